Source: an optimization exercise on an open RTL-to-GDS flow (aim: small area). Production flows keep margins and buffers that such runs may drop.
RTL that was checked went through simulation tests only; none was proved equivalent to the original.
The runs stand in the order in which they began. Some may have run side by side, so a run need not build on the results above it, and the first need not be the original design.
Some runs may be left out. An edit can pass the tests and still lose a function that they never use.
No functional check of the RTL was part of runs 5, 10 and 19.
Power is estimated from default activity; no workload was simulated.

File: flow/config.mk
export PLATFORM = sky130hd
export DESIGN_NAME = fft_peak_detect
export DESIGN_NICKNAME = fft_peak_detect
export VERILOG_FILES = /design/flow/design.v
export SDC_FILE = /design/flow/constraint.sdc
export NUM_CORES = 4
export LEC_CHECK = 0
export CAP_MARGIN = 20
export CORE_MARGIN = 2
export CORE_UTILIZATION = 40
export SLEW_MARGIN = 20
File: flow/constraint.sdc
create_clock -name core_clock -period 8.0 [get_ports {clk}]
set_input_delay 1.6000 -clock core_clock [delete_from_list [all_inputs] [get_ports {clk}]]
set_output_delay 1.6000 -clock core_clock [all_outputs]
set_load 0.01 [all_outputs]
File: flow/design.v
module fft_peak_detect #(
    parameter int width   = 16,
    parameter int N_2     = 5,
    parameter int SKIP_DC = 1
) (
    input  logic                 clk,
    input  logic                 reset,
    input  logic                 in_valid,
    input  logic [2*width-1:0]   in_data,
    input  logic [2*width-1:0]   threshold,
    output logic                 busy,
    output logic                 result_valid,
    input  logic                 result_ack,
    output logic [N_2-1:0]       peak_idx,
    output logic [2*width-1:0]   peak_mag,
    output logic                 peak_found
);
    localparam int PW = 2 * width;
    localparam logic [N_2-1:0] HALF  = {1'b1, {(N_2-1){1'b0}}};
    localparam logic [N_2-1:0] FIRST = (SKIP_DC != 0) ? {{(N_2-1){1'b0}}, 1'b1} : '0;
    typedef enum logic [1:0] {
        S_IDLE  = 2'd0,
        S_ACCUM = 2'd1,
        S_DRAIN = 2'd2,
        S_HOLD  = 2'd3
    } state_t;
    function automatic logic [PW-1:0] f_mag(input logic signed [PW-1:0] a,
                                            input logic signed [PW-1:0] b);
        f_mag = $unsigned(a) + $unsigned(b);
    endfunction
    state_t                r_state;
    state_t                w_next;
    logic [N_2-1:0]        r_cnt;
    logic                  w_accept;
    logic                  w_cnt_wrap;
    logic                  w_drain_done;
    logic signed [PW-1:0]  w_re;
    logic signed [PW-1:0]  w_im;
    logic                  r_vld_p1;
    logic signed [PW-1:0]  r_re2_p1;
    logic signed [PW-1:0]  r_im2_p1;
    logic [N_2-1:0]        r_idx_p1;
    logic                  r_cons_p1;
    logic                  r_last_p1;
    logic [PW-1:0]         w_mag_p1;
    logic                  w_upd;
    logic                  r_last_p2;
    logic [PW-1:0]         r_max_mag_p2;
    logic [N_2-1:0]        r_max_idx_p2;
    logic                  r_max_found_p2;
    assign w_re         = {{width{in_data[PW-1]}},    in_data[PW-1:width]};
    assign w_im         = {{width{in_data[width-1]}}, in_data[width-1:0]};
    assign w_accept     = in_valid && ((r_state == S_IDLE) || (r_state == S_ACCUM));
    assign w_cnt_wrap   = w_accept && (r_cnt == '1);
    assign w_drain_done = (r_state == S_DRAIN) && r_last_p2;
    always_ff @(posedge clk) begin
        if (!reset) begin
            r_state <= S_IDLE;
        end else begin
            r_state <= w_next;
        end
    end
    always_comb begin
        w_next = r_state;
        case (r_state)
            S_IDLE:  if (w_accept)     w_next = S_ACCUM;
            S_ACCUM: if (w_cnt_wrap)   w_next = S_DRAIN;
            S_DRAIN: if (w_drain_done) w_next = S_HOLD;
            S_HOLD:  if (result_ack)   w_next = S_IDLE;
            default:                   w_next = S_IDLE;
        endcase
    end
    always_comb begin
        busy         = (r_state == S_ACCUM) || (r_state == S_DRAIN);
        result_valid = (r_state == S_HOLD);
    end
    always_ff @(posedge clk) begin
        if (!reset) begin
            r_cnt     <= '0;
            r_vld_p1  <= 1'b0;
            r_last_p2 <= 1'b0;
        end else begin
            if (w_accept) begin
                r_cnt <= r_cnt + 1'b1;
            end
            r_vld_p1  <= w_accept;
            r_last_p2 <= r_vld_p1 && r_last_p1;
        end
    end
    always_ff @(posedge clk) begin
        if (w_accept) begin
            r_re2_p1  <= w_re * w_re;
            r_im2_p1  <= w_im * w_im;
            r_idx_p1  <= r_cnt;
            r_cons_p1 <= (r_cnt < HALF) && !((SKIP_DC != 0) && (r_cnt == '0));
            r_last_p1 <= (r_cnt == '1);
        end
    end
    assign w_mag_p1 = f_mag(r_re2_p1, r_im2_p1);
    assign w_upd    = r_vld_p1 && r_cons_p1 &&
                      ((r_idx_p1 == FIRST) || (w_mag_p1 > r_max_mag_p2));
    always_ff @(posedge clk) begin
        if (w_upd) begin
            r_max_mag_p2   <= w_mag_p1;
            r_max_idx_p2   <= r_idx_p1;
            r_max_found_p2 <= (w_mag_p1 > threshold);
        end
    end
    always_ff @(posedge clk) begin
        if (!reset) begin
            peak_idx   <= '0;
            peak_mag   <= '0;
            peak_found <= 1'b0;
        end else if (w_drain_done) begin
            peak_idx   <= r_max_idx_p2;
            peak_mag   <= r_max_mag_p2;
            peak_found <= r_max_found_p2;
        end
    end
endmodule
File: flow/run.sh
#!/bin/bash
# synth_recipe.tcl (not shown) runs the flow's synth.tcl, then flattens the netlist and writes it again
# the make line also repeats each setting of config.mk as NAME=value (left out here)
make -C /OpenROAD-flow-scripts/flow DESIGN_CONFIG=/design/flow/config.mk WORK_HOME=/design/flow/orfs CLKGATE_MAP_FILE= SYNTH_SCRIPT=/design/flow/synth_recipe.tcl finish
==> impl_results.md, run 1 <==
* Initial DRC Count at 852
* Number of diodes at 0
* Synth top cells by count: inv_1 (724), fa_1 (468), ha_1 (279), nand2_1 (256), nor2_1 (111)
* Top_reg_cell synth: edfxtp_1
* Crit path launch type: input port
* CTS Buf Count at 17
* Grt total ovfl at 0
* Final Hold Vio Count at 0
* Count of input and output buffers at 107
* Period minus WS final at 7.639 ns
* DR WL/cell at 15.59 µm
* Fillers at 6006
* Final WS setup at 0.3610 ns
* Die Ht at 257.6 µm
* Total track usage at 18.37%
* Delay-heaviest family, CP: adder cells
* Synthesized area at 0.02573 mm²
* CTS root buf: clkbuf_16
* Hold WS at 0.4384 ns
* Slew margin rel. at 34.71%
* Maximum clock rate at 130.9 MHz
* Post-cts sizing count at 0
* Share of cells above drive strength 1 at 5.424%
* CP arrival at 7.81 ns
* # IOs at 108
* Distinct cells, synth at 68
* Buf/Inv on CP at 4
* Skew final at 0.02152 ns
* Post-layout util at 45.81%
* Clk buf depth at 2
* Rows at 92
* Mapped Avg Cell Area at 9.630 µm²
* CP dominant cell by count: fa_1
* P&R area growth vs syn at 12.72%
* Hpwl dp at 49.90 mm
* Unrepaired setup endpoints after global routing: false
* Core area at 0.06331 mm²
* M2 GR Usage at 33.60%
* Status: finished clean
* Place WS at -0.1395 ns
* Clock sink count at 154
* Worst skew pair latency at 0.44 ns
* Fin crit share at 95.49%
* Initial Util at 40.64%
* Synth area leader: fa_1
* Synth top area cells: fa_1 (36%), ha_1 (14%), edfxtp_1 (12%), inv_1 (11%), nand2_1 (3.7%)
* First-pass GRT wire length at 98.25 mm
* Slew Viols, Final at 0
* Sequential share of the synthesized area at 16.14%
* GR Util met3 at 1.993%
* CP Class: in2reg
* Slew @ Worst Pin at 0.9793 ns
* Crit-path slowest cell: clkdlybuf4s50_1
* Via count at 17940
* Ys Warns at 1
* Synth top area share at 36.41%
* Post-synth ARST share at 0%
* Synthesized flop and latch total at 154
* Mapped Cells at 2672
* Grt peak-use layer: met2
* Drt via density at 4.868
* Placed cells at 3653
* Hold buffer count at cts at 0
* Die area at 0.06637 mm²
* Critical path cell sequence: clkdlybuf4s50_1, nand2_1, fa_1, fa_1, fa_1, inv_1, fa_1, fa_1, inv_1, fa_1, inv_1, ha_1, a21oi_1, nand2_1, a311oi_2, o211ai_1, nand2_1, a311o_1, o2111ai_1, a21oi_1, xnor2_1
* Initial DRT Pass Iterations at 5
* Initial antenna violation count at 0
* CP endpoint kind: flip-flop
* Crit path max fanout at 10
* # H-tree levels at 4
* Largest net degree at the start of global routing at 76
* Maxcap violations at 0
* Clock transition at path regs at 0.07 ns
* Total setup buffers inserted after CTS at 0
* Cell Count, Final, Fillers Out at 3685
* ANT nets after route at 0
* Worst R2R Setup Slack at 2.46 ns
* CP max stage delay at 0.80 ns
* DRT Wirelength at 57.44 mm
* DR DRC count at 0
* Most frequent cell after synthesis: inv_1
* Setup Viol. Count Final at 0
* Hold WC Path Type: reg2reg
* Nets@finish at 3641
* Post-synth EDFFs at 107
* Vias in the first global route at 19910
* Gp weighted congestion at 0.9127
* Die Width at 257.6 µm
* Worst Path Required at 8.17 ns
* Met1 GRT Util at 23.28%
* CTS tree: done
-- worst register-to-register path: stages, from the launching register on --
cell,delay (ns)
edfxtp_1,0.40
ha_1,0.36
o21ai_1,0.10
o21a_1,0.22
o31ai_4,0.33
o31a_4,0.22
a2bb2oi_4,0.24
nor2_8,0.06
a2111oi_4,0.39
a21oi_2,0.11
xnor2_1,0.60
ha_1,0.24
nand4_1,0.12
nor2_1,0.19
nand2_1,0.11
nor3_1,0.32
o21ai_0,0.25
a21oi_4,0.49
buf_4,0.44
-- path summary, 6_finish.rpt --
check	start	end	cells after the start
worst min register to register	r_idx_p1[3]	r_max_idx_p2[3]	0
worst max register to register	r_im2_p1[4]	r_max_mag_p2[7]	18
worst min-delay path	r_idx_p1[3]	r_max_idx_p2[3]	0
worst max-delay path	in_data[26]	r_re2_p1[30]	21
-- layout by cell type (no fill, tap or decap), types with 13 or more instances in the layout --
cell	count
inv_1	723
fa_1	468
ha_1	279
nand2_1	255
nor2_1	111
clkdlybuf4s50_1	107
edfxtp_1	107
xnor2_1	86
buf_4	82
and2_1	80
a21oi_1	78
dfxtp_1	47
a21o_1	45
a21boi_0	42
o21ai_0	34
o21a_1	24
xor2_1	24
nor2b_1	20
nand3_1	18
nand2b_1	17
nand4_1	17
clkbuf_16	17
nor3_1	16
o21bai_1	13
-- sequential cells by signal, indices dropped and copies added, names as in the netlist --
name / flops
peak_mag: 32
r_max_mag_p2: 32
r_im2_p1: 31
r_re2_p1: 31
peak_idx: 5
r_cnt: 5
r_idx_p1: 5
r_max_idx_p2: 5
r_state: 2
peak_found: 1
r_cons_p1: 1
r_last_p1: 1
r_last_p2: 1
r_max_found_p2: 1
r_vld_p1: 1
-- area by class of cell --
class | count | area (µm²) | share of cell area [%]
flip-flops and latches | 154 | 4154 | 14.32
repair buffers | 197 | 1847 | 6.368
well taps | 846 | 1059 | 3.650
inverters | 724 | 2718 | 9.370
clock inverters | 14 | 150.1 | 0.5177
clock buffers | 18 | 429.2 | 1.480
multi-input cells | 1732 | 18650 | 64.29
-- metrics by stage --
stage	TNS [ns]	cell area, µm²
after global placement	-0.1925	28410
after global routing	0	29000
after CTS	0	29000
after floorplan	0	25730
after detailed placement	-0.3209	28420
final	0	29000
-- cell families (layout without fill, tap and decap cells) --
kind of cell	after synthesis	in the layout	synth area share, %
buf+inv	786	953	11.47
fa+ha+maj	747	747	49.98
simple gates	557	557	9.886
compound gates	315	315	8.665
flops	154	154	16.14
xor+xnor	110	110	3.744
mux	3	3	0.1167
-- per-layer routing --
layer  part of all wire [%]  vias up
met5                      0        -
met1                     42     9045
met4                    2.0        0
met3                    3.6       71
met2                     52      341
li1                       -     8482
Power of run 1 is not shown: default switching activity piles up to over one toggle a cycle in this logic, so the estimate is an artifact.
==> inputs of run 2 (changes only) <==
==> flow/design.v (replaced) <==
module fft_peak_detect #(
    parameter int width   = 16,
    parameter int N_2     = 5,
    parameter int SKIP_DC = 1
) (
    input  logic                 clk,
    input  logic                 reset,
    input  logic                 in_valid,
    input  logic [2*width-1:0]   in_data,
    input  logic [2*width-1:0]   threshold,
    output logic                 busy,
    output logic                 result_valid,
    input  logic                 result_ack,
    output logic [N_2-1:0]       peak_idx,
    output logic [2*width-1:0]   peak_mag,
    output logic                 peak_found
);
    localparam int PW = 2 * width;
    logic [5:0]            r_pos;
    logic                  w_hold;
    logic [width-1:0]      w_re;
    logic [width-1:0]      w_im;
    logic [PW-1:0]         w_mag;
    logic [PW-1:0]         r_mag;       
    logic                  r_vld;       
    logic [3:0]            w_idx;       
    logic                  w_first;
    logic [PW:0]           w_gt;        
    logic                  w_upd;
    logic [PW-1:0]         r_max_mag;
    logic [3:0]            r_max_idx;
    logic [PW:0]           w_fnd;       
    logic                  r_found;
    assign w_hold = r_pos[5] & r_pos[1];
    always_ff @(posedge clk) begin
        if (!reset) begin
            r_pos <= '0;
        end else if (!r_pos[5]) begin
            r_pos <= r_pos + {5'd0, in_valid};
        end else if (!r_pos[1]) begin
            r_pos <= r_pos + 6'd1;
        end else if (result_ack) begin
            r_pos <= '0;
        end
    end
    assign busy         = (r_pos != '0) & !w_hold;
    assign result_valid = w_hold;
    assign w_re = in_data[PW-1:width];
    assign w_im = in_data[width-1:0];
    logic p1, p2, p3, p4, p5, p6, p7, p8, p9, p10, p11, p12;
    logic p13, p14, p15, p16, p17, p18, p19, p20, p21, p22, p23, p24;
    logic p25, p26, p27, p28, p29, p30, p31, p32, p33, p34, p35, p36;
    logic p37, p38, p39, p40, p41, p42, p43, p44, p45, p46, p47, p48;
    logic p49, p50, p51, p52, p53, p54, p55, p56, p57, p58, p59, p60;
    logic p61, p62, p63, p64, p65, p66, p67, p68, p69, p70, p71, p72;
    logic p73, p74, p75, p76, p77, p78, p79, p80, p81, p82, p83, p84;
    logic p85, p86, p87, p88, p89, p90, p91, p92, p93, p94, p95, p96;
    logic p97, p98, p99, p100, p101, p102, p103, p104, p105, p106, p107, p108;
    logic p109, p110, p111, p112, p113, p114, p115, p116, p117, p118, p119, p120;
    logic p121, p122, p123, p124, p125, p126, p127, p128, p129, p130, p131, p132;
    logic p133, p134, p135, p136, p137, p138, p139, p140, p141, p142, p143, p144;
    logic p145, p146, p147, p148, p149, p150, p151, p152, p153, p154, p155, p156;
    logic p157, p158, p159, p160, p161, p162, p163, p164, p165, p166, p167, p168;
    logic p169, p170, p171, p172, p173, p174, p175, p176, p177, p178, p179, p180;
    logic p181, p182, p183, p184, p185, p186, p187, p188, p189, p190, p191, p192;
    logic p193, p194, p195, p196, p197, p198, p199, p200, p201, p202, p203, p204;
    logic p205, p206, p207, p208, p209, p210, p211, p212, p213, p214, p215, p216;
    logic p217, p218, p219, p220, p221, p222, p223, p224, p225, p226, p227, p228;
    logic p229, p230, p231, p232, p233, p234, p235, p236, p237, p238, p239, p240;
    logic p241, p242, p243, p244, p245, p246, p247, p248, p249, p250, p251, p252;
    logic p253, p254, p255, p256, p257, p258, p259, p260, p261, p262, p263, p264;
    logic p265, p266, p267, p268, p269, p270, p271, p272, s273, c274, s275, c276;
    logic s277, c278, s279, c280, s281, c282, s283, c284, s285, c286, s287, c288;
    logic s289, c290, s291, c292, s293, c294, s295, c296, s297, c298, s299, c300;
    logic s301, c302, s303, c304, s305, c306, s307, c308, s309, c310, s311, c312;
    logic s313, c314, s315, c316, s317, c318, s319, c320, s321, c322, s323, c324;
    logic s325, c326, s327, c328, s329, c330, s331, c332, s333, c334, s335, c336;
    logic s337, c338, s339, c340, s341, c342, s343, c344, s345, c346, s347, c348;
    logic s349, c350, s351, c352, s353, c354, s355, c356, s357, c358, s359, c360;
    logic s361, c362, s363, c364, s365, c366, s367, c368, s369, c370, s371, c372;
    logic s373, c374, s375, c376, s377, c378, s379, c380, s381, c382, s383, c384;
    logic s385, c386, s387, c388, s389, c390, s391, c392, s393, c394, s395, c396;
    logic s397, c398, s399, c400, s401, c402, s403, c404, s405, c406, s407, c408;
    logic s409, c410, s411, c412, s413, c414, s415, c416, s417, c418, s419, c420;
    logic s421, c422, s423, c424, s425, c426, s427, c428, s429, c430, s431, c432;
    logic s433, c434, s435, c436, s437, c438, s439, c440, s441, c442, s443, c444;
    logic s445, c446, s447, c448, s449, c450, s451, c452, s453, c454, s455, c456;
    logic s457, c458, s459, c460, s461, c462, s463, c464, s465, c466, s467, c468;
    logic s469, c470, s471, c472, s473, c474, s475, c476, s477, c478, s479, c480;
    logic s481, c482, s483, c484, s485, c486, s487, c488, s489, c490, s491, c492;
    logic s493, c494, s495, c496, s497, c498, s499, c500, s501, c502, s503, c504;
    logic s505, c506, s507, c508, s509, c510, s511, c512, s513, c514, s515, c516;
    logic s517, c518, s519, c520, s521, c522, s523, c524, s525, c526, s527, c528;
    logic s529, c530, s531, c532, s533, c534, s535, c536, s537, c538, s539, c540;
    logic s541, c542, s543, c544, s545, c546, s547, c548, s549, c550, s551, c552;
    logic s553, c554, s555, c556, s557, c558, s559, c560, s561, c562, s563, c564;
    logic s565, c566, s567, c568, s569, c570, s571, c572, s573, c574, s575, c576;
    logic s577, c578, s579, c580, s581, c582, s583, c584, s585, c586, s587, c588;
    logic s589, c590, s591, c592, s593, c594, s595, c596, s597, c598, s599, c600;
    logic s601, c602, s603, c604, s605, c606, s607, c608, s609, c610, s611, c612;
    logic s613, c614, s615, c616, s617, c618, s619, c620, s621, c622, s623, c624;
    logic s625, c626, s627, c628, s629, c630, s631, c632, s633, c634, s635, c636;
    logic s637, c638, s639, c640, s641, c642, s643, c644, s645, c646, s647, c648;
    logic s649, c650, s651, c652, s653, c654, s655, c656, s657, c658, s659, c660;
    logic s661, c662, s663, c664, s665, c666, s667, c668, s669, c670, s671, c672;
    logic s673, c674, s675, c676, s677, c678, s679, c680, s681, c682, s683, c684;
    logic s685, c686, s687, c688, s689, c690, s691, c692, s693, c694, s695, c696;
    logic s697, c698, s699, c700, s701, c702, s703, c704, s705, c706, s707, c708;
    logic s709, c710, s711, c712, s713, c714, s715, c716, s717, c718, s719, c720;
    logic s721, c722, s723, c724, s725, c726, s727, c728, s729, c730, s731, c732;
    logic s733, c734, s735, c736, s737, c738, s739, c740, s741, c742, s743, c744;
    logic s745, c746, g747, g748, g749, g750, g751, g752, g753, g754, g755, g756;
    logic g757, g758, g759, g760, g761, g762, g763, g764, g765, g766, g767, g768;
    logic g769, g770, t771, t772, t773, t774, t775, t776, t777, t778, t779, t780;
    logic t781, t782, t783, t784, t785, t786, t787, t788, t789, t790, t791, t792;
    logic t793, t794, g795, g796, q797, g798, q799, g800, q801, g802, q803, g804;
    logic q805, g806, q807, g808, q809, g810, q811, g812, q813, g814, q815, g816;
    logic q817, g818, q819, g820, q821, g822, q823, g824, q825, g826, q827, g828;
    logic q829, g830, q831, g832, q833, g834, q835, g836, q837, g838, q839, g840;
    logic q841, g842, q843, g844, q845, g846, q847, g848, q849, g850, q851, g852;
    logic q853, g854, q855, g856, q857, g858, q859, g860, q861, g862, q863, g864;
    logic q865, g866, q867, g868, q869, g870, q871, g872, q873, g874, q875, g876;
    logic q877, m878, m879, m880, m881, m882, m883, m884, m885, m886, m887, m888;
    logic m889, m890, m891, m892, m893, m894, m895, m896, m897, m898, m899, m900;
    logic m901;
    assign p1 = ~(w_re[0] & w_re[2]);
    assign p2 = ~(w_re[0] & w_re[3]);
    assign p3 = ~(w_re[0] & w_re[4]);
    assign p4 = ~(w_re[0] & w_re[5]);
    assign p5 = ~(w_re[0] & w_re[6]);
    assign p6 = ~(w_re[0] & w_re[7]);
    assign p7 = ~(w_re[0] & w_re[8]);
    assign p8 = ~(w_re[0] & w_re[9]);
    assign p9 = ~(w_re[0] & w_re[10]);
    assign p10 = ~(w_re[0] & w_re[11]);
    assign p11 = ~(w_re[0] & w_re[12]);
    assign p12 = ~(w_re[0] & w_re[13]);
    assign p13 = ~(w_re[0] & w_re[14]);
    assign p14 = ~(w_re[1] & w_re[3]);
    assign p15 = ~(w_re[1] & w_re[4]);
    assign p16 = ~(w_re[1] & w_re[5]);
    assign p17 = ~(w_re[1] & w_re[6]);
    assign p18 = ~(w_re[1] & w_re[7]);
    assign p19 = ~(w_re[1] & w_re[8]);
    assign p20 = ~(w_re[1] & w_re[9]);
    assign p21 = ~(w_re[1] & w_re[10]);
    assign p22 = ~(w_re[1] & w_re[11]);
    assign p23 = ~(w_re[1] & w_re[12]);
    assign p24 = ~(w_re[1] & w_re[13]);
    assign p25 = ~(w_re[1] & w_re[14]);
    assign p26 = ~(w_re[2] & w_re[4]);
    assign p27 = ~(w_re[2] & w_re[5]);
    assign p28 = ~(w_re[2] & w_re[6]);
    assign p29 = ~(w_re[2] & w_re[7]);
    assign p30 = ~(w_re[2] & w_re[8]);
    assign p31 = ~(w_re[2] & w_re[9]);
    assign p32 = ~(w_re[2] & w_re[10]);
    assign p33 = ~(w_re[2] & w_re[11]);
    assign p34 = ~(w_re[2] & w_re[12]);
    assign p35 = ~(w_re[2] & w_re[13]);
    assign p36 = ~(w_re[2] & w_re[14]);
    assign p37 = ~(w_re[3] & w_re[5]);
    assign p38 = ~(w_re[3] & w_re[6]);
    assign p39 = ~(w_re[3] & w_re[7]);
    assign p40 = ~(w_re[3] & w_re[8]);
    assign p41 = ~(w_re[3] & w_re[9]);
    assign p42 = ~(w_re[3] & w_re[10]);
    assign p43 = ~(w_re[3] & w_re[11]);
    assign p44 = ~(w_re[3] & w_re[12]);
    assign p45 = ~(w_re[3] & w_re[13]);
    assign p46 = ~(w_re[3] & w_re[14]);
    assign p47 = ~(w_re[4] & w_re[6]);
    assign p48 = ~(w_re[4] & w_re[7]);
    assign p49 = ~(w_re[4] & w_re[8]);
    assign p50 = ~(w_re[4] & w_re[9]);
    assign p51 = ~(w_re[4] & w_re[10]);
    assign p52 = ~(w_re[4] & w_re[11]);
    assign p53 = ~(w_re[4] & w_re[12]);
    assign p54 = ~(w_re[4] & w_re[13]);
    assign p55 = ~(w_re[4] & w_re[14]);
    assign p56 = ~(w_re[5] & w_re[7]);
    assign p57 = ~(w_re[5] & w_re[8]);
    assign p58 = ~(w_re[5] & w_re[9]);
    assign p59 = ~(w_re[5] & w_re[10]);
    assign p60 = ~(w_re[5] & w_re[11]);
    assign p61 = ~(w_re[5] & w_re[12]);
    assign p62 = ~(w_re[5] & w_re[13]);
    assign p63 = ~(w_re[5] & w_re[14]);
    assign p64 = ~(w_re[6] & w_re[8]);
    assign p65 = ~(w_re[6] & w_re[9]);
    assign p66 = ~(w_re[6] & w_re[10]);
    assign p67 = ~(w_re[6] & w_re[11]);
    assign p68 = ~(w_re[6] & w_re[12]);
    assign p69 = ~(w_re[6] & w_re[13]);
    assign p70 = ~(w_re[6] & w_re[14]);
    assign p71 = ~(w_re[7] & w_re[9]);
    assign p72 = ~(w_re[7] & w_re[10]);
    assign p73 = ~(w_re[7] & w_re[11]);
    assign p74 = ~(w_re[7] & w_re[12]);
    assign p75 = ~(w_re[7] & w_re[13]);
    assign p76 = ~(w_re[7] & w_re[14]);
    assign p77 = ~(w_re[8] & w_re[10]);
    assign p78 = ~(w_re[8] & w_re[11]);
    assign p79 = ~(w_re[8] & w_re[12]);
    assign p80 = ~(w_re[8] & w_re[13]);
    assign p81 = ~(w_re[8] & w_re[14]);
    assign p82 = ~(w_re[9] & w_re[11]);
    assign p83 = ~(w_re[9] & w_re[12]);
    assign p84 = ~(w_re[9] & w_re[13]);
    assign p85 = ~(w_re[9] & w_re[14]);
    assign p86 = ~(w_re[10] & w_re[12]);
    assign p87 = ~(w_re[10] & w_re[13]);
    assign p88 = ~(w_re[10] & w_re[14]);
    assign p89 = ~(w_re[11] & w_re[13]);
    assign p90 = ~(w_re[11] & w_re[14]);
    assign p91 = ~(w_re[12] & w_re[14]);
    assign p92 = ~w_re[0];
    assign p93 = ~(w_re[1] & ~w_re[0]);
    assign p94 = ~(w_re[1] & w_re[0]);
    assign p95 = ~(w_re[2] & ~w_re[1]);
    assign p96 = ~(w_re[2] & w_re[1]);
    assign p97 = ~(w_re[3] & ~w_re[2]);
    assign p98 = ~(w_re[3] & w_re[2]);
    assign p99 = ~(w_re[4] & ~w_re[3]);
    assign p100 = ~(w_re[4] & w_re[3]);
    assign p101 = ~(w_re[5] & ~w_re[4]);
    assign p102 = ~(w_re[5] & w_re[4]);
    assign p103 = ~(w_re[6] & ~w_re[5]);
    assign p104 = ~(w_re[6] & w_re[5]);
    assign p105 = ~(w_re[7] & ~w_re[6]);
    assign p106 = ~(w_re[7] & w_re[6]);
    assign p107 = ~(w_re[8] & ~w_re[7]);
    assign p108 = ~(w_re[8] & w_re[7]);
    assign p109 = ~(w_re[9] & ~w_re[8]);
    assign p110 = ~(w_re[9] & w_re[8]);
    assign p111 = ~(w_re[10] & ~w_re[9]);
    assign p112 = ~(w_re[10] & w_re[9]);
    assign p113 = ~(w_re[11] & ~w_re[10]);
    assign p114 = ~(w_re[11] & w_re[10]);
    assign p115 = ~(w_re[12] & ~w_re[11]);
    assign p116 = ~(w_re[12] & w_re[11]);
    assign p117 = ~(w_re[13] & ~w_re[12]);
    assign p118 = ~(w_re[13] & w_re[12]);
    assign p119 = ~(w_re[14] & ~w_re[13]);
    assign p120 = ~(w_re[14] & w_re[13]);
    assign p121 = (w_re[15] & w_re[0]);
    assign p122 = (w_re[15] & w_re[1]);
    assign p123 = (w_re[15] & w_re[2]);
    assign p124 = (w_re[15] & w_re[3]);
    assign p125 = (w_re[15] & w_re[4]);
    assign p126 = (w_re[15] & w_re[5]);
    assign p127 = (w_re[15] & w_re[6]);
    assign p128 = (w_re[15] & w_re[7]);
    assign p129 = (w_re[15] & w_re[8]);
    assign p130 = (w_re[15] & w_re[9]);
    assign p131 = (w_re[15] & w_re[10]);
    assign p132 = (w_re[15] & w_re[11]);
    assign p133 = (w_re[15] & w_re[12]);
    assign p134 = (w_re[15] & w_re[13]);
    assign p135 = (w_re[15] & w_re[14]);
    assign p136 = ~w_re[15];
    assign p137 = ~(w_im[0] & w_im[2]);
    assign p138 = ~(w_im[0] & w_im[3]);
    assign p139 = ~(w_im[0] & w_im[4]);
    assign p140 = ~(w_im[0] & w_im[5]);
    assign p141 = ~(w_im[0] & w_im[6]);
    assign p142 = ~(w_im[0] & w_im[7]);
    assign p143 = ~(w_im[0] & w_im[8]);
    assign p144 = ~(w_im[0] & w_im[9]);
    assign p145 = ~(w_im[0] & w_im[10]);
    assign p146 = ~(w_im[0] & w_im[11]);
    assign p147 = ~(w_im[0] & w_im[12]);
    assign p148 = ~(w_im[0] & w_im[13]);
    assign p149 = ~(w_im[0] & w_im[14]);
    assign p150 = ~(w_im[1] & w_im[3]);
    assign p151 = ~(w_im[1] & w_im[4]);
    assign p152 = ~(w_im[1] & w_im[5]);
    assign p153 = ~(w_im[1] & w_im[6]);
    assign p154 = ~(w_im[1] & w_im[7]);
    assign p155 = ~(w_im[1] & w_im[8]);
    assign p156 = ~(w_im[1] & w_im[9]);
    assign p157 = ~(w_im[1] & w_im[10]);
    assign p158 = ~(w_im[1] & w_im[11]);
    assign p159 = ~(w_im[1] & w_im[12]);
    assign p160 = ~(w_im[1] & w_im[13]);
    assign p161 = ~(w_im[1] & w_im[14]);
    assign p162 = ~(w_im[2] & w_im[4]);
    assign p163 = ~(w_im[2] & w_im[5]);
    assign p164 = ~(w_im[2] & w_im[6]);
    assign p165 = ~(w_im[2] & w_im[7]);
    assign p166 = ~(w_im[2] & w_im[8]);
    assign p167 = ~(w_im[2] & w_im[9]);
    assign p168 = ~(w_im[2] & w_im[10]);
    assign p169 = ~(w_im[2] & w_im[11]);
    assign p170 = ~(w_im[2] & w_im[12]);
    assign p171 = ~(w_im[2] & w_im[13]);
    assign p172 = ~(w_im[2] & w_im[14]);
    assign p173 = ~(w_im[3] & w_im[5]);
    assign p174 = ~(w_im[3] & w_im[6]);
    assign p175 = ~(w_im[3] & w_im[7]);
    assign p176 = ~(w_im[3] & w_im[8]);
    assign p177 = ~(w_im[3] & w_im[9]);
    assign p178 = ~(w_im[3] & w_im[10]);
    assign p179 = ~(w_im[3] & w_im[11]);
    assign p180 = ~(w_im[3] & w_im[12]);
    assign p181 = ~(w_im[3] & w_im[13]);
    assign p182 = ~(w_im[3] & w_im[14]);
    assign p183 = ~(w_im[4] & w_im[6]);
    assign p184 = ~(w_im[4] & w_im[7]);
    assign p185 = ~(w_im[4] & w_im[8]);
    assign p186 = ~(w_im[4] & w_im[9]);
    assign p187 = ~(w_im[4] & w_im[10]);
    assign p188 = ~(w_im[4] & w_im[11]);
    assign p189 = ~(w_im[4] & w_im[12]);
    assign p190 = ~(w_im[4] & w_im[13]);
    assign p191 = ~(w_im[4] & w_im[14]);
    assign p192 = ~(w_im[5] & w_im[7]);
    assign p193 = ~(w_im[5] & w_im[8]);
    assign p194 = ~(w_im[5] & w_im[9]);
    assign p195 = ~(w_im[5] & w_im[10]);
    assign p196 = ~(w_im[5] & w_im[11]);
    assign p197 = ~(w_im[5] & w_im[12]);
    assign p198 = ~(w_im[5] & w_im[13]);
    assign p199 = ~(w_im[5] & w_im[14]);
    assign p200 = ~(w_im[6] & w_im[8]);
    assign p201 = ~(w_im[6] & w_im[9]);
    assign p202 = ~(w_im[6] & w_im[10]);
    assign p203 = ~(w_im[6] & w_im[11]);
    assign p204 = ~(w_im[6] & w_im[12]);
    assign p205 = ~(w_im[6] & w_im[13]);
    assign p206 = ~(w_im[6] & w_im[14]);
    assign p207 = ~(w_im[7] & w_im[9]);
    assign p208 = ~(w_im[7] & w_im[10]);
    assign p209 = ~(w_im[7] & w_im[11]);
    assign p210 = ~(w_im[7] & w_im[12]);
    assign p211 = ~(w_im[7] & w_im[13]);
    assign p212 = ~(w_im[7] & w_im[14]);
    assign p213 = ~(w_im[8] & w_im[10]);
    assign p214 = ~(w_im[8] & w_im[11]);
    assign p215 = ~(w_im[8] & w_im[12]);
    assign p216 = ~(w_im[8] & w_im[13]);
    assign p217 = ~(w_im[8] & w_im[14]);
    assign p218 = ~(w_im[9] & w_im[11]);
    assign p219 = ~(w_im[9] & w_im[12]);
    assign p220 = ~(w_im[9] & w_im[13]);
    assign p221 = ~(w_im[9] & w_im[14]);
    assign p222 = ~(w_im[10] & w_im[12]);
    assign p223 = ~(w_im[10] & w_im[13]);
    assign p224 = ~(w_im[10] & w_im[14]);
    assign p225 = ~(w_im[11] & w_im[13]);
    assign p226 = ~(w_im[11] & w_im[14]);
    assign p227 = ~(w_im[12] & w_im[14]);
    assign p228 = ~w_im[0];
    assign p229 = ~(w_im[1] & ~w_im[0]);
    assign p230 = ~(w_im[1] & w_im[0]);
    assign p231 = ~(w_im[2] & ~w_im[1]);
    assign p232 = ~(w_im[2] & w_im[1]);
    assign p233 = ~(w_im[3] & ~w_im[2]);
    assign p234 = ~(w_im[3] & w_im[2]);
    assign p235 = ~(w_im[4] & ~w_im[3]);
    assign p236 = ~(w_im[4] & w_im[3]);
    assign p237 = ~(w_im[5] & ~w_im[4]);
    assign p238 = ~(w_im[5] & w_im[4]);
    assign p239 = ~(w_im[6] & ~w_im[5]);
    assign p240 = ~(w_im[6] & w_im[5]);
    assign p241 = ~(w_im[7] & ~w_im[6]);
    assign p242 = ~(w_im[7] & w_im[6]);
    assign p243 = ~(w_im[8] & ~w_im[7]);
    assign p244 = ~(w_im[8] & w_im[7]);
    assign p245 = ~(w_im[9] & ~w_im[8]);
    assign p246 = ~(w_im[9] & w_im[8]);
    assign p247 = ~(w_im[10] & ~w_im[9]);
    assign p248 = ~(w_im[10] & w_im[9]);
    assign p249 = ~(w_im[11] & ~w_im[10]);
    assign p250 = ~(w_im[11] & w_im[10]);
    assign p251 = ~(w_im[12] & ~w_im[11]);
    assign p252 = ~(w_im[12] & w_im[11]);
    assign p253 = ~(w_im[13] & ~w_im[12]);
    assign p254 = ~(w_im[13] & w_im[12]);
    assign p255 = ~(w_im[14] & ~w_im[13]);
    assign p256 = ~(w_im[14] & w_im[13]);
    assign p257 = (w_im[15] & w_im[0]);
    assign p258 = (w_im[15] & w_im[1]);
    assign p259 = (w_im[15] & w_im[2]);
    assign p260 = (w_im[15] & w_im[3]);
    assign p261 = (w_im[15] & w_im[4]);
    assign p262 = (w_im[15] & w_im[5]);
    assign p263 = (w_im[15] & w_im[6]);
    assign p264 = (w_im[15] & w_im[7]);
    assign p265 = (w_im[15] & w_im[8]);
    assign p266 = (w_im[15] & w_im[9]);
    assign p267 = (w_im[15] & w_im[10]);
    assign p268 = (w_im[15] & w_im[11]);
    assign p269 = (w_im[15] & w_im[12]);
    assign p270 = (w_im[15] & w_im[13]);
    assign p271 = (w_im[15] & w_im[14]);
    assign p272 = ~w_im[15];
    fpd_fa u_s273 (.a(p11), .b(p22), .c(1'b1), .s(s273), .co(c274));
    fpd_fa u_s275 (.a(p12), .b(p23), .c(p33), .s(s275), .co(c276));
    fpd_fa u_s277 (.a(p13), .b(p24), .c(p34), .s(s277), .co(c278));
    fpd_fa u_s279 (.a(p43), .b(p51), .c(p58), .s(s279), .co(c280));
    fpd_fa u_s281 (.a(p25), .b(p35), .c(p44), .s(s281), .co(c282));
    fpd_fa u_s283 (.a(p52), .b(p59), .c(p65), .s(s283), .co(c284));
    fpd_fa u_s285 (.a(p107), .b(p121), .c(1'b1), .s(s285), .co(c286));
    fpd_fa u_s287 (.a(p36), .b(p45), .c(p53), .s(s287), .co(c288));
    fpd_fa u_s289 (.a(p60), .b(p66), .c(p71), .s(s289), .co(c290));
    fpd_fa u_s291 (.a(p108), .b(p122), .c(p172), .s(s291), .co(c292));
    fpd_fa u_s293 (.a(p181), .b(p189), .c(1'b1), .s(s293), .co(c294));
    fpd_fa u_s295 (.a(p46), .b(p54), .c(p61), .s(s295), .co(c296));
    fpd_fa u_s297 (.a(p67), .b(p72), .c(p109), .s(s297), .co(c298));
    fpd_fa u_s299 (.a(p123), .b(p182), .c(1'b1), .s(s299), .co(c300));
    fpd_fa u_s301 (.a(p55), .b(p62), .c(p68), .s(s301), .co(c302));
    fpd_fa u_s303 (.a(p73), .b(p77), .c(p110), .s(s303), .co(c304));
    fpd_fa u_s305 (.a(p63), .b(p69), .c(1'b1), .s(s305), .co(c306));
    fpd_fa u_s307 (.a(p7), .b(p18), .c(1'b1), .s(s307), .co(c308));
    fpd_fa u_s309 (.a(p8), .b(p19), .c(p29), .s(s309), .co(c310));
    fpd_fa u_s311 (.a(p9), .b(p20), .c(p30), .s(s311), .co(c312));
    fpd_fa u_s313 (.a(p39), .b(p47), .c(p102), .s(s313), .co(c314));
    fpd_fa u_s315 (.a(p10), .b(p21), .c(p31), .s(s315), .co(c316));
    fpd_fa u_s317 (.a(p40), .b(p48), .c(p103), .s(s317), .co(c318));
    fpd_fa u_s319 (.a(p146), .b(p157), .c(1'b1), .s(s319), .co(c320));
    fpd_fa u_s321 (.a(s273), .b(p32), .c(p41), .s(s321), .co(c322));
    fpd_fa u_s323 (.a(p49), .b(p56), .c(p104), .s(s323), .co(c324));
    fpd_fa u_s325 (.a(p147), .b(p158), .c(p168), .s(s325), .co(c326));
    fpd_fa u_s327 (.a(p177), .b(p185), .c(1'b1), .s(s327), .co(c328));
    fpd_fa u_s329 (.a(c274), .b(s275), .c(p42), .s(s329), .co(c330));
    fpd_fa u_s331 (.a(p50), .b(p57), .c(p105), .s(s331), .co(c332));
    fpd_fa u_s333 (.a(p148), .b(p159), .c(p169), .s(s333), .co(c334));
    fpd_fa u_s335 (.a(p178), .b(p186), .c(p193), .s(s335), .co(c336));
    fpd_fa u_s337 (.a(c276), .b(s277), .c(s279), .s(s337), .co(c338));
    fpd_fa u_s339 (.a(p64), .b(p106), .c(p149), .s(s339), .co(c340));
    fpd_fa u_s341 (.a(p160), .b(p170), .c(p179), .s(s341), .co(c342));
    fpd_fa u_s343 (.a(p187), .b(p194), .c(p200), .s(s343), .co(c344));
    fpd_fa u_s345 (.a(c278), .b(c280), .c(s281), .s(s345), .co(c346));
    fpd_fa u_s347 (.a(s283), .b(s285), .c(p161), .s(s347), .co(c348));
    fpd_fa u_s349 (.a(p171), .b(p180), .c(p188), .s(s349), .co(c350));
    fpd_fa u_s351 (.a(p195), .b(p201), .c(p243), .s(s351), .co(c352));
    fpd_fa u_s353 (.a(c282), .b(c284), .c(c286), .s(s353), .co(c354));
    fpd_fa u_s355 (.a(s287), .b(s289), .c(s291), .s(s355), .co(c356));
    fpd_fa u_s357 (.a(s293), .b(p196), .c(p202), .s(s357), .co(c358));
    fpd_fa u_s359 (.a(p207), .b(p244), .c(p258), .s(s359), .co(c360));
    fpd_fa u_s361 (.a(c288), .b(c290), .c(c292), .s(s361), .co(c362));
    fpd_fa u_s363 (.a(c294), .b(s295), .c(s297), .s(s363), .co(c364));
    fpd_fa u_s365 (.a(s299), .b(p190), .c(p197), .s(s365), .co(c366));
    fpd_fa u_s367 (.a(p203), .b(p208), .c(p245), .s(s367), .co(c368));
    fpd_fa u_s369 (.a(c296), .b(c298), .c(c300), .s(s369), .co(c370));
    fpd_fa u_s371 (.a(s301), .b(s303), .c(p124), .s(s371), .co(c372));
    fpd_fa u_s373 (.a(p191), .b(p198), .c(p204), .s(s373), .co(c374));
    fpd_fa u_s375 (.a(p209), .b(p213), .c(p246), .s(s375), .co(c376));
    fpd_fa u_s377 (.a(c302), .b(c304), .c(s305), .s(s377), .co(c378));
    fpd_fa u_s379 (.a(p74), .b(p78), .c(p111), .s(s379), .co(c380));
    fpd_fa u_s381 (.a(p125), .b(p199), .c(p205), .s(s381), .co(c382));
    fpd_fa u_s383 (.a(p210), .b(p214), .c(p247), .s(s383), .co(c384));
    fpd_fa u_s385 (.a(c306), .b(p70), .c(p75), .s(s385), .co(c386));
    fpd_fa u_s387 (.a(p79), .b(p82), .c(p112), .s(s387), .co(c388));
    fpd_fa u_s389 (.a(p126), .b(p206), .c(p211), .s(s389), .co(c390));
    fpd_fa u_s391 (.a(p215), .b(p218), .c(p248), .s(s391), .co(c392));
    fpd_fa u_s393 (.a(p76), .b(p80), .c(p83), .s(s393), .co(c394));
    fpd_fa u_s395 (.a(p113), .b(p127), .c(p212), .s(s395), .co(c396));
    fpd_fa u_s397 (.a(p216), .b(p219), .c(1'b1), .s(s397), .co(c398));
    fpd_fa u_s399 (.a(p81), .b(p84), .c(p86), .s(s399), .co(c400));
    fpd_fa u_s401 (.a(p114), .b(p128), .c(p217), .s(s401), .co(c402));
    fpd_fa u_s403 (.a(p85), .b(p87), .c(1'b1), .s(s403), .co(c404));
    fpd_fa u_s405 (.a(p5), .b(p16), .c(p26), .s(s405), .co(c406));
    fpd_fa u_s407 (.a(p6), .b(p17), .c(p27), .s(s407), .co(c408));
    fpd_fa u_s409 (.a(p99), .b(p142), .c(1'b1), .s(s409), .co(c410));
    fpd_fa u_s411 (.a(s307), .b(p28), .c(p37), .s(s411), .co(c412));
    fpd_fa u_s413 (.a(p100), .b(p143), .c(p154), .s(s413), .co(c414));
    fpd_fa u_s415 (.a(p164), .b(p173), .c(1'b1), .s(s415), .co(c416));
    fpd_fa u_s417 (.a(c308), .b(s309), .c(p38), .s(s417), .co(c418));
    fpd_fa u_s419 (.a(p101), .b(p144), .c(p155), .s(s419), .co(c420));
    fpd_fa u_s421 (.a(p165), .b(p174), .c(p237), .s(s421), .co(c422));
    fpd_fa u_s423 (.a(c310), .b(s311), .c(s313), .s(s423), .co(c424));
    fpd_fa u_s425 (.a(p145), .b(p156), .c(p166), .s(s425), .co(c426));
    fpd_fa u_s427 (.a(p175), .b(p183), .c(p238), .s(s427), .co(c428));
    fpd_fa u_s429 (.a(c312), .b(c314), .c(s315), .s(s429), .co(c430));
    fpd_fa u_s431 (.a(s317), .b(s319), .c(p167), .s(s431), .co(c432));
    fpd_fa u_s433 (.a(p176), .b(p184), .c(p239), .s(s433), .co(c434));
    fpd_fa u_s435 (.a(c316), .b(c318), .c(c320), .s(s435), .co(c436));
    fpd_fa u_s437 (.a(s321), .b(s323), .c(s325), .s(s437), .co(c438));
    fpd_fa u_s439 (.a(s327), .b(p192), .c(p240), .s(s439), .co(c440));
    fpd_fa u_s441 (.a(c322), .b(c324), .c(c326), .s(s441), .co(c442));
    fpd_fa u_s443 (.a(c328), .b(s329), .c(s331), .s(s443), .co(c444));
    fpd_fa u_s445 (.a(s333), .b(s335), .c(p241), .s(s445), .co(c446));
    fpd_fa u_s447 (.a(c330), .b(c332), .c(c334), .s(s447), .co(c448));
    fpd_fa u_s449 (.a(c336), .b(s337), .c(s339), .s(s449), .co(c450));
    fpd_fa u_s451 (.a(s341), .b(s343), .c(p242), .s(s451), .co(c452));
    fpd_fa u_s453 (.a(c338), .b(c340), .c(c342), .s(s453), .co(c454));
    fpd_fa u_s455 (.a(c344), .b(s345), .c(s347), .s(s455), .co(c456));
    fpd_fa u_s457 (.a(s349), .b(s351), .c(p257), .s(s457), .co(c458));
    fpd_fa u_s459 (.a(c346), .b(c348), .c(c350), .s(s459), .co(c460));
    fpd_fa u_s461 (.a(c352), .b(s353), .c(s355), .s(s461), .co(c462));
    fpd_fa u_s463 (.a(s357), .b(s359), .c(1'b0), .s(s463), .co(c464));
    fpd_fa u_s465 (.a(c354), .b(c356), .c(c358), .s(s465), .co(c466));
    fpd_fa u_s467 (.a(c360), .b(s361), .c(s363), .s(s467), .co(c468));
    fpd_fa u_s469 (.a(s365), .b(s367), .c(p259), .s(s469), .co(c470));
    fpd_fa u_s471 (.a(c362), .b(c364), .c(c366), .s(s471), .co(c472));
    fpd_fa u_s473 (.a(c368), .b(s369), .c(s371), .s(s473), .co(c474));
    fpd_fa u_s475 (.a(s373), .b(s375), .c(p260), .s(s475), .co(c476));
    fpd_fa u_s477 (.a(c370), .b(c372), .c(c374), .s(s477), .co(c478));
    fpd_fa u_s479 (.a(c376), .b(s377), .c(s379), .s(s479), .co(c480));
    fpd_fa u_s481 (.a(s381), .b(s383), .c(p261), .s(s481), .co(c482));
    fpd_fa u_s483 (.a(c378), .b(c380), .c(c382), .s(s483), .co(c484));
    fpd_fa u_s485 (.a(c384), .b(s385), .c(s387), .s(s485), .co(c486));
    fpd_fa u_s487 (.a(s389), .b(s391), .c(p262), .s(s487), .co(c488));
    fpd_fa u_s489 (.a(c386), .b(c388), .c(c390), .s(s489), .co(c490));
    fpd_fa u_s491 (.a(c392), .b(s393), .c(s395), .s(s491), .co(c492));
    fpd_fa u_s493 (.a(s397), .b(p249), .c(p263), .s(s493), .co(c494));
    fpd_fa u_s495 (.a(c394), .b(c396), .c(c398), .s(s495), .co(c496));
    fpd_fa u_s497 (.a(s399), .b(s401), .c(p220), .s(s497), .co(c498));
    fpd_fa u_s499 (.a(p222), .b(p250), .c(p264), .s(s499), .co(c500));
    fpd_fa u_s501 (.a(c400), .b(c402), .c(s403), .s(s501), .co(c502));
    fpd_fa u_s503 (.a(p115), .b(p129), .c(p221), .s(s503), .co(c504));
    fpd_fa u_s505 (.a(p223), .b(p251), .c(p265), .s(s505), .co(c506));
    fpd_fa u_s507 (.a(c404), .b(p88), .c(p89), .s(s507), .co(c508));
    fpd_fa u_s509 (.a(p116), .b(p130), .c(p224), .s(s509), .co(c510));
    fpd_fa u_s511 (.a(p225), .b(p252), .c(p266), .s(s511), .co(c512));
    fpd_fa u_s513 (.a(p90), .b(p117), .c(p131), .s(s513), .co(c514));
    fpd_fa u_s515 (.a(p226), .b(p253), .c(1'b1), .s(s515), .co(c516));
    fpd_fa u_s517 (.a(p91), .b(p118), .c(p132), .s(s517), .co(c518));
    fpd_fa u_s519 (.a(p3), .b(p14), .c(p96), .s(s519), .co(c520));
    fpd_fa u_s521 (.a(p4), .b(p15), .c(p97), .s(s521), .co(c522));
    fpd_fa u_s523 (.a(p140), .b(p151), .c(1'b1), .s(s523), .co(c524));
    fpd_fa u_s525 (.a(s405), .b(p98), .c(p141), .s(s525), .co(c526));
    fpd_fa u_s527 (.a(p152), .b(p162), .c(p234), .s(s527), .co(c528));
    fpd_fa u_s529 (.a(c406), .b(s407), .c(s409), .s(s529), .co(c530));
    fpd_fa u_s531 (.a(p153), .b(p163), .c(p235), .s(s531), .co(c532));
    fpd_fa u_s533 (.a(c408), .b(c410), .c(s411), .s(s533), .co(c534));
    fpd_fa u_s535 (.a(s413), .b(s415), .c(p236), .s(s535), .co(c536));
    fpd_fa u_s537 (.a(c412), .b(c414), .c(c416), .s(s537), .co(c538));
    fpd_fa u_s539 (.a(s417), .b(s419), .c(s421), .s(s539), .co(c540));
    fpd_fa u_s541 (.a(c418), .b(c420), .c(c422), .s(s541), .co(c542));
    fpd_fa u_s543 (.a(s423), .b(s425), .c(s427), .s(s543), .co(c544));
    fpd_fa u_s545 (.a(c424), .b(c426), .c(c428), .s(s545), .co(c546));
    fpd_fa u_s547 (.a(s429), .b(s431), .c(s433), .s(s547), .co(c548));
    fpd_fa u_s549 (.a(c430), .b(c432), .c(c434), .s(s549), .co(c550));
    fpd_fa u_s551 (.a(s435), .b(s437), .c(s439), .s(s551), .co(c552));
    fpd_fa u_s553 (.a(c436), .b(c438), .c(c440), .s(s553), .co(c554));
    fpd_fa u_s555 (.a(s441), .b(s443), .c(s445), .s(s555), .co(c556));
    fpd_fa u_s557 (.a(c442), .b(c444), .c(c446), .s(s557), .co(c558));
    fpd_fa u_s559 (.a(s447), .b(s449), .c(s451), .s(s559), .co(c560));
    fpd_fa u_s561 (.a(c448), .b(c450), .c(c452), .s(s561), .co(c562));
    fpd_fa u_s563 (.a(s453), .b(s455), .c(s457), .s(s563), .co(c564));
    fpd_fa u_s565 (.a(c454), .b(c456), .c(c458), .s(s565), .co(c566));
    fpd_fa u_s567 (.a(s459), .b(s461), .c(s463), .s(s567), .co(c568));
    fpd_fa u_s569 (.a(c460), .b(c462), .c(c464), .s(s569), .co(c570));
    fpd_fa u_s571 (.a(s465), .b(s467), .c(s469), .s(s571), .co(c572));
    fpd_fa u_s573 (.a(c466), .b(c468), .c(c470), .s(s573), .co(c574));
    fpd_fa u_s575 (.a(s471), .b(s473), .c(s475), .s(s575), .co(c576));
    fpd_fa u_s577 (.a(c472), .b(c474), .c(c476), .s(s577), .co(c578));
    fpd_fa u_s579 (.a(s477), .b(s479), .c(s481), .s(s579), .co(c580));
    fpd_fa u_s581 (.a(c478), .b(c480), .c(c482), .s(s581), .co(c582));
    fpd_fa u_s583 (.a(s483), .b(s485), .c(s487), .s(s583), .co(c584));
    fpd_fa u_s585 (.a(c484), .b(c486), .c(c488), .s(s585), .co(c586));
    fpd_fa u_s587 (.a(s489), .b(s491), .c(s493), .s(s587), .co(c588));
    fpd_fa u_s589 (.a(c490), .b(c492), .c(c494), .s(s589), .co(c590));
    fpd_fa u_s591 (.a(s495), .b(s497), .c(s499), .s(s591), .co(c592));
    fpd_fa u_s593 (.a(c496), .b(c498), .c(c500), .s(s593), .co(c594));
    fpd_fa u_s595 (.a(s501), .b(s503), .c(s505), .s(s595), .co(c596));
    fpd_fa u_s597 (.a(c502), .b(c504), .c(c506), .s(s597), .co(c598));
    fpd_fa u_s599 (.a(s507), .b(s509), .c(s511), .s(s599), .co(c600));
    fpd_fa u_s601 (.a(c508), .b(c510), .c(c512), .s(s601), .co(c602));
    fpd_fa u_s603 (.a(s513), .b(s515), .c(p267), .s(s603), .co(c604));
    fpd_fa u_s605 (.a(c514), .b(c516), .c(s517), .s(s605), .co(c606));
    fpd_fa u_s607 (.a(p227), .b(p254), .c(p268), .s(s607), .co(c608));
    fpd_fa u_s609 (.a(c518), .b(p119), .c(p133), .s(s609), .co(c610));
    fpd_fa u_s611 (.a(p255), .b(p269), .c(1'b1), .s(s611), .co(c612));
    fpd_fa u_s613 (.a(p120), .b(p134), .c(p256), .s(s613), .co(c614));
    fpd_fa u_s615 (.a(p135), .b(p136), .c(1'b1), .s(s615), .co(c616));
    fpd_fa u_s617 (.a(p1), .b(p94), .c(1'b1), .s(s617), .co(c618));
    fpd_fa u_s619 (.a(p2), .b(p95), .c(p138), .s(s619), .co(c620));
    fpd_fa u_s621 (.a(s519), .b(p139), .c(p150), .s(s621), .co(c622));
    fpd_fa u_s623 (.a(c520), .b(s521), .c(s523), .s(s623), .co(c624));
    fpd_fa u_s625 (.a(c522), .b(c524), .c(s525), .s(s625), .co(c626));
    fpd_fa u_s627 (.a(c526), .b(c528), .c(s529), .s(s627), .co(c628));
    fpd_fa u_s629 (.a(c530), .b(c532), .c(s533), .s(s629), .co(c630));
    fpd_fa u_s631 (.a(c534), .b(c536), .c(s537), .s(s631), .co(c632));
    fpd_fa u_s633 (.a(c538), .b(c540), .c(s541), .s(s633), .co(c634));
    fpd_fa u_s635 (.a(c542), .b(c544), .c(s545), .s(s635), .co(c636));
    fpd_fa u_s637 (.a(c546), .b(c548), .c(s549), .s(s637), .co(c638));
    fpd_fa u_s639 (.a(c550), .b(c552), .c(s553), .s(s639), .co(c640));
    fpd_fa u_s641 (.a(c554), .b(c556), .c(s557), .s(s641), .co(c642));
    fpd_fa u_s643 (.a(c558), .b(c560), .c(s561), .s(s643), .co(c644));
    fpd_fa u_s645 (.a(c562), .b(c564), .c(s565), .s(s645), .co(c646));
    fpd_fa u_s647 (.a(c566), .b(c568), .c(s569), .s(s647), .co(c648));
    fpd_fa u_s649 (.a(c570), .b(c572), .c(s573), .s(s649), .co(c650));
    fpd_fa u_s651 (.a(c574), .b(c576), .c(s577), .s(s651), .co(c652));
    fpd_fa u_s653 (.a(c578), .b(c580), .c(s581), .s(s653), .co(c654));
    fpd_fa u_s655 (.a(c582), .b(c584), .c(s585), .s(s655), .co(c656));
    fpd_fa u_s657 (.a(c586), .b(c588), .c(s589), .s(s657), .co(c658));
    fpd_fa u_s659 (.a(c590), .b(c592), .c(s593), .s(s659), .co(c660));
    fpd_fa u_s661 (.a(c594), .b(c596), .c(s597), .s(s661), .co(c662));
    fpd_fa u_s663 (.a(c598), .b(c600), .c(s601), .s(s663), .co(c664));
    fpd_fa u_s665 (.a(c602), .b(c604), .c(s605), .s(s665), .co(c666));
    fpd_fa u_s667 (.a(c606), .b(c608), .c(s609), .s(s667), .co(c668));
    fpd_fa u_s669 (.a(c610), .b(c612), .c(s613), .s(s669), .co(c670));
    fpd_fa u_s671 (.a(c614), .b(s615), .c(p271), .s(s671), .co(c672));
    fpd_fa u_s673 (.a(s617), .b(p137), .c(1'b1), .s(s673), .co(c674));
    fpd_fa u_s675 (.a(c618), .b(s619), .c(p231), .s(s675), .co(c676));
    fpd_fa u_s677 (.a(c620), .b(s621), .c(p232), .s(s677), .co(c678));
    fpd_fa u_s679 (.a(c622), .b(s623), .c(p233), .s(s679), .co(c680));
    fpd_fa u_s681 (.a(c624), .b(s625), .c(s527), .s(s681), .co(c682));
    fpd_fa u_s683 (.a(c626), .b(s627), .c(s531), .s(s683), .co(c684));
    fpd_fa u_s685 (.a(c628), .b(s629), .c(s535), .s(s685), .co(c686));
    fpd_fa u_s687 (.a(c630), .b(s631), .c(s539), .s(s687), .co(c688));
    fpd_fa u_s689 (.a(c632), .b(s633), .c(s543), .s(s689), .co(c690));
    fpd_fa u_s691 (.a(c634), .b(s635), .c(s547), .s(s691), .co(c692));
    fpd_fa u_s693 (.a(c636), .b(s637), .c(s551), .s(s693), .co(c694));
    fpd_fa u_s695 (.a(c638), .b(s639), .c(s555), .s(s695), .co(c696));
    fpd_fa u_s697 (.a(c640), .b(s641), .c(s559), .s(s697), .co(c698));
    fpd_fa u_s699 (.a(c642), .b(s643), .c(s563), .s(s699), .co(c700));
    fpd_fa u_s701 (.a(c644), .b(s645), .c(s567), .s(s701), .co(c702));
    fpd_fa u_s703 (.a(c646), .b(s647), .c(s571), .s(s703), .co(c704));
    fpd_fa u_s705 (.a(c648), .b(s649), .c(s575), .s(s705), .co(c706));
    fpd_fa u_s707 (.a(c650), .b(s651), .c(s579), .s(s707), .co(c708));
    fpd_fa u_s709 (.a(c652), .b(s653), .c(s583), .s(s709), .co(c710));
    fpd_fa u_s711 (.a(c654), .b(s655), .c(s587), .s(s711), .co(c712));
    fpd_fa u_s713 (.a(c656), .b(s657), .c(s591), .s(s713), .co(c714));
    fpd_fa u_s715 (.a(c658), .b(s659), .c(s595), .s(s715), .co(c716));
    fpd_fa u_s717 (.a(c660), .b(s661), .c(s599), .s(s717), .co(c718));
    fpd_fa u_s719 (.a(c662), .b(s663), .c(s603), .s(s719), .co(c720));
    fpd_fa u_s721 (.a(c664), .b(s665), .c(s607), .s(s721), .co(c722));
    fpd_fa u_s723 (.a(c666), .b(s667), .c(s611), .s(s723), .co(c724));
    fpd_fa u_s725 (.a(c668), .b(s669), .c(p270), .s(s725), .co(c726));
    fpd_fa u_s727 (.a(c670), .b(s671), .c(p272), .s(s727), .co(c728));
    fpd_fa u_s729 (.a(c672), .b(c616), .c(1'b1), .s(s729), .co(c730));
    fpd_fa u_s731 (.a(p92), .b(p228), .c(1'b1), .s(s731), .co(c732));
    fpd_fa u_s733 (.a(1'b1), .b(1'b1), .c(c732), .s(s733), .co(c734));
    fpd_fa u_s735 (.a(p93), .b(p229), .c(c734), .s(s735), .co(c736));
    fpd_fa u_s737 (.a(s673), .b(p230), .c(c736), .s(s737), .co(c738));
    fpd_fa u_s739 (.a(c674), .b(s675), .c(c738), .s(s739), .co(c740));
    fpd_fa u_s741 (.a(c676), .b(s677), .c(c740), .s(s741), .co(c742));
    fpd_fa u_s743 (.a(c678), .b(s679), .c(c742), .s(s743), .co(c744));
    fpd_fa u_s745 (.a(c680), .b(s681), .c(c744), .s(s745), .co(c746));
    assign g747 = c682 & s683;
    assign g748 = c684 & s685;
    assign g749 = c686 & s687;
    assign g750 = c688 & s689;
    assign g751 = c690 & s691;
    assign g752 = c692 & s693;
    assign g753 = c694 & s695;
    assign g754 = c696 & s697;
    assign g755 = c698 & s699;
    assign g756 = c700 & s701;
    assign g757 = c702 & s703;
    assign g758 = c704 & s705;
    assign g759 = c706 & s707;
    assign g760 = c708 & s709;
    assign g761 = c710 & s711;
    assign g762 = c712 & s713;
    assign g763 = c714 & s715;
    assign g764 = c716 & s717;
    assign g765 = c718 & s719;
    assign g766 = c720 & s721;
    assign g767 = c722 & s723;
    assign g768 = c724 & s725;
    assign g769 = c726 & s727;
    assign g770 = c728 & s729;
    assign t771 = c682 ^ s683;
    assign t772 = c684 ^ s685;
    assign t773 = c686 ^ s687;
    assign t774 = c688 ^ s689;
    assign t775 = c690 ^ s691;
    assign t776 = c692 ^ s693;
    assign t777 = c694 ^ s695;
    assign t778 = c696 ^ s697;
    assign t779 = c698 ^ s699;
    assign t780 = c700 ^ s701;
    assign t781 = c702 ^ s703;
    assign t782 = c704 ^ s705;
    assign t783 = c706 ^ s707;
    assign t784 = c708 ^ s709;
    assign t785 = c710 ^ s711;
    assign t786 = c712 ^ s713;
    assign t787 = c714 ^ s715;
    assign t788 = c716 ^ s717;
    assign t789 = c718 ^ s719;
    assign t790 = c720 ^ s721;
    assign t791 = c722 ^ s723;
    assign t792 = c724 ^ s725;
    assign t793 = c726 ^ s727;
    assign t794 = c728 ^ s729;
    assign g795 = g747 | (t771 & c746);
    assign g796 = g748 | (t772 & g795);
    assign q797 = t772 & t771;
    assign g798 = g750 | (t774 & g749);
    assign q799 = t774 & t773;
    assign g800 = g752 | (t776 & g751);
    assign q801 = t776 & t775;
    assign g802 = g754 | (t778 & g753);
    assign q803 = t778 & t777;
    assign g804 = g756 | (t780 & g755);
    assign q805 = t780 & t779;
    assign g806 = g758 | (t782 & g757);
    assign q807 = t782 & t781;
    assign g808 = g760 | (t784 & g759);
    assign q809 = t784 & t783;
    assign g810 = g762 | (t786 & g761);
    assign q811 = t786 & t785;
    assign g812 = g764 | (t788 & g763);
    assign q813 = t788 & t787;
    assign g814 = g766 | (t790 & g765);
    assign q815 = t790 & t789;
    assign g816 = g768 | (t792 & g767);
    assign q817 = t792 & t791;
    assign g818 = g770 | (t794 & g769);
    assign q819 = t794 & t793;
    assign g820 = g798 | (q799 & g796);
    assign q821 = q799 & q797;
    assign g822 = g802 | (q803 & g800);
    assign q823 = q803 & q801;
    assign g824 = g806 | (q807 & g804);
    assign q825 = q807 & q805;
    assign g826 = g810 | (q811 & g808);
    assign q827 = q811 & q809;
    assign g828 = g814 | (q815 & g812);
    assign q829 = q815 & q813;
    assign g830 = g818 | (q819 & g816);
    assign q831 = q819 & q817;
    assign g832 = g822 | (q823 & g820);
    assign q833 = q823 & q821;
    assign g834 = g826 | (q827 & g824);
    assign q835 = q827 & q825;
    assign g836 = g830 | (q831 & g828);
    assign q837 = q831 & q829;
    assign g838 = g834 | (q835 & g832);
    assign q839 = q835 & q833;
    assign g840 = g836 | (q837 & g838);
    assign q841 = q837 & q839;
    assign g842 = g824 | (q825 & g832);
    assign q843 = q825 & q833;
    assign g844 = g828 | (q829 & g838);
    assign q845 = q829 & q839;
    assign g846 = g800 | (q801 & g820);
    assign q847 = q801 & q821;
    assign g848 = g804 | (q805 & g832);
    assign q849 = q805 & q833;
    assign g850 = g808 | (q809 & g842);
    assign q851 = q809 & q843;
    assign g852 = g812 | (q813 & g838);
    assign q853 = q813 & q839;
    assign g854 = g816 | (q817 & g844);
    assign q855 = q817 & q845;
    assign g856 = g749 | (t773 & g796);
    assign q857 = t773 & q797;
    assign g858 = g751 | (t775 & g820);
    assign q859 = t775 & q821;
    assign g860 = g753 | (t777 & g846);
    assign q861 = t777 & q847;
    assign g862 = g755 | (t779 & g832);
    assign q863 = t779 & q833;
    assign g864 = g757 | (t781 & g848);
    assign q865 = t781 & q849;
    assign g866 = g759 | (t783 & g842);
    assign q867 = t783 & q843;
    assign g868 = g761 | (t785 & g850);
    assign q869 = t785 & q851;
    assign g870 = g763 | (t787 & g838);
    assign q871 = t787 & q839;
    assign g872 = g765 | (t789 & g852);
    assign q873 = t789 & q853;
    assign g874 = g767 | (t791 & g844);
    assign q875 = t791 & q845;
    assign g876 = g769 | (t793 & g854);
    assign q877 = t793 & q855;
    assign m878 = t771 ^ c746;
    assign m879 = t772 ^ g795;
    assign m880 = t773 ^ g796;
    assign m881 = t774 ^ g856;
    assign m882 = t775 ^ g820;
    assign m883 = t776 ^ g858;
    assign m884 = t777 ^ g846;
    assign m885 = t778 ^ g860;
    assign m886 = t779 ^ g832;
    assign m887 = t780 ^ g862;
    assign m888 = t781 ^ g848;
    assign m889 = t782 ^ g864;
    assign m890 = t783 ^ g842;
    assign m891 = t784 ^ g866;
    assign m892 = t785 ^ g850;
    assign m893 = t786 ^ g868;
    assign m894 = t787 ^ g838;
    assign m895 = t788 ^ g870;
    assign m896 = t789 ^ g852;
    assign m897 = t790 ^ g872;
    assign m898 = t791 ^ g844;
    assign m899 = t792 ^ g874;
    assign m900 = t793 ^ g854;
    assign m901 = t794 ^ g876;
    assign w_mag = ~{m901, m900, m899, m898, m897, m896, m895, m894, m893, m892, m891, m890, m889, m888, m887, m886, m885, m884, m883, m882, m881, m880, m879, m878, s745, s743, s741, s739, s737, s735, s733, s731};
    always_ff @(posedge clk) begin
        r_mag <= w_mag;
        r_vld <= reset && in_valid && (r_pos[5:4] == 2'd0) && (r_pos[3:0] != 4'd0);
    end
    assign w_idx   = r_pos[3:0] - 4'd1;
    assign w_first = (r_pos[3:0] == 4'd2);
    assign w_gt[0]  = 1'b0;
    assign w_fnd[0] = 1'b0;
    for (genvar i = 0; i < PW; i++) begin : g_cmp
        assign w_gt[i+1]  = (r_mag[i] & ~r_max_mag[i]) | ((r_mag[i] | ~r_max_mag[i]) & w_gt[i]);
        assign w_fnd[i+1] = (r_max_mag[i] & ~threshold[i]) |
                            ((r_max_mag[i] | ~threshold[i]) & w_fnd[i]);
    end
    assign w_upd = r_vld && (w_first || w_gt[PW]);
    always_ff @(posedge clk) begin
        if (w_upd) begin
            r_max_mag <= r_mag;
            r_max_idx <= w_idx;
        end
        r_found <= w_fnd[PW];
    end
    assign peak_mag   = r_max_mag;
    assign peak_idx   = {1'b0, r_max_idx};
    assign peak_found = r_found;
endmodule
module fpd_fa (
    input  logic a,
    input  logic b,
    input  logic c,
    output logic s,
    output logic co
);
    assign s  = a ^ b ^ c;
    assign co = (a & b) | (a & c) | (b & c);
endmodule
--- a/flow/config.mk
+++ b/flow/config.mk
@@ -9,3 +9,4 @@
 export CORE_MARGIN = 2
 export CORE_UTILIZATION = 40
 export SLEW_MARGIN = 20
+export SYNTH_HIERARCHICAL = 1
==> run 2 against run 1 <==
Against the previous run: hold slack worse by 0.010 ns; maximum frequency is 0.24% lower; register-to-register slack better by 1.9 ns.
==> impl_results.md, run 2 <==
* Most frequent cells in the layout: fa_1 (247), nand2_1 (232), clkdlybuf4s50_1 (105)
* Ys Warns at 7 (+6)
* Post-layout util at 48.91% (+3.1 points)
* CTS Buf Count at 9 (-8)
* Share of cells above drive strength 1 at 6.828% (+1.4 points)
* Synth area leader: fa_1
* Hold WS at 0.4282 ns (-0.01024 ns)
* Worst Path Required at 8.21 ns (+0.04 ns)
* Slew Viols, Final at 0 (unchanged)
* Logic gate share of total power at 76.5%
* Slew margin rel. at 37.81% (+3.1 points)
* Sequential share of the synthesized area at 18.12% (+2.0 points)
* Cell-internal power at 2.665 mW
* CP max stage delay at 0.57 ns (-0.23 ns)
* Switching power as a share of total power at 43.67%
* Via count at 7113 (-60%)
* Initial DRT Pass Iterations at 5 (unchanged)
* Vias in the first global route at 7701 (-61%)
* Cell Count, Final, Fillers Out at 1443 (-61%)
* Tot Pwr at 4.731 mW
* CTS root buf: clkbuf_16
* Maxcap violations at 0 (unchanged)
* # H-tree levels at 3 (-1)
* Static Leakage at 4.726 nW
* Nets@finish at 1451 (-60%)
* Maximum clock rate at 130.6 MHz (-0.24%)
* P&R area growth vs syn at 19.26%
* CTS tree: done
* DRT Wirelength at 24.74 mm (-57%)
* Clock sink count at 76 (-51%)
* Number of diodes at 0 (unchanged)
* ANT nets after route at 0 (unchanged)
* Area after DPL at 0.01205 mm² (-58%)
* Hpwl dp at 20.90 mm (-58%)
* Delay-heaviest family, CP: adder cells
* Unrepaired setup endpoints after global routing: false
* CP dominant cell by count: fa_1
* Period minus WS final at 7.658 ns (+0.01847 ns)
* Die Ht at 165.1 µm (-36%)
* Initial antenna violation count at 0 (unchanged)
* Crit path launch type: input port
* Skew final at 0.01064 ns (-0.01088 ns)
* Critical path cell sequence: clkdlybuf4s50_1, nand2_1, fa_1, fa_1, fa_1, fa_1, fa_2, fa_1, fa_2, fa_2, inv_1, fa_1, nor2b_1, o21ai_1, a21boi_0, o21a_1, o31ai_2, buf_4, a21oi_1, o211ai_1, nand3_1, a41oi_2, nor2b_4, fa_1
* Clk buf depth at 2 (unchanged)
* Status: finished clean
* Distinct cells, synth at 57 (-16%)
* Post-synth EDFFs at 36 (-66%)
* CP arrival at 7.86 ns (+0.05 ns)
* Final instance area at 0.01239 mm² (-57%)
* Synthesized area at 0.01039 mm² (-60%)
* Initial Util at 41.01% (+0.37 points)
* Total setup buffers inserted after CTS at 0 (unchanged)
* Post-synth ARST share at 0% (unchanged)
* DR WL/cell at 17.14 µm (+10%)
* Setup Viol. Count Final at 0 (unchanged)
* Synth top area share at 48.18% (+12 points)
* Clock transition at path regs at 0.06 ns (about the same)
* Commonest non-fill, non-tap cell in the layout: fa_1
* Die Width at 165.1 µm (-36%)
* Pwr Density at 381.9 mW/mm²
* Sequential Power Share at 14.8%
* Largest net degree at the start of global routing at 37 (-51%)
* First-pass GRT wire length at 39.67 mm (-60%)
* Core area at 0.02533 mm² (-60%)
* CP endpoint kind: flip-flop
* Synth top area cells: fa_1 (48%), edfxtp_1 (10%), nand2_1 (8.4%), dfxtp_1 (7.7%), ha_1 (3.0%)
* Rows at 58 (-37%)
* Slew @ Worst Pin at 0.9328 ns (-0.04646 ns)
* Crit path max fanout at 2 (-8)
* Synthesized flop and latch total at 76 (-51%)
* Mapped Cells at 986 (-63%)
* Hold WC Path Type: reg2reg
* Fin crit share at 95.72% (+0.23 points)
* Final WS setup at 0.3425 ns (-0.01847 ns)
* Most frequent cell after synthesis: fa_1
* Final Hold Vio Count at 0 (unchanged)
* Total track usage at 18.78% (+0.41 points)
* Buf/Inv on CP at 3 (-1)
* Placed cells at 1427 (-61%)
* Worst skew pair latency at 0.33 ns (-0.11 ns)
* Top_reg_cell synth: dfxtp_1
* Mapped Avg Cell Area at 10.53 µm² (+9.4%)
* Clk pwr share at 8.7%
* Count of input and output buffers at 106 (-0.93%)
* Grt total ovfl at 0 (unchanged)
* Synth top cells by count: fa_1 (250), nand2_1 (232), inv_1 (74), clkbuf_1 (61), nand2b_1 (45)
* Regs by FF count: r_mag (32), r_max_mag (32), r_pos (6)
* Place WS at -0.3786 ns (-0.2390 ns)
* Switching power of the nets at 2.066 mW
* Drt via density at 4.929 (+1.3%)
* Gp weighted congestion at 0.8202 (-10%)
* Crit-path slowest cell: fa_1
* # IOs at 108 (unchanged)
* Hold buffer count at cts at 0 (unchanged)
* Die area at 0.02727 mm² (-59%)
* CP Class: in2reg
* TNS Setup at 0 ns (unchanged)
* Initial DRC Count at 387 (-55%)
* DR DRC count at 0 (unchanged)
* Worst VDD drop at 289.7 µV
## run 2: cell count changes after synthesis, sizes merged, moves of 44 or more
cell    previous run  this run
a21o              45         1
a21oi             82        17
and2              80        32
edfxtp           107        36
fa               468       250
ha               279        25
inv              724        75
nor2             112        18
xnor2             86         7
## run 2: worst register-to-register path, stage by stage (launching register included)
cell and delay, ns:
edfxtp_1 0.40, inv_1 0.08, a221o_1 0.35, a211oi_2 0.21
o31ai_1 0.17, a2111oi_2 0.37, nor2_1 0.12, maj3_2 0.33
maj3_2 0.31, maj3_2 0.30, o31a_2 0.65
## run 2: area by class of cell
| class | instances | area, µm² |
|---|---|---|
| Clock inverter | 5 | 57.56 |
| Inverter | 75 | 281.5 |
| Clock buffer | 11 | 254.0 |
| Timing Repair Buffer | 151 | 1401 |
| Tap cell | 330 | 412.9 |
| Multi-Input combinational cell | 795 | 8099 |
| Sequential cell | 76 | 1882 |
| Fill cell | 2366 | 12940 |
## run 2: cell families after synthesis
logic type,Yosys count,share of synthesized area [%]
buffers and inverters,137,4.987
xor gates and xnor gates,14,1.180
and+or+nand+nor,367,15.94
DFF,76,18.12
adders and majority gates,299,53.55
AOI/OAI and AO/OA,91,6.155
other,2,0.07230
## run 2: Yosys stat by module, one instance, submodules excluded
module	cells	cell area, µm²
fft_peak_detect	749	5643
fpd_fa	1	20.02
## run 2: routing by layer
metal	global-route usage (%)	wire length, µm
met1	26.49	11750
met2	31.12	11440
met3	2.323	1204
met4	4.427	344
met5	0	0
## run 2: final timing paths
path / from / to / slack [ns] / cells after the start
min reg2reg: r_mag[0] / r_max_mag[0] / 0.43 / 0
max reg2reg: r_max_mag[6] / r_max_mag[10] / 4.32 / 10
min: r_mag[0] / r_max_mag[0] / 0.43 / 0
max: in_data[18] / r_mag[28] / 0.34 / 24
## run 2: what timing repair did
item / 4_1_cts / 5_1_grt
pin swaps: 0 / 4
resized for setup: 1 / 8
endpoints found under the setup margin: 1 / 7
## run 2: power groups by stage
stage / logic (mW) / registers [mW] / clock network [mW]
global placement: 3.47 / 0.704 / 0
finish: 3.62 / 0.699 / 0.412
floorplan: 2.72 / 0.689 / 0
CTS: 3.62 / 0.701 / 0.425
global route: 4.19 / 0.715 / 0.439
detailed placement: 3.59 / 0.709 / 0
==> inputs of run 3 (changes only) <==
==> flow/flow/run.sh (new file) <==
#!/bin/bash
set -e
cp standard.sh standard_sh_copy.txt
cp config.mk config_mk_copy.txt
export BUFFER_PORTS_ARGS="-buffer_cell sky130_fd_sc_hd__buf_1"
bash standard.sh > standard.log 2>&1
==> flow/standard.sh (new file) <==
#!/bin/bash
# synth_recipe.tcl (not shown) runs the flow's synth.tcl, then flattens the netlist and writes it again
# the make line also repeats each setting of config.mk as NAME=value (left out here)
make -C /OpenROAD-flow-scripts/flow DESIGN_CONFIG=/design/flow/config.mk WORK_HOME=/design/flow/orfs CLKGATE_MAP_FILE= SYNTH_SCRIPT=/design/flow/synth_recipe.tcl "${@:-finish}"
removed: flow/run.sh
==> run 3 against run 2 <==
Against the previous run: highest routed layer unchanged; die area unchanged; design area decreased by 5.9%; sequential share of layout area increased by 0.96 points; final cell count decreased by 0.42%; critical path depth unchanged; synthesized cell count unchanged; maximum frequency increased by 1.6%; count of clock-buffer cells in the layout increased by 3; clock skew increased by 0.00068 ns; first-iteration DRC count increased by 30%; global-route usage increased by 0.059 points.
==> impl_results.md, run 3 <==
* Post-synth ARST share at 0% (unchanged)
* Maxcap violations at 0 (unchanged)
* CP dominant cell by count: fa_1
* Pwr Density at 396.3 mW/mm² (+3.7%)
* Static Leakage at 4.391 nW (-7.1%)
* Clock transition at path regs at 0.06 ns (about the same)
* Count of input and output buffers at 106 (unchanged)
* Place WS at -0.09597 ns (+0.2826 ns)
* Post-synth EDFFs at 36 (unchanged)
* Slew @ Worst Pin at 0.9210 ns (-0.01186 ns)
* Clock sink count at 76 (unchanged)
* Via count at 7207 (+1.3%)
* ANT nets after route at 0 (unchanged)
* Synthesized area at 0.01039 mm² (unchanged)
* Vias in the first global route at 7741 (+0.52%)
* # IOs at 108 (unchanged)
* Initial Util at 41.01% (unchanged)
* Post-layout util at 46.02% (-2.9 points)
* DRT Wirelength at 24.44 mm (-1.2%)
* CTS Buf Count at 9 (unchanged)
* DR WL/cell at 17.00 µm (-0.82%)
* Period minus WS final at 7.534 ns (-0.1233 ns)
* Synth top area share at 48.18% (unchanged)
* Distinct cells, synth at 57 (unchanged)
* Worst VDD drop at 292.0 µV (+0.79%)
* CP endpoint kind: flip-flop
* CP arrival at 7.73 ns (-0.13 ns)
* Clk buf depth at 2 (unchanged)
* Top_reg_cell synth: dfxtp_1
* CTS root buf: clkbuf_16
* Mapped Avg Cell Area at 10.53 µm² (unchanged)
* Critical path cell sequence: clkbuf_2, nand2_1, fa_1, fa_1, fa_1, fa_1, fa_1, fa_1, fa_1, fa_1, inv_1, fa_1, nor2b_1, o21ai_2, a21boi_0, o21a_1, o31ai_2, buf_4, a21oi_1, o211ai_1, nand3_1, a41oi_2, nor2b_1, fa_1
* Status: finished clean
* Die Ht at 165.1 µm (unchanged)
* Final WS setup at 0.4658 ns (+0.1233 ns)
* Hold WS at 0.4255 ns (-0.002719 ns)
* Sequential share of the synthesized area at 18.12% (unchanged)
* Drt via density at 5.015 (+1.7%)
* Worst Path Required at 8.20 ns (about the same)
* Fin crit share at 94.18% (-1.5 points)
* Grt total ovfl at 0 (unchanged)
* Most frequent cell after synthesis: fa_1
* Synth top area cells: fa_1 (48%), edfxtp_1 (10%), nand2_1 (8.4%), dfxtp_1 (7.7%), ha_1 (3.0%)
* Synth area leader: fa_1
* # H-tree levels at 3 (unchanged)
* Largest net degree at the start of global routing at 37 (unchanged)
* Regs by FF count: r_mag (32), r_max_mag (32), r_pos (6)
* Worst skew pair latency at 0.33 ns (about the same)
* CP Class: in2reg
* Total track usage at 18.84% (+0.059 points)
* Crit-path slowest cell: fa_1
* Nets@finish at 1445 (-0.41%)
* Initial DRC Count at 502 (+30%)
* Core area at 0.02533 mm² (unchanged)
* Buf/Inv on CP at 3 (unchanged)
* Setup Viol. Count Final at 0 (unchanged)
* P&R area growth vs syn at 12.20%
* Most frequent cells in the layout: fa_1 (250), nand2_1 (232), buf_1 (105)
* Unrepaired setup endpoints after global routing: false
* Synthesized flop and latch total at 76 (unchanged)
* Commonest non-fill, non-tap cell in the layout: fa_1
* CP max stage delay at 0.52 ns (-0.05 ns)
* Final Hold Vio Count at 0 (unchanged)
* Skew final at 0.01132 ns (+0.0006758 ns)
* Slew Viols, Final at 0 (unchanged)
* Cell Count, Final, Fillers Out at 1437 (-0.42%)
* Mapped Cells at 986 (unchanged)
* Number of diodes at 0 (unchanged)
* Initial antenna violation count at 0 (unchanged)
* Crit path launch type: input port
* Rows at 58 (unchanged)
* Synth top cells by count: fa_1 (250), nand2_1 (232), inv_1 (74), clkbuf_1 (61), nand2b_1 (45)
* Maximum clock rate at 132.7 MHz (+1.6%)
* Hpwl dp at 20.67 mm (-1.1%)
* Die area at 0.02727 mm² (unchanged)
* DR DRC count at 0 (unchanged)
* Slew margin rel. at 38.60% (+0.79 points)
* Share of cells above drive strength 1 at 5.962% (-0.87 points)
* First-pass GRT wire length at 39.76 mm (+0.24%)
* Gp weighted congestion at 0.8296 (+1.1%)
* CTS tree: done
* Ys Warns at 7 (unchanged)
* Hold WC Path Type: reg2reg
* Die Width at 165.1 µm (unchanged)
* Initial DRT Pass Iterations at 5 (unchanged)
* Crit path max fanout at 3 (+1)
* Delay-heaviest family, CP: adder cells
* Placed cells at 1421 (-0.42%)
[run 3: cell count changes in the layout (fill, tap and decap cells not counted), moves of 3 or more]
cell,previous run,this run
buf_1,0,105
buf_4,45,39
clkdlybuf4s50_1,105,0
fa_1,247,250
fa_2,3,0
[run 3: final cells by class]
type,instances,area (µm²)
clock buffers,14,264.0
clock inverters,2,35.03
fillers,2386,13670
inverters,75,281.5
multi-input cells,795,8088
flip-flops and latches,76,1882
well taps,330,412.9
repair buffers,145,691.9
[run 3: logic make-up after synthesis]
family	share of synthesized area, %
xor gates and xnor gates	1.180
buffers and inverters	4.987
other	0.07230
and+or+nand+nor	15.94
AOI/OAI and AO/OA	6.155
adders and majority gates	53.55
DFF	18.12
[run 3: worst paths after layout]
path	end	depth (start not counted)	startpoint	slack [ns]
worst max-delay path	r_mag[28]	24	in_data[16]	0.47
worst min register to register	r_max_mag[0]	0	r_mag[0]	0.43
worst min-delay path	r_max_mag[0]	0	r_mag[0]	0.43
worst max register to register	r_max_mag[14]	10	r_max_mag[6]	4.33
[run 3: what timing repair did]
| action | in CTS | in global routing |
|---|---|---|
| hold buffers | 0 | 0 |
| setup buffers | 0 | 0 |
| resized for setup | 0 | 5 |
| endpoints found under the setup margin | 0 | 7 |
[run 3: per-stage QoR]
step / cell area [µm²] / total power [mW] / TNS (ns)
6_report: 11650 / 4.618 / 0
5_1_grt: 11650 / 5.272 / 0
4_1_cts: 11640 / 4.649 / 0
3_5_place_dp: 11340 / 4.217 / -0.2153
3_3_place_gp: 11340 / 4.077 / 0
2_1_floorplan: 10470 / 3.408 / 0
[run 3: report_power, final]
group	leakage (nW)	switching (mW)	internal (mW)	total, mW
Combinational	3.58	1.83	1.69	3.52
Sequential	0.661	0.0738	0.624	0.698
Clock	0.147	0.143	0.258	0.402
Total	4.39	2.05	2.57	4.62
[run 3: worst reg2reg max path: stages (launching register included)]
cell and delay (ns):
edfxtp_1 0.40, inv_1 0.08, a221o_1 0.36, a211oi_2 0.19, o31ai_1 0.17, a2111oi_2 0.37
nor2_1 0.11, maj3_2 0.33, maj3_2 0.32, maj3_2 0.30, o31a_2 0.65
[run 3: routing by layer]
metal	global-route usage, %	share of wire [%]
met2	31.40	48
met1	26.04	46
met3	2.772	5.2
met5	0	0
met4	4.664	1.6
[run 3: per-module statistics from Yosys (local to each module, per instance)]
module / cell area [µm²] / copies in the design / flops+latches / cells inside
fft_peak_detect: 5643 / 1 / 76 / 749
fpd_fa: 20.02 / 237 / 0 / 1
==> inputs of run 4 (changes only) <==
==> flow/flow/run.sh (replaced) <==
#!/bin/bash
set -e
export BUFFER_PORTS_ARGS="-buffer_cell sky130_fd_sc_hd__buf_1"
export CTS_ARGS="-sink_clustering_enable -repair_clock_nets -dont_use_dummy_load -buf_list sky130_fd_sc_hd__clkbuf_8 -sink_clustering_size 20"
bash standard.sh > standard.log 2>&1
--- a/flow/config.mk
+++ b/flow/config.mk
@@ -7,6 +7,6 @@
 export LEC_CHECK = 0
 export CAP_MARGIN = 20
 export CORE_MARGIN = 2
-export CORE_UTILIZATION = 40
+export CORE_UTILIZATION = 60
 export SLEW_MARGIN = 20
 export SYNTH_HIERARCHICAL = 1
==> run 4 against run 3 <==
Against the previous run: highest routed layer unchanged; sequential cell count is the same; design area decreased by 2.9%; final cell count down 7.9%; wire length down 3.3%.
==> impl_results.md, run 4 <==
* Area share of and/or/nand/nor cells after synthesis at 15.94% (unchanged)
* End of the worst register-to-register path: r_max_mag[1]
* Reg2Reg Depth at 10 (unchanged)
* Worst VDD drop at 219.2 µV (-25%)
* Largest net degree at the start of global routing at 37 (unchanged)
* Post-synth EDFFs at 36 (unchanged)
* Fillers at 1444 (-39%)
* DR DRC count at 0 (unchanged)
* Most frequent cells in the layout: fa_1 (250), nand2_1 (232), buf_1 (106)
* Reg area at 0.001882 mm² (unchanged)
* Rows at 48 (-17%)
* Top_reg_cell synth: dfxtp_1
* Crit path launch type: input port
* Fin crit share at 95.11% (+0.93 points)
* Initial DRC Count at 404 (-20%)
* Initial Util at 60.69% (+20 points)
* Multi-input gate area at 0.008071 mm² (-0.20%)
* Die Width at 135.6 µm (-18%)
* Worst R2R Setup Slack at 4.41 ns (+0.08 ns)
* Total track usage at 27.43% (+8.6 points)
* Synth top area cells: fa_1 (48%), edfxtp_1 (10%), nand2_1 (8.4%), dfxtp_1 (7.7%), ha_1 (3.0%)
* # IOs at 108 (unchanged)
* Synth top cells by count: fa_1 (250), nand2_1 (232), inv_1 (74), clkbuf_1 (61), nand2b_1 (45)
* ANT nets after route at 0 (unchanged)
* DR WL/cell at 17.86 µm (+5.0%)
* Xor/xnor share of the synthesized area at 1.180% (unchanged)
* Maxcap violations at 0 (unchanged)
* Ys Warns at 7 (unchanged)
* Hold depth at 0 (unchanged)
* Core area at 0.01712 mm² (-32%)
* Clock sink count at 76 (unchanged)
* Area fraction in compound gates after synthesis at 6.155% (unchanged)
* Initial antenna violation count at 0 (unchanged)
* WHS Endpoint: r_max_mag[25]
* Slew @ Worst Pin at 0.9020 ns (-0.01900 ns)
* Synthesized area at 0.01039 mm² (unchanged)
* Crit path max fanout at 7 (+4)
* Post-synth ARST share at 0% (unchanged)
* Count of input and output buffers at 106 (unchanged)
* Mapped Cells at 986 (unchanged)
* Worst Path Required at 8.22 ns (+0.02 ns)
* Number of diodes at 0 (unchanged)
* CTS root buf: clkbuf_8
* Status: finished clean
* Slew margin rel. at 39.87% (+1.3 points)
* # H-tree levels at 3 (unchanged)
* Distinct cells, synth at 57 (unchanged)
* TNS Setup at 0 ns (unchanged)
* Hold buffer count at cts at 0 (unchanged)
* Static Leakage at 4.296 nW (-2.2%)
* Unrepaired setup endpoints after global routing: false
* Total setup buffers inserted after CTS at 0 (unchanged)
* CP endpoint kind: flip-flop
* Largest family of logic cells by synthesized area: adder cells
* Skew final at 0.01721 ns (+0.005890 ns)
* Worst skew pair latency at 0.34 ns (about the same)
* Hpwl dp at 20.04 mm (-3.1%)
* Die Ht at 135.6 µm (-18%)
* Grt total ovfl at 0 (unchanged)
* CP arrival at 7.83 ns (+0.10 ns)
* Mux contribution to synthesized area at 0% (unchanged)
* DRT Wirelength at 23.63 mm (-3.3%)
* HP Start: r_mag[25]
* Regs by FF count: r_mag (32), r_max_mag (32), r_pos (6)
* Sequential share of the synthesized area at 18.12% (unchanged)
* Via count at 7177 (-0.42%)
* First-pass GRT wire length at 38.39 mm (-3.5%)
* Maximum clock rate at 131.4 MHz (-0.98%)
* Pwr Density at 387.8 mW/mm² (-2.1%)
* Vias in the first global route at 7309 (-5.6%)
* Share of cells above drive strength 1 at 5.100% (-0.86 points)
* Post-cts sizing count at 0 (unchanged)
* Initial DRT Pass Iterations at 5 (unchanged)
* Clock transition at path regs at 0.07 ns (about the same)
* Synthesized flop and latch total at 76 (unchanged)
* Worst R2R Start: r_max_mag[6]
* CTS Buf Count at 9 (unchanged)
* Drt via density at 5.425 (+8.2%)
* CTS tree: done
* Tot Pwr at 4.388 mW (-5.0%)
* P&R area growth vs syn at 8.938%
* Final Hold Vio Count at 0 (unchanged)
* Slew Viols, Final at 0 (unchanged)
* Clk buf depth at 2 (unchanged)
* Most frequent cell after synthesis: fa_1
* Setup Viol. Count Final at 0 (unchanged)
* Die area at 0.01838 mm² (-33%)
* Nets@finish at 1443 (-0.14%)
* Synth top area share at 48.18% (unchanged)
* Synth area leader: fa_1
* CP Class: in2reg
* Mapped Avg Cell Area at 10.53 µm² (unchanged)
* Commonest non-fill, non-tap cell in the layout: fa_1
* Adder-cell share of the synthesized area at 53.55% (unchanged)
* Hold WC Path Type: reg2reg
* Period minus WS final at 7.609 ns (+0.07478 ns)
* Gp weighted congestion at 0.8816 (+6.3%)
[run 4: metrics by stage]
| step | setup WS [ns] | hold slack (ns) | cells | util, % | area (µm²) |
|---|---|---|---|---|---|
| finish | 0.3910 | 0.4308 | 1323 | 66.11 | 11320 |
| global route | 0.005000 | 0.4511 | 1323 | 66.11 | 11320 |
| detailed placement | 0.0005773 | 0.4176 | 1314 | 65.39 | 11190 |
| floorplan | 0.3887 | 0.4005 | 1008 | - | 10470 |
| CTS | 0.3630 | 0.4314 | 1323 | 66.11 | 11320 |
| global placement | 0.06937 | 0.4152 | 1314 | 65.39 | 11190 |
[run 4: Yosys stat by module (local to each module, per instance)]
module | area (µm²) | times used | cells | flops+latches
fft_peak_detect | 5643 | 1 | 749 | 76
fpd_fa | 20.02 | 237 | 1 | 0
[run 4: cells by family (layout without fill, tap and decap cells)]
group,after synthesis,in the layout
simple gates,367,367
fa+ha+maj,299,299
flops,76,76
compound gates,91,91
other cells,2,24
buf+inv,137,227
xor+xnor,14,14
[run 4: cell type report]
| class | instances | area share, % |
|---|---|---|
| Clock buffer | 9 | 1.095 |
| Sequential cell | 76 | 16.63 |
| Tap cell | 225 | 2.488 |
| Timing Repair Buffer | 143 | 5.971 |
| Multi-Input combinational cell | 795 | 71.33 |
| Inverter | 75 | 2.488 |
[run 4: how the worst max path moves through the flow]
stage / from / endpoint
2_1_floorplan: in_data[16] / r_mag[28]
3_3_place_gp: in_data[16] / r_mag[28]
3_5_place_dp: in_data[16] / r_mag[28]
4_1_cts: in_data[16] / r_mag[28]
5_1_grt: in_data[16] / r_mag[28]
6_report: in_data[16] / r_mag[28]
[run 4: metal layers]
layer / GRT usage, % / up-vias / share of wire, %
li1: - / 3305 / -
met1: 42.61 / 3592 / 48
met2: 41.92 / 250 / 45
met3: 3.816 / 30 / 6.3
met4: 5.729 / 0 / 1.6
met5: 0 / - / 0
[run 4: worst max-delay path: stages]
cell and delay [ns]:
buf_1 0.07, buf_4 0.17, nand2_1 0.09, fa_1 0.51, fa_1 0.52, fa_1 0.44, fa_1 0.39, fa_1 0.39
fa_1 0.38, fa_1 0.39, fa_1 0.36, inv_1 0.08, fa_1 0.18, nor2b_1 0.05, o21ai_0 0.19, a21boi_0 0.12
o21a_1 0.19, o31ai_1 0.30, a21oi_1 0.15, o211ai_1 0.23, nand3_1 0.14, a41oi_1 0.27, nor2b_1 0.19, fa_1 0.42
[run 4: where the power goes]
part           switching [mW]  internal (mW)  leakage [nW]
clock                   0.112          0.100        0.0647
sequential             0.0734          0.623         0.661
combinational            1.82           1.66          3.57
==> inputs of run 5 (changes only) <==
==> flow/design.v (replaced) <==
module fft_peak_detect #(
    parameter int width   = 16,
    parameter int N_2     = 5,
    parameter int SKIP_DC = 1
) (
    input  logic                 clk,
    input  logic                 reset,
    input  logic                 in_valid,
    input  logic [2*width-1:0]   in_data,
    input  logic [2*width-1:0]   threshold,
    output logic                 busy,
    output logic                 result_valid,
    input  logic                 result_ack,
    output logic [N_2-1:0]       peak_idx,
    output logic [2*width-1:0]   peak_mag,
    output logic                 peak_found
);
    localparam int PW = 2 * width;
    logic [5:0]            r_pos;
    logic                  w_hold;
    logic [width-1:0]      w_re;
    logic [width-1:0]      w_im;
    logic [PW-1:0]         w_mag;
    logic [PW-1:0]         r_mag;       
    logic                  r_vld;       
    logic [3:0]            w_idx;       
    logic                  w_first;
    logic [PW:0]           w_gt;        
    logic                  w_upd;
    logic [PW-1:0]         r_max_mag;
    logic [3:0]            r_max_idx;
    logic [PW:0]           w_fnd;       
    logic                  r_found;
    assign w_hold = r_pos[5] & r_pos[1];
    always_ff @(posedge clk) begin
        if (!reset) begin
            r_pos <= '0;
        end else if (!r_pos[5]) begin
            r_pos <= r_pos + {5'd0, in_valid};
        end else if (!r_pos[1]) begin
            r_pos <= r_pos + 6'd1;
        end else if (result_ack) begin
            r_pos <= '0;
        end
    end
    assign busy         = (r_pos != '0) & !w_hold;
    assign result_valid = w_hold;
    assign w_re = in_data[PW-1:width];
    assign w_im = in_data[width-1:0];
    logic p1, p2, p3, p4, p5, p6, p7, p8, p9, p10, p11, p12;
    logic p13, p14, p15, p16, p17, p18, p19, p20, p21, p22, p23, p24;
    logic p25, p26, p27, p28, p29, p30, p31, p32, p33, p34, p35, p36;
    logic p37, p38, p39, p40, p41, p42, p43, p44, p45, p46, p47, p48;
    logic p49, p50, p51, p52, p53, p54, p55, p56, p57, p58, p59, p60;
    logic p61, p62, p63, p64, p65, p66, p67, p68, p69, p70, p71, p72;
    logic p73, p74, p75, p76, p77, p78, p79, p80, p81, p82, p83, p84;
    logic p85, p86, p87, p88, p89, p90, p91, p92, p93, p94, p95, p96;
    logic p97, p98, p99, p100, p101, p102, p103, p104, p105, p106, p107, p108;
    logic p109, p110, p111, p112, p113, p114, p115, p116, p117, p118, p119, p120;
    logic p121, p122, p123, p124, p125, p126, p127, p128, p129, p130, p131, p132;
    logic p133, p134, p135, p136, p137, p138, p139, p140, p141, p142, p143, p144;
    logic p145, p146, p147, p148, p149, p150, p151, p152, p153, p154, p155, p156;
    logic p157, p158, p159, p160, p161, p162, p163, p164, p165, p166, p167, p168;
    logic p169, p170, p171, p172, p173, p174, p175, p176, p177, p178, p179, p180;
    logic p181, p182, p183, p184, p185, p186, p187, p188, p189, p190, p191, p192;
    logic p193, p194, p195, p196, p197, p198, p199, p200, p201, p202, p203, p204;
    logic p205, p206, p207, p208, p209, p210, p211, p212, p213, p214, p215, p216;
    logic p217, p218, p219, p220, p221, p222, p223, p224, p225, p226, p227, p228;
    logic p229, p230, p231, p232, p233, p234, p235, p236, p237, p238, p239, p240;
    logic p241, p242, p243, p244, p245, p246, p247, p248, p249, p250, p251, p252;
    logic p253, p254, p255, p256, p257, p258, p259, p260, p261, p262, p263, p264;
    logic p265, p266, p267, p268, p269, p270, p271, p272, s273, c274, s275, c276;
    logic s277, c278, s279, c280, s281, c282, s283, c284, s285, c286, s287, c288;
    logic s289, c290, s291, c292, s293, c294, s295, c296, s297, c298, s299, c300;
    logic s301, c302, s303, c304, s305, c306, s307, c308, s309, c310, s311, c312;
    logic s313, c314, s315, c316, s317, c318, s319, c320, s321, c322, s323, c324;
    logic s325, c326, s327, c328, s329, c330, s331, c332, s333, c334, s335, c336;
    logic s337, c338, s339, c340, s341, c342, s343, c344, s345, c346, s347, c348;
    logic s349, c350, s351, c352, s353, c354, s355, c356, s357, c358, s359, c360;
    logic s361, c362, s363, c364, s365, c366, s367, c368, s369, c370, s371, c372;
    logic s373, c374, s375, c376, s377, c378, s379, c380, s381, c382, s383, c384;
    logic s385, c386, s387, c388, s389, c390, s391, c392, s393, c394, s395, c396;
    logic s397, c398, s399, c400, s401, c402, s403, c404, s405, c406, s407, c408;
    logic s409, c410, s411, c412, s413, c414, s415, c416, s417, c418, s419, c420;
    logic s421, c422, s423, c424, s425, c426, s427, c428, s429, c430, s431, c432;
    logic s433, c434, s435, c436, s437, c438, s439, c440, s441, c442, s443, c444;
    logic s445, c446, s447, c448, s449, c450, s451, c452, s453, c454, s455, c456;
    logic s457, c458, s459, c460, s461, c462, s463, c464, s465, c466, s467, c468;
    logic s469, c470, s471, c472, s473, c474, s475, c476, s477, c478, s479, c480;
    logic s481, c482, s483, c484, s485, c486, s487, c488, s489, c490, s491, c492;
    logic s493, c494, s495, c496, s497, c498, s499, c500, s501, c502, s503, c504;
    logic s505, c506, s507, c508, s509, c510, s511, c512, s513, c514, s515, c516;
    logic s517, c518, s519, c520, s521, c522, s523, c524, s525, c526, s527, c528;
    logic s529, c530, s531, c532, s533, c534, s535, c536, s537, c538, s539, c540;
    logic s541, c542, s543, c544, s545, c546, s547, c548, s549, c550, s551, c552;
    logic s553, c554, s555, c556, s557, c558, s559, c560, s561, c562, s563, c564;
    logic s565, c566, s567, c568, s569, c570, s571, c572, s573, c574, s575, c576;
    logic s577, c578, s579, c580, s581, c582, s583, c584, s585, c586, s587, c588;
    logic s589, c590, s591, c592, s593, c594, s595, c596, s597, c598, s599, c600;
    logic s601, c602, s603, c604, s605, c606, s607, c608, s609, c610, s611, c612;
    logic s613, c614, s615, c616, s617, c618, s619, c620, s621, c622, s623, c624;
    logic s625, c626, s627, c628, s629, c630, s631, c632, s633, c634, s635, c636;
    logic s637, c638, s639, c640, s641, c642, s643, c644, s645, c646, s647, c648;
    logic s649, c650, s651, c652, s653, c654, s655, c656, s657, c658, s659, c660;
    logic s661, c662, s663, c664, s665, c666, s667, c668, s669, c670, s671, c672;
    logic s673, c674, s675, c676, s677, c678, s679, c680, s681, c682, s683, c684;
    logic s685, c686, s687, c688, s689, c690, s691, c692, s693, c694, s695, c696;
    logic s697, c698, s699, c700, s701, c702, s703, c704, s705, c706, s707, c708;
    logic s709, c710, s711, c712, s713, c714, s715, c716, s717, c718, s719, c720;
    logic s721, c722, s723, c724, s725, c726, s727, c728, s729, c730, s731, c732;
    logic s733, c734, s735, c736, s737, c738, g739, g740, g741, g742, g743, g744;
    logic g745, g746, g747, g748, g749, g750, g751, g752, g753, g754, g755, g756;
    logic g757, g758, g759, g760, g761, g762, t763, t764, t765, t766, t767, t768;
    logic t769, t770, t771, t772, t773, t774, t775, t776, t777, t778, t779, t780;
    logic t781, t782, t783, t784, t785, t786, g787, g788, q789, g790, q791, g792;
    logic q793, g794, q795, g796, q797, g798, q799, g800, q801, g802, q803, g804;
    logic q805, g806, q807, g808, q809, g810, q811, g812, q813, g814, q815, g816;
    logic q817, g818, q819, g820, q821, g822, q823, g824, q825, g826, q827, g828;
    logic q829, g830, q831, g832, q833, g834, q835, g836, q837, g838, q839, g840;
    logic q841, g842, q843, g844, q845, g846, q847, g848, q849, g850, q851, g852;
    logic q853, g854, q855, g856, q857, g858, q859, g860, q861, g862, q863, g864;
    logic q865, g866, q867, g868, q869, m870, m871, m872, m873, m874, m875, m876;
    logic m877, m878, m879, m880, m881, m882, m883, m884, m885, m886, m887, m888;
    logic m889, m890, m891, m892, m893;
    assign p1 = ~(w_re[0] & w_re[1]);
    assign p2 = ~(w_re[0] & w_re[2]);
    assign p3 = ~(w_re[0] & w_re[3]);
    assign p4 = ~(w_re[0] & w_re[4]);
    assign p5 = ~(w_re[0] & w_re[5]);
    assign p6 = ~(w_re[0] & w_re[6]);
    assign p7 = ~(w_re[0] & w_re[7]);
    assign p8 = ~(w_re[0] & w_re[8]);
    assign p9 = ~(w_re[0] & w_re[9]);
    assign p10 = ~(w_re[0] & w_re[10]);
    assign p11 = ~(w_re[0] & w_re[11]);
    assign p12 = ~(w_re[0] & w_re[12]);
    assign p13 = ~(w_re[0] & w_re[13]);
    assign p14 = ~(w_re[0] & w_re[14]);
    assign p15 = ~(w_re[1] & w_re[2]);
    assign p16 = ~(w_re[1] & w_re[3]);
    assign p17 = ~(w_re[1] & w_re[4]);
    assign p18 = ~(w_re[1] & w_re[5]);
    assign p19 = ~(w_re[1] & w_re[6]);
    assign p20 = ~(w_re[1] & w_re[7]);
    assign p21 = ~(w_re[1] & w_re[8]);
    assign p22 = ~(w_re[1] & w_re[9]);
    assign p23 = ~(w_re[1] & w_re[10]);
    assign p24 = ~(w_re[1] & w_re[11]);
    assign p25 = ~(w_re[1] & w_re[12]);
    assign p26 = ~(w_re[1] & w_re[13]);
    assign p27 = ~(w_re[1] & w_re[14]);
    assign p28 = ~(w_re[2] & w_re[3]);
    assign p29 = ~(w_re[2] & w_re[4]);
    assign p30 = ~(w_re[2] & w_re[5]);
    assign p31 = ~(w_re[2] & w_re[6]);
    assign p32 = ~(w_re[2] & w_re[7]);
    assign p33 = ~(w_re[2] & w_re[8]);
    assign p34 = ~(w_re[2] & w_re[9]);
    assign p35 = ~(w_re[2] & w_re[10]);
    assign p36 = ~(w_re[2] & w_re[11]);
    assign p37 = ~(w_re[2] & w_re[12]);
    assign p38 = ~(w_re[2] & w_re[13]);
    assign p39 = ~(w_re[2] & w_re[14]);
    assign p40 = ~(w_re[3] & w_re[4]);
    assign p41 = ~(w_re[3] & w_re[5]);
    assign p42 = ~(w_re[3] & w_re[6]);
    assign p43 = ~(w_re[3] & w_re[7]);
    assign p44 = ~(w_re[3] & w_re[8]);
    assign p45 = ~(w_re[3] & w_re[9]);
    assign p46 = ~(w_re[3] & w_re[10]);
    assign p47 = ~(w_re[3] & w_re[11]);
    assign p48 = ~(w_re[3] & w_re[12]);
    assign p49 = ~(w_re[3] & w_re[13]);
    assign p50 = ~(w_re[3] & w_re[14]);
    assign p51 = ~(w_re[4] & w_re[5]);
    assign p52 = ~(w_re[4] & w_re[6]);
    assign p53 = ~(w_re[4] & w_re[7]);
    assign p54 = ~(w_re[4] & w_re[8]);
    assign p55 = ~(w_re[4] & w_re[9]);
    assign p56 = ~(w_re[4] & w_re[10]);
    assign p57 = ~(w_re[4] & w_re[11]);
    assign p58 = ~(w_re[4] & w_re[12]);
    assign p59 = ~(w_re[4] & w_re[13]);
    assign p60 = ~(w_re[4] & w_re[14]);
    assign p61 = ~(w_re[5] & w_re[6]);
    assign p62 = ~(w_re[5] & w_re[7]);
    assign p63 = ~(w_re[5] & w_re[8]);
    assign p64 = ~(w_re[5] & w_re[9]);
    assign p65 = ~(w_re[5] & w_re[10]);
    assign p66 = ~(w_re[5] & w_re[11]);
    assign p67 = ~(w_re[5] & w_re[12]);
    assign p68 = ~(w_re[5] & w_re[13]);
    assign p69 = ~(w_re[5] & w_re[14]);
    assign p70 = ~(w_re[6] & w_re[7]);
    assign p71 = ~(w_re[6] & w_re[8]);
    assign p72 = ~(w_re[6] & w_re[9]);
    assign p73 = ~(w_re[6] & w_re[10]);
    assign p74 = ~(w_re[6] & w_re[11]);
    assign p75 = ~(w_re[6] & w_re[12]);
    assign p76 = ~(w_re[6] & w_re[13]);
    assign p77 = ~(w_re[6] & w_re[14]);
    assign p78 = ~(w_re[7] & w_re[8]);
    assign p79 = ~(w_re[7] & w_re[9]);
    assign p80 = ~(w_re[7] & w_re[10]);
    assign p81 = ~(w_re[7] & w_re[11]);
    assign p82 = ~(w_re[7] & w_re[12]);
    assign p83 = ~(w_re[7] & w_re[13]);
    assign p84 = ~(w_re[7] & w_re[14]);
    assign p85 = ~(w_re[8] & w_re[9]);
    assign p86 = ~(w_re[8] & w_re[10]);
    assign p87 = ~(w_re[8] & w_re[11]);
    assign p88 = ~(w_re[8] & w_re[12]);
    assign p89 = ~(w_re[8] & w_re[13]);
    assign p90 = ~(w_re[8] & w_re[14]);
    assign p91 = ~(w_re[9] & w_re[10]);
    assign p92 = ~(w_re[9] & w_re[11]);
    assign p93 = ~(w_re[9] & w_re[12]);
    assign p94 = ~(w_re[9] & w_re[13]);
    assign p95 = ~(w_re[9] & w_re[14]);
    assign p96 = ~(w_re[10] & w_re[11]);
    assign p97 = ~(w_re[10] & w_re[12]);
    assign p98 = ~(w_re[10] & w_re[13]);
    assign p99 = ~(w_re[10] & w_re[14]);
    assign p100 = ~(w_re[11] & w_re[12]);
    assign p101 = ~(w_re[11] & w_re[13]);
    assign p102 = ~(w_re[11] & w_re[14]);
    assign p103 = ~(w_re[12] & w_re[13]);
    assign p104 = ~(w_re[12] & w_re[14]);
    assign p105 = ~(w_re[13] & w_re[14]);
    assign p106 = ~w_re[0];
    assign p107 = ~w_re[1];
    assign p108 = ~w_re[2];
    assign p109 = ~w_re[3];
    assign p110 = ~w_re[4];
    assign p111 = ~w_re[5];
    assign p112 = ~w_re[6];
    assign p113 = ~w_re[7];
    assign p114 = ~w_re[8];
    assign p115 = ~w_re[9];
    assign p116 = ~w_re[10];
    assign p117 = ~w_re[11];
    assign p118 = ~w_re[12];
    assign p119 = ~w_re[13];
    assign p120 = ~w_re[14];
    assign p121 = (w_re[15] & w_re[0]);
    assign p122 = (w_re[15] & w_re[1]);
    assign p123 = (w_re[15] & w_re[2]);
    assign p124 = (w_re[15] & w_re[3]);
    assign p125 = (w_re[15] & w_re[4]);
    assign p126 = (w_re[15] & w_re[5]);
    assign p127 = (w_re[15] & w_re[6]);
    assign p128 = (w_re[15] & w_re[7]);
    assign p129 = (w_re[15] & w_re[8]);
    assign p130 = (w_re[15] & w_re[9]);
    assign p131 = (w_re[15] & w_re[10]);
    assign p132 = (w_re[15] & w_re[11]);
    assign p133 = (w_re[15] & w_re[12]);
    assign p134 = (w_re[15] & w_re[13]);
    assign p135 = (w_re[15] & w_re[14]);
    assign p136 = ~w_re[15];
    assign p137 = ~(w_im[0] & w_im[1]);
    assign p138 = ~(w_im[0] & w_im[2]);
    assign p139 = ~(w_im[0] & w_im[3]);
    assign p140 = ~(w_im[0] & w_im[4]);
    assign p141 = ~(w_im[0] & w_im[5]);
    assign p142 = ~(w_im[0] & w_im[6]);
    assign p143 = ~(w_im[0] & w_im[7]);
    assign p144 = ~(w_im[0] & w_im[8]);
    assign p145 = ~(w_im[0] & w_im[9]);
    assign p146 = ~(w_im[0] & w_im[10]);
    assign p147 = ~(w_im[0] & w_im[11]);
    assign p148 = ~(w_im[0] & w_im[12]);
    assign p149 = ~(w_im[0] & w_im[13]);
    assign p150 = ~(w_im[0] & w_im[14]);
    assign p151 = ~(w_im[1] & w_im[2]);
    assign p152 = ~(w_im[1] & w_im[3]);
    assign p153 = ~(w_im[1] & w_im[4]);
    assign p154 = ~(w_im[1] & w_im[5]);
    assign p155 = ~(w_im[1] & w_im[6]);
    assign p156 = ~(w_im[1] & w_im[7]);
    assign p157 = ~(w_im[1] & w_im[8]);
    assign p158 = ~(w_im[1] & w_im[9]);
    assign p159 = ~(w_im[1] & w_im[10]);
    assign p160 = ~(w_im[1] & w_im[11]);
    assign p161 = ~(w_im[1] & w_im[12]);
    assign p162 = ~(w_im[1] & w_im[13]);
    assign p163 = ~(w_im[1] & w_im[14]);
    assign p164 = ~(w_im[2] & w_im[3]);
    assign p165 = ~(w_im[2] & w_im[4]);
    assign p166 = ~(w_im[2] & w_im[5]);
    assign p167 = ~(w_im[2] & w_im[6]);
    assign p168 = ~(w_im[2] & w_im[7]);
    assign p169 = ~(w_im[2] & w_im[8]);
    assign p170 = ~(w_im[2] & w_im[9]);
    assign p171 = ~(w_im[2] & w_im[10]);
    assign p172 = ~(w_im[2] & w_im[11]);
    assign p173 = ~(w_im[2] & w_im[12]);
    assign p174 = ~(w_im[2] & w_im[13]);
    assign p175 = ~(w_im[2] & w_im[14]);
    assign p176 = ~(w_im[3] & w_im[4]);
    assign p177 = ~(w_im[3] & w_im[5]);
    assign p178 = ~(w_im[3] & w_im[6]);
    assign p179 = ~(w_im[3] & w_im[7]);
    assign p180 = ~(w_im[3] & w_im[8]);
    assign p181 = ~(w_im[3] & w_im[9]);
    assign p182 = ~(w_im[3] & w_im[10]);
    assign p183 = ~(w_im[3] & w_im[11]);
    assign p184 = ~(w_im[3] & w_im[12]);
    assign p185 = ~(w_im[3] & w_im[13]);
    assign p186 = ~(w_im[3] & w_im[14]);
    assign p187 = ~(w_im[4] & w_im[5]);
    assign p188 = ~(w_im[4] & w_im[6]);
    assign p189 = ~(w_im[4] & w_im[7]);
    assign p190 = ~(w_im[4] & w_im[8]);
    assign p191 = ~(w_im[4] & w_im[9]);
    assign p192 = ~(w_im[4] & w_im[10]);
    assign p193 = ~(w_im[4] & w_im[11]);
    assign p194 = ~(w_im[4] & w_im[12]);
    assign p195 = ~(w_im[4] & w_im[13]);
    assign p196 = ~(w_im[4] & w_im[14]);
    assign p197 = ~(w_im[5] & w_im[6]);
    assign p198 = ~(w_im[5] & w_im[7]);
    assign p199 = ~(w_im[5] & w_im[8]);
    assign p200 = ~(w_im[5] & w_im[9]);
    assign p201 = ~(w_im[5] & w_im[10]);
    assign p202 = ~(w_im[5] & w_im[11]);
    assign p203 = ~(w_im[5] & w_im[12]);
    assign p204 = ~(w_im[5] & w_im[13]);
    assign p205 = ~(w_im[5] & w_im[14]);
    assign p206 = ~(w_im[6] & w_im[7]);
    assign p207 = ~(w_im[6] & w_im[8]);
    assign p208 = ~(w_im[6] & w_im[9]);
    assign p209 = ~(w_im[6] & w_im[10]);
    assign p210 = ~(w_im[6] & w_im[11]);
    assign p211 = ~(w_im[6] & w_im[12]);
    assign p212 = ~(w_im[6] & w_im[13]);
    assign p213 = ~(w_im[6] & w_im[14]);
    assign p214 = ~(w_im[7] & w_im[8]);
    assign p215 = ~(w_im[7] & w_im[9]);
    assign p216 = ~(w_im[7] & w_im[10]);
    assign p217 = ~(w_im[7] & w_im[11]);
    assign p218 = ~(w_im[7] & w_im[12]);
    assign p219 = ~(w_im[7] & w_im[13]);
    assign p220 = ~(w_im[7] & w_im[14]);
    assign p221 = ~(w_im[8] & w_im[9]);
    assign p222 = ~(w_im[8] & w_im[10]);
    assign p223 = ~(w_im[8] & w_im[11]);
    assign p224 = ~(w_im[8] & w_im[12]);
    assign p225 = ~(w_im[8] & w_im[13]);
    assign p226 = ~(w_im[8] & w_im[14]);
    assign p227 = ~(w_im[9] & w_im[10]);
    assign p228 = ~(w_im[9] & w_im[11]);
    assign p229 = ~(w_im[9] & w_im[12]);
    assign p230 = ~(w_im[9] & w_im[13]);
    assign p231 = ~(w_im[9] & w_im[14]);
    assign p232 = ~(w_im[10] & w_im[11]);
    assign p233 = ~(w_im[10] & w_im[12]);
    assign p234 = ~(w_im[10] & w_im[13]);
    assign p235 = ~(w_im[10] & w_im[14]);
    assign p236 = ~(w_im[11] & w_im[12]);
    assign p237 = ~(w_im[11] & w_im[13]);
    assign p238 = ~(w_im[11] & w_im[14]);
    assign p239 = ~(w_im[12] & w_im[13]);
    assign p240 = ~(w_im[12] & w_im[14]);
    assign p241 = ~(w_im[13] & w_im[14]);
    assign p242 = ~w_im[0];
    assign p243 = ~w_im[1];
    assign p244 = ~w_im[2];
    assign p245 = ~w_im[3];
    assign p246 = ~w_im[4];
    assign p247 = ~w_im[5];
    assign p248 = ~w_im[6];
    assign p249 = ~w_im[7];
    assign p250 = ~w_im[8];
    assign p251 = ~w_im[9];
    assign p252 = ~w_im[10];
    assign p253 = ~w_im[11];
    assign p254 = ~w_im[12];
    assign p255 = ~w_im[13];
    assign p256 = ~w_im[14];
    assign p257 = (w_im[15] & w_im[0]);
    assign p258 = (w_im[15] & w_im[1]);
    assign p259 = (w_im[15] & w_im[2]);
    assign p260 = (w_im[15] & w_im[3]);
    assign p261 = (w_im[15] & w_im[4]);
    assign p262 = (w_im[15] & w_im[5]);
    assign p263 = (w_im[15] & w_im[6]);
    assign p264 = (w_im[15] & w_im[7]);
    assign p265 = (w_im[15] & w_im[8]);
    assign p266 = (w_im[15] & w_im[9]);
    assign p267 = (w_im[15] & w_im[10]);
    assign p268 = (w_im[15] & w_im[11]);
    assign p269 = (w_im[15] & w_im[12]);
    assign p270 = (w_im[15] & w_im[13]);
    assign p271 = (w_im[15] & w_im[14]);
    assign p272 = ~w_im[15];
    assign s273 = ~(p11 ^ p23);
    assign c274 = p11 | p23;
    fpd_fa u_s275 (.a(p13), .b(p25), .c(p36), .s(s275), .co(c276));
    assign s277 = ~(p46 ^ p55);
    assign c278 = p46 | p55;
    fpd_fa u_s279 (.a(p14), .b(p26), .c(p37), .s(s279), .co(c280));
    assign s281 = ~(p47 ^ p56);
    assign c282 = p47 | p56;
    fpd_fa u_s283 (.a(p27), .b(p38), .c(p48), .s(s283), .co(c284));
    fpd_fa u_s285 (.a(p57), .b(p65), .c(p72), .s(s285), .co(c286));
    fpd_fa u_s287 (.a(p78), .b(p114), .c(p121), .s(s287), .co(c288));
    assign s289 = ~(p163 ^ p174);
    assign c290 = p163 | p174;
    fpd_fa u_s291 (.a(p39), .b(p49), .c(p58), .s(s291), .co(c292));
    fpd_fa u_s293 (.a(p66), .b(p73), .c(p79), .s(s293), .co(c294));
    fpd_fa u_s295 (.a(p122), .b(p175), .c(p185), .s(s295), .co(c296));
    fpd_fa u_s297 (.a(p50), .b(p59), .c(p67), .s(s297), .co(c298));
    fpd_fa u_s299 (.a(p74), .b(p80), .c(p85), .s(s299), .co(c300));
    fpd_fa u_s301 (.a(p115), .b(p123), .c(p186), .s(s301), .co(c302));
    fpd_fa u_s303 (.a(p60), .b(p68), .c(p75), .s(s303), .co(c304));
    fpd_fa u_s305 (.a(p69), .b(p76), .c(p82), .s(s305), .co(c306));
    assign s307 = ~(p7 ^ p19);
    assign c308 = p7 | p19;
    fpd_fa u_s309 (.a(p9), .b(p21), .c(p32), .s(s309), .co(c310));
    assign s311 = ~(p42 ^ p51);
    assign c312 = p42 | p51;
    fpd_fa u_s313 (.a(p10), .b(p22), .c(p33), .s(s313), .co(c314));
    assign s315 = ~(p43 ^ p52);
    assign c316 = p43 | p52;
    fpd_fa u_s317 (.a(s273), .b(p34), .c(p44), .s(s317), .co(c318));
    fpd_fa u_s319 (.a(p53), .b(p61), .c(p112), .s(s319), .co(c320));
    fpd_fa u_s321 (.a(p147), .b(p159), .c(p170), .s(s321), .co(c322));
    fpd_fa u_s323 (.a(c274), .b(p12), .c(p24), .s(s323), .co(c324));
    fpd_fa u_s325 (.a(p35), .b(p45), .c(p54), .s(s325), .co(c326));
    fpd_fa u_s327 (.a(p62), .b(p148), .c(p160), .s(s327), .co(c328));
    assign s329 = ~(p171 ^ p181);
    assign c330 = p171 | p181;
    fpd_fa u_s331 (.a(s275), .b(s277), .c(p63), .s(s331), .co(c332));
    fpd_fa u_s333 (.a(p70), .b(p113), .c(p149), .s(s333), .co(c334));
    fpd_fa u_s335 (.a(p161), .b(p172), .c(p182), .s(s335), .co(c336));
    fpd_fa u_s337 (.a(p191), .b(p199), .c(p206), .s(s337), .co(c338));
    fpd_fa u_s339 (.a(c276), .b(c278), .c(s279), .s(s339), .co(c340));
    fpd_fa u_s341 (.a(s281), .b(p64), .c(p71), .s(s341), .co(c342));
    fpd_fa u_s343 (.a(p150), .b(p162), .c(p173), .s(s343), .co(c344));
    fpd_fa u_s345 (.a(p183), .b(p192), .c(p200), .s(s345), .co(c346));
    fpd_fa u_s347 (.a(c280), .b(c282), .c(s283), .s(s347), .co(c348));
    fpd_fa u_s349 (.a(s285), .b(s287), .c(s289), .s(s349), .co(c350));
    fpd_fa u_s351 (.a(p184), .b(p193), .c(p201), .s(s351), .co(c352));
    fpd_fa u_s353 (.a(p208), .b(p214), .c(p250), .s(s353), .co(c354));
    fpd_fa u_s355 (.a(c284), .b(c286), .c(c288), .s(s355), .co(c356));
    fpd_fa u_s357 (.a(c290), .b(s291), .c(s293), .s(s357), .co(c358));
    fpd_fa u_s359 (.a(s295), .b(p194), .c(p202), .s(s359), .co(c360));
    fpd_fa u_s361 (.a(p209), .b(p215), .c(p258), .s(s361), .co(c362));
    fpd_fa u_s363 (.a(c292), .b(c294), .c(c296), .s(s363), .co(c364));
    fpd_fa u_s365 (.a(s297), .b(s299), .c(s301), .s(s365), .co(c366));
    fpd_fa u_s367 (.a(p195), .b(p203), .c(p210), .s(s367), .co(c368));
    fpd_fa u_s369 (.a(p216), .b(p221), .c(p251), .s(s369), .co(c370));
    fpd_fa u_s371 (.a(c298), .b(c300), .c(c302), .s(s371), .co(c372));
    fpd_fa u_s373 (.a(s303), .b(p81), .c(p86), .s(s373), .co(c374));
    fpd_fa u_s375 (.a(p124), .b(p196), .c(p204), .s(s375), .co(c376));
    fpd_fa u_s377 (.a(p211), .b(p217), .c(p222), .s(s377), .co(c378));
    fpd_fa u_s379 (.a(c304), .b(s305), .c(p87), .s(s379), .co(c380));
    fpd_fa u_s381 (.a(p91), .b(p116), .c(p125), .s(s381), .co(c382));
    fpd_fa u_s383 (.a(p205), .b(p212), .c(p218), .s(s383), .co(c384));
    fpd_fa u_s385 (.a(p223), .b(p227), .c(p252), .s(s385), .co(c386));
    fpd_fa u_s387 (.a(c306), .b(p77), .c(p83), .s(s387), .co(c388));
    fpd_fa u_s389 (.a(p88), .b(p92), .c(p126), .s(s389), .co(c390));
    fpd_fa u_s391 (.a(p213), .b(p219), .c(p224), .s(s391), .co(c392));
    fpd_fa u_s393 (.a(p84), .b(p89), .c(p93), .s(s393), .co(c394));
    fpd_fa u_s395 (.a(p96), .b(p117), .c(p127), .s(s395), .co(c396));
    fpd_fa u_s397 (.a(p220), .b(p225), .c(p229), .s(s397), .co(c398));
    fpd_fa u_s399 (.a(p90), .b(p94), .c(p97), .s(s399), .co(c400));
    fpd_fa u_s401 (.a(p95), .b(p98), .c(p100), .s(s401), .co(c402));
    fpd_fa u_s403 (.a(p5), .b(p17), .c(p28), .s(s403), .co(c404));
    assign s405 = ~(p6 ^ p18);
    assign c406 = p6 | p18;
    fpd_fa u_s407 (.a(s307), .b(p30), .c(p40), .s(s407), .co(c408));
    fpd_fa u_s409 (.a(p110), .b(p143), .c(p155), .s(s409), .co(c410));
    fpd_fa u_s411 (.a(c308), .b(p8), .c(p20), .s(s411), .co(c412));
    fpd_fa u_s413 (.a(p31), .b(p41), .c(p144), .s(s413), .co(c414));
    assign s415 = ~(p156 ^ p167);
    assign c416 = p156 | p167;
    fpd_fa u_s417 (.a(s309), .b(s311), .c(p111), .s(s417), .co(c418));
    fpd_fa u_s419 (.a(p145), .b(p157), .c(p168), .s(s419), .co(c420));
    fpd_fa u_s421 (.a(p178), .b(p187), .c(p247), .s(s421), .co(c422));
    fpd_fa u_s423 (.a(c310), .b(c312), .c(s313), .s(s423), .co(c424));
    fpd_fa u_s425 (.a(s315), .b(p146), .c(p158), .s(s425), .co(c426));
    fpd_fa u_s427 (.a(p169), .b(p179), .c(p188), .s(s427), .co(c428));
    fpd_fa u_s429 (.a(c314), .b(c316), .c(s317), .s(s429), .co(c430));
    fpd_fa u_s431 (.a(s319), .b(s321), .c(p180), .s(s431), .co(c432));
    fpd_fa u_s433 (.a(p189), .b(p197), .c(p248), .s(s433), .co(c434));
    fpd_fa u_s435 (.a(c318), .b(c320), .c(c322), .s(s435), .co(c436));
    fpd_fa u_s437 (.a(s323), .b(s325), .c(s327), .s(s437), .co(c438));
    fpd_fa u_s439 (.a(s329), .b(p190), .c(p198), .s(s439), .co(c440));
    fpd_fa u_s441 (.a(c324), .b(c326), .c(c328), .s(s441), .co(c442));
    fpd_fa u_s443 (.a(c330), .b(s331), .c(s333), .s(s443), .co(c444));
    fpd_fa u_s445 (.a(s335), .b(s337), .c(p249), .s(s445), .co(c446));
    fpd_fa u_s447 (.a(c332), .b(c334), .c(c336), .s(s447), .co(c448));
    fpd_fa u_s449 (.a(c338), .b(s339), .c(s341), .s(s449), .co(c450));
    fpd_fa u_s451 (.a(s343), .b(s345), .c(p207), .s(s451), .co(c452));
    fpd_fa u_s453 (.a(c340), .b(c342), .c(c344), .s(s453), .co(c454));
    fpd_fa u_s455 (.a(c346), .b(s347), .c(s349), .s(s455), .co(c456));
    fpd_fa u_s457 (.a(s351), .b(s353), .c(p257), .s(s457), .co(c458));
    fpd_fa u_s459 (.a(c348), .b(c350), .c(c352), .s(s459), .co(c460));
    fpd_fa u_s461 (.a(c354), .b(s355), .c(s357), .s(s461), .co(c462));
    fpd_ha u_s463 (.a(s359), .b(s361), .s(s463), .co(c464));
    fpd_fa u_s465 (.a(c356), .b(c358), .c(c360), .s(s465), .co(c466));
    fpd_fa u_s467 (.a(c362), .b(s363), .c(s365), .s(s467), .co(c468));
    fpd_fa u_s469 (.a(s367), .b(s369), .c(p259), .s(s469), .co(c470));
    fpd_fa u_s471 (.a(c364), .b(c366), .c(c368), .s(s471), .co(c472));
    fpd_fa u_s473 (.a(c370), .b(s371), .c(s373), .s(s473), .co(c474));
    fpd_fa u_s475 (.a(s375), .b(s377), .c(p260), .s(s475), .co(c476));
    fpd_fa u_s477 (.a(c372), .b(c374), .c(c376), .s(s477), .co(c478));
    fpd_fa u_s479 (.a(c378), .b(s379), .c(s381), .s(s479), .co(c480));
    fpd_fa u_s481 (.a(s383), .b(s385), .c(p261), .s(s481), .co(c482));
    fpd_fa u_s483 (.a(c380), .b(c382), .c(c384), .s(s483), .co(c484));
    fpd_fa u_s485 (.a(c386), .b(s387), .c(s389), .s(s485), .co(c486));
    fpd_fa u_s487 (.a(s391), .b(p228), .c(p262), .s(s487), .co(c488));
    fpd_fa u_s489 (.a(c388), .b(c390), .c(c392), .s(s489), .co(c490));
    fpd_fa u_s491 (.a(s393), .b(s395), .c(s397), .s(s491), .co(c492));
    fpd_fa u_s493 (.a(p232), .b(p253), .c(p263), .s(s493), .co(c494));
    fpd_fa u_s495 (.a(c394), .b(c396), .c(c398), .s(s495), .co(c496));
    fpd_fa u_s497 (.a(s399), .b(p128), .c(p226), .s(s497), .co(c498));
    fpd_fa u_s499 (.a(p230), .b(p233), .c(p264), .s(s499), .co(c500));
    fpd_fa u_s501 (.a(c400), .b(s401), .c(p118), .s(s501), .co(c502));
    fpd_fa u_s503 (.a(p129), .b(p231), .c(p234), .s(s503), .co(c504));
    fpd_fa u_s505 (.a(p236), .b(p254), .c(p265), .s(s505), .co(c506));
    fpd_fa u_s507 (.a(c402), .b(p99), .c(p101), .s(s507), .co(c508));
    fpd_fa u_s509 (.a(p130), .b(p235), .c(p237), .s(s509), .co(c510));
    fpd_fa u_s511 (.a(p102), .b(p103), .c(p119), .s(s511), .co(c512));
    fpd_fa u_s513 (.a(p131), .b(p238), .c(p239), .s(s513), .co(c514));
    fpd_fa u_s515 (.a(p3), .b(p15), .c(p108), .s(s515), .co(c516));
    assign s517 = ~(p4 ^ p16);
    assign c518 = p4 | p16;
    fpd_fa u_s519 (.a(s403), .b(p109), .c(p141), .s(s519), .co(c520));
    assign s521 = ~(p153 ^ p164);
    assign c522 = p153 | p164;
    fpd_fa u_s523 (.a(c404), .b(s405), .c(p29), .s(s523), .co(c524));
    fpd_fa u_s525 (.a(p142), .b(p154), .c(p165), .s(s525), .co(c526));
    fpd_fa u_s527 (.a(c406), .b(s407), .c(s409), .s(s527), .co(c528));
    fpd_fa u_s529 (.a(p166), .b(p176), .c(p246), .s(s529), .co(c530));
    fpd_fa u_s531 (.a(c408), .b(c410), .c(s411), .s(s531), .co(c532));
    fpd_fa u_s533 (.a(s413), .b(s415), .c(p177), .s(s533), .co(c534));
    fpd_fa u_s535 (.a(c412), .b(c414), .c(c416), .s(s535), .co(c536));
    fpd_fa u_s537 (.a(s417), .b(s419), .c(s421), .s(s537), .co(c538));
    fpd_fa u_s539 (.a(c418), .b(c420), .c(c422), .s(s539), .co(c540));
    fpd_fa u_s541 (.a(s423), .b(s425), .c(s427), .s(s541), .co(c542));
    fpd_fa u_s543 (.a(c424), .b(c426), .c(c428), .s(s543), .co(c544));
    fpd_fa u_s545 (.a(s429), .b(s431), .c(s433), .s(s545), .co(c546));
    fpd_fa u_s547 (.a(c430), .b(c432), .c(c434), .s(s547), .co(c548));
    fpd_fa u_s549 (.a(s435), .b(s437), .c(s439), .s(s549), .co(c550));
    fpd_fa u_s551 (.a(c436), .b(c438), .c(c440), .s(s551), .co(c552));
    fpd_fa u_s553 (.a(s441), .b(s443), .c(s445), .s(s553), .co(c554));
    fpd_fa u_s555 (.a(c442), .b(c444), .c(c446), .s(s555), .co(c556));
    fpd_fa u_s557 (.a(s447), .b(s449), .c(s451), .s(s557), .co(c558));
    fpd_fa u_s559 (.a(c448), .b(c450), .c(c452), .s(s559), .co(c560));
    fpd_fa u_s561 (.a(s453), .b(s455), .c(s457), .s(s561), .co(c562));
    fpd_fa u_s563 (.a(c454), .b(c456), .c(c458), .s(s563), .co(c564));
    fpd_fa u_s565 (.a(s459), .b(s461), .c(s463), .s(s565), .co(c566));
    fpd_fa u_s567 (.a(c460), .b(c462), .c(c464), .s(s567), .co(c568));
    fpd_fa u_s569 (.a(s465), .b(s467), .c(s469), .s(s569), .co(c570));
    fpd_fa u_s571 (.a(c466), .b(c468), .c(c470), .s(s571), .co(c572));
    fpd_fa u_s573 (.a(s471), .b(s473), .c(s475), .s(s573), .co(c574));
    fpd_fa u_s575 (.a(c472), .b(c474), .c(c476), .s(s575), .co(c576));
    fpd_fa u_s577 (.a(s477), .b(s479), .c(s481), .s(s577), .co(c578));
    fpd_fa u_s579 (.a(c478), .b(c480), .c(c482), .s(s579), .co(c580));
    fpd_fa u_s581 (.a(s483), .b(s485), .c(s487), .s(s581), .co(c582));
    fpd_fa u_s583 (.a(c484), .b(c486), .c(c488), .s(s583), .co(c584));
    fpd_fa u_s585 (.a(s489), .b(s491), .c(s493), .s(s585), .co(c586));
    fpd_fa u_s587 (.a(c490), .b(c492), .c(c494), .s(s587), .co(c588));
    fpd_fa u_s589 (.a(s495), .b(s497), .c(s499), .s(s589), .co(c590));
    fpd_fa u_s591 (.a(c496), .b(c498), .c(c500), .s(s591), .co(c592));
    fpd_fa u_s593 (.a(s501), .b(s503), .c(s505), .s(s593), .co(c594));
    fpd_fa u_s595 (.a(c502), .b(c504), .c(c506), .s(s595), .co(c596));
    fpd_fa u_s597 (.a(s507), .b(s509), .c(p266), .s(s597), .co(c598));
    fpd_fa u_s599 (.a(c508), .b(c510), .c(s511), .s(s599), .co(c600));
    fpd_fa u_s601 (.a(s513), .b(p255), .c(p267), .s(s601), .co(c602));
    fpd_fa u_s603 (.a(c512), .b(c514), .c(p104), .s(s603), .co(c604));
    fpd_fa u_s605 (.a(p132), .b(p240), .c(p268), .s(s605), .co(c606));
    fpd_fa u_s607 (.a(p105), .b(p120), .c(p133), .s(s607), .co(c608));
    fpd_fa u_s609 (.a(p241), .b(p256), .c(p269), .s(s609), .co(c610));
    assign s611 = ~(p1 ^ p107);
    assign c612 = p1 | p107;
    assign s613 = ~(s515 ^ p139);
    assign c614 = s515 | p139;
    fpd_fa u_s615 (.a(c516), .b(s517), .c(p140), .s(s615), .co(c616));
    fpd_fa u_s617 (.a(c518), .b(s519), .c(s521), .s(s617), .co(c618));
    fpd_fa u_s619 (.a(c520), .b(c522), .c(s523), .s(s619), .co(c620));
    fpd_fa u_s621 (.a(c524), .b(c526), .c(s527), .s(s621), .co(c622));
    fpd_fa u_s623 (.a(c528), .b(c530), .c(s531), .s(s623), .co(c624));
    fpd_fa u_s625 (.a(c532), .b(c534), .c(s535), .s(s625), .co(c626));
    fpd_fa u_s627 (.a(c536), .b(c538), .c(s539), .s(s627), .co(c628));
    fpd_fa u_s629 (.a(c540), .b(c542), .c(s543), .s(s629), .co(c630));
    fpd_fa u_s631 (.a(c544), .b(c546), .c(s547), .s(s631), .co(c632));
    fpd_fa u_s633 (.a(c548), .b(c550), .c(s551), .s(s633), .co(c634));
    fpd_fa u_s635 (.a(c552), .b(c554), .c(s555), .s(s635), .co(c636));
    fpd_fa u_s637 (.a(c556), .b(c558), .c(s559), .s(s637), .co(c638));
    fpd_fa u_s639 (.a(c560), .b(c562), .c(s563), .s(s639), .co(c640));
    fpd_fa u_s641 (.a(c564), .b(c566), .c(s567), .s(s641), .co(c642));
    fpd_fa u_s643 (.a(c568), .b(c570), .c(s571), .s(s643), .co(c644));
    fpd_fa u_s645 (.a(c572), .b(c574), .c(s575), .s(s645), .co(c646));
    fpd_fa u_s647 (.a(c576), .b(c578), .c(s579), .s(s647), .co(c648));
    fpd_fa u_s649 (.a(c580), .b(c582), .c(s583), .s(s649), .co(c650));
    fpd_fa u_s651 (.a(c584), .b(c586), .c(s587), .s(s651), .co(c652));
    fpd_fa u_s653 (.a(c588), .b(c590), .c(s591), .s(s653), .co(c654));
    fpd_fa u_s655 (.a(c592), .b(c594), .c(s595), .s(s655), .co(c656));
    fpd_fa u_s657 (.a(c596), .b(c598), .c(s599), .s(s657), .co(c658));
    fpd_fa u_s659 (.a(c600), .b(c602), .c(s603), .s(s659), .co(c660));
    fpd_fa u_s661 (.a(c604), .b(c606), .c(s607), .s(s661), .co(c662));
    fpd_fa u_s663 (.a(c608), .b(c610), .c(p134), .s(s663), .co(c664));
    fpd_fa u_s665 (.a(p135), .b(p136), .c(p271), .s(s665), .co(c666));
    assign s667 = ~(s611 ^ p137);
    assign c668 = s611 | p137;
    fpd_fa u_s669 (.a(c612), .b(p2), .c(p138), .s(s669), .co(c670));
    fpd_fa u_s671 (.a(s613), .b(p151), .c(p244), .s(s671), .co(c672));
    fpd_fa u_s673 (.a(c614), .b(s615), .c(p152), .s(s673), .co(c674));
    fpd_fa u_s675 (.a(c616), .b(s617), .c(p245), .s(s675), .co(c676));
    fpd_fa u_s677 (.a(c618), .b(s619), .c(s525), .s(s677), .co(c678));
    fpd_fa u_s679 (.a(c620), .b(s621), .c(s529), .s(s679), .co(c680));
    fpd_fa u_s681 (.a(c622), .b(s623), .c(s533), .s(s681), .co(c682));
    fpd_fa u_s683 (.a(c624), .b(s625), .c(s537), .s(s683), .co(c684));
    fpd_fa u_s685 (.a(c626), .b(s627), .c(s541), .s(s685), .co(c686));
    fpd_fa u_s687 (.a(c628), .b(s629), .c(s545), .s(s687), .co(c688));
    fpd_fa u_s689 (.a(c630), .b(s631), .c(s549), .s(s689), .co(c690));
    fpd_fa u_s691 (.a(c632), .b(s633), .c(s553), .s(s691), .co(c692));
    fpd_fa u_s693 (.a(c634), .b(s635), .c(s557), .s(s693), .co(c694));
    fpd_fa u_s695 (.a(c636), .b(s637), .c(s561), .s(s695), .co(c696));
    fpd_fa u_s697 (.a(c638), .b(s639), .c(s565), .s(s697), .co(c698));
    fpd_fa u_s699 (.a(c640), .b(s641), .c(s569), .s(s699), .co(c700));
    fpd_fa u_s701 (.a(c642), .b(s643), .c(s573), .s(s701), .co(c702));
    fpd_fa u_s703 (.a(c644), .b(s645), .c(s577), .s(s703), .co(c704));
    fpd_fa u_s705 (.a(c646), .b(s647), .c(s581), .s(s705), .co(c706));
    fpd_fa u_s707 (.a(c648), .b(s649), .c(s585), .s(s707), .co(c708));
    fpd_fa u_s709 (.a(c650), .b(s651), .c(s589), .s(s709), .co(c710));
    fpd_fa u_s711 (.a(c652), .b(s653), .c(s593), .s(s711), .co(c712));
    fpd_fa u_s713 (.a(c654), .b(s655), .c(s597), .s(s713), .co(c714));
    fpd_fa u_s715 (.a(c656), .b(s657), .c(s601), .s(s715), .co(c716));
    fpd_fa u_s717 (.a(c658), .b(s659), .c(s605), .s(s717), .co(c718));
    fpd_fa u_s719 (.a(c660), .b(s661), .c(s609), .s(s719), .co(c720));
    fpd_fa u_s721 (.a(c662), .b(s663), .c(p270), .s(s721), .co(c722));
    fpd_fa u_s723 (.a(c664), .b(s665), .c(p272), .s(s723), .co(c724));
    assign s725 = ~(p106 ^ p242);
    assign c726 = p106 | p242;
    assign s727 = ~(s667 ^ p243);
    assign c728 = s667 | p243;
    fpd_fa u_s729 (.a(c668), .b(s669), .c(c728), .s(s729), .co(c730));
    fpd_fa u_s731 (.a(c670), .b(s671), .c(c730), .s(s731), .co(c732));
    fpd_fa u_s733 (.a(c672), .b(s673), .c(c732), .s(s733), .co(c734));
    fpd_fa u_s735 (.a(c674), .b(s675), .c(c734), .s(s735), .co(c736));
    fpd_fa u_s737 (.a(c676), .b(s677), .c(c736), .s(s737), .co(c738));
    assign g739 = c678 & s679;
    assign g740 = c680 & s681;
    assign g741 = c682 & s683;
    assign g742 = c684 & s685;
    assign g743 = c686 & s687;
    assign g744 = c688 & s689;
    assign g745 = c690 & s691;
    assign g746 = c692 & s693;
    assign g747 = c694 & s695;
    assign g748 = c696 & s697;
    assign g749 = c698 & s699;
    assign g750 = c700 & s701;
    assign g751 = c702 & s703;
    assign g752 = c704 & s705;
    assign g753 = c706 & s707;
    assign g754 = c708 & s709;
    assign g755 = c710 & s711;
    assign g756 = c712 & s713;
    assign g757 = c714 & s715;
    assign g758 = c716 & s717;
    assign g759 = c718 & s719;
    assign g760 = c720 & s721;
    assign g761 = c722 & s723;
    assign g762 = c724 & c666;
    assign t763 = c678 ^ s679;
    assign t764 = c680 ^ s681;
    assign t765 = c682 ^ s683;
    assign t766 = c684 ^ s685;
    assign t767 = c686 ^ s687;
    assign t768 = c688 ^ s689;
    assign t769 = c690 ^ s691;
    assign t770 = c692 ^ s693;
    assign t771 = c694 ^ s695;
    assign t772 = c696 ^ s697;
    assign t773 = c698 ^ s699;
    assign t774 = c700 ^ s701;
    assign t775 = c702 ^ s703;
    assign t776 = c704 ^ s705;
    assign t777 = c706 ^ s707;
    assign t778 = c708 ^ s709;
    assign t779 = c710 ^ s711;
    assign t780 = c712 ^ s713;
    assign t781 = c714 ^ s715;
    assign t782 = c716 ^ s717;
    assign t783 = c718 ^ s719;
    assign t784 = c720 ^ s721;
    assign t785 = c722 ^ s723;
    assign t786 = c724 ^ c666;
    assign g787 = g739 | (t763 & c738);
    assign g788 = g740 | (t764 & g787);
    assign q789 = t764 & t763;
    assign g790 = g742 | (t766 & g741);
    assign q791 = t766 & t765;
    assign g792 = g744 | (t768 & g743);
    assign q793 = t768 & t767;
    assign g794 = g746 | (t770 & g745);
    assign q795 = t770 & t769;
    assign g796 = g748 | (t772 & g747);
    assign q797 = t772 & t771;
    assign g798 = g750 | (t774 & g749);
    assign q799 = t774 & t773;
    assign g800 = g752 | (t776 & g751);
    assign q801 = t776 & t775;
    assign g802 = g754 | (t778 & g753);
    assign q803 = t778 & t777;
    assign g804 = g756 | (t780 & g755);
    assign q805 = t780 & t779;
    assign g806 = g758 | (t782 & g757);
    assign q807 = t782 & t781;
    assign g808 = g760 | (t784 & g759);
    assign q809 = t784 & t783;
    assign g810 = g762 | (t786 & g761);
    assign q811 = t786 & t785;
    assign g812 = g790 | (q791 & g788);
    assign q813 = q791 & q789;
    assign g814 = g794 | (q795 & g792);
    assign q815 = q795 & q793;
    assign g816 = g798 | (q799 & g796);
    assign q817 = q799 & q797;
    assign g818 = g802 | (q803 & g800);
    assign q819 = q803 & q801;
    assign g820 = g806 | (q807 & g804);
    assign q821 = q807 & q805;
    assign g822 = g810 | (q811 & g808);
    assign q823 = q811 & q809;
    assign g824 = g814 | (q815 & g812);
    assign q825 = q815 & q813;
    assign g826 = g818 | (q819 & g816);
    assign q827 = q819 & q817;
    assign g828 = g822 | (q823 & g820);
    assign q829 = q823 & q821;
    assign g830 = g826 | (q827 & g824);
    assign q831 = q827 & q825;
    assign g832 = g828 | (q829 & g830);
    assign q833 = q829 & q831;
    assign g834 = g816 | (q817 & g824);
    assign q835 = q817 & q825;
    assign g836 = g820 | (q821 & g830);
    assign q837 = q821 & q831;
    assign g838 = g792 | (q793 & g812);
    assign q839 = q793 & q813;
    assign g840 = g796 | (q797 & g824);
    assign q841 = q797 & q825;
    assign g842 = g800 | (q801 & g834);
    assign q843 = q801 & q835;
    assign g844 = g804 | (q805 & g830);
    assign q845 = q805 & q831;
    assign g846 = g808 | (q809 & g836);
    assign q847 = q809 & q837;
    assign g848 = g741 | (t765 & g788);
    assign q849 = t765 & q789;
    assign g850 = g743 | (t767 & g812);
    assign q851 = t767 & q813;
    assign g852 = g745 | (t769 & g838);
    assign q853 = t769 & q839;
    assign g854 = g747 | (t771 & g824);
    assign q855 = t771 & q825;
    assign g856 = g749 | (t773 & g840);
    assign q857 = t773 & q841;
    assign g858 = g751 | (t775 & g834);
    assign q859 = t775 & q835;
    assign g860 = g753 | (t777 & g842);
    assign q861 = t777 & q843;
    assign g862 = g755 | (t779 & g830);
    assign q863 = t779 & q831;
    assign g864 = g757 | (t781 & g844);
    assign q865 = t781 & q845;
    assign g866 = g759 | (t783 & g836);
    assign q867 = t783 & q837;
    assign g868 = g761 | (t785 & g846);
    assign q869 = t785 & q847;
    assign m870 = t763 ^ c738;
    assign m871 = t764 ^ g787;
    assign m872 = t765 ^ g788;
    assign m873 = t766 ^ g848;
    assign m874 = t767 ^ g812;
    assign m875 = t768 ^ g850;
    assign m876 = t769 ^ g838;
    assign m877 = t770 ^ g852;
    assign m878 = t771 ^ g824;
    assign m879 = t772 ^ g854;
    assign m880 = t773 ^ g840;
    assign m881 = t774 ^ g856;
    assign m882 = t775 ^ g834;
    assign m883 = t776 ^ g858;
    assign m884 = t777 ^ g842;
    assign m885 = t778 ^ g860;
    assign m886 = t779 ^ g830;
    assign m887 = t780 ^ g862;
    assign m888 = t781 ^ g844;
    assign m889 = t782 ^ g864;
    assign m890 = t783 ^ g836;
    assign m891 = t784 ^ g866;
    assign m892 = t785 ^ g846;
    assign m893 = t786 ^ g868;
    assign w_mag = ~{m893, m892, m891, m890, m889, m888, m887, m886, m885, m884, m883, m882, m881, m880, m879, m878, m877, m876, m875, m874, m873, m872, m871, m870, s737, s735, s733, s731, s729, s727, c726, s725};
    always_ff @(posedge clk) begin
        r_mag <= w_mag;
        r_vld <= reset && in_valid && (r_pos[5:4] == 2'd0) && (r_pos[3:0] != 4'd0);
    end
    assign w_idx   = r_pos[3:0] - 4'd1;
    assign w_first = (r_pos[3:0] == 4'd2);
    assign w_gt[0]  = 1'b0;
    assign w_fnd[0] = 1'b0;
    for (genvar i = 0; i < PW; i++) begin : g_cmp
        assign w_gt[i+1]  = (r_mag[i] & ~r_max_mag[i]) | ((r_mag[i] | ~r_max_mag[i]) & w_gt[i]);
        assign w_fnd[i+1] = (r_max_mag[i] & ~threshold[i]) |
                            ((r_max_mag[i] | ~threshold[i]) & w_fnd[i]);
    end
    assign w_upd = r_vld && (w_first || w_gt[PW]);
    always_ff @(posedge clk) begin
        if (w_upd) begin
            r_max_mag <= r_mag;
            r_max_idx <= w_idx;
        end
        r_found <= w_fnd[PW];
    end
    assign peak_mag   = r_max_mag;
    assign peak_idx   = {1'b0, r_max_idx};
    assign peak_found = r_found;
endmodule
module fpd_fa (
    input  logic a,
    input  logic b,
    input  logic c,
    output logic s,
    output logic co
);
    assign s  = a ^ b ^ c;
    assign co = (a & b) | (a & c) | (b & c);
endmodule
module fpd_ha (
    input  logic a,
    input  logic b,
    output logic s,
    output logic co
);
    assign s  = a ^ b;
    assign co = a & b;
endmodule
==> flow/flow/run.sh (replaced) <==
#!/bin/bash
set -e
export BUFFER_PORTS_ARGS="-buffer_cell sky130_fd_sc_hd__buf_1"
export CTS_ARGS="-sink_clustering_enable -repair_clock_nets -dont_use_dummy_load -buf_list sky130_fd_sc_hd__clkbuf_4 -sink_clustering_size 25"
bash standard.sh > standard.log 2>&1
--- a/flow/config.mk
+++ b/flow/config.mk
@@ -5,8 +5,8 @@
 export SDC_FILE = /design/flow/constraint.sdc
 export NUM_CORES = 4
 export LEC_CHECK = 0
-export CAP_MARGIN = 20
+export CAP_MARGIN = 0
 export CORE_MARGIN = 2
 export CORE_UTILIZATION = 60
-export SLEW_MARGIN = 20
+export SLEW_MARGIN = 0
 export SYNTH_HIERARCHICAL = 1
==> run 5 against run 4 <==
Against the previous run: still clean; design area down 2.8%; non-clock buffer count is 6 higher; die area is 3.1% lower; core utilization up 0.71 points; synthesized area fell by 3.2%; final cell count decreased by 0.76%; global-route usage hardly changed; wire length fell by 2.1%; setup slack better by 0.041 ns; critical path depth increased by 1; critical endpoint is now r_mag[30]; highest routed layer unchanged.
==> impl_results.md, run 5 <==
* First-pass GRT wire length at 37.65 mm (-1.9%)
* Most frequent cells in the layout: fa_1 (228), nand2_1 (197), inv_1 (131)
* CTS tree: done
* Maximum clock rate at 132.1 MHz (+0.54%)
* Grt total ovfl at 0 (unchanged)
* Static Leakage at 4.408 nW (+2.6%)
* TNS Setup at 0 ns (unchanged)
* Period minus WS final at 7.568 ns (-0.04127 ns)
* Setup Viol. Count Final at 0 (unchanged)
* # IOs at 108 (unchanged)
* Distinct cells, synth at 56 (-1.8%)
* Pwr Density at 373.4 mW/mm² (-3.7%)
* Count of input and output buffers at 106 (unchanged)
* Final instance area at 0.01100 mm² (-2.8%)
* Share of cells above drive strength 1 at 5.581% (+0.48 points)
* Hpwl dp at 20.15 mm (+0.55%)
* Gp weighted congestion at 0.9067 (+2.8%)
* Die Width at 133.5 µm (-1.6%)
* P&R area growth vs syn at 9.406%
* Status: finished clean
* Initial DRC Count at 433 (+7.2%)
* CP endpoint kind: flip-flop
* Ys Warns at 7 (unchanged)
* Via count at 7129 (-0.67%)
* Most frequent cell after synthesis: fa_1
* Largest net degree at the start of global routing at 21 (-43%)
* Hold WC Path Type: reg2reg
* Die Ht at 133.5 µm (-1.6%)
* Worst R2R Setup Slack at 4.50 ns (+0.09 ns)
* Die area at 0.01781 mm² (-3.1%)
* Maxcap violations at 0 (unchanged)
* Rows at 47 (-2.1%)
* Total setup buffers inserted after CTS at 0 (unchanged)
* Synth top area cells: fa_1 (45%), edfxtp_1 (11%), dfxtp_1 (8.0%), nand2_1 (7.4%), ha_1 (5.2%)
* CTS Buf Count at 9 (unchanged)
* Drt via density at 5.430 (about the same)
* Worst R2R Start: r_max_mag[29]
* Post-cts sizing count at 0 (unchanged)
* Cell Count, Final, Fillers Out at 1313 (-0.76%)
* Clock sink count at 76 (unchanged)
* Number of diodes at 0 (unchanged)
* Synthesized flop and latch total at 76 (unchanged)
* Buf/Inv on CP at 5 (+2)
* Unrepaired setup endpoints after global routing: false
* DR WL/cell at 17.61 µm (-1.4%)
* Delay-heaviest family, CP: adder cells
* Regs by FF count: r_mag (32), r_max_mag (32), r_pos (6)
* CP dominant cell by count: fa_1
* ANT nets after route at 0 (unchanged)
* Mapped Cells at 970 (-1.6%)
* Initial DRT Pass Iterations at 5 (unchanged)
* Final WS setup at 0.4322 ns (+0.04127 ns)
* Skew final at 0.03427 ns (+0.01706 ns)
* Commonest non-fill, non-tap cell in the layout: fa_1
* CTS root buf: clkbuf_4
* Mapped Avg Cell Area at 10.37 µm² (-1.6%)
* Slew Viols, Final at 0 (unchanged)
* Place WS at -0.03135 ns (-0.03193 ns)
* Synthesized area at 0.01006 mm² (-3.2%)
* Crit path to: r_mag[30]
* Clk buf depth at 2 (unchanged)
* Sequential share of the synthesized area at 18.71% (+0.60 points)
* Synth top cells by count: fa_1 (228), nand2_1 (197), inv_1 (131), nor2_1 (51), ha_1 (42)
* Initial antenna violation count at 0 (unchanged)
* Crit-path slowest cell: fa_1
* Slew @ Worst Pin at 0.9941 ns (+0.09218 ns)
* Area after DPL at 0.01094 mm² (-2.3%)
* CP arrival at 7.85 ns (+0.02 ns)
* Slew margin rel. at 32.01% (-7.9 points)
* Core area at 0.01647 mm² (-3.8%)
* Critical path depth in cells at 25 (+4.2%)
* CP max stage delay at 0.51 ns (about the same)
* Synth top area share at 45.38% (-2.8 points)
* Worst VDD drop at 274.8 µV (+25%)
* Crit path max fanout at 6 (-1)
* Vias in the first global route at 7334 (+0.34%)
* Hold buffer count at cts at 0 (unchanged)
* Worst Path Required at 8.29 ns (+0.07 ns)
* Total track usage at 27.40% (about the same)
* End of the worst register-to-register path: r_max_mag[6]
* Initial Util at 61.08% (+0.39 points)
* Synth area leader: fa_1
* Post-synth ARST share at 0% (unchanged)
* CP Class: in2reg
* DRT Wirelength at 23.12 mm (-2.1%)
* Worst Setup SP: in_data[17]
* Reg2Reg Depth at 9 (-1)
* Crit path launch type: input port
* Fillers at 1372 (-5.0%)
* Nets@finish at 1433 (-0.69%)
* DR DRC count at 0 (unchanged)
* Final Hold Vio Count at 0 (unchanged)
* # H-tree levels at 3 (unchanged)
* Top_reg_cell synth: dfxtp_1
* Clock transition at path regs at 0.11 ns (+0.04 ns)
* Worst skew pair latency at 0.40 ns (+0.06 ns)
* Placed cells at 1304 (-0.76%)
* Post-synth EDFFs at 36 (unchanged)
* Fin crit share at 94.60% (-0.52 points)
-- run 5: changes by cell type after synthesis, sizes merged, moves of 12 or more --
cell,previous run,this run
ha,25,42
and2,32,20
nand2b,45,14
inv,75,132
clkbuf,61,32
fa,250,228
nor2,18,51
nand2,232,197
-- run 5: cell families after synthesis --
logic type	after synthesis	share of synthesized area, %
compound gates	102	7.328
xor+xnor	14	1.219
fa+ha+maj	293	52.92
buf+inv	167	6.270
flops	76	18.71
other cells	1	0.03729
simple gates	317	13.51
-- run 5: per-module statistics from Yosys (local to each module, per instance) --
module | cells | times used | area [µm²]
fpd_fa | 1 | 215 | 20.02
fft_peak_detect | 754 | 1 | 5741
fpd_ha | 1 | 1 | 12.51
-- run 5: final cells by class --
| type | instances | area (µm²) | share of cell area (%) |
|---|---|---|---|
| timing repair buffer | 149 | 720.7 | 6.550 |
| sequential | 76 | 1882 | 17.10 |
| tap | 220 | 275.3 | 2.502 |
| inverter | 132 | 495.5 | 4.503 |
| multi-input combinational | 727 | 7562 | 68.73 |
| clock buffer | 9 | 67.56 | 0.6141 |
-- run 5: metrics by stage --
| stage | total power, mW | utilization (%) | hold WS (ns) |
|---|---|---|---|
| 3_5_place_dp | 4.009 | 66.41 | 0.4238 |
| 4_1_cts | 4.178 | 66.82 | 0.4496 |
| 6_report | 4.109 | 66.82 | 0.4453 |
| 3_3_place_gp | 3.918 | 66.41 | 0.4136 |
| 2_1_floorplan | 3.268 | - | 0.4005 |
| 5_1_grt | 4.711 | 66.82 | 0.4615 |
-- run 5: power by group --
group	leakage, nW	internal (mW)	total [mW]	switching [mW]
clock network	0.0414	0.0524	0.159	0.107
logic	3.71	1.59	3.26	1.67
registers	0.661	0.614	0.689	0.0748
-- run 5: routing by layer --
layer  vias up  part of all wire (%)  GRT usage, %
met4         0                   2.5         7.388
met2       288                    43         42.33
met1      3497                    47         41.57
met3        35                   6.7         3.767
met5         -                     0             0
li1       3309                     -             -
-- run 5: worst min-delay path by stage --
stage	from	endpoint	cells past startpoint
2_1_floorplan	r_mag[0]	r_max_mag[0]	0
3_3_place_gp	r_mag[13]	r_max_mag[13]	0
3_5_place_dp	r_mag[9]	r_max_mag[9]	0
4_1_cts	r_mag[9]	r_max_mag[9]	0
5_1_grt	r_mag[5]	r_max_mag[5]	0
6_report	r_mag[9]	r_max_mag[9]	0
==> inputs of run 6 (changes only) <==
--- a/flow/design.v
+++ b/flow/design.v
@@ -107,21 +107,22 @@
     logic s685, c686, s687, c688, s689, c690, s691, c692, s693, c694, s695, c696;
     logic s697, c698, s699, c700, s701, c702, s703, c704, s705, c706, s707, c708;
     logic s709, c710, s711, c712, s713, c714, s715, c716, s717, c718, s719, c720;
-    logic s721, c722, s723, c724, s725, c726, s727, c728, s729, c730, s731, c732;
-    logic s733, c734, s735, c736, s737, c738, g739, g740, g741, g742, g743, g744;
-    logic g745, g746, g747, g748, g749, g750, g751, g752, g753, g754, g755, g756;
-    logic g757, g758, g759, g760, g761, g762, t763, t764, t765, t766, t767, t768;
-    logic t769, t770, t771, t772, t773, t774, t775, t776, t777, t778, t779, t780;
-    logic t781, t782, t783, t784, t785, t786, g787, g788, q789, g790, q791, g792;
-    logic q793, g794, q795, g796, q797, g798, q799, g800, q801, g802, q803, g804;
-    logic q805, g806, q807, g808, q809, g810, q811, g812, q813, g814, q815, g816;
-    logic q817, g818, q819, g820, q821, g822, q823, g824, q825, g826, q827, g828;
-    logic q829, g830, q831, g832, q833, g834, q835, g836, q837, g838, q839, g840;
-    logic q841, g842, q843, g844, q845, g846, q847, g848, q849, g850, q851, g852;
-    logic q853, g854, q855, g856, q857, g858, q859, g860, q861, g862, q863, g864;
-    logic q865, g866, q867, g868, q869, m870, m871, m872, m873, m874, m875, m876;
-    logic m877, m878, m879, m880, m881, m882, m883, m884, m885, m886, m887, m888;
-    logic m889, m890, m891, m892, m893;
+    logic s721, c722, s723, c724, s725, c726, s727, c728, s729, c730, t731, g732;
+    logic t733, g734, t735, g736, t737, g738, t739, g740, t741, g742, t743, g744;
+    logic t745, g746, t747, g748, t749, g750, t751, g752, t753, g754, t755, g756;
+    logic t757, g758, t759, g760, t761, g762, t763, g764, t765, g766, t767, g768;
+    logic t769, g770, t771, g772, t773, g774, t775, g776, t777, g778, t779, g780;
+    logic t781, g782, t783, g784, t785, g786, c787, g788, g789, q790, g791, q792;
+    logic g793, q794, g795, q796, g797, q798, g799, q800, g801, q802, g803, q804;
+    logic g805, q806, g807, q808, g809, q810, g811, q812, g813, q814, g815, q816;
+    logic g817, q818, g819, q820, g821, q822, g823, q824, g825, q826, g827, q828;
+    logic g829, q830, g831, q832, g833, q834, g835, q836, g837, q838, g839, q840;
+    logic g841, q842, g843, q844, g845, q846, g847, q848, g849, q850, g851, q852;
+    logic g853, q854, g855, q856, g857, q858, g859, q860, g861, q862, g863, q864;
+    logic g865, q866, g867, q868, g869, q870, g871, q872, g873, q874, g875, q876;
+    logic g877, q878, g879, q880, g881, q882, g883, q884, m885, m886, m887, m888;
+    logic m889, m890, m891, m892, m893, m894, m895, m896, m897, m898, m899, m900;
+    logic m901, m902, m903, m904, m905, m906, m907, m908, m909, m910, m911, m912;
     assign p1 = ~(w_re[0] & w_re[1]);
     assign p2 = ~(w_re[0] & w_re[2]);
     assign p3 = ~(w_re[0] & w_re[3]);
@@ -394,19 +395,19 @@
     assign p270 = (w_im[15] & w_im[13]);
     assign p271 = (w_im[15] & w_im[14]);
     assign p272 = ~w_im[15];
-    assign s273 = ~(p11 ^ p23);
-    assign c274 = p11 | p23;
+    fpd_xn u_s273 (.a(p11), .b(p23), .y(s273));
+    fpd_or u_c274 (.a(p11), .b(p23), .y(c274));
     fpd_fa u_s275 (.a(p13), .b(p25), .c(p36), .s(s275), .co(c276));
-    assign s277 = ~(p46 ^ p55);
-    assign c278 = p46 | p55;
+    fpd_xn u_s277 (.a(p46), .b(p55), .y(s277));
+    fpd_or u_c278 (.a(p46), .b(p55), .y(c278));
     fpd_fa u_s279 (.a(p14), .b(p26), .c(p37), .s(s279), .co(c280));
-    assign s281 = ~(p47 ^ p56);
-    assign c282 = p47 | p56;
+    fpd_xn u_s281 (.a(p47), .b(p56), .y(s281));
+    fpd_or u_c282 (.a(p47), .b(p56), .y(c282));
     fpd_fa u_s283 (.a(p27), .b(p38), .c(p48), .s(s283), .co(c284));
     fpd_fa u_s285 (.a(p57), .b(p65), .c(p72), .s(s285), .co(c286));
     fpd_fa u_s287 (.a(p78), .b(p114), .c(p121), .s(s287), .co(c288));
-    assign s289 = ~(p163 ^ p174);
-    assign c290 = p163 | p174;
+    fpd_xn u_s289 (.a(p163), .b(p174), .y(s289));
+    fpd_or u_c290 (.a(p163), .b(p174), .y(c290));
     fpd_fa u_s291 (.a(p39), .b(p49), .c(p58), .s(s291), .co(c292));
     fpd_fa u_s293 (.a(p66), .b(p73), .c(p79), .s(s293), .co(c294));
     fpd_fa u_s295 (.a(p122), .b(p175), .c(p185), .s(s295), .co(c296));
@@ -415,22 +416,22 @@
     fpd_fa u_s301 (.a(p115), .b(p123), .c(p186), .s(s301), .co(c302));
     fpd_fa u_s303 (.a(p60), .b(p68), .c(p75), .s(s303), .co(c304));
     fpd_fa u_s305 (.a(p69), .b(p76), .c(p82), .s(s305), .co(c306));
-    assign s307 = ~(p7 ^ p19);
-    assign c308 = p7 | p19;
+    fpd_xn u_s307 (.a(p7), .b(p19), .y(s307));
+    fpd_or u_c308 (.a(p7), .b(p19), .y(c308));
     fpd_fa u_s309 (.a(p9), .b(p21), .c(p32), .s(s309), .co(c310));
-    assign s311 = ~(p42 ^ p51);
-    assign c312 = p42 | p51;
+    fpd_xn u_s311 (.a(p42), .b(p51), .y(s311));
+    fpd_or u_c312 (.a(p42), .b(p51), .y(c312));
     fpd_fa u_s313 (.a(p10), .b(p22), .c(p33), .s(s313), .co(c314));
-    assign s315 = ~(p43 ^ p52);
-    assign c316 = p43 | p52;
+    fpd_xn u_s315 (.a(p43), .b(p52), .y(s315));
+    fpd_or u_c316 (.a(p43), .b(p52), .y(c316));
     fpd_fa u_s317 (.a(s273), .b(p34), .c(p44), .s(s317), .co(c318));
     fpd_fa u_s319 (.a(p53), .b(p61), .c(p112), .s(s319), .co(c320));
     fpd_fa u_s321 (.a(p147), .b(p159), .c(p170), .s(s321), .co(c322));
     fpd_fa u_s323 (.a(c274), .b(p12), .c(p24), .s(s323), .co(c324));
     fpd_fa u_s325 (.a(p35), .b(p45), .c(p54), .s(s325), .co(c326));
     fpd_fa u_s327 (.a(p62), .b(p148), .c(p160), .s(s327), .co(c328));
-    assign s329 = ~(p171 ^ p181);
-    assign c330 = p171 | p181;
+    fpd_xn u_s329 (.a(p171), .b(p181), .y(s329));
+    fpd_or u_c330 (.a(p171), .b(p181), .y(c330));
     fpd_fa u_s331 (.a(s275), .b(s277), .c(p63), .s(s331), .co(c332));
     fpd_fa u_s333 (.a(p70), .b(p113), .c(p149), .s(s333), .co(c334));
     fpd_fa u_s335 (.a(p161), .b(p172), .c(p182), .s(s335), .co(c336));
@@ -468,14 +469,14 @@
     fpd_fa u_s399 (.a(p90), .b(p94), .c(p97), .s(s399), .co(c400));
     fpd_fa u_s401 (.a(p95), .b(p98), .c(p100), .s(s401), .co(c402));
     fpd_fa u_s403 (.a(p5), .b(p17), .c(p28), .s(s403), .co(c404));
-    assign s405 = ~(p6 ^ p18);
-    assign c406 = p6 | p18;
+    fpd_xn u_s405 (.a(p6), .b(p18), .y(s405));
+    fpd_or u_c406 (.a(p6), .b(p18), .y(c406));
     fpd_fa u_s407 (.a(s307), .b(p30), .c(p40), .s(s407), .co(c408));
     fpd_fa u_s409 (.a(p110), .b(p143), .c(p155), .s(s409), .co(c410));
     fpd_fa u_s411 (.a(c308), .b(p8), .c(p20), .s(s411), .co(c412));
     fpd_fa u_s413 (.a(p31), .b(p41), .c(p144), .s(s413), .co(c414));
-    assign s415 = ~(p156 ^ p167);
-    assign c416 = p156 | p167;
+    fpd_xn u_s415 (.a(p156), .b(p167), .y(s415));
+    fpd_or u_c416 (.a(p156), .b(p167), .y(c416));
     fpd_fa u_s417 (.a(s309), .b(s311), .c(p111), .s(s417), .co(c418));
     fpd_fa u_s419 (.a(p145), .b(p157), .c(p168), .s(s419), .co(c420));
     fpd_fa u_s421 (.a(p178), .b(p187), .c(p247), .s(s421), .co(c422));
@@ -526,11 +527,11 @@
     fpd_fa u_s511 (.a(p102), .b(p103), .c(p119), .s(s511), .co(c512));
     fpd_fa u_s513 (.a(p131), .b(p238), .c(p239), .s(s513), .co(c514));
     fpd_fa u_s515 (.a(p3), .b(p15), .c(p108), .s(s515), .co(c516));
-    assign s517 = ~(p4 ^ p16);
-    assign c518 = p4 | p16;
+    fpd_xn u_s517 (.a(p4), .b(p16), .y(s517));
+    fpd_or u_c518 (.a(p4), .b(p16), .y(c518));
     fpd_fa u_s519 (.a(s403), .b(p109), .c(p141), .s(s519), .co(c520));
-    assign s521 = ~(p153 ^ p164);
-    assign c522 = p153 | p164;
+    fpd_xn u_s521 (.a(p153), .b(p164), .y(s521));
+    fpd_or u_c522 (.a(p153), .b(p164), .y(c522));
     fpd_fa u_s523 (.a(c404), .b(s405), .c(p29), .s(s523), .co(c524));
     fpd_fa u_s525 (.a(p142), .b(p154), .c(p165), .s(s525), .co(c526));
     fpd_fa u_s527 (.a(c406), .b(s407), .c(s409), .s(s527), .co(c528));
@@ -575,10 +576,10 @@
     fpd_fa u_s605 (.a(p132), .b(p240), .c(p268), .s(s605), .co(c606));
     fpd_fa u_s607 (.a(p105), .b(p120), .c(p133), .s(s607), .co(c608));
     fpd_fa u_s609 (.a(p241), .b(p256), .c(p269), .s(s609), .co(c610));
-    assign s611 = ~(p1 ^ p107);
-    assign c612 = p1 | p107;
-    assign s613 = ~(s515 ^ p139);
-    assign c614 = s515 | p139;
+    fpd_xn u_s611 (.a(p1), .b(p107), .y(s611));
+    fpd_or u_c612 (.a(p1), .b(p107), .y(c612));
+    fpd_xn u_s613 (.a(s515), .b(p139), .y(s613));
+    fpd_or u_c614 (.a(s515), .b(p139), .y(c614));
     fpd_fa u_s615 (.a(c516), .b(s517), .c(p140), .s(s615), .co(c616));
     fpd_fa u_s617 (.a(c518), .b(s519), .c(s521), .s(s617), .co(c618));
     fpd_fa u_s619 (.a(c520), .b(c522), .c(s523), .s(s619), .co(c620));
@@ -605,8 +606,8 @@
     fpd_fa u_s661 (.a(c604), .b(c606), .c(s607), .s(s661), .co(c662));
     fpd_fa u_s663 (.a(c608), .b(c610), .c(p134), .s(s663), .co(c664));
     fpd_fa u_s665 (.a(p135), .b(p136), .c(p271), .s(s665), .co(c666));
-    assign s667 = ~(s611 ^ p137);
-    assign c668 = s611 | p137;
+    fpd_xn u_s667 (.a(s611), .b(p137), .y(s667));
+    fpd_or u_c668 (.a(s611), .b(p137), .y(c668));
     fpd_fa u_s669 (.a(c612), .b(p2), .c(p138), .s(s669), .co(c670));
     fpd_fa u_s671 (.a(s613), .b(p151), .c(p244), .s(s671), .co(c672));
     fpd_fa u_s673 (.a(c614), .b(s615), .c(p152), .s(s673), .co(c674));
@@ -635,171 +636,194 @@
     fpd_fa u_s719 (.a(c660), .b(s661), .c(s609), .s(s719), .co(c720));
     fpd_fa u_s721 (.a(c662), .b(s663), .c(p270), .s(s721), .co(c722));
     fpd_fa u_s723 (.a(c664), .b(s665), .c(p272), .s(s723), .co(c724));
-    assign s725 = ~(p106 ^ p242);
-    assign c726 = p106 | p242;
-    assign s727 = ~(s667 ^ p243);
-    assign c728 = s667 | p243;
+    fpd_xn u_s725 (.a(p106), .b(p242), .y(s725));
+    fpd_or u_c726 (.a(p106), .b(p242), .y(c726));
+    fpd_xn u_s727 (.a(s667), .b(p243), .y(s727));
+    fpd_or u_c728 (.a(s667), .b(p243), .y(c728));
     fpd_fa u_s729 (.a(c668), .b(s669), .c(c728), .s(s729), .co(c730));
-    fpd_fa u_s731 (.a(c670), .b(s671), .c(c730), .s(s731), .co(c732));
-    fpd_fa u_s733 (.a(c672), .b(s673), .c(c732), .s(s733), .co(c734));
-    fpd_fa u_s735 (.a(c674), .b(s675), .c(c734), .s(s735), .co(c736));
-    fpd_fa u_s737 (.a(c676), .b(s677), .c(c736), .s(s737), .co(c738));
-    assign g739 = c678 & s679;
-    assign g740 = c680 & s681;
-    assign g741 = c682 & s683;
-    assign g742 = c684 & s685;
-    assign g743 = c686 & s687;
-    assign g744 = c688 & s689;
-    assign g745 = c690 & s691;
-    assign g746 = c692 & s693;
-    assign g747 = c694 & s695;
-    assign g748 = c696 & s697;
-    assign g749 = c698 & s699;
-    assign g750 = c700 & s701;
-    assign g751 = c702 & s703;
-    assign g752 = c704 & s705;
-    assign g753 = c706 & s707;
-    assign g754 = c708 & s709;
-    assign g755 = c710 & s711;
-    assign g756 = c712 & s713;
-    assign g757 = c714 & s715;
-    assign g758 = c716 & s717;
-    assign g759 = c718 & s719;
-    assign g760 = c720 & s721;
-    assign g761 = c722 & s723;
-    assign g762 = c724 & c666;
-    assign t763 = c678 ^ s679;
-    assign t764 = c680 ^ s681;
-    assign t765 = c682 ^ s683;
-    assign t766 = c684 ^ s685;
-    assign t767 = c686 ^ s687;
-    assign t768 = c688 ^ s689;
-    assign t769 = c690 ^ s691;
-    assign t770 = c692 ^ s693;
-    assign t771 = c694 ^ s695;
-    assign t772 = c696 ^ s697;
-    assign t773 = c698 ^ s699;
-    assign t774 = c700 ^ s701;
-    assign t775 = c702 ^ s703;
-    assign t776 = c704 ^ s705;
-    assign t777 = c706 ^ s707;
-    assign t778 = c708 ^ s709;
-    assign t779 = c710 ^ s711;
-    assign t780 = c712 ^ s713;
-    assign t781 = c714 ^ s715;
-    assign t782 = c716 ^ s717;
-    assign t783 = c718 ^ s719;
-    assign t784 = c720 ^ s721;
-    assign t785 = c722 ^ s723;
-    assign t786 = c724 ^ c666;
-    assign g787 = g739 | (t763 & c738);
-    assign g788 = g740 | (t764 & g787);
-    assign q789 = t764 & t763;
-    assign g790 = g742 | (t766 & g741);
-    assign q791 = t766 & t765;
-    assign g792 = g744 | (t768 & g743);
-    assign q793 = t768 & t767;
-    assign g794 = g746 | (t770 & g745);
-    assign q795 = t770 & t769;
-    assign g796 = g748 | (t772 & g747);
-    assign q797 = t772 & t771;
-    assign g798 = g750 | (t774 & g749);
-    assign q799 = t774 & t773;
-    assign g800 = g752 | (t776 & g751);
-    assign q801 = t776 & t775;
-    assign g802 = g754 | (t778 & g753);
-    assign q803 = t778 & t777;
-    assign g804 = g756 | (t780 & g755);
-    assign q805 = t780 & t779;
-    assign g806 = g758 | (t782 & g757);
-    assign q807 = t782 & t781;
-    assign g808 = g760 | (t784 & g759);
-    assign q809 = t784 & t783;
-    assign g810 = g762 | (t786 & g761);
-    assign q811 = t786 & t785;
-    assign g812 = g790 | (q791 & g788);
-    assign q813 = q791 & q789;
-    assign g814 = g794 | (q795 & g792);
-    assign q815 = q795 & q793;
-    assign g816 = g798 | (q799 & g796);
-    assign q817 = q799 & q797;
-    assign g818 = g802 | (q803 & g800);
-    assign q819 = q803 & q801;
-    assign g820 = g806 | (q807 & g804);
-    assign q821 = q807 & q805;
-    assign g822 = g810 | (q811 & g808);
-    assign q823 = q811 & q809;
-    assign g824 = g814 | (q815 & g812);
-    assign q825 = q815 & q813;
-    assign g826 = g818 | (q819 & g816);
-    assign q827 = q819 & q817;
-    assign g828 = g822 | (q823 & g820);
-    assign q829 = q823 & q821;
-    assign g830 = g826 | (q827 & g824);
-    assign q831 = q827 & q825;
-    assign g832 = g828 | (q829 & g830);
-    assign q833 = q829 & q831;
-    assign g834 = g816 | (q817 & g824);
-    assign q835 = q817 & q825;
-    assign g836 = g820 | (q821 & g830);
-    assign q837 = q821 & q831;
-    assign g838 = g792 | (q793 & g812);
-    assign q839 = q793 & q813;
-    assign g840 = g796 | (q797 & g824);
-    assign q841 = q797 & q825;
-    assign g842 = g800 | (q801 & g834);
-    assign q843 = q801 & q835;
-    assign g844 = g804 | (q805 & g830);
-    assign q845 = q805 & q831;
-    assign g846 = g808 | (q809 & g836);
-    assign q847 = q809 & q837;
-    assign g848 = g741 | (t765 & g788);
-    assign q849 = t765 & q789;
-    assign g850 = g743 | (t767 & g812);
-    assign q851 = t767 & q813;
-    assign g852 = g745 | (t769 & g838);
-    assign q853 = t769 & q839;
-    assign g854 = g747 | (t771 & g824);
-    assign q855 = t771 & q825;
-    assign g856 = g749 | (t773 & g840);
-    assign q857 = t773 & q841;
-    assign g858 = g751 | (t775 & g834);
-    assign q859 = t775 & q835;
-    assign g860 = g753 | (t777 & g842);
-    assign q861 = t777 & q843;
-    assign g862 = g755 | (t779 & g830);
-    assign q863 = t779 & q831;
-    assign g864 = g757 | (t781 & g844);
-    assign q865 = t781 & q845;
-    assign g866 = g759 | (t783 & g836);
-    assign q867 = t783 & q837;
-    assign g868 = g761 | (t785 & g846);
-    assign q869 = t785 & q847;
-    assign m870 = t763 ^ c738;
-    assign m871 = t764 ^ g787;
-    assign m872 = t765 ^ g788;
-    assign m873 = t766 ^ g848;
-    assign m874 = t767 ^ g812;
-    assign m875 = t768 ^ g850;
-    assign m876 = t769 ^ g838;
-    assign m877 = t770 ^ g852;
-    assign m878 = t771 ^ g824;
-    assign m879 = t772 ^ g854;
-    assign m880 = t773 ^ g840;
-    assign m881 = t774 ^ g856;
-    assign m882 = t775 ^ g834;
-    assign m883 = t776 ^ g858;
-    assign m884 = t777 ^ g842;
-    assign m885 = t778 ^ g860;
-    assign m886 = t779 ^ g830;
-    assign m887 = t780 ^ g862;
-    assign m888 = t781 ^ g844;
-    assign m889 = t782 ^ g864;
-    assign m890 = t783 ^ g836;
-    assign m891 = t784 ^ g866;
-    assign m892 = t785 ^ g846;
-    assign m893 = t786 ^ g868;
-    assign w_mag = ~{m893, m892, m891, m890, m889, m888, m887, m886, m885, m884, m883, m882, m881, m880, m879, m878, m877, m876, m875, m874, m873, m872, m871, m870, s737, s735, s733, s731, s729, s727, c726, s725};
+    fpd_xo u_t731 (.a(c670), .b(s671), .y(t731));
+    fpd_nr u_g732 (.a(c670), .b(s671), .y(g732));
+    fpd_xo u_t733 (.a(c672), .b(s673), .y(t733));
+    fpd_nr u_g734 (.a(c672), .b(s673), .y(g734));
+    fpd_xo u_t735 (.a(c674), .b(s675), .y(t735));
+    fpd_nr u_g736 (.a(c674), .b(s675), .y(g736));
+    fpd_xo u_t737 (.a(c676), .b(s677), .y(t737));
+    fpd_nr u_g738 (.a(c676), .b(s677), .y(g738));
+    fpd_xo u_t739 (.a(c678), .b(s679), .y(t739));
+    fpd_nr u_g740 (.a(c678), .b(s679), .y(g740));
+    fpd_xo u_t741 (.a(c680), .b(s681), .y(t741));
+    fpd_nr u_g742 (.a(c680), .b(s681), .y(g742));
+    fpd_xo u_t743 (.a(c682), .b(s683), .y(t743));
+    fpd_nr u_g744 (.a(c682), .b(s683), .y(g744));
+    fpd_xo u_t745 (.a(c684), .b(s685), .y(t745));
+    fpd_nr u_g746 (.a(c684), .b(s685), .y(g746));
+    fpd_xo u_t747 (.a(c686), .b(s687), .y(t747));
+    fpd_nr u_g748 (.a(c686), .b(s687), .y(g748));
+    fpd_xo u_t749 (.a(c688), .b(s689), .y(t749));
+    fpd_nr u_g750 (.a(c688), .b(s689), .y(g750));
+    fpd_xo u_t751 (.a(c690), .b(s691), .y(t751));
+    fpd_nr u_g752 (.a(c690), .b(s691), .y(g752));
+    fpd_xo u_t753 (.a(c692), .b(s693), .y(t753));
+    fpd_nr u_g754 (.a(c692), .b(s693), .y(g754));
+    fpd_xo u_t755 (.a(c694), .b(s695), .y(t755));
+    fpd_nr u_g756 (.a(c694), .b(s695), .y(g756));
+    fpd_xo u_t757 (.a(c696), .b(s697), .y(t757));
+    fpd_nr u_g758 (.a(c696), .b(s697), .y(g758));
+    fpd_xo u_t759 (.a(c698), .b(s699), .y(t759));
+    fpd_nr u_g760 (.a(c698), .b(s699), .y(g760));
+    fpd_xo u_t761 (.a(c700), .b(s701), .y(t761));
+    fpd_nr u_g762 (.a(c700), .b(s701), .y(g762));
+    fpd_xo u_t763 (.a(c702), .b(s703), .y(t763));
+    fpd_nr u_g764 (.a(c702), .b(s703), .y(g764));
+    fpd_xo u_t765 (.a(c704), .b(s705), .y(t765));
+    fpd_nr u_g766 (.a(c704), .b(s705), .y(g766));
+    fpd_xo u_t767 (.a(c706), .b(s707), .y(t767));
+    fpd_nr u_g768 (.a(c706), .b(s707), .y(g768));
+    fpd_xo u_t769 (.a(c708), .b(s709), .y(t769));
+    fpd_nr u_g770 (.a(c708), .b(s709), .y(g770));
+    fpd_xo u_t771 (.a(c710), .b(s711), .y(t771));
+    fpd_nr u_g772 (.a(c710), .b(s711), .y(g772));
+    fpd_xo u_t773 (.a(c712), .b(s713), .y(t773));
+    fpd_nr u_g774 (.a(c712), .b(s713), .y(g774));
+    fpd_xo u_t775 (.a(c714), .b(s715), .y(t775));
+    fpd_nr u_g776 (.a(c714), .b(s715), .y(g776));
+    fpd_xo u_t777 (.a(c716), .b(s717), .y(t777));
+    fpd_nr u_g778 (.a(c716), .b(s717), .y(g778));
+    fpd_xo u_t779 (.a(c718), .b(s719), .y(t779));
+    fpd_nr u_g780 (.a(c718), .b(s719), .y(g780));
+    fpd_xo u_t781 (.a(c720), .b(s721), .y(t781));
+    fpd_nr u_g782 (.a(c720), .b(s721), .y(g782));
+    fpd_xo u_t783 (.a(c722), .b(s723), .y(t783));
+    fpd_nr u_g784 (.a(c722), .b(s723), .y(g784));
+    fpd_xo u_t785 (.a(c724), .b(c666), .y(t785));
+    fpd_nr u_g786 (.a(c724), .b(c666), .y(g786));
+    assign c787 = ~c730;
+    assign g788 = g732 | (t731 & c787);
+    assign g789 = g734 | (t733 & g788);
+    assign q790 = t733 & t731;
+    assign g791 = g738 | (t737 & g736);
+    assign q792 = t737 & t735;
+    assign g793 = g742 | (t741 & g740);
+    assign q794 = t741 & t739;
+    assign g795 = g746 | (t745 & g744);
+    assign q796 = t745 & t743;
+    assign g797 = g750 | (t749 & g748);
+    assign q798 = t749 & t747;
+    assign g799 = g754 | (t753 & g752);
+    assign q800 = t753 & t751;
+    assign g801 = g758 | (t757 & g756);
+    assign q802 = t757 & t755;
+    assign g803 = g762 | (t761 & g760);
+    assign q804 = t761 & t759;
+    assign g805 = g766 | (t765 & g764);
+    assign q806 = t765 & t763;
+    assign g807 = g770 | (t769 & g768);
+    assign q808 = t769 & t767;
+    assign g809 = g774 | (t773 & g772);
+    assign q810 = t773 & t771;
+    assign g811 = g778 | (t777 & g776);
+    assign q812 = t777 & t775;
+    assign g813 = g782 | (t781 & g780);
+    assign q814 = t781 & t779;
+    assign g815 = g786 | (t785 & g784);
+    assign q816 = t785 & t783;
+    assign g817 = g791 | (q792 & g789);
+    assign q818 = q792 & q790;
+    assign g819 = g795 | (q796 & g793);
+    assign q820 = q796 & q794;
+    assign g821 = g799 | (q800 & g797);
+    assign q822 = q800 & q798;
+    assign g823 = g803 | (q804 & g801);
+    assign q824 = q804 & q802;
+    assign g825 = g807 | (q808 & g805);
+    assign q826 = q808 & q806;
+    assign g827 = g811 | (q812 & g809);
+    assign q828 = q812 & q810;
+    assign g829 = g815 | (q816 & g813);
+    assign q830 = q816 & q814;
+    assign g831 = g819 | (q820 & g817);
+    assign q832 = q820 & q818;
+    assign g833 = g823 | (q824 & g821);
+    assign q834 = q824 & q822;
+    assign g835 = g827 | (q828 & g825);
+    assign q836 = q828 & q826;
+    assign g837 = g833 | (q834 & g831);
+    assign q838 = q834 & q832;
+    assign g839 = g835 | (q836 & g837);
+    assign q840 = q836 & q838;
+    assign g841 = g821 | (q822 & g831);
+    assign q842 = q822 & q832;
+    assign g843 = g825 | (q826 & g837);
+    assign q844 = q826 & q838;
+    assign g845 = g829 | (q830 & g839);
+    assign q846 = q830 & q840;
+    assign g847 = g793 | (q794 & g817);
+    assign q848 = q794 & q818;
+    assign g849 = g797 | (q798 & g831);
+    assign q850 = q798 & q832;
+    assign g851 = g801 | (q802 & g841);
+    assign q852 = q802 & q842;
+    assign g853 = g805 | (q806 & g837);
+    assign q854 = q806 & q838;
+    assign g855 = g809 | (q810 & g843);
+    assign q856 = q810 & q844;
+    assign g857 = g813 | (q814 & g839);
+    assign q858 = q814 & q840;
+    assign g859 = g736 | (t735 & g789);
+    assign q860 = t735 & q790;
+    assign g861 = g740 | (t739 & g817);
+    assign q862 = t739 & q818;
+    assign g863 = g744 | (t743 & g847);
+    assign q864 = t743 & q848;
+    assign g865 = g748 | (t747 & g831);
+    assign q866 = t747 & q832;
+    assign g867 = g752 | (t751 & g849);
+    assign q868 = t751 & q850;
+    assign g869 = g756 | (t755 & g841);
+    assign q870 = t755 & q842;
+    assign g871 = g760 | (t759 & g851);
+    assign q872 = t759 & q852;
+    assign g873 = g764 | (t763 & g837);
+    assign q874 = t763 & q838;
+    assign g875 = g768 | (t767 & g853);
+    assign q876 = t767 & q854;
+    assign g877 = g772 | (t771 & g843);
+    assign q878 = t771 & q844;
+    assign g879 = g776 | (t775 & g855);
+    assign q880 = t775 & q856;
+    assign g881 = g780 | (t779 & g839);
+    assign q882 = t779 & q840;
+    assign g883 = g784 | (t783 & g857);
+    assign q884 = t783 & q858;
+    assign m885 = t731 ^ c787;
+    assign m886 = t733 ^ g788;
+    assign m887 = t735 ^ g789;
+    assign m888 = t737 ^ g859;
+    assign m889 = t739 ^ g817;
+    assign m890 = t741 ^ g861;
+    assign m891 = t743 ^ g847;
+    assign m892 = t745 ^ g863;
+    assign m893 = t747 ^ g831;
+    assign m894 = t749 ^ g865;
+    assign m895 = t751 ^ g849;
+    assign m896 = t753 ^ g867;
+    assign m897 = t755 ^ g841;
+    assign m898 = t757 ^ g869;
+    assign m899 = t759 ^ g851;
+    assign m900 = t761 ^ g871;
+    assign m901 = t763 ^ g837;
+    assign m902 = t765 ^ g873;
+    assign m903 = t767 ^ g853;
+    assign m904 = t769 ^ g875;
+    assign m905 = t771 ^ g843;
+    assign m906 = t773 ^ g877;
+    assign m907 = t775 ^ g855;
+    assign m908 = t777 ^ g879;
+    assign m909 = t779 ^ g839;
+    assign m910 = t781 ^ g881;
+    assign m911 = t783 ^ g857;
+    assign m912 = t785 ^ g883;
+    assign w_mag = {m912, m911, m910, m909, m908, m907, m906, m905, m904, m903, m902, m901, m900, m899, m898, m897, m896, m895, m894, m893, m892, m891, m890, m889, m888, m887, m886, m885, ~s729, ~s727, ~c726, ~s725};
     always_ff @(posedge clk) begin
         r_mag <= w_mag;
         r_vld <= reset && in_valid && (r_pos[5:4] == 2'd0) && (r_pos[3:0] != 4'd0);
@@ -844,3 +868,31 @@
     assign s  = a ^ b;
     assign co = a & b;
 endmodule
+module fpd_xn (
+    input  logic a,
+    input  logic b,
+    output logic y
+);
+    assign y = ~(a ^ b);
+endmodule
+module fpd_or (
+    input  logic a,
+    input  logic b,
+    output logic y
+);
+    assign y = a | b;
+endmodule
+module fpd_xo (
+    input  logic a,
+    input  logic b,
+    output logic y
+);
+    assign y = a ^ b;
+endmodule
+module fpd_nr (
+    input  logic a,
+    input  logic b,
+    output logic y
+);
+    assign y = ~(a | b);
+endmodule
==> flow/flow/run.sh (replaced) <==
#!/bin/bash
set -e
export BUFFER_PORTS_ARGS="-buffer_cell sky130_fd_sc_hd__buf_1"
export CTS_ARGS="-sink_clustering_enable -repair_clock_nets -dont_use_dummy_load -buf_list sky130_fd_sc_hd__clkbuf_4 -sink_clustering_size 12"
bash standard.sh > standard.log 2>&1
==> run 6 against run 5 <==
Against the previous run: design area shrank 1.9%; clock power hardly changed; still clean on timing, DRC and antenna; critical endpoint is now r_mag[31]; core utilization fell by 1.0 points; largest power group unchanged; hold slack got worse by 0.0099 ns.
==> impl_results.md, run 6 <==
* Die Width at 132.7 µm (-0.61%)
* Clk buf depth at 2 (unchanged)
* Drt via density at 5.504 (+1.4%)
* DRT Wirelength at 23.43 mm (+1.3%)
* CP endpoint kind: flip-flop
* DR WL/cell at 17.56 µm (-0.25%)
* Vias in the first global route at 7652 (+4.3%)
* Crit path launch type: input port
* Most frequent cells in the layout: nand2_1 (236), fa_1 (211), buf_1 (106)
* Maximum clock rate at 141.2 MHz (+6.9%)
* Unrepaired setup endpoints after global routing: false
* Placed cells at 1324 (+1.5%)
* Fin crit share at 88.51% (-6.1 points)
* Initial antenna violation count at 1 (+1)
* Synth area leader: fa_1
* DR DRC count at 0 (unchanged)
* TNS Setup at 0 ns (unchanged)
* Pwr Density at 379.5 mW/mm² (+1.6%)
* Via count at 7342 (+3.0%)
* # IOs at 108 (unchanged)
* Hold WS at 0.4354 ns (-0.009905 ns)
* Slew Viols, Final at 0 (unchanged)
* CP Class: in2reg
* Rows at 47 (unchanged)
* First-pass GRT wire length at 38.71 mm (+2.8%)
* Skew final at 0.02551 ns (-0.008760 ns)
* Count of input and output buffers at 106 (unchanged)
* Status: finished clean
* Worst VDD drop at 320.8 µV (+17%)
* Maxcap violations at 0 (unchanged)
* Crit path max fanout at 10 (+4)
* Top_reg_cell synth: dfxtp_1
* Post-synth ARST share at 0% (unchanged)
* Period minus WS final at 7.081 ns (-0.4868 ns)
* Synth top area cells: fa_1 (43%), edfxtp_1 (11%), nand2_1 (8.9%), dfxtp_1 (8.1%), inv_1 (3.1%)
* Die Ht at 132.7 µm (-0.61%)
* DR WL met3 at 1.617 mm (+4.1%)
* Ys Warns at 7 (unchanged)
* Share of cells above drive strength 1 at 4.942% (-0.64 points)
* Total track usage at 28.27% (+0.87 points)
* Initial DRC Count at 515 (+19%)
* Post-cts sizing count at 0 (unchanged)
* Regs by FF count: r_mag (32), r_max_mag (32), r_pos (6)
* Nets@finish at 1415 (-1.3%)
* Area after DPL at 0.01072 mm² (-1.9%)
* P&R area growth vs syn at 8.693%
* ANT nets after route at 0 (unchanged)
* Clock transition at path regs at 0.11 ns (about the same)
* Hold buffer count at cts at 0 (unchanged)
* CTS tree: done
* Hpwl dp at 20.23 mm (+0.40%)
* CTS root buf: clkbuf_4
* Total setup buffers inserted after CTS at 0 (unchanged)
* Met2 wire length at 10.51 mm (+4.6%)
* Final instance area at 0.01079 mm² (-1.9%)
* Die area at 0.01760 mm² (-1.2%)
* Mapped Cells at 1001 (+3.2%)
* Initial Util at 60.53% (-0.55 points)
* Worst Path Required at 8.35 ns (+0.06 ns)
* CTS Buf Count at 9 (unchanged)
* CP arrival at 7.43 ns (-0.42 ns)
* Worst skew pair latency at 0.41 ns (about the same)
* Grt total ovfl at 0 (unchanged)
* Slew @ Worst Pin at 1.152 ns (+0.1580 ns)
* Largest net degree at the start of global routing at 37 (+76%)
* Core area at 0.01641 mm² (-0.36%)
* Synthesized flop and latch total at 76 (unchanged)
* Cell Count, Final, Fillers Out at 1334 (+1.6%)
* # H-tree levels at 3 (unchanged)
* Clock sink count at 76 (unchanged)
* Synth top area share at 42.53% (-2.8 points)
* Synth top cells by count: nand2_1 (236), fa_1 (211), inv_1 (83), nor2_1 (82), dfxtp_1 (40)
* Sequential share of the synthesized area at 18.95% (+0.24 points)
* Hold WC Path Type: reg2reg
* Fillers at 1431 (+4.3%)
* Post-synth EDFFs at 36 (unchanged)
* Commonest non-fill, non-tap cell in the layout: nand2_1
* Slew margin rel. at 22.90% (-9.1 points)
* Initial DRT Pass Iterations at 5 (unchanged)
* Static Leakage at 4.149 nW (-5.9%)
* Met1 WL at 10.50 mm (-4.1%)
* Setup Viol. Count Final at 0 (unchanged)
* Most frequent cell after synthesis: nand2_1
* Distinct cells, synth at 60 (+7.1%)
* Final Hold Vio Count at 0 (unchanged)
* Uppermost layer routed: met4
* Synthesized area at 0.009931 mm² (-1.3%)
* Gp weighted congestion at 0.9036 (-0.34%)
* Mapped Avg Cell Area at 9.921 µm² (-4.3%)
## run 6: changes by cell type after synthesis, sizes merged, moves of 21 or more
cell   before  now
inv       132   84
nand2     197  236
nor2       51   82
xnor2       7   30
xor2        7   30
ha         42   21
## run 6: worst paths after layout
check / depth (start not counted) / endpoint / startpoint / slack (ns)
max reg2reg: 8 / r_max_mag[14] / r_max_mag[12] / 4.50
max: 20 / r_mag[31] / in_data[27] / 0.92
min reg2reg: 0 / r_max_mag[13] / r_mag[13] / 0.44
min: 0 / r_max_mag[13] / r_mag[13] / 0.44
## run 6: kinds of logic (layout without fill, tap and decap cells)
logic type | after synthesis | after routing | share of synthesized area, %
compound gates | 96 | 96 | 6.867
xor+xnor | 60 | 60 | 5.292
fa+ha+maj | 256 | 256 | 47.68
buf+inv | 121 | 233 | 4.611
flops | 76 | 76 | 18.95
other cells | 1 | 2 | 0.03776
simple gates | 391 | 391 | 16.57
## run 6: power breakdown
group	internal, mW	leakage (nW)	switching, mW
Sequential	0.614	0.662	0.0734
Clock	0.0523	0.0414	0.104
Combinational	1.50	3.45	1.76
## run 6: modules after synthesis, one instance, submodules excluded
module           area [µm²]  copies in the design
fpd_or                6.256                    17
fpd_xn                8.758                    17
fpd_xo                8.758                    28
fpd_fa                20.02                   211
fpd_nr                3.754                    27
fpd_ha                12.51                     1
fft_peak_detect        5092                     1
## run 6: stage by stage
stage               util, %  power (mW)  setup slack (ns)
finish                65.79       4.096            0.9190
floorplan                 -       3.229            0.9792
detailed placement    65.36       3.957            0.4971
global placement      65.36       3.888            0.6366
CTS                   65.77       4.143            0.9618
global route          65.79       4.615            0.6031
## run 6: routing by layer
| metal | GRT usage [%] | vias to the layer above |
|---|---|---|
| met5 | 0 | - |
| met4 | 10.45 | 0 |
| met3 | 5.172 | 42 |
| met2 | 43.84 | 290 |
| met1 | 40.38 | 3620 |
| li1 | - | 3390 |
## run 6: cell type report
cell class	instances	area, µm²	area share (%)
Timing Repair Buffer	139	645.6	5.981
Clock buffer	9	67.56	0.6259
Sequential cell	76	1882	17.43
Antenna cell	1	2.502	0.02318
Inverter	85	319.1	2.956
Multi-Input combinational cell	804	7602	70.43
Tap cell	220	275.3	2.550
## run 6: critical path: stages
cell and delay (ns):
buf_1 0.36, nand2_1 0.14, fa_1 0.54, fa_1 0.60
fa_1 0.44, fa_1 0.44, fa_1 0.55, fa_1 0.45
xor2_1 0.21, a211oi_1 0.25, nand2_1 0.10, a221oi_1 0.30
o211ai_1 0.19, a41o_1 0.28, o31a_1 0.26, a21boi_1 0.18
o21ai_1 0.10, ha_1 0.18, nor2_1 0.12, xnor2_1 0.12
==> inputs of run 7 (changes only) <==
==> flow/flow/run.sh (replaced) <==
#!/bin/bash
set -e
export BUFFER_PORTS_ARGS="-buffer_cell sky130_fd_sc_hd__buf_1"
export CTS_ARGS="-sink_clustering_enable -repair_clock_nets -dont_use_dummy_load -buf_list sky130_fd_sc_hd__clkbuf_8 -sink_clustering_size 20"
bash standard.sh > standard.log 2>&1
==> run 7 against run 6 <==
Against the previous run: power increased by 1.6%; first-iteration DRC count is 3.9% lower; clock power is 35% higher; largest power group unchanged; highest routed layer unchanged.
==> impl_results.md, run 7 <==
* Status: finished clean
* Top_reg_cell synth: dfxtp_1
* Synth top cells by count: nand2_1 (236), fa_1 (211), inv_1 (83), nor2_1 (82), dfxtp_1 (40)
* # IOs at 108 (unchanged)
* Sequential Power Share at 16.5% (-0.3 points)
* Period minus WS final at 7.137 ns (+0.05580 ns)
* DR WL/cell at 17.65 µm (+0.46%)
* Vias in the first global route at 7657 (+0.065%)
* Uppermost layer routed: met4
* Die Ht at 132.7 µm (unchanged)
* CP arrival at 7.41 ns (-0.02 ns)
* Nets@finish at 1415 (unchanged)
* Hpwl dp at 20.23 mm (unchanged)
* Crit path launch type: input port
* CTS tree: done
* Worst skew pair latency at 0.34 ns (-0.07 ns)
* Distinct cells, synth at 60 (unchanged)
* CP Class: in2reg
* ANT nets after route at 0 (unchanged)
* Most frequent cells in the layout: nand2_1 (236), fa_1 (211), buf_1 (106)
* Rows at 47 (unchanged)
* Logic gate share of total power at 78.4% (-1.0 points)
* Static Leakage at 4.173 nW (+0.56%)
* Regs by FF count: r_mag (32), r_max_mag (32), r_pos (6)
* Grt total ovfl at 0 (unchanged)
* Switching power as a share of total power at 46.82% (-0.38 points)
* Pwr Density at 383.5 mW/mm² (+1.1%)
* Die Width at 132.7 µm (unchanged)
* Clock transition at path regs at 0.07 ns (-0.04 ns)
* Synthesized area at 0.009931 mm² (unchanged)
* Final Hold Vio Count at 0 (unchanged)
* P&R area growth vs syn at 9.235%
* Cell Count, Final, Fillers Out at 1333 (-0.075%)
* CTS root buf: clkbuf_8
* Post-synth ARST share at 0% (unchanged)
* Delay-heaviest family, CP: adder cells
* Post-cts sizing count at 0 (unchanged)
* Unrepaired setup endpoints after global routing: false
* Crit path max fanout at 10 (unchanged)
* Worst VDD drop at 334.0 µV (+4.1%)
* Cell-internal power at 2.213 mW (+2.3%)
* Gp weighted congestion at 0.9036 (unchanged)
* Slew @ Worst Pin at 1.149 ns (-0.002803 ns)
* Sequential share of the synthesized area at 18.95% (unchanged)
* Total setup buffers inserted after CTS at 0 (unchanged)
* Critical path cell sequence: buf_1, nand2_1, fa_1, fa_1, fa_1, fa_1, fa_1, fa_1, xor2_1, a211oi_1, nand2_1, a221oi_1, o211ai_1, a41o_1, o31a_1, a21boi_1, o21ai_1, ha_1, nor2_1, xnor2_1
* Die area at 0.01760 mm² (unchanged)
* Share of cells above drive strength 1 at 4.942% (unchanged)
* Largest net degree at the start of global routing at 37 (unchanged)
* Synth top area share at 42.53% (unchanged)
* Hold buffer count at cts at 0 (unchanged)
* Initial antenna violation count at 0 (-1)
* Number of diodes at 0 (-1)
* CP dominant cell by count: fa_1
* DR DRC count at 0 (unchanged)
* Mapped Cells at 1001 (unchanged)
* Core area at 0.01641 mm² (unchanged)
* Worst Path Required at 8.28 ns (-0.07 ns)
* Crit-path slowest cell: fa_1
* Clk pwr share at 5.1% (+1.3 points)
* DRT Wirelength at 23.52 mm (+0.38%)
* Via count at 7375 (+0.45%)
* Initial Util at 60.53% (unchanged)
* Count of input and output buffers at 106 (unchanged)
* First-pass GRT wire length at 38.73 mm (about the same)
* TNS Setup at 0 ns (unchanged)
* Skew final at 0.01592 ns (-0.009594 ns)
* Post-synth EDFFs at 36 (unchanged)
* Slew margin rel. at 23.09% (+0.19 points)
* Placed cells at 1324 (unchanged)
* Slew Viols, Final at 0 (unchanged)
* Ys Warns at 7 (unchanged)
* Hold WC Path Type: reg2reg
* Fin crit share at 89.21% (+0.70 points)
* Clk buf depth at 2 (unchanged)
* Initial DRT Pass Iterations at 5 (unchanged)
* Total track usage at 28.30% (+0.034 points)
* Buf/Inv on CP at 1 (unchanged)
* Clock sink count at 76 (unchanged)
* Met2 wire length at 10.52 mm (about the same)
* CP max stage delay at 0.59 ns (about the same)
* Setup Viol. Count Final at 0 (unchanged)
* Synthesized flop and latch total at 76 (unchanged)
* Synth top area cells: fa_1 (43%), edfxtp_1 (11%), nand2_1 (8.9%), dfxtp_1 (8.1%), inv_1 (3.1%)
* Commonest non-fill, non-tap cell in the layout: nand2_1
* Fillers at 1426 (-0.35%)
* Met1 WL at 10.40 mm (-0.95%)
* # H-tree levels at 3 (unchanged)
* Most frequent cell after synthesis: nand2_1
* CTS Buf Count at 9 (unchanged)
* Switching power of the nets at 1.948 mW (+0.74%)
* Maximum clock rate at 140.1 MHz (-0.78%)
* Mapped Avg Cell Area at 9.921 µm² (unchanged)
* CP endpoint kind: flip-flop
* Initial DRC Count at 495 (-3.9%)
* DR WL met3 at 1.853 mm (+15%)
* Maxcap violations at 0 (unchanged)
* Drt via density at 5.533 (+0.52%)
* Synth area leader: fa_1
## run 7: cell counts after synthesis
Identical to the previous run, type by type.
## run 7: cell families (layout without fill, tap and decap cells)
| logic type | after synthesis | after routing | synth area share (%) |
|---|---|---|---|
| XOR/XNOR | 60 | 60 | 5.292 |
| flip-flops | 76 | 76 | 18.95 |
| buffers and inverters | 121 | 233 | 4.611 |
| other | 1 | 1 | 0.03776 |
| adder cells (fa/ha/maj) | 256 | 256 | 47.68 |
| AND/OR/NAND/NOR | 391 | 391 | 16.57 |
| AO/OA/AOI/OAI | 96 | 96 | 6.867 |
## run 7: cell type report
class                      instances  area [µm²]  share of cell area [%]
inverter                          85       319.1                   2.941
sequential                        76        1882                   17.35
clock buffer                       9       123.9                   1.142
multi-input combinational        804        7602                   70.08
tap                              220       275.3                   2.537
timing repair buffer             139       645.6                   5.952
## run 7: worst reg2reg max path: stages, from the launching register on
cell	delay (ns)
edfxtp_1	0.42
inv_1	0.12
nor2_1	0.06
maj3_1	0.35
a2111oi_0	0.67
nand3_1	0.18
o21ai_1	0.27
a2111oi_1	0.16
o21ai_4	0.90
## run 7: routing by layer
layer | GRT usage, % | up-vias
li1 | - | 3381
met1 | 40.38 | 3654
met2 | 43.98 | 304
met3 | 5.249 | 36
met4 | 10.27 | 0
met5 | 0 | -
## run 7: metrics by stage
stage	power [mW]	area, µm²	utilization [%]	worst slack (ns)	hold WS, ns
floorplan	3.229	9931	-	0.9792	0.4005
global placement	3.888	10720	65.36	0.6366	0.4130
detailed placement	3.957	10720	65.36	0.4971	0.4193
CTS	4.200	10850	66.12	0.8736	0.4347
global route	4.671	10850	66.12	0.5090	0.4432
finish	4.160	10850	66.12	0.8632	0.4305
## run 7: Yosys stat by module, one instance, submodules excluded
module	area, µm²	flip-flops and latches
fft_peak_detect	5092	76
fpd_fa	20.02	0
fpd_ha	12.51	0
fpd_nr	3.754	0
fpd_or	6.256	0
fpd_xn	8.758	0
fpd_xo	8.758	0
## run 7: power by group through the flow
stage	Sequential, mW	Combinational (mW)	Clock (mW)
2_1_floorplan	0.685	2.54	0
6_report	0.688	3.26	0.211
4_1_cts	0.689	3.29	0.223
3_5_place_dp	0.698	3.26	0
3_3_place_gp	0.693	3.19	0
5_1_grt	0.703	3.73	0.235
## run 7: final timing paths
kind	slack [ns]	startpoint	to	cells past startpoint
min	0.43	r_mag[13]	r_max_mag[13]	0
max	0.86	in_data[27]	r_mag[31]	20
min reg2reg	0.43	r_mag[13]	r_max_mag[13]	0
max reg2reg	4.47	r_max_mag[12]	r_max_mag[1]	8
==> inputs of run 8 (changes only) <==
==> flow/flow/run.sh (replaced) <==
#!/bin/bash
set -e
export BUFFER_PORTS_ARGS="-buffer_cell sky130_fd_sc_hd__buf_1"
export CTS_ARGS="-sink_clustering_enable -repair_clock_nets -dont_use_dummy_load -buf_list sky130_fd_sc_hd__clkbuf_4 -sink_clustering_size 8"
bash standard.sh > standard.log 2>&1
==> run 8 against run 7 <==
Against the previous run: still clean; power fell by 1.5%; clock skew rose by 0.0096 ns; maximum frequency increased by 0.79%; global-route usage barely moved; critical path depth unchanged; wire length fell by 0.38%; synthesized area did not move; sequential power hardly changed; core utilization down 0.33 points; largest power group unchanged.
==> impl_results.md, run 8 <==
* Switching power as a share of total power at 47.20% (+0.38 points)
* Final instance area at 0.01079 mm² (-0.50%)
* Core area at 0.01641 mm² (unchanged)
* Synth area leader: fa_1
* CTS root buf: clkbuf_4
* Cell-internal power at 2.163 mW (-2.3%)
* Count of input and output buffers at 106 (unchanged)
* Crit path launch type: input port
* Clock sink count at 76 (unchanged)
* Synthesized flop and latch total at 76 (unchanged)
* Post-layout util at 65.79% (-0.33 points)
* First-pass GRT wire length at 38.71 mm (about the same)
* Nets@finish at 1415 (unchanged)
* CP dominant cell by count: fa_1
* Via count at 7342 (-0.45%)
* Critical path cell sequence: buf_1, nand2_1, fa_1, fa_1, fa_1, fa_1, fa_1, fa_1, xor2_1, a211oi_1, nand2_1, a221oi_1, o211ai_1, a41o_1, o31a_1, a21boi_1, o21ai_1, ha_1, nor2_1, xnor2_1
* Grt total ovfl at 0 (unchanged)
* CTS Buf Count at 9 (unchanged)
* Top_reg_cell synth: dfxtp_1
* Logic gate share of total power at 79.4% (+1.0 points)
* Post-synth EDFFs at 36 (unchanged)
* Tot Pwr at 4.096 mW (-1.5%)
* Synth top area cells: fa_1 (43%), edfxtp_1 (11%), nand2_1 (8.9%), dfxtp_1 (8.1%), inv_1 (3.1%)
* Hold WC Path Type: reg2reg
* Commonest non-fill, non-tap cell in the layout: nand2_1
* Distinct cells, synth at 60 (unchanged)
* Switching power of the nets at 1.933 mW (-0.74%)
* Hold buffer count at cts at 0 (unchanged)
* Period minus WS final at 7.081 ns (-0.05580 ns)
* Clk buf depth at 2 (unchanged)
* Sequential Power Share at 16.8% (+0.3 points)
* CP Class: in2reg
* CP arrival at 7.43 ns (+0.02 ns)
* Die Width at 132.7 µm (unchanged)
* Worst Path Required at 8.35 ns (+0.07 ns)
* Share of cells above drive strength 1 at 4.942% (unchanged)
* Area after DPL at 0.01072 mm² (unchanged)
* Synth top cells by count: nand2_1 (236), fa_1 (211), inv_1 (83), nor2_1 (82), dfxtp_1 (40)
* Unrepaired setup endpoints after global routing: false
* Status: finished clean
* # IOs at 108 (unchanged)
* Crit path max fanout at 10 (unchanged)
* CP max stage delay at 0.60 ns (about the same)
* Most frequent cells in the layout: nand2_1 (236), fa_1 (211), buf_1 (106)
* Initial DRT Pass Iterations at 5 (unchanged)
* TNS Setup at 0 ns (unchanged)
* Worst VDD drop at 320.8 µV (-3.9%)
* Post-synth ARST share at 0% (unchanged)
* Maximum clock rate at 141.2 MHz (+0.79%)
* Crit-path slowest cell: fa_1
* Worst skew pair latency at 0.41 ns (+0.07 ns)
* DRT Wirelength at 23.43 mm (-0.38%)
* Skew final at 0.02551 ns (+0.009594 ns)
* Maxcap violations at 0 (unchanged)
* Initial antenna violation count at 1 (+1)
* Final Hold Vio Count at 0 (unchanged)
* P&R area growth vs syn at 8.693%
* Hpwl dp at 20.23 mm (unchanged)
* Place WS at 0.4971 ns (unchanged)
* Initial DRC Count at 515 (+4.0%)
* Buf/Inv on CP at 1 (unchanged)
* Final WS setup at 0.9190 ns (+0.05580 ns)
* Total track usage at 28.27% (-0.034 points)
* Most frequent cell after synthesis: nand2_1
* Slew margin rel. at 22.90% (-0.19 points)
* Slew Viols, Final at 0 (unchanged)
* Sequential share of the synthesized area at 18.95% (unchanged)
* Initial Util at 60.53% (unchanged)
* Die area at 0.01760 mm² (unchanged)
* Fin crit share at 88.51% (-0.70 points)
* Drt via density at 5.504 (-0.52%)
* Synthesized area at 0.009931 mm² (unchanged)
* ANT nets after route at 0 (unchanged)
* Post-cts sizing count at 0 (unchanged)
* Mapped Cells at 1001 (unchanged)
* Clk pwr share at 3.8% (-1.3 points)
* Clock transition at path regs at 0.11 ns (+0.04 ns)
* Worst R2R Setup Slack at 4.50 ns (+0.03 ns)
* Rows at 47 (unchanged)
* DR DRC count at 0 (unchanged)
* Vias in the first global route at 7652 (-0.065%)
* Static Leakage at 4.149 nW (-0.56%)
* CTS tree: done
* # H-tree levels at 3 (unchanged)
* Die Ht at 132.7 µm (unchanged)
* Total setup buffers inserted after CTS at 0 (unchanged)
* Ys Warns at 7 (unchanged)
* Setup Viol. Count Final at 0 (unchanged)
* Delay-heaviest family, CP: adder cells
* Largest net degree at the start of global routing at 37 (unchanged)
* Slew @ Worst Pin at 1.152 ns (+0.002803 ns)
* Synth top area share at 42.53% (unchanged)
* Pwr Density at 379.5 mW/mm² (-1.1%)
* Regs by FF count: r_mag (32), r_max_mag (32), r_pos (6)
* Gp weighted congestion at 0.9036 (unchanged)
* CP endpoint kind: flip-flop
* Mapped Avg Cell Area at 9.921 µm² (unchanged)
* DR WL/cell at 17.56 µm (-0.46%)
## run 8: changes by cell type in the layout (fill, tap and decap cells not counted)
cell / change
clkbuf_8: -9
diode_2: +1
clkbuf_4: +9
## run 8: routing by layer
| metal | wire length, µm | GRT usage [%] | share of wire, % | vias up |
|---|---|---|---|---|
| met4 | 805 | 10.45 | 3.4 | 0 |
| li1 | - | - | - | 3390 |
| met3 | 1617 | 5.172 | 6.9 | 42 |
| met5 | 0 | 0 | 0 | - |
| met2 | 10510 | 43.84 | 45 | 290 |
| met1 | 10500 | 40.38 | 45 | 3620 |
## run 8: worst reg2reg max path, cell delays in order, from the launching register on
cell and delay, ns:
edfxtp_1 0.43, inv_1 0.12, nor2_1 0.06, maj3_1 0.35
a2111oi_0 0.65, nand3_1 0.18, o21ai_1 0.26, a2111oi_1 0.16
o21ai_4 0.90
## run 8: metrics by stage
step                      cells  hold slack (ns)
after floorplan            1001           0.4005
after global placement     1324           0.4130
after detailed placement   1324           0.4193
after CTS                  1333           0.4419
after global routing       1334           0.4520
final                      1334           0.4354
## run 8: Yosys stat by module, one instance, submodules excluded
module,cells,copies in the design,flip-flops and latches
fpd_fa,1,211,0
fpd_nr,1,27,0
fpd_xo,1,28,0
fpd_or,1,17,0
fpd_ha,1,1,0
fpd_xn,1,17,0
fft_peak_detect,700,1,76
## run 8: power by group through the flow
| stage | logic [mW] | registers [mW] | clock network, mW |
|---|---|---|---|
| 2_1_floorplan | 2.54 | 0.685 | 0 |
| 3_3_place_gp | 3.19 | 0.693 | 0 |
| 3_5_place_dp | 3.26 | 0.698 | 0 |
| 4_1_cts | 3.29 | 0.688 | 0.168 |
| 5_1_grt | 3.73 | 0.702 | 0.180 |
| 6_report | 3.25 | 0.687 | 0.156 |
## run 8: worst paths after layout
kind,from,endpoint,depth (start not counted)
max,in_data[27],r_mag[31],20
min reg2reg,r_mag[13],r_max_mag[13],0
min,r_mag[13],r_max_mag[13],0
max reg2reg,r_max_mag[12],r_max_mag[14],8
## run 8: final cells by class
type                            instances  area [µm²]
Antenna cell                            1       2.502
Clock buffer                            9       67.56
Fill cell                            1431        5613
Inverter                               85       319.1
Multi-Input combinational cell        804        7602
Sequential cell                        76        1882
Tap cell                              220       275.3
Timing Repair Buffer                  139       645.6
## run 8: logic make-up after synthesis
family / count (synthesis) / share of synthesized area [%]
compound gates: 96 / 6.867
xor+xnor: 60 / 5.292
fa+ha+maj: 256 / 47.68
buf+inv: 121 / 4.611
flops: 76 / 18.95
other cells: 1 / 0.03776
simple gates: 391 / 16.57
==> inputs of run 9 (changes only) <==
==> flow/flow/run.sh (replaced) <==
#!/bin/bash
set -e
export BUFFER_PORTS_ARGS="-buffer_cell sky130_fd_sc_hd__buf_1"
export CTS_ARGS="-sink_clustering_enable -repair_clock_nets -dont_use_dummy_load -buf_list sky130_fd_sc_hd__clkbuf_8 -sink_clustering_size 20"
bash standard.sh > standard.log 2>&1
--- a/flow/config.mk
+++ b/flow/config.mk
@@ -8,5 +8,6 @@
 export CAP_MARGIN = 0
 export CORE_MARGIN = 2
 export CORE_UTILIZATION = 60
+export GPL_TIMING_DRIVEN = 0
 export SLEW_MARGIN = 0
 export SYNTH_HIERARCHICAL = 1
==> run 9 against run 8 <==
Against the previous run: clock skew increased by 0.0060 ns; setup slack got worse by 0.43 ns; largest cell class unchanged; power increased by 0.94%; clock power increased by 37%; die area unchanged; wire length decreased by 3.3%.
==> impl_results.md, run 9 <==
* Status: finished clean
* Number of diodes at 0 (-1)
* Final WS setup at 0.4905 ns (-0.4285 ns)
* Crit path max fanout at 10 (unchanged)
* Synth top cells by count: nand2_1 (236), fa_1 (211), inv_1 (83), nor2_1 (82), dfxtp_1 (40)
* Most frequent cells in the layout: nand2_1 (236), fa_1 (211), buf_1 (108)
* Hold WC Path Type: reg2reg
* Drt via density at 5.442 (-1.1%)
* Sequential share of the synthesized area at 18.95% (unchanged)
* Synth top area share at 42.53% (unchanged)
* Hpwl dp at 19.77 mm (-2.3%)
* CP arrival at 7.78 ns (+0.35 ns)
* Worst R2R Setup Slack at 4.95 ns (+0.45 ns)
* Slew @ Worst Pin at 0.7354 ns (-0.4168 ns)
* ANT nets after route at 0 (unchanged)
* P&R area growth vs syn at 8.341%
* Gp weighted congestion at 0.8911 (-1.4%)
* Slew margin rel. at 49.71% (+27 points)
* End of the worst register-to-register path: r_max_mag[15]
* Skew final at 0.03146 ns (+0.005953 ns)
* Tot Pwr at 4.135 mW (+0.94%)
* Nets@finish at 1419 (+0.28%)
* Via count at 7276 (-0.90%)
* Setup Viol. Count Final at 0 (unchanged)
* Fillers at 1414 (-1.2%)
* Post-synth ARST share at 0% (unchanged)
* Clk buf depth at 2 (unchanged)
* Slew Viols, Final at 0 (unchanged)
* Maxcap violations at 0 (unchanged)
* # H-tree levels at 3 (unchanged)
* Core area at 0.01641 mm² (unchanged)
* Initial DRT Pass Iterations at 4 (-1)
* Top_reg_cell synth: dfxtp_1
* Worst VDD drop at 218.5 µV (-32%)
* Maximum clock rate at 133.2 MHz (-5.7%)
* Pwr Density at 384.3 mW/mm² (+1.3%)
* TNS Setup at 0 ns (unchanged)
* Clock sink count at 76 (unchanged)
* Mapped Cells at 1001 (unchanged)
* WHS Endpoint: r_max_mag[0]
* Die Width at 132.7 µm (unchanged)
* HP Start: r_mag[0]
* Grt total ovfl at 0 (unchanged)
* Most frequent cell after synthesis: nand2_1
* Count of input and output buffers at 106 (unchanged)
* Static Leakage at 4.069 nW (-1.9%)
* Largest net degree at the start of global routing at 30 (-19%)
* Final instance area at 0.01076 mm² (-0.32%)
* Hold buffer count at cts at 0 (unchanged)
* CP max stage delay at 0.59 ns (about the same)
* Worst Path Required at 8.27 ns (-0.08 ns)
* DR WL/cell at 16.94 µm (-3.6%)
* Reg2Reg Depth at 9 (+1)
* Ys Warns at 7 (unchanged)
* Crit-path slowest cell: fa_1
* CTS Buf Count at 9 (unchanged)
* Post-cts sizing count at 0 (unchanged)
* Die area at 0.01760 mm² (unchanged)
* Commonest non-fill, non-tap cell in the layout: nand2_1
* First-pass GRT wire length at 37.20 mm (-3.9%)
* Cell Count, Final, Fillers Out at 1337 (+0.22%)
* Synth area leader: fa_1
* CTS tree: done
* Synth top area cells: fa_1 (43%), edfxtp_1 (11%), nand2_1 (8.9%), dfxtp_1 (8.1%), inv_1 (3.1%)
* Place WS at 0.1231 ns (-0.3740 ns)
* CTS root buf: clkbuf_8
* Rows at 47 (unchanged)
* # IOs at 108 (unchanged)
* Initial antenna violation count at 0 (-1)
* Area after DPL at 0.01064 mm² (-0.83%)
* Initial Util at 60.53% (unchanged)
* Regs by FF count: r_mag (32), r_max_mag (32), r_pos (6)
* Unrepaired setup endpoints after global routing: false
* Mapped Avg Cell Area at 9.921 µm² (unchanged)
* Worst skew pair latency at 0.35 ns (-0.06 ns)
* Synthesized area at 0.009931 mm² (unchanged)
* Placed cells at 1328 (+0.30%)
* CP Class: in2reg
* Crit path launch type: input port
* Synthesized flop and latch total at 76 (unchanged)
* Worst R2R Start: r_max_mag[12]
* Total setup buffers inserted after CTS at 0 (unchanged)
* Hold depth at 0 (unchanged)
* Die Ht at 132.7 µm (unchanged)
* Distinct cells, synth at 60 (unchanged)
* Share of cells above drive strength 1 at 2.149% (-2.8 points)
* Initial DRC Count at 455 (-12%)
* DRT Wirelength at 22.65 mm (-3.3%)
* Post-synth EDFFs at 36 (unchanged)
* Critical path cell sequence: buf_1, clkbuf_1, nand2_1, fa_1, fa_1, fa_1, fa_1, fa_1, fa_1, xor2_1, a211oi_1, nand2_1, a221oi_1, o211ai_1, a41o_1, o31a_1, a21boi_1, o21ai_1, ha_1, nor2_1, xnor2_1
* Period minus WS final at 7.510 ns (+0.4285 ns)
* DR DRC count at 0 (unchanged)
* CP endpoint kind: flip-flop
* CP dominant cell by count: fa_1
* Total track usage at 27.03% (-1.2 points)
* Vias in the first global route at 7410 (-3.2%)
* Final Hold Vio Count at 0 (unchanged)
* Clock transition at path regs at 0.07 ns (-0.04 ns)
* Fin crit share at 93.87% (+5.4 points)
run 9: how the worst max path moves through the flow:
stage / startpoint / endpoint / slack (ns) / depth (start not counted)
6_report: in_data[18] / r_mag[31] / 0.49 / 21
5_1_grt: in_data[29] / r_mag[31] / 0.13 / 21
4_1_cts: in_data[18] / r_mag[31] / 0.50 / 21
3_5_place_dp: in_data[18] / r_mag[31] / 0.12 / 21
3_3_place_gp: in_data[18] / r_mag[31] / 0.17 / 21
2_1_floorplan: in_data[29] / r_mag[31] / 0.98 / 20
run 9: kinds of logic after synthesis:
group                      share of synthesized area (%)
buffers and inverters                              4.611
and+or+nand+nor                                    16.57
AOI/OAI and AO/OA                                  6.867
DFF                                                18.95
adders and majority gates                          47.68
xor gates and xnor gates                           5.292
other                                            0.03776
run 9: metrics by stage:
step	hold WS, ns	util, %
6_report	0.4257	65.58
5_1_grt	0.4399	65.58
4_1_cts	0.4350	65.58
3_5_place_dp	0.4202	64.82
3_3_place_gp	0.4159	64.63
2_1_floorplan	0.4005	-
run 9: area by class of cell:
type	count	area [µm²]	area share [%]
Multi-Input combinational cell	804	7602	70.66
Sequential cell	76	1882	17.49
Timing Repair Buffer	107	417.9	3.884
Inverter	85	319.1	2.965
Tap cell	220	275.3	2.558
Buffer	36	138.9	1.291
Clock buffer	9	123.9	1.151
run 9: worst max-delay path: cells and delay by family:
family	cells	cell delay (ns)
adder cells (fa/ha/maj)	7	3.15
AND/OR/NAND/NOR	3	0.36
AO/OA/AOI/OAI	7	1.61
XOR/XNOR	2	0.34
buffers and inverters	2	0.72
run 9: routing by layer:
layer / up-vias / global-route usage, % / part of all wire, %
met5: - / 0 / 0
met2: 250 / 43.24 / 45
li1: 3405 / - / -
met1: 3599 / 39.43 / 46
met3: 22 / 3.946 / 6.4
met4: 0 / 7.049 / 2.0
run 9: where the power goes:
| group | switching [mW] | internal (mW) |
|---|---|---|
| clock | 0.113 | 0.100 |
| combinational | 1.74 | 1.49 |
| sequential | 0.0743 | 0.614 |
run 9: Yosys stat by module (local to each module, per instance):
module           copies in the design  cell area (µm²)  cells inside  flip-flops and latches
fpd_xo                             28            8.758             1                       0
fpd_nr                             27            3.754             1                       0
fpd_xn                             17            8.758             1                       0
fpd_ha                              1            12.51             1                       0
fpd_or                             17            6.256             1                       0
fft_peak_detect                     1             5092           700                      76
fpd_fa                            211            20.02             1                       0
==> inputs of run 10 (changes only) <==
--- a/flow/design.v
+++ b/flow/design.v
@@ -29,7 +29,7 @@
     logic                  w_upd;
     logic [PW-1:0]         r_max_mag;
     logic [3:0]            r_max_idx;
-    logic [PW:0]           w_fnd;       
+    logic                  w_sel;       
     logic                  r_found;
     assign w_hold = r_pos[5] & r_pos[1];
     always_ff @(posedge clk) begin
@@ -824,18 +824,16 @@
     assign m911 = t783 ^ g857;
     assign m912 = t785 ^ g883;
     assign w_mag = {m912, m911, m910, m909, m908, m907, m906, m905, m904, m903, m902, m901, m900, m899, m898, m897, m896, m895, m894, m893, m892, m891, m890, m889, m888, m887, m886, m885, ~s729, ~s727, ~c726, ~s725};
+    assign w_sel = in_valid && (r_pos[5:4] == 2'd0) && (r_pos[3:0] != 4'd0);
     always_ff @(posedge clk) begin
-        r_mag <= w_mag;
-        r_vld <= reset && in_valid && (r_pos[5:4] == 2'd0) && (r_pos[3:0] != 4'd0);
+        r_mag <= w_sel ? w_mag : threshold;
+        r_vld <= reset && w_sel;
     end
     assign w_idx   = r_pos[3:0] - 4'd1;
     assign w_first = (r_pos[3:0] == 4'd2);
-    assign w_gt[0]  = 1'b0;
-    assign w_fnd[0] = 1'b0;
+    assign w_gt[0] = !r_vld;
     for (genvar i = 0; i < PW; i++) begin : g_cmp
-        assign w_gt[i+1]  = (r_mag[i] & ~r_max_mag[i]) | ((r_mag[i] | ~r_max_mag[i]) & w_gt[i]);
-        assign w_fnd[i+1] = (r_max_mag[i] & ~threshold[i]) |
-                            ((r_max_mag[i] | ~threshold[i]) & w_fnd[i]);
+        assign w_gt[i+1] = (r_mag[i] & ~r_max_mag[i]) | ((r_mag[i] | ~r_max_mag[i]) & w_gt[i]);
     end
     assign w_upd = r_vld && (w_first || w_gt[PW]);
     always_ff @(posedge clk) begin
@@ -843,7 +841,7 @@
             r_max_mag <= r_mag;
             r_max_idx <= w_idx;
         end
-        r_found <= w_fnd[PW];
+        r_found <= !w_gt[PW];
     end
     assign peak_mag   = r_max_mag;
     assign peak_idx   = {1'b0, r_max_idx};
==> run 10 against run 9 <==
Against the previous run: non-clock buffer count up 3; synthesized cell count down 1.0%; count of clock-buffer cells in the layout unchanged; register-to-register slack about the same; sequential cell count unchanged; power up 3.7%; via count down 2.0%; largest cell class unchanged; highest routed layer unchanged.
==> impl_results.md, run 10 <==
* Number of diodes at 0 (unchanged)
* Total setup buffers inserted after CTS at 0 (unchanged)
* DR WL/cell at 17.73 µm (+4.7%)
* Hpwl dp at 20.44 mm (+3.4%)
* Worst VDD drop at 258.1 µV (+18%)
* CP arrival at 7.42 ns (-0.36 ns)
* Share of cells above drive strength 1 at 3.523% (+1.4 points)
* Gp weighted congestion at 0.9346 (+4.9%)
* Clk buf depth at 2 (unchanged)
* Post-cts sizing count at 0 (unchanged)
* Switching power of the nets at 2.146 mW (+11%)
* DR DRC count at 0 (unchanged)
* Fillers at 1375 (-2.8%)
* Synthesized area at 0.009818 mm² (-1.1%)
* Crit path launch type: input port
* Mapped Cells at 991 (-1.0%)
* Clk pwr share at 5.0% (-0.2 points)
* First-pass GRT wire length at 38.63 mm (+3.8%)
* Switching power as a share of total power at 50.06% (+3.4 points)
* Cell-internal power at 2.141 mW (-2.8%)
* Slew Viols, Final at 0 (unchanged)
* Sequential share of the synthesized area at 19.17% (+0.22 points)
* Commonest non-fill, non-tap cell in the layout: nand2_1
* Crit path max fanout at 10 (unchanged)
* Via count at 7131 (-2.0%)
* Sequential Power Share at 13.7% (-2.9 points)
* Period minus WS final at 7.220 ns (-0.2894 ns)
* Synth top cells by count: nand2_1 (251), fa_1 (211), nor2_1 (90), inv_1 (70), xor2_1 (42)
* Top_reg_cell synth: dfxtp_1
* Pwr Density at 402.5 mW/mm² (+4.7%)
* Unrepaired setup endpoints after global routing: false
* Maximum clock rate at 138.5 MHz (+4.0%)
* Post-synth EDFFs at 36 (unchanged)
* Slew @ Worst Pin at 0.9641 ns (+0.2287 ns)
* Regs by FF count: r_mag (32), r_max_mag (32), r_pos (6)
* Synthesized flop and latch total at 76 (unchanged)
* Logic gate share of total power at 81.3% (+3.1 points)
* Hold WC Path Type: reg2reg
* Status: finished clean
* TNS Setup at 0 ns (unchanged)
* Hold WS at 0.4306 ns (+0.004944 ns)
* Skew final at 0.01734 ns (-0.01413 ns)
* Total track usage at 28.54% (+1.5 points)
* Synth area leader: fa_1
* CTS Buf Count at 9 (unchanged)
* Post-layout util at 66.81% (+1.2 points)
* Rows at 46 (-2.1%)
* Hold buffer count at cts at 0 (unchanged)
* CTS tree: done
* Final Hold Vio Count at 0 (unchanged)
* CP Class: in2reg
* Setup Viol. Count Final at 0 (unchanged)
* Synth top area cells: fa_1 (43%), edfxtp_1 (11%), nand2_1 (9.6%), dfxtp_1 (8.2%), xor2_1 (3.7%)
* Worst skew pair latency at 0.35 ns (about the same)
* Worst Path Required at 8.20 ns (-0.07 ns)
* Ys Warns at 7 (unchanged)
* Slew margin rel. at 35.73% (-14 points)
* Post-synth ARST share at 0% (unchanged)
* # IOs at 108 (unchanged)
* Initial antenna violation count at 0 (unchanged)
* Distinct cells, synth at 58 (-3.3%)
* Mapped Avg Cell Area at 9.907 µm² (-0.14%)
* CP endpoint kind: flip-flop
* Tot Pwr at 4.287 mW (+3.7%)
* P&R area growth vs syn at 8.488%
* Grt total ovfl at 0 (unchanged)
* Maxcap violations at 0 (unchanged)
* Most frequent cells in the layout: nand2_1 (251), fa_1 (211), buf_1 (108)
* Vias in the first global route at 7484 (+1.0%)
* Die Ht at 131.9 µm (-0.55%)
* Die area at 0.01740 mm² (-1.1%)
* Clock transition at path regs at 0.07 ns (about the same)
* Fin crit share at 90.25% (-3.6 points)
* # H-tree levels at 3 (unchanged)
* Drt via density at 5.390 (-0.96%)
* Count of input and output buffers at 106 (unchanged)
* Nets@finish at 1409 (-0.70%)
* Most frequent cell after synthesis: nand2_1
* CTS root buf: clkbuf_8
* Static Leakage at 4.051 nW (-0.44%)
* Initial Util at 61.58% (+1.1 points)
* Synth top area share at 43.02% (+0.49 points)
* Clock sink count at 76 (unchanged)
* Largest net degree at the start of global routing at 21 (-30%)
* Core area at 0.01594 mm² (-2.8%)
* DRT Wirelength at 23.46 mm (+3.6%)
* Die Width at 131.9 µm (-0.55%)
* Initial DRT Pass Iterations at 5 (+1)
* ANT nets after route at 0 (unchanged)
* Initial DRC Count at 532 (+17%)
==> run 10: final timing paths <==
check | startpoint | to | slack (ns) | cells past startpoint
max reg2reg | r_max_mag[0] | r_max_mag[8] | 4.96 | 7
min reg2reg | r_mag[3] | r_max_mag[3] | 0.43 | 0
min | r_mag[3] | r_max_mag[3] | 0.43 | 0
max | in_data[19] | r_mag[31] | 0.78 | 20
==> run 10: metrics by stage <==
stage	area (µm²)	setup WS (ns)	instances
CTS	10650	0.7653	1323
floorplan	9818	1.226	991
global route	10650	0.4332	1323
detailed placement	10530	0.3983	1314
finish	10650	0.7799	1323
global placement	10490	0.4151	1313
==> run 10: kinds of logic after synthesis <==
group | after synthesis | synth area share (%)
AOI/OAI and AO/OA | 96 | 6.589
DFF | 76 | 19.17
buffers and inverters | 109 | 4.218
adders and majority gates | 238 | 46.34
and+or+nand+nor | 394 | 16.36
xor gates and xnor gates | 60 | 5.352
muxes | 17 | 1.937
other | 1 | 0.03819
==> run 10: Yosys stat by module, one instance, submodules excluded <==
module / cells / area [µm²] / flip-flops and latches / times used
fpd_ha: 1 / 12.51 / 0 / 1
fpd_or: 1 / 6.256 / 0 / 17
fpd_xo: 1 / 8.758 / 0 / 28
fpd_xn: 1 / 8.758 / 0 / 17
fpd_nr: 1 / 3.754 / 0 / 27
fft_peak_detect: 690 / 4980 / 76 / 1
fpd_fa: 1 / 20.02 / 0 / 211
==> run 10: critical path: stages <==
cell and delay, ns:
buf_1 0.33, clkbuf_1 0.44, nand2_1 0.13, fa_1 0.53, fa_1 0.44, fa_1 0.52
fa_1 0.43, fa_1 0.56, fa_1 0.46, xor2_1 0.23, a21o_1 0.20, a21oi_1 0.23
nand4_1 0.14, a2bb2oi_2 0.19, nor3_1 0.26, o31ai_1 0.13, ha_1 0.19, nor2_1 0.12
xor2_1 0.17, o21ai_0 0.08
==> run 10: metal layers <==
metal / track usage [%] / part of all wire (%) / vias to the layer above
li1: - / - / 3360
met2: 45.60 / 46 / 253
met1: 40.94 / 45 / 3505
met5: 0 / 0 / -
met3: 5.498 / 7.1 / 13
met4: 6.763 / 1.6 / 0
==> run 10: final cells by class <==
type | count | area, µm² | area share, %
multi-input cells | 806 | 7536 | 70.75
repair buffers | 107 | 425.4 | 3.994
plain buffers | 39 | 151.4 | 1.421
clock buffers | 9 | 123.9 | 1.163
inverters | 70 | 262.8 | 2.467
well taps | 216 | 270.3 | 2.537
flip-flops and latches | 76 | 1882 | 17.67
==> run 10: power by group through the flow <==
stage	logic, mW	registers [mW]	clock network, mW
5_1_grt	3.98	0.601	0.237
4_1_cts	3.50	0.588	0.222
6_report	3.48	0.589	0.214
3_5_place_dp	3.47	0.597	0
3_3_place_gp	3.40	0.596	0
2_1_floorplan	2.62	0.588	0
==> inputs of run 11 (changes only) <==
--- a/flow/design.v
+++ b/flow/design.v
@@ -107,8 +107,8 @@
     logic s685, c686, s687, c688, s689, c690, s691, c692, s693, c694, s695, c696;
     logic s697, c698, s699, c700, s701, c702, s703, c704, s705, c706, s707, c708;
     logic s709, c710, s711, c712, s713, c714, s715, c716, s717, c718, s719, c720;
-    logic s721, c722, s723, c724, s725, c726, s727, c728, s729, c730, t731, g732;
-    logic t733, g734, t735, g736, t737, g738, t739, g740, t741, g742, t743, g744;
+    logic s721, c722, s723, c724, s725, c726, s727, c728, s729, c730, s731, c732;
+    logic s733, c734, s735, c736, s737, c738, s739, c740, s741, c742, t743, g744;
     logic t745, g746, t747, g748, t749, g750, t751, g752, t753, g754, t755, g756;
     logic t757, g758, t759, g760, t761, g762, t763, g764, t765, g766, t767, g768;
     logic t769, g770, t771, g772, t773, g774, t775, g776, t777, g778, t779, g780;
@@ -118,11 +118,9 @@
     logic g817, q818, g819, q820, g821, q822, g823, q824, g825, q826, g827, q828;
     logic g829, q830, g831, q832, g833, q834, g835, q836, g837, q838, g839, q840;
     logic g841, q842, g843, q844, g845, q846, g847, q848, g849, q850, g851, q852;
-    logic g853, q854, g855, q856, g857, q858, g859, q860, g861, q862, g863, q864;
-    logic g865, q866, g867, q868, g869, q870, g871, q872, g873, q874, g875, q876;
-    logic g877, q878, g879, q880, g881, q882, g883, q884, m885, m886, m887, m888;
-    logic m889, m890, m891, m892, m893, m894, m895, m896, m897, m898, m899, m900;
-    logic m901, m902, m903, m904, m905, m906, m907, m908, m909, m910, m911, m912;
+    logic g853, q854, g855, q856, g857, q858, g859, q860, m861, m862, m863, m864;
+    logic m865, m866, m867, m868, m869, m870, m871, m872, m873, m874, m875, m876;
+    logic m877, m878, m879, m880, m881, m882;
     assign p1 = ~(w_re[0] & w_re[1]);
     assign p2 = ~(w_re[0] & w_re[2]);
     assign p3 = ~(w_re[0] & w_re[3]);
@@ -641,18 +639,12 @@
     fpd_xn u_s727 (.a(s667), .b(p243), .y(s727));
     fpd_or u_c728 (.a(s667), .b(p243), .y(c728));
     fpd_fa u_s729 (.a(c668), .b(s669), .c(c728), .s(s729), .co(c730));
-    fpd_xo u_t731 (.a(c670), .b(s671), .y(t731));
-    fpd_nr u_g732 (.a(c670), .b(s671), .y(g732));
-    fpd_xo u_t733 (.a(c672), .b(s673), .y(t733));
-    fpd_nr u_g734 (.a(c672), .b(s673), .y(g734));
-    fpd_xo u_t735 (.a(c674), .b(s675), .y(t735));
-    fpd_nr u_g736 (.a(c674), .b(s675), .y(g736));
-    fpd_xo u_t737 (.a(c676), .b(s677), .y(t737));
-    fpd_nr u_g738 (.a(c676), .b(s677), .y(g738));
-    fpd_xo u_t739 (.a(c678), .b(s679), .y(t739));
-    fpd_nr u_g740 (.a(c678), .b(s679), .y(g740));
-    fpd_xo u_t741 (.a(c680), .b(s681), .y(t741));
-    fpd_nr u_g742 (.a(c680), .b(s681), .y(g742));
+    fpd_fa u_s731 (.a(c670), .b(s671), .c(c730), .s(s731), .co(c732));
+    fpd_fa u_s733 (.a(c672), .b(s673), .c(c732), .s(s733), .co(c734));
+    fpd_fa u_s735 (.a(c674), .b(s675), .c(c734), .s(s735), .co(c736));
+    fpd_fa u_s737 (.a(c676), .b(s677), .c(c736), .s(s737), .co(c738));
+    fpd_fa u_s739 (.a(c678), .b(s679), .c(c738), .s(s739), .co(c740));
+    fpd_fa u_s741 (.a(c680), .b(s681), .c(c740), .s(s741), .co(c742));
     fpd_xo u_t743 (.a(c682), .b(s683), .y(t743));
     fpd_nr u_g744 (.a(c682), .b(s683), .y(g744));
     fpd_xo u_t745 (.a(c684), .b(s685), .y(t745));
@@ -697,133 +689,103 @@
     fpd_nr u_g784 (.a(c722), .b(s723), .y(g784));
     fpd_xo u_t785 (.a(c724), .b(c666), .y(t785));
     fpd_nr u_g786 (.a(c724), .b(c666), .y(g786));
-    assign c787 = ~c730;
-    assign g788 = g732 | (t731 & c787);
-    assign g789 = g734 | (t733 & g788);
-    assign q790 = t733 & t731;
-    assign g791 = g738 | (t737 & g736);
-    assign q792 = t737 & t735;
-    assign g793 = g742 | (t741 & g740);
-    assign q794 = t741 & t739;
-    assign g795 = g746 | (t745 & g744);
-    assign q796 = t745 & t743;
-    assign g797 = g750 | (t749 & g748);
-    assign q798 = t749 & t747;
-    assign g799 = g754 | (t753 & g752);
-    assign q800 = t753 & t751;
-    assign g801 = g758 | (t757 & g756);
-    assign q802 = t757 & t755;
-    assign g803 = g762 | (t761 & g760);
-    assign q804 = t761 & t759;
-    assign g805 = g766 | (t765 & g764);
-    assign q806 = t765 & t763;
-    assign g807 = g770 | (t769 & g768);
-    assign q808 = t769 & t767;
-    assign g809 = g774 | (t773 & g772);
-    assign q810 = t773 & t771;
-    assign g811 = g778 | (t777 & g776);
-    assign q812 = t777 & t775;
-    assign g813 = g782 | (t781 & g780);
-    assign q814 = t781 & t779;
-    assign g815 = g786 | (t785 & g784);
-    assign q816 = t785 & t783;
-    assign g817 = g791 | (q792 & g789);
-    assign q818 = q792 & q790;
-    assign g819 = g795 | (q796 & g793);
-    assign q820 = q796 & q794;
-    assign g821 = g799 | (q800 & g797);
-    assign q822 = q800 & q798;
-    assign g823 = g803 | (q804 & g801);
-    assign q824 = q804 & q802;
-    assign g825 = g807 | (q808 & g805);
-    assign q826 = q808 & q806;
-    assign g827 = g811 | (q812 & g809);
-    assign q828 = q812 & q810;
-    assign g829 = g815 | (q816 & g813);
-    assign q830 = q816 & q814;
-    assign g831 = g819 | (q820 & g817);
-    assign q832 = q820 & q818;
-    assign g833 = g823 | (q824 & g821);
-    assign q834 = q824 & q822;
-    assign g835 = g827 | (q828 & g825);
-    assign q836 = q828 & q826;
-    assign g837 = g833 | (q834 & g831);
-    assign q838 = q834 & q832;
-    assign g839 = g835 | (q836 & g837);
-    assign q840 = q836 & q838;
-    assign g841 = g821 | (q822 & g831);
-    assign q842 = q822 & q832;
-    assign g843 = g825 | (q826 & g837);
-    assign q844 = q826 & q838;
-    assign g845 = g829 | (q830 & g839);
-    assign q846 = q830 & q840;
-    assign g847 = g793 | (q794 & g817);
-    assign q848 = q794 & q818;
-    assign g849 = g797 | (q798 & g831);
-    assign q850 = q798 & q832;
-    assign g851 = g801 | (q802 & g841);
-    assign q852 = q802 & q842;
-    assign g853 = g805 | (q806 & g837);
-    assign q854 = q806 & q838;
-    assign g855 = g809 | (q810 & g843);
-    assign q856 = q810 & q844;
-    assign g857 = g813 | (q814 & g839);
-    assign q858 = q814 & q840;
-    assign g859 = g736 | (t735 & g789);
-    assign q860 = t735 & q790;
-    assign g861 = g740 | (t739 & g817);
-    assign q862 = t739 & q818;
-    assign g863 = g744 | (t743 & g847);
-    assign q864 = t743 & q848;
-    assign g865 = g748 | (t747 & g831);
-    assign q866 = t747 & q832;
-    assign g867 = g752 | (t751 & g849);
-    assign q868 = t751 & q850;
-    assign g869 = g756 | (t755 & g841);
-    assign q870 = t755 & q842;
-    assign g871 = g760 | (t759 & g851);
-    assign q872 = t759 & q852;
-    assign g873 = g764 | (t763 & g837);
-    assign q874 = t763 & q838;
-    assign g875 = g768 | (t767 & g853);
-    assign q876 = t767 & q854;
-    assign g877 = g772 | (t771 & g843);
-    assign q878 = t771 & q844;
-    assign g879 = g776 | (t775 & g855);
-    assign q880 = t775 & q856;
-    assign g881 = g780 | (t779 & g839);
-    assign q882 = t779 & q840;
-    assign g883 = g784 | (t783 & g857);
-    assign q884 = t783 & q858;
-    assign m885 = t731 ^ c787;
-    assign m886 = t733 ^ g788;
-    assign m887 = t735 ^ g789;
-    assign m888 = t737 ^ g859;
-    assign m889 = t739 ^ g817;
-    assign m890 = t741 ^ g861;
-    assign m891 = t743 ^ g847;
-    assign m892 = t745 ^ g863;
-    assign m893 = t747 ^ g831;
-    assign m894 = t749 ^ g865;
-    assign m895 = t751 ^ g849;
-    assign m896 = t753 ^ g867;
-    assign m897 = t755 ^ g841;
-    assign m898 = t757 ^ g869;
-    assign m899 = t759 ^ g851;
-    assign m900 = t761 ^ g871;
-    assign m901 = t763 ^ g837;
-    assign m902 = t765 ^ g873;
-    assign m903 = t767 ^ g853;
-    assign m904 = t769 ^ g875;
-    assign m905 = t771 ^ g843;
-    assign m906 = t773 ^ g877;
-    assign m907 = t775 ^ g855;
-    assign m908 = t777 ^ g879;
-    assign m909 = t779 ^ g839;
-    assign m910 = t781 ^ g881;
-    assign m911 = t783 ^ g857;
-    assign m912 = t785 ^ g883;
-    assign w_mag = {m912, m911, m910, m909, m908, m907, m906, m905, m904, m903, m902, m901, m900, m899, m898, m897, m896, m895, m894, m893, m892, m891, m890, m889, m888, m887, m886, m885, ~s729, ~s727, ~c726, ~s725};
+    assign c787 = ~c742;
+    assign g788 = g744 | (t743 & c787);
+    assign g789 = g746 | (t745 & g788);
+    assign q790 = t745 & t743;
+    assign g791 = g750 | (t749 & g748);
+    assign q792 = t749 & t747;
+    assign g793 = g754 | (t753 & g752);
+    assign q794 = t753 & t751;
+    assign g795 = g758 | (t757 & g756);
+    assign q796 = t757 & t755;
+    assign g797 = g762 | (t761 & g760);
+    assign q798 = t761 & t759;
+    assign g799 = g766 | (t765 & g764);
+    assign q800 = t765 & t763;
+    assign g801 = g770 | (t769 & g768);
+    assign q802 = t769 & t767;
+    assign g803 = g774 | (t773 & g772);
+    assign q804 = t773 & t771;
+    assign g805 = g778 | (t777 & g776);
+    assign q806 = t777 & t775;
+    assign g807 = g782 | (t781 & g780);
+    assign q808 = t781 & t779;
+    assign g809 = g786 | (t785 & g784);
+    assign q810 = t785 & t783;
+    assign g811 = g791 | (q792 & g789);
+    assign q812 = q792 & q790;
+    assign g813 = g795 | (q796 & g793);
+    assign q814 = q796 & q794;
+    assign g815 = g799 | (q800 & g797);
+    assign q816 = q800 & q798;
+    assign g817 = g803 | (q804 & g801);
+    assign q818 = q804 & q802;
+    assign g819 = g807 | (q808 & g805);
+    assign q820 = q808 & q806;
+    assign g821 = g813 | (q814 & g811);
+    assign q822 = q814 & q812;
+    assign g823 = g817 | (q818 & g815);
+    assign q824 = q818 & q816;
+    assign g825 = g823 | (q824 & g821);
+    assign q826 = q824 & q822;
+    assign g827 = g815 | (q816 & g821);
+    assign q828 = q816 & q822;
+    assign g829 = g819 | (q820 & g825);
+    assign q830 = q820 & q826;
+    assign g831 = g793 | (q794 & g811);
+    assign q832 = q794 & q812;
+    assign g833 = g797 | (q798 & g821);
+    assign q834 = q798 & q822;
+    assign g835 = g801 | (q802 & g827);
+    assign q836 = q802 & q828;
+    assign g837 = g805 | (q806 & g825);
+    assign q838 = q806 & q826;
+    assign g839 = g809 | (q810 & g829);
+    assign q840 = q810 & q830;
+    assign g841 = g748 | (t747 & g789);
+    assign q842 = t747 & q790;
+    assign g843 = g752 | (t751 & g811);
+    assign q844 = t751 & q812;
+    assign g845 = g756 | (t755 & g831);
+    assign q846 = t755 & q832;
+    assign g847 = g760 | (t759 & g821);
+    assign q848 = t759 & q822;
+    assign g849 = g764 | (t763 & g833);
+    assign q850 = t763 & q834;
+    assign g851 = g768 | (t767 & g827);
+    assign q852 = t767 & q828;
+    assign g853 = g772 | (t771 & g835);
+    assign q854 = t771 & q836;
+    assign g855 = g776 | (t775 & g825);
+    assign q856 = t775 & q826;
+    assign g857 = g780 | (t779 & g837);
+    assign q858 = t779 & q838;
+    assign g859 = g784 | (t783 & g829);
+    assign q860 = t783 & q830;
+    assign m861 = t743 ^ c787;
+    assign m862 = t745 ^ g788;
+    assign m863 = t747 ^ g789;
+    assign m864 = t749 ^ g841;
+    assign m865 = t751 ^ g811;
+    assign m866 = t753 ^ g843;
+    assign m867 = t755 ^ g831;
+    assign m868 = t757 ^ g845;
+    assign m869 = t759 ^ g821;
+    assign m870 = t761 ^ g847;
+    assign m871 = t763 ^ g833;
+    assign m872 = t765 ^ g849;
+    assign m873 = t767 ^ g827;
+    assign m874 = t769 ^ g851;
+    assign m875 = t771 ^ g835;
+    assign m876 = t773 ^ g853;
+    assign m877 = t775 ^ g825;
+    assign m878 = t777 ^ g855;
+    assign m879 = t779 ^ g837;
+    assign m880 = t781 ^ g857;
+    assign m881 = t783 ^ g829;
+    assign m882 = t785 ^ g859;
+    assign w_mag = {m882, m881, m880, m879, m878, m877, m876, m875, m874, m873, m872, m871, m870, m869, m868, m867, m866, m865, m864, m863, m862, m861, ~s741, ~s739, ~s737, ~s735, ~s733, ~s731, ~s729, ~s727, ~c726, ~s725};
     assign w_sel = in_valid && (r_pos[5:4] == 2'd0) && (r_pos[3:0] != 4'd0);
     always_ff @(posedge clk) begin
         r_mag <= w_sel ? w_mag : threshold;
==> run 11 against run 10 <==
Against the previous run: non-clock buffer count is 2 higher; clock skew is 0.0050 ns higher; wire length is 0.37% lower; sequential cell count stayed put; count of clock-buffer cells in the layout stayed put; power is 6.7% lower; setup slack worse by 0.47 ns; final cell count is 2.7% lower; critical path depth is 4 higher.
==> impl_results.md, run 11 <==
* Synthesized area at 0.009696 mm² (-1.2%)
* Period minus WS final at 7.687 ns (+0.4672 ns)
* Vias in the first global route at 7215 (-3.6%)
* DR DRC count at 0 (unchanged)
* Sequential share of the synthesized area at 19.41% (+0.24 points)
* Hpwl dp at 20.17 mm (-1.3%)
* CP arrival at 7.94 ns (+0.52 ns)
* Initial antenna violation count at 0 (unchanged)
* Crit path max fanout at 10 (unchanged)
* Regs by FF count: r_mag (32), r_max_mag (32), r_pos (6)
* Commonest non-fill, non-tap cell in the layout: nand2_1
* Initial DRT Pass Iterations at 5 (unchanged)
* Distinct cells, synth at 59 (+1.7%)
* CTS root buf: clkbuf_8
* Number of diodes at 0 (unchanged)
* HP Start: r_mag[14]
* Pwr Density at 379.6 mW/mm² (-5.7%)
* Die Width at 131.1 µm (-0.61%)
* Total track usage at 27.97% (-0.57 points)
* Area after DPL at 0.01040 mm² (-1.2%)
* Core area at 0.01583 mm² (-0.72%)
* Synth top area share at 44.81% (+1.8 points)
* Slew margin rel. at 54.80% (+19 points)
* Setup Viol. Count Final at 0 (unchanged)
* Gp weighted congestion at 0.9318 (-0.30%)
* Largest net degree at the start of global routing at 32 (+52%)
* Worst VDD drop at 225.4 µV (-13%)
* Mapped Avg Cell Area at 10.15 µm² (+2.5%)
* ANT nets after route at 0 (unchanged)
* DRT Wirelength at 23.37 mm (-0.37%)
* Post-cts sizing count at 0 (unchanged)
* Fillers at 1356 (-1.4%)
* Initial Util at 61.26% (-0.33 points)
* WHS Endpoint: r_max_mag[14]
* Grt total ovfl at 0 (unchanged)
* Clock transition at path regs at 0.08 ns (about the same)
* Clk buf depth at 2 (unchanged)
* Reg area at 0.001882 mm² (unchanged)
* Worst R2R Start: r_max_mag[2]
* Hold WC Path Type: reg2reg
* Fin crit share at 96.09% (+5.8 points)
* Synth top area cells: fa_1 (45%), edfxtp_1 (11%), nand2_1 (9.4%), dfxtp_1 (8.3%), xor2_1 (3.1%)
* Crit path launch type: input port
* Top_reg_cell synth: dfxtp_1
* # H-tree levels at 3 (unchanged)
* Synthesized flop and latch total at 76 (unchanged)
* Die Ht at 131.1 µm (-0.61%)
* Mapped Cells at 955 (-3.6%)
* Hold buffer count at cts at 0 (unchanged)
* Unrepaired setup endpoints after global routing: false
* Synth top cells by count: nand2_1 (244), fa_1 (217), nor2_1 (73), inv_1 (71), dfxtp_1 (40)
* Final Hold Vio Count at 0 (unchanged)
* Post-layout util at 66.54% (-0.27 points)
* Slew Viols, Final at 0 (unchanged)
* Multi-input gate area at 0.007407 mm² (-1.7%)
* # IOs at 108 (unchanged)
* Die area at 0.01719 mm² (-1.2%)
* CP Class: in2reg
* Worst skew pair latency at 0.35 ns (about the same)
* CP endpoint kind: flip-flop
* Worst Path Required at 8.25 ns (+0.05 ns)
* End of the worst register-to-register path: r_max_mag[14]
* Static Leakage at 3.995 nW (-1.4%)
* Worst R2R Setup Slack at 5.39 ns (+0.43 ns)
* Most frequent cells in the layout: nand2_1 (244), fa_1 (217), buf_1 (108)
* Slew @ Worst Pin at 0.6780 ns (-0.2861 ns)
* CTS Buf Count at 9 (unchanged)
* Count of input and output buffers at 106 (unchanged)
* Share of cells above drive strength 1 at 3.735% (+0.21 points)
* Post-synth EDFFs at 36 (unchanged)
* Most frequent cell after synthesis: nand2_1
* Rows at 46 (unchanged)
* First-pass GRT wire length at 37.42 mm (-3.1%)
* Synth area leader: fa_1
* Skew final at 0.02239 ns (+0.005049 ns)
* Initial DRC Count at 525 (-1.3%)
* Ys Warns at 7 (unchanged)
* DR WL/cell at 18.16 µm (+2.4%)
* Hold depth at 0 (unchanged)
* Final instance area at 0.01053 mm² (-1.1%)
* Reg2Reg Depth at 8 (+1)
* Tot Pwr at 3.998 mW (-6.7%)
* CTS tree: done
* Nets@finish at 1376 (-2.3%)
* Total setup buffers inserted after CTS at 0 (unchanged)
* Drt via density at 5.502 (+2.1%)
* Maximum clock rate at 130.1 MHz (-6.1%)
* Via count at 7081 (-0.70%)
* Clock sink count at 76 (unchanged)
* P&R area growth vs syn at 8.621%
* Status: finished clean
* Post-synth ARST share at 0% (unchanged)
* Maxcap violations at 0 (unchanged)
[run 11: layout make-up]
class | instances | area share (%)
sequential | 76 | 17.87
tap | 216 | 2.566
timing repair buffer | 107 | 3.968
buffer | 41 | 1.556
inverter | 71 | 2.531
clock buffer | 9 | 1.176
multi-input combinational | 767 | 70.33
[run 11: per-module statistics from Yosys, one instance, submodules excluded]
module,area (µm²),cells inside,flip-flops and latches,copies in the design
fft_peak_detect,4812,660,76,1
fpd_xn,8.758,1,0,17
fpd_or,6.256,1,0,17
fpd_fa,20.02,1,0,217
fpd_xo,8.758,1,0,22
fpd_ha,12.51,1,0,1
fpd_nr,3.754,1,0,21
[run 11: power breakdown]
group | switching (mW) | internal, mW
Sequential | 0.0634 | 0.523
Combinational | 1.74 | 1.46
Clock | 0.116 | 0.100
Total | 1.92 | 2.08
[run 11: logic make-up after synthesis]
| family | Yosys count | share of synthesized area (%) |
|---|---|---|
| AND/OR/NAND/NOR | 373 | 15.85 |
| adder cells (fa/ha/maj) | 243 | 47.97 |
| buffers and inverters | 112 | 4.388 |
| AO/OA/AOI/OAI | 86 | 6.246 |
| flip-flops | 76 | 19.41 |
| XOR/XNOR | 51 | 4.607 |
| multiplexers | 13 | 1.497 |
| other | 1 | 0.03868 |
[run 11: how the worst max path moves through the flow]
stage	start	to	slack, ns
floorplan	in_data[21]	r_mag[30]	0.71
global placement	in_data[17]	r_mag[30]	-0.15
detailed placement	in_data[16]	r_mag[30]	-0.22
CTS	in_data[16]	r_mag[30]	0.15
global route	in_data[17]	r_mag[31]	0.002
finish	in_data[17]	r_mag[30]	0.31
[run 11: worst max-delay path, cell delays in order]
cell	delay, ns
buf_1	0.30
clkbuf_2	0.32
nand2_1	0.11
fa_1	0.52
fa_1	0.59
fa_1	0.44
fa_1	0.49
fa_1	0.42
fa_1	0.39
fa_1	0.40
fa_1	0.39
inv_1	0.07
ha_1	0.13
or2_2	0.10
ha_1	0.15
o211a_1	0.17
o211ai_1	0.15
or3b_1	0.25
a31oi_2	0.12
a21oi_2	0.17
nand3_1	0.09
nand2_1	0.08
ha_1	0.22
mux2_2	0.26
[run 11: metal layers]
| metal | wire length (µm) | up-vias | global-route usage [%] |
|---|---|---|---|
| met3 | 1484 | 29 | 3.974 |
| met4 | 476 | 0 | 6.944 |
| met2 | 10940 | 280 | 45.44 |
| met5 | 0 | - | 0 |
| met1 | 10470 | 3543 | 40.39 |
| li1 | - | 3229 | - |
[run 11: per-stage QoR]
stage	hold slack (ns)	setup WS [ns]	cells	setup TNS, ns
after floorplan	0.4018	0.7088	955	0
after global placement	0.4113	-0.1521	1277	-0.2800
after detailed placement	0.4156	-0.2175	1278	-0.5254
after CTS	0.4290	0.1536	1287	0
after global routing	0.4376	0.002427	1287	0
final	0.4281	0.3127	1287	0
==> inputs of run 12 (changes only) <==
==> flow/flow/run.sh (replaced) <==
#!/bin/bash
set -e
export BUFFER_PORTS_ARGS="-buffer_cell sky130_fd_sc_hd__buf_1"
export CTS_ARGS="-sink_clustering_enable -repair_clock_nets -dont_use_dummy_load -buf_list sky130_fd_sc_hd__clkbuf_8 -sink_clustering_size 40 -sink_clustering_max_diameter 120"
bash standard.sh > standard.log 2>&1
==> run 12 against run 11 <==
Against the previous run: synthesized cell count unchanged; clock skew unchanged; die area unchanged; sequential cell count is the same; synthesized area unchanged; sequential power barely moved; count of clock-buffer cells in the layout did not move; largest cell class unchanged; clock power hardly changed; design area unchanged; via count is the same; non-clock buffer count unchanged.
==> impl_results.md, run 12 <==
* Status: finished clean
* Mapped Cells at 955 (unchanged)
* Hold WC Path Type: reg2reg
* CP arrival at 7.94 ns (about the same)
* ANT nets after route at 0 (unchanged)
* Fin crit share at 96.09% (unchanged)
* Ys Warns at 7 (unchanged)
* Crit path launch type: input port
* Synth top area share at 44.81% (unchanged)
* Synth area leader: fa_1
* Hold buffer count at cts at 0 (unchanged)
* Slew Viols, Final at 0 (unchanged)
* DR WL/cell at 18.16 µm (unchanged)
* CTS Buf Count at 9 (unchanged)
* Initial Util at 61.26% (unchanged)
* Maxcap violations at 0 (unchanged)
* Period minus WS final at 7.687 ns (unchanged)
* Maximum clock rate at 130.1 MHz (unchanged)
* Fillers at 1356 (unchanged)
* Number of diodes at 0 (unchanged)
* Final instance area at 0.01053 mm² (unchanged)
* Skew final at 0.02239 ns (unchanged)
* Static Leakage at 3.995 nW (unchanged)
* Die Width at 131.1 µm (unchanged)
* Grt total ovfl at 0 (unchanged)
* Hold WS at 0.4281 ns (unchanged)
* Synth top area cells: fa_1 (45%), edfxtp_1 (11%), nand2_1 (9.4%), dfxtp_1 (8.3%), xor2_1 (3.1%)
* Clock transition at path regs at 0.08 ns (about the same)
* Regs by FF count: r_mag (32), r_max_mag (32), r_pos (6)
* Distinct cells, synth at 59 (unchanged)
* Share of cells above drive strength 1 at 3.735% (unchanged)
* Total track usage at 27.97% (unchanged)
* Final Hold Vio Count at 0 (unchanged)
* Via count at 7081 (unchanged)
* Gp weighted congestion at 0.9318 (unchanged)
* CTS tree: done
* Drt via density at 5.502 (unchanged)
* Setup Viol. Count Final at 0 (unchanged)
* Pwr Density at 379.6 mW/mm² (unchanged)
* Most frequent cells in the layout: nand2_1 (244), fa_1 (217), buf_1 (108)
* Top_reg_cell synth: dfxtp_1
* Most frequent cell after synthesis: nand2_1
* Initial DRT Pass Iterations at 5 (unchanged)
* Initial antenna violation count at 0 (unchanged)
* Worst skew pair latency at 0.35 ns (about the same)
* Clock sink count at 76 (unchanged)
* Post-synth ARST share at 0% (unchanged)
* CP Class: in2reg
* Commonest non-fill, non-tap cell in the layout: nand2_1
* Core area at 0.01583 mm² (unchanged)
* Synthesized area at 0.009696 mm² (unchanged)
* Clk buf depth at 2 (unchanged)
* Slew margin rel. at 54.80% (unchanged)
* Die area at 0.01719 mm² (unchanged)
* CP endpoint kind: flip-flop
* Synth top cells by count: nand2_1 (244), fa_1 (217), nor2_1 (73), inv_1 (71), dfxtp_1 (40)
* Initial DRC Count at 525 (unchanged)
* Hpwl dp at 20.17 mm (unchanged)
* # H-tree levels at 3 (unchanged)
* CTS root buf: clkbuf_8
* Synthesized flop and latch total at 76 (unchanged)
* Sequential share of the synthesized area at 19.41% (unchanged)
* First-pass GRT wire length at 37.42 mm (unchanged)
* Count of input and output buffers at 106 (unchanged)
* Rows at 46 (unchanged)
* Unrepaired setup endpoints after global routing: false
* P&R area growth vs syn at 8.621% (unchanged)
* Worst Path Required at 8.25 ns (about the same)
* Post-synth EDFFs at 36 (unchanged)
* Largest net degree at the start of global routing at 32 (unchanged)
* DRT Wirelength at 23.37 mm (unchanged)
* DR DRC count at 0 (unchanged)
* Die Ht at 131.1 µm (unchanged)
* Area after DPL at 0.01040 mm² (unchanged)
* Mapped Avg Cell Area at 10.15 µm² (unchanged)
* # IOs at 108 (unchanged)
* Slew @ Worst Pin at 0.6780 ns (unchanged)
* Crit path max fanout at 10 (unchanged)
* Worst VDD drop at 225.4 µV (unchanged)
* Nets@finish at 1376 (unchanged)
* Vias in the first global route at 7215 (unchanged)
## run 12: cell counts after synthesis
No cell type changed its count.
## run 12: where the power goes
part | switching [mW] | leakage (nW) | internal (mW)
Combinational | 1.74 | 3.27 | 1.46
Clock | 0.116 | 0.0647 | 0.100
Sequential | 0.0634 | 0.662 | 0.523
## run 12: metal layers
| layer | wire length (µm) | share of wire [%] | global-route usage [%] | up-vias |
|---|---|---|---|---|
| met4 | 476 | 2.0 | 6.944 | 0 |
| met5 | 0 | 0 | 0 | - |
| met2 | 10940 | 47 | 45.44 | 280 |
| met1 | 10470 | 45 | 40.39 | 3543 |
| li1 | - | - | - | 3229 |
| met3 | 1484 | 6.3 | 3.974 | 29 |
## run 12: layout make-up
type | instances | area (µm²) | share of cell area [%]
Multi-Input combinational cell | 767 | 7407 | 70.33
Sequential cell | 76 | 1882 | 17.87
Timing Repair Buffer | 107 | 417.9 | 3.968
Tap cell | 216 | 270.3 | 2.566
Inverter | 71 | 266.5 | 2.531
Buffer | 41 | 163.9 | 1.556
Clock buffer | 9 | 123.9 | 1.176
## run 12: logic make-up after synthesis
| group | count (synthesis) | share of synthesized area (%) |
|---|---|---|
| adder cells (fa/ha/maj) | 243 | 47.97 |
| flip-flops | 76 | 19.41 |
| other | 1 | 0.03868 |
| AO/OA/AOI/OAI | 86 | 6.246 |
| XOR/XNOR | 51 | 4.607 |
| AND/OR/NAND/NOR | 373 | 15.85 |
| buffers and inverters | 112 | 4.388 |
| multiplexers | 13 | 1.497 |
## run 12: timing repair
| item | CTS | global route |
|---|---|---|
| setup buffers | 0 | 0 |
| gates resized for setup | 0 | 8 |
| setup endpoints to repair | 0 | 2 |
## run 12: modules after synthesis, one instance, submodules excluded
module | cell area (µm²) | cells | times used | flops+latches
fpd_ha | 12.51 | 1 | 1 | 0
fpd_nr | 3.754 | 1 | 21 | 0
fft_peak_detect | 4812 | 660 | 1 | 76
fpd_xo | 8.758 | 1 | 22 | 0
fpd_or | 6.256 | 1 | 17 | 0
fpd_xn | 8.758 | 1 | 17 | 0
fpd_fa | 20.02 | 1 | 217 | 0
## run 12: worst max-delay path, stage by stage
cell and delay [ns]:
buf_1 0.30, clkbuf_2 0.32, nand2_1 0.11, fa_1 0.52, fa_1 0.59, fa_1 0.44, fa_1 0.49, fa_1 0.42
fa_1 0.39, fa_1 0.40, fa_1 0.39, inv_1 0.07, ha_1 0.13, or2_2 0.10, ha_1 0.15, o211a_1 0.17
o211ai_1 0.15, or3b_1 0.25, a31oi_2 0.12, a21oi_2 0.17, nand3_1 0.09, nand2_1 0.08, ha_1 0.22, mux2_2 0.26
## run 12: worst paths after layout
| check | depth (start not counted) | slack, ns | to | startpoint |
|---|---|---|---|---|
| max | 24 | 0.31 | r_mag[30] | in_data[17] |
| min | 0 | 0.43 | r_max_mag[14] | r_mag[14] |
| max reg2reg | 8 | 5.39 | r_max_mag[14] | r_max_mag[2] |
| min reg2reg | 0 | 0.43 | r_max_mag[14] | r_mag[14] |
## run 12: through the flow
step / instances / utilization (%) / TNS [ns] / worst slack [ns] / total power, mW
after floorplan: 955 / - / 0 / 0.7088 / 3.089
after global placement: 1277 / 65.48 / -0.2800 / -0.1521 / 3.720
after detailed placement: 1278 / 65.72 / -0.5254 / -0.2175 / 3.790
after CTS: 1287 / 66.51 / 0 / 0.1536 / 4.034
after global routing: 1287 / 66.54 / 0 / 0.002427 / 4.516
final: 1287 / 66.54 / 0 / 0.3127 / 3.998
==> inputs of run 13 (changes only) <==
==> flow/flow/run.sh (replaced) <==
#!/bin/bash
set -e
export REMOVE_ABC_BUFFERS=1
export BUFFER_PORTS_ARGS="-buffer_cell sky130_fd_sc_hd__buf_1"
export CTS_ARGS="-sink_clustering_enable -repair_clock_nets -dont_use_dummy_load -buf_list sky130_fd_sc_hd__clkbuf_8 -sink_clustering_size 20"
bash standard.sh > standard.log 2>&1
==> run 13 against run 12 <==
Against the previous run: still clean; sequential share of layout area up 0.23 points; clock skew decreased by 0.0028 ns; via count is 1.9% lower; maximum frequency grew 2.9%; largest cell class unchanged; largest power group unchanged; highest routed layer unchanged.
==> impl_results.md, run 13 <==
* Initial DRC Count at 456 (-13%)
* Maximum clock rate at 133.9 MHz (+2.9%)
* Drt via density at 5.569 (+1.2%)
* Rows at 46 (unchanged)
* Worst R2R Start: r_max_mag[28]
* Logic gate share of total power at 80.3% (+0.4 points)
* Maxcap violations at 0 (unchanged)
* Crit path max fanout at 15 (+5)
* Multi-input gate area at 0.007412 mm² (about the same)
* Switching power of the nets at 1.964 mW (+2.4%)
* Skew final at 0.01955 ns (-0.002839 ns)
* Core area at 0.01583 mm² (unchanged)
* Vias in the first global route at 7312 (+1.3%)
* Die Ht at 131.1 µm (unchanged)
* Worst Path Required at 8.24 ns (about the same)
* CP endpoint kind: flip-flop
* Worst R2R Setup Slack at 5.43 ns (+0.04 ns)
* Largest net degree at the start of global routing at 42 (+31%)
* Static Leakage at 3.959 nW (-0.92%)
* Synth top cells by count: nand2_1 (244), fa_1 (217), nor2_1 (73), inv_1 (71), dfxtp_1 (40)
* Total track usage at 28.23% (+0.27 points)
* Clk pwr share at 5.3% (about the same)
* Initial antenna violation count at 0 (unchanged)
* Uppermost layer routed: met4
* Tot Pwr at 4.056 mW (+1.5%)
* Clk buf depth at 2 (unchanged)
* Post-synth EDFFs at 36 (unchanged)
* Synth top area cells: fa_1 (45%), edfxtp_1 (11%), nand2_1 (9.4%), dfxtp_1 (8.3%), xor2_1 (3.1%)
* Reg area at 0.001882 mm² (unchanged)
* Crit path to: r_mag[30]
* Most frequent cell after synthesis: nand2_1
* Hold buffer count at cts at 0 (unchanged)
* Clock transition at path regs at 0.07 ns (about the same)
* Grt total ovfl at 0 (unchanged)
* Slew Viols, Final at 0 (unchanged)
* Number of diodes at 0 (unchanged)
* CTS root buf: clkbuf_8
* Fin crit share at 93.36% (-2.7 points)
* Worst skew pair latency at 0.35 ns (about the same)
* Die area at 0.01719 mm² (unchanged)
* Period minus WS final at 7.469 ns (-0.2184 ns)
* Die Width at 131.1 µm (unchanged)
* First-pass GRT wire length at 37.70 mm (+0.76%)
* Pwr Density at 390.0 mW/mm² (+2.7%)
* Share of cells above drive strength 1 at 4.074% (+0.34 points)
* Switching power as a share of total power at 48.42% (+0.44 points)
* CTS Buf Count at 9 (unchanged)
* Gp weighted congestion at 0.8753 (-6.1%)
* # IOs at 108 (unchanged)
* Initial Util at 61.26% (unchanged)
* CP Class: in2reg
* Ys Warns at 7 (unchanged)
* Met2 wire length at 10.86 mm (-0.72%)
* Hold depth at 0 (unchanged)
* ANT nets after route at 0 (unchanged)
* Most frequent cells in the layout: nand2_1 (244), fa_1 (217), buf_1 (100)
* DR WL/cell at 18.68 µm (+2.9%)
* Hold WC Path Type: reg2reg
* Top_reg_cell synth: dfxtp_1
* Fillers at 1331 (-1.8%)
* Synthesized flop and latch total at 76 (unchanged)
* Unrepaired setup endpoints after global routing: false
* Status: finished clean
* DR DRC count at 0 (unchanged)
* Area after DPL at 0.01027 mm² (-1.3%)
* DR WL met3 at 1.622 mm (+9.3%)
* CTS tree: done
* Via count at 6945 (-1.9%)
* Synth area leader: fa_1
* Mapped Cells at 955 (unchanged)
* Worst VDD drop at 205.7 µV (-8.7%)
* Synthesized area at 0.009696 mm² (unchanged)
* Distinct cells, synth at 59 (unchanged)
* Slew @ Worst Pin at 0.9796 ns (+0.3016 ns)
* Regs by FF count: r_mag (32), r_max_mag (32), r_pos (6)
* Setup Viol. Count Final at 0 (unchanged)
* Initial DRT Pass Iterations at 5 (unchanged)
* Hpwl dp at 18.32 mm (-9.2%)
* Sequential share of the synthesized area at 19.41% (unchanged)
* Cell-internal power at 2.092 mW (+0.60%)
* Final instance area at 0.01040 mm² (-1.2%)
* End of the worst register-to-register path: r_max_mag[5]
* Clock sink count at 76 (unchanged)
* Final Hold Vio Count at 0 (unchanged)
* Synth top area share at 44.81% (unchanged)
* Reg2Reg Depth at 8 (unchanged)
* TNS Setup at 0 ns (unchanged)
* CP arrival at 7.70 ns (-0.24 ns)
* Hold WS at 0.4203 ns (-0.007763 ns)
* Nets@finish at 1336 (-2.9%)
* P&R area growth vs syn at 7.266%
* DRT Wirelength at 23.29 mm (-0.35%)
* Sequential Power Share at 14.4% (-0.3 points)
* Worst Setup SP: in_data[21]
* Slew margin rel. at 34.70% (-20 points)
* Met1 WL at 10.17 mm (-2.9%)
* Commonest non-fill, non-tap cell in the layout: nand2_1
* Crit path launch type: input port
* Count of input and output buffers at 106 (unchanged)
* # H-tree levels at 3 (unchanged)
* Post-synth ARST share at 0% (unchanged)
* Mapped Avg Cell Area at 10.15 µm² (unchanged)
[run 13: changes by cell type in the layout (fill, tap and decap cells not counted), sizes merged]
| cell | delta |
|---|---|
| buf | -9 |
| clkbuf | -31 |
[run 13: area by class of cell]
class                   count  share of cell area, %
clock buffers               9                  1.191
inverters                  71                  2.563
multi-input cells         767                  71.27
flip-flops and latches     76                  18.09
well taps                 216                  2.599
repair buffers            108                  4.283
[run 13: cells by family (layout without fill, tap and decap cells)]
family / count (synthesis) / after routing / share of synthesized area (%)
other: 1 / 1 / 0.03868
DFF: 76 / 76 / 19.41
and+or+nand+nor: 373 / 373 / 15.85
muxes: 13 / 13 / 1.497
buffers and inverters: 112 / 188 / 4.388
adders and majority gates: 243 / 243 / 47.97
xor gates and xnor gates: 51 / 51 / 4.607
AOI/OAI and AO/OA: 86 / 86 / 6.246
[run 13: timing repair]
action	4_1_cts	5_1_grt
setup buffers	0	0
gates resized for setup	0	11
endpoints found under the setup margin	0	5
[run 13: how the worst min path moves through the flow]
stage / start / end / slack [ns]
2_1_floorplan: r_mag[0] / r_max_mag[0] / 0.40
3_3_place_gp: r_mag[16] / r_max_mag[16] / 0.41
3_5_place_dp: r_mag[17] / r_max_mag[17] / 0.42
4_1_cts: r_mag[17] / r_max_mag[17] / 0.42
5_1_grt: r_mag[14] / r_max_mag[14] / 0.43
6_report: r_mag[16] / r_max_mag[16] / 0.42
[run 13: power by group through the flow]
stage / logic, mW / registers (mW) / clock network (mW)
6_report: 3.26 / 0.584 / 0.214
5_1_grt: 3.71 / 0.597 / 0.235
4_1_cts: 3.29 / 0.583 / 0.221
3_5_place_dp: 3.26 / 0.592 / 0
3_3_place_gp: 3.23 / 0.591 / 0
2_1_floorplan: 2.49 / 0.581 / 0
[run 13: per-module statistics from Yosys, one instance, submodules excluded]
| module | area, µm² | cells |
|---|---|---|
| fft_peak_detect | 4812 | 660 |
| fpd_nr | 3.754 | 1 |
| fpd_xo | 8.758 | 1 |
| fpd_or | 6.256 | 1 |
| fpd_ha | 12.51 | 1 |
| fpd_fa | 20.02 | 1 |
| fpd_xn | 8.758 | 1 |
[run 13: routing by layer]
layer	track usage [%]	up-vias
met5	0	-
met3	3.549	34
met1	40.66	3458
met2	45.12	303
met4	9.601	0
li1	-	3150
[run 13: worst max-delay path, cell delays in order]
cell      delay (ns)
clkbuf_2        0.34
nand2_1         0.15
fa_1            0.52
fa_1            0.59
fa_1            0.45
fa_1            0.49
fa_1            0.42
fa_1            0.38
fa_1            0.41
fa_1            0.37
inv_1           0.06
ha_1            0.13
or2_2           0.10
ha_1            0.14
o211a_1         0.20
o211ai_1        0.15
or3b_1          0.26
a31oi_2         0.12
a21oi_2         0.17
nand3_1         0.09
nand2_1         0.07
ha_1            0.22
mux2_2          0.27
[run 13: stage by stage]
stage               std cells  utilization (%)  setup slack [ns]
global placement         1236            64.47           -0.1477
finish                   1247            65.71            0.5311
CTS                      1247            65.66            0.1461
detailed placement       1238            64.88           -0.2136
global route             1247            65.71            0.1653
floorplan                 914                -             1.019
==> inputs of run 14 (changes only) <==
--- a/flow/config.mk
+++ b/flow/config.mk
@@ -7,7 +7,8 @@
 export LEC_CHECK = 0
 export CAP_MARGIN = 0
 export CORE_MARGIN = 2
-export CORE_UTILIZATION = 60
+export CORE_UTILIZATION = 75
 export GPL_TIMING_DRIVEN = 0
+export PLACE_DENSITY = 0.8
 export SLEW_MARGIN = 0
 export SYNTH_HIERARCHICAL = 1
==> run 14 against run 13 <==
Against the previous run: combinational power is essentially flat; non-clock buffer count shrank 1; hold slack better by 0.0015 ns; via count increased by 3.0%; global-route usage up 6.5 points; setup slack got worse by 0.11 ns; count of clock-buffer cells in the layout stayed put; highest routed layer unchanged.
==> impl_results.md, run 14 <==
* Status: finished clean
* Maximum clock rate at 131.9 MHz (-1.5%)
* Hpwl dp at 17.92 mm (-2.2%)
* Total track usage at 34.76% (+6.5 points)
* Ys Warns at 7 (unchanged)
* GR Util met3 at 5.281% (+1.7 points)
* Worst VDD drop at 294.4 µV (+43%)
* CP endpoint kind: flip-flop
* P&R area growth vs syn at 6.491%
* Maxcap violations at 0 (unchanged)
* First-pass GRT wire length at 37.57 mm (-0.35%)
* Worst skew pair latency at 0.34 ns (about the same)
* Count of input and output buffers at 106 (unchanged)
* Synth top cells by count: nand2_1 (244), fa_1 (217), nor2_1 (73), inv_1 (71), dfxtp_1 (40)
* Post-synth EDFFs at 36 (unchanged)
* Hold WC Path Type: reg2reg
* Fin crit share at 94.77% (+1.4 points)
* Top_reg_cell synth: dfxtp_1
* Most frequent cell after synthesis: nand2_1
* Xor/xnor share of the synthesized area at 4.607% (unchanged)
* Mapped Avg Cell Area at 10.15 µm² (unchanged)
* Unrepaired setup endpoints after global routing: false
* Nets@finish at 1335 (-0.075%)
* Worst Path Required at 8.18 ns (-0.06 ns)
* DRT Wirelength at 22.60 mm (-3.0%)
* Share of cells above drive strength 1 at 3.981% (-0.093 points)
* Crit path max fanout at 15 (unchanged)
* Area share of and/or/nand/nor cells after synthesis at 15.85% (unchanged)
* Slew @ Worst Pin at 0.9793 ns (-0.0002374 ns)
* Clock transition at path regs at 0.06 ns (about the same)
* Core area at 0.01262 mm² (-20%)
* Grt peak-use layer: met2
* Synth area leader: fa_1
* Hold buffer count at cts at 0 (unchanged)
* CP Class: in2reg
* Post-cts sizing count at 0 (unchanged)
* Mux contribution to synthesized area at 1.497% (unchanged)
* Sequential share of the synthesized area at 19.41% (unchanged)
* Gp weighted congestion at 0.9159 (+4.6%)
* Skew final at 0.01708 ns (-0.002468 ns)
* Static Leakage at 3.948 nW (-0.26%)
* Rows at 41 (-11%)
* M2 GR Usage at 57.30% (+12 points)
* # H-tree levels at 3 (unchanged)
* Synthesized area at 0.009696 mm² (unchanged)
* Total setup buffers inserted after CTS at 0 (unchanged)
* Initial DRT Pass Iterations at 5 (unchanged)
* Grt total ovfl at 0 (unchanged)
* Initial DRC Count at 628 (+38%)
* Cell Count, Final, Fillers Out at 1202 (-3.6%)
* Die Width at 117.7 µm (-10%)
* Slew margin rel. at 34.71% (about the same)
* Synth top area share at 44.81% (unchanged)
* ANT nets after route at 0 (unchanged)
* Placed cells at 1193 (-3.6%)
* Adder-cell share of the synthesized area at 47.97% (unchanged)
* DR WL/cell at 18.80 µm (+0.67%)
* Distinct cells, synth at 59 (unchanged)
* CTS root buf: clkbuf_8
* Setup Viol. Count Final at 0 (unchanged)
* Hold WS at 0.4218 ns (+0.001535 ns)
* Synthesized flop and latch total at 76 (unchanged)
* Die area at 0.01385 mm² (-19%)
* Area fraction in compound gates after synthesis at 6.246% (unchanged)
* Via count at 7154 (+3.0%)
* Mapped Cells at 955 (unchanged)
* Initial antenna violation count at 0 (unchanged)
* Regs by FF count: r_mag (32), r_max_mag (32), r_pos (6)
* Clock sink count at 76 (unchanged)
* Vias in the first global route at 7660 (+4.8%)
* Die Ht at 117.7 µm (-10%)
* Synth top area cells: fa_1 (45%), edfxtp_1 (11%), nand2_1 (9.4%), dfxtp_1 (8.3%), xor2_1 (3.1%)
* Final Hold Vio Count at 0 (unchanged)
* Crit path launch type: input port
* Largest family of logic cells by synthesized area: adder cells
* Commonest non-fill, non-tap cell in the layout: nand2_1
* Period minus WS final at 7.581 ns (+0.1124 ns)
* Largest net degree at the start of global routing at 54 (+29%)
* Fillers at 818 (-39%)
* Clk buf depth at 2 (unchanged)
* Drt via density at 5.952 (+6.9%)
* CTS Buf Count at 9 (unchanged)
* Most frequent cells in the layout: nand2_1 (244), fa_1 (217), buf_1 (100)
* # IOs at 108 (unchanged)
* Initial Util at 76.83% (+16 points)
* Number of diodes at 0 (unchanged)
* Met1 GRT Util at 47.53% (+6.9 points)
* DR DRC count at 0 (unchanged)
* Pwr Density at 395.3 mW/mm² (+1.4%)
* Post-synth ARST share at 0% (unchanged)
* CTS tree: done
* Slew Viols, Final at 0 (unchanged)
* CP arrival at 7.76 ns (+0.06 ns)
run 14: final cells by class:
cell class | count | area, µm² | area share, %
timing repair buffer | 107 | 425.4 | 4.120
tap | 172 | 215.2 | 2.084
clock buffer | 9 | 123.9 | 1.200
multi-input combinational | 767 | 7412 | 71.79
inverter | 71 | 266.5 | 2.581
sequential | 76 | 1882 | 18.23
run 14: cells by family after synthesis:
logic type      after synthesis
other cells                   1
buf+inv                     112
mux                          13
compound gates               86
fa+ha+maj                   243
xor+xnor                     51
simple gates                373
flops                        76
run 14: report_power, final:
group	switching, mW	internal, mW	total (mW)
registers	0.0637	0.523	0.587
logic	1.81	1.47	3.29
clock network	0.109	0.100	0.209
run 14: critical path, stage by stage:
cell,delay (ns)
buf_1,0.62
nand2_1,0.21
xnor2_1,0.27
fa_1,0.46
fa_1,0.54
fa_1,0.44
fa_1,0.55
fa_1,0.19
fa_1,0.16
inv_1,0.04
ha_1,0.17
or2_2,0.27
ha_1,0.20
o211a_1,0.27
o211ai_1,0.25
or3b_1,0.44
a31oi_2,0.22
a21oi_2,0.09
nand3_1,0.08
nand2_1,0.06
ha_1,0.19
nor2_1,0.15
xor2_1,0.20
o21ai_0,0.10
run 14: final timing paths:
| path | startpoint | to | slack (ns) | cells after the start |
|---|---|---|---|---|
| min | r_mag[14] | r_max_mag[14] | 0.42 | 0 |
| min reg2reg | r_mag[14] | r_max_mag[14] | 0.42 | 0 |
| max | in_data[22] | r_mag[31] | 0.42 | 24 |
| max reg2reg | r_max_mag[2] | r_max_mag[13] | 5.46 | 8 |
run 14: routing by layer:
layer | routed length, µm | share of wire [%] | vias up
li1 | - | - | 3150
met1 | 8855 | 39 | 3494
met2 | 10890 | 48 | 452
met3 | 2094 | 9.3 | 58
met4 | 767 | 3.4 | 0
met5 | 0 | 0 | -
run 14: Yosys stat by module, one instance, submodules excluded:
module	flip-flops and latches	cell area, µm²	cells
fpd_nr	0	3.754	1
fpd_xo	0	8.758	1
fpd_ha	0	12.51	1
fpd_or	0	6.256	1
fft_peak_detect	76	4812	660
fpd_xn	0	8.758	1
fpd_fa	0	20.02	1
run 14: metrics by stage:
step	util [%]	TNS, ns	instance area (µm²)	total power [mW]	setup WS, ns
after floorplan	-	0	9537	3.071	1.019
after detailed placement	80.78	-0.2847	10190	3.856	-0.1370
final	81.82	0	10320	4.081	0.4187
after global routing	81.82	0	10320	4.590	0.1330
after CTS	81.76	0	10320	4.090	0.2009
after global placement	80.43	-0.2229	10150	3.734	-0.1178
==> inputs of run 15 (changes only) <==
--- a/flow/config.mk
+++ b/flow/config.mk
@@ -7,7 +7,7 @@
 export LEC_CHECK = 0
 export CAP_MARGIN = 0
 export CORE_MARGIN = 2
-export CORE_UTILIZATION = 75
+export CORE_UTILIZATION = 60
 export GPL_TIMING_DRIVEN = 0
 export PLACE_DENSITY = 0.8
 export SLEW_MARGIN = 0
==> run 15 against run 14 <==
Against the previous run: maximum frequency about the same; first-iteration DRC count shrank 17%; synthesized cell count unchanged; largest power group unchanged; power down 0.14%; hold slack gained 0.0028 ns; sequential share of layout area is 0.14 points lower; largest cell class unchanged; wire length increased by 4.9%; critical path type unchanged; design area increased by 0.80%.
==> impl_results.md, run 15 <==
* Synth top area cells: fa_1 (45%), edfxtp_1 (11%), nand2_1 (9.4%), dfxtp_1 (8.3%), xor2_1 (3.1%)
* Adder-cell share of the synthesized area at 47.97% (unchanged)
* Synth top cells by count: nand2_1 (244), fa_1 (217), nor2_1 (73), inv_1 (71), dfxtp_1 (40)
* Mapped Cells at 955 (unchanged)
* # H-tree levels at 3 (unchanged)
* Slew @ Worst Pin at 0.9978 ns (+0.01847 ns)
* Worst Setup SP: in_data[17]
* Nets@finish at 1336 (+0.075%)
* Count of input and output buffers at 106 (unchanged)
* Grt total ovfl at 0 (unchanged)
* Hpwl dp at 18.53 mm (+3.4%)
* Synth top area share at 44.81% (unchanged)
* CP endpoint kind: flip-flop
* Reg2Reg Depth at 8 (unchanged)
* WHS Endpoint: r_max_mag[0]
* Fin crit share at 94.83% (about the same)
* Largest family of logic cells by synthesized area: adder cells
* CP arrival at 7.83 ns (+0.07 ns)
* Post-synth ARST share at 0% (unchanged)
* Core area at 0.01583 mm² (+25%)
* CTS root buf: clkbuf_8
* Clk buf depth at 2 (unchanged)
* Synthesized flop and latch total at 76 (unchanged)
* Synthesized area at 0.009696 mm² (unchanged)
* Clock sink count at 76 (unchanged)
* End of the worst register-to-register path: r_max_mag[30]
* Area share of and/or/nand/nor cells after synthesis at 15.85% (unchanged)
* Share of cells above drive strength 1 at 4.074% (+0.093 points)
* Most frequent cell after synthesis: nand2_1
* Total track usage at 28.38% (-6.4 points)
* Final Hold Vio Count at 0 (unchanged)
* Crit path launch type: input port
* Area after DPL at 0.01028 mm² (+0.81%)
* Initial antenna violation count at 0 (unchanged)
* Drt via density at 5.774 (-3.0%)
* Setup Viol. Count Final at 0 (unchanged)
* Die area at 0.01719 mm² (+24%)
* Slew Viols, Final at 0 (unchanged)
* Maxcap violations at 0 (unchanged)
* Pwr Density at 391.6 mW/mm² (-0.94%)
* Vias in the first global route at 7561 (-1.3%)
* Initial DRT Pass Iterations at 6 (+1)
* CTS tree: done
* Via count at 7200 (+0.64%)
* Die Ht at 131.1 µm (+11%)
* Fillers at 1270 (+55%)
* # IOs at 108 (unchanged)
* Area fraction in compound gates after synthesis at 6.246% (unchanged)
* Maximum clock rate at 131.8 MHz (about the same)
* Hold buffer count at cts at 0 (unchanged)
* Reg area at 0.001882 mm² (unchanged)
* CP Class: in2reg
* Multi-input gate area at 0.007412 mm² (unchanged)
* Period minus WS final at 7.587 ns (+0.005456 ns)
* Die Width at 131.1 µm (+11%)
* Gp weighted congestion at 0.9026 (-1.5%)
* First-pass GRT wire length at 38.05 mm (+1.3%)
* Hold WC Path Type: reg2reg
* CTS Buf Count at 9 (unchanged)
* Post-synth EDFFs at 36 (unchanged)
* Worst R2R Start: r_max_mag[2]
* Worst R2R Setup Slack at 5.20 ns (-0.26 ns)
* Mux contribution to synthesized area at 1.497% (unchanged)
* Synth area leader: fa_1
* Status: finished clean
* Place WS at -0.3009 ns (-0.1639 ns)
* Distinct cells, synth at 59 (unchanged)
* Clock transition at path regs at 0.07 ns (about the same)
* Tot Pwr at 4.075 mW (-0.14%)
* Ys Warns at 7 (unchanged)
* Static Leakage at 3.962 nW (+0.34%)
* Worst skew pair latency at 0.36 ns (+0.02 ns)
* Most frequent cells in the layout: nand2_1 (244), fa_1 (217), buf_1 (100)
* Hold WS at 0.4246 ns (+0.002784 ns)
* Skew final at 0.02955 ns (+0.01247 ns)
* P&R area growth vs syn at 7.343%
* Mapped Avg Cell Area at 10.15 µm² (unchanged)
* Largest net degree at the start of global routing at 53 (-1.9%)
* Unrepaired setup endpoints after global routing: false
* TNS Setup at 0 ns (unchanged)
* DRT Wirelength at 23.72 mm (+4.9%)
* ANT nets after route at 0 (unchanged)
* Top_reg_cell synth: dfxtp_1
* Number of diodes at 0 (unchanged)
* Hold depth at 0 (unchanged)
* Xor/xnor share of the synthesized area at 4.607% (unchanged)
* HP Start: r_mag[0]
* Slew margin rel. at 33.48% (-1.2 points)
* Worst VDD drop at 272.2 µV (-7.6%)
* Sequential share of the synthesized area at 19.41% (unchanged)
* Initial DRC Count at 523 (-17%)
* Crit path max fanout at 15 (unchanged)
* Final WS setup at 0.4133 ns (-0.005456 ns)
* Rows at 46 (+12%)
* Initial Util at 61.26% (-16 points)
* Final instance area at 0.01041 mm² (+0.80%)
* Worst Path Required at 8.25 ns (+0.07 ns)
* DR DRC count at 0 (unchanged)
* Commonest non-fill, non-tap cell in the layout: nand2_1
* DR WL/cell at 19.02 µm (+1.1%)
* Regs by FF count: r_mag (32), r_max_mag (32), r_pos (6)
## run 15: logic make-up (layout without fill, tap and decap cells)
kind of cell,count (synthesis),in the layout
other,1,1
AO/OA/AOI/OAI,86,86
adder cells (fa/ha/maj),243,243
buffers and inverters,112,188
XOR/XNOR,51,51
flip-flops,76,76
multiplexers,13,13
AND/OR/NAND/NOR,373,373
## run 15: through the flow
stage	std cells	utilization [%]
final	1247	65.75
after global routing	1247	65.75
after CTS	1247	65.71
after detailed placement	1238	64.92
after global placement	1236	64.47
after floorplan	914	-
## run 15: final cells by class
type	count	share of cell area [%]
multi-input cells	767	71.22
flip-flops and latches	76	18.08
repair buffers	108	4.352
well taps	216	2.597
inverters	71	2.561
clock buffers	9	1.190
## run 15: critical path, cell delays in order
cell and delay [ns]:
clkbuf_2 0.34, nand2_1 0.13, fa_1 0.50, fa_1 0.58
fa_1 0.46, fa_1 0.51, fa_1 0.42, fa_1 0.40
fa_1 0.41, fa_1 0.37, inv_1 0.06, ha_1 0.14
or2_2 0.10, ha_1 0.15, o211a_1 0.21, o211ai_1 0.17
or3b_1 0.26, a31oi_2 0.12, a21oi_2 0.17, nand3_1 0.09
nand2_1 0.08, ha_1 0.14, nor2_1 0.05, xor2_1 0.15
o21ai_0 0.24
## run 15: how the worst max path moves through the flow
| stage | end | slack (ns) | cells after the start |
|---|---|---|---|
| finish | r_mag[31] | 0.41 | 25 |
| global route | r_mag[31] | 0.02 | 25 |
| CTS | r_mag[31] | 0.06 | 25 |
| detailed placement | r_mag[31] | -0.30 | 25 |
| global placement | r_mag[31] | -0.24 | 26 |
| floorplan | r_mag[30] | 1.02 | 22 |
## run 15: per-layer routing
layer  wire length, µm  up-vias  GRT usage, %
met5                 0        -             0
met4               720        0         9.903
met1              9056     3582         36.82
met2             11830      403         48.65
met3              2110       66         4.977
li1                  -     3149             -
## run 15: Yosys stat by module, one instance, submodules excluded
module,area (µm²),cells inside,flops+latches,copies in the design
fpd_xo,8.758,1,0,22
fpd_fa,20.02,1,0,217
fpd_or,6.256,1,0,17
fpd_xn,8.758,1,0,17
fpd_nr,3.754,1,0,21
fft_peak_detect,4812,660,76,1
fpd_ha,12.51,1,0,1
## run 15: what timing repair did
| action | CTS | global route |
|---|---|---|
| setup buffers | 0 | 0 |
| endpoints found under the setup margin | 0 | 3 |
| gates resized for setup | 0 | 8 |
| hold endpoints to repair | 0 | 0 |
## run 15: power by group
part / internal, mW / switching (mW)
logic: 1.46 / 1.81
registers: 0.523 / 0.0603
clock network: 0.100 / 0.115
==> inputs of run 16 (changes only) <==
--- a/flow/design.v
+++ b/flow/design.v
@@ -30,7 +30,6 @@
     logic [PW-1:0]         r_max_mag;
     logic [3:0]            r_max_idx;
     logic                  w_sel;       
-    logic                  r_found;
     assign w_hold = r_pos[5] & r_pos[1];
     always_ff @(posedge clk) begin
         if (!reset) begin
@@ -803,11 +802,10 @@
             r_max_mag <= r_mag;
             r_max_idx <= w_idx;
         end
-        r_found <= !w_gt[PW];
     end
     assign peak_mag   = r_max_mag;
     assign peak_idx   = {1'b0, r_max_idx};
-    assign peak_found = r_found;
+    assign peak_found = !w_gt[PW];
 endmodule
 module fpd_fa (
     input  logic a,
--- a/flow/config.mk
+++ b/flow/config.mk
@@ -7,7 +7,7 @@
 export LEC_CHECK = 0
 export CAP_MARGIN = 0
 export CORE_MARGIN = 2
-export CORE_UTILIZATION = 60
+export CORE_UTILIZATION = 75
 export GPL_TIMING_DRIVEN = 0
 export PLACE_DENSITY = 0.8
 export SLEW_MARGIN = 0
==> run 16 against run 15 <==
Against the previous run: largest power group unchanged; die area decreased by 20%; critical path type unchanged; power is 1.1% higher; global-route usage up 5.9 points; highest routed layer unchanged; register-to-register slack improved by 0.23 ns; final cell count down 3.6%; count of clock-buffer cells in the layout unchanged; still clean.
==> impl_results.md, run 16 <==
* CTS tree: done
* Slew margin rel. at 34.10% (+0.62 points)
* Number of diodes at 0 (unchanged)
* # IOs at 108 (unchanged)
* Synth top area cells: fa_1 (45%), edfxtp_1 (11%), nand2_1 (9.5%), dfxtp_1 (8.1%), xor2_1 (3.1%)
* Hpwl dp at 17.55 mm (-5.3%)
* Setup Viol. Count Final at 0 (unchanged)
* Top_reg_cell synth: dfxtp_1
* Reg area at 0.001862 mm² (-1.1%)
* Crit path launch type: input port
* Share of cells above drive strength 1 at 4.078% (about the same)
* ANT nets after route at 0 (unchanged)
* Maxcap violations at 0 (unchanged)
* WHS Endpoint: r_max_mag[21]
* Initial antenna violation count at 0 (unchanged)
* Rows at 41 (-11%)
* Final instance area at 0.01032 mm² (-0.79%)
* Ys Warns at 7 (unchanged)
* DR DRC count at 0 (unchanged)
* CP endpoint kind: flip-flop
* First-pass GRT wire length at 36.60 mm (-3.8%)
* Initial Util at 76.67% (+15 points)
* Post-synth EDFFs at 36 (unchanged)
* CTS root buf: clkbuf_8
* Slew Viols, Final at 0 (unchanged)
* Slew @ Worst Pin at 0.9885 ns (-0.009258 ns)
* CTS Buf Count at 9 (unchanged)
* Total setup buffers inserted after CTS at 0 (unchanged)
* P&R area growth vs syn at 6.711%
* Worst R2R Start: r_max_mag[28]
* Clock sink count at 75 (-1.3%)
* Initial DRC Count at 659 (+26%)
* Reg2Reg Depth at 8 (unchanged)
* # H-tree levels at 3 (unchanged)
* CP Class: in2reg
* Multi-input gate area at 0.007412 mm² (unchanged)
* Largest net degree at the start of global routing at 43 (-19%)
* Fillers at 822 (-35%)
* Distinct cells, synth at 59 (unchanged)
* Count of input and output buffers at 106 (unchanged)
* Pwr Density at 399.0 mW/mm² (+1.9%)
* Most frequent cell after synthesis: nand2_1
* Mapped Avg Cell Area at 10.14 µm² (-0.10%)
* Die Width at 117.6 µm (-10%)
* Unrepaired setup endpoints after global routing: false
* Regs by FF count: r_mag (32), r_max_mag (32), r_pos (6)
* Hold buffer count at cts at 0 (unchanged)
* Period minus WS final at 7.493 ns (-0.09383 ns)
* Final Hold Vio Count at 0 (unchanged)
* CP arrival at 7.72 ns (-0.11 ns)
* Sequential share of the synthesized area at 19.24% (-0.17 points)
* Skew final at 0.01879 ns (-0.01076 ns)
* Hold depth at 0 (unchanged)
* Area after DPL at 0.01019 mm² (-0.80%)
* End of the worst register-to-register path: r_max_mag[4]
* Nets@finish at 1335 (-0.075%)
* Die Ht at 117.6 µm (-10%)
* DRT Wirelength at 22.51 mm (-5.1%)
* Core area at 0.01262 mm² (-20%)
* Drt via density at 6.005 (+4.0%)
* Commonest non-fill, non-tap cell in the layout: nand2_1
* Initial DRT Pass Iterations at 5 (-1)
* Synthesized area at 0.009676 mm² (-0.21%)
* Place WS at -0.1467 ns (+0.1542 ns)
* Via count at 7218 (+0.25%)
* Grt total ovfl at 0 (unchanged)
* Status: finished clean
* Final WS setup at 0.5071 ns (+0.09383 ns)
* Clk buf depth at 2 (unchanged)
* DR WL/cell at 18.73 µm (-1.5%)
* Maximum clock rate at 133.5 MHz (+1.3%)
* Synth top cells by count: nand2_1 (244), fa_1 (217), nor2_1 (73), inv_1 (71), dfxtp_1 (39)
* Most frequent cells in the layout: nand2_1 (244), fa_1 (217), buf_1 (100)
* Synthesized flop and latch total at 75 (-1.3%)
* Crit path max fanout at 15 (unchanged)
* Static Leakage at 3.950 nW (-0.30%)
* Total track usage at 34.28% (+5.9 points)
* HP Start: r_mag[21]
* Post-synth ARST share at 0% (unchanged)
* Gp weighted congestion at 0.9236 (+2.3%)
* Fin crit share at 93.66% (-1.2 points)
* Synth top area share at 44.90% (+0.093 points)
* Clock transition at path regs at 0.06 ns (about the same)
* Post-cts sizing count at 0 (unchanged)
* Worst Path Required at 8.22 ns (-0.03 ns)
* Worst VDD drop at 240.6 µV (-12%)
* Hold WC Path Type: reg2reg
* Vias in the first global route at 7475 (-1.1%)
* Worst skew pair latency at 0.35 ns (about the same)
* Post-layout util at 81.82% (+16 points)
* Mapped Cells at 954 (-0.10%)
* Synth area leader: fa_1
* Worst R2R Setup Slack at 5.43 ns (+0.23 ns)
* Die area at 0.01383 mm² (-20%)
-- run 16: cell count changes after synthesis --
cell     before  now
dfxtp_1      40   39
-- run 16: metrics by stage --
step	setup TNS (ns)	std cells	total power [mW]	hold WS, ns
6_report	0	1202	4.119	0.4312
3_5_place_dp	-0.2171	1193	3.868	0.4122
3_3_place_gp	-0.2931	1191	3.750	0.4045
5_1_grt	0	1202	4.564	0.4425
2_1_floorplan	0	913	3.063	0.4018
4_1_cts	0	1202	4.107	0.4307
-- run 16: worst max-delay path by stage --
stage | start | endpoint
floorplan | in_data[21] | r_mag[30]
finish | in_data[21] | r_mag[30]
global route | in_data[23] | r_mag[31]
detailed placement | in_data[21] | r_mag[30]
CTS | in_data[21] | r_mag[30]
global placement | in_data[21] | r_mag[30]
-- run 16: critical path, stage by stage --
cell and delay [ns]:
clkbuf_2 0.32, nand2_1 0.14, fa_1 0.52, fa_1 0.57, fa_1 0.44, fa_1 0.49, fa_1 0.43, fa_1 0.39
fa_1 0.39, fa_1 0.36, inv_1 0.06, ha_1 0.14, or2_2 0.10, ha_1 0.15, o211a_1 0.21, o211ai_1 0.14
or3b_1 0.26, a31oi_2 0.12, a21oi_2 0.17, nand3_1 0.10, nand2_1 0.08, ha_1 0.24, mux2_2 0.28
-- run 16: Yosys stat by module, one instance, submodules excluded --
module	cells inside	flops+latches	copies in the design	cell area [µm²]
fpd_xn	1	0	17	8.758
fpd_ha	1	0	1	12.51
fpd_or	1	0	17	6.256
fpd_xo	1	0	22	8.758
fft_peak_detect	659	75	1	4792
fpd_nr	1	0	21	3.754
fpd_fa	1	0	217	20.02
-- run 16: report_power, final --
group	internal (mW)	switching [mW]
Combinational	1.49	1.84
Sequential	0.516	0.0648
Clock	0.100	0.113
Total	2.10	2.01
-- run 16: routing by layer --
metal  global-route usage [%]  vias to the layer above  wire length (µm)
met5                        0                        -                 0
met4                    13.25                        0               866
met3                    6.977                       71              2211
met2                    54.97                      462             10500
met1                    47.03                     3544              8929
li1                         -                     3141                 -
-- run 16: area by class of cell --
class,count,area share (%)
well taps,172,2.084
repair buffers,108,4.314
clock buffers,9,1.200
multi-input cells,767,71.79
flip-flops and latches,75,18.03
inverters,71,2.581
-- run 16: cell families (layout without fill, tap and decap cells) --
family / Yosys count / in the layout / synth area share, %
other cells: 1 / 1 / 0.03876
compound gates: 86 / 86 / 6.259
buf+inv: 112 / 188 / 4.397
xor+xnor: 51 / 51 / 4.617
fa+ha+maj: 243 / 243 / 48.07
simple gates: 373 / 373 / 15.88
flops: 75 / 75 / 19.24
mux: 13 / 13 / 1.500
==> inputs of run 17 (changes only) <==
--- a/flow/config.mk
+++ b/flow/config.mk
@@ -7,8 +7,8 @@
 export LEC_CHECK = 0
 export CAP_MARGIN = 0
 export CORE_MARGIN = 2
-export CORE_UTILIZATION = 75
+export CORE_UTILIZATION = 85
 export GPL_TIMING_DRIVEN = 0
-export PLACE_DENSITY = 0.8
+export PLACE_DENSITY = 0.9
 export SLEW_MARGIN = 0
 export SYNTH_HIERARCHICAL = 1
==> run 17 against run 16 <==
Against the previous run: still clean on timing, DRC and antenna; clock skew is 0.0020 ns lower; critical path depth did not move; synthesized cell count unchanged; hold slack got worse by 0.00054 ns; sequential share of layout area up 0.14 points.
==> impl_results.md, run 17 <==
* CP max stage delay at 0.59 ns (+0.02 ns)
* Clock transition at path regs at 0.08 ns (+0.02 ns)
* DRT Wirelength at 30.44 mm (+35%)
* Sequential share of the synthesized area at 19.24% (unchanged)
* Nets@finish at 1333 (-0.15%)
* Rows at 38 (-7.3%)
* Commonest non-fill, non-tap cell in the layout: nand2_1
* M2 GR Usage at 79.88% (+25 points)
* Reg2Reg Depth at 7 (-1)
* Final WS setup at 0.1710 ns (-0.3361 ns)
* Clk buf depth at 2 (unchanged)
* P&R area growth vs syn at 5.897%
* Clock sink count at 75 (unchanged)
* CTS tree: done
* Initial antenna violation count at 0 (unchanged)
* Initial Util at 88.10% (+11 points)
* Maxcap violations at 0 (unchanged)
* Hold depth at 0 (unchanged)
* Drt via density at 7.188 (+20%)
* Synth top area cells: fa_1 (45%), edfxtp_1 (11%), nand2_1 (9.5%), dfxtp_1 (8.1%), xor2_1 (3.1%)
* Synthesized flop and latch total at 75 (unchanged)
* Unrepaired setup endpoints after global routing: false
* Hold WC Path Type: reg2reg
* Synth area leader: fa_1
* Mapped Cells at 954 (unchanged)
* Setup Viol. Count Final at 0 (unchanged)
* Delay-heaviest family, CP: adder cells
* Top_reg_cell synth: dfxtp_1
* Post-synth ARST share at 0% (unchanged)
* Via count at 8395 (+16%)
* CP dominant cell by count: fa_1
* Synth top cells by count: nand2_1 (244), fa_1 (217), nor2_1 (73), inv_1 (71), dfxtp_1 (39)
* Distinct cells, synth at 59 (unchanged)
* Final instance area at 0.01025 mm² (-0.76%)
* Worst Path Required at 8.22 ns (about the same)
* CP endpoint kind: flip-flop
* Regs by FF count: r_mag (32), r_max_mag (32), r_pos (6)
* Grt total ovfl at 0 (unchanged)
* # H-tree levels at 3 (unchanged)
* Crit path launch type: input port
* DR WL/cell at 26.06 µm (+39%)
* Core area at 0.01098 mm² (-13%)
* Vias in the first global route at 9393 (+26%)
* Ys Warns at 7 (unchanged)
* GR Util met3 at 16.62% (+9.6 points)
* Fin crit share at 97.86% (+4.2 points)
* Critical path depth in cells at 23 (unchanged)
* Initial DRC Count at 1546 (+130%)
* Maximum clock rate at 127.7 MHz (-4.3%)
* ANT nets after route at 0 (unchanged)
* Count of input and output buffers at 106 (unchanged)
* Share of cells above drive strength 1 at 3.988% (-0.089 points)
* Die Width at 110.7 µm (-5.9%)
* Slew margin rel. at 27.03% (-7.1 points)
* # IOs at 108 (unchanged)
* Grt peak-use layer: met2
* Post-synth EDFFs at 36 (unchanged)
* First-pass GRT wire length at 48.11 mm (+31%)
* Crit path max fanout at 15 (unchanged)
* CP Class: in2reg
* Buf/Inv on CP at 2 (unchanged)
* Number of diodes at 0 (unchanged)
* Synthesized area at 0.009676 mm² (unchanged)
* DR DRC count at 0 (unchanged)
* Most frequent cell after synthesis: nand2_1
* Die Ht at 110.7 µm (-5.9%)
* Total track usage at 52.16% (+18 points)
* Hpwl dp at 21.45 mm (+22%)
* Hold buffer count at cts at 0 (unchanged)
* Gp weighted congestion at 0.9257 (+0.23%)
* CTS root buf: clkbuf_8
* CTS Buf Count at 9 (unchanged)
* Crit-path slowest cell: fa_1
* Synth top area share at 44.90% (unchanged)
* Critical path cell sequence: buf_2, nand2_1, fa_1, fa_1, fa_1, fa_1, fa_1, fa_1, fa_1, fa_1, inv_1, ha_1, or2_2, ha_1, o211a_1, o211ai_1, or3b_1, a31oi_2, a21oi_2, nand3_1, nand2_1, ha_1, mux2_2
* Place WS at -0.2992 ns (-0.1525 ns)
* Mapped Avg Cell Area at 10.14 µm² (unchanged)
* Worst skew pair latency at 0.34 ns (about the same)
* Largest net degree at the start of global routing at 54 (+26%)
* Die area at 0.01225 mm² (-11%)
* Period minus WS final at 7.829 ns (+0.3361 ns)
* Most frequent cells in the layout: nand2_1 (244), fa_1 (217), buf_1 (99)
* CP arrival at 8.05 ns (+0.33 ns)
* Met1 GRT Util at 60.68% (+14 points)
* Slew @ Worst Pin at 1.095 ns (+0.1061 ns)
* Final Hold Vio Count at 0 (unchanged)
* Area after DPL at 0.01011 mm² (-0.79%)
* Slew Viols, Final at 0 (unchanged)
* Skew final at 0.01678 ns (-0.002015 ns)
* Total setup buffers inserted after CTS at 0 (unchanged)
* Status: finished clean
* Initial DRT Pass Iterations at 9 (+4)
[run 17: cell counts after synthesis]
No cell type changed its count.
[run 17: routing by layer]
layer  share of wire, %  vias up
met2                 45     1059
met4                 11        0
met5                  0        -
li1                   -     3147
met3                 15      354
met1                 29     3835
[run 17: cell type report]
| type | instances | area [µm²] |
|---|---|---|
| multi-input cells | 767 | 7412 |
| clock buffers | 9 | 123.9 |
| well taps | 140 | 175.2 |
| fillers | 369 | 737.0 |
| flip-flops and latches | 75 | 1862 |
| repair buffers | 106 | 406.6 |
| inverters | 71 | 266.5 |
[run 17: path summary, 6_finish.rpt]
| path | from | end | slack [ns] |
|---|---|---|---|
| hold / removal | r_mag[13] | r_max_mag[13] | 0.43 |
| hold reg to reg | r_mag[13] | r_max_mag[13] | 0.43 |
| setup / recovery | in_data[21] | r_mag[30] | 0.17 |
| setup reg to reg | r_max_mag[28] | r_max_mag[4] | 4.92 |
[run 17: repair_timing]
| action | 4_1_cts | 5_1_grt |
|---|---|---|
| endpoints found under the setup margin | 2 | 9 |
| resized for setup | 5 | 2 |
| cloned | 0 | 0 |
[run 17: cell families (layout without fill, tap and decap cells)]
| group | after synthesis | after routing | share of synthesized area (%) |
|---|---|---|---|
| compound gates | 86 | 86 | 6.259 |
| xor+xnor | 51 | 51 | 4.617 |
| fa+ha+maj | 243 | 243 | 48.07 |
| buf+inv | 112 | 186 | 4.397 |
| flops | 75 | 75 | 19.24 |
| mux | 13 | 13 | 1.500 |
| other cells | 1 | 1 | 0.03876 |
| simple gates | 373 | 373 | 15.88 |
[run 17: Yosys stat by module, one instance, submodules excluded]
module           area (µm²)  flops+latches
fft_peak_detect        4792             75
fpd_fa                20.02              0
fpd_ha                12.51              0
fpd_nr                3.754              0
fpd_or                6.256              0
fpd_xn                8.758              0
fpd_xo                8.758              0
[run 17: worst register-to-register path, delay by kind of cell (launching register included)]
kind | cells | cell delay, ns
adders and majority gates | 1 | 0.38
DFF | 1 | 0.44
AOI/OAI and AO/OA | 4 | 1.56
and+or+nand+nor | 2 | 0.31
[run 17: through the flow]
stage               std cells  hold WS, ns  setup TNS, ns  util, %
global placement         1159       0.4059        -0.1338    91.87
floorplan                 913       0.4018              0        -
finish                   1168       0.4307              0    93.29
CTS                      1168       0.4285              0    93.27
global route             1168       0.4355              0    93.29
detailed placement       1159       0.4155         -1.032    92.08
Power of run 17 is not shown: the default activity estimate is doubtful for this run.
==> inputs of run 18 (changes only) <==
==> flow/flow/run.sh (replaced) <==
#!/bin/bash
set -e
export REMOVE_ABC_BUFFERS=1
export BUFFER_PORTS_ARGS="-buffer_cell sky130_fd_sc_hd__buf_1"
export CTS_ARGS="-sink_clustering_enable -repair_clock_nets -dont_use_dummy_load -root_buf sky130_fd_sc_hd__clkbuf_4 -buf_list sky130_fd_sc_hd__clkbuf_8 -sink_clustering_size 20"
bash standard.sh > standard.log 2>&1
--- a/flow/config.mk
+++ b/flow/config.mk
@@ -7,8 +7,8 @@
 export LEC_CHECK = 0
 export CAP_MARGIN = 0
 export CORE_MARGIN = 2
-export CORE_UTILIZATION = 85
+export CORE_UTILIZATION = 75
 export GPL_TIMING_DRIVEN = 0
-export PLACE_DENSITY = 0.9
+export PLACE_DENSITY = 0.8
 export SLEW_MARGIN = 0
 export SYNTH_HIERARCHICAL = 1
==> run 18 against run 17 <==
Against the previous run: highest routed layer unchanged; first-iteration DRC count down 60%; sequential cell count unchanged; critical path depth up 1; synthesized area unchanged; global-route usage down 18 points; core utilization down 12 points; sequential share of layout area about the same.
==> impl_results.md, run 18 <==
* Buf/Inv on CP at 2 (unchanged)
* CTS tree: done
* DRT Wirelength at 22.31 mm (-27%)
* # IOs at 108 (unchanged)
* Slew margin rel. at 32.07% (+5.0 points)
* Critical path cell sequence: buf_1, nand2_1, fa_1, xnor2_1, fa_1, fa_1, fa_1, fa_1, fa_1, fa_1, fa_1, inv_1, ha_1, or2_2, ha_1, o211a_1, o211ai_1, or3b_1, a31oi_2, a21oi_2, nand3_1, nand2_1, ha_1, mux2_2
* Post-synth EDFFs at 36 (unchanged)
* Maxcap violations at 0 (unchanged)
* Most frequent cell after synthesis: nand2_1
* Die Width at 117.6 µm (+6.2%)
* Synth top cells by count: nand2_1 (244), fa_1 (217), nor2_1 (73), inv_1 (71), dfxtp_1 (39)
* Distinct cells, synth at 59 (unchanged)
* Commonest non-fill, non-tap cell in the layout: nand2_1
* CP dominant cell by count: fa_1
* Vias in the first global route at 7432 (-21%)
* Worst R2R Setup Slack at 5.42 ns (+0.50 ns)
* Clock sink count at 75 (unchanged)
* Initial DRT Pass Iterations at 5 (-4)
* Adder-cell share of the synthesized area at 48.07% (unchanged)
* Slew @ Worst Pin at 1.019 ns (-0.07569 ns)
* Skew final at 0.03134 ns (+0.01456 ns)
* Maximum clock rate at 129.4 MHz (+1.3%)
* Gp weighted congestion at 0.9236 (-0.23%)
* Worst skew pair latency at 0.42 ns (+0.08 ns)
* CP arrival at 8.02 ns (-0.03 ns)
* Synth top area share at 44.90% (unchanged)
* Post-layout util at 81.34% (-12 points)
* Area share of and/or/nand/nor cells after synthesis at 15.88% (unchanged)
* Area fraction in compound gates after synthesis at 6.259% (unchanged)
* Hold WC Path Type: reg2reg
* M2 GR Usage at 53.76% (-26 points)
* Pwr Density at 394.3 mW/mm²
* Count of input and output buffers at 106 (unchanged)
* Setup Viol. Count Final at 0 (unchanged)
* Crit path max fanout at 15 (unchanged)
* Number of diodes at 0 (unchanged)
* # H-tree levels at 3 (unchanged)
* Top_reg_cell synth: dfxtp_1
* DR WL/cell at 18.56 µm (-29%)
* Worst R2R Start: r_max_mag[28]
* Nets@finish at 1335 (+0.15%)
* Slew Viols, Final at 0 (unchanged)
* Status: finished clean
* CTS Buf Count at 9 (unchanged)
* Drt via density at 5.958 (-17%)
* Xor/xnor share of the synthesized area at 4.617% (unchanged)
* Worst Path Required at 8.29 ns (+0.07 ns)
* CP max stage delay at 0.59 ns (about the same)
* Hpwl dp at 17.55 mm (-18%)
* GR Util met3 at 6.734% (-9.9 points)
* Synth area leader: fa_1
* Initial Util at 76.67% (-11 points)
* Mapped Avg Cell Area at 10.14 µm² (unchanged)
* Clk buf depth at 2 (unchanged)
* Hold depth at 0 (unchanged)
* Unrepaired setup endpoints after global routing: false
* HP Start: r_mag[0]
* Fin crit share at 96.59% (-1.3 points)
* TNS Setup at 0 ns (unchanged)
* CP endpoint kind: flip-flop
* Grt peak-use layer: met2
* Total track usage at 33.84% (-18 points)
* Largest family of logic cells by synthesized area: adder cells
* First-pass GRT wire length at 36.23 mm (-25%)
* Final instance area at 0.01026 mm² (+0.18%)
* Area after DPL at 0.01019 mm² (+0.79%)
* CTS root buf: clkbuf_4
* ANT nets after route at 0 (unchanged)
* Post-synth ARST share at 0% (unchanged)
* Ys Warns at 7 (unchanged)
* Crit-path slowest cell: buf_1
* Via count at 7162 (-15%)
* Fillers at 841 (+130%)
* Mapped Cells at 954 (unchanged)
* Delay-heaviest family, CP: adder cells
* Final Hold Vio Count at 0 (unchanged)
* P&R area growth vs syn at 6.090%
* Period minus WS final at 7.727 ns (-0.1016 ns)
* Largest net degree at the start of global routing at 43 (-20%)
* Crit path launch type: input port
* Static Leakage at 3.918 nW
* Share of cells above drive strength 1 at 3.786% (-0.20 points)
* Reg2Reg Depth at 8 (+1)
* Worst VDD drop at 244.2 µV
* Met1 GRT Util at 46.67% (-14 points)
* CP Class: in2reg
* Rows at 41 (+7.9%)
* Initial antenna violation count at 0 (unchanged)
* Grt total ovfl at 0 (unchanged)
* End of the worst register-to-register path: r_max_mag[6]
* WHS Endpoint: r_max_mag[0]
* Initial DRC Count at 624 (-60%)
* Die Ht at 117.6 µm (+6.2%)
* DR DRC count at 0 (unchanged)
* Synth top area cells: fa_1 (45%), edfxtp_1 (11%), nand2_1 (9.5%), dfxtp_1 (8.1%), xor2_1 (3.1%)
* Core area at 0.01262 mm² (+15%)
* Synthesized flop and latch total at 75 (unchanged)
* Clock transition at path regs at 0.09 ns (about the same)
* Sequential share of the synthesized area at 19.24% (unchanged)
* Most frequent cells in the layout: nand2_1 (244), fa_1 (217), buf_1 (103)
* Synthesized area at 0.009676 mm² (unchanged)
* Die area at 0.01383 mm² (+13%)
* Regs by FF count: r_mag (32), r_max_mag (32), r_pos (6)
* Total setup buffers inserted after CTS at 0 (unchanged)
* Mux contribution to synthesized area at 1.500% (unchanged)
[run 18: per-stage QoR]
stage,power (mW),worst slack (ns),std cells,hold slack [ns]
finish,4.048,0.2726,1202,0.4360
global placement,3.750,-0.1572,1191,0.4045
global route,4.507,0.008487,1202,0.4451
floorplan,3.063,1.019,913,0.4018
CTS,4.042,0.2745,1202,0.4336
detailed placement,3.868,-0.1467,1193,0.4122
[run 18: timing repair]
item | in CTS | in global routing
hold buffers | 0 | 0
endpoints found under the setup margin | 0 | 1
resized for setup | 0 | 3
[run 18: worst reg2reg max path: stages (launching register included)]
cell       delay (ns)
edfxtp_1         0.43
nand2b_1         0.18
maj3_1           0.36
o221ai_1         0.15
nor4_1           0.13
o21ai_1          0.19
o221ai_1         0.27
o2bb2ai_4        0.30
buf_12           0.24
[run 18: metal layers]
| layer | up-vias | wire length (µm) |
|---|---|---|
| li1 | 3149 | - |
| met1 | 3473 | 8913 |
| met2 | 463 | 10340 |
| met3 | 77 | 2167 |
| met4 | 0 | 893 |
| met5 | - | 0 |
[run 18: kinds of logic after synthesis]
family	after synthesis
adders and majority gates	243
buffers and inverters	112
and+or+nand+nor	373
xor gates and xnor gates	51
other	1
AOI/OAI and AO/OA	86
muxes	13
DFF	75
[run 18: Yosys stat by module, one instance, submodules excluded]
module           cell area, µm²  cells inside  times used
fpd_ha                    12.51             1           1
fpd_xo                    8.758             1          22
fpd_nr                    3.754             1          21
fpd_fa                    20.02             1         217
fpd_or                    6.256             1          17
fft_peak_detect            4792           659           1
fpd_xn                    8.758             1          17
[run 18: report_power, final]
| group | switching (mW) | internal, mW | leakage [nW] | total (mW) |
|---|---|---|---|---|
| clock | 0.105 | 0.0522 | 0.0414 | 0.158 |
| sequential | 0.0637 | 0.515 | 0.654 | 0.578 |
| combinational | 1.83 | 1.49 | 3.22 | 3.31 |
[run 18: final cells by class]
type | instances | area [µm²] | area share (%)
clock buffer | 9 | 67.56 | 0.6582
inverter | 71 | 266.5 | 2.596
multi-input combinational | 767 | 7412 | 72.21
sequential | 75 | 1862 | 18.14
tap | 172 | 215.2 | 2.097
timing repair buffer | 108 | 441.7 | 4.303
[run 18: worst max path at each step]
| stage | start | end | slack, ns | cells past startpoint |
|---|---|---|---|---|
| after floorplan | in_data[21] | r_mag[30] | 1.02 | 22 |
| after global placement | in_data[21] | r_mag[30] | -0.16 | 23 |
| after detailed placement | in_data[21] | r_mag[30] | -0.15 | 23 |
| after CTS | in_data[21] | r_mag[30] | 0.27 | 23 |
| after global routing | in_data[19] | r_mag[30] | 0.008 | 24 |
| final | in_data[19] | r_mag[30] | 0.27 | 24 |
==> inputs of run 19 (changes only) <==
--- a/flow/design.v
+++ b/flow/design.v
@@ -21,7 +21,8 @@
     logic [width-1:0]      w_re;
     logic [width-1:0]      w_im;
     logic [PW-1:0]         w_mag;
-    logic [PW-1:0]         r_mag;       
+    logic [PW-1:0]         r_magn;      
+    logic [PW-1:0]         w_cand;      
     logic                  r_vld;       
     logic [3:0]            w_idx;       
     logic                  w_first;
@@ -787,19 +788,20 @@
     assign w_mag = {m882, m881, m880, m879, m878, m877, m876, m875, m874, m873, m872, m871, m870, m869, m868, m867, m866, m865, m864, m863, m862, m861, ~s741, ~s739, ~s737, ~s735, ~s733, ~s731, ~s729, ~s727, ~c726, ~s725};
     assign w_sel = in_valid && (r_pos[5:4] == 2'd0) && (r_pos[3:0] != 4'd0);
     always_ff @(posedge clk) begin
-        r_mag <= w_sel ? w_mag : threshold;
+        r_magn <= ~(w_sel ? w_mag : threshold);
         r_vld <= reset && w_sel;
     end
     assign w_idx   = r_pos[3:0] - 4'd1;
     assign w_first = (r_pos[3:0] == 4'd2);
+    assign w_cand  = ~r_magn;
     assign w_gt[0] = !r_vld;
     for (genvar i = 0; i < PW; i++) begin : g_cmp
-        assign w_gt[i+1] = (r_mag[i] & ~r_max_mag[i]) | ((r_mag[i] | ~r_max_mag[i]) & w_gt[i]);
+        assign w_gt[i+1] = (w_cand[i] & ~r_max_mag[i]) | ((w_cand[i] | ~r_max_mag[i]) & w_gt[i]);
     end
     assign w_upd = r_vld && (w_first || w_gt[PW]);
     always_ff @(posedge clk) begin
         if (w_upd) begin
-            r_max_mag <= r_mag;
+            r_max_mag <= w_cand;
             r_max_idx <= w_idx;
         end
     end
==> run 19 against run 18 <==
Against the previous run: setup slack improved by 0.057 ns; synthesized cell count rose by 1.5%; still clean on timing, DRC and antenna; hold slack improved by 0.040 ns; critical path depth rose by 3; critical endpoint is now r_magn[31]; non-clock buffer count rose by 3; first-iteration DRC count rose by 3.5%.
==> impl_results.md, run 19 <==
* Worst Setup SP: in_data[19]
* Slew Viols, Final at 0 (unchanged)
* CTS root buf: clkbuf_4
* Initial Util at 76.71% (about the same)
* First-pass GRT wire length at 37.57 mm (+3.7%)
* # IOs at 108 (unchanged)
* Crit-path slowest cell: fa_1
* Clk buf depth at 2 (unchanged)
* DRT Wirelength at 23.01 mm (+3.1%)
* Hold WC Path Type: reg2reg
* Status: finished clean
* Largest family of logic cells by synthesized area: adder cells
* Regs by FF count: r_magn (32), r_max_mag (32), r_pos (6)
* Share of cells above drive strength 1 at 4.015% (+0.23 points)
* Crit path max fanout at 15 (unchanged)
* Synthesized area at 0.009642 mm² (-0.35%)
* Maxcap violations at 0 (unchanged)
* Initial antenna violation count at 0 (unchanged)
* Count of input and output buffers at 106 (unchanged)
* Vias in the first global route at 7722 (+3.9%)
* CP endpoint kind: flip-flop
* Ys Warns at 7 (unchanged)
* # H-tree levels at 3 (unchanged)
* Fin crit share at 95.88% (-0.71 points)
* Slew margin rel. at 33.29% (+1.2 points)
* Mux contribution to synthesized area at 1.350% (-0.15 points)
* CTS tree: done
* Mapped Avg Cell Area at 9.960 µm² (-1.8%)
* Pwr Density at 402.9 mW/mm² (+2.2%)
* Worst R2R Setup Slack at 4.82 ns (-0.60 ns)
* ANT nets after route at 0 (unchanged)
* Synthesized flop and latch total at 75 (unchanged)
* Synth top cells by count: nand2_1 (232), fa_1 (217), nor2_1 (100), inv_1 (73), dfxtp_1 (39)
* Critical path depth in cells at 27 (+13%)
* Synth top area cells: fa_1 (45%), edfxtp_1 (11%), nand2_1 (9.0%), dfxtp_1 (8.1%), nor2_1 (3.9%)
* Worst VDD drop at 268.9 µV (+10%)
* Post-synth EDFFs at 36 (unchanged)
* Most frequent cell after synthesis: nand2_1
* Synth area leader: fa_1
* Synth top area share at 45.06% (+0.16 points)
* Total track usage at 35.04% (+1.2 points)
* Final instance area at 0.01032 mm² (+0.59%)
* Distinct cells, synth at 50 (-15%)
* Commonest non-fill, non-tap cell in the layout: nand2_1
* Die Ht at 117.4 µm (-0.17%)
* Area fraction in compound gates after synthesis at 6.592% (+0.33 points)
* Initial DRT Pass Iterations at 7 (+2)
* Area share of and/or/nand/nor cells after synthesis at 15.95% (+0.069 points)
* Clock transition at path regs at 0.10 ns (about the same)
* CP Class: in2reg
* Buf/Inv on CP at 2 (unchanged)
* CP dominant cell by count: fa_1
* Worst Path Required at 8.28 ns (about the same)
* Delay-heaviest family, CP: adder cells
* Post-synth ARST share at 0% (unchanged)
* Place WS at -0.8527 ns (-0.7060 ns)
* Number of diodes at 0 (unchanged)
* Slew @ Worst Pin at 1.001 ns (-0.01821 ns)
* HP Start: r_magn[29]
* Crit path launch type: input port
* Static Leakage at 4.041 nW (+3.1%)
* Mapped Cells at 968 (+1.5%)
* CTS Buf Count at 9 (unchanged)
* Via count at 7419 (+3.6%)
* Adder-cell share of the synthesized area at 47.60% (-0.47 points)
* Worst skew pair latency at 0.40 ns (-0.02 ns)
* TNS Setup at 0 ns (unchanged)
* Setup Viol. Count Final at 0 (unchanged)
* Final WS setup at 0.3294 ns (+0.05683 ns)
* Hpwl dp at 18.04 mm (+2.8%)
* Core area at 0.01257 mm² (-0.41%)
* Worst R2R Start: r_max_mag[28]
* Hold buffer count at cts at 0 (unchanged)
* Largest net degree at the start of global routing at 36 (-16%)
* Crit path to: r_magn[31]
* Hold WS at 0.4764 ns (+0.04044 ns)
* Sequential share of the synthesized area at 19.31% (+0.067 points)
* Top_reg_cell synth: dfxtp_1
* DR WL/cell at 18.89 µm (+1.8%)
* Drt via density at 6.091 (+2.2%)
* Initial DRC Count at 646 (+3.5%)
* CP max stage delay at 0.57 ns (-0.02 ns)
* Skew final at 0.02236 ns (-0.008980 ns)
* Reg2Reg Depth at 8 (unchanged)
* Rows at 41 (unchanged)
* Most frequent cells in the layout: nand2_1 (232), fa_1 (215), nor2_1 (100)
* Xor/xnor share of the synthesized area at 4.633% (+0.016 points)
* Period minus WS final at 7.671 ns (-0.05683 ns)
* Gp weighted congestion at 0.9736 (+5.4%)
* Area after DPL at 0.01016 mm² (-0.32%)
* Die Width at 117.4 µm (-0.17%)
* Tot Pwr at 4.160 mW (+2.8%)
* P&R area growth vs syn at 7.085%
* Final Hold Vio Count at 0 (unchanged)
* Maximum clock rate at 130.4 MHz (+0.74%)
* End of the worst register-to-register path: r_max_mag[4]
* Grt total ovfl at 0 (unchanged)
* CP arrival at 7.95 ns (-0.07 ns)
* Clock sink count at 75 (unchanged)
* Nets@finish at 1351 (+1.2%)
* DR DRC count at 0 (unchanged)
* Die area at 0.01378 mm² (-0.34%)
[run 19: per-module statistics from Yosys (local to each module, per instance)]
module           times used  cells inside  area [µm²]
fft_peak_detect           1           673        4758
fpd_fa                  217             1       20.02
fpd_ha                    1             1       12.51
fpd_nr                   21             1       3.754
fpd_or                   17             1       6.256
fpd_xn                   17             1       8.758
fpd_xo                   22             1       8.758
[run 19: metrics by stage]
stage	util [%]	std cells
2_1_floorplan	-	926
3_3_place_gp	80.30	1204
3_5_place_dp	80.85	1207
6_report	82.15	1218
4_1_cts	81.55	1216
5_1_grt	82.15	1218
[run 19: worst register-to-register path, stage by stage, from the launching register on]
cell and delay (ns):
edfxtp_1 0.46, a222oi_1 0.42, o21ai_0 0.18, a211oi_1 0.37, o21ai_1 0.23, o2111ai_1 0.18, nand2_1 0.16, a311oi_4 0.60
buf_8 0.27
[run 19: cell families after synthesis]
family | Yosys count
DFF | 75
other | 1
muxes | 13
buffers and inverters | 115
AOI/OAI and AO/OA | 98
xor gates and xnor gates | 51
adders and majority gates | 237
and+or+nand+nor | 378
[run 19: repair_timing]
| action | CTS | global route |
|---|---|---|
| setup endpoints to repair | 5 | 3 |
| gates cloned | 0 | 0 |
| setup buffers | 0 | 2 |
| pin swaps | 0 | 10 |
| gates resized for setup | 12 | 21 |
[run 19: cell type report]
cell class | instances | area [µm²]
Multi-Input combinational cell | 778 | 7388
Fill cell | 792 | 2243
Sequential cell | 75 | 1862
Timing Repair Buffer | 111 | 518.0
Inverter | 73 | 274.0
Tap cell | 172 | 215.2
Clock buffer | 9 | 67.56
[run 19: metal layers]
layer,routed length (µm),GRT usage [%],share of wire (%)
met4,691,14.16,3.0
met5,0,0,0
met2,11560,59.10,50
met3,2090,6.274,9.1
met1,8665,45.71,38
[run 19: worst min-delay path by stage]
stage,endpoint,slack (ns),cells past startpoint
floorplan,r_max_mag[29],0.44,1
global placement,r_max_mag[0],0.45,1
detailed placement,r_max_mag[6],0.45,1
CTS,r_max_mag[29],0.46,1
global route,r_max_mag[29],0.48,1
finish,r_max_mag[29],0.48,1
[run 19: report_power, final]
group	internal, mW	switching (mW)	leakage, nW
Sequential	0.509	0.0714	0.653
Combinational	1.53	1.89	3.35
Clock	0.0524	0.107	0.0414

[afterwards: timing with drivers on the ports]
No port has a modelled driver above. Below, the same layouts with a new extraction and two added sets of constraints. Step 1, drivers: a clkbuf_16 drives clk and a buf_2 each remaining input, both assumed. Step 2 moves the port delays by t, midway between the first and last clock arrival at a register: inputs arrive t later, outputs are due t later. That takes back most of the time a late clock gives input paths. Slacks: ideal ports / drivers / drivers and shift; pairs: ideal ports / drivers.
run | t, ns | setup WS [ns] | hold slack, ns | slew at the worst register clock pin (ns) | pins driven straight from the clock port
run 1 | 0.478 | 0.361 / 0.387 / -0.091 | 0.438 / 0.438 / 0.438 | 0.08 / 0.08 | 1
run 2 | 0.367 | 0.342 / 0.359 / -0.009 | 0.428 / 0.428 / 0.428 | 0.06 / 0.06 | 1
run 3 | 0.360 | 0.466 / 0.484 / 0.123 | 0.425 / 0.426 / 0.426 | 0.06 / 0.06 | 1
run 4 | 0.362 | 0.391 / 0.399 / 0.036 | 0.431 / 0.431 / 0.431 | 0.07 / 0.07 | 1
run 5 | 0.417 | 0.432 / 0.441 / 0.024 | 0.445 / 0.445 / 0.445 | 0.12 / 0.12 | 1
run 6 | 0.427 | 0.919 / 0.930 / 0.503 | 0.435 / 0.435 / 0.435 | 0.11 / 0.11 | 1
run 7 | 0.364 | 0.863 / 0.872 / 0.508 | 0.430 / 0.430 / 0.430 | 0.07 / 0.07 | 1
run 8 | 0.427 | 0.919 / 0.930 / 0.503 | 0.435 / 0.435 / 0.435 | 0.11 / 0.11 | 1
run 9 | 0.369 | 0.490 / 0.501 / 0.132 | 0.426 / 0.426 / 0.426 | 0.08 / 0.08 | 1
run 10 | 0.369 | 0.780 / 0.788 / 0.419 | 0.431 / 0.431 / 0.431 | 0.08 / 0.08 | 1
run 11 | 0.375 | 0.313 / 0.323 / -0.052 | 0.428 / 0.428 / 0.428 | 0.08 / 0.08 | 1
run 12 | 0.375 | 0.313 / 0.323 / -0.052 | 0.428 / 0.428 / 0.428 | 0.08 / 0.08 | 1
run 13 | 0.373 | 0.531 / 0.545 / 0.172 | 0.420 / 0.420 / 0.420 | 0.08 / 0.08 | 1
run 14 | 0.360 | 0.419 / 0.425 / 0.065 | 0.422 / 0.422 / 0.422 | 0.07 / 0.07 | 1
run 15 | 0.376 | 0.413 / 0.419 / 0.044 | 0.425 / 0.425 / 0.425 | 0.08 / 0.08 | 1
run 16 | 0.370 | 0.507 / 0.516 / 0.146 | 0.431 / 0.431 / 0.431 | 0.07 / 0.07 | 1
run 17 | 0.365 | 0.171 / 0.178 / -0.188 | 0.431 / 0.431 / 0.431 | 0.08 / 0.08 | 1
run 18 | 0.432 | 0.273 / 0.275 / -0.157 | 0.436 / 0.436 / 0.436 | 0.11 / 0.11 | 1
run 19 | 0.415 | 0.329 / 0.318 / -0.098 | 0.476 / 0.476 / 0.476 | 0.11 / 0.11 | 1
Met with ideal ports but missed after step 2: setup timing in 7 of these runs. For run 1, which loses most, drivers alone change the setup slack by +0.026 ns; drivers and shift together by -0.452 ns.
